Background: an optimization exercise with open tools, aiming at small area. Do not read the settings as production practice. RTL that was checked went through simulation tests only; none was proved equivalent to the original. The runs stand in the order in which they began. Some may have run side by side, so a run need not build on the results above it, and the first need not be the original design. Some runs may be left out. An edit can pass the tests and still lose a function that they never use. Only the layout flow was run in runs 6, 7, 11 and 17; the RTL was not checked for function there.

File: design/flow/run.sh
#!/bin/bash
# synth_recipe.tcl (not shown) runs the flow's synth.tcl, then flattens the netlist and writes it again
# the make line also repeats each setting of config.mk as NAME=value (left out here)
make -C /OpenROAD-flow-scripts/flow DESIGN_CONFIG=/design/flow/config.mk WORK_HOME=/design/flow/orfs CLKGATE_MAP_FILE= SYNTH_SCRIPT=/design/flow/synth_recipe.tcl finish
File: design/flow/config.mk
export PLATFORM = sky130hd
export DESIGN_NAME = complex_mult_pipe
export DESIGN_NICKNAME = complex_mult_pipe
export VERILOG_FILES = /design/flow/design.v
export SDC_FILE = /design/flow/constraint.sdc
export NUM_CORES = 4
export LEC_CHECK = 0
export ABC_AREA = 1
export CAP_MARGIN = 20
export CORE_MARGIN = 2
export CORE_UTILIZATION = 40
export SLEW_MARGIN = 20
File: design/flow/constraint.sdc
create_clock -name core_clock -period 8.0 [get_ports {clk}]
set_input_delay 1.6000 -clock core_clock [delete_from_list [all_inputs] [get_ports {clk}]]
set_output_delay 1.6000 -clock core_clock [all_outputs]
set_load 0.01 [all_outputs]
File: design/flow/design.v
module complex_mult_pipe (
    input  logic        clk,
    input  logic        rst,
    input  logic        in_valid,
    output logic        in_ready,
    input  logic [15:0] a_re,
    input  logic [15:0] a_im,
    input  logic [15:0] b_re,
    input  logic [15:0] b_im,
    input  logic        conj_en,
    output logic        out_valid,
    input  logic        out_ready,
    output logic [15:0] y_re,
    output logic [15:0] y_im,
    output logic        ovf
);
    logic ii_neg0;
    logic ii_neg1;
    logic ii_neg2;
    logic ii_neg3;
    logic ii_neg4;
    logic ii_neg5;
    logic ii_neg6;
    logic ii_neg7;
    logic ii_one0;
    logic ii_one1;
    logic ii_one2;
    logic ii_one3;
    logic ii_one4;
    logic ii_one5;
    logic ii_one6;
    logic ii_one7;
    logic ii_pp0_0;
    logic ii_pp0_1;
    logic ii_pp0_10;
    logic ii_pp0_11;
    logic ii_pp0_12;
    logic ii_pp0_13;
    logic ii_pp0_14;
    logic ii_pp0_15;
    logic ii_pp0_16;
    logic ii_pp0_2;
    logic ii_pp0_3;
    logic ii_pp0_4;
    logic ii_pp0_5;
    logic ii_pp0_6;
    logic ii_pp0_7;
    logic ii_pp0_8;
    logic ii_pp0_9;
    logic ii_pp1_0;
    logic ii_pp1_1;
    logic ii_pp1_10;
    logic ii_pp1_11;
    logic ii_pp1_12;
    logic ii_pp1_13;
    logic ii_pp1_14;
    logic ii_pp1_15;
    logic ii_pp1_16;
    logic ii_pp1_2;
    logic ii_pp1_3;
    logic ii_pp1_4;
    logic ii_pp1_5;
    logic ii_pp1_6;
    logic ii_pp1_7;
    logic ii_pp1_8;
    logic ii_pp1_9;
    logic ii_pp2_0;
    logic ii_pp2_1;
    logic ii_pp2_10;
    logic ii_pp2_11;
    logic ii_pp2_12;
    logic ii_pp2_13;
    logic ii_pp2_14;
    logic ii_pp2_15;
    logic ii_pp2_16;
    logic ii_pp2_2;
    logic ii_pp2_3;
    logic ii_pp2_4;
    logic ii_pp2_5;
    logic ii_pp2_6;
    logic ii_pp2_7;
    logic ii_pp2_8;
    logic ii_pp2_9;
    logic ii_pp3_0;
    logic ii_pp3_1;
    logic ii_pp3_10;
    logic ii_pp3_11;
    logic ii_pp3_12;
    logic ii_pp3_13;
    logic ii_pp3_14;
    logic ii_pp3_15;
    logic ii_pp3_16;
    logic ii_pp3_2;
    logic ii_pp3_3;
    logic ii_pp3_4;
    logic ii_pp3_5;
    logic ii_pp3_6;
    logic ii_pp3_7;
    logic ii_pp3_8;
    logic ii_pp3_9;
    logic ii_pp4_0;
    logic ii_pp4_1;
    logic ii_pp4_10;
    logic ii_pp4_11;
    logic ii_pp4_12;
    logic ii_pp4_13;
    logic ii_pp4_14;
    logic ii_pp4_15;
    logic ii_pp4_16;
    logic ii_pp4_2;
    logic ii_pp4_3;
    logic ii_pp4_4;
    logic ii_pp4_5;
    logic ii_pp4_6;
    logic ii_pp4_7;
    logic ii_pp4_8;
    logic ii_pp4_9;
    logic ii_pp5_0;
    logic ii_pp5_1;
    logic ii_pp5_10;
    logic ii_pp5_11;
    logic ii_pp5_12;
    logic ii_pp5_13;
    logic ii_pp5_14;
    logic ii_pp5_15;
    logic ii_pp5_16;
    logic ii_pp5_2;
    logic ii_pp5_3;
    logic ii_pp5_4;
    logic ii_pp5_5;
    logic ii_pp5_6;
    logic ii_pp5_7;
    logic ii_pp5_8;
    logic ii_pp5_9;
    logic ii_pp6_0;
    logic ii_pp6_1;
    logic ii_pp6_10;
    logic ii_pp6_11;
    logic ii_pp6_12;
    logic ii_pp6_13;
    logic ii_pp6_14;
    logic ii_pp6_15;
    logic ii_pp6_16;
    logic ii_pp6_2;
    logic ii_pp6_3;
    logic ii_pp6_4;
    logic ii_pp6_5;
    logic ii_pp6_6;
    logic ii_pp6_7;
    logic ii_pp6_8;
    logic ii_pp6_9;
    logic ii_pp7_0;
    logic ii_pp7_1;
    logic ii_pp7_10;
    logic ii_pp7_11;
    logic ii_pp7_12;
    logic ii_pp7_13;
    logic ii_pp7_14;
    logic ii_pp7_15;
    logic ii_pp7_16;
    logic ii_pp7_2;
    logic ii_pp7_3;
    logic ii_pp7_4;
    logic ii_pp7_5;
    logic ii_pp7_6;
    logic ii_pp7_7;
    logic ii_pp7_8;
    logic ii_pp7_9;
    logic ii_two0;
    logic ii_two1;
    logic ii_two2;
    logic ii_two3;
    logic ii_two4;
    logic ii_two5;
    logic ii_two6;
    logic ii_two7;
    logic ir_neg0;
    logic ir_neg1;
    logic ir_neg2;
    logic ir_neg3;
    logic ir_neg4;
    logic ir_neg5;
    logic ir_neg6;
    logic ir_neg7;
    logic ir_one0;
    logic ir_one1;
    logic ir_one2;
    logic ir_one3;
    logic ir_one4;
    logic ir_one5;
    logic ir_one6;
    logic ir_one7;
    logic ir_pp0_0;
    logic ir_pp0_1;
    logic ir_pp0_10;
    logic ir_pp0_11;
    logic ir_pp0_12;
    logic ir_pp0_13;
    logic ir_pp0_14;
    logic ir_pp0_15;
    logic ir_pp0_16;
    logic ir_pp0_2;
    logic ir_pp0_3;
    logic ir_pp0_4;
    logic ir_pp0_5;
    logic ir_pp0_6;
    logic ir_pp0_7;
    logic ir_pp0_8;
    logic ir_pp0_9;
    logic ir_pp1_0;
    logic ir_pp1_1;
    logic ir_pp1_10;
    logic ir_pp1_11;
    logic ir_pp1_12;
    logic ir_pp1_13;
    logic ir_pp1_14;
    logic ir_pp1_15;
    logic ir_pp1_16;
    logic ir_pp1_2;
    logic ir_pp1_3;
    logic ir_pp1_4;
    logic ir_pp1_5;
    logic ir_pp1_6;
    logic ir_pp1_7;
    logic ir_pp1_8;
    logic ir_pp1_9;
    logic ir_pp2_0;
    logic ir_pp2_1;
    logic ir_pp2_10;
    logic ir_pp2_11;
    logic ir_pp2_12;
    logic ir_pp2_13;
    logic ir_pp2_14;
    logic ir_pp2_15;
    logic ir_pp2_16;
    logic ir_pp2_2;
    logic ir_pp2_3;
    logic ir_pp2_4;
    logic ir_pp2_5;
    logic ir_pp2_6;
    logic ir_pp2_7;
    logic ir_pp2_8;
    logic ir_pp2_9;
    logic ir_pp3_0;
    logic ir_pp3_1;
    logic ir_pp3_10;
    logic ir_pp3_11;
    logic ir_pp3_12;
    logic ir_pp3_13;
    logic ir_pp3_14;
    logic ir_pp3_15;
    logic ir_pp3_16;
    logic ir_pp3_2;
    logic ir_pp3_3;
    logic ir_pp3_4;
    logic ir_pp3_5;
    logic ir_pp3_6;
    logic ir_pp3_7;
    logic ir_pp3_8;
    logic ir_pp3_9;
    logic ir_pp4_0;
    logic ir_pp4_1;
    logic ir_pp4_10;
    logic ir_pp4_11;
    logic ir_pp4_12;
    logic ir_pp4_13;
    logic ir_pp4_14;
    logic ir_pp4_15;
    logic ir_pp4_16;
    logic ir_pp4_2;
    logic ir_pp4_3;
    logic ir_pp4_4;
    logic ir_pp4_5;
    logic ir_pp4_6;
    logic ir_pp4_7;
    logic ir_pp4_8;
    logic ir_pp4_9;
    logic ir_pp5_0;
    logic ir_pp5_1;
    logic ir_pp5_10;
    logic ir_pp5_11;
    logic ir_pp5_12;
    logic ir_pp5_13;
    logic ir_pp5_14;
    logic ir_pp5_15;
    logic ir_pp5_16;
    logic ir_pp5_2;
    logic ir_pp5_3;
    logic ir_pp5_4;
    logic ir_pp5_5;
    logic ir_pp5_6;
    logic ir_pp5_7;
    logic ir_pp5_8;
    logic ir_pp5_9;
    logic ir_pp6_0;
    logic ir_pp6_1;
    logic ir_pp6_10;
    logic ir_pp6_11;
    logic ir_pp6_12;
    logic ir_pp6_13;
    logic ir_pp6_14;
    logic ir_pp6_15;
    logic ir_pp6_16;
    logic ir_pp6_2;
    logic ir_pp6_3;
    logic ir_pp6_4;
    logic ir_pp6_5;
    logic ir_pp6_6;
    logic ir_pp6_7;
    logic ir_pp6_8;
    logic ir_pp6_9;
    logic ir_pp7_0;
    logic ir_pp7_1;
    logic ir_pp7_10;
    logic ir_pp7_11;
    logic ir_pp7_12;
    logic ir_pp7_13;
    logic ir_pp7_14;
    logic ir_pp7_15;
    logic ir_pp7_16;
    logic ir_pp7_2;
    logic ir_pp7_3;
    logic ir_pp7_4;
    logic ir_pp7_5;
    logic ir_pp7_6;
    logic ir_pp7_7;
    logic ir_pp7_8;
    logic ir_pp7_9;
    logic ir_two0;
    logic ir_two1;
    logic ir_two2;
    logic ir_two3;
    logic ir_two4;
    logic ir_two5;
    logic ir_two6;
    logic ir_two7;
    logic ri_neg0;
    logic ri_neg1;
    logic ri_neg2;
    logic ri_neg3;
    logic ri_neg4;
    logic ri_neg5;
    logic ri_neg6;
    logic ri_neg7;
    logic ri_one0;
    logic ri_one1;
    logic ri_one2;
    logic ri_one3;
    logic ri_one4;
    logic ri_one5;
    logic ri_one6;
    logic ri_one7;
    logic ri_pp0_0;
    logic ri_pp0_1;
    logic ri_pp0_10;
    logic ri_pp0_11;
    logic ri_pp0_12;
    logic ri_pp0_13;
    logic ri_pp0_14;
    logic ri_pp0_15;
    logic ri_pp0_16;
    logic ri_pp0_2;
    logic ri_pp0_3;
    logic ri_pp0_4;
    logic ri_pp0_5;
    logic ri_pp0_6;
    logic ri_pp0_7;
    logic ri_pp0_8;
    logic ri_pp0_9;
    logic ri_pp1_0;
    logic ri_pp1_1;
    logic ri_pp1_10;
    logic ri_pp1_11;
    logic ri_pp1_12;
    logic ri_pp1_13;
    logic ri_pp1_14;
    logic ri_pp1_15;
    logic ri_pp1_16;
    logic ri_pp1_2;
    logic ri_pp1_3;
    logic ri_pp1_4;
    logic ri_pp1_5;
    logic ri_pp1_6;
    logic ri_pp1_7;
    logic ri_pp1_8;
    logic ri_pp1_9;
    logic ri_pp2_0;
    logic ri_pp2_1;
    logic ri_pp2_10;
    logic ri_pp2_11;
    logic ri_pp2_12;
    logic ri_pp2_13;
    logic ri_pp2_14;
    logic ri_pp2_15;
    logic ri_pp2_16;
    logic ri_pp2_2;
    logic ri_pp2_3;
    logic ri_pp2_4;
    logic ri_pp2_5;
    logic ri_pp2_6;
    logic ri_pp2_7;
    logic ri_pp2_8;
    logic ri_pp2_9;
    logic ri_pp3_0;
    logic ri_pp3_1;
    logic ri_pp3_10;
    logic ri_pp3_11;
    logic ri_pp3_12;
    logic ri_pp3_13;
    logic ri_pp3_14;
    logic ri_pp3_15;
    logic ri_pp3_16;
    logic ri_pp3_2;
    logic ri_pp3_3;
    logic ri_pp3_4;
    logic ri_pp3_5;
    logic ri_pp3_6;
    logic ri_pp3_7;
    logic ri_pp3_8;
    logic ri_pp3_9;
    logic ri_pp4_0;
    logic ri_pp4_1;
    logic ri_pp4_10;
    logic ri_pp4_11;
    logic ri_pp4_12;
    logic ri_pp4_13;
    logic ri_pp4_14;
    logic ri_pp4_15;
    logic ri_pp4_16;
    logic ri_pp4_2;
    logic ri_pp4_3;
    logic ri_pp4_4;
    logic ri_pp4_5;
    logic ri_pp4_6;
    logic ri_pp4_7;
    logic ri_pp4_8;
    logic ri_pp4_9;
    logic ri_pp5_0;
    logic ri_pp5_1;
    logic ri_pp5_10;
    logic ri_pp5_11;
    logic ri_pp5_12;
    logic ri_pp5_13;
    logic ri_pp5_14;
    logic ri_pp5_15;
    logic ri_pp5_16;
    logic ri_pp5_2;
    logic ri_pp5_3;
    logic ri_pp5_4;
    logic ri_pp5_5;
    logic ri_pp5_6;
    logic ri_pp5_7;
    logic ri_pp5_8;
    logic ri_pp5_9;
    logic ri_pp6_0;
    logic ri_pp6_1;
    logic ri_pp6_10;
    logic ri_pp6_11;
    logic ri_pp6_12;
    logic ri_pp6_13;
    logic ri_pp6_14;
    logic ri_pp6_15;
    logic ri_pp6_16;
    logic ri_pp6_2;
    logic ri_pp6_3;
    logic ri_pp6_4;
    logic ri_pp6_5;
    logic ri_pp6_6;
    logic ri_pp6_7;
    logic ri_pp6_8;
    logic ri_pp6_9;
    logic ri_pp7_0;
    logic ri_pp7_1;
    logic ri_pp7_10;
    logic ri_pp7_11;
    logic ri_pp7_12;
    logic ri_pp7_13;
    logic ri_pp7_14;
    logic ri_pp7_15;
    logic ri_pp7_16;
    logic ri_pp7_2;
    logic ri_pp7_3;
    logic ri_pp7_4;
    logic ri_pp7_5;
    logic ri_pp7_6;
    logic ri_pp7_7;
    logic ri_pp7_8;
    logic ri_pp7_9;
    logic ri_two0;
    logic ri_two1;
    logic ri_two2;
    logic ri_two3;
    logic ri_two4;
    logic ri_two5;
    logic ri_two6;
    logic ri_two7;
    logic rr_neg0;
    logic rr_neg1;
    logic rr_neg2;
    logic rr_neg3;
    logic rr_neg4;
    logic rr_neg5;
    logic rr_neg6;
    logic rr_neg7;
    logic rr_one0;
    logic rr_one1;
    logic rr_one2;
    logic rr_one3;
    logic rr_one4;
    logic rr_one5;
    logic rr_one6;
    logic rr_one7;
    logic rr_pp0_0;
    logic rr_pp0_1;
    logic rr_pp0_10;
    logic rr_pp0_11;
    logic rr_pp0_12;
    logic rr_pp0_13;
    logic rr_pp0_14;
    logic rr_pp0_15;
    logic rr_pp0_16;
    logic rr_pp0_2;
    logic rr_pp0_3;
    logic rr_pp0_4;
    logic rr_pp0_5;
    logic rr_pp0_6;
    logic rr_pp0_7;
    logic rr_pp0_8;
    logic rr_pp0_9;
    logic rr_pp1_0;
    logic rr_pp1_1;
    logic rr_pp1_10;
    logic rr_pp1_11;
    logic rr_pp1_12;
    logic rr_pp1_13;
    logic rr_pp1_14;
    logic rr_pp1_15;
    logic rr_pp1_16;
    logic rr_pp1_2;
    logic rr_pp1_3;
    logic rr_pp1_4;
    logic rr_pp1_5;
    logic rr_pp1_6;
    logic rr_pp1_7;
    logic rr_pp1_8;
    logic rr_pp1_9;
    logic rr_pp2_0;
    logic rr_pp2_1;
    logic rr_pp2_10;
    logic rr_pp2_11;
    logic rr_pp2_12;
    logic rr_pp2_13;
    logic rr_pp2_14;
    logic rr_pp2_15;
    logic rr_pp2_16;
    logic rr_pp2_2;
    logic rr_pp2_3;
    logic rr_pp2_4;
    logic rr_pp2_5;
    logic rr_pp2_6;
    logic rr_pp2_7;
    logic rr_pp2_8;
    logic rr_pp2_9;
    logic rr_pp3_0;
    logic rr_pp3_1;
    logic rr_pp3_10;
    logic rr_pp3_11;
    logic rr_pp3_12;
    logic rr_pp3_13;
    logic rr_pp3_14;
    logic rr_pp3_15;
    logic rr_pp3_16;
    logic rr_pp3_2;
    logic rr_pp3_3;
    logic rr_pp3_4;
    logic rr_pp3_5;
    logic rr_pp3_6;
    logic rr_pp3_7;
    logic rr_pp3_8;
    logic rr_pp3_9;
    logic rr_pp4_0;
    logic rr_pp4_1;
    logic rr_pp4_10;
    logic rr_pp4_11;
    logic rr_pp4_12;
    logic rr_pp4_13;
    logic rr_pp4_14;
    logic rr_pp4_15;
    logic rr_pp4_16;
    logic rr_pp4_2;
    logic rr_pp4_3;
    logic rr_pp4_4;
    logic rr_pp4_5;
    logic rr_pp4_6;
    logic rr_pp4_7;
    logic rr_pp4_8;
    logic rr_pp4_9;
    logic rr_pp5_0;
    logic rr_pp5_1;
    logic rr_pp5_10;
    logic rr_pp5_11;
    logic rr_pp5_12;
    logic rr_pp5_13;
    logic rr_pp5_14;
    logic rr_pp5_15;
    logic rr_pp5_16;
    logic rr_pp5_2;
    logic rr_pp5_3;
    logic rr_pp5_4;
    logic rr_pp5_5;
    logic rr_pp5_6;
    logic rr_pp5_7;
    logic rr_pp5_8;
    logic rr_pp5_9;
    logic rr_pp6_0;
    logic rr_pp6_1;
    logic rr_pp6_10;
    logic rr_pp6_11;
    logic rr_pp6_12;
    logic rr_pp6_13;
    logic rr_pp6_14;
    logic rr_pp6_15;
    logic rr_pp6_16;
    logic rr_pp6_2;
    logic rr_pp6_3;
    logic rr_pp6_4;
    logic rr_pp6_5;
    logic rr_pp6_6;
    logic rr_pp6_7;
    logic rr_pp6_8;
    logic rr_pp6_9;
    logic rr_pp7_0;
    logic rr_pp7_1;
    logic rr_pp7_10;
    logic rr_pp7_11;
    logic rr_pp7_12;
    logic rr_pp7_13;
    logic rr_pp7_14;
    logic rr_pp7_15;
    logic rr_pp7_16;
    logic rr_pp7_2;
    logic rr_pp7_3;
    logic rr_pp7_4;
    logic rr_pp7_5;
    logic rr_pp7_6;
    logic rr_pp7_7;
    logic rr_pp7_8;
    logic rr_pp7_9;
    logic rr_two0;
    logic rr_two1;
    logic rr_two2;
    logic rr_two3;
    logic rr_two4;
    logic rr_two5;
    logic rr_two6;
    logic rr_two7;
    logic timc1000;
    logic timc1002;
    logic timc1004;
    logic timc1006;
    logic timc1008;
    logic timc1010;
    logic timc1012;
    logic timc1014;
    logic timc1016;
    logic timc1018;
    logic timc1020;
    logic timc1022;
    logic timc1024;
    logic timc1026;
    logic timc1028;
    logic timc1030;
    logic timc1032;
    logic timc518;
    logic timc520;
    logic timc522;
    logic timc524;
    logic timc526;
    logic timc528;
    logic timc530;
    logic timc532;
    logic timc534;
    logic timc536;
    logic timc538;
    logic timc540;
    logic timc542;
    logic timc544;
    logic timc546;
    logic timc548;
    logic timc550;
    logic timc552;
    logic timc554;
    logic timc556;
    logic timc558;
    logic timc560;
    logic timc562;
    logic timc564;
    logic timc566;
    logic timc568;
    logic timc570;
    logic timc572;
    logic timc574;
    logic timc576;
    logic timc578;
    logic timc580;
    logic timc582;
    logic timc584;
    logic timc586;
    logic timc588;
    logic timc590;
    logic timc592;
    logic timc594;
    logic timc596;
    logic timc598;
    logic timc600;
    logic timc602;
    logic timc604;
    logic timc606;
    logic timc608;
    logic timc610;
    logic timc612;
    logic timc614;
    logic timc616;
    logic timc618;
    logic timc620;
    logic timc622;
    logic timc624;
    logic timc626;
    logic timc628;
    logic timc630;
    logic timc632;
    logic timc634;
    logic timc636;
    logic timc638;
    logic timc640;
    logic timc642;
    logic timc644;
    logic timc646;
    logic timc648;
    logic timc650;
    logic timc652;
    logic timc654;
    logic timc656;
    logic timc658;
    logic timc660;
    logic timc662;
    logic timc664;
    logic timc666;
    logic timc668;
    logic timc670;
    logic timc672;
    logic timc674;
    logic timc676;
    logic timc678;
    logic timc680;
    logic timc682;
    logic timc684;
    logic timc686;
    logic timc688;
    logic timc690;
    logic timc692;
    logic timc694;
    logic timc696;
    logic timc698;
    logic timc700;
    logic timc702;
    logic timc704;
    logic timc706;
    logic timc708;
    logic timc710;
    logic timc712;
    logic timc714;
    logic timc716;
    logic timc718;
    logic timc720;
    logic timc722;
    logic timc724;
    logic timc726;
    logic timc728;
    logic timc730;
    logic timc732;
    logic timc734;
    logic timc736;
    logic timc738;
    logic timc740;
    logic timc742;
    logic timc744;
    logic timc746;
    logic timc748;
    logic timc750;
    logic timc752;
    logic timc754;
    logic timc756;
    logic timc758;
    logic timc760;
    logic timc762;
    logic timc764;
    logic timc766;
    logic timc768;
    logic timc770;
    logic timc772;
    logic timc774;
    logic timc776;
    logic timc778;
    logic timc780;
    logic timc782;
    logic timc784;
    logic timc786;
    logic timc788;
    logic timc790;
    logic timc792;
    logic timc794;
    logic timc796;
    logic timc798;
    logic timc800;
    logic timc802;
    logic timc804;
    logic timc806;
    logic timc808;
    logic timc810;
    logic timc812;
    logic timc814;
    logic timc816;
    logic timc818;
    logic timc820;
    logic timc822;
    logic timc824;
    logic timc826;
    logic timc828;
    logic timc830;
    logic timc832;
    logic timc834;
    logic timc836;
    logic timc838;
    logic timc840;
    logic timc842;
    logic timc844;
    logic timc846;
    logic timc848;
    logic timc850;
    logic timc852;
    logic timc854;
    logic timc856;
    logic timc858;
    logic timc860;
    logic timc862;
    logic timc864;
    logic timc866;
    logic timc868;
    logic timc870;
    logic timc872;
    logic timc874;
    logic timc876;
    logic timc878;
    logic timc880;
    logic timc882;
    logic timc884;
    logic timc886;
    logic timc888;
    logic timc890;
    logic timc892;
    logic timc894;
    logic timc896;
    logic timc898;
    logic timc900;
    logic timc902;
    logic timc904;
    logic timc906;
    logic timc908;
    logic timc910;
    logic timc912;
    logic timc914;
    logic timc916;
    logic timc918;
    logic timc920;
    logic timc922;
    logic timc924;
    logic timc926;
    logic timc928;
    logic timc930;
    logic timc932;
    logic timc934;
    logic timc936;
    logic timc938;
    logic timc940;
    logic timc942;
    logic timc944;
    logic timc946;
    logic timc948;
    logic timc950;
    logic timc952;
    logic timc954;
    logic timc956;
    logic timc958;
    logic timc960;
    logic timc962;
    logic timc964;
    logic timc966;
    logic timc968;
    logic timc970;
    logic timc972;
    logic timc974;
    logic timc976;
    logic timc978;
    logic timc980;
    logic timc982;
    logic timc984;
    logic timc986;
    logic timc988;
    logic timc990;
    logic timc992;
    logic timc994;
    logic timc996;
    logic timc998;
    logic tims1001;
    logic tims1003;
    logic tims1005;
    logic tims1007;
    logic tims1009;
    logic tims1011;
    logic tims1013;
    logic tims1015;
    logic tims1017;
    logic tims1019;
    logic tims1021;
    logic tims1023;
    logic tims1025;
    logic tims1027;
    logic tims1029;
    logic tims1031;
    logic tims517;
    logic tims519;
    logic tims521;
    logic tims523;
    logic tims525;
    logic tims527;
    logic tims529;
    logic tims531;
    logic tims533;
    logic tims535;
    logic tims537;
    logic tims539;
    logic tims541;
    logic tims543;
    logic tims545;
    logic tims547;
    logic tims549;
    logic tims551;
    logic tims553;
    logic tims555;
    logic tims557;
    logic tims559;
    logic tims561;
    logic tims563;
    logic tims565;
    logic tims567;
    logic tims569;
    logic tims571;
    logic tims573;
    logic tims575;
    logic tims577;
    logic tims579;
    logic tims581;
    logic tims583;
    logic tims585;
    logic tims587;
    logic tims589;
    logic tims591;
    logic tims593;
    logic tims595;
    logic tims597;
    logic tims599;
    logic tims601;
    logic tims603;
    logic tims605;
    logic tims607;
    logic tims609;
    logic tims611;
    logic tims613;
    logic tims615;
    logic tims617;
    logic tims619;
    logic tims621;
    logic tims623;
    logic tims625;
    logic tims627;
    logic tims629;
    logic tims631;
    logic tims633;
    logic tims635;
    logic tims637;
    logic tims639;
    logic tims641;
    logic tims643;
    logic tims645;
    logic tims647;
    logic tims649;
    logic tims651;
    logic tims653;
    logic tims655;
    logic tims657;
    logic tims659;
    logic tims661;
    logic tims663;
    logic tims665;
    logic tims667;
    logic tims669;
    logic tims671;
    logic tims673;
    logic tims675;
    logic tims677;
    logic tims679;
    logic tims681;
    logic tims683;
    logic tims685;
    logic tims687;
    logic tims689;
    logic tims691;
    logic tims693;
    logic tims695;
    logic tims697;
    logic tims699;
    logic tims701;
    logic tims703;
    logic tims705;
    logic tims707;
    logic tims709;
    logic tims711;
    logic tims713;
    logic tims715;
    logic tims717;
    logic tims719;
    logic tims721;
    logic tims723;
    logic tims725;
    logic tims727;
    logic tims729;
    logic tims731;
    logic tims733;
    logic tims735;
    logic tims737;
    logic tims739;
    logic tims741;
    logic tims743;
    logic tims745;
    logic tims747;
    logic tims749;
    logic tims751;
    logic tims753;
    logic tims755;
    logic tims757;
    logic tims759;
    logic tims761;
    logic tims763;
    logic tims765;
    logic tims767;
    logic tims769;
    logic tims771;
    logic tims773;
    logic tims775;
    logic tims777;
    logic tims779;
    logic tims781;
    logic tims783;
    logic tims785;
    logic tims787;
    logic tims789;
    logic tims791;
    logic tims793;
    logic tims795;
    logic tims797;
    logic tims799;
    logic tims801;
    logic tims803;
    logic tims805;
    logic tims807;
    logic tims809;
    logic tims811;
    logic tims813;
    logic tims815;
    logic tims817;
    logic tims819;
    logic tims821;
    logic tims823;
    logic tims825;
    logic tims827;
    logic tims829;
    logic tims831;
    logic tims833;
    logic tims835;
    logic tims837;
    logic tims839;
    logic tims841;
    logic tims843;
    logic tims845;
    logic tims847;
    logic tims849;
    logic tims851;
    logic tims853;
    logic tims855;
    logic tims857;
    logic tims859;
    logic tims861;
    logic tims863;
    logic tims865;
    logic tims867;
    logic tims869;
    logic tims871;
    logic tims873;
    logic tims875;
    logic tims877;
    logic tims879;
    logic tims881;
    logic tims883;
    logic tims885;
    logic tims887;
    logic tims889;
    logic tims891;
    logic tims893;
    logic tims895;
    logic tims897;
    logic tims899;
    logic tims901;
    logic tims903;
    logic tims905;
    logic tims907;
    logic tims909;
    logic tims911;
    logic tims913;
    logic tims915;
    logic tims917;
    logic tims919;
    logic tims921;
    logic tims923;
    logic tims925;
    logic tims927;
    logic tims929;
    logic tims931;
    logic tims933;
    logic tims935;
    logic tims937;
    logic tims939;
    logic tims941;
    logic tims943;
    logic tims945;
    logic tims947;
    logic tims949;
    logic tims951;
    logic tims953;
    logic tims955;
    logic tims957;
    logic tims959;
    logic tims961;
    logic tims963;
    logic tims965;
    logic tims967;
    logic tims969;
    logic tims971;
    logic tims973;
    logic tims975;
    logic tims977;
    logic tims979;
    logic tims981;
    logic tims983;
    logic tims985;
    logic tims987;
    logic tims989;
    logic tims991;
    logic tims993;
    logic tims995;
    logic tims997;
    logic tims999;
    logic trec10;
    logic trec100;
    logic trec102;
    logic trec104;
    logic trec106;
    logic trec108;
    logic trec110;
    logic trec112;
    logic trec114;
    logic trec116;
    logic trec118;
    logic trec12;
    logic trec120;
    logic trec122;
    logic trec124;
    logic trec126;
    logic trec128;
    logic trec130;
    logic trec132;
    logic trec134;
    logic trec136;
    logic trec138;
    logic trec14;
    logic trec140;
    logic trec142;
    logic trec144;
    logic trec146;
    logic trec148;
    logic trec150;
    logic trec152;
    logic trec154;
    logic trec156;
    logic trec158;
    logic trec16;
    logic trec160;
    logic trec162;
    logic trec164;
    logic trec166;
    logic trec168;
    logic trec170;
    logic trec172;
    logic trec174;
    logic trec176;
    logic trec178;
    logic trec18;
    logic trec180;
    logic trec182;
    logic trec184;
    logic trec186;
    logic trec188;
    logic trec190;
    logic trec192;
    logic trec194;
    logic trec196;
    logic trec198;
    logic trec2;
    logic trec20;
    logic trec200;
    logic trec202;
    logic trec204;
    logic trec206;
    logic trec208;
    logic trec210;
    logic trec212;
    logic trec214;
    logic trec216;
    logic trec218;
    logic trec22;
    logic trec220;
    logic trec222;
    logic trec224;
    logic trec226;
    logic trec228;
    logic trec230;
    logic trec232;
    logic trec234;
    logic trec236;
    logic trec238;
    logic trec24;
    logic trec240;
    logic trec242;
    logic trec244;
    logic trec246;
    logic trec248;
    logic trec250;
    logic trec252;
    logic trec254;
    logic trec256;
    logic trec258;
    logic trec26;
    logic trec260;
    logic trec262;
    logic trec264;
    logic trec266;
    logic trec268;
    logic trec270;
    logic trec272;
    logic trec274;
    logic trec276;
    logic trec278;
    logic trec28;
    logic trec280;
    logic trec282;
    logic trec284;
    logic trec286;
    logic trec288;
    logic trec290;
    logic trec292;
    logic trec294;
    logic trec296;
    logic trec298;
    logic trec30;
    logic trec300;
    logic trec302;
    logic trec304;
    logic trec306;
    logic trec308;
    logic trec310;
    logic trec312;
    logic trec314;
    logic trec316;
    logic trec318;
    logic trec32;
    logic trec320;
    logic trec322;
    logic trec324;
    logic trec326;
    logic trec328;
    logic trec330;
    logic trec332;
    logic trec334;
    logic trec336;
    logic trec338;
    logic trec34;
    logic trec340;
    logic trec342;
    logic trec344;
    logic trec346;
    logic trec348;
    logic trec350;
    logic trec352;
    logic trec354;
    logic trec356;
    logic trec358;
    logic trec36;
    logic trec360;
    logic trec362;
    logic trec364;
    logic trec366;
    logic trec368;
    logic trec370;
    logic trec372;
    logic trec374;
    logic trec376;
    logic trec378;
    logic trec38;
    logic trec380;
    logic trec382;
    logic trec384;
    logic trec386;
    logic trec388;
    logic trec390;
    logic trec392;
    logic trec394;
    logic trec396;
    logic trec398;
    logic trec4;
    logic trec40;
    logic trec400;
    logic trec402;
    logic trec404;
    logic trec406;
    logic trec408;
    logic trec410;
    logic trec412;
    logic trec414;
    logic trec416;
    logic trec418;
    logic trec42;
    logic trec420;
    logic trec422;
    logic trec424;
    logic trec426;
    logic trec428;
    logic trec430;
    logic trec432;
    logic trec434;
    logic trec436;
    logic trec438;
    logic trec44;
    logic trec440;
    logic trec442;
    logic trec444;
    logic trec446;
    logic trec448;
    logic trec450;
    logic trec452;
    logic trec454;
    logic trec456;
    logic trec458;
    logic trec46;
    logic trec460;
    logic trec462;
    logic trec464;
    logic trec466;
    logic trec468;
    logic trec470;
    logic trec472;
    logic trec474;
    logic trec476;
    logic trec478;
    logic trec48;
    logic trec480;
    logic trec482;
    logic trec484;
    logic trec486;
    logic trec488;
    logic trec490;
    logic trec492;
    logic trec494;
    logic trec496;
    logic trec498;
    logic trec50;
    logic trec500;
    logic trec502;
    logic trec504;
    logic trec506;
    logic trec508;
    logic trec510;
    logic trec512;
    logic trec514;
    logic trec516;
    logic trec52;
    logic trec54;
    logic trec56;
    logic trec58;
    logic trec6;
    logic trec60;
    logic trec62;
    logic trec64;
    logic trec66;
    logic trec68;
    logic trec70;
    logic trec72;
    logic trec74;
    logic trec76;
    logic trec78;
    logic trec8;
    logic trec80;
    logic trec82;
    logic trec84;
    logic trec86;
    logic trec88;
    logic trec90;
    logic trec92;
    logic trec94;
    logic trec96;
    logic trec98;
    logic tres1;
    logic tres101;
    logic tres103;
    logic tres105;
    logic tres107;
    logic tres109;
    logic tres11;
    logic tres111;
    logic tres113;
    logic tres115;
    logic tres117;
    logic tres119;
    logic tres121;
    logic tres123;
    logic tres125;
    logic tres127;
    logic tres129;
    logic tres13;
    logic tres131;
    logic tres133;
    logic tres135;
    logic tres137;
    logic tres139;
    logic tres141;
    logic tres143;
    logic tres145;
    logic tres147;
    logic tres149;
    logic tres15;
    logic tres151;
    logic tres153;
    logic tres155;
    logic tres157;
    logic tres159;
    logic tres161;
    logic tres163;
    logic tres165;
    logic tres167;
    logic tres169;
    logic tres17;
    logic tres171;
    logic tres173;
    logic tres175;
    logic tres177;
    logic tres179;
    logic tres181;
    logic tres183;
    logic tres185;
    logic tres187;
    logic tres189;
    logic tres19;
    logic tres191;
    logic tres193;
    logic tres195;
    logic tres197;
    logic tres199;
    logic tres201;
    logic tres203;
    logic tres205;
    logic tres207;
    logic tres209;
    logic tres21;
    logic tres211;
    logic tres213;
    logic tres215;
    logic tres217;
    logic tres219;
    logic tres221;
    logic tres223;
    logic tres225;
    logic tres227;
    logic tres229;
    logic tres23;
    logic tres231;
    logic tres233;
    logic tres235;
    logic tres237;
    logic tres239;
    logic tres241;
    logic tres243;
    logic tres245;
    logic tres247;
    logic tres249;
    logic tres25;
    logic tres251;
    logic tres253;
    logic tres255;
    logic tres257;
    logic tres259;
    logic tres261;
    logic tres263;
    logic tres265;
    logic tres267;
    logic tres269;
    logic tres27;
    logic tres271;
    logic tres273;
    logic tres275;
    logic tres277;
    logic tres279;
    logic tres281;
    logic tres283;
    logic tres285;
    logic tres287;
    logic tres289;
    logic tres29;
    logic tres291;
    logic tres293;
    logic tres295;
    logic tres297;
    logic tres299;
    logic tres3;
    logic tres301;
    logic tres303;
    logic tres305;
    logic tres307;
    logic tres309;
    logic tres31;
    logic tres311;
    logic tres313;
    logic tres315;
    logic tres317;
    logic tres319;
    logic tres321;
    logic tres323;
    logic tres325;
    logic tres327;
    logic tres329;
    logic tres33;
    logic tres331;
    logic tres333;
    logic tres335;
    logic tres337;
    logic tres339;
    logic tres341;
    logic tres343;
    logic tres345;
    logic tres347;
    logic tres349;
    logic tres35;
    logic tres351;
    logic tres353;
    logic tres355;
    logic tres357;
    logic tres359;
    logic tres361;
    logic tres363;
    logic tres365;
    logic tres367;
    logic tres369;
    logic tres37;
    logic tres371;
    logic tres373;
    logic tres375;
    logic tres377;
    logic tres379;
    logic tres381;
    logic tres383;
    logic tres385;
    logic tres387;
    logic tres389;
    logic tres39;
    logic tres391;
    logic tres393;
    logic tres395;
    logic tres397;
    logic tres399;
    logic tres401;
    logic tres403;
    logic tres405;
    logic tres407;
    logic tres409;
    logic tres41;
    logic tres411;
    logic tres413;
    logic tres415;
    logic tres417;
    logic tres419;
    logic tres421;
    logic tres423;
    logic tres425;
    logic tres427;
    logic tres429;
    logic tres43;
    logic tres431;
    logic tres433;
    logic tres435;
    logic tres437;
    logic tres439;
    logic tres441;
    logic tres443;
    logic tres445;
    logic tres447;
    logic tres449;
    logic tres45;
    logic tres451;
    logic tres453;
    logic tres455;
    logic tres457;
    logic tres459;
    logic tres461;
    logic tres463;
    logic tres465;
    logic tres467;
    logic tres469;
    logic tres47;
    logic tres471;
    logic tres473;
    logic tres475;
    logic tres477;
    logic tres479;
    logic tres481;
    logic tres483;
    logic tres485;
    logic tres487;
    logic tres489;
    logic tres49;
    logic tres491;
    logic tres493;
    logic tres495;
    logic tres497;
    logic tres499;
    logic tres5;
    logic tres501;
    logic tres503;
    logic tres505;
    logic tres507;
    logic tres509;
    logic tres51;
    logic tres511;
    logic tres513;
    logic tres515;
    logic tres53;
    logic tres55;
    logic tres57;
    logic tres59;
    logic tres61;
    logic tres63;
    logic tres65;
    logic tres67;
    logic tres69;
    logic tres7;
    logic tres71;
    logic tres73;
    logic tres75;
    logic tres77;
    logic tres79;
    logic tres81;
    logic tres83;
    logic tres85;
    logic tres87;
    logic tres89;
    logic tres9;
    logic tres91;
    logic tres93;
    logic tres95;
    logic tres97;
    logic tres99;
    logic [32:0] re_ra, re_rb, re_sum;
    logic [32:0] im_ra, im_rb, im_sum;
    assign rr_one0 = b_re[0];
    assign rr_two0 = b_re[1] & ~b_re[0];
    assign rr_neg0 = b_re[1];
    assign rr_pp0_0 = ((a_re[0] & rr_one0)) ^ rr_neg0;
    assign rr_pp0_1 = ((a_re[1] & rr_one0) | (a_re[0] & rr_two0)) ^ rr_neg0;
    assign rr_pp0_2 = ((a_re[2] & rr_one0) | (a_re[1] & rr_two0)) ^ rr_neg0;
    assign rr_pp0_3 = ((a_re[3] & rr_one0) | (a_re[2] & rr_two0)) ^ rr_neg0;
    assign rr_pp0_4 = ((a_re[4] & rr_one0) | (a_re[3] & rr_two0)) ^ rr_neg0;
    assign rr_pp0_5 = ((a_re[5] & rr_one0) | (a_re[4] & rr_two0)) ^ rr_neg0;
    assign rr_pp0_6 = ((a_re[6] & rr_one0) | (a_re[5] & rr_two0)) ^ rr_neg0;
    assign rr_pp0_7 = ((a_re[7] & rr_one0) | (a_re[6] & rr_two0)) ^ rr_neg0;
    assign rr_pp0_8 = ((a_re[8] & rr_one0) | (a_re[7] & rr_two0)) ^ rr_neg0;
    assign rr_pp0_9 = ((a_re[9] & rr_one0) | (a_re[8] & rr_two0)) ^ rr_neg0;
    assign rr_pp0_10 = ((a_re[10] & rr_one0) | (a_re[9] & rr_two0)) ^ rr_neg0;
    assign rr_pp0_11 = ((a_re[11] & rr_one0) | (a_re[10] & rr_two0)) ^ rr_neg0;
    assign rr_pp0_12 = ((a_re[12] & rr_one0) | (a_re[11] & rr_two0)) ^ rr_neg0;
    assign rr_pp0_13 = ((a_re[13] & rr_one0) | (a_re[12] & rr_two0)) ^ rr_neg0;
    assign rr_pp0_14 = ((a_re[14] & rr_one0) | (a_re[13] & rr_two0)) ^ rr_neg0;
    assign rr_pp0_15 = ((a_re[15] & rr_one0) | (a_re[14] & rr_two0)) ^ rr_neg0;
    assign rr_pp0_16 = ~(((a_re[15] & rr_one0) | (a_re[15] & rr_two0)) ^ rr_neg0);
    assign rr_one1 = b_re[2] ^ b_re[1];
    assign rr_two1 = (b_re[3] & ~b_re[2] & ~b_re[1]) | (~b_re[3] & b_re[2] & b_re[1]);
    assign rr_neg1 = b_re[3];
    assign rr_pp1_0 = ((a_re[0] & rr_one1)) ^ rr_neg1;
    assign rr_pp1_1 = ((a_re[1] & rr_one1) | (a_re[0] & rr_two1)) ^ rr_neg1;
    assign rr_pp1_2 = ((a_re[2] & rr_one1) | (a_re[1] & rr_two1)) ^ rr_neg1;
    assign rr_pp1_3 = ((a_re[3] & rr_one1) | (a_re[2] & rr_two1)) ^ rr_neg1;
    assign rr_pp1_4 = ((a_re[4] & rr_one1) | (a_re[3] & rr_two1)) ^ rr_neg1;
    assign rr_pp1_5 = ((a_re[5] & rr_one1) | (a_re[4] & rr_two1)) ^ rr_neg1;
    assign rr_pp1_6 = ((a_re[6] & rr_one1) | (a_re[5] & rr_two1)) ^ rr_neg1;
    assign rr_pp1_7 = ((a_re[7] & rr_one1) | (a_re[6] & rr_two1)) ^ rr_neg1;
    assign rr_pp1_8 = ((a_re[8] & rr_one1) | (a_re[7] & rr_two1)) ^ rr_neg1;
    assign rr_pp1_9 = ((a_re[9] & rr_one1) | (a_re[8] & rr_two1)) ^ rr_neg1;
    assign rr_pp1_10 = ((a_re[10] & rr_one1) | (a_re[9] & rr_two1)) ^ rr_neg1;
    assign rr_pp1_11 = ((a_re[11] & rr_one1) | (a_re[10] & rr_two1)) ^ rr_neg1;
    assign rr_pp1_12 = ((a_re[12] & rr_one1) | (a_re[11] & rr_two1)) ^ rr_neg1;
    assign rr_pp1_13 = ((a_re[13] & rr_one1) | (a_re[12] & rr_two1)) ^ rr_neg1;
    assign rr_pp1_14 = ((a_re[14] & rr_one1) | (a_re[13] & rr_two1)) ^ rr_neg1;
    assign rr_pp1_15 = ((a_re[15] & rr_one1) | (a_re[14] & rr_two1)) ^ rr_neg1;
    assign rr_pp1_16 = ~(((a_re[15] & rr_one1) | (a_re[15] & rr_two1)) ^ rr_neg1);
    assign rr_one2 = b_re[4] ^ b_re[3];
    assign rr_two2 = (b_re[5] & ~b_re[4] & ~b_re[3]) | (~b_re[5] & b_re[4] & b_re[3]);
    assign rr_neg2 = b_re[5];
    assign rr_pp2_0 = ((a_re[0] & rr_one2)) ^ rr_neg2;
    assign rr_pp2_1 = ((a_re[1] & rr_one2) | (a_re[0] & rr_two2)) ^ rr_neg2;
    assign rr_pp2_2 = ((a_re[2] & rr_one2) | (a_re[1] & rr_two2)) ^ rr_neg2;
    assign rr_pp2_3 = ((a_re[3] & rr_one2) | (a_re[2] & rr_two2)) ^ rr_neg2;
    assign rr_pp2_4 = ((a_re[4] & rr_one2) | (a_re[3] & rr_two2)) ^ rr_neg2;
    assign rr_pp2_5 = ((a_re[5] & rr_one2) | (a_re[4] & rr_two2)) ^ rr_neg2;
    assign rr_pp2_6 = ((a_re[6] & rr_one2) | (a_re[5] & rr_two2)) ^ rr_neg2;
    assign rr_pp2_7 = ((a_re[7] & rr_one2) | (a_re[6] & rr_two2)) ^ rr_neg2;
    assign rr_pp2_8 = ((a_re[8] & rr_one2) | (a_re[7] & rr_two2)) ^ rr_neg2;
    assign rr_pp2_9 = ((a_re[9] & rr_one2) | (a_re[8] & rr_two2)) ^ rr_neg2;
    assign rr_pp2_10 = ((a_re[10] & rr_one2) | (a_re[9] & rr_two2)) ^ rr_neg2;
    assign rr_pp2_11 = ((a_re[11] & rr_one2) | (a_re[10] & rr_two2)) ^ rr_neg2;
    assign rr_pp2_12 = ((a_re[12] & rr_one2) | (a_re[11] & rr_two2)) ^ rr_neg2;
    assign rr_pp2_13 = ((a_re[13] & rr_one2) | (a_re[12] & rr_two2)) ^ rr_neg2;
    assign rr_pp2_14 = ((a_re[14] & rr_one2) | (a_re[13] & rr_two2)) ^ rr_neg2;
    assign rr_pp2_15 = ((a_re[15] & rr_one2) | (a_re[14] & rr_two2)) ^ rr_neg2;
    assign rr_pp2_16 = ~(((a_re[15] & rr_one2) | (a_re[15] & rr_two2)) ^ rr_neg2);
    assign rr_one3 = b_re[6] ^ b_re[5];
    assign rr_two3 = (b_re[7] & ~b_re[6] & ~b_re[5]) | (~b_re[7] & b_re[6] & b_re[5]);
    assign rr_neg3 = b_re[7];
    assign rr_pp3_0 = ((a_re[0] & rr_one3)) ^ rr_neg3;
    assign rr_pp3_1 = ((a_re[1] & rr_one3) | (a_re[0] & rr_two3)) ^ rr_neg3;
    assign rr_pp3_2 = ((a_re[2] & rr_one3) | (a_re[1] & rr_two3)) ^ rr_neg3;
    assign rr_pp3_3 = ((a_re[3] & rr_one3) | (a_re[2] & rr_two3)) ^ rr_neg3;
    assign rr_pp3_4 = ((a_re[4] & rr_one3) | (a_re[3] & rr_two3)) ^ rr_neg3;
    assign rr_pp3_5 = ((a_re[5] & rr_one3) | (a_re[4] & rr_two3)) ^ rr_neg3;
    assign rr_pp3_6 = ((a_re[6] & rr_one3) | (a_re[5] & rr_two3)) ^ rr_neg3;
    assign rr_pp3_7 = ((a_re[7] & rr_one3) | (a_re[6] & rr_two3)) ^ rr_neg3;
    assign rr_pp3_8 = ((a_re[8] & rr_one3) | (a_re[7] & rr_two3)) ^ rr_neg3;
    assign rr_pp3_9 = ((a_re[9] & rr_one3) | (a_re[8] & rr_two3)) ^ rr_neg3;
    assign rr_pp3_10 = ((a_re[10] & rr_one3) | (a_re[9] & rr_two3)) ^ rr_neg3;
    assign rr_pp3_11 = ((a_re[11] & rr_one3) | (a_re[10] & rr_two3)) ^ rr_neg3;
    assign rr_pp3_12 = ((a_re[12] & rr_one3) | (a_re[11] & rr_two3)) ^ rr_neg3;
    assign rr_pp3_13 = ((a_re[13] & rr_one3) | (a_re[12] & rr_two3)) ^ rr_neg3;
    assign rr_pp3_14 = ((a_re[14] & rr_one3) | (a_re[13] & rr_two3)) ^ rr_neg3;
    assign rr_pp3_15 = ((a_re[15] & rr_one3) | (a_re[14] & rr_two3)) ^ rr_neg3;
    assign rr_pp3_16 = ~(((a_re[15] & rr_one3) | (a_re[15] & rr_two3)) ^ rr_neg3);
    assign rr_one4 = b_re[8] ^ b_re[7];
    assign rr_two4 = (b_re[9] & ~b_re[8] & ~b_re[7]) | (~b_re[9] & b_re[8] & b_re[7]);
    assign rr_neg4 = b_re[9];
    assign rr_pp4_0 = ((a_re[0] & rr_one4)) ^ rr_neg4;
    assign rr_pp4_1 = ((a_re[1] & rr_one4) | (a_re[0] & rr_two4)) ^ rr_neg4;
    assign rr_pp4_2 = ((a_re[2] & rr_one4) | (a_re[1] & rr_two4)) ^ rr_neg4;
    assign rr_pp4_3 = ((a_re[3] & rr_one4) | (a_re[2] & rr_two4)) ^ rr_neg4;
    assign rr_pp4_4 = ((a_re[4] & rr_one4) | (a_re[3] & rr_two4)) ^ rr_neg4;
    assign rr_pp4_5 = ((a_re[5] & rr_one4) | (a_re[4] & rr_two4)) ^ rr_neg4;
    assign rr_pp4_6 = ((a_re[6] & rr_one4) | (a_re[5] & rr_two4)) ^ rr_neg4;
    assign rr_pp4_7 = ((a_re[7] & rr_one4) | (a_re[6] & rr_two4)) ^ rr_neg4;
    assign rr_pp4_8 = ((a_re[8] & rr_one4) | (a_re[7] & rr_two4)) ^ rr_neg4;
    assign rr_pp4_9 = ((a_re[9] & rr_one4) | (a_re[8] & rr_two4)) ^ rr_neg4;
    assign rr_pp4_10 = ((a_re[10] & rr_one4) | (a_re[9] & rr_two4)) ^ rr_neg4;
    assign rr_pp4_11 = ((a_re[11] & rr_one4) | (a_re[10] & rr_two4)) ^ rr_neg4;
    assign rr_pp4_12 = ((a_re[12] & rr_one4) | (a_re[11] & rr_two4)) ^ rr_neg4;
    assign rr_pp4_13 = ((a_re[13] & rr_one4) | (a_re[12] & rr_two4)) ^ rr_neg4;
    assign rr_pp4_14 = ((a_re[14] & rr_one4) | (a_re[13] & rr_two4)) ^ rr_neg4;
    assign rr_pp4_15 = ((a_re[15] & rr_one4) | (a_re[14] & rr_two4)) ^ rr_neg4;
    assign rr_pp4_16 = ~(((a_re[15] & rr_one4) | (a_re[15] & rr_two4)) ^ rr_neg4);
    assign rr_one5 = b_re[10] ^ b_re[9];
    assign rr_two5 = (b_re[11] & ~b_re[10] & ~b_re[9]) | (~b_re[11] & b_re[10] & b_re[9]);
    assign rr_neg5 = b_re[11];
    assign rr_pp5_0 = ((a_re[0] & rr_one5)) ^ rr_neg5;
    assign rr_pp5_1 = ((a_re[1] & rr_one5) | (a_re[0] & rr_two5)) ^ rr_neg5;
    assign rr_pp5_2 = ((a_re[2] & rr_one5) | (a_re[1] & rr_two5)) ^ rr_neg5;
    assign rr_pp5_3 = ((a_re[3] & rr_one5) | (a_re[2] & rr_two5)) ^ rr_neg5;
    assign rr_pp5_4 = ((a_re[4] & rr_one5) | (a_re[3] & rr_two5)) ^ rr_neg5;
    assign rr_pp5_5 = ((a_re[5] & rr_one5) | (a_re[4] & rr_two5)) ^ rr_neg5;
    assign rr_pp5_6 = ((a_re[6] & rr_one5) | (a_re[5] & rr_two5)) ^ rr_neg5;
    assign rr_pp5_7 = ((a_re[7] & rr_one5) | (a_re[6] & rr_two5)) ^ rr_neg5;
    assign rr_pp5_8 = ((a_re[8] & rr_one5) | (a_re[7] & rr_two5)) ^ rr_neg5;
    assign rr_pp5_9 = ((a_re[9] & rr_one5) | (a_re[8] & rr_two5)) ^ rr_neg5;
    assign rr_pp5_10 = ((a_re[10] & rr_one5) | (a_re[9] & rr_two5)) ^ rr_neg5;
    assign rr_pp5_11 = ((a_re[11] & rr_one5) | (a_re[10] & rr_two5)) ^ rr_neg5;
    assign rr_pp5_12 = ((a_re[12] & rr_one5) | (a_re[11] & rr_two5)) ^ rr_neg5;
    assign rr_pp5_13 = ((a_re[13] & rr_one5) | (a_re[12] & rr_two5)) ^ rr_neg5;
    assign rr_pp5_14 = ((a_re[14] & rr_one5) | (a_re[13] & rr_two5)) ^ rr_neg5;
    assign rr_pp5_15 = ((a_re[15] & rr_one5) | (a_re[14] & rr_two5)) ^ rr_neg5;
    assign rr_pp5_16 = ~(((a_re[15] & rr_one5) | (a_re[15] & rr_two5)) ^ rr_neg5);
    assign rr_one6 = b_re[12] ^ b_re[11];
    assign rr_two6 = (b_re[13] & ~b_re[12] & ~b_re[11]) | (~b_re[13] & b_re[12] & b_re[11]);
    assign rr_neg6 = b_re[13];
    assign rr_pp6_0 = ((a_re[0] & rr_one6)) ^ rr_neg6;
    assign rr_pp6_1 = ((a_re[1] & rr_one6) | (a_re[0] & rr_two6)) ^ rr_neg6;
    assign rr_pp6_2 = ((a_re[2] & rr_one6) | (a_re[1] & rr_two6)) ^ rr_neg6;
    assign rr_pp6_3 = ((a_re[3] & rr_one6) | (a_re[2] & rr_two6)) ^ rr_neg6;
    assign rr_pp6_4 = ((a_re[4] & rr_one6) | (a_re[3] & rr_two6)) ^ rr_neg6;
    assign rr_pp6_5 = ((a_re[5] & rr_one6) | (a_re[4] & rr_two6)) ^ rr_neg6;
    assign rr_pp6_6 = ((a_re[6] & rr_one6) | (a_re[5] & rr_two6)) ^ rr_neg6;
    assign rr_pp6_7 = ((a_re[7] & rr_one6) | (a_re[6] & rr_two6)) ^ rr_neg6;
    assign rr_pp6_8 = ((a_re[8] & rr_one6) | (a_re[7] & rr_two6)) ^ rr_neg6;
    assign rr_pp6_9 = ((a_re[9] & rr_one6) | (a_re[8] & rr_two6)) ^ rr_neg6;
    assign rr_pp6_10 = ((a_re[10] & rr_one6) | (a_re[9] & rr_two6)) ^ rr_neg6;
    assign rr_pp6_11 = ((a_re[11] & rr_one6) | (a_re[10] & rr_two6)) ^ rr_neg6;
    assign rr_pp6_12 = ((a_re[12] & rr_one6) | (a_re[11] & rr_two6)) ^ rr_neg6;
    assign rr_pp6_13 = ((a_re[13] & rr_one6) | (a_re[12] & rr_two6)) ^ rr_neg6;
    assign rr_pp6_14 = ((a_re[14] & rr_one6) | (a_re[13] & rr_two6)) ^ rr_neg6;
    assign rr_pp6_15 = ((a_re[15] & rr_one6) | (a_re[14] & rr_two6)) ^ rr_neg6;
    assign rr_pp6_16 = ~(((a_re[15] & rr_one6) | (a_re[15] & rr_two6)) ^ rr_neg6);
    assign rr_one7 = b_re[14] ^ b_re[13];
    assign rr_two7 = (b_re[15] & ~b_re[14] & ~b_re[13]) | (~b_re[15] & b_re[14] & b_re[13]);
    assign rr_neg7 = b_re[15];
    assign rr_pp7_0 = ((a_re[0] & rr_one7)) ^ rr_neg7;
    assign rr_pp7_1 = ((a_re[1] & rr_one7) | (a_re[0] & rr_two7)) ^ rr_neg7;
    assign rr_pp7_2 = ((a_re[2] & rr_one7) | (a_re[1] & rr_two7)) ^ rr_neg7;
    assign rr_pp7_3 = ((a_re[3] & rr_one7) | (a_re[2] & rr_two7)) ^ rr_neg7;
    assign rr_pp7_4 = ((a_re[4] & rr_one7) | (a_re[3] & rr_two7)) ^ rr_neg7;
    assign rr_pp7_5 = ((a_re[5] & rr_one7) | (a_re[4] & rr_two7)) ^ rr_neg7;
    assign rr_pp7_6 = ((a_re[6] & rr_one7) | (a_re[5] & rr_two7)) ^ rr_neg7;
    assign rr_pp7_7 = ((a_re[7] & rr_one7) | (a_re[6] & rr_two7)) ^ rr_neg7;
    assign rr_pp7_8 = ((a_re[8] & rr_one7) | (a_re[7] & rr_two7)) ^ rr_neg7;
    assign rr_pp7_9 = ((a_re[9] & rr_one7) | (a_re[8] & rr_two7)) ^ rr_neg7;
    assign rr_pp7_10 = ((a_re[10] & rr_one7) | (a_re[9] & rr_two7)) ^ rr_neg7;
    assign rr_pp7_11 = ((a_re[11] & rr_one7) | (a_re[10] & rr_two7)) ^ rr_neg7;
    assign rr_pp7_12 = ((a_re[12] & rr_one7) | (a_re[11] & rr_two7)) ^ rr_neg7;
    assign rr_pp7_13 = ((a_re[13] & rr_one7) | (a_re[12] & rr_two7)) ^ rr_neg7;
    assign rr_pp7_14 = ((a_re[14] & rr_one7) | (a_re[13] & rr_two7)) ^ rr_neg7;
    assign rr_pp7_15 = ((a_re[15] & rr_one7) | (a_re[14] & rr_two7)) ^ rr_neg7;
    assign rr_pp7_16 = ~(((a_re[15] & rr_one7) | (a_re[15] & rr_two7)) ^ rr_neg7);
    assign ii_one0 = b_im[0];
    assign ii_two0 = b_im[1] & ~b_im[0];
    assign ii_neg0 = b_im[1] ^ ~conj_en;
    assign ii_pp0_0 = ((a_im[0] & ii_one0)) ^ ii_neg0;
    assign ii_pp0_1 = ((a_im[1] & ii_one0) | (a_im[0] & ii_two0)) ^ ii_neg0;
    assign ii_pp0_2 = ((a_im[2] & ii_one0) | (a_im[1] & ii_two0)) ^ ii_neg0;
    assign ii_pp0_3 = ((a_im[3] & ii_one0) | (a_im[2] & ii_two0)) ^ ii_neg0;
    assign ii_pp0_4 = ((a_im[4] & ii_one0) | (a_im[3] & ii_two0)) ^ ii_neg0;
    assign ii_pp0_5 = ((a_im[5] & ii_one0) | (a_im[4] & ii_two0)) ^ ii_neg0;
    assign ii_pp0_6 = ((a_im[6] & ii_one0) | (a_im[5] & ii_two0)) ^ ii_neg0;
    assign ii_pp0_7 = ((a_im[7] & ii_one0) | (a_im[6] & ii_two0)) ^ ii_neg0;
    assign ii_pp0_8 = ((a_im[8] & ii_one0) | (a_im[7] & ii_two0)) ^ ii_neg0;
    assign ii_pp0_9 = ((a_im[9] & ii_one0) | (a_im[8] & ii_two0)) ^ ii_neg0;
    assign ii_pp0_10 = ((a_im[10] & ii_one0) | (a_im[9] & ii_two0)) ^ ii_neg0;
    assign ii_pp0_11 = ((a_im[11] & ii_one0) | (a_im[10] & ii_two0)) ^ ii_neg0;
    assign ii_pp0_12 = ((a_im[12] & ii_one0) | (a_im[11] & ii_two0)) ^ ii_neg0;
    assign ii_pp0_13 = ((a_im[13] & ii_one0) | (a_im[12] & ii_two0)) ^ ii_neg0;
    assign ii_pp0_14 = ((a_im[14] & ii_one0) | (a_im[13] & ii_two0)) ^ ii_neg0;
    assign ii_pp0_15 = ((a_im[15] & ii_one0) | (a_im[14] & ii_two0)) ^ ii_neg0;
    assign ii_pp0_16 = ~(((a_im[15] & ii_one0) | (a_im[15] & ii_two0)) ^ ii_neg0);
    assign ii_one1 = b_im[2] ^ b_im[1];
    assign ii_two1 = (b_im[3] & ~b_im[2] & ~b_im[1]) | (~b_im[3] & b_im[2] & b_im[1]);
    assign ii_neg1 = b_im[3] ^ ~conj_en;
    assign ii_pp1_0 = ((a_im[0] & ii_one1)) ^ ii_neg1;
    assign ii_pp1_1 = ((a_im[1] & ii_one1) | (a_im[0] & ii_two1)) ^ ii_neg1;
    assign ii_pp1_2 = ((a_im[2] & ii_one1) | (a_im[1] & ii_two1)) ^ ii_neg1;
    assign ii_pp1_3 = ((a_im[3] & ii_one1) | (a_im[2] & ii_two1)) ^ ii_neg1;
    assign ii_pp1_4 = ((a_im[4] & ii_one1) | (a_im[3] & ii_two1)) ^ ii_neg1;
    assign ii_pp1_5 = ((a_im[5] & ii_one1) | (a_im[4] & ii_two1)) ^ ii_neg1;
    assign ii_pp1_6 = ((a_im[6] & ii_one1) | (a_im[5] & ii_two1)) ^ ii_neg1;
    assign ii_pp1_7 = ((a_im[7] & ii_one1) | (a_im[6] & ii_two1)) ^ ii_neg1;
    assign ii_pp1_8 = ((a_im[8] & ii_one1) | (a_im[7] & ii_two1)) ^ ii_neg1;
    assign ii_pp1_9 = ((a_im[9] & ii_one1) | (a_im[8] & ii_two1)) ^ ii_neg1;
    assign ii_pp1_10 = ((a_im[10] & ii_one1) | (a_im[9] & ii_two1)) ^ ii_neg1;
    assign ii_pp1_11 = ((a_im[11] & ii_one1) | (a_im[10] & ii_two1)) ^ ii_neg1;
    assign ii_pp1_12 = ((a_im[12] & ii_one1) | (a_im[11] & ii_two1)) ^ ii_neg1;
    assign ii_pp1_13 = ((a_im[13] & ii_one1) | (a_im[12] & ii_two1)) ^ ii_neg1;
    assign ii_pp1_14 = ((a_im[14] & ii_one1) | (a_im[13] & ii_two1)) ^ ii_neg1;
    assign ii_pp1_15 = ((a_im[15] & ii_one1) | (a_im[14] & ii_two1)) ^ ii_neg1;
    assign ii_pp1_16 = ~(((a_im[15] & ii_one1) | (a_im[15] & ii_two1)) ^ ii_neg1);
    assign ii_one2 = b_im[4] ^ b_im[3];
    assign ii_two2 = (b_im[5] & ~b_im[4] & ~b_im[3]) | (~b_im[5] & b_im[4] & b_im[3]);
    assign ii_neg2 = b_im[5] ^ ~conj_en;
    assign ii_pp2_0 = ((a_im[0] & ii_one2)) ^ ii_neg2;
    assign ii_pp2_1 = ((a_im[1] & ii_one2) | (a_im[0] & ii_two2)) ^ ii_neg2;
    assign ii_pp2_2 = ((a_im[2] & ii_one2) | (a_im[1] & ii_two2)) ^ ii_neg2;
    assign ii_pp2_3 = ((a_im[3] & ii_one2) | (a_im[2] & ii_two2)) ^ ii_neg2;
    assign ii_pp2_4 = ((a_im[4] & ii_one2) | (a_im[3] & ii_two2)) ^ ii_neg2;
    assign ii_pp2_5 = ((a_im[5] & ii_one2) | (a_im[4] & ii_two2)) ^ ii_neg2;
    assign ii_pp2_6 = ((a_im[6] & ii_one2) | (a_im[5] & ii_two2)) ^ ii_neg2;
    assign ii_pp2_7 = ((a_im[7] & ii_one2) | (a_im[6] & ii_two2)) ^ ii_neg2;
    assign ii_pp2_8 = ((a_im[8] & ii_one2) | (a_im[7] & ii_two2)) ^ ii_neg2;
    assign ii_pp2_9 = ((a_im[9] & ii_one2) | (a_im[8] & ii_two2)) ^ ii_neg2;
    assign ii_pp2_10 = ((a_im[10] & ii_one2) | (a_im[9] & ii_two2)) ^ ii_neg2;
    assign ii_pp2_11 = ((a_im[11] & ii_one2) | (a_im[10] & ii_two2)) ^ ii_neg2;
    assign ii_pp2_12 = ((a_im[12] & ii_one2) | (a_im[11] & ii_two2)) ^ ii_neg2;
    assign ii_pp2_13 = ((a_im[13] & ii_one2) | (a_im[12] & ii_two2)) ^ ii_neg2;
    assign ii_pp2_14 = ((a_im[14] & ii_one2) | (a_im[13] & ii_two2)) ^ ii_neg2;
    assign ii_pp2_15 = ((a_im[15] & ii_one2) | (a_im[14] & ii_two2)) ^ ii_neg2;
    assign ii_pp2_16 = ~(((a_im[15] & ii_one2) | (a_im[15] & ii_two2)) ^ ii_neg2);
    assign ii_one3 = b_im[6] ^ b_im[5];
    assign ii_two3 = (b_im[7] & ~b_im[6] & ~b_im[5]) | (~b_im[7] & b_im[6] & b_im[5]);
    assign ii_neg3 = b_im[7] ^ ~conj_en;
    assign ii_pp3_0 = ((a_im[0] & ii_one3)) ^ ii_neg3;
    assign ii_pp3_1 = ((a_im[1] & ii_one3) | (a_im[0] & ii_two3)) ^ ii_neg3;
    assign ii_pp3_2 = ((a_im[2] & ii_one3) | (a_im[1] & ii_two3)) ^ ii_neg3;
    assign ii_pp3_3 = ((a_im[3] & ii_one3) | (a_im[2] & ii_two3)) ^ ii_neg3;
    assign ii_pp3_4 = ((a_im[4] & ii_one3) | (a_im[3] & ii_two3)) ^ ii_neg3;
    assign ii_pp3_5 = ((a_im[5] & ii_one3) | (a_im[4] & ii_two3)) ^ ii_neg3;
    assign ii_pp3_6 = ((a_im[6] & ii_one3) | (a_im[5] & ii_two3)) ^ ii_neg3;
    assign ii_pp3_7 = ((a_im[7] & ii_one3) | (a_im[6] & ii_two3)) ^ ii_neg3;
    assign ii_pp3_8 = ((a_im[8] & ii_one3) | (a_im[7] & ii_two3)) ^ ii_neg3;
    assign ii_pp3_9 = ((a_im[9] & ii_one3) | (a_im[8] & ii_two3)) ^ ii_neg3;
    assign ii_pp3_10 = ((a_im[10] & ii_one3) | (a_im[9] & ii_two3)) ^ ii_neg3;
    assign ii_pp3_11 = ((a_im[11] & ii_one3) | (a_im[10] & ii_two3)) ^ ii_neg3;
    assign ii_pp3_12 = ((a_im[12] & ii_one3) | (a_im[11] & ii_two3)) ^ ii_neg3;
    assign ii_pp3_13 = ((a_im[13] & ii_one3) | (a_im[12] & ii_two3)) ^ ii_neg3;
    assign ii_pp3_14 = ((a_im[14] & ii_one3) | (a_im[13] & ii_two3)) ^ ii_neg3;
    assign ii_pp3_15 = ((a_im[15] & ii_one3) | (a_im[14] & ii_two3)) ^ ii_neg3;
    assign ii_pp3_16 = ~(((a_im[15] & ii_one3) | (a_im[15] & ii_two3)) ^ ii_neg3);
    assign ii_one4 = b_im[8] ^ b_im[7];
    assign ii_two4 = (b_im[9] & ~b_im[8] & ~b_im[7]) | (~b_im[9] & b_im[8] & b_im[7]);
    assign ii_neg4 = b_im[9] ^ ~conj_en;
    assign ii_pp4_0 = ((a_im[0] & ii_one4)) ^ ii_neg4;
    assign ii_pp4_1 = ((a_im[1] & ii_one4) | (a_im[0] & ii_two4)) ^ ii_neg4;
    assign ii_pp4_2 = ((a_im[2] & ii_one4) | (a_im[1] & ii_two4)) ^ ii_neg4;
    assign ii_pp4_3 = ((a_im[3] & ii_one4) | (a_im[2] & ii_two4)) ^ ii_neg4;
    assign ii_pp4_4 = ((a_im[4] & ii_one4) | (a_im[3] & ii_two4)) ^ ii_neg4;
    assign ii_pp4_5 = ((a_im[5] & ii_one4) | (a_im[4] & ii_two4)) ^ ii_neg4;
    assign ii_pp4_6 = ((a_im[6] & ii_one4) | (a_im[5] & ii_two4)) ^ ii_neg4;
    assign ii_pp4_7 = ((a_im[7] & ii_one4) | (a_im[6] & ii_two4)) ^ ii_neg4;
    assign ii_pp4_8 = ((a_im[8] & ii_one4) | (a_im[7] & ii_two4)) ^ ii_neg4;
    assign ii_pp4_9 = ((a_im[9] & ii_one4) | (a_im[8] & ii_two4)) ^ ii_neg4;
    assign ii_pp4_10 = ((a_im[10] & ii_one4) | (a_im[9] & ii_two4)) ^ ii_neg4;
    assign ii_pp4_11 = ((a_im[11] & ii_one4) | (a_im[10] & ii_two4)) ^ ii_neg4;
    assign ii_pp4_12 = ((a_im[12] & ii_one4) | (a_im[11] & ii_two4)) ^ ii_neg4;
    assign ii_pp4_13 = ((a_im[13] & ii_one4) | (a_im[12] & ii_two4)) ^ ii_neg4;
    assign ii_pp4_14 = ((a_im[14] & ii_one4) | (a_im[13] & ii_two4)) ^ ii_neg4;
    assign ii_pp4_15 = ((a_im[15] & ii_one4) | (a_im[14] & ii_two4)) ^ ii_neg4;
    assign ii_pp4_16 = ~(((a_im[15] & ii_one4) | (a_im[15] & ii_two4)) ^ ii_neg4);
    assign ii_one5 = b_im[10] ^ b_im[9];
    assign ii_two5 = (b_im[11] & ~b_im[10] & ~b_im[9]) | (~b_im[11] & b_im[10] & b_im[9]);
    assign ii_neg5 = b_im[11] ^ ~conj_en;
    assign ii_pp5_0 = ((a_im[0] & ii_one5)) ^ ii_neg5;
    assign ii_pp5_1 = ((a_im[1] & ii_one5) | (a_im[0] & ii_two5)) ^ ii_neg5;
    assign ii_pp5_2 = ((a_im[2] & ii_one5) | (a_im[1] & ii_two5)) ^ ii_neg5;
    assign ii_pp5_3 = ((a_im[3] & ii_one5) | (a_im[2] & ii_two5)) ^ ii_neg5;
    assign ii_pp5_4 = ((a_im[4] & ii_one5) | (a_im[3] & ii_two5)) ^ ii_neg5;
    assign ii_pp5_5 = ((a_im[5] & ii_one5) | (a_im[4] & ii_two5)) ^ ii_neg5;
    assign ii_pp5_6 = ((a_im[6] & ii_one5) | (a_im[5] & ii_two5)) ^ ii_neg5;
    assign ii_pp5_7 = ((a_im[7] & ii_one5) | (a_im[6] & ii_two5)) ^ ii_neg5;
    assign ii_pp5_8 = ((a_im[8] & ii_one5) | (a_im[7] & ii_two5)) ^ ii_neg5;
    assign ii_pp5_9 = ((a_im[9] & ii_one5) | (a_im[8] & ii_two5)) ^ ii_neg5;
    assign ii_pp5_10 = ((a_im[10] & ii_one5) | (a_im[9] & ii_two5)) ^ ii_neg5;
    assign ii_pp5_11 = ((a_im[11] & ii_one5) | (a_im[10] & ii_two5)) ^ ii_neg5;
    assign ii_pp5_12 = ((a_im[12] & ii_one5) | (a_im[11] & ii_two5)) ^ ii_neg5;
    assign ii_pp5_13 = ((a_im[13] & ii_one5) | (a_im[12] & ii_two5)) ^ ii_neg5;
    assign ii_pp5_14 = ((a_im[14] & ii_one5) | (a_im[13] & ii_two5)) ^ ii_neg5;
    assign ii_pp5_15 = ((a_im[15] & ii_one5) | (a_im[14] & ii_two5)) ^ ii_neg5;
    assign ii_pp5_16 = ~(((a_im[15] & ii_one5) | (a_im[15] & ii_two5)) ^ ii_neg5);
    assign ii_one6 = b_im[12] ^ b_im[11];
    assign ii_two6 = (b_im[13] & ~b_im[12] & ~b_im[11]) | (~b_im[13] & b_im[12] & b_im[11]);
    assign ii_neg6 = b_im[13] ^ ~conj_en;
    assign ii_pp6_0 = ((a_im[0] & ii_one6)) ^ ii_neg6;
    assign ii_pp6_1 = ((a_im[1] & ii_one6) | (a_im[0] & ii_two6)) ^ ii_neg6;
    assign ii_pp6_2 = ((a_im[2] & ii_one6) | (a_im[1] & ii_two6)) ^ ii_neg6;
    assign ii_pp6_3 = ((a_im[3] & ii_one6) | (a_im[2] & ii_two6)) ^ ii_neg6;
    assign ii_pp6_4 = ((a_im[4] & ii_one6) | (a_im[3] & ii_two6)) ^ ii_neg6;
    assign ii_pp6_5 = ((a_im[5] & ii_one6) | (a_im[4] & ii_two6)) ^ ii_neg6;
    assign ii_pp6_6 = ((a_im[6] & ii_one6) | (a_im[5] & ii_two6)) ^ ii_neg6;
    assign ii_pp6_7 = ((a_im[7] & ii_one6) | (a_im[6] & ii_two6)) ^ ii_neg6;
    assign ii_pp6_8 = ((a_im[8] & ii_one6) | (a_im[7] & ii_two6)) ^ ii_neg6;
    assign ii_pp6_9 = ((a_im[9] & ii_one6) | (a_im[8] & ii_two6)) ^ ii_neg6;
    assign ii_pp6_10 = ((a_im[10] & ii_one6) | (a_im[9] & ii_two6)) ^ ii_neg6;
    assign ii_pp6_11 = ((a_im[11] & ii_one6) | (a_im[10] & ii_two6)) ^ ii_neg6;
    assign ii_pp6_12 = ((a_im[12] & ii_one6) | (a_im[11] & ii_two6)) ^ ii_neg6;
    assign ii_pp6_13 = ((a_im[13] & ii_one6) | (a_im[12] & ii_two6)) ^ ii_neg6;
    assign ii_pp6_14 = ((a_im[14] & ii_one6) | (a_im[13] & ii_two6)) ^ ii_neg6;
    assign ii_pp6_15 = ((a_im[15] & ii_one6) | (a_im[14] & ii_two6)) ^ ii_neg6;
    assign ii_pp6_16 = ~(((a_im[15] & ii_one6) | (a_im[15] & ii_two6)) ^ ii_neg6);
    assign ii_one7 = b_im[14] ^ b_im[13];
    assign ii_two7 = (b_im[15] & ~b_im[14] & ~b_im[13]) | (~b_im[15] & b_im[14] & b_im[13]);
    assign ii_neg7 = b_im[15] ^ ~conj_en;
    assign ii_pp7_0 = ((a_im[0] & ii_one7)) ^ ii_neg7;
    assign ii_pp7_1 = ((a_im[1] & ii_one7) | (a_im[0] & ii_two7)) ^ ii_neg7;
    assign ii_pp7_2 = ((a_im[2] & ii_one7) | (a_im[1] & ii_two7)) ^ ii_neg7;
    assign ii_pp7_3 = ((a_im[3] & ii_one7) | (a_im[2] & ii_two7)) ^ ii_neg7;
    assign ii_pp7_4 = ((a_im[4] & ii_one7) | (a_im[3] & ii_two7)) ^ ii_neg7;
    assign ii_pp7_5 = ((a_im[5] & ii_one7) | (a_im[4] & ii_two7)) ^ ii_neg7;
    assign ii_pp7_6 = ((a_im[6] & ii_one7) | (a_im[5] & ii_two7)) ^ ii_neg7;
    assign ii_pp7_7 = ((a_im[7] & ii_one7) | (a_im[6] & ii_two7)) ^ ii_neg7;
    assign ii_pp7_8 = ((a_im[8] & ii_one7) | (a_im[7] & ii_two7)) ^ ii_neg7;
    assign ii_pp7_9 = ((a_im[9] & ii_one7) | (a_im[8] & ii_two7)) ^ ii_neg7;
    assign ii_pp7_10 = ((a_im[10] & ii_one7) | (a_im[9] & ii_two7)) ^ ii_neg7;
    assign ii_pp7_11 = ((a_im[11] & ii_one7) | (a_im[10] & ii_two7)) ^ ii_neg7;
    assign ii_pp7_12 = ((a_im[12] & ii_one7) | (a_im[11] & ii_two7)) ^ ii_neg7;
    assign ii_pp7_13 = ((a_im[13] & ii_one7) | (a_im[12] & ii_two7)) ^ ii_neg7;
    assign ii_pp7_14 = ((a_im[14] & ii_one7) | (a_im[13] & ii_two7)) ^ ii_neg7;
    assign ii_pp7_15 = ((a_im[15] & ii_one7) | (a_im[14] & ii_two7)) ^ ii_neg7;
    assign ii_pp7_16 = ~(((a_im[15] & ii_one7) | (a_im[15] & ii_two7)) ^ ii_neg7);
    assign ri_one0 = b_im[0];
    assign ri_two0 = b_im[1] & ~b_im[0];
    assign ri_neg0 = b_im[1] ^ conj_en;
    assign ri_pp0_0 = ((a_re[0] & ri_one0)) ^ ri_neg0;
    assign ri_pp0_1 = ((a_re[1] & ri_one0) | (a_re[0] & ri_two0)) ^ ri_neg0;
    assign ri_pp0_2 = ((a_re[2] & ri_one0) | (a_re[1] & ri_two0)) ^ ri_neg0;
    assign ri_pp0_3 = ((a_re[3] & ri_one0) | (a_re[2] & ri_two0)) ^ ri_neg0;
    assign ri_pp0_4 = ((a_re[4] & ri_one0) | (a_re[3] & ri_two0)) ^ ri_neg0;
    assign ri_pp0_5 = ((a_re[5] & ri_one0) | (a_re[4] & ri_two0)) ^ ri_neg0;
    assign ri_pp0_6 = ((a_re[6] & ri_one0) | (a_re[5] & ri_two0)) ^ ri_neg0;
    assign ri_pp0_7 = ((a_re[7] & ri_one0) | (a_re[6] & ri_two0)) ^ ri_neg0;
    assign ri_pp0_8 = ((a_re[8] & ri_one0) | (a_re[7] & ri_two0)) ^ ri_neg0;
    assign ri_pp0_9 = ((a_re[9] & ri_one0) | (a_re[8] & ri_two0)) ^ ri_neg0;
    assign ri_pp0_10 = ((a_re[10] & ri_one0) | (a_re[9] & ri_two0)) ^ ri_neg0;
    assign ri_pp0_11 = ((a_re[11] & ri_one0) | (a_re[10] & ri_two0)) ^ ri_neg0;
    assign ri_pp0_12 = ((a_re[12] & ri_one0) | (a_re[11] & ri_two0)) ^ ri_neg0;
    assign ri_pp0_13 = ((a_re[13] & ri_one0) | (a_re[12] & ri_two0)) ^ ri_neg0;
    assign ri_pp0_14 = ((a_re[14] & ri_one0) | (a_re[13] & ri_two0)) ^ ri_neg0;
    assign ri_pp0_15 = ((a_re[15] & ri_one0) | (a_re[14] & ri_two0)) ^ ri_neg0;
    assign ri_pp0_16 = ~(((a_re[15] & ri_one0) | (a_re[15] & ri_two0)) ^ ri_neg0);
    assign ri_one1 = b_im[2] ^ b_im[1];
    assign ri_two1 = (b_im[3] & ~b_im[2] & ~b_im[1]) | (~b_im[3] & b_im[2] & b_im[1]);
    assign ri_neg1 = b_im[3] ^ conj_en;
    assign ri_pp1_0 = ((a_re[0] & ri_one1)) ^ ri_neg1;
    assign ri_pp1_1 = ((a_re[1] & ri_one1) | (a_re[0] & ri_two1)) ^ ri_neg1;
    assign ri_pp1_2 = ((a_re[2] & ri_one1) | (a_re[1] & ri_two1)) ^ ri_neg1;
    assign ri_pp1_3 = ((a_re[3] & ri_one1) | (a_re[2] & ri_two1)) ^ ri_neg1;
    assign ri_pp1_4 = ((a_re[4] & ri_one1) | (a_re[3] & ri_two1)) ^ ri_neg1;
    assign ri_pp1_5 = ((a_re[5] & ri_one1) | (a_re[4] & ri_two1)) ^ ri_neg1;
    assign ri_pp1_6 = ((a_re[6] & ri_one1) | (a_re[5] & ri_two1)) ^ ri_neg1;
    assign ri_pp1_7 = ((a_re[7] & ri_one1) | (a_re[6] & ri_two1)) ^ ri_neg1;
    assign ri_pp1_8 = ((a_re[8] & ri_one1) | (a_re[7] & ri_two1)) ^ ri_neg1;
    assign ri_pp1_9 = ((a_re[9] & ri_one1) | (a_re[8] & ri_two1)) ^ ri_neg1;
    assign ri_pp1_10 = ((a_re[10] & ri_one1) | (a_re[9] & ri_two1)) ^ ri_neg1;
    assign ri_pp1_11 = ((a_re[11] & ri_one1) | (a_re[10] & ri_two1)) ^ ri_neg1;
    assign ri_pp1_12 = ((a_re[12] & ri_one1) | (a_re[11] & ri_two1)) ^ ri_neg1;
    assign ri_pp1_13 = ((a_re[13] & ri_one1) | (a_re[12] & ri_two1)) ^ ri_neg1;
    assign ri_pp1_14 = ((a_re[14] & ri_one1) | (a_re[13] & ri_two1)) ^ ri_neg1;
    assign ri_pp1_15 = ((a_re[15] & ri_one1) | (a_re[14] & ri_two1)) ^ ri_neg1;
    assign ri_pp1_16 = ~(((a_re[15] & ri_one1) | (a_re[15] & ri_two1)) ^ ri_neg1);
    assign ri_one2 = b_im[4] ^ b_im[3];
    assign ri_two2 = (b_im[5] & ~b_im[4] & ~b_im[3]) | (~b_im[5] & b_im[4] & b_im[3]);
    assign ri_neg2 = b_im[5] ^ conj_en;
    assign ri_pp2_0 = ((a_re[0] & ri_one2)) ^ ri_neg2;
    assign ri_pp2_1 = ((a_re[1] & ri_one2) | (a_re[0] & ri_two2)) ^ ri_neg2;
    assign ri_pp2_2 = ((a_re[2] & ri_one2) | (a_re[1] & ri_two2)) ^ ri_neg2;
    assign ri_pp2_3 = ((a_re[3] & ri_one2) | (a_re[2] & ri_two2)) ^ ri_neg2;
    assign ri_pp2_4 = ((a_re[4] & ri_one2) | (a_re[3] & ri_two2)) ^ ri_neg2;
    assign ri_pp2_5 = ((a_re[5] & ri_one2) | (a_re[4] & ri_two2)) ^ ri_neg2;
    assign ri_pp2_6 = ((a_re[6] & ri_one2) | (a_re[5] & ri_two2)) ^ ri_neg2;
    assign ri_pp2_7 = ((a_re[7] & ri_one2) | (a_re[6] & ri_two2)) ^ ri_neg2;
    assign ri_pp2_8 = ((a_re[8] & ri_one2) | (a_re[7] & ri_two2)) ^ ri_neg2;
    assign ri_pp2_9 = ((a_re[9] & ri_one2) | (a_re[8] & ri_two2)) ^ ri_neg2;
    assign ri_pp2_10 = ((a_re[10] & ri_one2) | (a_re[9] & ri_two2)) ^ ri_neg2;
    assign ri_pp2_11 = ((a_re[11] & ri_one2) | (a_re[10] & ri_two2)) ^ ri_neg2;
    assign ri_pp2_12 = ((a_re[12] & ri_one2) | (a_re[11] & ri_two2)) ^ ri_neg2;
    assign ri_pp2_13 = ((a_re[13] & ri_one2) | (a_re[12] & ri_two2)) ^ ri_neg2;
    assign ri_pp2_14 = ((a_re[14] & ri_one2) | (a_re[13] & ri_two2)) ^ ri_neg2;
    assign ri_pp2_15 = ((a_re[15] & ri_one2) | (a_re[14] & ri_two2)) ^ ri_neg2;
    assign ri_pp2_16 = ~(((a_re[15] & ri_one2) | (a_re[15] & ri_two2)) ^ ri_neg2);
    assign ri_one3 = b_im[6] ^ b_im[5];
    assign ri_two3 = (b_im[7] & ~b_im[6] & ~b_im[5]) | (~b_im[7] & b_im[6] & b_im[5]);
    assign ri_neg3 = b_im[7] ^ conj_en;
    assign ri_pp3_0 = ((a_re[0] & ri_one3)) ^ ri_neg3;
    assign ri_pp3_1 = ((a_re[1] & ri_one3) | (a_re[0] & ri_two3)) ^ ri_neg3;
    assign ri_pp3_2 = ((a_re[2] & ri_one3) | (a_re[1] & ri_two3)) ^ ri_neg3;
    assign ri_pp3_3 = ((a_re[3] & ri_one3) | (a_re[2] & ri_two3)) ^ ri_neg3;
    assign ri_pp3_4 = ((a_re[4] & ri_one3) | (a_re[3] & ri_two3)) ^ ri_neg3;
    assign ri_pp3_5 = ((a_re[5] & ri_one3) | (a_re[4] & ri_two3)) ^ ri_neg3;
    assign ri_pp3_6 = ((a_re[6] & ri_one3) | (a_re[5] & ri_two3)) ^ ri_neg3;
    assign ri_pp3_7 = ((a_re[7] & ri_one3) | (a_re[6] & ri_two3)) ^ ri_neg3;
    assign ri_pp3_8 = ((a_re[8] & ri_one3) | (a_re[7] & ri_two3)) ^ ri_neg3;
    assign ri_pp3_9 = ((a_re[9] & ri_one3) | (a_re[8] & ri_two3)) ^ ri_neg3;
    assign ri_pp3_10 = ((a_re[10] & ri_one3) | (a_re[9] & ri_two3)) ^ ri_neg3;
    assign ri_pp3_11 = ((a_re[11] & ri_one3) | (a_re[10] & ri_two3)) ^ ri_neg3;
    assign ri_pp3_12 = ((a_re[12] & ri_one3) | (a_re[11] & ri_two3)) ^ ri_neg3;
    assign ri_pp3_13 = ((a_re[13] & ri_one3) | (a_re[12] & ri_two3)) ^ ri_neg3;
    assign ri_pp3_14 = ((a_re[14] & ri_one3) | (a_re[13] & ri_two3)) ^ ri_neg3;
    assign ri_pp3_15 = ((a_re[15] & ri_one3) | (a_re[14] & ri_two3)) ^ ri_neg3;
    assign ri_pp3_16 = ~(((a_re[15] & ri_one3) | (a_re[15] & ri_two3)) ^ ri_neg3);
    assign ri_one4 = b_im[8] ^ b_im[7];
    assign ri_two4 = (b_im[9] & ~b_im[8] & ~b_im[7]) | (~b_im[9] & b_im[8] & b_im[7]);
    assign ri_neg4 = b_im[9] ^ conj_en;
    assign ri_pp4_0 = ((a_re[0] & ri_one4)) ^ ri_neg4;
    assign ri_pp4_1 = ((a_re[1] & ri_one4) | (a_re[0] & ri_two4)) ^ ri_neg4;
    assign ri_pp4_2 = ((a_re[2] & ri_one4) | (a_re[1] & ri_two4)) ^ ri_neg4;
    assign ri_pp4_3 = ((a_re[3] & ri_one4) | (a_re[2] & ri_two4)) ^ ri_neg4;
    assign ri_pp4_4 = ((a_re[4] & ri_one4) | (a_re[3] & ri_two4)) ^ ri_neg4;
    assign ri_pp4_5 = ((a_re[5] & ri_one4) | (a_re[4] & ri_two4)) ^ ri_neg4;
    assign ri_pp4_6 = ((a_re[6] & ri_one4) | (a_re[5] & ri_two4)) ^ ri_neg4;
    assign ri_pp4_7 = ((a_re[7] & ri_one4) | (a_re[6] & ri_two4)) ^ ri_neg4;
    assign ri_pp4_8 = ((a_re[8] & ri_one4) | (a_re[7] & ri_two4)) ^ ri_neg4;
    assign ri_pp4_9 = ((a_re[9] & ri_one4) | (a_re[8] & ri_two4)) ^ ri_neg4;
    assign ri_pp4_10 = ((a_re[10] & ri_one4) | (a_re[9] & ri_two4)) ^ ri_neg4;
    assign ri_pp4_11 = ((a_re[11] & ri_one4) | (a_re[10] & ri_two4)) ^ ri_neg4;
    assign ri_pp4_12 = ((a_re[12] & ri_one4) | (a_re[11] & ri_two4)) ^ ri_neg4;
    assign ri_pp4_13 = ((a_re[13] & ri_one4) | (a_re[12] & ri_two4)) ^ ri_neg4;
    assign ri_pp4_14 = ((a_re[14] & ri_one4) | (a_re[13] & ri_two4)) ^ ri_neg4;
    assign ri_pp4_15 = ((a_re[15] & ri_one4) | (a_re[14] & ri_two4)) ^ ri_neg4;
    assign ri_pp4_16 = ~(((a_re[15] & ri_one4) | (a_re[15] & ri_two4)) ^ ri_neg4);
    assign ri_one5 = b_im[10] ^ b_im[9];
    assign ri_two5 = (b_im[11] & ~b_im[10] & ~b_im[9]) | (~b_im[11] & b_im[10] & b_im[9]);
    assign ri_neg5 = b_im[11] ^ conj_en;
    assign ri_pp5_0 = ((a_re[0] & ri_one5)) ^ ri_neg5;
    assign ri_pp5_1 = ((a_re[1] & ri_one5) | (a_re[0] & ri_two5)) ^ ri_neg5;
    assign ri_pp5_2 = ((a_re[2] & ri_one5) | (a_re[1] & ri_two5)) ^ ri_neg5;
    assign ri_pp5_3 = ((a_re[3] & ri_one5) | (a_re[2] & ri_two5)) ^ ri_neg5;
    assign ri_pp5_4 = ((a_re[4] & ri_one5) | (a_re[3] & ri_two5)) ^ ri_neg5;
    assign ri_pp5_5 = ((a_re[5] & ri_one5) | (a_re[4] & ri_two5)) ^ ri_neg5;
    assign ri_pp5_6 = ((a_re[6] & ri_one5) | (a_re[5] & ri_two5)) ^ ri_neg5;
    assign ri_pp5_7 = ((a_re[7] & ri_one5) | (a_re[6] & ri_two5)) ^ ri_neg5;
    assign ri_pp5_8 = ((a_re[8] & ri_one5) | (a_re[7] & ri_two5)) ^ ri_neg5;
    assign ri_pp5_9 = ((a_re[9] & ri_one5) | (a_re[8] & ri_two5)) ^ ri_neg5;
    assign ri_pp5_10 = ((a_re[10] & ri_one5) | (a_re[9] & ri_two5)) ^ ri_neg5;
    assign ri_pp5_11 = ((a_re[11] & ri_one5) | (a_re[10] & ri_two5)) ^ ri_neg5;
    assign ri_pp5_12 = ((a_re[12] & ri_one5) | (a_re[11] & ri_two5)) ^ ri_neg5;
    assign ri_pp5_13 = ((a_re[13] & ri_one5) | (a_re[12] & ri_two5)) ^ ri_neg5;
    assign ri_pp5_14 = ((a_re[14] & ri_one5) | (a_re[13] & ri_two5)) ^ ri_neg5;
    assign ri_pp5_15 = ((a_re[15] & ri_one5) | (a_re[14] & ri_two5)) ^ ri_neg5;
    assign ri_pp5_16 = ~(((a_re[15] & ri_one5) | (a_re[15] & ri_two5)) ^ ri_neg5);
    assign ri_one6 = b_im[12] ^ b_im[11];
    assign ri_two6 = (b_im[13] & ~b_im[12] & ~b_im[11]) | (~b_im[13] & b_im[12] & b_im[11]);
    assign ri_neg6 = b_im[13] ^ conj_en;
    assign ri_pp6_0 = ((a_re[0] & ri_one6)) ^ ri_neg6;
    assign ri_pp6_1 = ((a_re[1] & ri_one6) | (a_re[0] & ri_two6)) ^ ri_neg6;
    assign ri_pp6_2 = ((a_re[2] & ri_one6) | (a_re[1] & ri_two6)) ^ ri_neg6;
    assign ri_pp6_3 = ((a_re[3] & ri_one6) | (a_re[2] & ri_two6)) ^ ri_neg6;
    assign ri_pp6_4 = ((a_re[4] & ri_one6) | (a_re[3] & ri_two6)) ^ ri_neg6;
    assign ri_pp6_5 = ((a_re[5] & ri_one6) | (a_re[4] & ri_two6)) ^ ri_neg6;
    assign ri_pp6_6 = ((a_re[6] & ri_one6) | (a_re[5] & ri_two6)) ^ ri_neg6;
    assign ri_pp6_7 = ((a_re[7] & ri_one6) | (a_re[6] & ri_two6)) ^ ri_neg6;
    assign ri_pp6_8 = ((a_re[8] & ri_one6) | (a_re[7] & ri_two6)) ^ ri_neg6;
    assign ri_pp6_9 = ((a_re[9] & ri_one6) | (a_re[8] & ri_two6)) ^ ri_neg6;
    assign ri_pp6_10 = ((a_re[10] & ri_one6) | (a_re[9] & ri_two6)) ^ ri_neg6;
    assign ri_pp6_11 = ((a_re[11] & ri_one6) | (a_re[10] & ri_two6)) ^ ri_neg6;
    assign ri_pp6_12 = ((a_re[12] & ri_one6) | (a_re[11] & ri_two6)) ^ ri_neg6;
    assign ri_pp6_13 = ((a_re[13] & ri_one6) | (a_re[12] & ri_two6)) ^ ri_neg6;
    assign ri_pp6_14 = ((a_re[14] & ri_one6) | (a_re[13] & ri_two6)) ^ ri_neg6;
    assign ri_pp6_15 = ((a_re[15] & ri_one6) | (a_re[14] & ri_two6)) ^ ri_neg6;
    assign ri_pp6_16 = ~(((a_re[15] & ri_one6) | (a_re[15] & ri_two6)) ^ ri_neg6);
    assign ri_one7 = b_im[14] ^ b_im[13];
    assign ri_two7 = (b_im[15] & ~b_im[14] & ~b_im[13]) | (~b_im[15] & b_im[14] & b_im[13]);
    assign ri_neg7 = b_im[15] ^ conj_en;
    assign ri_pp7_0 = ((a_re[0] & ri_one7)) ^ ri_neg7;
    assign ri_pp7_1 = ((a_re[1] & ri_one7) | (a_re[0] & ri_two7)) ^ ri_neg7;
    assign ri_pp7_2 = ((a_re[2] & ri_one7) | (a_re[1] & ri_two7)) ^ ri_neg7;
    assign ri_pp7_3 = ((a_re[3] & ri_one7) | (a_re[2] & ri_two7)) ^ ri_neg7;
    assign ri_pp7_4 = ((a_re[4] & ri_one7) | (a_re[3] & ri_two7)) ^ ri_neg7;
    assign ri_pp7_5 = ((a_re[5] & ri_one7) | (a_re[4] & ri_two7)) ^ ri_neg7;
    assign ri_pp7_6 = ((a_re[6] & ri_one7) | (a_re[5] & ri_two7)) ^ ri_neg7;
    assign ri_pp7_7 = ((a_re[7] & ri_one7) | (a_re[6] & ri_two7)) ^ ri_neg7;
    assign ri_pp7_8 = ((a_re[8] & ri_one7) | (a_re[7] & ri_two7)) ^ ri_neg7;
    assign ri_pp7_9 = ((a_re[9] & ri_one7) | (a_re[8] & ri_two7)) ^ ri_neg7;
    assign ri_pp7_10 = ((a_re[10] & ri_one7) | (a_re[9] & ri_two7)) ^ ri_neg7;
    assign ri_pp7_11 = ((a_re[11] & ri_one7) | (a_re[10] & ri_two7)) ^ ri_neg7;
    assign ri_pp7_12 = ((a_re[12] & ri_one7) | (a_re[11] & ri_two7)) ^ ri_neg7;
    assign ri_pp7_13 = ((a_re[13] & ri_one7) | (a_re[12] & ri_two7)) ^ ri_neg7;
    assign ri_pp7_14 = ((a_re[14] & ri_one7) | (a_re[13] & ri_two7)) ^ ri_neg7;
    assign ri_pp7_15 = ((a_re[15] & ri_one7) | (a_re[14] & ri_two7)) ^ ri_neg7;
    assign ri_pp7_16 = ~(((a_re[15] & ri_one7) | (a_re[15] & ri_two7)) ^ ri_neg7);
    assign ir_one0 = b_re[0];
    assign ir_two0 = b_re[1] & ~b_re[0];
    assign ir_neg0 = b_re[1];
    assign ir_pp0_0 = ((a_im[0] & ir_one0)) ^ ir_neg0;
    assign ir_pp0_1 = ((a_im[1] & ir_one0) | (a_im[0] & ir_two0)) ^ ir_neg0;
    assign ir_pp0_2 = ((a_im[2] & ir_one0) | (a_im[1] & ir_two0)) ^ ir_neg0;
    assign ir_pp0_3 = ((a_im[3] & ir_one0) | (a_im[2] & ir_two0)) ^ ir_neg0;
    assign ir_pp0_4 = ((a_im[4] & ir_one0) | (a_im[3] & ir_two0)) ^ ir_neg0;
    assign ir_pp0_5 = ((a_im[5] & ir_one0) | (a_im[4] & ir_two0)) ^ ir_neg0;
    assign ir_pp0_6 = ((a_im[6] & ir_one0) | (a_im[5] & ir_two0)) ^ ir_neg0;
    assign ir_pp0_7 = ((a_im[7] & ir_one0) | (a_im[6] & ir_two0)) ^ ir_neg0;
    assign ir_pp0_8 = ((a_im[8] & ir_one0) | (a_im[7] & ir_two0)) ^ ir_neg0;
    assign ir_pp0_9 = ((a_im[9] & ir_one0) | (a_im[8] & ir_two0)) ^ ir_neg0;
    assign ir_pp0_10 = ((a_im[10] & ir_one0) | (a_im[9] & ir_two0)) ^ ir_neg0;
    assign ir_pp0_11 = ((a_im[11] & ir_one0) | (a_im[10] & ir_two0)) ^ ir_neg0;
    assign ir_pp0_12 = ((a_im[12] & ir_one0) | (a_im[11] & ir_two0)) ^ ir_neg0;
    assign ir_pp0_13 = ((a_im[13] & ir_one0) | (a_im[12] & ir_two0)) ^ ir_neg0;
    assign ir_pp0_14 = ((a_im[14] & ir_one0) | (a_im[13] & ir_two0)) ^ ir_neg0;
    assign ir_pp0_15 = ((a_im[15] & ir_one0) | (a_im[14] & ir_two0)) ^ ir_neg0;
    assign ir_pp0_16 = ~(((a_im[15] & ir_one0) | (a_im[15] & ir_two0)) ^ ir_neg0);
    assign ir_one1 = b_re[2] ^ b_re[1];
    assign ir_two1 = (b_re[3] & ~b_re[2] & ~b_re[1]) | (~b_re[3] & b_re[2] & b_re[1]);
    assign ir_neg1 = b_re[3];
    assign ir_pp1_0 = ((a_im[0] & ir_one1)) ^ ir_neg1;
    assign ir_pp1_1 = ((a_im[1] & ir_one1) | (a_im[0] & ir_two1)) ^ ir_neg1;
    assign ir_pp1_2 = ((a_im[2] & ir_one1) | (a_im[1] & ir_two1)) ^ ir_neg1;
    assign ir_pp1_3 = ((a_im[3] & ir_one1) | (a_im[2] & ir_two1)) ^ ir_neg1;
    assign ir_pp1_4 = ((a_im[4] & ir_one1) | (a_im[3] & ir_two1)) ^ ir_neg1;
    assign ir_pp1_5 = ((a_im[5] & ir_one1) | (a_im[4] & ir_two1)) ^ ir_neg1;
    assign ir_pp1_6 = ((a_im[6] & ir_one1) | (a_im[5] & ir_two1)) ^ ir_neg1;
    assign ir_pp1_7 = ((a_im[7] & ir_one1) | (a_im[6] & ir_two1)) ^ ir_neg1;
    assign ir_pp1_8 = ((a_im[8] & ir_one1) | (a_im[7] & ir_two1)) ^ ir_neg1;
    assign ir_pp1_9 = ((a_im[9] & ir_one1) | (a_im[8] & ir_two1)) ^ ir_neg1;
    assign ir_pp1_10 = ((a_im[10] & ir_one1) | (a_im[9] & ir_two1)) ^ ir_neg1;
    assign ir_pp1_11 = ((a_im[11] & ir_one1) | (a_im[10] & ir_two1)) ^ ir_neg1;
    assign ir_pp1_12 = ((a_im[12] & ir_one1) | (a_im[11] & ir_two1)) ^ ir_neg1;
    assign ir_pp1_13 = ((a_im[13] & ir_one1) | (a_im[12] & ir_two1)) ^ ir_neg1;
    assign ir_pp1_14 = ((a_im[14] & ir_one1) | (a_im[13] & ir_two1)) ^ ir_neg1;
    assign ir_pp1_15 = ((a_im[15] & ir_one1) | (a_im[14] & ir_two1)) ^ ir_neg1;
    assign ir_pp1_16 = ~(((a_im[15] & ir_one1) | (a_im[15] & ir_two1)) ^ ir_neg1);
    assign ir_one2 = b_re[4] ^ b_re[3];
    assign ir_two2 = (b_re[5] & ~b_re[4] & ~b_re[3]) | (~b_re[5] & b_re[4] & b_re[3]);
    assign ir_neg2 = b_re[5];
    assign ir_pp2_0 = ((a_im[0] & ir_one2)) ^ ir_neg2;
    assign ir_pp2_1 = ((a_im[1] & ir_one2) | (a_im[0] & ir_two2)) ^ ir_neg2;
    assign ir_pp2_2 = ((a_im[2] & ir_one2) | (a_im[1] & ir_two2)) ^ ir_neg2;
    assign ir_pp2_3 = ((a_im[3] & ir_one2) | (a_im[2] & ir_two2)) ^ ir_neg2;
    assign ir_pp2_4 = ((a_im[4] & ir_one2) | (a_im[3] & ir_two2)) ^ ir_neg2;
    assign ir_pp2_5 = ((a_im[5] & ir_one2) | (a_im[4] & ir_two2)) ^ ir_neg2;
    assign ir_pp2_6 = ((a_im[6] & ir_one2) | (a_im[5] & ir_two2)) ^ ir_neg2;
    assign ir_pp2_7 = ((a_im[7] & ir_one2) | (a_im[6] & ir_two2)) ^ ir_neg2;
    assign ir_pp2_8 = ((a_im[8] & ir_one2) | (a_im[7] & ir_two2)) ^ ir_neg2;
    assign ir_pp2_9 = ((a_im[9] & ir_one2) | (a_im[8] & ir_two2)) ^ ir_neg2;
    assign ir_pp2_10 = ((a_im[10] & ir_one2) | (a_im[9] & ir_two2)) ^ ir_neg2;
    assign ir_pp2_11 = ((a_im[11] & ir_one2) | (a_im[10] & ir_two2)) ^ ir_neg2;
    assign ir_pp2_12 = ((a_im[12] & ir_one2) | (a_im[11] & ir_two2)) ^ ir_neg2;
    assign ir_pp2_13 = ((a_im[13] & ir_one2) | (a_im[12] & ir_two2)) ^ ir_neg2;
    assign ir_pp2_14 = ((a_im[14] & ir_one2) | (a_im[13] & ir_two2)) ^ ir_neg2;
    assign ir_pp2_15 = ((a_im[15] & ir_one2) | (a_im[14] & ir_two2)) ^ ir_neg2;
    assign ir_pp2_16 = ~(((a_im[15] & ir_one2) | (a_im[15] & ir_two2)) ^ ir_neg2);
    assign ir_one3 = b_re[6] ^ b_re[5];
    assign ir_two3 = (b_re[7] & ~b_re[6] & ~b_re[5]) | (~b_re[7] & b_re[6] & b_re[5]);
    assign ir_neg3 = b_re[7];
    assign ir_pp3_0 = ((a_im[0] & ir_one3)) ^ ir_neg3;
    assign ir_pp3_1 = ((a_im[1] & ir_one3) | (a_im[0] & ir_two3)) ^ ir_neg3;
    assign ir_pp3_2 = ((a_im[2] & ir_one3) | (a_im[1] & ir_two3)) ^ ir_neg3;
    assign ir_pp3_3 = ((a_im[3] & ir_one3) | (a_im[2] & ir_two3)) ^ ir_neg3;
    assign ir_pp3_4 = ((a_im[4] & ir_one3) | (a_im[3] & ir_two3)) ^ ir_neg3;
    assign ir_pp3_5 = ((a_im[5] & ir_one3) | (a_im[4] & ir_two3)) ^ ir_neg3;
    assign ir_pp3_6 = ((a_im[6] & ir_one3) | (a_im[5] & ir_two3)) ^ ir_neg3;
    assign ir_pp3_7 = ((a_im[7] & ir_one3) | (a_im[6] & ir_two3)) ^ ir_neg3;
    assign ir_pp3_8 = ((a_im[8] & ir_one3) | (a_im[7] & ir_two3)) ^ ir_neg3;
    assign ir_pp3_9 = ((a_im[9] & ir_one3) | (a_im[8] & ir_two3)) ^ ir_neg3;
    assign ir_pp3_10 = ((a_im[10] & ir_one3) | (a_im[9] & ir_two3)) ^ ir_neg3;
    assign ir_pp3_11 = ((a_im[11] & ir_one3) | (a_im[10] & ir_two3)) ^ ir_neg3;
    assign ir_pp3_12 = ((a_im[12] & ir_one3) | (a_im[11] & ir_two3)) ^ ir_neg3;
    assign ir_pp3_13 = ((a_im[13] & ir_one3) | (a_im[12] & ir_two3)) ^ ir_neg3;
    assign ir_pp3_14 = ((a_im[14] & ir_one3) | (a_im[13] & ir_two3)) ^ ir_neg3;
    assign ir_pp3_15 = ((a_im[15] & ir_one3) | (a_im[14] & ir_two3)) ^ ir_neg3;
    assign ir_pp3_16 = ~(((a_im[15] & ir_one3) | (a_im[15] & ir_two3)) ^ ir_neg3);
    assign ir_one4 = b_re[8] ^ b_re[7];
    assign ir_two4 = (b_re[9] & ~b_re[8] & ~b_re[7]) | (~b_re[9] & b_re[8] & b_re[7]);
    assign ir_neg4 = b_re[9];
    assign ir_pp4_0 = ((a_im[0] & ir_one4)) ^ ir_neg4;
    assign ir_pp4_1 = ((a_im[1] & ir_one4) | (a_im[0] & ir_two4)) ^ ir_neg4;
    assign ir_pp4_2 = ((a_im[2] & ir_one4) | (a_im[1] & ir_two4)) ^ ir_neg4;
    assign ir_pp4_3 = ((a_im[3] & ir_one4) | (a_im[2] & ir_two4)) ^ ir_neg4;
    assign ir_pp4_4 = ((a_im[4] & ir_one4) | (a_im[3] & ir_two4)) ^ ir_neg4;
    assign ir_pp4_5 = ((a_im[5] & ir_one4) | (a_im[4] & ir_two4)) ^ ir_neg4;
    assign ir_pp4_6 = ((a_im[6] & ir_one4) | (a_im[5] & ir_two4)) ^ ir_neg4;
    assign ir_pp4_7 = ((a_im[7] & ir_one4) | (a_im[6] & ir_two4)) ^ ir_neg4;
    assign ir_pp4_8 = ((a_im[8] & ir_one4) | (a_im[7] & ir_two4)) ^ ir_neg4;
    assign ir_pp4_9 = ((a_im[9] & ir_one4) | (a_im[8] & ir_two4)) ^ ir_neg4;
    assign ir_pp4_10 = ((a_im[10] & ir_one4) | (a_im[9] & ir_two4)) ^ ir_neg4;
    assign ir_pp4_11 = ((a_im[11] & ir_one4) | (a_im[10] & ir_two4)) ^ ir_neg4;
    assign ir_pp4_12 = ((a_im[12] & ir_one4) | (a_im[11] & ir_two4)) ^ ir_neg4;
    assign ir_pp4_13 = ((a_im[13] & ir_one4) | (a_im[12] & ir_two4)) ^ ir_neg4;
    assign ir_pp4_14 = ((a_im[14] & ir_one4) | (a_im[13] & ir_two4)) ^ ir_neg4;
    assign ir_pp4_15 = ((a_im[15] & ir_one4) | (a_im[14] & ir_two4)) ^ ir_neg4;
    assign ir_pp4_16 = ~(((a_im[15] & ir_one4) | (a_im[15] & ir_two4)) ^ ir_neg4);
    assign ir_one5 = b_re[10] ^ b_re[9];
    assign ir_two5 = (b_re[11] & ~b_re[10] & ~b_re[9]) | (~b_re[11] & b_re[10] & b_re[9]);
    assign ir_neg5 = b_re[11];
    assign ir_pp5_0 = ((a_im[0] & ir_one5)) ^ ir_neg5;
    assign ir_pp5_1 = ((a_im[1] & ir_one5) | (a_im[0] & ir_two5)) ^ ir_neg5;
    assign ir_pp5_2 = ((a_im[2] & ir_one5) | (a_im[1] & ir_two5)) ^ ir_neg5;
    assign ir_pp5_3 = ((a_im[3] & ir_one5) | (a_im[2] & ir_two5)) ^ ir_neg5;
    assign ir_pp5_4 = ((a_im[4] & ir_one5) | (a_im[3] & ir_two5)) ^ ir_neg5;
    assign ir_pp5_5 = ((a_im[5] & ir_one5) | (a_im[4] & ir_two5)) ^ ir_neg5;
    assign ir_pp5_6 = ((a_im[6] & ir_one5) | (a_im[5] & ir_two5)) ^ ir_neg5;
    assign ir_pp5_7 = ((a_im[7] & ir_one5) | (a_im[6] & ir_two5)) ^ ir_neg5;
    assign ir_pp5_8 = ((a_im[8] & ir_one5) | (a_im[7] & ir_two5)) ^ ir_neg5;
    assign ir_pp5_9 = ((a_im[9] & ir_one5) | (a_im[8] & ir_two5)) ^ ir_neg5;
    assign ir_pp5_10 = ((a_im[10] & ir_one5) | (a_im[9] & ir_two5)) ^ ir_neg5;
    assign ir_pp5_11 = ((a_im[11] & ir_one5) | (a_im[10] & ir_two5)) ^ ir_neg5;
    assign ir_pp5_12 = ((a_im[12] & ir_one5) | (a_im[11] & ir_two5)) ^ ir_neg5;
    assign ir_pp5_13 = ((a_im[13] & ir_one5) | (a_im[12] & ir_two5)) ^ ir_neg5;
    assign ir_pp5_14 = ((a_im[14] & ir_one5) | (a_im[13] & ir_two5)) ^ ir_neg5;
    assign ir_pp5_15 = ((a_im[15] & ir_one5) | (a_im[14] & ir_two5)) ^ ir_neg5;
    assign ir_pp5_16 = ~(((a_im[15] & ir_one5) | (a_im[15] & ir_two5)) ^ ir_neg5);
    assign ir_one6 = b_re[12] ^ b_re[11];
    assign ir_two6 = (b_re[13] & ~b_re[12] & ~b_re[11]) | (~b_re[13] & b_re[12] & b_re[11]);
    assign ir_neg6 = b_re[13];
    assign ir_pp6_0 = ((a_im[0] & ir_one6)) ^ ir_neg6;
    assign ir_pp6_1 = ((a_im[1] & ir_one6) | (a_im[0] & ir_two6)) ^ ir_neg6;
    assign ir_pp6_2 = ((a_im[2] & ir_one6) | (a_im[1] & ir_two6)) ^ ir_neg6;
    assign ir_pp6_3 = ((a_im[3] & ir_one6) | (a_im[2] & ir_two6)) ^ ir_neg6;
    assign ir_pp6_4 = ((a_im[4] & ir_one6) | (a_im[3] & ir_two6)) ^ ir_neg6;
    assign ir_pp6_5 = ((a_im[5] & ir_one6) | (a_im[4] & ir_two6)) ^ ir_neg6;
    assign ir_pp6_6 = ((a_im[6] & ir_one6) | (a_im[5] & ir_two6)) ^ ir_neg6;
    assign ir_pp6_7 = ((a_im[7] & ir_one6) | (a_im[6] & ir_two6)) ^ ir_neg6;
    assign ir_pp6_8 = ((a_im[8] & ir_one6) | (a_im[7] & ir_two6)) ^ ir_neg6;
    assign ir_pp6_9 = ((a_im[9] & ir_one6) | (a_im[8] & ir_two6)) ^ ir_neg6;
    assign ir_pp6_10 = ((a_im[10] & ir_one6) | (a_im[9] & ir_two6)) ^ ir_neg6;
    assign ir_pp6_11 = ((a_im[11] & ir_one6) | (a_im[10] & ir_two6)) ^ ir_neg6;
    assign ir_pp6_12 = ((a_im[12] & ir_one6) | (a_im[11] & ir_two6)) ^ ir_neg6;
    assign ir_pp6_13 = ((a_im[13] & ir_one6) | (a_im[12] & ir_two6)) ^ ir_neg6;
    assign ir_pp6_14 = ((a_im[14] & ir_one6) | (a_im[13] & ir_two6)) ^ ir_neg6;
    assign ir_pp6_15 = ((a_im[15] & ir_one6) | (a_im[14] & ir_two6)) ^ ir_neg6;
    assign ir_pp6_16 = ~(((a_im[15] & ir_one6) | (a_im[15] & ir_two6)) ^ ir_neg6);
    assign ir_one7 = b_re[14] ^ b_re[13];
    assign ir_two7 = (b_re[15] & ~b_re[14] & ~b_re[13]) | (~b_re[15] & b_re[14] & b_re[13]);
    assign ir_neg7 = b_re[15];
    assign ir_pp7_0 = ((a_im[0] & ir_one7)) ^ ir_neg7;
    assign ir_pp7_1 = ((a_im[1] & ir_one7) | (a_im[0] & ir_two7)) ^ ir_neg7;
    assign ir_pp7_2 = ((a_im[2] & ir_one7) | (a_im[1] & ir_two7)) ^ ir_neg7;
    assign ir_pp7_3 = ((a_im[3] & ir_one7) | (a_im[2] & ir_two7)) ^ ir_neg7;
    assign ir_pp7_4 = ((a_im[4] & ir_one7) | (a_im[3] & ir_two7)) ^ ir_neg7;
    assign ir_pp7_5 = ((a_im[5] & ir_one7) | (a_im[4] & ir_two7)) ^ ir_neg7;
    assign ir_pp7_6 = ((a_im[6] & ir_one7) | (a_im[5] & ir_two7)) ^ ir_neg7;
    assign ir_pp7_7 = ((a_im[7] & ir_one7) | (a_im[6] & ir_two7)) ^ ir_neg7;
    assign ir_pp7_8 = ((a_im[8] & ir_one7) | (a_im[7] & ir_two7)) ^ ir_neg7;
    assign ir_pp7_9 = ((a_im[9] & ir_one7) | (a_im[8] & ir_two7)) ^ ir_neg7;
    assign ir_pp7_10 = ((a_im[10] & ir_one7) | (a_im[9] & ir_two7)) ^ ir_neg7;
    assign ir_pp7_11 = ((a_im[11] & ir_one7) | (a_im[10] & ir_two7)) ^ ir_neg7;
    assign ir_pp7_12 = ((a_im[12] & ir_one7) | (a_im[11] & ir_two7)) ^ ir_neg7;
    assign ir_pp7_13 = ((a_im[13] & ir_one7) | (a_im[12] & ir_two7)) ^ ir_neg7;
    assign ir_pp7_14 = ((a_im[14] & ir_one7) | (a_im[13] & ir_two7)) ^ ir_neg7;
    assign ir_pp7_15 = ((a_im[15] & ir_one7) | (a_im[14] & ir_two7)) ^ ir_neg7;
    assign ir_pp7_16 = ~(((a_im[15] & ir_one7) | (a_im[15] & ir_two7)) ^ ir_neg7);
    assign tres1 = rr_neg5 ^ ii_neg5;
    assign trec2 = rr_neg5 & ii_neg5;
    assign tres3 = rr_neg6 ^ ii_neg6 ^ rr_pp0_12;
    assign trec4 = (rr_neg6 & ii_neg6) | (rr_neg6 & rr_pp0_12) | (ii_neg6 & rr_pp0_12);
    assign tres5 = rr_pp1_10 ^ rr_pp2_8;
    assign trec6 = rr_pp1_10 & rr_pp2_8;
    assign tres7 = rr_pp0_13 ^ rr_pp1_11 ^ rr_pp2_9;
    assign trec8 = (rr_pp0_13 & rr_pp1_11) | (rr_pp0_13 & rr_pp2_9) | (rr_pp1_11 & rr_pp2_9);
    assign tres9 = rr_pp3_7 ^ rr_pp4_5;
    assign trec10 = rr_pp3_7 & rr_pp4_5;
    assign tres11 = rr_neg7 ^ ii_neg7 ^ rr_pp0_14;
    assign trec12 = (rr_neg7 & ii_neg7) | (rr_neg7 & rr_pp0_14) | (ii_neg7 & rr_pp0_14);
    assign tres13 = rr_pp1_12 ^ rr_pp2_10 ^ rr_pp3_8;
    assign trec14 = (rr_pp1_12 & rr_pp2_10) | (rr_pp1_12 & rr_pp3_8) | (rr_pp2_10 & rr_pp3_8);
    assign tres15 = rr_pp4_6 ^ rr_pp5_4 ^ rr_pp6_2;
    assign trec16 = (rr_pp4_6 & rr_pp5_4) | (rr_pp4_6 & rr_pp6_2) | (rr_pp5_4 & rr_pp6_2);
    assign tres17 = rr_pp7_0 ^ ii_pp0_14;
    assign trec18 = rr_pp7_0 & ii_pp0_14;
    assign tres19 = rr_pp0_15 ^ rr_pp1_13 ^ rr_pp2_11;
    assign trec20 = (rr_pp0_15 & rr_pp1_13) | (rr_pp0_15 & rr_pp2_11) | (rr_pp1_13 & rr_pp2_11);
    assign tres21 = rr_pp3_9 ^ rr_pp4_7 ^ rr_pp5_5;
    assign trec22 = (rr_pp3_9 & rr_pp4_7) | (rr_pp3_9 & rr_pp5_5) | (rr_pp4_7 & rr_pp5_5);
    assign tres23 = rr_pp6_3 ^ rr_pp7_1 ^ ii_pp0_15;
    assign trec24 = (rr_pp6_3 & rr_pp7_1) | (rr_pp6_3 & ii_pp0_15) | (rr_pp7_1 & ii_pp0_15);
    assign tres25 = ii_pp1_13 ^ ii_pp2_11;
    assign trec26 = ii_pp1_13 & ii_pp2_11;
    assign tres27 = rr_pp0_16 ^ rr_pp1_14 ^ rr_pp2_12;
    assign trec28 = (rr_pp0_16 & rr_pp1_14) | (rr_pp0_16 & rr_pp2_12) | (rr_pp1_14 & rr_pp2_12);
    assign tres29 = rr_pp3_10 ^ rr_pp4_8 ^ rr_pp5_6;
    assign trec30 = (rr_pp3_10 & rr_pp4_8) | (rr_pp3_10 & rr_pp5_6) | (rr_pp4_8 & rr_pp5_6);
    assign tres31 = rr_pp6_4 ^ rr_pp7_2 ^ ii_pp0_16;
    assign trec32 = (rr_pp6_4 & rr_pp7_2) | (rr_pp6_4 & ii_pp0_16) | (rr_pp7_2 & ii_pp0_16);
    assign tres33 = ii_pp1_14 ^ ii_pp2_12;
    assign trec34 = ii_pp1_14 & ii_pp2_12;
    assign tres35 = ~(rr_pp1_15 ^ rr_pp2_13);
    assign trec36 = rr_pp1_15 | rr_pp2_13;
    assign tres37 = rr_pp3_11 ^ rr_pp4_9 ^ rr_pp5_7;
    assign trec38 = (rr_pp3_11 & rr_pp4_9) | (rr_pp3_11 & rr_pp5_7) | (rr_pp4_9 & rr_pp5_7);
    assign tres39 = rr_pp6_5 ^ rr_pp7_3 ^ ii_pp1_15;
    assign trec40 = (rr_pp6_5 & rr_pp7_3) | (rr_pp6_5 & ii_pp1_15) | (rr_pp7_3 & ii_pp1_15);
    assign tres41 = ~(rr_pp1_16 ^ rr_pp2_14);
    assign trec42 = rr_pp1_16 | rr_pp2_14;
    assign tres43 = rr_pp3_12 ^ rr_pp4_10 ^ rr_pp5_8;
    assign trec44 = (rr_pp3_12 & rr_pp4_10) | (rr_pp3_12 & rr_pp5_8) | (rr_pp4_10 & rr_pp5_8);
    assign tres45 = rr_pp6_6 ^ rr_pp7_4;
    assign trec46 = rr_pp6_6 & rr_pp7_4;
    assign tres47 = rr_pp2_15 ^ rr_pp3_13 ^ rr_pp4_11;
    assign trec48 = (rr_pp2_15 & rr_pp3_13) | (rr_pp2_15 & rr_pp4_11) | (rr_pp3_13 & rr_pp4_11);
    assign tres49 = ~rr_pp2_16;
    assign trec50 = rr_pp2_16;
    assign tres51 = rr_neg3 ^ ii_neg3;
    assign trec52 = rr_neg3 & ii_neg3;
    assign tres53 = ~rr_pp0_7;
    assign trec54 = rr_pp0_7;
    assign tres55 = rr_neg4 ^ ii_neg4 ^ rr_pp0_8;
    assign trec56 = (rr_neg4 & ii_neg4) | (rr_neg4 & rr_pp0_8) | (ii_neg4 & rr_pp0_8);
    assign tres57 = rr_pp1_6 ^ rr_pp2_4 ^ rr_pp3_2;
    assign trec58 = (rr_pp1_6 & rr_pp2_4) | (rr_pp1_6 & rr_pp3_2) | (rr_pp2_4 & rr_pp3_2);
    assign tres59 = rr_pp0_9 ^ rr_pp1_7 ^ rr_pp2_5;
    assign trec60 = (rr_pp0_9 & rr_pp1_7) | (rr_pp0_9 & rr_pp2_5) | (rr_pp1_7 & rr_pp2_5);
    assign tres61 = rr_pp3_3 ^ rr_pp4_1;
    assign trec62 = rr_pp3_3 & rr_pp4_1;
    assign tres63 = tres1 ^ rr_pp0_10 ^ rr_pp1_8;
    assign trec64 = (tres1 & rr_pp0_10) | (tres1 & rr_pp1_8) | (rr_pp0_10 & rr_pp1_8);
    assign tres65 = rr_pp2_6 ^ rr_pp3_4 ^ rr_pp4_2;
    assign trec66 = (rr_pp2_6 & rr_pp3_4) | (rr_pp2_6 & rr_pp4_2) | (rr_pp3_4 & rr_pp4_2);
    assign tres67 = rr_pp5_0 ^ ii_pp0_10 ^ ii_pp1_8;
    assign trec68 = (rr_pp5_0 & ii_pp0_10) | (rr_pp5_0 & ii_pp1_8) | (ii_pp0_10 & ii_pp1_8);
    assign tres69 = trec2 ^ rr_pp0_11 ^ rr_pp1_9;
    assign trec70 = (trec2 & rr_pp0_11) | (trec2 & rr_pp1_9) | (rr_pp0_11 & rr_pp1_9);
    assign tres71 = rr_pp2_7 ^ rr_pp3_5 ^ rr_pp4_3;
    assign trec72 = (rr_pp2_7 & rr_pp3_5) | (rr_pp2_7 & rr_pp4_3) | (rr_pp3_5 & rr_pp4_3);
    assign tres73 = rr_pp5_1 ^ ii_pp0_11 ^ ii_pp1_9;
    assign trec74 = (rr_pp5_1 & ii_pp0_11) | (rr_pp5_1 & ii_pp1_9) | (ii_pp0_11 & ii_pp1_9);
    assign tres75 = ii_pp2_7 ^ ii_pp3_5;
    assign trec76 = ii_pp2_7 & ii_pp3_5;
    assign tres77 = rr_pp3_6 ^ rr_pp4_4 ^ rr_pp5_2;
    assign trec78 = (rr_pp3_6 & rr_pp4_4) | (rr_pp3_6 & rr_pp5_2) | (rr_pp4_4 & rr_pp5_2);
    assign tres79 = rr_pp6_0 ^ ii_pp0_12 ^ ii_pp1_10;
    assign trec80 = (rr_pp6_0 & ii_pp0_12) | (rr_pp6_0 & ii_pp1_10) | (ii_pp0_12 & ii_pp1_10);
    assign tres81 = ii_pp2_8 ^ ii_pp3_6 ^ ii_pp4_4;
    assign trec82 = (ii_pp2_8 & ii_pp3_6) | (ii_pp2_8 & ii_pp4_4) | (ii_pp3_6 & ii_pp4_4);
    assign tres83 = ii_pp5_2 ^ ii_pp6_0 ^ tres3;
    assign trec84 = (ii_pp5_2 & ii_pp6_0) | (ii_pp5_2 & tres3) | (ii_pp6_0 & tres3);
    assign tres85 = rr_pp5_3 ^ rr_pp6_1 ^ ii_pp0_13;
    assign trec86 = (rr_pp5_3 & rr_pp6_1) | (rr_pp5_3 & ii_pp0_13) | (rr_pp6_1 & ii_pp0_13);
    assign tres87 = ii_pp1_11 ^ ii_pp2_9 ^ ii_pp3_7;
    assign trec88 = (ii_pp1_11 & ii_pp2_9) | (ii_pp1_11 & ii_pp3_7) | (ii_pp2_9 & ii_pp3_7);
    assign tres89 = ii_pp4_5 ^ ii_pp5_3 ^ ii_pp6_1;
    assign trec90 = (ii_pp4_5 & ii_pp5_3) | (ii_pp4_5 & ii_pp6_1) | (ii_pp5_3 & ii_pp6_1);
    assign tres91 = trec4 ^ trec6 ^ tres7;
    assign trec92 = (trec4 & trec6) | (trec4 & tres7) | (trec6 & tres7);
    assign tres93 = ii_pp1_12 ^ ii_pp2_10 ^ ii_pp3_8;
    assign trec94 = (ii_pp1_12 & ii_pp2_10) | (ii_pp1_12 & ii_pp3_8) | (ii_pp2_10 & ii_pp3_8);
    assign tres95 = ii_pp4_6 ^ ii_pp5_4 ^ ii_pp6_2;
    assign trec96 = (ii_pp4_6 & ii_pp5_4) | (ii_pp4_6 & ii_pp6_2) | (ii_pp5_4 & ii_pp6_2);
    assign tres97 = ii_pp7_0 ^ trec8 ^ trec10;
    assign trec98 = (ii_pp7_0 & trec8) | (ii_pp7_0 & trec10) | (trec8 & trec10);
    assign tres99 = tres11 ^ tres13 ^ tres15;
    assign trec100 = (tres11 & tres13) | (tres11 & tres15) | (tres13 & tres15);
    assign tres101 = ii_pp3_9 ^ ii_pp4_7 ^ ii_pp5_5;
    assign trec102 = (ii_pp3_9 & ii_pp4_7) | (ii_pp3_9 & ii_pp5_5) | (ii_pp4_7 & ii_pp5_5);
    assign tres103 = ii_pp6_3 ^ ii_pp7_1 ^ trec12;
    assign trec104 = (ii_pp6_3 & ii_pp7_1) | (ii_pp6_3 & trec12) | (ii_pp7_1 & trec12);
    assign tres105 = trec14 ^ trec16 ^ trec18;
    assign trec106 = (trec14 & trec16) | (trec14 & trec18) | (trec16 & trec18);
    assign tres107 = tres19 ^ tres21 ^ tres23;
    assign trec108 = (tres19 & tres21) | (tres19 & tres23) | (tres21 & tres23);
    assign tres109 = ii_pp3_10 ^ ii_pp4_8 ^ ii_pp5_6;
    assign trec110 = (ii_pp3_10 & ii_pp4_8) | (ii_pp3_10 & ii_pp5_6) | (ii_pp4_8 & ii_pp5_6);
    assign tres111 = ii_pp6_4 ^ ii_pp7_2 ^ trec20;
    assign trec112 = (ii_pp6_4 & ii_pp7_2) | (ii_pp6_4 & trec20) | (ii_pp7_2 & trec20);
    assign tres113 = trec22 ^ trec24 ^ trec26;
    assign trec114 = (trec22 & trec24) | (trec22 & trec26) | (trec24 & trec26);
    assign tres115 = tres27 ^ tres29 ^ tres31;
    assign trec116 = (tres27 & tres29) | (tres27 & tres31) | (tres29 & tres31);
    assign tres117 = ii_pp2_13 ^ ii_pp3_11 ^ ii_pp4_9;
    assign trec118 = (ii_pp2_13 & ii_pp3_11) | (ii_pp2_13 & ii_pp4_9) | (ii_pp3_11 & ii_pp4_9);
    assign tres119 = ii_pp5_7 ^ ii_pp6_5 ^ ii_pp7_3;
    assign trec120 = (ii_pp5_7 & ii_pp6_5) | (ii_pp5_7 & ii_pp7_3) | (ii_pp6_5 & ii_pp7_3);
    assign tres121 = trec28 ^ trec30 ^ trec32;
    assign trec122 = (trec28 & trec30) | (trec28 & trec32) | (trec30 & trec32);
    assign tres123 = trec34 ^ tres35 ^ tres37;
    assign trec124 = (trec34 & tres35) | (trec34 & tres37) | (tres35 & tres37);
    assign tres125 = ii_pp1_16 ^ ii_pp2_14 ^ ii_pp3_12;
    assign trec126 = (ii_pp1_16 & ii_pp2_14) | (ii_pp1_16 & ii_pp3_12) | (ii_pp2_14 & ii_pp3_12);
    assign tres127 = ii_pp4_10 ^ ii_pp5_8 ^ ii_pp6_6;
    assign trec128 = (ii_pp4_10 & ii_pp5_8) | (ii_pp4_10 & ii_pp6_6) | (ii_pp5_8 & ii_pp6_6);
    assign tres129 = ii_pp7_4 ^ trec36 ^ trec38;
    assign trec130 = (ii_pp7_4 & trec36) | (ii_pp7_4 & trec38) | (trec36 & trec38);
    assign tres131 = trec40 ^ tres41 ^ tres43;
    assign trec132 = (trec40 & tres41) | (trec40 & tres43) | (tres41 & tres43);
    assign tres133 = rr_pp5_9 ^ rr_pp6_7 ^ rr_pp7_5;
    assign trec134 = (rr_pp5_9 & rr_pp6_7) | (rr_pp5_9 & rr_pp7_5) | (rr_pp6_7 & rr_pp7_5);
    assign tres135 = ii_pp2_15 ^ ii_pp3_13 ^ ii_pp4_11;
    assign trec136 = (ii_pp2_15 & ii_pp3_13) | (ii_pp2_15 & ii_pp4_11) | (ii_pp3_13 & ii_pp4_11);
    assign tres137 = ii_pp5_9 ^ ii_pp6_7 ^ ii_pp7_5;
    assign trec138 = (ii_pp5_9 & ii_pp6_7) | (ii_pp5_9 & ii_pp7_5) | (ii_pp6_7 & ii_pp7_5);
    assign tres139 = trec42 ^ trec44 ^ trec46;
    assign trec140 = (trec42 & trec44) | (trec42 & trec46) | (trec44 & trec46);
    assign tres141 = rr_pp3_14 ^ rr_pp4_12 ^ rr_pp5_10;
    assign trec142 = (rr_pp3_14 & rr_pp4_12) | (rr_pp3_14 & rr_pp5_10) | (rr_pp4_12 & rr_pp5_10);
    assign tres143 = rr_pp6_8 ^ rr_pp7_6 ^ ii_pp2_16;
    assign trec144 = (rr_pp6_8 & rr_pp7_6) | (rr_pp6_8 & ii_pp2_16) | (rr_pp7_6 & ii_pp2_16);
    assign tres145 = ii_pp3_14 ^ ii_pp4_12 ^ ii_pp5_10;
    assign trec146 = (ii_pp3_14 & ii_pp4_12) | (ii_pp3_14 & ii_pp5_10) | (ii_pp4_12 & ii_pp5_10);
    assign tres147 = ii_pp6_8 ^ ii_pp7_6 ^ trec48;
    assign trec148 = (ii_pp6_8 & ii_pp7_6) | (ii_pp6_8 & trec48) | (ii_pp7_6 & trec48);
    assign tres149 = rr_pp3_15 ^ rr_pp4_13 ^ rr_pp5_11;
    assign trec150 = (rr_pp3_15 & rr_pp4_13) | (rr_pp3_15 & rr_pp5_11) | (rr_pp4_13 & rr_pp5_11);
    assign tres151 = rr_pp6_9 ^ rr_pp7_7 ^ ii_pp3_15;
    assign trec152 = (rr_pp6_9 & rr_pp7_7) | (rr_pp6_9 & ii_pp3_15) | (rr_pp7_7 & ii_pp3_15);
    assign tres153 = ii_pp4_13 ^ ii_pp5_11 ^ ii_pp6_9;
    assign trec154 = (ii_pp4_13 & ii_pp5_11) | (ii_pp4_13 & ii_pp6_9) | (ii_pp5_11 & ii_pp6_9);
    assign tres155 = ~(rr_pp3_16 ^ rr_pp4_14);
    assign trec156 = rr_pp3_16 | rr_pp4_14;
    assign tres157 = rr_pp5_12 ^ rr_pp6_10 ^ rr_pp7_8;
    assign trec158 = (rr_pp5_12 & rr_pp6_10) | (rr_pp5_12 & rr_pp7_8) | (rr_pp6_10 & rr_pp7_8);
    assign tres159 = ii_pp3_16 ^ ii_pp4_14;
    assign trec160 = ii_pp3_16 & ii_pp4_14;
    assign tres161 = ~(rr_pp4_15 ^ rr_pp5_13);
    assign trec162 = rr_pp4_15 | rr_pp5_13;
    assign tres163 = rr_pp6_11 ^ rr_pp7_9;
    assign trec164 = rr_pp6_11 & rr_pp7_9;
    assign tres165 = ~(rr_pp4_16 ^ rr_pp5_14);
    assign trec166 = rr_pp4_16 | rr_pp5_14;
    assign tres167 = rr_neg2 ^ ii_neg2 ^ rr_pp0_4;
    assign trec168 = (rr_neg2 & ii_neg2) | (rr_neg2 & rr_pp0_4) | (ii_neg2 & rr_pp0_4);
    assign tres169 = rr_pp0_5 ^ rr_pp1_3;
    assign trec170 = rr_pp0_5 & rr_pp1_3;
    assign tres171 = tres51 ^ rr_pp0_6 ^ rr_pp1_4;
    assign trec172 = (tres51 & rr_pp0_6) | (tres51 & rr_pp1_4) | (rr_pp0_6 & rr_pp1_4);
    assign tres173 = rr_pp2_2 ^ rr_pp3_0 ^ ii_pp0_6;
    assign trec174 = (rr_pp2_2 & rr_pp3_0) | (rr_pp2_2 & ii_pp0_6) | (rr_pp3_0 & ii_pp0_6);
    assign tres175 = trec52 ^ rr_pp1_5 ^ rr_pp2_3;
    assign trec176 = (trec52 & rr_pp1_5) | (trec52 & rr_pp2_3) | (rr_pp1_5 & rr_pp2_3);
    assign tres177 = rr_pp3_1 ^ ii_pp0_7 ^ ii_pp1_5;
    assign trec178 = (rr_pp3_1 & ii_pp0_7) | (rr_pp3_1 & ii_pp1_5) | (ii_pp0_7 & ii_pp1_5);
    assign tres179 = ii_pp2_3 ^ ii_pp3_1;
    assign trec180 = ii_pp2_3 & ii_pp3_1;
    assign tres181 = rr_pp4_0 ^ ii_pp0_8 ^ ii_pp1_6;
    assign trec182 = (rr_pp4_0 & ii_pp0_8) | (rr_pp4_0 & ii_pp1_6) | (ii_pp0_8 & ii_pp1_6);
    assign tres183 = ii_pp2_4 ^ ii_pp3_2 ^ ii_pp4_0;
    assign trec184 = (ii_pp2_4 & ii_pp3_2) | (ii_pp2_4 & ii_pp4_0) | (ii_pp3_2 & ii_pp4_0);
    assign tres185 = trec54 ^ tres55 ^ tres57;
    assign trec186 = (trec54 & tres55) | (trec54 & tres57) | (tres55 & tres57);
    assign tres187 = ii_pp0_9 ^ ii_pp1_7 ^ ii_pp2_5;
    assign trec188 = (ii_pp0_9 & ii_pp1_7) | (ii_pp0_9 & ii_pp2_5) | (ii_pp1_7 & ii_pp2_5);
    assign tres189 = ii_pp3_3 ^ ii_pp4_1 ^ trec56;
    assign trec190 = (ii_pp3_3 & ii_pp4_1) | (ii_pp3_3 & trec56) | (ii_pp4_1 & trec56);
    assign tres191 = trec58 ^ tres59 ^ tres61;
    assign trec192 = (trec58 & tres59) | (trec58 & tres61) | (tres59 & tres61);
    assign tres193 = ii_pp2_6 ^ ii_pp3_4 ^ ii_pp4_2;
    assign trec194 = (ii_pp2_6 & ii_pp3_4) | (ii_pp2_6 & ii_pp4_2) | (ii_pp3_4 & ii_pp4_2);
    assign tres195 = ii_pp5_0 ^ trec60 ^ trec62;
    assign trec196 = (ii_pp5_0 & trec60) | (ii_pp5_0 & trec62) | (trec60 & trec62);
    assign tres197 = tres63 ^ tres65 ^ tres67;
    assign trec198 = (tres63 & tres65) | (tres63 & tres67) | (tres65 & tres67);
    assign tres199 = ii_pp4_3 ^ ii_pp5_1 ^ trec64;
    assign trec200 = (ii_pp4_3 & ii_pp5_1) | (ii_pp4_3 & trec64) | (ii_pp5_1 & trec64);
    assign tres201 = trec66 ^ trec68 ^ tres69;
    assign trec202 = (trec66 & trec68) | (trec66 & tres69) | (trec68 & tres69);
    assign tres203 = tres71 ^ tres73 ^ tres75;
    assign trec204 = (tres71 & tres73) | (tres71 & tres75) | (tres73 & tres75);
    assign tres205 = trec70 ^ trec72 ^ trec74;
    assign trec206 = (trec70 & trec72) | (trec70 & trec74) | (trec72 & trec74);
    assign tres207 = trec76 ^ tres77 ^ tres79;
    assign trec208 = (trec76 & tres77) | (trec76 & tres79) | (tres77 & tres79);
    assign tres209 = tres81 ^ tres5 ^ tres83;
    assign trec210 = (tres81 & tres5) | (tres81 & tres83) | (tres5 & tres83);
    assign tres211 = trec78 ^ trec80 ^ trec82;
    assign trec212 = (trec78 & trec80) | (trec78 & trec82) | (trec80 & trec82);
    assign tres213 = tres85 ^ tres87 ^ tres89;
    assign trec214 = (tres85 & tres87) | (tres85 & tres89) | (tres87 & tres89);
    assign tres215 = tres9 ^ trec84 ^ tres91;
    assign trec216 = (tres9 & trec84) | (tres9 & tres91) | (trec84 & tres91);
    assign tres217 = trec86 ^ trec88 ^ trec90;
    assign trec218 = (trec86 & trec88) | (trec86 & trec90) | (trec88 & trec90);
    assign tres219 = tres93 ^ tres95 ^ tres17;
    assign trec220 = (tres93 & tres95) | (tres93 & tres17) | (tres95 & tres17);
    assign tres221 = trec92 ^ tres97 ^ tres99;
    assign trec222 = (trec92 & tres97) | (trec92 & tres99) | (tres97 & tres99);
    assign tres223 = trec94 ^ trec96 ^ tres101;
    assign trec224 = (trec94 & trec96) | (trec94 & tres101) | (trec96 & tres101);
    assign tres225 = tres25 ^ trec98 ^ trec100;
    assign trec226 = (tres25 & trec98) | (tres25 & trec100) | (trec98 & trec100);
    assign tres227 = tres103 ^ tres105 ^ tres107;
    assign trec228 = (tres103 & tres105) | (tres103 & tres107) | (tres105 & tres107);
    assign tres229 = trec102 ^ tres109 ^ tres33;
    assign trec230 = (trec102 & tres109) | (trec102 & tres33) | (tres109 & tres33);
    assign tres231 = trec104 ^ trec106 ^ trec108;
    assign trec232 = (trec104 & trec106) | (trec104 & trec108) | (trec106 & trec108);
    assign tres233 = tres111 ^ tres113 ^ tres115;
    assign trec234 = (tres111 & tres113) | (tres111 & tres115) | (tres113 & tres115);
    assign tres235 = trec110 ^ tres117 ^ tres119;
    assign trec236 = (trec110 & tres117) | (trec110 & tres119) | (tres117 & tres119);
    assign tres237 = tres39 ^ trec112 ^ trec114;
    assign trec238 = (tres39 & trec112) | (tres39 & trec114) | (trec112 & trec114);
    assign tres239 = trec116 ^ tres121 ^ tres123;
    assign trec240 = (trec116 & tres121) | (trec116 & tres123) | (tres121 & tres123);
    assign tres241 = trec118 ^ trec120 ^ tres125;
    assign trec242 = (trec118 & trec120) | (trec118 & tres125) | (trec120 & tres125);
    assign tres243 = tres127 ^ tres45 ^ trec122;
    assign trec244 = (tres127 & tres45) | (tres127 & trec122) | (tres45 & trec122);
    assign tres245 = trec124 ^ tres129 ^ tres131;
    assign trec246 = (trec124 & tres129) | (trec124 & tres131) | (tres129 & tres131);
    assign tres247 = trec126 ^ trec128 ^ tres133;
    assign trec248 = (trec126 & trec128) | (trec126 & tres133) | (trec128 & tres133);
    assign tres249 = tres135 ^ tres137 ^ tres47;
    assign trec250 = (tres135 & tres137) | (tres135 & tres47) | (tres137 & tres47);
    assign tres251 = trec130 ^ trec132 ^ tres139;
    assign trec252 = (trec130 & trec132) | (trec130 & tres139) | (trec132 & tres139);
    assign tres253 = trec134 ^ trec136 ^ trec138;
    assign trec254 = (trec134 & trec136) | (trec134 & trec138) | (trec136 & trec138);
    assign tres255 = tres141 ^ tres143 ^ tres145;
    assign trec256 = (tres141 & tres143) | (tres141 & tres145) | (tres143 & tres145);
    assign tres257 = tres49 ^ trec140 ^ tres147;
    assign trec258 = (tres49 & trec140) | (tres49 & tres147) | (trec140 & tres147);
    assign tres259 = ii_pp7_7 ^ trec142 ^ trec144;
    assign trec260 = (ii_pp7_7 & trec142) | (ii_pp7_7 & trec144) | (trec142 & trec144);
    assign tres261 = trec146 ^ tres149 ^ tres151;
    assign trec262 = (trec146 & tres149) | (trec146 & tres151) | (tres149 & tres151);
    assign tres263 = tres153 ^ trec50 ^ trec148;
    assign trec264 = (tres153 & trec50) | (tres153 & trec148) | (trec50 & trec148);
    assign tres265 = ii_pp5_12 ^ ii_pp6_10 ^ ii_pp7_8;
    assign trec266 = (ii_pp5_12 & ii_pp6_10) | (ii_pp5_12 & ii_pp7_8) | (ii_pp6_10 & ii_pp7_8);
    assign tres267 = trec150 ^ trec152 ^ trec154;
    assign trec268 = (trec150 & trec152) | (trec150 & trec154) | (trec152 & trec154);
    assign tres269 = tres155 ^ tres157 ^ tres159;
    assign trec270 = (tres155 & tres157) | (tres155 & tres159) | (tres157 & tres159);
    assign tres271 = ii_pp4_15 ^ ii_pp5_13 ^ ii_pp6_11;
    assign trec272 = (ii_pp4_15 & ii_pp5_13) | (ii_pp4_15 & ii_pp6_11) | (ii_pp5_13 & ii_pp6_11);
    assign tres273 = ii_pp7_9 ^ trec156 ^ trec158;
    assign trec274 = (ii_pp7_9 & trec156) | (ii_pp7_9 & trec158) | (trec156 & trec158);
    assign tres275 = trec160 ^ tres161 ^ tres163;
    assign trec276 = (trec160 & tres161) | (trec160 & tres163) | (tres161 & tres163);
    assign tres277 = rr_pp6_12 ^ rr_pp7_10 ^ ii_pp4_16;
    assign trec278 = (rr_pp6_12 & rr_pp7_10) | (rr_pp6_12 & ii_pp4_16) | (rr_pp7_10 & ii_pp4_16);
    assign tres279 = ii_pp5_14 ^ ii_pp6_12 ^ ii_pp7_10;
    assign trec280 = (ii_pp5_14 & ii_pp6_12) | (ii_pp5_14 & ii_pp7_10) | (ii_pp6_12 & ii_pp7_10);
    assign tres281 = trec162 ^ trec164 ^ tres165;
    assign trec282 = (trec162 & trec164) | (trec162 & tres165) | (trec164 & tres165);
    assign tres283 = rr_pp5_15 ^ rr_pp6_13 ^ rr_pp7_11;
    assign trec284 = (rr_pp5_15 & rr_pp6_13) | (rr_pp5_15 & rr_pp7_11) | (rr_pp6_13 & rr_pp7_11);
    assign tres285 = ii_pp5_15 ^ ii_pp6_13 ^ ii_pp7_11;
    assign trec286 = (ii_pp5_15 & ii_pp6_13) | (ii_pp5_15 & ii_pp7_11) | (ii_pp6_13 & ii_pp7_11);
    assign tres287 = ~(rr_pp5_16 ^ rr_pp6_14);
    assign trec288 = rr_pp5_16 | rr_pp6_14;
    assign tres289 = rr_pp7_12 ^ ii_pp5_16;
    assign trec290 = rr_pp7_12 & ii_pp5_16;
    assign tres291 = rr_neg1 ^ ii_neg1 ^ rr_pp0_2;
    assign trec292 = (rr_neg1 & ii_neg1) | (rr_neg1 & rr_pp0_2) | (ii_neg1 & rr_pp0_2);
    assign tres293 = rr_pp0_3 ^ rr_pp1_1;
    assign trec294 = rr_pp0_3 & rr_pp1_1;
    assign tres295 = rr_pp1_2 ^ rr_pp2_0 ^ ii_pp0_4;
    assign trec296 = (rr_pp1_2 & rr_pp2_0) | (rr_pp1_2 & ii_pp0_4) | (rr_pp2_0 & ii_pp0_4);
    assign tres297 = ii_pp1_2 ^ ii_pp2_0;
    assign trec298 = ii_pp1_2 & ii_pp2_0;
    assign tres299 = rr_pp2_1 ^ ii_pp0_5 ^ ii_pp1_3;
    assign trec300 = (rr_pp2_1 & ii_pp0_5) | (rr_pp2_1 & ii_pp1_3) | (ii_pp0_5 & ii_pp1_3);
    assign tres301 = ii_pp2_1 ^ trec168 ^ tres169;
    assign trec302 = (ii_pp2_1 & trec168) | (ii_pp2_1 & tres169) | (trec168 & tres169);
    assign tres303 = ii_pp1_4 ^ ii_pp2_2 ^ ii_pp3_0;
    assign trec304 = (ii_pp1_4 & ii_pp2_2) | (ii_pp1_4 & ii_pp3_0) | (ii_pp2_2 & ii_pp3_0);
    assign tres305 = trec170 ^ tres171 ^ tres173;
    assign trec306 = (trec170 & tres171) | (trec170 & tres173) | (tres171 & tres173);
    assign tres307 = trec172 ^ trec174 ^ tres175;
    assign trec308 = (trec172 & trec174) | (trec172 & tres175) | (trec174 & tres175);
    assign tres309 = tres177 ^ tres179 ^ tres53;
    assign trec310 = (tres177 & tres179) | (tres177 & tres53) | (tres179 & tres53);
    assign tres311 = trec176 ^ trec178 ^ trec180;
    assign trec312 = (trec176 & trec178) | (trec176 & trec180) | (trec178 & trec180);
    assign tres313 = tres181 ^ tres183 ^ tres185;
    assign trec314 = (tres181 & tres183) | (tres181 & tres185) | (tres183 & tres185);
    assign tres315 = trec182 ^ trec184 ^ tres187;
    assign trec316 = (trec182 & trec184) | (trec182 & tres187) | (trec184 & tres187);
    assign tres317 = trec186 ^ tres189 ^ tres191;
    assign trec318 = (trec186 & tres189) | (trec186 & tres191) | (tres189 & tres191);
    assign tres319 = trec188 ^ tres193 ^ trec190;
    assign trec320 = (trec188 & tres193) | (trec188 & trec190) | (tres193 & trec190);
    assign tres321 = trec192 ^ tres195 ^ tres197;
    assign trec322 = (trec192 & tres195) | (trec192 & tres197) | (tres195 & tres197);
    assign tres323 = trec194 ^ trec196 ^ trec198;
    assign trec324 = (trec194 & trec196) | (trec194 & trec198) | (trec196 & trec198);
    assign tres325 = tres199 ^ tres201 ^ tres203;
    assign trec326 = (tres199 & tres201) | (tres199 & tres203) | (tres201 & tres203);
    assign tres327 = trec200 ^ trec202 ^ trec204;
    assign trec328 = (trec200 & trec202) | (trec200 & trec204) | (trec202 & trec204);
    assign tres329 = tres205 ^ tres207 ^ tres209;
    assign trec330 = (tres205 & tres207) | (tres205 & tres209) | (tres207 & tres209);
    assign tres331 = trec206 ^ trec208 ^ tres211;
    assign trec332 = (trec206 & trec208) | (trec206 & tres211) | (trec208 & tres211);
    assign tres333 = tres213 ^ trec210 ^ tres215;
    assign trec334 = (tres213 & trec210) | (tres213 & tres215) | (trec210 & tres215);
    assign tres335 = trec212 ^ trec214 ^ tres217;
    assign trec336 = (trec212 & trec214) | (trec212 & tres217) | (trec214 & tres217);
    assign tres337 = tres219 ^ trec216 ^ tres221;
    assign trec338 = (tres219 & trec216) | (tres219 & tres221) | (trec216 & tres221);
    assign tres339 = trec218 ^ trec220 ^ tres223;
    assign trec340 = (trec218 & trec220) | (trec218 & tres223) | (trec220 & tres223);
    assign tres341 = trec222 ^ tres225 ^ tres227;
    assign trec342 = (trec222 & tres225) | (trec222 & tres227) | (tres225 & tres227);
    assign tres343 = trec224 ^ tres229 ^ trec226;
    assign trec344 = (trec224 & tres229) | (trec224 & trec226) | (tres229 & trec226);
    assign tres345 = trec228 ^ tres231 ^ tres233;
    assign trec346 = (trec228 & tres231) | (trec228 & tres233) | (tres231 & tres233);
    assign tres347 = trec230 ^ tres235 ^ trec232;
    assign trec348 = (trec230 & tres235) | (trec230 & trec232) | (tres235 & trec232);
    assign tres349 = trec234 ^ tres237 ^ tres239;
    assign trec350 = (trec234 & tres237) | (trec234 & tres239) | (tres237 & tres239);
    assign tres351 = trec236 ^ tres241 ^ trec238;
    assign trec352 = (trec236 & tres241) | (trec236 & trec238) | (tres241 & trec238);
    assign tres353 = trec240 ^ tres243 ^ tres245;
    assign trec354 = (trec240 & tres243) | (trec240 & tres245) | (tres243 & tres245);
    assign tres355 = trec242 ^ tres247 ^ tres249;
    assign trec356 = (trec242 & tres247) | (trec242 & tres249) | (tres247 & tres249);
    assign tres357 = trec244 ^ trec246 ^ tres251;
    assign trec358 = (trec244 & trec246) | (trec244 & tres251) | (trec246 & tres251);
    assign tres359 = trec248 ^ trec250 ^ tres253;
    assign trec360 = (trec248 & trec250) | (trec248 & tres253) | (trec250 & tres253);
    assign tres361 = tres255 ^ trec252 ^ tres257;
    assign trec362 = (tres255 & trec252) | (tres255 & tres257) | (trec252 & tres257);
    assign tres363 = trec254 ^ trec256 ^ tres259;
    assign trec364 = (trec254 & trec256) | (trec254 & tres259) | (trec256 & tres259);
    assign tres365 = tres261 ^ trec258 ^ tres263;
    assign trec366 = (tres261 & trec258) | (tres261 & tres263) | (trec258 & tres263);
    assign tres367 = tres265 ^ trec260 ^ trec262;
    assign trec368 = (tres265 & trec260) | (tres265 & trec262) | (trec260 & trec262);
    assign tres369 = tres267 ^ tres269 ^ trec264;
    assign trec370 = (tres267 & tres269) | (tres267 & trec264) | (tres269 & trec264);
    assign tres371 = trec266 ^ tres271 ^ trec268;
    assign trec372 = (trec266 & tres271) | (trec266 & trec268) | (tres271 & trec268);
    assign tres373 = trec270 ^ tres273 ^ tres275;
    assign trec374 = (trec270 & tres273) | (trec270 & tres275) | (tres273 & tres275);
    assign tres375 = trec272 ^ tres277 ^ tres279;
    assign trec376 = (trec272 & tres277) | (trec272 & tres279) | (tres277 & tres279);
    assign tres377 = trec274 ^ trec276 ^ tres281;
    assign trec378 = (trec274 & trec276) | (trec274 & tres281) | (trec276 & tres281);
    assign tres379 = trec278 ^ trec280 ^ tres283;
    assign trec380 = (trec278 & trec280) | (trec278 & tres283) | (trec280 & tres283);
    assign tres381 = tres285 ^ trec166 ^ trec282;
    assign trec382 = (tres285 & trec166) | (tres285 & trec282) | (trec166 & trec282);
    assign tres383 = ii_pp6_14 ^ ii_pp7_12 ^ trec284;
    assign trec384 = (ii_pp6_14 & ii_pp7_12) | (ii_pp6_14 & trec284) | (ii_pp7_12 & trec284);
    assign tres385 = trec286 ^ tres287 ^ tres289;
    assign trec386 = (trec286 & tres287) | (trec286 & tres289) | (tres287 & tres289);
    assign tres387 = rr_pp6_15 ^ rr_pp7_13 ^ ii_pp6_15;
    assign trec388 = (rr_pp6_15 & rr_pp7_13) | (rr_pp6_15 & ii_pp6_15) | (rr_pp7_13 & ii_pp6_15);
    assign tres389 = ii_pp7_13 ^ trec288 ^ trec290;
    assign trec390 = (ii_pp7_13 & trec288) | (ii_pp7_13 & trec290) | (trec288 & trec290);
    assign tres391 = ~(rr_pp6_16 ^ rr_pp7_14);
    assign trec392 = rr_pp6_16 | rr_pp7_14;
    assign tres393 = ii_pp6_16 ^ ii_pp7_14;
    assign trec394 = ii_pp6_16 & ii_pp7_14;
    assign tres395 = rr_neg0 ^ ii_neg0;
    assign trec396 = rr_neg0 & ii_neg0;
    assign tres397 = rr_pp1_0 ^ ii_pp0_2;
    assign trec398 = rr_pp1_0 & ii_pp0_2;
    assign tres399 = ii_pp0_3 ^ ii_pp1_1 ^ trec292;
    assign trec400 = (ii_pp0_3 & ii_pp1_1) | (ii_pp0_3 & trec292) | (ii_pp1_1 & trec292);
    assign tres401 = trec294 ^ tres295 ^ tres297;
    assign trec402 = (trec294 & tres295) | (trec294 & tres297) | (tres295 & tres297);
    assign tres403 = trec296 ^ trec298 ^ tres299;
    assign trec404 = (trec296 & trec298) | (trec296 & tres299) | (trec298 & tres299);
    assign tres405 = trec300 ^ tres303 ^ trec302;
    assign trec406 = (trec300 & tres303) | (trec300 & trec302) | (tres303 & trec302);
    assign tres407 = trec304 ^ trec306 ^ tres307;
    assign trec408 = (trec304 & trec306) | (trec304 & tres307) | (trec306 & tres307);
    assign tres409 = trec308 ^ trec310 ^ tres311;
    assign trec410 = (trec308 & trec310) | (trec308 & tres311) | (trec310 & tres311);
    assign tres411 = trec312 ^ tres315 ^ trec314;
    assign trec412 = (trec312 & tres315) | (trec312 & trec314) | (tres315 & trec314);
    assign tres413 = trec316 ^ trec318 ^ tres319;
    assign trec414 = (trec316 & trec318) | (trec316 & tres319) | (trec318 & tres319);
    assign tres415 = trec320 ^ trec322 ^ tres323;
    assign trec416 = (trec320 & trec322) | (trec320 & tres323) | (trec322 & tres323);
    assign tres417 = trec324 ^ trec326 ^ tres327;
    assign trec418 = (trec324 & trec326) | (trec324 & tres327) | (trec326 & tres327);
    assign tres419 = trec328 ^ tres331 ^ trec330;
    assign trec420 = (trec328 & tres331) | (trec328 & trec330) | (tres331 & trec330);
    assign tres421 = trec332 ^ tres335 ^ trec334;
    assign trec422 = (trec332 & tres335) | (trec332 & trec334) | (tres335 & trec334);
    assign tres423 = trec336 ^ tres339 ^ trec338;
    assign trec424 = (trec336 & tres339) | (trec336 & trec338) | (tres339 & trec338);
    assign tres425 = trec340 ^ trec342 ^ tres343;
    assign trec426 = (trec340 & trec342) | (trec340 & tres343) | (trec342 & tres343);
    assign tres427 = trec344 ^ trec346 ^ tres347;
    assign trec428 = (trec344 & trec346) | (trec344 & tres347) | (trec346 & tres347);
    assign tres429 = trec348 ^ trec350 ^ tres351;
    assign trec430 = (trec348 & trec350) | (trec348 & tres351) | (trec350 & tres351);
    assign tres431 = tres355 ^ trec352 ^ trec354;
    assign trec432 = (tres355 & trec352) | (tres355 & trec354) | (trec352 & trec354);
    assign tres433 = trec356 ^ tres359 ^ trec358;
    assign trec434 = (trec356 & tres359) | (trec356 & trec358) | (tres359 & trec358);
    assign tres435 = trec360 ^ tres363 ^ trec362;
    assign trec436 = (trec360 & tres363) | (trec360 & trec362) | (tres363 & trec362);
    assign tres437 = trec364 ^ tres367 ^ trec366;
    assign trec438 = (trec364 & tres367) | (trec364 & trec366) | (tres367 & trec366);
    assign tres439 = trec368 ^ tres371 ^ tres373;
    assign trec440 = (trec368 & tres371) | (trec368 & tres373) | (tres371 & tres373);
    assign tres441 = tres375 ^ trec372 ^ trec374;
    assign trec442 = (tres375 & trec372) | (tres375 & trec374) | (trec372 & trec374);
    assign tres443 = trec376 ^ tres379 ^ trec378;
    assign trec444 = (trec376 & tres379) | (trec376 & trec378) | (tres379 & trec378);
    assign tres445 = trec380 ^ tres383 ^ tres385;
    assign trec446 = (trec380 & tres383) | (trec380 & tres385) | (tres383 & tres385);
    assign tres447 = tres387 ^ trec384 ^ trec386;
    assign trec448 = (tres387 & trec384) | (tres387 & trec386) | (trec384 & trec386);
    assign tres449 = trec388 ^ tres391 ^ tres393;
    assign trec450 = (trec388 & tres391) | (trec388 & tres393) | (tres391 & tres393);
    assign tres451 = rr_pp7_15 ^ ii_pp7_15 ^ trec392;
    assign trec452 = (rr_pp7_15 & ii_pp7_15) | (rr_pp7_15 & trec392) | (ii_pp7_15 & trec392);
    assign tres453 = ~rr_pp7_16;
    assign trec454 = rr_pp7_16;
    assign tres455 = tres395 ^ rr_pp0_0;
    assign trec456 = tres395 & rr_pp0_0;
    assign tres457 = trec396 ^ rr_pp0_1 ^ ii_pp0_1;
    assign trec458 = (trec396 & rr_pp0_1) | (trec396 & ii_pp0_1) | (rr_pp0_1 & ii_pp0_1);
    assign tres459 = ii_pp1_0 ^ tres397 ^ tres291;
    assign trec460 = (ii_pp1_0 & tres397) | (ii_pp1_0 & tres291) | (tres397 & tres291);
    assign tres461 = trec398 ^ tres293 ^ tres399;
    assign trec462 = (trec398 & tres293) | (trec398 & tres399) | (tres293 & tres399);
    assign tres463 = tres167 ^ trec400 ^ tres401;
    assign trec464 = (tres167 & trec400) | (tres167 & tres401) | (trec400 & tres401);
    assign tres465 = trec402 ^ tres403 ^ tres301;
    assign trec466 = (trec402 & tres403) | (trec402 & tres301) | (tres403 & tres301);
    assign tres467 = trec404 ^ tres305 ^ tres405;
    assign trec468 = (trec404 & tres305) | (trec404 & tres405) | (tres305 & tres405);
    assign tres469 = tres309 ^ trec406 ^ tres407;
    assign trec470 = (tres309 & trec406) | (tres309 & tres407) | (trec406 & tres407);
    assign tres471 = trec408 ^ tres409 ^ tres313;
    assign trec472 = (trec408 & tres409) | (trec408 & tres313) | (tres409 & tres313);
    assign tres473 = trec410 ^ tres317 ^ tres411;
    assign trec474 = (trec410 & tres317) | (trec410 & tres411) | (tres317 & tres411);
    assign tres475 = tres321 ^ trec412 ^ tres413;
    assign trec476 = (tres321 & trec412) | (tres321 & tres413) | (trec412 & tres413);
    assign tres477 = tres325 ^ trec414 ^ tres415;
    assign trec478 = (tres325 & trec414) | (tres325 & tres415) | (trec414 & tres415);
    assign tres479 = trec416 ^ tres417 ^ tres329;
    assign trec480 = (trec416 & tres417) | (trec416 & tres329) | (tres417 & tres329);
    assign tres481 = trec418 ^ tres333 ^ tres419;
    assign trec482 = (trec418 & tres333) | (trec418 & tres419) | (tres333 & tres419);
    assign tres483 = tres337 ^ trec420 ^ tres421;
    assign trec484 = (tres337 & trec420) | (tres337 & tres421) | (trec420 & tres421);
    assign tres485 = tres341 ^ trec422 ^ tres423;
    assign trec486 = (tres341 & trec422) | (tres341 & tres423) | (trec422 & tres423);
    assign tres487 = tres345 ^ trec424 ^ tres425;
    assign trec488 = (tres345 & trec424) | (tres345 & tres425) | (trec424 & tres425);
    assign tres489 = tres349 ^ trec426 ^ tres427;
    assign trec490 = (tres349 & trec426) | (tres349 & tres427) | (trec426 & tres427);
    assign tres491 = tres353 ^ trec428 ^ tres429;
    assign trec492 = (tres353 & trec428) | (tres353 & tres429) | (trec428 & tres429);
    assign tres493 = tres357 ^ trec430 ^ tres431;
    assign trec494 = (tres357 & trec430) | (tres357 & tres431) | (trec430 & tres431);
    assign tres495 = tres361 ^ trec432 ^ tres433;
    assign trec496 = (tres361 & trec432) | (tres361 & tres433) | (trec432 & tres433);
    assign tres497 = tres365 ^ trec434 ^ tres435;
    assign trec498 = (tres365 & trec434) | (tres365 & tres435) | (trec434 & tres435);
    assign tres499 = tres369 ^ trec436 ^ tres437;
    assign trec500 = (tres369 & trec436) | (tres369 & tres437) | (trec436 & tres437);
    assign tres501 = tres439 ^ trec370 ^ trec438;
    assign trec502 = (tres439 & trec370) | (tres439 & trec438) | (trec370 & trec438);
    assign tres503 = tres377 ^ trec440 ^ tres441;
    assign trec504 = (tres377 & trec440) | (tres377 & tres441) | (trec440 & tres441);
    assign tres505 = tres381 ^ trec442 ^ tres443;
    assign trec506 = (tres381 & trec442) | (tres381 & tres443) | (trec442 & tres443);
    assign tres507 = tres445 ^ trec382 ^ trec444;
    assign trec508 = (tres445 & trec382) | (tres445 & trec444) | (trec382 & trec444);
    assign tres509 = tres389 ^ trec446 ^ tres447;
    assign trec510 = (tres389 & trec446) | (tres389 & tres447) | (trec446 & tres447);
    assign tres511 = tres449 ^ trec390 ^ trec448;
    assign trec512 = (tres449 & trec390) | (tres449 & trec448) | (trec390 & trec448);
    assign tres513 = trec394 ^ trec450 ^ tres451;
    assign trec514 = (trec394 & trec450) | (trec394 & tres451) | (trec450 & tres451);
    assign tres515 = ii_pp7_16 ^ tres453 ^ trec452;
    assign trec516 = (ii_pp7_16 & tres453) | (ii_pp7_16 & trec452) | (tres453 & trec452);
    assign re_ra = {1'b1, trec516, trec514, trec512, trec510, trec508, trec506, trec504, trec502, trec500, trec498, trec496, trec494, trec492, trec490, trec488, trec486, trec484, trec482, trec480, trec478, trec476, trec474, trec472, trec470, trec468, trec466, trec464, trec462, trec460, trec458, trec456, tres455};
    assign re_rb = {1'b0, trec454, tres515, tres513, tres511, tres509, tres507, tres505, tres503, tres501, tres499, tres497, tres495, tres493, tres491, tres489, tres487, tres485, tres483, tres481, tres479, tres477, tres475, tres473, tres471, tres469, tres467, tres465, tres463, tres461, tres459, tres457, ii_pp0_0};
    assign re_sum = re_ra + re_rb;
    assign tims517 = ri_neg5 ^ ir_neg5;
    assign timc518 = ri_neg5 & ir_neg5;
    assign tims519 = ri_neg6 ^ ir_neg6 ^ ri_pp0_12;
    assign timc520 = (ri_neg6 & ir_neg6) | (ri_neg6 & ri_pp0_12) | (ir_neg6 & ri_pp0_12);
    assign tims521 = ri_pp1_10 ^ ri_pp2_8;
    assign timc522 = ri_pp1_10 & ri_pp2_8;
    assign tims523 = ri_pp0_13 ^ ri_pp1_11 ^ ri_pp2_9;
    assign timc524 = (ri_pp0_13 & ri_pp1_11) | (ri_pp0_13 & ri_pp2_9) | (ri_pp1_11 & ri_pp2_9);
    assign tims525 = ri_pp3_7 ^ ri_pp4_5;
    assign timc526 = ri_pp3_7 & ri_pp4_5;
    assign tims527 = ri_neg7 ^ ir_neg7 ^ ri_pp0_14;
    assign timc528 = (ri_neg7 & ir_neg7) | (ri_neg7 & ri_pp0_14) | (ir_neg7 & ri_pp0_14);
    assign tims529 = ri_pp1_12 ^ ri_pp2_10 ^ ri_pp3_8;
    assign timc530 = (ri_pp1_12 & ri_pp2_10) | (ri_pp1_12 & ri_pp3_8) | (ri_pp2_10 & ri_pp3_8);
    assign tims531 = ri_pp4_6 ^ ri_pp5_4 ^ ri_pp6_2;
    assign timc532 = (ri_pp4_6 & ri_pp5_4) | (ri_pp4_6 & ri_pp6_2) | (ri_pp5_4 & ri_pp6_2);
    assign tims533 = ri_pp7_0 ^ ir_pp0_14;
    assign timc534 = ri_pp7_0 & ir_pp0_14;
    assign tims535 = ri_pp0_15 ^ ri_pp1_13 ^ ri_pp2_11;
    assign timc536 = (ri_pp0_15 & ri_pp1_13) | (ri_pp0_15 & ri_pp2_11) | (ri_pp1_13 & ri_pp2_11);
    assign tims537 = ri_pp3_9 ^ ri_pp4_7 ^ ri_pp5_5;
    assign timc538 = (ri_pp3_9 & ri_pp4_7) | (ri_pp3_9 & ri_pp5_5) | (ri_pp4_7 & ri_pp5_5);
    assign tims539 = ri_pp6_3 ^ ri_pp7_1 ^ ir_pp0_15;
    assign timc540 = (ri_pp6_3 & ri_pp7_1) | (ri_pp6_3 & ir_pp0_15) | (ri_pp7_1 & ir_pp0_15);
    assign tims541 = ir_pp1_13 ^ ir_pp2_11;
    assign timc542 = ir_pp1_13 & ir_pp2_11;
    assign tims543 = ri_pp0_16 ^ ri_pp1_14 ^ ri_pp2_12;
    assign timc544 = (ri_pp0_16 & ri_pp1_14) | (ri_pp0_16 & ri_pp2_12) | (ri_pp1_14 & ri_pp2_12);
    assign tims545 = ri_pp3_10 ^ ri_pp4_8 ^ ri_pp5_6;
    assign timc546 = (ri_pp3_10 & ri_pp4_8) | (ri_pp3_10 & ri_pp5_6) | (ri_pp4_8 & ri_pp5_6);
    assign tims547 = ri_pp6_4 ^ ri_pp7_2 ^ ir_pp0_16;
    assign timc548 = (ri_pp6_4 & ri_pp7_2) | (ri_pp6_4 & ir_pp0_16) | (ri_pp7_2 & ir_pp0_16);
    assign tims549 = ir_pp1_14 ^ ir_pp2_12;
    assign timc550 = ir_pp1_14 & ir_pp2_12;
    assign tims551 = ~(ri_pp1_15 ^ ri_pp2_13);
    assign timc552 = ri_pp1_15 | ri_pp2_13;
    assign tims553 = ri_pp3_11 ^ ri_pp4_9 ^ ri_pp5_7;
    assign timc554 = (ri_pp3_11 & ri_pp4_9) | (ri_pp3_11 & ri_pp5_7) | (ri_pp4_9 & ri_pp5_7);
    assign tims555 = ri_pp6_5 ^ ri_pp7_3 ^ ir_pp1_15;
    assign timc556 = (ri_pp6_5 & ri_pp7_3) | (ri_pp6_5 & ir_pp1_15) | (ri_pp7_3 & ir_pp1_15);
    assign tims557 = ~(ri_pp1_16 ^ ri_pp2_14);
    assign timc558 = ri_pp1_16 | ri_pp2_14;
    assign tims559 = ri_pp3_12 ^ ri_pp4_10 ^ ri_pp5_8;
    assign timc560 = (ri_pp3_12 & ri_pp4_10) | (ri_pp3_12 & ri_pp5_8) | (ri_pp4_10 & ri_pp5_8);
    assign tims561 = ri_pp6_6 ^ ri_pp7_4;
    assign timc562 = ri_pp6_6 & ri_pp7_4;
    assign tims563 = ri_pp2_15 ^ ri_pp3_13 ^ ri_pp4_11;
    assign timc564 = (ri_pp2_15 & ri_pp3_13) | (ri_pp2_15 & ri_pp4_11) | (ri_pp3_13 & ri_pp4_11);
    assign tims565 = ~ri_pp2_16;
    assign timc566 = ri_pp2_16;
    assign tims567 = ri_neg3 ^ ir_neg3;
    assign timc568 = ri_neg3 & ir_neg3;
    assign tims569 = ~ri_pp0_7;
    assign timc570 = ri_pp0_7;
    assign tims571 = ri_neg4 ^ ir_neg4 ^ ri_pp0_8;
    assign timc572 = (ri_neg4 & ir_neg4) | (ri_neg4 & ri_pp0_8) | (ir_neg4 & ri_pp0_8);
    assign tims573 = ri_pp1_6 ^ ri_pp2_4 ^ ri_pp3_2;
    assign timc574 = (ri_pp1_6 & ri_pp2_4) | (ri_pp1_6 & ri_pp3_2) | (ri_pp2_4 & ri_pp3_2);
    assign tims575 = ri_pp0_9 ^ ri_pp1_7 ^ ri_pp2_5;
    assign timc576 = (ri_pp0_9 & ri_pp1_7) | (ri_pp0_9 & ri_pp2_5) | (ri_pp1_7 & ri_pp2_5);
    assign tims577 = ri_pp3_3 ^ ri_pp4_1;
    assign timc578 = ri_pp3_3 & ri_pp4_1;
    assign tims579 = tims517 ^ ri_pp0_10 ^ ri_pp1_8;
    assign timc580 = (tims517 & ri_pp0_10) | (tims517 & ri_pp1_8) | (ri_pp0_10 & ri_pp1_8);
    assign tims581 = ri_pp2_6 ^ ri_pp3_4 ^ ri_pp4_2;
    assign timc582 = (ri_pp2_6 & ri_pp3_4) | (ri_pp2_6 & ri_pp4_2) | (ri_pp3_4 & ri_pp4_2);
    assign tims583 = ri_pp5_0 ^ ir_pp0_10 ^ ir_pp1_8;
    assign timc584 = (ri_pp5_0 & ir_pp0_10) | (ri_pp5_0 & ir_pp1_8) | (ir_pp0_10 & ir_pp1_8);
    assign tims585 = timc518 ^ ri_pp0_11 ^ ri_pp1_9;
    assign timc586 = (timc518 & ri_pp0_11) | (timc518 & ri_pp1_9) | (ri_pp0_11 & ri_pp1_9);
    assign tims587 = ri_pp2_7 ^ ri_pp3_5 ^ ri_pp4_3;
    assign timc588 = (ri_pp2_7 & ri_pp3_5) | (ri_pp2_7 & ri_pp4_3) | (ri_pp3_5 & ri_pp4_3);
    assign tims589 = ri_pp5_1 ^ ir_pp0_11 ^ ir_pp1_9;
    assign timc590 = (ri_pp5_1 & ir_pp0_11) | (ri_pp5_1 & ir_pp1_9) | (ir_pp0_11 & ir_pp1_9);
    assign tims591 = ir_pp2_7 ^ ir_pp3_5;
    assign timc592 = ir_pp2_7 & ir_pp3_5;
    assign tims593 = ri_pp3_6 ^ ri_pp4_4 ^ ri_pp5_2;
    assign timc594 = (ri_pp3_6 & ri_pp4_4) | (ri_pp3_6 & ri_pp5_2) | (ri_pp4_4 & ri_pp5_2);
    assign tims595 = ri_pp6_0 ^ ir_pp0_12 ^ ir_pp1_10;
    assign timc596 = (ri_pp6_0 & ir_pp0_12) | (ri_pp6_0 & ir_pp1_10) | (ir_pp0_12 & ir_pp1_10);
    assign tims597 = ir_pp2_8 ^ ir_pp3_6 ^ ir_pp4_4;
    assign timc598 = (ir_pp2_8 & ir_pp3_6) | (ir_pp2_8 & ir_pp4_4) | (ir_pp3_6 & ir_pp4_4);
    assign tims599 = ir_pp5_2 ^ ir_pp6_0 ^ tims519;
    assign timc600 = (ir_pp5_2 & ir_pp6_0) | (ir_pp5_2 & tims519) | (ir_pp6_0 & tims519);
    assign tims601 = ri_pp5_3 ^ ri_pp6_1 ^ ir_pp0_13;
    assign timc602 = (ri_pp5_3 & ri_pp6_1) | (ri_pp5_3 & ir_pp0_13) | (ri_pp6_1 & ir_pp0_13);
    assign tims603 = ir_pp1_11 ^ ir_pp2_9 ^ ir_pp3_7;
    assign timc604 = (ir_pp1_11 & ir_pp2_9) | (ir_pp1_11 & ir_pp3_7) | (ir_pp2_9 & ir_pp3_7);
    assign tims605 = ir_pp4_5 ^ ir_pp5_3 ^ ir_pp6_1;
    assign timc606 = (ir_pp4_5 & ir_pp5_3) | (ir_pp4_5 & ir_pp6_1) | (ir_pp5_3 & ir_pp6_1);
    assign tims607 = timc520 ^ timc522 ^ tims523;
    assign timc608 = (timc520 & timc522) | (timc520 & tims523) | (timc522 & tims523);
    assign tims609 = ir_pp1_12 ^ ir_pp2_10 ^ ir_pp3_8;
    assign timc610 = (ir_pp1_12 & ir_pp2_10) | (ir_pp1_12 & ir_pp3_8) | (ir_pp2_10 & ir_pp3_8);
    assign tims611 = ir_pp4_6 ^ ir_pp5_4 ^ ir_pp6_2;
    assign timc612 = (ir_pp4_6 & ir_pp5_4) | (ir_pp4_6 & ir_pp6_2) | (ir_pp5_4 & ir_pp6_2);
    assign tims613 = ir_pp7_0 ^ timc524 ^ timc526;
    assign timc614 = (ir_pp7_0 & timc524) | (ir_pp7_0 & timc526) | (timc524 & timc526);
    assign tims615 = tims527 ^ tims529 ^ tims531;
    assign timc616 = (tims527 & tims529) | (tims527 & tims531) | (tims529 & tims531);
    assign tims617 = ir_pp3_9 ^ ir_pp4_7 ^ ir_pp5_5;
    assign timc618 = (ir_pp3_9 & ir_pp4_7) | (ir_pp3_9 & ir_pp5_5) | (ir_pp4_7 & ir_pp5_5);
    assign tims619 = ir_pp6_3 ^ ir_pp7_1 ^ timc528;
    assign timc620 = (ir_pp6_3 & ir_pp7_1) | (ir_pp6_3 & timc528) | (ir_pp7_1 & timc528);
    assign tims621 = timc530 ^ timc532 ^ timc534;
    assign timc622 = (timc530 & timc532) | (timc530 & timc534) | (timc532 & timc534);
    assign tims623 = tims535 ^ tims537 ^ tims539;
    assign timc624 = (tims535 & tims537) | (tims535 & tims539) | (tims537 & tims539);
    assign tims625 = ir_pp3_10 ^ ir_pp4_8 ^ ir_pp5_6;
    assign timc626 = (ir_pp3_10 & ir_pp4_8) | (ir_pp3_10 & ir_pp5_6) | (ir_pp4_8 & ir_pp5_6);
    assign tims627 = ir_pp6_4 ^ ir_pp7_2 ^ timc536;
    assign timc628 = (ir_pp6_4 & ir_pp7_2) | (ir_pp6_4 & timc536) | (ir_pp7_2 & timc536);
    assign tims629 = timc538 ^ timc540 ^ timc542;
    assign timc630 = (timc538 & timc540) | (timc538 & timc542) | (timc540 & timc542);
    assign tims631 = tims543 ^ tims545 ^ tims547;
    assign timc632 = (tims543 & tims545) | (tims543 & tims547) | (tims545 & tims547);
    assign tims633 = ir_pp2_13 ^ ir_pp3_11 ^ ir_pp4_9;
    assign timc634 = (ir_pp2_13 & ir_pp3_11) | (ir_pp2_13 & ir_pp4_9) | (ir_pp3_11 & ir_pp4_9);
    assign tims635 = ir_pp5_7 ^ ir_pp6_5 ^ ir_pp7_3;
    assign timc636 = (ir_pp5_7 & ir_pp6_5) | (ir_pp5_7 & ir_pp7_3) | (ir_pp6_5 & ir_pp7_3);
    assign tims637 = timc544 ^ timc546 ^ timc548;
    assign timc638 = (timc544 & timc546) | (timc544 & timc548) | (timc546 & timc548);
    assign tims639 = timc550 ^ tims551 ^ tims553;
    assign timc640 = (timc550 & tims551) | (timc550 & tims553) | (tims551 & tims553);
    assign tims641 = ir_pp1_16 ^ ir_pp2_14 ^ ir_pp3_12;
    assign timc642 = (ir_pp1_16 & ir_pp2_14) | (ir_pp1_16 & ir_pp3_12) | (ir_pp2_14 & ir_pp3_12);
    assign tims643 = ir_pp4_10 ^ ir_pp5_8 ^ ir_pp6_6;
    assign timc644 = (ir_pp4_10 & ir_pp5_8) | (ir_pp4_10 & ir_pp6_6) | (ir_pp5_8 & ir_pp6_6);
    assign tims645 = ir_pp7_4 ^ timc552 ^ timc554;
    assign timc646 = (ir_pp7_4 & timc552) | (ir_pp7_4 & timc554) | (timc552 & timc554);
    assign tims647 = timc556 ^ tims557 ^ tims559;
    assign timc648 = (timc556 & tims557) | (timc556 & tims559) | (tims557 & tims559);
    assign tims649 = ri_pp5_9 ^ ri_pp6_7 ^ ri_pp7_5;
    assign timc650 = (ri_pp5_9 & ri_pp6_7) | (ri_pp5_9 & ri_pp7_5) | (ri_pp6_7 & ri_pp7_5);
    assign tims651 = ir_pp2_15 ^ ir_pp3_13 ^ ir_pp4_11;
    assign timc652 = (ir_pp2_15 & ir_pp3_13) | (ir_pp2_15 & ir_pp4_11) | (ir_pp3_13 & ir_pp4_11);
    assign tims653 = ir_pp5_9 ^ ir_pp6_7 ^ ir_pp7_5;
    assign timc654 = (ir_pp5_9 & ir_pp6_7) | (ir_pp5_9 & ir_pp7_5) | (ir_pp6_7 & ir_pp7_5);
    assign tims655 = timc558 ^ timc560 ^ timc562;
    assign timc656 = (timc558 & timc560) | (timc558 & timc562) | (timc560 & timc562);
    assign tims657 = ri_pp3_14 ^ ri_pp4_12 ^ ri_pp5_10;
    assign timc658 = (ri_pp3_14 & ri_pp4_12) | (ri_pp3_14 & ri_pp5_10) | (ri_pp4_12 & ri_pp5_10);
    assign tims659 = ri_pp6_8 ^ ri_pp7_6 ^ ir_pp2_16;
    assign timc660 = (ri_pp6_8 & ri_pp7_6) | (ri_pp6_8 & ir_pp2_16) | (ri_pp7_6 & ir_pp2_16);
    assign tims661 = ir_pp3_14 ^ ir_pp4_12 ^ ir_pp5_10;
    assign timc662 = (ir_pp3_14 & ir_pp4_12) | (ir_pp3_14 & ir_pp5_10) | (ir_pp4_12 & ir_pp5_10);
    assign tims663 = ir_pp6_8 ^ ir_pp7_6 ^ timc564;
    assign timc664 = (ir_pp6_8 & ir_pp7_6) | (ir_pp6_8 & timc564) | (ir_pp7_6 & timc564);
    assign tims665 = ri_pp3_15 ^ ri_pp4_13 ^ ri_pp5_11;
    assign timc666 = (ri_pp3_15 & ri_pp4_13) | (ri_pp3_15 & ri_pp5_11) | (ri_pp4_13 & ri_pp5_11);
    assign tims667 = ri_pp6_9 ^ ri_pp7_7 ^ ir_pp3_15;
    assign timc668 = (ri_pp6_9 & ri_pp7_7) | (ri_pp6_9 & ir_pp3_15) | (ri_pp7_7 & ir_pp3_15);
    assign tims669 = ir_pp4_13 ^ ir_pp5_11 ^ ir_pp6_9;
    assign timc670 = (ir_pp4_13 & ir_pp5_11) | (ir_pp4_13 & ir_pp6_9) | (ir_pp5_11 & ir_pp6_9);
    assign tims671 = ~(ri_pp3_16 ^ ri_pp4_14);
    assign timc672 = ri_pp3_16 | ri_pp4_14;
    assign tims673 = ri_pp5_12 ^ ri_pp6_10 ^ ri_pp7_8;
    assign timc674 = (ri_pp5_12 & ri_pp6_10) | (ri_pp5_12 & ri_pp7_8) | (ri_pp6_10 & ri_pp7_8);
    assign tims675 = ir_pp3_16 ^ ir_pp4_14;
    assign timc676 = ir_pp3_16 & ir_pp4_14;
    assign tims677 = ~(ri_pp4_15 ^ ri_pp5_13);
    assign timc678 = ri_pp4_15 | ri_pp5_13;
    assign tims679 = ri_pp6_11 ^ ri_pp7_9;
    assign timc680 = ri_pp6_11 & ri_pp7_9;
    assign tims681 = ~(ri_pp4_16 ^ ri_pp5_14);
    assign timc682 = ri_pp4_16 | ri_pp5_14;
    assign tims683 = ri_neg2 ^ ir_neg2 ^ ri_pp0_4;
    assign timc684 = (ri_neg2 & ir_neg2) | (ri_neg2 & ri_pp0_4) | (ir_neg2 & ri_pp0_4);
    assign tims685 = ri_pp0_5 ^ ri_pp1_3;
    assign timc686 = ri_pp0_5 & ri_pp1_3;
    assign tims687 = tims567 ^ ri_pp0_6 ^ ri_pp1_4;
    assign timc688 = (tims567 & ri_pp0_6) | (tims567 & ri_pp1_4) | (ri_pp0_6 & ri_pp1_4);
    assign tims689 = ri_pp2_2 ^ ri_pp3_0 ^ ir_pp0_6;
    assign timc690 = (ri_pp2_2 & ri_pp3_0) | (ri_pp2_2 & ir_pp0_6) | (ri_pp3_0 & ir_pp0_6);
    assign tims691 = timc568 ^ ri_pp1_5 ^ ri_pp2_3;
    assign timc692 = (timc568 & ri_pp1_5) | (timc568 & ri_pp2_3) | (ri_pp1_5 & ri_pp2_3);
    assign tims693 = ri_pp3_1 ^ ir_pp0_7 ^ ir_pp1_5;
    assign timc694 = (ri_pp3_1 & ir_pp0_7) | (ri_pp3_1 & ir_pp1_5) | (ir_pp0_7 & ir_pp1_5);
    assign tims695 = ir_pp2_3 ^ ir_pp3_1;
    assign timc696 = ir_pp2_3 & ir_pp3_1;
    assign tims697 = ri_pp4_0 ^ ir_pp0_8 ^ ir_pp1_6;
    assign timc698 = (ri_pp4_0 & ir_pp0_8) | (ri_pp4_0 & ir_pp1_6) | (ir_pp0_8 & ir_pp1_6);
    assign tims699 = ir_pp2_4 ^ ir_pp3_2 ^ ir_pp4_0;
    assign timc700 = (ir_pp2_4 & ir_pp3_2) | (ir_pp2_4 & ir_pp4_0) | (ir_pp3_2 & ir_pp4_0);
    assign tims701 = timc570 ^ tims571 ^ tims573;
    assign timc702 = (timc570 & tims571) | (timc570 & tims573) | (tims571 & tims573);
    assign tims703 = ir_pp0_9 ^ ir_pp1_7 ^ ir_pp2_5;
    assign timc704 = (ir_pp0_9 & ir_pp1_7) | (ir_pp0_9 & ir_pp2_5) | (ir_pp1_7 & ir_pp2_5);
    assign tims705 = ir_pp3_3 ^ ir_pp4_1 ^ timc572;
    assign timc706 = (ir_pp3_3 & ir_pp4_1) | (ir_pp3_3 & timc572) | (ir_pp4_1 & timc572);
    assign tims707 = timc574 ^ tims575 ^ tims577;
    assign timc708 = (timc574 & tims575) | (timc574 & tims577) | (tims575 & tims577);
    assign tims709 = ir_pp2_6 ^ ir_pp3_4 ^ ir_pp4_2;
    assign timc710 = (ir_pp2_6 & ir_pp3_4) | (ir_pp2_6 & ir_pp4_2) | (ir_pp3_4 & ir_pp4_2);
    assign tims711 = ir_pp5_0 ^ timc576 ^ timc578;
    assign timc712 = (ir_pp5_0 & timc576) | (ir_pp5_0 & timc578) | (timc576 & timc578);
    assign tims713 = tims579 ^ tims581 ^ tims583;
    assign timc714 = (tims579 & tims581) | (tims579 & tims583) | (tims581 & tims583);
    assign tims715 = ir_pp4_3 ^ ir_pp5_1 ^ timc580;
    assign timc716 = (ir_pp4_3 & ir_pp5_1) | (ir_pp4_3 & timc580) | (ir_pp5_1 & timc580);
    assign tims717 = timc582 ^ timc584 ^ tims585;
    assign timc718 = (timc582 & timc584) | (timc582 & tims585) | (timc584 & tims585);
    assign tims719 = tims587 ^ tims589 ^ tims591;
    assign timc720 = (tims587 & tims589) | (tims587 & tims591) | (tims589 & tims591);
    assign tims721 = timc586 ^ timc588 ^ timc590;
    assign timc722 = (timc586 & timc588) | (timc586 & timc590) | (timc588 & timc590);
    assign tims723 = timc592 ^ tims593 ^ tims595;
    assign timc724 = (timc592 & tims593) | (timc592 & tims595) | (tims593 & tims595);
    assign tims725 = tims597 ^ tims521 ^ tims599;
    assign timc726 = (tims597 & tims521) | (tims597 & tims599) | (tims521 & tims599);
    assign tims727 = timc594 ^ timc596 ^ timc598;
    assign timc728 = (timc594 & timc596) | (timc594 & timc598) | (timc596 & timc598);
    assign tims729 = tims601 ^ tims603 ^ tims605;
    assign timc730 = (tims601 & tims603) | (tims601 & tims605) | (tims603 & tims605);
    assign tims731 = tims525 ^ timc600 ^ tims607;
    assign timc732 = (tims525 & timc600) | (tims525 & tims607) | (timc600 & tims607);
    assign tims733 = timc602 ^ timc604 ^ timc606;
    assign timc734 = (timc602 & timc604) | (timc602 & timc606) | (timc604 & timc606);
    assign tims735 = tims609 ^ tims611 ^ tims533;
    assign timc736 = (tims609 & tims611) | (tims609 & tims533) | (tims611 & tims533);
    assign tims737 = timc608 ^ tims613 ^ tims615;
    assign timc738 = (timc608 & tims613) | (timc608 & tims615) | (tims613 & tims615);
    assign tims739 = timc610 ^ timc612 ^ tims617;
    assign timc740 = (timc610 & timc612) | (timc610 & tims617) | (timc612 & tims617);
    assign tims741 = tims541 ^ timc614 ^ timc616;
    assign timc742 = (tims541 & timc614) | (tims541 & timc616) | (timc614 & timc616);
    assign tims743 = tims619 ^ tims621 ^ tims623;
    assign timc744 = (tims619 & tims621) | (tims619 & tims623) | (tims621 & tims623);
    assign tims745 = timc618 ^ tims625 ^ tims549;
    assign timc746 = (timc618 & tims625) | (timc618 & tims549) | (tims625 & tims549);
    assign tims747 = timc620 ^ timc622 ^ timc624;
    assign timc748 = (timc620 & timc622) | (timc620 & timc624) | (timc622 & timc624);
    assign tims749 = tims627 ^ tims629 ^ tims631;
    assign timc750 = (tims627 & tims629) | (tims627 & tims631) | (tims629 & tims631);
    assign tims751 = timc626 ^ tims633 ^ tims635;
    assign timc752 = (timc626 & tims633) | (timc626 & tims635) | (tims633 & tims635);
    assign tims753 = tims555 ^ timc628 ^ timc630;
    assign timc754 = (tims555 & timc628) | (tims555 & timc630) | (timc628 & timc630);
    assign tims755 = timc632 ^ tims637 ^ tims639;
    assign timc756 = (timc632 & tims637) | (timc632 & tims639) | (tims637 & tims639);
    assign tims757 = timc634 ^ timc636 ^ tims641;
    assign timc758 = (timc634 & timc636) | (timc634 & tims641) | (timc636 & tims641);
    assign tims759 = tims643 ^ tims561 ^ timc638;
    assign timc760 = (tims643 & tims561) | (tims643 & timc638) | (tims561 & timc638);
    assign tims761 = timc640 ^ tims645 ^ tims647;
    assign timc762 = (timc640 & tims645) | (timc640 & tims647) | (tims645 & tims647);
    assign tims763 = timc642 ^ timc644 ^ tims649;
    assign timc764 = (timc642 & timc644) | (timc642 & tims649) | (timc644 & tims649);
    assign tims765 = tims651 ^ tims653 ^ tims563;
    assign timc766 = (tims651 & tims653) | (tims651 & tims563) | (tims653 & tims563);
    assign tims767 = timc646 ^ timc648 ^ tims655;
    assign timc768 = (timc646 & timc648) | (timc646 & tims655) | (timc648 & tims655);
    assign tims769 = timc650 ^ timc652 ^ timc654;
    assign timc770 = (timc650 & timc652) | (timc650 & timc654) | (timc652 & timc654);
    assign tims771 = tims657 ^ tims659 ^ tims661;
    assign timc772 = (tims657 & tims659) | (tims657 & tims661) | (tims659 & tims661);
    assign tims773 = tims565 ^ timc656 ^ tims663;
    assign timc774 = (tims565 & timc656) | (tims565 & tims663) | (timc656 & tims663);
    assign tims775 = ir_pp7_7 ^ timc658 ^ timc660;
    assign timc776 = (ir_pp7_7 & timc658) | (ir_pp7_7 & timc660) | (timc658 & timc660);
    assign tims777 = timc662 ^ tims665 ^ tims667;
    assign timc778 = (timc662 & tims665) | (timc662 & tims667) | (tims665 & tims667);
    assign tims779 = tims669 ^ timc566 ^ timc664;
    assign timc780 = (tims669 & timc566) | (tims669 & timc664) | (timc566 & timc664);
    assign tims781 = ir_pp5_12 ^ ir_pp6_10 ^ ir_pp7_8;
    assign timc782 = (ir_pp5_12 & ir_pp6_10) | (ir_pp5_12 & ir_pp7_8) | (ir_pp6_10 & ir_pp7_8);
    assign tims783 = timc666 ^ timc668 ^ timc670;
    assign timc784 = (timc666 & timc668) | (timc666 & timc670) | (timc668 & timc670);
    assign tims785 = tims671 ^ tims673 ^ tims675;
    assign timc786 = (tims671 & tims673) | (tims671 & tims675) | (tims673 & tims675);
    assign tims787 = ir_pp4_15 ^ ir_pp5_13 ^ ir_pp6_11;
    assign timc788 = (ir_pp4_15 & ir_pp5_13) | (ir_pp4_15 & ir_pp6_11) | (ir_pp5_13 & ir_pp6_11);
    assign tims789 = ir_pp7_9 ^ timc672 ^ timc674;
    assign timc790 = (ir_pp7_9 & timc672) | (ir_pp7_9 & timc674) | (timc672 & timc674);
    assign tims791 = timc676 ^ tims677 ^ tims679;
    assign timc792 = (timc676 & tims677) | (timc676 & tims679) | (tims677 & tims679);
    assign tims793 = ri_pp6_12 ^ ri_pp7_10 ^ ir_pp4_16;
    assign timc794 = (ri_pp6_12 & ri_pp7_10) | (ri_pp6_12 & ir_pp4_16) | (ri_pp7_10 & ir_pp4_16);
    assign tims795 = ir_pp5_14 ^ ir_pp6_12 ^ ir_pp7_10;
    assign timc796 = (ir_pp5_14 & ir_pp6_12) | (ir_pp5_14 & ir_pp7_10) | (ir_pp6_12 & ir_pp7_10);
    assign tims797 = timc678 ^ timc680 ^ tims681;
    assign timc798 = (timc678 & timc680) | (timc678 & tims681) | (timc680 & tims681);
    assign tims799 = ri_pp5_15 ^ ri_pp6_13 ^ ri_pp7_11;
    assign timc800 = (ri_pp5_15 & ri_pp6_13) | (ri_pp5_15 & ri_pp7_11) | (ri_pp6_13 & ri_pp7_11);
    assign tims801 = ir_pp5_15 ^ ir_pp6_13 ^ ir_pp7_11;
    assign timc802 = (ir_pp5_15 & ir_pp6_13) | (ir_pp5_15 & ir_pp7_11) | (ir_pp6_13 & ir_pp7_11);
    assign tims803 = ~(ri_pp5_16 ^ ri_pp6_14);
    assign timc804 = ri_pp5_16 | ri_pp6_14;
    assign tims805 = ri_pp7_12 ^ ir_pp5_16;
    assign timc806 = ri_pp7_12 & ir_pp5_16;
    assign tims807 = ri_neg1 ^ ir_neg1 ^ ri_pp0_2;
    assign timc808 = (ri_neg1 & ir_neg1) | (ri_neg1 & ri_pp0_2) | (ir_neg1 & ri_pp0_2);
    assign tims809 = ri_pp0_3 ^ ri_pp1_1;
    assign timc810 = ri_pp0_3 & ri_pp1_1;
    assign tims811 = ri_pp1_2 ^ ri_pp2_0 ^ ir_pp0_4;
    assign timc812 = (ri_pp1_2 & ri_pp2_0) | (ri_pp1_2 & ir_pp0_4) | (ri_pp2_0 & ir_pp0_4);
    assign tims813 = ir_pp1_2 ^ ir_pp2_0;
    assign timc814 = ir_pp1_2 & ir_pp2_0;
    assign tims815 = ri_pp2_1 ^ ir_pp0_5 ^ ir_pp1_3;
    assign timc816 = (ri_pp2_1 & ir_pp0_5) | (ri_pp2_1 & ir_pp1_3) | (ir_pp0_5 & ir_pp1_3);
    assign tims817 = ir_pp2_1 ^ timc684 ^ tims685;
    assign timc818 = (ir_pp2_1 & timc684) | (ir_pp2_1 & tims685) | (timc684 & tims685);
    assign tims819 = ir_pp1_4 ^ ir_pp2_2 ^ ir_pp3_0;
    assign timc820 = (ir_pp1_4 & ir_pp2_2) | (ir_pp1_4 & ir_pp3_0) | (ir_pp2_2 & ir_pp3_0);
    assign tims821 = timc686 ^ tims687 ^ tims689;
    assign timc822 = (timc686 & tims687) | (timc686 & tims689) | (tims687 & tims689);
    assign tims823 = timc688 ^ timc690 ^ tims691;
    assign timc824 = (timc688 & timc690) | (timc688 & tims691) | (timc690 & tims691);
    assign tims825 = tims693 ^ tims695 ^ tims569;
    assign timc826 = (tims693 & tims695) | (tims693 & tims569) | (tims695 & tims569);
    assign tims827 = timc692 ^ timc694 ^ timc696;
    assign timc828 = (timc692 & timc694) | (timc692 & timc696) | (timc694 & timc696);
    assign tims829 = tims697 ^ tims699 ^ tims701;
    assign timc830 = (tims697 & tims699) | (tims697 & tims701) | (tims699 & tims701);
    assign tims831 = timc698 ^ timc700 ^ tims703;
    assign timc832 = (timc698 & timc700) | (timc698 & tims703) | (timc700 & tims703);
    assign tims833 = timc702 ^ tims705 ^ tims707;
    assign timc834 = (timc702 & tims705) | (timc702 & tims707) | (tims705 & tims707);
    assign tims835 = timc704 ^ tims709 ^ timc706;
    assign timc836 = (timc704 & tims709) | (timc704 & timc706) | (tims709 & timc706);
    assign tims837 = timc708 ^ tims711 ^ tims713;
    assign timc838 = (timc708 & tims711) | (timc708 & tims713) | (tims711 & tims713);
    assign tims839 = timc710 ^ timc712 ^ timc714;
    assign timc840 = (timc710 & timc712) | (timc710 & timc714) | (timc712 & timc714);
    assign tims841 = tims715 ^ tims717 ^ tims719;
    assign timc842 = (tims715 & tims717) | (tims715 & tims719) | (tims717 & tims719);
    assign tims843 = timc716 ^ timc718 ^ timc720;
    assign timc844 = (timc716 & timc718) | (timc716 & timc720) | (timc718 & timc720);
    assign tims845 = tims721 ^ tims723 ^ tims725;
    assign timc846 = (tims721 & tims723) | (tims721 & tims725) | (tims723 & tims725);
    assign tims847 = timc722 ^ timc724 ^ tims727;
    assign timc848 = (timc722 & timc724) | (timc722 & tims727) | (timc724 & tims727);
    assign tims849 = tims729 ^ timc726 ^ tims731;
    assign timc850 = (tims729 & timc726) | (tims729 & tims731) | (timc726 & tims731);
    assign tims851 = timc728 ^ timc730 ^ tims733;
    assign timc852 = (timc728 & timc730) | (timc728 & tims733) | (timc730 & tims733);
    assign tims853 = tims735 ^ timc732 ^ tims737;
    assign timc854 = (tims735 & timc732) | (tims735 & tims737) | (timc732 & tims737);
    assign tims855 = timc734 ^ timc736 ^ tims739;
    assign timc856 = (timc734 & timc736) | (timc734 & tims739) | (timc736 & tims739);
    assign tims857 = timc738 ^ tims741 ^ tims743;
    assign timc858 = (timc738 & tims741) | (timc738 & tims743) | (tims741 & tims743);
    assign tims859 = timc740 ^ tims745 ^ timc742;
    assign timc860 = (timc740 & tims745) | (timc740 & timc742) | (tims745 & timc742);
    assign tims861 = timc744 ^ tims747 ^ tims749;
    assign timc862 = (timc744 & tims747) | (timc744 & tims749) | (tims747 & tims749);
    assign tims863 = timc746 ^ tims751 ^ timc748;
    assign timc864 = (timc746 & tims751) | (timc746 & timc748) | (tims751 & timc748);
    assign tims865 = timc750 ^ tims753 ^ tims755;
    assign timc866 = (timc750 & tims753) | (timc750 & tims755) | (tims753 & tims755);
    assign tims867 = timc752 ^ tims757 ^ timc754;
    assign timc868 = (timc752 & tims757) | (timc752 & timc754) | (tims757 & timc754);
    assign tims869 = timc756 ^ tims759 ^ tims761;
    assign timc870 = (timc756 & tims759) | (timc756 & tims761) | (tims759 & tims761);
    assign tims871 = timc758 ^ tims763 ^ tims765;
    assign timc872 = (timc758 & tims763) | (timc758 & tims765) | (tims763 & tims765);
    assign tims873 = timc760 ^ timc762 ^ tims767;
    assign timc874 = (timc760 & timc762) | (timc760 & tims767) | (timc762 & tims767);
    assign tims875 = timc764 ^ timc766 ^ tims769;
    assign timc876 = (timc764 & timc766) | (timc764 & tims769) | (timc766 & tims769);
    assign tims877 = tims771 ^ timc768 ^ tims773;
    assign timc878 = (tims771 & timc768) | (tims771 & tims773) | (timc768 & tims773);
    assign tims879 = timc770 ^ timc772 ^ tims775;
    assign timc880 = (timc770 & timc772) | (timc770 & tims775) | (timc772 & tims775);
    assign tims881 = tims777 ^ timc774 ^ tims779;
    assign timc882 = (tims777 & timc774) | (tims777 & tims779) | (timc774 & tims779);
    assign tims883 = tims781 ^ timc776 ^ timc778;
    assign timc884 = (tims781 & timc776) | (tims781 & timc778) | (timc776 & timc778);
    assign tims885 = tims783 ^ tims785 ^ timc780;
    assign timc886 = (tims783 & tims785) | (tims783 & timc780) | (tims785 & timc780);
    assign tims887 = timc782 ^ tims787 ^ timc784;
    assign timc888 = (timc782 & tims787) | (timc782 & timc784) | (tims787 & timc784);
    assign tims889 = timc786 ^ tims789 ^ tims791;
    assign timc890 = (timc786 & tims789) | (timc786 & tims791) | (tims789 & tims791);
    assign tims891 = timc788 ^ tims793 ^ tims795;
    assign timc892 = (timc788 & tims793) | (timc788 & tims795) | (tims793 & tims795);
    assign tims893 = timc790 ^ timc792 ^ tims797;
    assign timc894 = (timc790 & timc792) | (timc790 & tims797) | (timc792 & tims797);
    assign tims895 = timc794 ^ timc796 ^ tims799;
    assign timc896 = (timc794 & timc796) | (timc794 & tims799) | (timc796 & tims799);
    assign tims897 = tims801 ^ timc682 ^ timc798;
    assign timc898 = (tims801 & timc682) | (tims801 & timc798) | (timc682 & timc798);
    assign tims899 = ir_pp6_14 ^ ir_pp7_12 ^ timc800;
    assign timc900 = (ir_pp6_14 & ir_pp7_12) | (ir_pp6_14 & timc800) | (ir_pp7_12 & timc800);
    assign tims901 = timc802 ^ tims803 ^ tims805;
    assign timc902 = (timc802 & tims803) | (timc802 & tims805) | (tims803 & tims805);
    assign tims903 = ri_pp6_15 ^ ri_pp7_13 ^ ir_pp6_15;
    assign timc904 = (ri_pp6_15 & ri_pp7_13) | (ri_pp6_15 & ir_pp6_15) | (ri_pp7_13 & ir_pp6_15);
    assign tims905 = ir_pp7_13 ^ timc804 ^ timc806;
    assign timc906 = (ir_pp7_13 & timc804) | (ir_pp7_13 & timc806) | (timc804 & timc806);
    assign tims907 = ~(ri_pp6_16 ^ ri_pp7_14);
    assign timc908 = ri_pp6_16 | ri_pp7_14;
    assign tims909 = ir_pp6_16 ^ ir_pp7_14;
    assign timc910 = ir_pp6_16 & ir_pp7_14;
    assign tims911 = ri_neg0 ^ ir_neg0;
    assign timc912 = ri_neg0 & ir_neg0;
    assign tims913 = ri_pp1_0 ^ ir_pp0_2;
    assign timc914 = ri_pp1_0 & ir_pp0_2;
    assign tims915 = ir_pp0_3 ^ ir_pp1_1 ^ timc808;
    assign timc916 = (ir_pp0_3 & ir_pp1_1) | (ir_pp0_3 & timc808) | (ir_pp1_1 & timc808);
    assign tims917 = timc810 ^ tims811 ^ tims813;
    assign timc918 = (timc810 & tims811) | (timc810 & tims813) | (tims811 & tims813);
    assign tims919 = timc812 ^ timc814 ^ tims815;
    assign timc920 = (timc812 & timc814) | (timc812 & tims815) | (timc814 & tims815);
    assign tims921 = timc816 ^ tims819 ^ timc818;
    assign timc922 = (timc816 & tims819) | (timc816 & timc818) | (tims819 & timc818);
    assign tims923 = timc820 ^ timc822 ^ tims823;
    assign timc924 = (timc820 & timc822) | (timc820 & tims823) | (timc822 & tims823);
    assign tims925 = timc824 ^ timc826 ^ tims827;
    assign timc926 = (timc824 & timc826) | (timc824 & tims827) | (timc826 & tims827);
    assign tims927 = timc828 ^ tims831 ^ timc830;
    assign timc928 = (timc828 & tims831) | (timc828 & timc830) | (tims831 & timc830);
    assign tims929 = timc832 ^ timc834 ^ tims835;
    assign timc930 = (timc832 & timc834) | (timc832 & tims835) | (timc834 & tims835);
    assign tims931 = timc836 ^ timc838 ^ tims839;
    assign timc932 = (timc836 & timc838) | (timc836 & tims839) | (timc838 & tims839);
    assign tims933 = timc840 ^ timc842 ^ tims843;
    assign timc934 = (timc840 & timc842) | (timc840 & tims843) | (timc842 & tims843);
    assign tims935 = timc844 ^ tims847 ^ timc846;
    assign timc936 = (timc844 & tims847) | (timc844 & timc846) | (tims847 & timc846);
    assign tims937 = timc848 ^ tims851 ^ timc850;
    assign timc938 = (timc848 & tims851) | (timc848 & timc850) | (tims851 & timc850);
    assign tims939 = timc852 ^ tims855 ^ timc854;
    assign timc940 = (timc852 & tims855) | (timc852 & timc854) | (tims855 & timc854);
    assign tims941 = timc856 ^ timc858 ^ tims859;
    assign timc942 = (timc856 & timc858) | (timc856 & tims859) | (timc858 & tims859);
    assign tims943 = timc860 ^ timc862 ^ tims863;
    assign timc944 = (timc860 & timc862) | (timc860 & tims863) | (timc862 & tims863);
    assign tims945 = timc864 ^ timc866 ^ tims867;
    assign timc946 = (timc864 & timc866) | (timc864 & tims867) | (timc866 & tims867);
    assign tims947 = tims871 ^ timc868 ^ timc870;
    assign timc948 = (tims871 & timc868) | (tims871 & timc870) | (timc868 & timc870);
    assign tims949 = timc872 ^ tims875 ^ timc874;
    assign timc950 = (timc872 & tims875) | (timc872 & timc874) | (tims875 & timc874);
    assign tims951 = timc876 ^ tims879 ^ timc878;
    assign timc952 = (timc876 & tims879) | (timc876 & timc878) | (tims879 & timc878);
    assign tims953 = timc880 ^ tims883 ^ timc882;
    assign timc954 = (timc880 & tims883) | (timc880 & timc882) | (tims883 & timc882);
    assign tims955 = timc884 ^ tims887 ^ tims889;
    assign timc956 = (timc884 & tims887) | (timc884 & tims889) | (tims887 & tims889);
    assign tims957 = tims891 ^ timc888 ^ timc890;
    assign timc958 = (tims891 & timc888) | (tims891 & timc890) | (timc888 & timc890);
    assign tims959 = timc892 ^ tims895 ^ timc894;
    assign timc960 = (timc892 & tims895) | (timc892 & timc894) | (tims895 & timc894);
    assign tims961 = timc896 ^ tims899 ^ tims901;
    assign timc962 = (timc896 & tims899) | (timc896 & tims901) | (tims899 & tims901);
    assign tims963 = tims903 ^ timc900 ^ timc902;
    assign timc964 = (tims903 & timc900) | (tims903 & timc902) | (timc900 & timc902);
    assign tims965 = timc904 ^ tims907 ^ tims909;
    assign timc966 = (timc904 & tims907) | (timc904 & tims909) | (tims907 & tims909);
    assign tims967 = ri_pp7_15 ^ ir_pp7_15 ^ timc908;
    assign timc968 = (ri_pp7_15 & ir_pp7_15) | (ri_pp7_15 & timc908) | (ir_pp7_15 & timc908);
    assign tims969 = ~ri_pp7_16;
    assign timc970 = ri_pp7_16;
    assign tims971 = tims911 ^ ri_pp0_0;
    assign timc972 = tims911 & ri_pp0_0;
    assign tims973 = timc912 ^ ri_pp0_1 ^ ir_pp0_1;
    assign timc974 = (timc912 & ri_pp0_1) | (timc912 & ir_pp0_1) | (ri_pp0_1 & ir_pp0_1);
    assign tims975 = ir_pp1_0 ^ tims913 ^ tims807;
    assign timc976 = (ir_pp1_0 & tims913) | (ir_pp1_0 & tims807) | (tims913 & tims807);
    assign tims977 = timc914 ^ tims809 ^ tims915;
    assign timc978 = (timc914 & tims809) | (timc914 & tims915) | (tims809 & tims915);
    assign tims979 = tims683 ^ timc916 ^ tims917;
    assign timc980 = (tims683 & timc916) | (tims683 & tims917) | (timc916 & tims917);
    assign tims981 = timc918 ^ tims919 ^ tims817;
    assign timc982 = (timc918 & tims919) | (timc918 & tims817) | (tims919 & tims817);
    assign tims983 = timc920 ^ tims821 ^ tims921;
    assign timc984 = (timc920 & tims821) | (timc920 & tims921) | (tims821 & tims921);
    assign tims985 = tims825 ^ timc922 ^ tims923;
    assign timc986 = (tims825 & timc922) | (tims825 & tims923) | (timc922 & tims923);
    assign tims987 = timc924 ^ tims925 ^ tims829;
    assign timc988 = (timc924 & tims925) | (timc924 & tims829) | (tims925 & tims829);
    assign tims989 = timc926 ^ tims833 ^ tims927;
    assign timc990 = (timc926 & tims833) | (timc926 & tims927) | (tims833 & tims927);
    assign tims991 = tims837 ^ timc928 ^ tims929;
    assign timc992 = (tims837 & timc928) | (tims837 & tims929) | (timc928 & tims929);
    assign tims993 = tims841 ^ timc930 ^ tims931;
    assign timc994 = (tims841 & timc930) | (tims841 & tims931) | (timc930 & tims931);
    assign tims995 = timc932 ^ tims933 ^ tims845;
    assign timc996 = (timc932 & tims933) | (timc932 & tims845) | (tims933 & tims845);
    assign tims997 = timc934 ^ tims849 ^ tims935;
    assign timc998 = (timc934 & tims849) | (timc934 & tims935) | (tims849 & tims935);
    assign tims999 = tims853 ^ timc936 ^ tims937;
    assign timc1000 = (tims853 & timc936) | (tims853 & tims937) | (timc936 & tims937);
    assign tims1001 = tims857 ^ timc938 ^ tims939;
    assign timc1002 = (tims857 & timc938) | (tims857 & tims939) | (timc938 & tims939);
    assign tims1003 = tims861 ^ timc940 ^ tims941;
    assign timc1004 = (tims861 & timc940) | (tims861 & tims941) | (timc940 & tims941);
    assign tims1005 = tims865 ^ timc942 ^ tims943;
    assign timc1006 = (tims865 & timc942) | (tims865 & tims943) | (timc942 & tims943);
    assign tims1007 = tims869 ^ timc944 ^ tims945;
    assign timc1008 = (tims869 & timc944) | (tims869 & tims945) | (timc944 & tims945);
    assign tims1009 = tims873 ^ timc946 ^ tims947;
    assign timc1010 = (tims873 & timc946) | (tims873 & tims947) | (timc946 & tims947);
    assign tims1011 = tims877 ^ timc948 ^ tims949;
    assign timc1012 = (tims877 & timc948) | (tims877 & tims949) | (timc948 & tims949);
    assign tims1013 = tims881 ^ timc950 ^ tims951;
    assign timc1014 = (tims881 & timc950) | (tims881 & tims951) | (timc950 & tims951);
    assign tims1015 = tims885 ^ timc952 ^ tims953;
    assign timc1016 = (tims885 & timc952) | (tims885 & tims953) | (timc952 & tims953);
    assign tims1017 = tims955 ^ timc886 ^ timc954;
    assign timc1018 = (tims955 & timc886) | (tims955 & timc954) | (timc886 & timc954);
    assign tims1019 = tims893 ^ timc956 ^ tims957;
    assign timc1020 = (tims893 & timc956) | (tims893 & tims957) | (timc956 & tims957);
    assign tims1021 = tims897 ^ timc958 ^ tims959;
    assign timc1022 = (tims897 & timc958) | (tims897 & tims959) | (timc958 & tims959);
    assign tims1023 = tims961 ^ timc898 ^ timc960;
    assign timc1024 = (tims961 & timc898) | (tims961 & timc960) | (timc898 & timc960);
    assign tims1025 = tims905 ^ timc962 ^ tims963;
    assign timc1026 = (tims905 & timc962) | (tims905 & tims963) | (timc962 & tims963);
    assign tims1027 = tims965 ^ timc906 ^ timc964;
    assign timc1028 = (tims965 & timc906) | (tims965 & timc964) | (timc906 & timc964);
    assign tims1029 = timc910 ^ timc966 ^ tims967;
    assign timc1030 = (timc910 & timc966) | (timc910 & tims967) | (timc966 & tims967);
    assign tims1031 = ir_pp7_16 ^ tims969 ^ timc968;
    assign timc1032 = (ir_pp7_16 & tims969) | (ir_pp7_16 & timc968) | (tims969 & timc968);
    assign im_ra = {1'b1, timc1032, timc1030, timc1028, timc1026, timc1024, timc1022, timc1020, timc1018, timc1016, timc1014, timc1012, timc1010, timc1008, timc1006, timc1004, timc1002, timc1000, timc998, timc996, timc994, timc992, timc990, timc988, timc986, timc984, timc982, timc980, timc978, timc976, timc974, timc972, tims971};
    assign im_rb = {1'b0, timc970, tims1031, tims1029, tims1027, tims1025, tims1023, tims1021, tims1019, tims1017, tims1015, tims1013, tims1011, tims1009, tims1007, tims1005, tims1003, tims1001, tims999, tims997, tims995, tims993, tims991, tims989, tims987, tims985, tims983, tims981, tims979, tims977, tims975, tims973, ir_pp0_0};
    assign im_sum = im_ra + im_rb;
    logic       re_ov, im_ov;
    assign re_ov = |re_sum[32:24];
    assign im_ov = |im_sum[32:24];
    logic        adv;
    logic        v1_q, v2_q, v3_q, o2_q, ovf_q;
    logic        rov1_q, rsg1_q, iov1_q, isg1_q;
    logic [15:0] yr1_q, yi1_q, yr2_q, yi2_q, yr3_q, yi3_q;
    logic [15:0] yr1_sat, yi1_sat;
    assign adv = ~(v3_q & ~out_ready);
    assign yr1_sat = rov1_q ? {rsg1_q, {15{~rsg1_q}}} : yr1_q;
    assign yi1_sat = iov1_q ? {isg1_q, {15{~isg1_q}}} : yi1_q;
    always_ff @(posedge clk or posedge rst) begin
        if (rst) begin
            v1_q  <= 1'b0;
            v2_q  <= 1'b0;
            v3_q  <= 1'b0;
            ovf_q <= 1'b0;
        end else begin
            if (adv) begin
                v1_q <= in_valid;
                v2_q <= v1_q;
                v3_q <= v2_q;
            end
            if (adv & v2_q & o2_q) ovf_q <= 1'b1;
        end
    end
    always_ff @(posedge clk) begin
        if (adv) begin
            yr1_q  <= {~re_sum[23], re_sum[22:8]};
            yi1_q  <= {~im_sum[23], im_sum[22:8]};
            rov1_q <= re_ov;
            rsg1_q <= re_sum[32];
            iov1_q <= im_ov;
            isg1_q <= im_sum[32];
            yr2_q  <= yr1_sat;
            yi2_q  <= yi1_sat;
            o2_q   <= rov1_q | iov1_q;
            yr3_q  <= yr2_q;
            yi3_q  <= yi2_q;
        end
    end
    assign in_ready  = adv;
    assign out_valid = v3_q;
    assign y_re      = yr3_q;
    assign y_im      = yi3_q;
    assign ovf       = ovf_q;
endmodule
==> results of run 1 <==
==> cell usage in the layout (no fill, tap or decap), types with 2 or more instances in the layout <==
cell type and instances:
nand2_2 10, nor2_2 10, xnor2_1 14, a21o_1 9
ha_1 116, o21ai_2 9, clkdlybuf4s50_1 97, xor2_2 3
bufinv_16 2, o21ai_1 5, nand4_1 7, nor3_1 17
nand2_1 309, dfrtp_1 4, o21ai_0 54, nor4_1 5
nand2_4 2, nor3_2 5, fa_1 452, a21oi_2 13
nor2_1 137, o22ai_1 480, buf_12 42, inv_2 10
o21bai_1 2, clkinv_1 6, edfxtp_1 101, buf_4 398
a21oi_1 94, xor2_4 5, xor2_1 541, nand3b_1 3
o21a_1 5, dlymetal6s2s_1 6, inv_1 651, fa_2 2
a31oi_1 11, clkinv_4 3, clkbuf_16 9, nand3_1 37
==> per-layer routing <==
layer / track usage (%) / vias up / routed length [microns]
li1: - / 11470 / -
met5: 0.1974 / - / 0
met4: 9.916 / 0 / 3969
met3: 7.331 / 206 / 12560
met2: 40.89 / 1546 / 43510
met1: 40.60 / 12920 / 44260
==> state kept, by name (all words and copies together) (netlist names), 16 cells and up <==
name and count:
yr2_q 16, yi1_q 16, yi2_q 16, yr3_q 16, yi3_q 16, yr1_q 16
==> stage by stage <==
stage          hold slack, ns  cells  area [sq um]  util (%)   TNS [ns]
6_report               0.4219   4647         34200     48.66          0
5_1_grt                0.4237   4647         34200     48.66  -0.002824
4_1_cts                0.4199   4645         34030     48.42          0
3_5_place_dp           0.4045   4629         33700     47.95    -0.4912
3_3_place_gp           0.4010   4629         33700     47.95    -0.3873
2_1_floorplan          0.4003   3394         28520         -          0
==> worst max-delay path by stage <==
stage	endpoint	slack (ns)	cells past startpoint
after floorplan	iov1_q	0.54	26
after global placement	iov1_q	-0.21	26
after detailed placement	iov1_q	-0.24	25
after CTS	iov1_q	0.14	27
after global routing	rov1_q	-0.003	29
final	iov1_q	0.22	28
==> critical path: cells and delay by family <==
family / cells / cell delay [ns]
compound gates: 3 / 0.61
xor+xnor: 1 / 0.19
fa+ha+maj: 7 / 3.44
buf+inv: 7 / 1.18
simple gates: 10 / 0.84
==> cell type report <==
| class | instances | area, sq um | share of cell area, % |
|---|---|---|---|
| inverter | 669 | 2517 | 7.362 |
| tap | 940 | 1176 | 3.439 |
| clock buffer | 9 | 225.2 | 0.6586 |
| sequential | 105 | 3133 | 9.162 |
| clock inverter | 7 | 102.6 | 0.3000 |
| multi-input combinational | 2373 | 22160 | 64.79 |
| timing repair buffer | 544 | 4886 | 14.29 |
==> repair_timing <==
item,in CTS,in global routing
setup endpoints to repair,0,3
setup buffers,0,2
resized for setup,0,50
==> logic make-up (layout without fill, tap and decap cells) <==
kind of cell / count (synthesis) / in the layout
simple gates: 544 / 544
flops: 105 / 105
compound gates: 692 / 692
xor+xnor: 564 / 564
buf+inv: 916 / 1229
fa+ha+maj: 572 / 572
mux: 1 / 1
==> results.toml, run 1 <==
[critical_path]
startpoint_type = "input port"
timing.rr.end = "yr2_q[4]"
cp_slowest_cell = "fa_1"
reg2reg_depth = 4
startpoint = "b_im[1]"
crit_arrival_ns = 7.91
r2r_setup_slack_ns = 6.04
crit_fanout = 4
cpMostUsedCell = "fa_1"
slowest_delay_ns = 0.56
end_kind = "flip-flop"
crit_required_ns = 8.13
critPathKind = "in2reg"
r2r_start = "rov1_q"

[floorplanning]
fp.dieH_microns = 271.0
fp.dieW_microns = 271.0
die-area_sq_um = 73450
core_sq_um = 70270
io_pins = 104
start_util_pct = 40.58
num_rows = 97

[logic_synthesis]
ys_seq_area_share_pct = 10.99
synth_cell_types = 43
ys_ff_latch = 105
synth-simple-area-share_pct = 7.674
synth_top_area_share_pct = 31.87
synth_area_sq_um = 28520
netlist_top_cells_count = "inv_1 (653), xor2_1 (547), o22ai_1 (481)"
synth_edf_count = 101
synthAdderAreaFrac_pct = 37.05
synth_comb_area_leader = "adder cells"
synthXorXnorAreaFrac_pct = 17.37
synth_mux_area_share_pct = 0.03949
synth.net_count = 4035
syn_area_per_cell_sq_um = 8.402
yosys-top-cells-area = "fa_1 (32%), xor2_1 (17%), edfxtp_1 (11%)"
yosysMostFrequentCell = "inv_1"
synth-async-reset-ratio_pct = 3.810
synth_compound_gate_area_share_pct = 14.55
synthFlopType = "edfxtp_1"
synth_cells = 3394
synth_top_area_cell = "fa_1"
yosysWarnings = 1

[global_routing]
grt.total_usage_pct = 28.27
grt_pass1_wl_mm = 156.4
grt_pass1_vias = 25460
grt_max_degree = 99
grt_overflow = 0
antenna_found_initial = 0

[sta]
setup_ws_ns = 0.2207
fin_crit_ns = 7.779
finClkSkew_ns = 0.008852
fmax_mhz = 128.5
max-slew-margin-rel_pct = 46.73
hold_violations = 0
fin_crit_sh_pct = 97.24
worst_slew_pin_slew_ns = 0.7941
slew_violations = 0
setup_viol = 0

[final_layout]
antennaDiodeCount = 0
syn2layout_area_growth_pct = 19.91
final_nets = 4343
fillerInstances = 6808
drive_gt1_share_pct = 14.46

[routing]
drc = 0
antenna_left = 0
totalWireLength_mm = 104.3
firstDrtPassIters = 6
drt_iter0_markers = 2747
wl_per_cell_microns = 22.45
vias = 26140
routed_via_density = 5.625

[placement]
gp_congestion = 0.9972
port-buffer-count = 103
pre_cts_slack_ns = -0.2396
hpwl_mm = 82.27

[clock_network]
h-tree-depth = 3
cts_buffers = 9
path_clk_slew_ns = 0.07
clk_path_buf_depth = 2
clockRootBuffer = "clkbuf_16"
cts_tree = "done"
cts_hold_buf = 0
clock_sinks = 105
clock_latency_ns = 0.38

[hold_path]
hold_depth = 0
min_path_type = "reg2reg"
whs_endpoint = "yr3_q[12]"
hold_start = "yr2_q[12]"

[flow_run]
drv_cap = 0

[outcome]
outcome = "no timing/DRC/antenna violations"
Power of run 1 is left out: the tool's default activity adds up to more than one toggle a clock period on the data nets, which glitch-free logic cannot reach.
==> run 2, diff against run 1 <==
==> design/flow/flow/run.sh (new file) <==
#!/bin/bash
# The standard layout (standard.sh) with one step added after synthesis: flow/polopt.py
# removes inverters between full adders by choosing each full adder's polarity (a full adder
# is self-dual), which leaves the registers and the logic function unchanged.
set -uo pipefail
R=orfs/results/${FLOW_PLATFORM}/complex_mult_pipe/base
bash standard.sh synth > synth.log 2>&1 || exit 1
cp "$R/1_2_yosys.v" "$R/1_2_yosys_std.v"
if python3 flow/polopt.py "$R/1_2_yosys_std.v" "$R/1_2_yosys_pol.v" 400000 > polopt.log 2>&1; then
  cp "$R/1_2_yosys_pol.v" "$R/1_2_yosys.v"
else
  echo "polopt failed; keeping the standard netlist" >> polopt.log
fi
touch "$R/1_2_yosys.v"
bash standard.sh finish > layout.log 2>&1 || exit 1
==> design/flow/flow/polopt.py (new file) <==
#!/usr/bin/env python3
"""Removes inverters between full adders in a Yosys gate netlist (sky130hd).

A full adder is self-dual: FA(~a, ~b, ~c) = (~sum, ~cout). So each fa cell may be 'flipped'
(it then takes the complement of its inputs and gives the complement of its outputs) without
changing the cell. xor2 and xnor2 cells may be swapped for each other, which complements
their output. This script dissolves the netlist's inverters, picks flips that minimise the
number of nets whose complement is still needed, and puts back one inverter for each.

usage: polopt.py IN.v OUT.v
"""
import re
import sys
import random

OUTPINS = {'X', 'Y', 'SUM', 'COUT', 'Q', 'Q_N', 'HI', 'LO'}
src = open(sys.argv[1]).read()

cell_re = re.compile(r'^(\s*)(sky130_fd_sc_hd__\w+)\s+(\S+)\s*\((.*?)\);\n', re.S | re.M)
pin_re = re.compile(r'\.(\w+)\(\s*((?:\\\S+\s)|[^()\s]+)\s*\)')

cells = []
first = None
last = None
for m in cell_re.finditer(src):
    if first is None:
        first = m.start()
    last = m.end()
    pins = [(p, n.strip()) for p, n in pin_re.findall(m.group(4))]
    cells.append({'type': m.group(2), 'name': m.group(3), 'pins': pins})
head = src[:first]
tail = src[last:]
# everything between cells must be whitespace
body = src[first:last]
assert cell_re.sub('', body).strip() == '', 'unexpected text between cells'

ports_out = set()
for m in re.finditer(r'^\s*output\s+(?:\[(\d+):(\d+)\]\s+)?(\S+);', head, re.M):
    if m.group(1):
        for i in range(int(m.group(2)), int(m.group(1)) + 1):
            ports_out.add(f'{m.group(3)}[{i}]')
    else:
        ports_out.add(m.group(3))


def is_inv(c):
    return re.fullmatch(r'sky130_fd_sc_hd__(inv|clkinv)_\d+', c['type']) is not None


def is_fa(c):
    return re.fullmatch(r'sky130_fd_sc_hd__fa_\d+', c['type']) is not None


def is_xor(c):
    return re.fullmatch(r'sky130_fd_sc_hd__x(n?)or2_\d+', c['type']) is not None


# inverters to dissolve: output not a port, input not clk
inv_of = {}  # output net -> input net
keep = []
for c in cells:
    if is_inv(c):
        d = dict(c['pins'])
        if d['Y'] not in ports_out and d['A'] != 'clk':
            inv_of[d['Y']] = d['A']
            continue
    keep.append(c)
cells = keep


def resolve(n):
    inv = 0
    seen = 0
    while n in inv_of:
        n = inv_of[n]
        inv ^= 1
        seen += 1
        assert seen < 100
    return n, inv


driver = {}
for i, c in enumerate(cells):
    for p, n in c['pins']:
        if p in OUTPINS:
            driver[n] = i
loads = {}  # net -> list of (cell index, pin index, inv)
for i, c in enumerate(cells):
    newpins = []
    for k, (p, n) in enumerate(c['pins']):
        if p in OUTPINS:
            newpins.append((p, n, 0))
        else:
            rn, inv = resolve(n)
            newpins.append((p, rn, inv))
            loads.setdefault(rn, []).append((i, k))
    c['pins'] = newpins
# port loads that referred to dissolved inverter outputs cannot exist (ports kept)

flippable = [i for i, c in enumerate(cells) if is_fa(c) or is_xor(c)]
x = [0] * len(cells)
fa_in = [is_fa(c) for c in cells]


def net_cost(n):
    d = driver.get(n)
    a = x[d] if d is not None else 0
    for (i, k) in loads.get(n, []):
        inv = cells[i]['pins'][k][2]
        req = inv ^ (x[i] if fa_in[i] else 0)
        if a ^ req:
            return 1
    return 0


def nets_of(i):
    c = cells[i]
    ns = set()
    for p, n, inv in c['pins']:
        if p in OUTPINS:
            ns.add(n)
        elif fa_in[i]:
            ns.add(n)
    return ns


allnets = set(loads) | set(driver)
before = sum(net_cost(n) for n in allnets)
orig_invs = len(inv_of)
random.seed(1)
order = flippable[:]
import math
NS = {i: nets_of(i) for i in flippable}
cur = before
best = cur
bestx = x[:]
T = 2.0
steps = int(sys.argv[3]) if len(sys.argv) > 3 else 200000
for step in range(steps):
    T = 2.0 * (1 - step / steps) + 0.01
    i = random.choice(flippable)
    ns = NS[i]
    c0 = sum(net_cost(n) for n in ns)
    x[i] ^= 1
    c1 = sum(net_cost(n) for n in ns)
    dlt = c1 - c0
    if dlt <= 0 or random.random() < math.exp(-dlt / T):
        cur += dlt
        if cur < best:
            best = cur
            bestx = x[:]
    else:
        x[i] ^= 1
x = bestx
after = sum(net_cost(n) for n in allnets)
print(f'inverters: {orig_invs} dissolved, {before} needed before flips, {after} after', file=sys.stderr)

# rewrite
out_cells = []
newwires = []
invnet = {}


def inv_net(n):
    if n not in invnet:
        w = f'polinv_{len(invnet)}'
        invnet[n] = w
        newwires.append(w)
        out_cells.append(('sky130_fd_sc_hd__inv_1', f'polinv_cell_{len(invnet)}', [('A', n), ('Y', w)]))
    return invnet[n]


for i, c in enumerate(cells):
    t = c['type']
    pins = []
    for p, n, inv in c['pins']:
        if p in OUTPINS:
            if is_xor(c) and x[i]:
                p = 'Y' if p == 'X' else 'X'
            pins.append((p, n))
        else:
            d = driver.get(n)
            a = x[d] if d is not None else 0
            req = inv ^ (x[i] if fa_in[i] else 0)
            pins.append((p, inv_net(n) if a ^ req else n))
    if is_xor(c) and x[i]:
        t = t.replace('xnor2', 'XOR2T').replace('xor2', 'xnor2').replace('XOR2T', 'xor2')
    out_cells.append((t, c['name'], pins))

# nets of flipped drivers carry the complement now: rename them so names never lie
ren = {}
for i, c in enumerate(cells):
    if x[i]:
        for p, n, inv in c['pins']:
            if p in OUTPINS:
                assert n not in ports_out
                ren[n] = n + '_pn'


def fix(n):
    n = ren.get(n, n)
    return n + ' ' if n.startswith('\\') else n


lines = []
for t, name, pins in out_cells:
    ps = ',\n'.join(f'    .{p}({fix(n)})' for p, n in pins)
    lines.append(f'  {t} {name} (\n{ps}\n  );\n')
# declare new wires; renamed wires need declarations too
decl = ''.join(f'  wire {fix(w)};\n' for w in newwires) + ''.join(f'  wire {fix(w)};\n' for w in ren.values())
m = re.search(r'\n(\s*)(sky130_fd_sc_hd__)', src)
open(sys.argv[2], 'w').write(head + decl + ''.join(lines) + tail)
==> design/flow/standard.sh (new file) <==
#!/bin/bash
# synth_recipe.tcl (not shown) runs the flow's synth.tcl, then flattens the netlist and writes it again
# the make line also repeats each setting of config.mk as NAME=value (left out here)
make -C /OpenROAD-flow-scripts/flow DESIGN_CONFIG=/design/flow/config.mk WORK_HOME=/design/flow/orfs CLKGATE_MAP_FILE= SYNTH_SCRIPT=/design/flow/synth_recipe.tcl "${@:-finish}"
--- a/design/flow/config.mk
+++ b/design/flow/config.mk
@@ -11,2 +11,3 @@
 export CORE_UTILIZATION = 40
+export GPL_TIMING_DRIVEN = 0
 export SLEW_MARGIN = 20
removed: design/flow/run.sh
==> results.toml, run 2 <==
[routing]
drt_iter0_markers = 4142
wl_per_cell_microns = 39.92
antenna_left = 0
totalWireLength_mm = 157.1
drc = 0
firstDrtPassIters = 7
routed_via_density = 6.690
vias = 26330

[global_routing]
grt_overflow = 0
grt.total_usage_pct = 45.00
antenna_found_initial = 7
grt_max_degree = 52
grt_pass1_vias = 25540
grt_pass1_wl_mm = 210.9

[logic_synthesis]
synth_area_sq_um = 26700
syn_area_per_cell_sq_um = 9.175
synth.net_count = 3551
synth_cells = 2910
yosysWarnings = 1

[critical_path]
end_kind = "flip-flop"
crit_required_ns = 8.15
r2r_start = "rov1_q"
crit_arrival_ns = 8.17
r2r_setup_slack_ns = 5.72
startpoint = "a_im[14]"
reg2reg_depth = 5
critPathKind = "in2reg"
startpoint_type = "input port"
timing.rr.end = "yr2_q[10]"
crit_fanout = 10

[sta]
fmax_mhz = 124.7
setup_ws_ns = -0.01669
worst_slew_pin_slew_ns = 1.346
hold_violations = 0
setup-tns-final_ns = -0.01669
setup_viol = 1
slew_violations = 0
max-slew-margin-rel_pct = 10.26
fin_crit_sh_pct = 100.2
fin_crit_ns = 8.017
finClkSkew_ns = 0.01650

[floorplanning]
core_sq_um = 65860
io_pins = 104
fp.dieH_microns = 262.4
fp.dieW_microns = 262.4
die-area_sq_um = 68830
num_rows = 94
start_util_pct = 40.54

[hold_path]
whs_endpoint = "yi3_q[10]"
min_path_type = "reg2reg"
hold_depth = 0
hold_start = "yi2_q[10]"

[clock_network]
cts_buffers = 9
h-tree-depth = 3
clk_path_buf_depth = 2
clock_latency_ns = 0.40
clockRootBuffer = "clkbuf_16"
cts_tree = "done"
path_clk_slew_ns = 0.08
clock_sinks = 105
cts_hold_buf = 0

[placement]
port-buffer-count = 101
gp_congestion = 1.094
hpwl_mm = 119.1

[final_layout]
final_cell_mix = "o22ai_1 (467), fa_1 (449), xor2_1 (296)"
final_nets = 3702
syn2layout_area_growth_pct = 16.77
drive_gt1_share_pct = 15.07
mostFrequentLayoutCell = "o22ai_1"

[flow_run]
drv_cap = 0

[outcome]
check-failures = "setup timing"
outcome = "failed layout checks"
==> run 2: stage by stage <==
stage / hold slack [ns] / worst slack, ns / utilization [%] / cells / instance area, sq um
after global routing: 0.4275 / -0.02642 / 47.31 / 3930 / 31160
after CTS: 0.4238 / 0.0009992 / 45.81 / 3911 / 30170
after detailed placement: 0.4045 / -2.761 / 43.85 / 3878 / 28880
final: 0.4255 / -0.01669 / 47.33 / 3935 / 31170
after global placement: 0.4002 / -2.762 / 43.71 / 3875 / 28790
after floorplan: 0.4003 / 0.6348 / - / 2910 / 26700
==> run 2: area by class of cell <==
class                           instances  area (sq um)
Sequential cell                       105          3133
Tap cell                              864          1081
Clock inverter                          7         61.31
Antenna cell                            5         12.51
Buffer                                247          1757
Clock buffer                            9         225.2
Multi-Input combinational cell       2373         22820
Fill cell                            6573         34690
Timing Repair Buffer                  140          1369
Inverter                              185         719.4
==> run 2: worst max-delay path by stage <==
stage,endpoint,slack [ns],cells after the start
5_1_grt,iov1_q,-0.03,28
2_1_floorplan,iov1_q,0.63,22
6_report,rov1_q,-0.02,23
4_1_cts,rov1_q,0.001,26
3_3_place_gp,rov1_q,-2.76,27
3_5_place_dp,rov1_q,-2.76,27
==> run 2: repair_timing <==
item / in CTS / in global routing
resized for setup: 363 / 347
setup buffers: 17 / 19
pin swaps: 5 / 26
endpoints found under the setup margin: 32 / 13
==> run 2: critical path, cell delays in order <==
cell and delay (ns):
clkdlybuf4s50_1 0.39, inv_1 0.19, clkbuf_1 1.01, o22ai_1 0.26, xnor2_1 0.43, fa_1 0.53, fa_1 0.59, fa_1 0.45
fa_1 0.53, fa_1 0.50, ha_2 0.40, nand2_2 0.10, nor2_1 0.10, inv_1 0.08, nor2_2 0.18, and3_1 0.17
nand2_1 0.16, nand2_1 0.11, nand2_1 0.05, nand2_1 0.08, nand3_1 0.08, nor2_1 0.10, nand3_1 0.08
==> run 2: routing by layer <==
layer	global-route usage, %	vias up	wire [microns]
met5	0	-	297
met4	24.45	8	11330
met3	22.01	529	24030
met2	58.23	2386	58880
met1	60.63	13180	62550
li1	-	10220	-
Power of run 2 is left out for the same reason.
## Run 3: large edit since run 2, in outline
design/flow/design.v: 3415 -> 3419 lines; modules unchanged: 0
  complex_mult_pipe: edited, 3415 -> 3419 lines, shown in part
==> module complex_mult_pipe, changes in run 3, first 29 of 1335 lines <==
@@ -1688,644 +1688,646 @@
     logic tres99;
+    logic [15:0] ar_q, ai_q, br_q, bi_q;
+    logic        cj_q;
     logic [32:0] re_ra, re_rb, re_sum;
     logic [32:0] im_ra, im_rb, im_sum;
-    assign rr_one0 = b_re[0];
-    assign rr_two0 = b_re[1] & ~b_re[0];
-    assign rr_neg0 = b_re[1];
-    assign rr_pp0_0 = ((a_re[0] & rr_one0)) ^ rr_neg0;
-    assign rr_pp0_1 = ((a_re[1] & rr_one0) | (a_re[0] & rr_two0)) ^ rr_neg0;
-    assign rr_pp0_2 = ((a_re[2] & rr_one0) | (a_re[1] & rr_two0)) ^ rr_neg0;
-    assign rr_pp0_3 = ((a_re[3] & rr_one0) | (a_re[2] & rr_two0)) ^ rr_neg0;
-    assign rr_pp0_4 = ((a_re[4] & rr_one0) | (a_re[3] & rr_two0)) ^ rr_neg0;
-    assign rr_pp0_5 = ((a_re[5] & rr_one0) | (a_re[4] & rr_two0)) ^ rr_neg0;
-    assign rr_pp0_6 = ((a_re[6] & rr_one0) | (a_re[5] & rr_two0)) ^ rr_neg0;
-    assign rr_pp0_7 = ((a_re[7] & rr_one0) | (a_re[6] & rr_two0)) ^ rr_neg0;
-    assign rr_pp0_8 = ((a_re[8] & rr_one0) | (a_re[7] & rr_two0)) ^ rr_neg0;
-    assign rr_pp0_9 = ((a_re[9] & rr_one0) | (a_re[8] & rr_two0)) ^ rr_neg0;
-    assign rr_pp0_10 = ((a_re[10] & rr_one0) | (a_re[9] & rr_two0)) ^ rr_neg0;
-    assign rr_pp0_11 = ((a_re[11] & rr_one0) | (a_re[10] & rr_two0)) ^ rr_neg0;
-    assign rr_pp0_12 = ((a_re[12] & rr_one0) | (a_re[11] & rr_two0)) ^ rr_neg0;
-    assign rr_pp0_13 = ((a_re[13] & rr_one0) | (a_re[12] & rr_two0)) ^ rr_neg0;
-    assign rr_pp0_14 = ((a_re[14] & rr_one0) | (a_re[13] & rr_two0)) ^ rr_neg0;
-    assign rr_pp0_15 = ((a_re[15] & rr_one0) | (a_re[14] & rr_two0)) ^ rr_neg0;
-    assign rr_pp0_16 = ~(((a_re[15] & rr_one0) | (a_re[15] & rr_two0)) ^ rr_neg0);
-    assign rr_one1 = b_re[2] ^ b_re[1];
-    assign rr_two1 = (b_re[3] & ~b_re[2] & ~b_re[1]) | (~b_re[3] & b_re[2] & b_re[1]);
-    assign rr_neg1 = b_re[3];
--- a/design/flow/config.mk
+++ b/design/flow/config.mk
@@ -11,3 +11,2 @@
 export CORE_UTILIZATION = 40
-export GPL_TIMING_DRIVEN = 0
 export SLEW_MARGIN = 20
==> results.toml, run 3 <==
[clock_network]
path_clk_slew_ns = 0.07
cts_buffers = 17
clk_path_buf_depth = 2
clock_latency_ns = 0.50
clockRootBuffer = "clkbuf_16"
clock_sinks = 137
h-tree-depth = 4
cts_tree = "done"
cts_hold_buf = 0
cts_resized = 0

[hold_path]
min_path_type = "reg2reg"
hold_start = "v1_q"
hold_depth = 2
whs_endpoint = "v2_q"

[critical_path]
timing.rr.end = "iov2_q"
r2r_setup_slack_ns = 0.66
end_kind = "flip-flop"
r2r_start = "bi_q[7]"
crit_arrival_ns = 7.59
reg2reg_depth = 22
crit_fanout = 13
startpoint_type = "flip-flop"
crit_required_ns = 8.25
critPathKind = "reg2reg"

[final_layout]
final_nets = 3630
drive_gt1_share_pct = 7.528
syn2layout_area_growth_pct = 11.67
finalNonFillerCells = 3934
final_cell_mix = "o22ai_1 (481), fa_1 (454), nand2_1 (317)"
mostFrequentLayoutCell = "o22ai_1"

[routing]
wl_met2_mm = 43.64
vias = 24360
drt_iter0_markers = 3074
routedLengthMet1_mm = 41.94
firstDrtPassIters = 6
wl_per_cell_microns = 26.76
dr_wl_met3_mm = 13.99
routed_via_density = 6.193
antenna_left = 0
totalWireLength_mm = 105.3
drc = 0
topRoutingLayerUsed = "met5"

[floorplanning]
start_util_pct = 40.38
core_sq_um = 68590
fp.dieW_microns = 267.1
die-area_sq_um = 71350
num_rows = 96
fp.dieH_microns = 267.1
io_pins = 104

[sta]
worst_slew_pin_slew_ns = 1.071
slew_violations = 0
hold_violations = 0
fin_crit_sh_pct = 91.77
max-slew-margin-rel_pct = 28.62
setup_viol = 0
rsz0062_at_grt = "false"
finClkSkew_ns = 0.02130
fmax_mhz = 136.2
fin_crit_ns = 7.342
setup-tns-final_ns = 0

[logic_synthesis]
yosysWarnings = 1
synth.net_count = 3591
synth_area_sq_um = 27690
syn_area_per_cell_sq_um = 9.387
synth_cells = 2950

[placement]
placed_cells = 3898
hpwl_mm = 80.11
port-buffer-count = 103
gp_congestion = 1.057

[global_routing]
grt_pass1_vias = 25000
grt_max_degree = 69
grt_pass1_wl_mm = 157.3
antenna_found_initial = 1
grt.total_usage_pct = 29.95
grt_overflow = 0

[outcome]
outcome = "no timing/DRC/antenna violations"

[flow_run]
drv_cap = 0
[run 3: critical path, stage by stage, from the launching register on]
cell      delay [ns]
edfxtp_1        0.63
nor2_1          0.26
inv_1           0.06
nand2_1         0.55
o22ai_1         0.18
xnor2_1         0.19
fa_1            0.48
fa_1            0.52
fa_1            0.52
fa_1            0.49
fa_1            0.52
fa_1            0.49
ha_1            0.38
nand2_1         0.10
inv_1           0.08
nand3_1         0.23
nor3_1          0.59
nand3_1         0.15
nand2_1         0.19
xor2_1          0.19
nand3_1         0.13
nor2_1          0.11
nand2_1         0.06
[run 3: worst max path at each step]
stage / from / end / slack [ns] / depth (start not counted)
4_1_cts: cj_q / iov2_q / 0.26 / 23
3_5_place_dp: cj_q / iov2_q / 0.29 / 23
3_3_place_gp: cj_q / iov2_q / 0.22 / 23
2_1_floorplan: cj_q / iov2_q / 1.72 / 22
5_1_grt: bi_q[7] / iov2_q / 0.32 / 23
6_report: bi_q[7] / iov2_q / 0.66 / 22
[run 3: routing by layer]
layer | global-route usage, % | vias up
li1 | - | 10150
met1 | 40.91 | 12030
met2 | 42.29 | 1842
met3 | 9.700 | 347
met4 | 15.06 | 4
met5 | 1.109 | -
[run 3: cell type report]
class,count,area [sq um]
diodes,1,2.502
clock buffers,17,425.4
clock inverters,15,235.2
fillers,6543,37660
inverters,180,680.7
multi-input cells,2387,22050
flip-flops and latches,137,4094
well taps,931,1165
repair buffers,266,2267
[run 3: timing repair]
item                                   in CTS  in global routing
setup endpoints to repair                   0                  1
setup buffers                               0                  3
endpoints found under the hold margin       0                  0
[run 3: through the flow]
stage          cell area [sq um]  hold WS [ns]  util (%)  setup slack, ns
2_1_floorplan              27690        0.4455         -            1.716
5_1_grt                    30920        0.5105     45.08           0.3171
4_1_cts                    30890        0.4982     45.03           0.2598
6_report                   30920        0.4926     45.09           0.6581
3_3_place_gp               30230        0.4641     44.07           0.2236
3_5_place_dp               30230        0.4767     44.07           0.2948
Power of run 3 is left out for the same reason.
==> run 4, diff against run 3 <==
==> design/flow/flow/run.sh (replaced) <==
#!/bin/bash
# The standard layout (standard.sh) with these changes:
# - after synthesis, flow/polopt.py removes inverters between full adders by choosing each
#   full adder's polarity (a full adder is self-dual); registers and logic are unchanged;
# - ports are buffered with sky130_fd_sc_hd__buf_1 instead of the default delay cell;
# - clock tree synthesis uses smaller clock buffers and no dummy loads.
set -uo pipefail
R=orfs/results/${FLOW_PLATFORM}/complex_mult_pipe/base
bash standard.sh synth > synth.log 2>&1 || exit 1
cp "$R/1_2_yosys.v" "$R/1_2_yosys_std.v"
if python3 flow/polopt.py "$R/1_2_yosys_std.v" "$R/1_2_yosys_pol.v" 400000 > polopt.log 2>&1; then
  cp "$R/1_2_yosys_pol.v" "$R/1_2_yosys.v"
else
  echo "polopt failed; keeping the standard netlist" >> polopt.log
fi
touch "$R/1_2_yosys.v"
bash standard.sh finish \
  "BUFFER_PORTS_ARGS=-buffer_cell sky130_fd_sc_hd__buf_1" \
  "CTS_ARGS=-sink_clustering_enable -repair_clock_nets -dont_use_dummy_load -buf_list {sky130_fd_sc_hd__clkbuf_4 sky130_fd_sc_hd__clkbuf_8} -sink_clustering_size 30 -sink_clustering_max_diameter 80" \
  > layout.log 2>&1 || exit 1
--- a/design/flow/config.mk
+++ b/design/flow/config.mk
@@ -8,5 +8,5 @@
 export ABC_AREA = 1
-export CAP_MARGIN = 20
+export CAP_MARGIN = 5
 export CORE_MARGIN = 2
-export CORE_UTILIZATION = 40
-export SLEW_MARGIN = 20
+export CORE_UTILIZATION = 45
+export SLEW_MARGIN = 5
==> results.toml, run 4 <==
[critical_path]
r2r_setup_slack_ns = 0.58
critPathKind = "reg2reg"
timing.rr.end = "iov2_q"
end_kind = "flip-flop"
crit_fanout = 17
crit_arrival_ns = 7.72
reg2reg_depth = 22
r2r_start = "br_q[7]"
crit_required_ns = 8.30
startpoint_type = "flip-flop"

[floorplanning]
fp.dieW_microns = 252.1
io_pins = 104
core_sq_um = 60580
fp.dieH_microns = 252.1
start_util_pct = 45.71
num_rows = 90
die-area_sq_um = 63540

[sta]
rsz0062_at_grt = "false"
slew_violations = 0
setup-tns-final_ns = 0
setup_ws_ns = 0.5822
setup_viol = 0
fin_crit_sh_pct = 92.72
finClkSkew_ns = 0.04079
max-slew-margin-rel_pct = 17.30
worst_slew_pin_slew_ns = 1.239
fmax_mhz = 134.8
hold_violations = 0
fin_crit_ns = 7.418

[placement]
gp_congestion = 1.041
hpwl_mm = 79.16
placed_cells = 3736
port-buffer-count = 103
pre_cts_slack_ns = 0.4901

[routing]
firstDrtPassIters = 6
wl_per_cell_microns = 27.30
drt_iter0_markers = 3285
drc = 0
vias = 24030
totalWireLength_mm = 102.6
routed_via_density = 6.391
antenna_left = 0

[global_routing]
grt_pass1_vias = 24290
grt_most_used_layer = "met1"
grt_pass1_wl_mm = 152.7
grtUsageMet3_pct = 10.13
grt_max_degree = 64
grt.total_usage_pct = 32.81
antenna_found_initial = 2
met1_usage_pct = 45.98
grtUsageMet2_pct = 45.64
grt_overflow = 0

[hold_path]
hold_depth = 1
hold_start = "ovf_q"
whs_endpoint = "ovf_q"
min_path_type = "reg2reg"

[clock_network]
cts_buffers = 17
clockRootBuffer = "clkbuf_8"
clock_latency_ns = 0.59
clock_sinks = 137
cts_tree = "done"
path_clk_slew_ns = 0.09
clk_path_buf_depth = 2
h-tree-depth = 4

[final_layout]
final_nets = 3619
final_cell_mix = "o22ai_1 (481), fa_1 (454), nand2_1 (317)"
syn2layout_area_growth_pct = 6.940
mostFrequentLayoutCell = "o22ai_1"
finalNonFillerCells = 3759
drive_gt1_share_pct = 6.720

[outcome]
outcome = "no timing/DRC/antenna violations"

[logic_synthesis]
synth_area_sq_um = 27690
yosysWarnings = 1
synth.net_count = 3591
synth_cells = 2950
syn_area_per_cell_sq_um = 9.387

[flow_run]
drv_cap = 0
## run 4: worst max path at each step
stage / startpoint / end / slack (ns) / depth (start not counted)
3_3_place_gp: cj_q / iov2_q / 0.61 / 21
4_1_cts: cj_q / iov2_q / 0.43 / 21
6_report: br_q[7] / iov2_q / 0.58 / 22
3_5_place_dp: cj_q / iov2_q / 0.49 / 21
2_1_floorplan: cj_q / iov2_q / 1.72 / 22
5_1_grt: bi_q[9] / iov2_q / 0.36 / 23
## run 4: what timing repair did
action | in CTS | in global routing
hold endpoints to repair | 0 | 0
hold buffers | 0 | 0
setup endpoints to repair | 0 | 1
resized for setup | 0 | 0
setup buffers | 0 | 5
## run 4: layout make-up
cell class | count | area [sq um]
repair buffers | 255 | 1578
multi-input cells | 2387 | 22050
clock buffers | 17 | 234.0
fillers | 5791 | 30970
inverters | 180 | 680.7
well taps | 782 | 978.4
flip-flops and latches | 137 | 4094
diodes | 1 | 2.502
## run 4: worst max-delay path: stages (launching register included)
cell	delay (ns)
edfxtp_1	0.64
nor2_1	0.27
inv_1	0.10
nand2_1	0.60
buf_4	0.38
o22ai_1	0.13
xor2_1	0.22
fa_1	0.47
fa_1	0.52
fa_1	0.57
fa_1	0.45
fa_1	0.49
ha_1	0.36
a21oi_1	0.33
o21ai_0	0.30
a21oi_1	0.29
nor2_1	0.08
a211oi_1	0.46
nand3b_1	0.13
nand2_1	0.09
nand2_1	0.05
nor2_1	0.12
nand2_1	0.07
## run 4: through the flow
step                      util (%)  area (sq um)  hold WS [ns]
final                        48.88         29610        0.4845
after global routing         48.88         29610        0.5076
after CTS                    48.77         29550        0.4901
after detailed placement     48.39         29310        0.4721
after global placement       48.39         29310        0.4571
after floorplan                  -         27690        0.4455
## run 4: metal layers
metal / part of all wire [%] / routed length, microns
met1: 40 / 41180
met2: 41 / 42420
met3: 13 / 13530
met4: 5.3 / 5482
met5: 0.0097 / 10
Power of run 4 is left out for the same reason.
==> run 5, diff against run 4 <==
--- a/design/flow/flow/run.sh
+++ b/design/flow/flow/run.sh
@@ -18,3 +18,3 @@
   "BUFFER_PORTS_ARGS=-buffer_cell sky130_fd_sc_hd__buf_1" \
-  "CTS_ARGS=-sink_clustering_enable -repair_clock_nets -dont_use_dummy_load -buf_list {sky130_fd_sc_hd__clkbuf_4 sky130_fd_sc_hd__clkbuf_8} -sink_clustering_size 30 -sink_clustering_max_diameter 80" \
+  "CTS_ARGS=-sink_clustering_enable -repair_clock_nets -dont_use_dummy_load -buf_list {sky130_fd_sc_hd__clkbuf_4 sky130_fd_sc_hd__clkbuf_8}" \
   > layout.log 2>&1 || exit 1
--- a/design/flow/config.mk
+++ b/design/flow/config.mk
@@ -8,5 +8,5 @@
 export ABC_AREA = 1
-export CAP_MARGIN = 5
+export CAP_MARGIN = 20
 export CORE_MARGIN = 2
 export CORE_UTILIZATION = 45
-export SLEW_MARGIN = 5
+export SLEW_MARGIN = 20
==> results.toml, run 5 <==
[final_layout]
mostFrequentLayoutCell = "o22ai_1"
fillerInstances = 5791
syn2layout_area_growth_pct = 6.940
drive_gt1_share_pct = 6.720
final_nets = 3619
fin_util_pct = 48.88
final_cell_mix = "o22ai_1 (481), fa_1 (454), nand2_1 (317)"

[clock_network]
clk_path_buf_depth = 2
clockRootBuffer = "clkbuf_8"
cts_hold_buf = 0
cts_resized = 0
clock_sinks = 137
h-tree-depth = 4
cts_tree = "done"
path_clk_slew_ns = 0.09
clock_latency_ns = 0.59
cts_setup_buffers = 0
cts_buffers = 17

[floorplanning]
start_util_pct = 45.71
die-area_sq_um = 63540
num_rows = 90
io_pins = 104
fp.dieW_microns = 252.1
fp.dieH_microns = 252.1
core_sq_um = 60580

[logic_synthesis]
syn_area_per_cell_sq_um = 9.387
synth.net_count = 3591
synth_area_sq_um = 27690
synth_cells = 2950
yosysWarnings = 1

[critical_path]
crit_arrival_ns = 7.74
end_kind = "flip-flop"
crit_required_ns = 8.30
startpoint_type = "flip-flop"
critPathKind = "reg2reg"
crit_fanout = 17

[routing]
firstDrtPassIters = 6
totalWireLength_mm = 102.8
antenna_left = 0
wl_per_cell_microns = 27.34
drc = 0
vias = 24030
drt_iter0_markers = 3258
routed_via_density = 6.394

[sta]
fin_crit_sh_pct = 93.02
setup_viol = 0
worst_slew_pin_slew_ns = 1.091
fin_crit_ns = 7.442
fmax_mhz = 134.4
max-slew-margin-rel_pct = 26.80
setup-tns-final_ns = 0
hold_violations = 0
rsz0062_at_grt = "false"
finClkSkew_ns = 0.04096
slew_violations = 0

[placement]
gp_congestion = 1.041
hpwl_mm = 79.16
port-buffer-count = 103

[global_routing]
grt_overflow = 0
grt_max_degree = 64
grt_pass1_vias = 24290
grt_pass1_wl_mm = 152.7
grt.total_usage_pct = 32.81
antenna_found_initial = 1

[hold_path]
min_path_type = "reg2reg"

[flow_run]
drv_cap = 0

[outcome]
outcome = "no timing/DRC/antenna violations"
## run 5: area by class of cell
class / count / area (sq um) / share of cell area [%]
Clock buffer: 17 / 234.0 / 0.7901
Tap cell: 782 / 978.4 / 3.304
Inverter: 180 / 680.7 / 2.298
Multi-Input combinational cell: 2387 / 22050 / 74.45
Timing Repair Buffer: 255 / 1578 / 5.328
Antenna cell: 1 / 2.502 / 0.008450
Sequential cell: 137 / 4094 / 13.82
## run 5: stage by stage
stage          hold slack (ns)  setup WS (ns)  instance area (sq um)  cells
2_1_floorplan           0.4455          1.716                  27690   2950
3_3_place_gp            0.4571         0.6087                  29310   3736
3_5_place_dp            0.4721         0.4901                  29310   3736
4_1_cts                 0.4901         0.4254                  29550   3753
5_1_grt                 0.5076         0.3615                  29610   3759
6_report                0.4844         0.5582                  29610   3759
## run 5: routing by layer
metal	track usage, %	up-vias	wire length, microns
met5	0	-	0
met4	16.37	0	5564
met3	10.13	323	13650
met2	45.64	1721	42540
met1	45.98	11900	41020
li1	-	10090	-
## run 5: worst max-delay path: stages, from the launching register on
cell and delay (ns):
edfxtp_1 0.63, nor2_1 0.27, inv_1 0.10, nand2_1 0.62
buf_4 0.39, o22ai_1 0.13, xor2_1 0.22, fa_1 0.47
fa_1 0.52, fa_1 0.57, fa_1 0.45, fa_1 0.49
ha_1 0.35, a21oi_1 0.33, o21ai_0 0.30, a21oi_1 0.30
nor2_1 0.09, a211oi_1 0.47, nand3b_1 0.13, nand2_1 0.09
nand2_1 0.05, nor2_1 0.12, nand2_1 0.07
## run 5: path summary, 6_finish.rpt
kind | from | to | slack [ns] | cells past startpoint
setup / recovery | br_q[7] | iov2_q | 0.56 | 22
hold / removal | ovf_q | ovf_q | 0.48 | 1
setup reg to reg | br_q[7] | iov2_q | 0.56 | 22
hold reg to reg | ovf_q | ovf_q | 0.48 | 1
max in group asynchronous | rst | v1_q | 6.99 | 2
min in group asynchronous | rst | v2_q | 0.87 | 2
Power of run 5 is left out for the same reason.
==> run 6: too many edits to list; what changed since run 5 <==
design/flow/design.v: 3419 -> 3419 lines; modules unchanged: 0
  complex_mult_pipe: edited, 3419 -> 3419 lines, shown in part
==> module complex_mult_pipe, changes in run 6, first 34 of 1354 lines <==
@@ -176,2 +176,3 @@
     logic ii_two7;
+    logic im_ovz;
     logic ir_neg0;
@@ -336,2 +337,3 @@
     logic ir_two7;
+    logic re_ovz;
     logic ri_neg0;
@@ -1688,646 +1690,644 @@
     logic tres99;
-    logic [15:0] ar_q, ai_q, br_q, bi_q;
-    logic        cj_q;
     logic [32:0] re_ra, re_rb, re_sum;
     logic [32:0] im_ra, im_rb, im_sum;
-    assign rr_one0 = br_q[0];
-    assign rr_two0 = br_q[1] & ~br_q[0];
-    assign rr_neg0 = br_q[1];
-    assign rr_pp0_0 = ((ar_q[0] & rr_one0)) ^ rr_neg0;
-    assign rr_pp0_1 = ((ar_q[1] & rr_one0) | (ar_q[0] & rr_two0)) ^ rr_neg0;
-    assign rr_pp0_2 = ((ar_q[2] & rr_one0) | (ar_q[1] & rr_two0)) ^ rr_neg0;
-    assign rr_pp0_3 = ((ar_q[3] & rr_one0) | (ar_q[2] & rr_two0)) ^ rr_neg0;
-    assign rr_pp0_4 = ((ar_q[4] & rr_one0) | (ar_q[3] & rr_two0)) ^ rr_neg0;
-    assign rr_pp0_5 = ((ar_q[5] & rr_one0) | (ar_q[4] & rr_two0)) ^ rr_neg0;
-    assign rr_pp0_6 = ((ar_q[6] & rr_one0) | (ar_q[5] & rr_two0)) ^ rr_neg0;
-    assign rr_pp0_7 = ((ar_q[7] & rr_one0) | (ar_q[6] & rr_two0)) ^ rr_neg0;
-    assign rr_pp0_8 = ((ar_q[8] & rr_one0) | (ar_q[7] & rr_two0)) ^ rr_neg0;
-    assign rr_pp0_9 = ((ar_q[9] & rr_one0) | (ar_q[8] & rr_two0)) ^ rr_neg0;
-    assign rr_pp0_10 = ((ar_q[10] & rr_one0) | (ar_q[9] & rr_two0)) ^ rr_neg0;
-    assign rr_pp0_11 = ((ar_q[11] & rr_one0) | (ar_q[10] & rr_two0)) ^ rr_neg0;
-    assign rr_pp0_12 = ((ar_q[12] & rr_one0) | (ar_q[11] & rr_two0)) ^ rr_neg0;
-    assign rr_pp0_13 = ((ar_q[13] & rr_one0) | (ar_q[12] & rr_two0)) ^ rr_neg0;
-    assign rr_pp0_14 = ((ar_q[14] & rr_one0) | (ar_q[13] & rr_two0)) ^ rr_neg0;
-    assign rr_pp0_15 = ((ar_q[15] & rr_one0) | (ar_q[14] & rr_two0)) ^ rr_neg0;
-    assign rr_pp0_16 = ~(((ar_q[15] & rr_one0) | (ar_q[15] & rr_two0)) ^ rr_neg0);
==> results.toml, run 6 <==
[outcome]
outcome = "no timing/DRC/antenna violations"

[final_layout]
regArea_sq_um = 3133
multi_input_area_sq_um = 21980
syn2layout_area_growth_pct = 11.79
fin_area_sq_um = 29840
mostFrequentLayoutCell = "o22ai_1"
final_nets = 3719
final_cell_mix = "o22ai_1 (481), fa_1 (454), nand2_1 (312)"
drive_gt1_share_pct = 11.44
fillerInstances = 5579

[placement]
hpwl_mm = 81.17
port-buffer-count = 103
gp_congestion = 1.018
pre_cts_slack_ns = -0.3660
dpl_cell_area_sq_um = 29700

[sta]
fin_crit_sh_pct = 97.08
slew_violations = 0
finClkSkew_ns = 0.03221
setup_viol = 0
hold_violations = 0
max-slew-margin-rel_pct = 38.26
setup_ws_ns = 0.2338
fmax_mhz = 128.8
fin_crit_ns = 7.766
rsz0062_at_grt = "false"
worst_slew_pin_slew_ns = 0.9262

[global_routing]
antenna_found_initial = 2
grt.total_usage_pct = 34.13
grt_pass1_wl_mm = 153.5
grt_pass1_vias = 23960
grt_overflow = 0
grt_max_degree = 60

[floorplanning]
start_util_pct = 45.41
die-area_sq_um = 61290
num_rows = 89
fp.dieH_microns = 247.6
core_sq_um = 58800
io_pins = 104
fp.dieW_microns = 247.6

[clock_network]
clock_latency_ns = 0.42
h-tree-depth = 3
cts_tree = "done"
clock_sinks = 105
clockRootBuffer = "clkbuf_8"
clk_path_buf_depth = 2
cts_setup_buffers = 0
path_clk_slew_ns = 0.12
cts_buffers = 9

[routing]
firstDrtPassIters = 6
vias = 24220
totalWireLength_mm = 103.5
drc = 0
drt_iter0_markers = 3229
antenna_left = 0
wl_per_cell_microns = 26.88
routed_via_density = 6.290

[logic_synthesis]
yosysWarnings = 1
syn_area_per_cell_sq_um = 9.175
synth.net_count = 3551
synth_cells = 2910
synth_area_sq_um = 26700

[flow_run]
drv_cap = 0

[critical_path]
cp_slowest_cell = "fa_1"
crit_fanout = 9
crit_required_ns = 8.17
crit_path_cell_trace = "buf_1 -> buf_4 -> nor2_1 -> inv_1 -> nand2_1 -> o22ai_1 -> xor2_1 -> fa_1 -> fa_1 -> fa_1 -> fa_1 -> fa_1 -> fa_1 -> ha_1 -> a21oi_1 -> o21ai_0 -> a21oi_1 -> nand2_1 -> buf_4 -> xor2_1"
crit_arrival_ns = 7.93
slowest_delay_ns = 0.57
startpoint_type = "input port"
cpMostUsedCell = "fa_1"
end_kind = "flip-flop"
critPathKind = "in2reg"

[hold_path]
min_path_type = "reg2reg"
run 6: timing repair:
item | in CTS | in global routing
hold buffers | 0 | 0
hold endpoints to repair | 0 | 0
resized for setup | 0 | 7
setup endpoints to repair | 0 | 4
run 6: critical path, delay by kind of cell:
kind / cells / cell delay, ns
buffers and inverters: 4 / 0.78
XOR/XNOR: 2 / 0.39
AO/OA/AOI/OAI: 4 / 1.18
AND/OR/NAND/NOR: 3 / 0.62
adder cells (fa/ha/maj): 7 / 3.36
run 6: metrics by stage:
| step | utilization, % | hold WS (ns) | setup TNS [ns] | std cells |
|---|---|---|---|---|
| finish | 50.76 | 0.4010 | 0 | 3851 |
| global route | 50.76 | 0.3976 | 0 | 3851 |
| CTS | 50.72 | 0.3957 | 0 | 3849 |
| detailed placement | 50.51 | 0.4045 | -0.8784 | 3840 |
| global placement | 50.51 | 0.4005 | -1.004 | 3840 |
| floorplan | - | 0.4003 | 0 | 2910 |
run 6: area by class of cell:
type / instances / share of cell area (%)
inverter: 185 / 2.327
tap: 773 / 3.241
timing repair buffer: 404 / 9.844
sequential: 105 / 10.50
multi-input combinational: 2373 / 73.66
antenna: 2 / 0.01677
clock buffer: 9 / 0.4150
run 6: layer usage:
metal / up-vias / part of all wire (%) / global-route usage, %
met5: - / 0 / 0
met4: 0 / 4.1 / 12.06
met3: 264 / 13 / 7.840
met2: 1686 / 40 / 47.03
met1: 12060 / 43 / 51.91
li1: 10210 / - / -
run 6: final timing paths:
path,startpoint,to,slack [ns],cells after the start
worst max-delay path,b_re[3],yr1_q[8],0.23,20
worst min-delay path,yr2_q[0],yr3_q[0],0.40,0
worst max register to register,v3_q,yi1_q[6],5.56,3
worst min register to register,yr2_q[0],yr3_q[0],0.40,0
max in group asynchronous,rst,v3_q,6.83,2
min in group asynchronous,rst,v1_q,1.02,2
Power of run 6 is left out for the same reason.
==> run 7, diff against run 6 <==
--- a/design/flow/flow/run.sh
+++ b/design/flow/flow/run.sh
@@ -16,2 +16,5 @@
 touch "$R/1_2_yosys.v"
+# From placement on, repair may use only small buffers (buf_1, buf_2): the nets it buffers here
+# are short high-fanout nets, for which buf_4 and up mostly waste area.
+echo 'export DONT_USE_CELLS += sky130_fd_sc_hd__buf_4 sky130_fd_sc_hd__buf_6 sky130_fd_sc_hd__buf_8 sky130_fd_sc_hd__buf_12 sky130_fd_sc_hd__buf_16 sky130_fd_sc_hd__bufbuf_8 sky130_fd_sc_hd__bufbuf_16' >> config.mk
 bash standard.sh finish \
--- a/design/flow/config.mk
+++ b/design/flow/config.mk
@@ -12 +12,2 @@
 export SLEW_MARGIN = 20
+export DONT_USE_CELLS += sky130_fd_sc_hd__buf_4 sky130_fd_sc_hd__buf_6 sky130_fd_sc_hd__buf_8 sky130_fd_sc_hd__buf_12 sky130_fd_sc_hd__buf_16 sky130_fd_sc_hd__bufbuf_8 sky130_fd_sc_hd__bufbuf_16
==> results.toml, run 7 <==
[clock_network]
cts_resized = 0
h-tree-depth = 3
path_clk_slew_ns = 0.10
cts_buffers = 9
clockRootBuffer = "clkbuf_8"
clock_sinks = 105
cts_setup_buffers = 0
clk_path_buf_depth = 2
clock_latency_ns = 0.41
cts_tree = "done"
cts_hold_buf = 0

[global_routing]
grtUsageMet3_pct = 8.478
grt_max_degree = 36
grt_pass1_vias = 24150
met1_usage_pct = 50.33
grtUsageMet2_pct = 46.70
antenna_found_initial = 7
grt_most_used_layer = "met1"
grt_overflow = 0
grt_pass1_wl_mm = 152.2
grt.total_usage_pct = 33.66

[sta]
hold_violations = 0
fmax_mhz = 127.3
worst_slew_pin_slew_ns = 0.9858
max-slew-margin-rel_pct = 34.28
fin_crit_sh_pct = 98.19
worst_hold_slack_ns = 0.4031
slew_violations = 0
rsz0062_at_grt = "false"
finClkSkew_ns = 0.03576
fin_crit_ns = 7.856
setup-tns-final_ns = 0
setup_viol = 0

[final_layout]
syn2layout_area_growth_pct = 9.565
final_nets = 3843
final_cell_mix = "o22ai_1 (481), fa_1 (454), nand2_1 (311)"
multi_input_area_sq_um = 22040
regArea_sq_um = 3133
fillerInstances = 5760
drive_gt1_share_pct = 8.781
mostFrequentLayoutCell = "o22ai_1"

[hold_path]
whs_endpoint = "yr3_q[13]"
hold_depth = 0
hold_start = "yr2_q[13]"
min_path_type = "reg2reg"

[critical_path]
cp_slowest_cell = "fa_1"
r2r_setup_slack_ns = 5.76
end_kind = "flip-flop"
cpMostUsedCell = "fa_1"
crit_arrival_ns = 8.02
r2r_start = "v3_q"
path_delay_family = "adder cells"
critPathKind = "in2reg"
crit_buf_inv = 5
reg2reg_depth = 3
crit_fanout = 17
timing.rr.end = "yi3_q[12]"
slowest_delay_ns = 0.58
crit_required_ns = 8.16
startpoint_type = "input port"

[floorplanning]
num_rows = 89
start_util_pct = 45.41
core_sq_um = 58800
die-area_sq_um = 61290
io_pins = 104
fp.dieH_microns = 247.6
fp.dieW_microns = 247.6

[routing]
vias = 24680
routed_via_density = 6.201
totalWireLength_mm = 102.2
drt_iter0_markers = 3466
firstDrtPassIters = 8
wl_per_cell_microns = 25.69
drc = 0
antenna_left = 0

[outcome]
outcome = "no timing/DRC/antenna violations"

[logic_synthesis]
yosysWarnings = 1
synth_cells = 2910
syn_area_per_cell_sq_um = 9.175
synth.net_count = 3551
synth_area_sq_um = 26700

[placement]
hpwl_mm = 84.18
gp_congestion = 1.013
port-buffer-count = 103

[flow_run]
drv_cap = 0
run 7: worst max-delay path by stage:
stage	start	end	slack [ns]	cells past startpoint
2_1_floorplan	conj_en	iov1_q	0.63	22
5_1_grt	b_im[7]	iov1_q	0.004	23
4_1_cts	b_re[5]	rov1_q	0.24	26
3_3_place_gp	b_re[5]	rov1_q	-0.28	26
3_5_place_dp	b_re[5]	rov1_q	-0.20	26
6_report	b_im[7]	rov1_q	0.14	25
run 7: per-stage QoR:
stage	cell area (sq um)	setup slack, ns	cells	utilization [%]
global route	29250	0.003707	3979	49.75
global placement	29030	-0.2827	3964	49.38
CTS	29160	0.2381	3973	49.59
floorplan	26700	0.6348	2910	-
detailed placement	29030	-0.2040	3964	49.38
finish	29250	0.1444	3980	49.75
run 7: worst reg2reg max path, delay by kind of cell, from the launching register on:
family | cells | cell delay, ns
flip-flops | 1 | 0.42
AND/OR/NAND/NOR | 1 | 0.23
buffers and inverters | 2 | 1.16
run 7: metal layers:
layer,vias to the layer above,share of wire (%)
li1,10490,-
met1,12240,42
met2,1705,41
met3,248,13
met4,2,3.8
met5,-,0.011
run 7: cell type report:
class | instances | area share, %
flip-flops and latches | 105 | 10.71
well taps | 773 | 3.306
multi-input cells | 2373 | 75.34
clock buffers | 9 | 0.4235
diodes | 7 | 0.05988
repair buffers | 528 | 7.785
inverters | 185 | 2.374
Power of run 7 is left out for the same reason.
==> run 8, diff against run 7 <==
==> design/flow/design.v: back to that of run 3 <==
==> results.toml, run 8 <==
[outcome]
outcome = "no timing/DRC/antenna violations"

[critical_path]
slowest_delay_ns = 0.96
critPathKind = "reg2reg"
crit_arrival_ns = 7.98
crit_path_cell_trace = "inv_1 -> nand2_2 -> nand2_4 -> inv_1 -> buf_2 -> xnor2_1 -> fa_1 -> fa_1 -> fa_1 -> fa_1 -> fa_1 -> ha_1 -> nand2_1 -> o21ai_0 -> a21oi_1 -> nor2_1 -> nor2_1 -> nand3_1 -> nand2_1 -> inv_1 -> nand3_1 -> nor2_1 -> nand4_1"
r2r_setup_slack_ns = 0.32
cp_slowest_cell = "edfxtp_1"
r2r_start = "cj_q"
timing.rr.end = "rov2_q"
cpMostUsedCell = "fa_1"
crit_fanout = 16
startpoint_type = "flip-flop"
end_kind = "flip-flop"
crit_buf_inv = 4
path_delay_family = "adder cells"
crit_required_ns = 8.30
reg2reg_depth = 23

[floorplanning]
die-area_sq_um = 63540
fp.dieH_microns = 252.1
fp.dieW_microns = 252.1
io_pins = 104
num_rows = 90
core_sq_um = 60580
start_util_pct = 45.71

[global_routing]
grt_overflow = 0
grt.total_usage_pct = 33.01
grt_pass1_wl_mm = 152.8
grt_max_degree = 32
antenna_found_initial = 3
grt_pass1_vias = 23990

[sta]
hold_violations = 0
finClkSkew_ns = 0.04005
slew_violations = 0
worst_slew_pin_slew_ns = 1.239
max-slew-margin-rel_pct = 16.92
rsz0062_at_grt = "false"
setup_ws_ns = 0.3177
fmax_mhz = 130.2
fin_crit_sh_pct = 96.03
setup-tns-final_ns = 0
fin_crit_ns = 7.682
setup_viol = 0

[logic_synthesis]
yosysWarnings = 1
synth_area_sq_um = 27690
synth.net_count = 3591
synth_cells = 2950
syn_area_per_cell_sq_um = 9.387

[clock_network]
clock_sinks = 137
cts_hold_buf = 0
clock_latency_ns = 0.59
path_clk_slew_ns = 0.08
cts_setup_buffers = 0
cts_resized = 0
clockRootBuffer = "clkbuf_8"
cts_tree = "done"
cts_buffers = 17
h-tree-depth = 4
clk_path_buf_depth = 2

[final_layout]
syn2layout_area_growth_pct = 5.566
fillerInstances = 5908
final_cell_mix = "o22ai_1 (481), fa_1 (454), nand2_1 (317)"
finalNonFillerCells = 3787
fin_area_sq_um = 29230
mostFrequentLayoutCell = "o22ai_1"
final_nets = 3647
drive_gt1_share_pct = 5.027

[routing]
vias = 24260
antenna_left = 0
drc = 0
totalWireLength_mm = 103.7
drt_iter0_markers = 3417
firstDrtPassIters = 6
wl_per_cell_microns = 27.39
routed_via_density = 6.405

[hold_path]
hold_depth = 1
min_path_type = "reg2reg"
hold_start = "ovf_q"
whs_endpoint = "ovf_q"

[placement]
placed_cells = 3769
hpwl_mm = 81.42
dpl_cell_area_sq_um = 28990
port-buffer-count = 103
pre_cts_slack_ns = 0.4856
gp_congestion = 1.039

[flow_run]
drv_cap = 0
==> run 8: metrics by stage <==
step / hold slack [ns] / utilization, %
global route: 0.5199 / 48.25
detailed placement: 0.4670 / 47.85
global placement: 0.4560 / 47.85
floorplan: 0.4455 / -
CTS: 0.4984 / 48.24
finish: 0.4902 / 48.25
==> run 8: worst max path at each step <==
stage | endpoint | from | slack (ns) | depth (start not counted)
3_3_place_gp | rov2_q | cj_q | 0.58 | 23
5_1_grt | rov2_q | cj_q | 0.14 | 24
2_1_floorplan | iov2_q | cj_q | 1.72 | 22
4_1_cts | rov2_q | cj_q | 0.46 | 22
6_report | rov2_q | cj_q | 0.32 | 23
3_5_place_dp | rov2_q | cj_q | 0.49 | 22
==> run 8: cell type report <==
type / instances / area, sq um / share of cell area [%]
flip-flops and latches: 137 / 4094 / 14.00
inverters: 180 / 680.7 / 2.328
diodes: 1 / 2.502 / 0.008560
multi-input cells: 2387 / 22050 / 75.44
repair buffers: 283 / 1190 / 4.070
clock buffers: 17 / 234.0 / 0.8004
well taps: 782 / 978.4 / 3.347
==> run 8: layer usage <==
layer  share of wire (%)  up-vias  global-route usage (%)
met1                  40    12000                   46.28
met5                   0        -                       0
met2                  41     1804                   46.17
met4                 4.9        0                   14.74
met3                  14      289                   10.93
li1                    -    10160                       -
Power of run 8 is left out for the same reason.
==> run 9, diff against run 8 <==
--- a/design/flow/flow/polopt.py
+++ b/design/flow/flow/polopt.py
@@ -57,2 +57,20 @@
 
+def is_and(c):
+    return c['type'] == 'sky130_fd_sc_hd__and2_1' and c['name'].endswith('_c')
+
+
+# Split each half adder into an xor2 (sum) and an and2 (carry); the and2 may become a nand2
+# (complemented carry), which is smaller, when that suits the carry's loads.
+split = []
+for c in cells:
+    if re.fullmatch(r'sky130_fd_sc_hd__ha_1', c['type']):
+        d = dict(c['pins'])
+        split.append({'type': 'sky130_fd_sc_hd__xor2_1', 'name': c['name'] + '_s',
+                      'pins': [('A', d['A']), ('B', d['B']), ('X', d['SUM'])]})
+        split.append({'type': 'sky130_fd_sc_hd__and2_1', 'name': c['name'] + '_c',
+                      'pins': [('A', d['A']), ('B', d['B']), ('X', d['COUT'])]})
+    else:
+        split.append(c)
+cells = split
+
 # inverters to dissolve: output not a port, input not clk
@@ -99,3 +117,11 @@
 
-flippable = [i for i, c in enumerate(cells) if is_fa(c) or is_xor(c)]
+flippable = [i for i, c in enumerate(cells) if is_fa(c) or is_xor(c) or is_and(c)]
+is_and_l = [is_and(c) for c in cells]
+idx = {c['name']: i for i, c in enumerate(cells)}
+partner = {}
+for i, c in enumerate(cells):
+    if is_and(c):
+        j = idx[c['name'][:-2] + '_s']
+        partner[i] = j
+        partner[j] = i
 x = [0] * len(cells)
@@ -107,2 +133,5 @@
     a = x[d] if d is not None else 0
+    c = 0.0
+    if d is not None and is_and_l[d] and not x[d] and x[partner[d]]:
+        c += 2.5
     for (i, k) in loads.get(n, []):
@@ -111,4 +140,4 @@
         if a ^ req:
-            return 1
-    return 0
+            return c + 3.75
+    return c
 
@@ -118,2 +147,6 @@
     ns = set()
+    if i in partner:
+        for p, n, inv in cells[partner[i]]['pins']:
+            if p in OUTPINS:
+                ns.add(n)
     for p, n, inv in c['pins']:
@@ -139,3 +172,3 @@
 for step in range(steps):
-    T = 2.0 * (1 - step / steps) + 0.01
+    T = 7.5 * (1 - step / steps) + 0.04
     i = random.choice(flippable)
@@ -187,3 +220,25 @@
         t = t.replace('xnor2', 'XOR2T').replace('xor2', 'xnor2').replace('XOR2T', 'xor2')
+    if is_and(c) and x[i]:
+        t = 'sky130_fd_sc_hd__nand2_1'
+        pins = [(('Y' if p == 'X' else p), n) for p, n in pins]
     out_cells.append((t, c['name'], pins))
+
+# pairs left as xor2 + and2 go back into one ha_1
+merged = []
+byname = {o[1]: o for o in out_cells}
+for o in out_cells:
+    t, name, pins = o
+    if name.endswith('_s') and name[:-2] + '_c' in byname:
+        ct, cn, cp = byname[name[:-2] + '_c']
+        if t == 'sky130_fd_sc_hd__xor2_1' and ct == 'sky130_fd_sc_hd__and2_1':
+            d = dict(pins)
+            e = dict(cp)
+            merged.append(('sky130_fd_sc_hd__ha_1', name[:-2], [('A', d['A']), ('B', d['B']), ('COUT', e['X']), ('SUM', d['X'])]))
+            continue
+    if name.endswith('_c') and name[:-2] + '_s' in byname:
+        st = byname[name[:-2] + '_s'][0]
+        if st == 'sky130_fd_sc_hd__xor2_1' and t == 'sky130_fd_sc_hd__and2_1':
+            continue
+    merged.append(o)
+out_cells[:] = merged
 
--- a/design/flow/config.mk
+++ b/design/flow/config.mk
@@ -10,3 +10,3 @@
 export CORE_MARGIN = 2
-export CORE_UTILIZATION = 45
+export CORE_UTILIZATION = 52
 export SLEW_MARGIN = 20
==> results.toml, run 9 <==
[outcome]
outcome = "no timing/DRC/antenna violations"

[routing]
totalWireLength_mm = 104.5
drc = 0
routed_via_density = 6.572
firstDrtPassIters = 6
vias = 24260
antenna_left = 0
drt_iter0_markers = 3587
wl_per_cell_microns = 28.30

[global_routing]
grt_max_degree = 38
antenna_found_initial = 1
grtUsageMet2_pct = 52.79
grt_overflow = 0
grtUsageMet3_pct = 12.54
met1_usage_pct = 55.87
grt_most_used_layer = "met1"
grt.total_usage_pct = 38.83
grt_pass1_wl_mm = 152.8
grt_pass1_vias = 23520

[clock_network]
clockRootBuffer = "clkbuf_8"
h-tree-depth = 4
cts_tree = "done"
cts_resized = 0
clock_latency_ns = 0.58
clock_sinks = 137
path_clk_slew_ns = 0.10
clk_path_buf_depth = 2
cts_hold_buf = 0
cts_buffers = 17
cts_setup_buffers = 0

[final_layout]
regArea_sq_um = 4094
finalNonFillerCells = 3691
syn2layout_area_growth_pct = 5.312
multi_input_area_sq_um = 22060
final_cell_mix = "o22ai_1 (481), fa_1 (454), nand2_1 (332)"
fillerInstances = 4890
final_nets = 3629
mostFrequentLayoutCell = "o22ai_1"
drive_gt1_share_pct = 4.832

[sta]
hold_violations = 0
setup_viol = 0
rsz0062_at_grt = "false"
finClkSkew_ns = 0.03140
setup-tns-final_ns = 0
fin_crit_ns = 7.869
fmax_mhz = 127.1
slew_violations = 0
worst_slew_pin_slew_ns = 1.151
max-slew-margin-rel_pct = 23.16
fin_crit_sh_pct = 98.37

[critical_path]
critPathKind = "reg2reg"
crit_path_cell_trace = "nand2_1 -> nand2_4 -> inv_1 -> xor2_1 -> fa_1 -> fa_1 -> fa_1 -> fa_1 -> fa_1 -> fa_1 -> ha_1 -> a21oi_1 -> o21ai_0 -> a21oi_1 -> nor2_1 -> a211oi_1 -> nand3b_1 -> nand2_1 -> nand2_1 -> nor2_1 -> nand2_1"
path_delay_family = "adder cells"
end_kind = "flip-flop"
crit_buf_inv = 1
slowest_delay_ns = 0.75
crit_arrival_ns = 8.19
startpoint_type = "flip-flop"
crit_fanout = 16
cp_slowest_cell = "edfxtp_1"
crit_required_ns = 8.32
reg2reg_depth = 21
cpMostUsedCell = "fa_1"
path_depth = 21

[hold_path]
min_path_type = "reg2reg"
hold_depth = 1

[floorplanning]
die-area_sq_um = 54900
fp.dieH_microns = 234.3
core_sq_um = 52550
start_util_pct = 52.49
io_pins = 104
fp.dieW_microns = 234.3
num_rows = 84

[logic_synthesis]
yosysWarnings = 1
synth_area_sq_um = 27580
synth.net_count = 3562
synth_cells = 2936
syn_area_per_cell_sq_um = 9.395

[placement]
port-buffer-count = 103
hpwl_mm = 82.14
gp_congestion = 1.093
placed_cells = 3672

[flow_run]
drv_cap = 0
[run 9: cell count changes in the layout (fill, tap and decap cells not counted), sizes merged]
cell    before  now
nand2      321  336
diode        1    2
xor2       311  310
ha         118  103
inv        179  149
buf        283  294
xnor2      253  269
clkinv       1    2
[run 9: layout make-up]
class                   count  share of cell area [%]
inverters                 151                   1.968
clock buffers              17                  0.8055
multi-input cells        2402                   75.93
well taps                 688                   2.963
diodes                      2                 0.01723
repair buffers            294                   4.217
flip-flops and latches    137                   14.09
[run 9: worst paths after layout]
path / from / to / slack, ns
setup / recovery: cj_q / iov2_q / 0.13
hold / removal: ovf_q / ovf_q / 0.49
setup reg to reg: cj_q / iov2_q / 0.13
hold reg to reg: ovf_q / ovf_q / 0.49
max in group asynchronous: rst / v3_q / 6.96
min in group asynchronous: rst / v1_q / 0.88
[run 9: layer usage]
metal	part of all wire (%)	vias to the layer above
met5	0.012	-
met4	5.3	2
met3	14	328
met2	40	1792
met1	40	11960
li1	-	10170
[run 9: stage by stage]
step	hold WS, ns	util, %	setup slack (ns)	cell area, sq um
after CTS	0.4907	55.27	0.4523	29040
after detailed placement	0.4677	54.82	0.5110	28810
after floorplan	0.4455	-	1.716	27580
final	0.4857	55.28	0.1307	29050
after global placement	0.4553	54.82	0.4708	28810
after global routing	0.5158	55.27	0.01350	29040
Power of run 9 is left out for the same reason.
==> run 10, diff against run 9 <==
--- a/design/flow/config.mk
+++ b/design/flow/config.mk
@@ -10,3 +10,3 @@
 export CORE_MARGIN = 2
-export CORE_UTILIZATION = 52
+export CORE_UTILIZATION = 45
 export SLEW_MARGIN = 20
==> results.toml, run 10 <==
[outcome]
outcome = "no timing/DRC/antenna violations"

[final_layout]
multi_input_area_sq_um = 22060
drive_gt1_share_pct = 4.720
fillerInstances = 5772
final_nets = 3615
regArea_sq_um = 4094
final_cell_mix = "o22ai_1 (481), fa_1 (454), nand2_1 (332)"
finalNonFillerCells = 3771
mostFrequentLayoutCell = "o22ai_1"
syn2layout_area_growth_pct = 5.530

[critical_path]
reg2reg_depth = 22
startpoint_type = "flip-flop"
r2r_start = "bi_q[5]"
slowest_delay_ns = 0.72
critPathKind = "reg2reg"
cp_slowest_cell = "edfxtp_1"
end_kind = "flip-flop"
crit_arrival_ns = 7.86
crit_path_cell_trace = "nor2_1 -> inv_1 -> nand2_1 -> o22ai_1 -> xnor2_1 -> fa_1 -> fa_1 -> fa_1 -> fa_1 -> fa_1 -> fa_1 -> ha_1 -> a21oi_1 -> o21ai_0 -> a21oi_1 -> nor2_1 -> a211oi_1 -> nand2_1 -> nand2_1 -> nand3_1 -> nor2_1 -> nand2_1"
r2r_setup_slack_ns = 0.45
crit_fanout = 18
timing.rr.end = "iov2_q"
crit_required_ns = 8.32
cpMostUsedCell = "fa_1"

[clock_network]
clock_sinks = 137
clock_latency_ns = 0.59
cts_setup_buffers = 0
path_clk_slew_ns = 0.08
cts_resized = 0
clk_path_buf_depth = 2
clockRootBuffer = "clkbuf_8"
h-tree-depth = 4
cts_buffers = 17
cts_tree = "done"
cts_hold_buf = 0

[global_routing]
antenna_found_initial = 1
grt_pass1_vias = 24150
grt_pass1_wl_mm = 153.6
grt_max_degree = 37
grt_overflow = 0
grt.total_usage_pct = 33.03

[routing]
antenna_left = 0
totalWireLength_mm = 103.0
drt_iter0_markers = 3162
firstDrtPassIters = 6
routed_via_density = 6.418
wl_per_cell_microns = 27.32
vias = 24200
drc = 0

[floorplanning]
core_sq_um = 60470
io_pins = 104
fp.dieH_microns = 251.6
start_util_pct = 45.61
fp.dieW_microns = 251.6
num_rows = 90
die-area_sq_um = 63290

[hold_path]
whs_endpoint = "ovf_q"
hold_start = "ovf_q"
min_path_type = "reg2reg"
hold_depth = 1

[logic_synthesis]
synth.net_count = 3562
synth_cells = 2936
yosysWarnings = 1
syn_area_per_cell_sq_um = 9.395
synth_area_sq_um = 27580

[sta]
fin_crit_ns = 7.546
hold_violations = 0
fmax_mhz = 132.5
slew_violations = 0
worst_slew_pin_slew_ns = 1.155
finClkSkew_ns = 0.05065
max-slew-margin-rel_pct = 22.89
fin_crit_sh_pct = 94.33
rsz0062_at_grt = "false"
setup_viol = 0
setup-tns-final_ns = 0

[placement]
gp_congestion = 1.039
port-buffer-count = 103
placed_cells = 3752
hpwl_mm = 81.73

[flow_run]
drv_cap = 0
## run 10: critical path, delay by kind of cell (launching register included)
family / cells / cell delay [ns]
AO/OA/AOI/OAI: 5 / 1.70
XOR/XNOR: 1 / 0.17
adder cells (fa/ha/maj): 7 / 3.39
buffers and inverters: 1 / 0.08
flip-flops: 1 / 0.72
AND/OR/NAND/NOR: 8 / 1.21
## run 10: layout make-up
type | count | share of cell area (%)
tap | 782 | 3.361
inverter | 151 | 1.964
multi-input combinational | 2402 | 75.78
clock buffer | 17 | 0.8038
timing repair buffer | 280 | 4.010
antenna | 2 | 0.01719
sequential | 137 | 14.06
## run 10: per-layer routing
metal  share of wire, %  GRT usage, %  routed length, microns  vias to the layer above
met4                4.5         14.00                    4680                        0
met1                 40         46.16                   41220                    11970
li1                   -             -                       -                    10140
met3                 14         11.28                   14640                      283
met5                  0             0                       0                        -
met2                 41         46.49                   42470                     1815
## run 10: stage by stage
| step | setup slack, ns | hold slack (ns) | utilization (%) | cell area (sq um) |
|---|---|---|---|---|
| global route | 0.2161 | 0.5157 | 48.13 | 29110 |
| finish | 0.4540 | 0.4807 | 48.14 | 29110 |
| CTS | 0.6822 | 0.4841 | 48.13 | 29100 |
| global placement | 0.6410 | 0.4568 | 47.74 | 28870 |
| detailed placement | 0.7251 | 0.4665 | 47.74 | 28870 |
| floorplan | 1.716 | 0.4455 | - | 27580 |
## run 10: worst max-delay path by stage
stage / cells after the start / start / endpoint / slack (ns)
CTS: 22 / bi_q[5] / iov2_q / 0.68
detailed placement: 22 / bi_q[5] / iov2_q / 0.73
finish: 22 / bi_q[5] / iov2_q / 0.45
floorplan: 22 / cj_q / iov2_q / 1.72
global route: 22 / bi_q[5] / iov2_q / 0.22
global placement: 22 / bi_q[5] / iov2_q / 0.64
Power of run 10 is left out for the same reason.
==> run 11, diff against run 10 <==
--- a/design/flow/design.v
+++ b/design/flow/design.v
@@ -176,2 +176,3 @@
     logic ii_two7;
+    logic im_ovz;
     logic ir_neg0;
@@ -336,2 +337,3 @@
     logic ir_two7;
+    logic re_ovz;
     logic ri_neg0;
@@ -1691,3 +1693,9 @@
     logic [32:0] re_ra, re_rb, re_sum;
+    logic [24:0] re_lo;
+    logic [8:0] re_hi;
+    logic [8:0] re_zd;
     logic [32:0] im_ra, im_rb, im_sum;
+    logic [24:0] im_lo;
+    logic [8:0] im_hi;
+    logic [8:0] im_zd;
     assign rr_one0 = br_q[0];
@@ -2850,3 +2858,15 @@
     assign re_rb = {1'b0, trec454, tres515, tres513, tres511, tres509, tres507, tres505, tres503, tres501, tres499, tres497, tres495, tres493, tres491, tres489, tres487, tres485, tres483, tres481, tres479, tres477, tres475, tres473, tres471, tres469, tres467, tres465, tres463, tres461, tres459, tres457, ii_pp0_0};
-    assign re_sum = re_ra + re_rb;
+    assign re_lo = {1'b0, re_ra[23:0]} + {1'b0, re_rb[23:0]};
+    assign re_hi = {1'b0, re_ra[31:24]} + {1'b0, re_rb[31:24]} + re_lo[24];
+    assign re_zd[0] = ~(re_ra[24] ^ re_rb[24] ^ re_lo[24]);
+    assign re_zd[1] = ~(re_ra[25] ^ re_rb[25] ^ (re_ra[24] | re_rb[24]));
+    assign re_zd[2] = ~(re_ra[26] ^ re_rb[26] ^ (re_ra[25] | re_rb[25]));
+    assign re_zd[3] = ~(re_ra[27] ^ re_rb[27] ^ (re_ra[26] | re_rb[26]));
+    assign re_zd[4] = ~(re_ra[28] ^ re_rb[28] ^ (re_ra[27] | re_rb[27]));
+    assign re_zd[5] = ~(re_ra[29] ^ re_rb[29] ^ (re_ra[28] | re_rb[28]));
+    assign re_zd[6] = ~(re_ra[30] ^ re_rb[30] ^ (re_ra[29] | re_rb[29]));
+    assign re_zd[7] = ~(re_ra[31] ^ re_rb[31] ^ (re_ra[30] | re_rb[30]));
+    assign re_zd[8] = ~(re_ra[32] ^ re_rb[32] ^ (re_ra[31] | re_rb[31]));
+    assign re_sum = {re_ra[32] ^ re_rb[32] ^ re_hi[8], 8'b0, re_lo[23:0]};
+    assign re_ovz = ~(&re_zd);
     assign tims517 = ri_neg5 ^ ir_neg5;
@@ -3369,14 +3389,25 @@
     assign im_rb = {1'b0, timc970, tims1031, tims1029, tims1027, tims1025, tims1023, tims1021, tims1019, tims1017, tims1015, tims1013, tims1011, tims1009, tims1007, tims1005, tims1003, tims1001, tims999, tims997, tims995, tims993, tims991, tims989, tims987, tims985, tims983, tims981, tims979, tims977, tims975, tims973, ir_pp0_0};
-    assign im_sum = im_ra + im_rb;
-    logic       re_ov, im_ov;
-    assign re_ov = |re_sum[32:24];
-    assign im_ov = |im_sum[32:24];
+    assign im_lo = {1'b0, im_ra[23:0]} + {1'b0, im_rb[23:0]};
+    assign im_hi = {1'b0, im_ra[31:24]} + {1'b0, im_rb[31:24]} + im_lo[24];
+    assign im_zd[0] = ~(im_ra[24] ^ im_rb[24] ^ im_lo[24]);
+    assign im_zd[1] = ~(im_ra[25] ^ im_rb[25] ^ (im_ra[24] | im_rb[24]));
+    assign im_zd[2] = ~(im_ra[26] ^ im_rb[26] ^ (im_ra[25] | im_rb[25]));
+    assign im_zd[3] = ~(im_ra[27] ^ im_rb[27] ^ (im_ra[26] | im_rb[26]));
+    assign im_zd[4] = ~(im_ra[28] ^ im_rb[28] ^ (im_ra[27] | im_rb[27]));
+    assign im_zd[5] = ~(im_ra[29] ^ im_rb[29] ^ (im_ra[28] | im_rb[28]));
+    assign im_zd[6] = ~(im_ra[30] ^ im_rb[30] ^ (im_ra[29] | im_rb[29]));
+    assign im_zd[7] = ~(im_ra[31] ^ im_rb[31] ^ (im_ra[30] | im_rb[30]));
+    assign im_zd[8] = ~(im_ra[32] ^ im_rb[32] ^ (im_ra[31] | im_rb[31]));
+    assign im_sum = {im_ra[32] ^ im_rb[32] ^ im_hi[8], 8'b0, im_lo[23:0]};
+    assign im_ovz = ~(&im_zd);
+    logic        re_ov, im_ov;
+    logic [15:0] re_y, im_y;
+    assign re_ov = re_ovz;
+    assign im_ov = im_ovz;
+    assign re_y = re_ov ? {re_sum[32], {15{~re_sum[32]}}} : {~re_sum[23], re_sum[22:8]};
+    assign im_y = im_ov ? {im_sum[32], {15{~im_sum[32]}}} : {~im_sum[23], im_sum[22:8]};
     logic        adv;
-    logic        v1_q, v2_q, v3_q, ovf_q;
-    logic        rov2_q, rsg2_q, iov2_q, isg2_q;
+    logic        v1_q, v2_q, v3_q, o2_q, ovf_q;
     logic [15:0] yr2_q, yi2_q, yr3_q, yi3_q;
-    logic [15:0] yr2_sat, yi2_sat;
     assign adv = ~(v3_q & ~out_ready);
-    assign yr2_sat = rov2_q ? {rsg2_q, {15{~rsg2_q}}} : yr2_q;
-    assign yi2_sat = iov2_q ? {isg2_q, {15{~isg2_q}}} : yi2_q;
     always_ff @(posedge clk or posedge rst) begin
@@ -3393,3 +3424,3 @@
             end
-            if (adv & v2_q & (rov2_q | iov2_q)) ovf_q <= 1'b1;
+            if (adv & v2_q & o2_q) ovf_q <= 1'b1;
         end
@@ -3398,15 +3429,12 @@
         if (adv) begin
-            ar_q   <= a_re;
-            ai_q   <= a_im;
-            br_q   <= b_re;
-            bi_q   <= b_im;
-            cj_q   <= conj_en;
-            yr2_q  <= {~re_sum[23], re_sum[22:8]};
-            yi2_q  <= {~im_sum[23], im_sum[22:8]};
-            rov2_q <= re_ov;
-            rsg2_q <= re_sum[32];
-            iov2_q <= im_ov;
-            isg2_q <= im_sum[32];
-            yr3_q  <= yr2_sat;
-            yi3_q  <= yi2_sat;
+            ar_q  <= a_re;
+            ai_q  <= a_im;
+            br_q  <= b_re;
+            bi_q  <= b_im;
+            cj_q  <= conj_en;
+            yr2_q <= re_y;
+            yi2_q <= im_y;
+            o2_q  <= re_ov | im_ov;
+            yr3_q <= yr2_q;
+            yi3_q <= yi2_q;
         end
==> results.toml, run 11 <==
[outcome]
outcome = "no timing/DRC/antenna violations"

[sta]
worst_hold_slack_ns = 0.3956
setup_ws_ns = 0.3375
fin_crit_ns = 7.662
hold_violations = 0
fmax_mhz = 130.5
fin_crit_sh_pct = 95.78
max-slew-margin-rel_pct = 29.68
finClkSkew_ns = 0.04300
setup-tns-final_ns = 0
setup_viol = 0
slew_violations = 0
worst_slew_pin_slew_ns = 1.055

[floorplanning]
fp.dieH_microns = 251.2
start_util_pct = 45.55
fp.dieW_microns = 251.2
core_sq_um = 60360
io_pins = 104
die-area_sq_um = 63080
num_rows = 90

[global_routing]
grt.total_usage_pct = 32.91
grt_max_degree = 39
grt_overflow = 0
grt_pass1_vias = 24010
antenna_found_initial = 2
grt_pass1_wl_mm = 152.2

[final_layout]
mostFrequentLayoutCell = "o22ai_1"
syn2layout_area_growth_pct = 8.475
drive_gt1_share_pct = 7.999
final_nets = 3729
final_cell_mix = "o22ai_1 (481), fa_1 (456), xnor2_1 (293)"

[clock_network]
clock_latency_ns = 0.57
cts_hold_buf = 0
cts_buffers = 17
clock_sinks = 134
h-tree-depth = 4
clk_path_buf_depth = 2
clockRootBuffer = "clkbuf_8"
cts_tree = "done"
path_clk_slew_ns = 0.10

[placement]
hpwl_mm = 83.77
port-buffer-count = 103
gp_congestion = 1.050
pre_cts_slack_ns = 0.01003

[logic_synthesis]
yosysWarnings = 1
syn_area_per_cell_sq_um = 9.502
synth_cells = 2893
synth.net_count = 3532
synth_area_sq_um = 27490

[flow_run]
drv_cap = 0

[routing]
vias = 24020
firstDrtPassIters = 6
antenna_left = 0
routed_via_density = 6.206
drc = 0
drt_iter0_markers = 2817
totalWireLength_mm = 102.7
wl_per_cell_microns = 26.52

[critical_path]
crit_fanout = 9
cp_slowest_cell = "fa_1"
path_delay_family = "adder cells"
crit_arrival_ns = 7.94
startpoint_type = "flip-flop"
cpMostUsedCell = "fa_1"
slowest_delay_ns = 0.55
crit_required_ns = 8.28
end_kind = "flip-flop"
crit_buf_inv = 6
critPathKind = "reg2reg"

[hold_path]
min_path_type = "reg2reg"
run 11: what timing repair did:
action / in CTS / in global routing
gates resized for setup: 1 / 65
setup buffers: 0 / 32
setup endpoints to repair: 1 / 33
pin swaps: 0 / 3
run 11: layout make-up:
type,instances,area (sq um)
antenna,1,2.502
clock buffer,17,234.0
multi-input combinational,2290,21890
fill,5813,30540
timing repair buffer,432,1889
inverter,215,818.3
tap,782,978.4
sequential,134,4004
run 11: through the flow:
stage	instance area (sq um)	utilization, %	instances
floorplan	27490	-	2893
global placement	29200	48.39	3821
detailed placement	29200	48.39	3821
CTS	29440	48.77	3838
global route	29820	49.41	3871
finish	29820	49.41	3871
run 11: path summary, 6_finish.rpt:
kind,to,from,depth (start not counted),slack [ns]
max,yi2_q[5],bi_q[5],26,0.34
max reg2reg,yi2_q[5],bi_q[5],26,0.34
min reg2reg,yr3_q[8],yr2_q[8],0,0.40
min in group asynchronous,v3_q,rst,2,0.87
max in group asynchronous,ovf_q,rst,2,6.97
min,yr3_q[8],yr2_q[8],0,0.40
run 11: layer usage:
layer	vias to the layer above	share of wire, %	GRT usage [%]
met5	-	0	0
met4	0	5.9	17.19
met3	298	12	9.671
met2	1620	43	48.20
met1	11900	39	44.10
li1	10200	-	-
run 11: worst reg2reg max path: stages, from the launching register on:
cell and delay, ns:
edfxtp_1 0.45, buf_1 0.12, nand2_1 0.12, nor2_1 0.09, a21oi_4 0.19, buf_2 0.27
o22ai_1 0.13, xor2_1 0.33, fa_1 0.51, fa_1 0.45, fa_1 0.49, fa_1 0.53
fa_1 0.53, fa_1 0.49, ha_1 0.30, buf_1 0.17, nand2_1 0.13, nor2_1 0.23
a31oi_4 0.16, fa_1 0.56, inv_1 0.04, nor4_1 0.25, nand4_1 0.17, inv_1 0.11
or2_1 0.18, buf_2 0.24, o21ai_0 0.12
Power of run 11 is left out for the same reason.
==> run 12, diff against run 11 <==
==> design/flow/design.v: back to that of run 3 <==
--- a/design/flow/flow/polopt.py
+++ b/design/flow/flow/polopt.py
@@ -6,6 +6,9 @@
 changing the cell. xor2 and xnor2 cells may be swapped for each other, which complements
-their output. This script dissolves the netlist's inverters, picks flips that minimise the
-number of nets whose complement is still needed, and puts back one inverter for each.
-
-usage: polopt.py IN.v OUT.v
+their output. Each half adder is split into an xor2 and an and2 for the search; the and2 may
+become a nand2 (complemented carry), and a pair left as xor2 + and2 is merged back into a
+half adder. The script dissolves the netlist's inverters, picks flips that minimise the added
+area (inverters, and and2 over nand2), and puts back one inverter for each net whose
+complement is still needed. Flip-flops and ports are left as they are.
+
+usage: polopt.py IN.v OUT.v [annealing steps]
 """
--- a/design/flow/config.mk
+++ b/design/flow/config.mk
@@ -10,3 +10,3 @@
 export CORE_MARGIN = 2
-export CORE_UTILIZATION = 45
+export CORE_UTILIZATION = 40
 export SLEW_MARGIN = 20
==> results.toml, run 12 <==
[clock_network]
h-tree-depth = 4
path_clk_slew_ns = 0.10
cts_tree = "done"
clockRootBuffer = "clkbuf_8"
clock_latency_ns = 0.60
cts_buffers = 17
cts_resized = 0
cts_setup_buffers = 0
clk_path_buf_depth = 2
cts_hold_buf = 0
clock_sinks = 137

[final_layout]
fin_area_sq_um = 29240
final_nets = 3617
syn2layout_area_growth_pct = 6.024
mostFrequentLayoutCell = "o22ai_1"
fin_util_pct = 42.71
drive_gt1_share_pct = 4.818
final_cell_mix = "o22ai_1 (481), fa_1 (454), nand2_1 (332)"

[logic_synthesis]
yosysWarnings = 1
synth.net_count = 3562
synth_area_sq_um = 27580
syn_area_per_cell_sq_um = 9.395
synth_cells = 2936

[critical_path]
end_kind = "flip-flop"
startpoint_type = "flip-flop"
crit_fanout = 19
critPathKind = "reg2reg"
crit_required_ns = 8.33
crit_arrival_ns = 7.76
r2r_setup_slack_ns = 0.57

[routing]
routed_via_density = 6.159
wl_per_cell_microns = 25.75
drc = 0
drt_iter0_markers = 2908
totalWireLength_mm = 99.75
antenna_left = 0
vias = 23850
firstDrtPassIters = 7

[placement]
dpl_cell_area_sq_um = 29010
gp_congestion = 1.039
hpwl_mm = 78.33
pre_cts_slack_ns = 0.7947
port-buffer-count = 103

[floorplanning]
io_pins = 104
die-area_sq_um = 71070
num_rows = 96
fp.dieW_microns = 266.6
fp.dieH_microns = 266.6
start_util_pct = 40.29
core_sq_um = 68470

[global_routing]
grt.total_usage_pct = 28.65
grt_pass1_wl_mm = 150.3
grt_max_degree = 35
antenna_found_initial = 2
grt_pass1_vias = 23640
grt_overflow = 0

[outcome]
outcome = "no timing/DRC/antenna violations"

[flow_run]
drv_cap = 0

[sta]
fmax_mhz = 134.6
slew_violations = 0
finClkSkew_ns = 0.04039
fin_crit_sh_pct = 92.89
fin_crit_ns = 7.431
rsz0062_at_grt = "false"
setup-tns-final_ns = 0
worst_slew_pin_slew_ns = 1.230
max-slew-margin-rel_pct = 17.91
hold_violations = 0
setup_ws_ns = 0.5691
setup_viol = 0

[hold_path]
min_path_type = "reg2reg"
-- run 12: final cells by class --
class,count,area (sq um)
clock buffers,17,234.0
well taps,882,1104
multi-input cells,2402,22060
diodes,2,5.005
fillers,6791,39220
flip-flops and latches,137,4094
inverters,151,571.8
repair buffers,282,1179
-- run 12: path summary, 6_finish.rpt --
check	startpoint	endpoint	depth (start not counted)
worst max-delay path	br_q[1]	rov2_q	22
worst min-delay path	yr2_q[9]	yr3_q[9]	2
worst max register to register	br_q[1]	rov2_q	22
worst min register to register	yr2_q[9]	yr3_q[9]	2
max in group asynchronous	rst	ovf_q	2
min in group asynchronous	rst	v3_q	2
-- run 12: worst max-delay path: stages (launching register included) --
cell and delay, ns:
edfxtp_1 0.99, nor2_1 0.23, nor2_1 0.36, inv_1 0.24
o22ai_1 0.24, xor2_1 0.26, fa_1 0.50, fa_1 0.54
fa_1 0.55, fa_1 0.46, fa_1 0.51, fa_1 0.48
ha_1 0.34, a21oi_1 0.24, o21ai_0 0.25, a21oi_1 0.24
nor2_1 0.07, nor3_1 0.20, nand3b_1 0.11, nand2_1 0.08
nand2_1 0.05, nor2_1 0.12, nand4_1 0.08
-- run 12: metal layers --
layer	routed length, microns	up-vias	GRT usage, %
met3	13010	283	8.294
met4	5548	0	14.49
met5	0	-	0
li1	-	10140	-
met2	41430	1723	40.45
met1	39760	11710	39.80
-- run 12: stage by stage --
step,hold slack (ns),cells
6_report,0.4866,3873
5_1_grt,0.5136,3872
4_1_cts,0.4917,3871
3_3_place_gp,0.4607,3854
2_1_floorplan,0.4455,2936
3_5_place_dp,0.4740,3854
Power of run 12 is left out for the same reason.
==> run 13, diff against run 12 <==
--- a/design/flow/config.mk
+++ b/design/flow/config.mk
@@ -10,3 +10,4 @@
 export CORE_MARGIN = 2
-export CORE_UTILIZATION = 40
+export CORE_UTILIZATION = 45
+export GPL_TIMING_DRIVEN = 0
 export SLEW_MARGIN = 20
==> results.toml, run 13 <==
[global_routing]
grtUsageMet2_pct = 65.36
grtUsageMet3_pct = 26.16
grt_overflow = 0
antenna_found_initial = 11
grt_pass1_wl_mm = 211.7
grt_max_degree = 39
grt_pass1_vias = 26640
met1_usage_pct = 63.67
grt_most_used_layer = "met2"
grt.total_usage_pct = 49.92

[outcome]
outcome = "failed layout checks"
check-failures = "setup timing"

[sta]
worst_slew_pin_slew_ns = 1.359
setup_ws_ns = -0.04754
setup-tns-final_ns = -0.05885
fmax_mhz = 124.3
fin_crit_sh_pct = 100.6
rsz0062_at_grt = "false"
slew_violations = 0
finClkSkew_ns = 0.02801
hold_violations = 0
setup_viol = 2
fin_crit_ns = 8.048
max-slew-margin-rel_pct = 9.371

[placement]
gp_congestion = 1.107
hpwl_mm = 118.5
port-buffer-count = 103

[logic_synthesis]
synth.net_count = 3562
syn_area_per_cell_sq_um = 9.395
synth_area_sq_um = 27580
yosysWarnings = 1
synth_cells = 2936

[clock_network]
clk_path_buf_depth = 2
cts_tree = "done"
clockRootBuffer = "clkbuf_8"
cts_buffers = 17
clock_latency_ns = 0.62
clock_sinks = 137
cts_hold_buf = 0
path_clk_slew_ns = 0.10
h-tree-depth = 4

[critical_path]
path_depth = 23
startpoint_type = "flip-flop"
crit_buf_inv = 3
crit_path_cell_trace = "buf_2 -> nor2_1 -> o21ai_0 -> clkbuf_1 -> o22ai_1 -> xnor2_1 -> fa_1 -> fa_1 -> fa_1 -> fa_1 -> fa_1 -> fa_1 -> xor2_1 -> nand2_1 -> o21ai_0 -> a21oi_1 -> o21a_1 -> nand3_1 -> nand2_1 -> inv_1 -> nand2_1 -> nor2_1 -> nand4_1"
endpoint = "rov2_q"
crit_required_ns = 8.37
r2r_start = "br_q[11]"
reg2reg_depth = 23
startpoint = "br_q[11]"
end_kind = "flip-flop"
cp_slowest_cell = "clkbuf_1"
path_delay_family = "adder cells"
crit_fanout = 10
critPathKind = "reg2reg"
crit_arrival_ns = 8.42
r2r_setup_slack_ns = -0.05
cpMostUsedCell = "fa_1"
timing.rr.end = "rov2_q"
slowest_delay_ns = 0.79

[routing]
vias = 27090
drt_iter0_markers = 4689
firstDrtPassIters = 7
antenna_left = 0
totalWireLength_mm = 157.9
wl_per_cell_microns = 40.86
routed_via_density = 7.008
drc = 0

[flow_run]
drv_cap = 0

[final_layout]
mostFrequentLayoutCell = "o22ai_1"
multi_input_area_sq_um = 22030
final_cell_mix = "o22ai_1 (480), fa_1 (454), nand2_1 (332)"
final_nets = 3706
regArea_sq_um = 4094
drive_gt1_share_pct = 5.523
syn2layout_area_growth_pct = 7.040
fin_util_pct = 48.82
fillerInstances = 5708

[floorplanning]
fp.dieH_microns = 251.6
start_util_pct = 45.61
die-area_sq_um = 63290
io_pins = 104
core_sq_um = 60470
fp.dieW_microns = 251.6
num_rows = 90

[hold_path]
min_path_type = "reg2reg"
hold_depth = 2
-- run 13: worst register-to-register path, cell delays in order (launching register included) --
cell,delay [ns]
edfxtp_1,0.60
buf_2,0.45
nor2_1,0.13
o21ai_0,0.27
clkbuf_1,0.79
o22ai_1,0.19
xnor2_1,0.23
fa_1,0.47
fa_1,0.55
fa_1,0.55
fa_1,0.50
fa_1,0.50
fa_1,0.59
xor2_1,0.38
nand2_1,0.19
o21ai_0,0.50
a21oi_1,0.23
o21a_1,0.26
nand3_1,0.07
nand2_1,0.08
inv_1,0.06
nand2_1,0.05
nor2_1,0.09
nand4_1,0.09
-- run 13: worst min path at each step --
stage / slack (ns) / to / from
after floorplan: 0.45 / v3_q / v2_q
after global placement: 0.45 / ovf_q / ovf_q
after detailed placement: 0.47 / ovf_q / ovf_q
after CTS: 0.49 / v1_q / v1_q
after global routing: 0.52 / v1_q / v1_q
final: 0.49 / v1_q / v1_q
-- run 13: timing repair --
action                     in CTS  in global routing
pin swaps                       0                  1
setup endpoints to repair       3                  9
gates resized for setup        13                 98
cloned                          0                  0
hold endpoints to repair        0                  0
setup buffers                   5                  8
-- run 13: layer usage --
metal	part of all wire [%]	vias up
li1	-	10330
met1	37	13480
met3	17	684
met5	0.14	-
met2	38	2581
met4	8.0	18
-- run 13: final cells by class --
cell class	count	area share (%)
Buffer	246	3.738
Sequential cell	137	13.87
Timing Repair Buffer	125	1.687
Clock buffer	17	0.7925
Tap cell	782	3.314
Inverter	151	1.958
Antenna cell	5	0.04238
Multi-Input combinational cell	2402	74.60
-- run 13: stage by stage --
stage / setup WS, ns / hold WS [ns] / cell area [sq um] / instances
5_1_grt: 0.003796 / 0.5162 / 29510 / 3861
2_1_floorplan: 1.716 / 0.4455 / 27580 / 2936
6_report: -0.04754 / 0.4863 / 29520 / 3865
4_1_cts: 0.009416 / 0.4908 / 29300 / 3849
3_3_place_gp: -0.8761 / 0.4511 / 28950 / 3821
3_5_place_dp: -0.5808 / 0.4677 / 29010 / 3827
Power of run 13 is left out for the same reason.
==> run 14, diff against run 13 <==
--- a/design/flow/flow/run.sh
+++ b/design/flow/flow/run.sh
@@ -5,3 +5,4 @@
 # - ports are buffered with sky130_fd_sc_hd__buf_1 instead of the default delay cell;
-# - clock tree synthesis uses smaller clock buffers and no dummy loads.
+# - clock tree synthesis uses smaller clock buffers and no dummy loads;
+# - after global routing, cells off the critical paths are downsized (RECOVER_POWER).
 set -uo pipefail
@@ -20,3 +21,3 @@
 bash standard.sh finish \
-  "BUFFER_PORTS_ARGS=-buffer_cell sky130_fd_sc_hd__buf_1" \
+  "BUFFER_PORTS_ARGS=-buffer_cell sky130_fd_sc_hd__buf_1" RECOVER_POWER=100 \
   "CTS_ARGS=-sink_clustering_enable -repair_clock_nets -dont_use_dummy_load -buf_list {sky130_fd_sc_hd__clkbuf_4 sky130_fd_sc_hd__clkbuf_8}" \
--- a/design/flow/config.mk
+++ b/design/flow/config.mk
@@ -11,3 +11,2 @@
 export CORE_UTILIZATION = 45
-export GPL_TIMING_DRIVEN = 0
 export SLEW_MARGIN = 20
==> results.toml, run 14 <==
[sta]
max-slew-margin-rel_pct = -33.25
hold_violations = 0
fmax_mhz = 130.6
slew_violations = 86
worst_slew_pin_slew_ns = 1.999
rsz0062_at_grt = "false"
worst_hold_slack_ns = 0.4807
fin_crit_ns = 7.657
setup-tns-final_ns = 0
setup_viol = 0
finClkSkew_ns = 0.04906
fin_crit_sh_pct = 95.72

[logic_synthesis]
synth_cells = 2936
synth.net_count = 3562
synth_area_sq_um = 27580
syn_area_per_cell_sq_um = 9.395
yosysWarnings = 1

[global_routing]
grtUsageMet3_pct = 11.28
grt_most_used_layer = "met2"
grt_max_degree = 37
grt_overflow = 0
antenna_found_initial = 1
grt.total_usage_pct = 33.03
grt_pass1_vias = 24150
grt_pass1_wl_mm = 153.6
grtUsageMet2_pct = 46.49
met1_usage_pct = 46.16

[critical_path]
slowest_delay_ns = 0.74
crit_required_ns = 8.32
cpMostUsedCell = "nand2_1"
r2r_start = "cj_q"
crit_fanout = 17
crit_arrival_ns = 7.97
cp_slowest_cell = "edfxtp_1"
crit_path_cell_trace = "clkbuf_1 -> inv_1 -> nand2_1 -> nand2_4 -> inv_1 -> buf_2 -> xor2_1 -> fa_1 -> fa_1 -> fa_1 -> fa_1 -> fa_1 -> ha_1 -> nand2_1 -> o21ai_0 -> a21oi_1 -> nand2_1 -> nand2_1 -> nand2_1 -> nand3_1 -> nor2_1 -> nand2_1"
startpoint_type = "flip-flop"
crit_buf_inv = 4
r2r_setup_slack_ns = 0.34
startpoint = "cj_q"
path_delay_family = "adder cells"
critPathKind = "reg2reg"
end_kind = "flip-flop"

[placement]
gp_congestion = 1.039
port-buffer-count = 103
hpwl_mm = 81.73

[routing]
routed_via_density = 6.423
vias = 24220
drc = 0
antenna_left = 0
totalWireLength_mm = 103.0
drt_iter0_markers = 3213
wl_per_cell_microns = 27.33
firstDrtPassIters = 8

[floorplanning]
fp.dieW_microns = 251.6
die-area_sq_um = 63290
start_util_pct = 45.61
num_rows = 90
fp.dieH_microns = 251.6
io_pins = 104
core_sq_um = 60470

[final_layout]
final_cell_mix = "o22ai_1 (481), fa_1 (454), nand2_1 (333)"
drive_gt1_share_pct = 4.520
fillerInstances = 5777
mostFrequentLayoutCell = "o22ai_1"
syn2layout_area_growth_pct = 5.475
final_nets = 3615

[clock_network]
path_clk_slew_ns = 0.07
cts_resized = 0
clk_path_buf_depth = 2
cts_tree = "done"
clockRootBuffer = "clkbuf_8"
cts_buffers = 17
h-tree-depth = 4
cts_hold_buf = 0
clock_latency_ns = 0.59
clock_sinks = 137
cts_setup_buffers = 0

[hold_path]
hold_start = "ovf_q"
min_path_type = "reg2reg"

[flow_run]
drv_cap = 4

[outcome]
outcome = "failed layout checks"
check-failures = "capacitance limit, slew limit"
-- run 14: worst register-to-register path, delay by kind of cell, from the launching register on --
family,cells,cell delay (ns)
fa+ha+maj,6,2.83
simple gates,9,1.33
compound gates,2,0.81
buf+inv,4,1.42
xor+xnor,1,0.28
flops,1,0.74
-- run 14: metrics by stage --
step / worst slack, ns / instance area, sq um / utilization (%) / std cells
final: 0.3426 / 29090 / 48.11 / 3770
after detailed placement: 0.7251 / 28870 / 47.74 / 3752
after global placement: 0.6410 / 28870 / 47.74 / 3752
after floorplan: 1.716 / 27580 / - / 2936
after CTS: 0.6822 / 29100 / 48.13 / 3769
after global routing: 0.1293 / 29090 / 48.11 / 3770
-- run 14: layout make-up --
class                           instances  area, sq um  share of cell area [%]
Timing Repair Buffer                  280         1161                   3.991
Inverter                              151        568.0                   1.953
Tap cell                              782        978.4                   3.363
Clock buffer                           17        234.0                  0.8042
Sequential cell                       137         4094                   14.07
Antenna cell                            1        2.502                0.008601
Multi-Input combinational cell       2402        22050                   75.81
-- run 14: final timing paths --
kind	end	cells after the start
max in group asynchronous	ovf_q	2
worst max-delay path	iov2_q	22
worst max register to register	iov2_q	22
worst min-delay path	ovf_q	1
worst min register to register	ovf_q	1
min in group asynchronous	v3_q	2
-- run 14: per-layer routing --
metal	share of wire, %	up-vias
met5	0	-
met4	4.7	0
met3	14	285
met2	41	1765
met1	40	12020
li1	-	10140
Power of run 14 is left out for the same reason.
==> run 15, diff against run 14 <==
--- a/design/flow/flow/run.sh
+++ b/design/flow/flow/run.sh
@@ -6,3 +6,4 @@
 # - clock tree synthesis uses smaller clock buffers and no dummy loads;
-# - after global routing, cells off the critical paths are downsized (RECOVER_POWER).
+# - timing-driven placement does not keep its resizer changes (GPL_KEEP_OVERFLOW=0); later
+#   repair adds only what the placed design needs.
 set -uo pipefail
@@ -21,3 +22,3 @@
 bash standard.sh finish \
-  "BUFFER_PORTS_ARGS=-buffer_cell sky130_fd_sc_hd__buf_1" RECOVER_POWER=100 \
+  "BUFFER_PORTS_ARGS=-buffer_cell sky130_fd_sc_hd__buf_1" GPL_KEEP_OVERFLOW=0 \
   "CTS_ARGS=-sink_clustering_enable -repair_clock_nets -dont_use_dummy_load -buf_list {sky130_fd_sc_hd__clkbuf_4 sky130_fd_sc_hd__clkbuf_8}" \
==> results.toml, run 15 <==
[floorplanning]
num_rows = 90
fp.dieW_microns = 251.6
die-area_sq_um = 63290
core_sq_um = 60470
start_util_pct = 45.61
io_pins = 104
fp.dieH_microns = 251.6

[sta]
rsz0062_at_grt = "true"
fin_crit_ns = 7.773
setup_ws_ns = 0.2271
worst_hold_slack_ns = 0.4782
setup_viol = 0
hold_violations = 0
slew_violations = 0
finClkSkew_ns = 0.04046
fmax_mhz = 128.7
fin_crit_sh_pct = 97.16
max-slew-margin-rel_pct = 22.64
worst_slew_pin_slew_ns = 1.153

[final_layout]
fin_area_sq_um = 28940
syn2layout_area_growth_pct = 4.935
final_cell_mix = "o22ai_1 (481), fa_1 (454), nand2_1 (319)"
fin_util_pct = 47.86
final_nets = 3525
drive_gt1_share_pct = 6.110
mostFrequentLayoutCell = "o22ai_1"

[critical_path]
startpoint_type = "flip-flop"
end_kind = "flip-flop"
crit_arrival_ns = 8.09
crit_fanout = 14
crit_required_ns = 8.32
crit_path_cell_trace = "buf_2 -> nor2_1 -> nor2_2 -> clkinvlp_2 -> o22ai_1 -> xnor2_1 -> fa_1 -> fa_1 -> fa_1 -> fa_1 -> fa_1 -> ha_1 -> a21oi_1 -> o21ai_0 -> a21oi_1 -> nand2_2 -> nand2_1 -> nand2_1 -> nand2_1 -> nand2_1 -> nand2_1 -> nand2_1 -> nor2_1 -> nand4_1"
slowest_delay_ns = 0.94
critPathKind = "reg2reg"
cpMostUsedCell = "nand2_1"
path_delay_family = "adder cells"
cp_slowest_cell = "clkinvlp_2"
crit_buf_inv = 2

[placement]
port-buffer-count = 103
dpl_cell_area_sq_um = 28470
hpwl_mm = 69.92
pre_cts_slack_ns = -0.3365
gp_congestion = 0.9324

[routing]
vias = 24210
drt_iter0_markers = 3270
drc = 0
topRoutingLayerUsed = "met5"
antenna_left = 0
routedLengthMet1_mm = 38.52
wl_met2_mm = 40.81
routed_via_density = 6.580
firstDrtPassIters = 6
wl_per_cell_microns = 26.48
dr_wl_met3_mm = 12.70
totalWireLength_mm = 97.46

[clock_network]
cts_buffers = 17
clk_path_buf_depth = 2
h-tree-depth = 4
cts_tree = "done"
path_clk_slew_ns = 0.10
cts_hold_buf = 0
clock_latency_ns = 0.59
clockRootBuffer = "clkbuf_8"
clock_sinks = 137

[hold_path]
min_path_type = "reg2reg"

[logic_synthesis]
yosysWarnings = 1
synth.net_count = 3562
syn_area_per_cell_sq_um = 9.395
synth_cells = 2936
synth_area_sq_um = 27580

[flow_run]
drv_cap = 0

[outcome]
outcome = "no timing/DRC/antenna violations"

[global_routing]
grt_overflow = 0
grt_pass1_wl_mm = 148.7
grt_pass1_vias = 24540
antenna_found_initial = 1
grt_max_degree = 39
grt.total_usage_pct = 31.28
==> run 15: metrics by stage <==
step           std cells  setup TNS, ns
2_1_floorplan       2936              0
3_3_place_gp        3575         -95.30
3_5_place_dp        3622        -0.5653
4_1_cts             3645              0
5_1_grt             3680       -0.02128
6_report            3680              0
==> run 15: layout make-up <==
type                       count  area (sq um)
tap                          782         978.4
antenna                        1         2.502
inverter                     151         595.6
fill                        5673         31530
sequential                   137          4094
timing repair buffer         188         805.8
timing repair inverter         2         10.01
clock buffer                  17         234.0
multi-input combinational   2402         22220
==> run 15: final timing paths <==
path                            startpoint     end  slack, ns  cells after the start
worst min-delay path                  v2_q    v3_q       0.48                      2
max in group asynchronous              rst    v2_q       6.98                      2
min in group asynchronous              rst    v3_q       0.85                      2
worst min register to register        v2_q    v3_q       0.48                      2
worst max register to register     br_q[5]  rov2_q       0.23                     24
worst max-delay path               br_q[5]  rov2_q       0.23                     24
==> run 15: worst register-to-register path, delay by kind of cell (launching register included) <==
| kind | cells | cell delay [ns] |
|---|---|---|
| AO/OA/AOI/OAI | 4 | 1.11 |
| XOR/XNOR | 1 | 0.14 |
| adder cells (fa/ha/maj) | 6 | 2.86 |
| buffers and inverters | 2 | 1.36 |
| flip-flops | 1 | 0.36 |
| AND/OR/NAND/NOR | 11 | 1.69 |
==> run 15: repair_timing <==
item,in CTS,in global routing
cloned,2,0
resized for setup,5,11
pin swaps,0,3
endpoints found under the setup margin,4,6
setup buffers,4,33
==> run 15: per-layer routing <==
layer | up-vias | global-route usage, %
li1 | 9924 | -
met1 | 12000 | 43.33
met2 | 1895 | 43.95
met3 | 393 | 9.626
met4 | 2 | 16.07
met5 | - | 0
Power of run 15 is left out for the same reason.
==> run 16, diff against run 15 <==
--- a/design/flow/config.mk
+++ b/design/flow/config.mk
@@ -11,2 +11,3 @@
 export CORE_UTILIZATION = 45
+export SETUP_SLACK_MARGIN = 0.1
 export SLEW_MARGIN = 20
==> results.toml, run 16 <==
[routing]
drc = 0
wl_per_cell_microns = 26.45
totalWireLength_mm = 97.83
routed_via_density = 6.552
antenna_left = 0
vias = 24230
drt_iter0_markers = 3458
firstDrtPassIters = 8

[final_layout]
final_nets = 3543
drive_gt1_share_pct = 6.587
final_cell_mix = "o22ai_1 (481), fa_1 (454), nand2_1 (319)"
fillerInstances = 5679
mostFrequentLayoutCell = "o22ai_1"
multi_input_area_sq_um = 22240
fin_area_sq_um = 29060
syn2layout_area_growth_pct = 5.344
regArea_sq_um = 4094

[critical_path]
cpMostUsedCell = "fa_1"
crit_required_ns = 8.32
cp_slowest_cell = "edfxtp_1"
path_delay_family = "adder cells"
crit_path_cell_trace = "inv_1 -> clkbuf_8 -> nand2_2 -> o22ai_1 -> xor2_1 -> fa_1 -> fa_1 -> fa_1 -> fa_1 -> fa_1 -> fa_1 -> ha_1 -> nand2_1 -> o21ai_0 -> a21oi_1 -> nor2_1 -> nor3_1 -> nand2_1 -> nand2_1 -> nand2_1 -> nand2_1 -> nor2_1 -> nand4_1"
startpoint_type = "flip-flop"
r2r_start = "br_q[0]"
startpoint = "br_q[0]"
crit_fanout = 28
crit_arrival_ns = 7.99
timing.rr.end = "rov2_q"
r2r_setup_slack_ns = 0.33
slowest_delay_ns = 0.61
reg2reg_depth = 23
end_kind = "flip-flop"
critPathKind = "reg2reg"
crit_buf_inv = 2

[clock_network]
cts_tree = "done"
clk_path_buf_depth = 2
path_clk_slew_ns = 0.10
cts_hold_buf = 0
h-tree-depth = 4
clockRootBuffer = "clkbuf_8"
clock_latency_ns = 0.59
cts_buffers = 17
clock_sinks = 137

[sta]
finClkSkew_ns = 0.04432
setup-tns-final_ns = 0
slew_violations = 0
setup_viol = 0
worst_slew_pin_slew_ns = 1.165
fmax_mhz = 130.4
hold_violations = 0
fin_crit_sh_pct = 95.86
rsz0062_at_grt = "false"
max-slew-margin-rel_pct = 21.83
fin_crit_ns = 7.669

[floorplanning]
start_util_pct = 45.61
fp.dieH_microns = 251.6
fp.dieW_microns = 251.6
core_sq_um = 60470
num_rows = 90
io_pins = 104
die-area_sq_um = 63290

[logic_synthesis]
yosysWarnings = 1
synth_cells = 2936
synth.net_count = 3562
syn_area_per_cell_sq_um = 9.395
synth_area_sq_um = 27580

[hold_path]
min_path_type = "reg2reg"
hold_start = "v2_q"
hold_depth = 2
whs_endpoint = "v3_q"

[placement]
gp_congestion = 0.9324
port-buffer-count = 103
hpwl_mm = 69.92
dpl_cell_area_sq_um = 28470

[outcome]
outcome = "no timing/DRC/antenna violations"

[global_routing]
grt_max_degree = 39
grt_pass1_vias = 24550
antenna_found_initial = 1
grt_overflow = 0
grt.total_usage_pct = 31.31
grt_pass1_wl_mm = 148.8

[flow_run]
drv_cap = 0
==> run 16: how the worst max path moves through the flow <==
stage	to	cells after the start
after CTS	rov2_q	25
after detailed placement	iov2_q	21
after floorplan	iov2_q	22
after global routing	rov2_q	24
after global placement	rov2_q	18
final	rov2_q	23
==> run 16: worst min-delay path: stages, from the launching register on <==
cell and delay, ns:
dfrtp_1 0.36, inv_1 0.05, nand2_1 0.05
==> run 16: per-layer routing <==
metal | vias up | routed length (microns) | GRT usage (%)
met2 | 1868 | 40760 | 43.92
met1 | 11990 | 38510 | 43.31
li1 | 9969 | - | -
met5 | - | 83 | 0
met3 | 403 | 12890 | 9.749
met4 | 2 | 5582 | 16.21
==> run 16: repair_timing <==
action	4_1_cts	5_1_grt
setup endpoints to repair	8	8
pin swaps	0	5
resized for setup	5	20
setup buffers	6	49
cloned	2	0
==> run 16: area by class of cell <==
type	count	area share (%)
diodes	1	0.008612
well taps	782	3.367
repair inverters	2	0.04306
clock buffers	17	0.8052
repair buffers	206	3.079
flip-flops and latches	137	14.09
inverters	151	2.067
multi-input cells	2402	76.54
==> run 16: metrics by stage <==
stage | setup slack (ns) | hold slack, ns | std cells | util [%]
3_3_place_gp | -3.780 | 0.4599 | 3575 | 46.24
2_1_floorplan | 1.716 | 0.4455 | 2936 | -
5_1_grt | 0.08760 | 0.5202 | 3698 | 48.05
6_report | 0.3311 | 0.4777 | 3698 | 48.05
3_5_place_dp | -0.3365 | 0.4720 | 3622 | 47.08
4_1_cts | 0.1099 | 0.4836 | 3647 | 47.55
Power of run 16 is left out for the same reason.
==> run 17, diff against run 16 <==
==> design/flow/design.v: back to that of run 11 <==
--- a/design/flow/config.mk
+++ b/design/flow/config.mk
@@ -11,3 +11,2 @@
 export CORE_UTILIZATION = 45
-export SETUP_SLACK_MARGIN = 0.1
 export SLEW_MARGIN = 20
==> results.toml, run 17 <==
[routing]
firstDrtPassIters = 14
vias = 24730
drt_iter0_markers = 3582
drc = 0
wl_per_cell_microns = 27.14
antenna_left = 0
totalWireLength_mm = 104.6
routed_via_density = 6.419

[sta]
max-slew-margin-rel_pct = 29.90
slew_violations = 0
worst_slew_pin_slew_ns = 1.051
hold_violations = 0
fmax_mhz = 128.2
finClkSkew_ns = 0.04590
worst_hold_slack_ns = 0.4046
setup_ws_ns = 0.2012
fin_crit_ns = 7.799
setup_viol = 0
fin_crit_sh_pct = 97.49
setup-tns-final_ns = 0

[floorplanning]
io_pins = 104
num_rows = 90
fp.dieW_microns = 251.2
die-area_sq_um = 63080
core_sq_um = 60360
fp.dieH_microns = 251.2
start_util_pct = 45.55

[logic_synthesis]
synth_cells = 2893
synth_area_sq_um = 27490
syn_area_per_cell_sq_um = 9.502
synth.net_count = 3532
yosysWarnings = 1

[clock_network]
h-tree-depth = 4
clockRootBuffer = "clkbuf_8"
clk_path_buf_depth = 2
path_clk_slew_ns = 0.12
cts_tree = "done"
clock_sinks = 134
clock_latency_ns = 0.59
cts_buffers = 17

[critical_path]
crit_fanout = 11
critPathKind = "reg2reg"
end_kind = "flip-flop"
startpoint_type = "flip-flop"
crit_required_ns = 8.33
cpMostUsedCell = "fa_1"
cp_slowest_cell = "clkdlybuf4s50_1"
crit_buf_inv = 6
slowest_delay_ns = 0.86
path_delay_family = "adder cells"
r2r_setup_slack_ns = 0.20
crit_arrival_ns = 8.13

[outcome]
outcome = "no timing/DRC/antenna violations"

[hold_path]
min_path_type = "reg2reg"

[final_layout]
drive_gt1_share_pct = 13.16
finalNonFillerCells = 3853
syn2layout_area_growth_pct = 11.64
final_nets = 3710
final_cell_mix = "o22ai_1 (481), fa_1 (453), xnor2_1 (297)"
mostFrequentLayoutCell = "o22ai_1"

[placement]
port-buffer-count = 103
placed_cells = 3576
pre_cts_slack_ns = -2.780
hpwl_mm = 68.43
gp_congestion = 0.8733

[global_routing]
antenna_found_initial = 4
grt_pass1_wl_mm = 151.9
grt.total_usage_pct = 32.34
grt_overflow = 0
grt_pass1_vias = 24990
grt_max_degree = 44

[flow_run]
drv_cap = 0
run 17: repair_timing:
| item | 4_1_cts | 5_1_grt |
|---|---|---|
| setup endpoints to repair | 33 | 33 |
| gates cloned | 11 | 8 |
| hold buffers | 0 | 0 |
| setup buffers | 131 | 110 |
| gates resized for setup | 69 | 169 |
| pin swaps | 16 | 25 |
run 17: worst register-to-register path: stages, from the launching register on:
cell             delay, ns
edfxtp_1              0.50
nand2_1               0.18
nor2_1                0.09
a21oi_4               0.35
buf_2                 0.28
clkdlybuf4s50_1       0.87
o22ai_1               0.16
xnor2_1               0.19
fa_1                  0.44
fa_1                  0.47
fa_1                  0.57
fa_1                  0.41
ha_1                  0.34
inv_1                 0.09
o21ai_0               0.30
o21bai_1              0.27
a21oi_1               0.16
nand2_2               0.15
a31oi_4               0.12
fa_1                  0.55
inv_1                 0.06
nor4_2                0.24
nand3_2               0.25
clkinvlp_4            0.21
buf_1                 0.11
nand3_1               0.06
and2_1                0.13
run 17: layout make-up:
cell class	count	area, sq um
well taps	782	978.4
repair buffers	399	1997
inverters	215	974.7
clock buffers	17	234.0
repair inverters	8	50.05
flip-flops and latches	134	4004
multi-input cells	2296	22450
diodes	2	5.005
fillers	5587	29670
run 17: worst paths after layout:
| kind | startpoint | end | depth (start not counted) |
|---|---|---|---|
| min | yr2_q[8] | yr3_q[8] | 0 |
| min reg2reg | yr2_q[8] | yr3_q[8] | 0 |
| max reg2reg | bi_q[1] | yr2_q[15] | 26 |
| max | bi_q[1] | yr2_q[15] | 26 |
| max in group asynchronous | rst | v1_q | 2 |
| min in group asynchronous | rst | v3_q | 2 |
run 17: routing by layer:
metal | global-route usage, % | vias to the layer above | part of all wire (%)
li1 | - | 10160 | -
met1 | 40.89 | 12060 | 36
met2 | 47.38 | 1945 | 43
met3 | 11.20 | 567 | 14
met4 | 20.24 | 0 | 7.5
met5 | 0 | - | 0
run 17: metrics by stage:
stage | util, % | cell area [sq um]
final | 50.85 | 30690
after global routing | 50.84 | 30690
after CTS | 48.87 | 29500
after detailed placement | 46.96 | 28340
after global placement | 46.05 | 27800
after floorplan | - | 27490
Power of run 17 is left out for the same reason.

-- re-timing with driven ports --
The results above use ideal ports. As a check the final layouts listed here were re-extracted and re-timed, cells and wires unchanged. Step 1, drivers: a clkbuf_16 drives clk and a buf_2 each remaining input, both assumed. Step 2, shift: input delay + t, output delay - t, t = (earliest + latest rising clock arrival at the registers) / 2. This alone moves slack from input paths to output paths. a / b / c = no drivers / after step 1 / after step 2; a / b = the first two.
| run | t, ns | slack for setup (ns) | worst slew at a driven data input, ns |
|---|---|---|---|
| run 1 | 0.430 | 0.221 / 0.248 / -0.183 | 0.05 |
| run 2 | 0.441 | -0.017 / 0.014 / -0.427 | 0.05 |
| run 3 | 0.550 | 0.658 / 0.658 / 0.658 | 0.04 |
| run 4 | 0.622 | 0.582 / 0.582 / 0.582 | 0.05 |
| run 5 | 0.621 | 0.558 / 0.558 / 0.558 | 0.05 |
| run 6 | 0.454 | 0.234 / 0.264 / -0.189 | 0.10 |
| run 7 | 0.449 | 0.144 / 0.137 / -0.311 | 0.15 |
| run 8 | 0.627 | 0.318 / 0.318 / 0.318 | 0.04 |
| run 9 | 0.621 | 0.131 / 0.131 / 0.131 | 0.04 |
| run 10 | 0.623 | 0.454 / 0.454 / 0.454 | 0.04 |
| run 11 | 0.613 | 0.338 / 0.337 / 0.337 | 0.04 |
| run 12 | 0.631 | 0.569 / 0.569 / 0.569 | 0.08 |
| run 13 | 0.661 | -0.048 / -0.048 / -0.048 | 0.05 |
| run 14 | 0.621 | 0.343 / 0.343 / 0.343 | 0.04 |
| run 15 | 0.626 | 0.227 / 0.227 / 0.227 | 0.05 |
| run 16 | 0.623 | 0.331 / 0.331 / 0.331 | 0.05 |
| run 17 | 0.629 | 0.201 / 0.201 / 0.201 | 0.04 |
With both steps, setup timing fails in run 1, run 6 and run 7, where it was met with ideal ports. The setup slack of run 7, which loses most, moves by -0.007 ns with the drivers and by -0.455 ns with both steps.
